Source: an optimization exercise on an open RTL-to-GDS flow (aim: small area, a short achievable clock period and few clock cycles per item). Production flows keep margins and buffers that such runs may drop.
Function was checked by simulation only, so behaviour that the tests miss may differ from the original.
Order is by start time. A run may have started before the one above it ended, and the first run may already hold edits.
Some runs may be left out. An edit can pass the tests and still lose a function that they never use.

--- flow/run.sh ---
#!/bin/bash
# synth_recipe.tcl (not shown) runs the flow's synth.tcl, then flattens the netlist and writes it again
# the make line also repeats each setting of config.mk as NAME=value (left out here)
make -C /OpenROAD-flow-scripts/flow DESIGN_CONFIG=/design/flow/config.mk WORK_HOME=/design/flow/orfs CLKGATE_MAP_FILE= SYNTH_SCRIPT=/design/flow/synth_recipe.tcl finish
--- flow/config.mk ---
export PLATFORM = sky130hd
export DESIGN_NAME = running_standard_deviation_top
export DESIGN_NICKNAME = running_standard_deviation_top
export VERILOG_FILES = /design/flow/design.v
export SDC_FILE = /design/flow/constraint.sdc
export NUM_CORES = 4
export LEC_CHECK = 0
export CAP_MARGIN = 20
export CORE_MARGIN = 2
export CORE_UTILIZATION = 40
export SLEW_MARGIN = 20
--- flow/constraint.sdc ---
create_clock -name core_clock -period 11.0 [get_ports {clk}]
set_input_delay 2.2000 -clock core_clock [delete_from_list [all_inputs] [get_ports {clk}]]
set_output_delay 2.2000 -clock core_clock [all_outputs]
set_load 0.01 [all_outputs]
--- flow/design.v ---
package rsd_pkg;
  localparam int MAX_COUNT   = 65536;
  localparam int SAMPLE_BITS = 16;
  localparam int IN_W    = 16;
  localparam int CNT_W   = 17;
  localparam int SUM_W   = 33;
  localparam int SQ_W    = 47;
  localparam int MEAN_W  = 24;
  localparam int STD_W   = 24;
  localparam int MAG_W   = 32;
  localparam int ACC_W   = 64;
  localparam int NSQ_W   = 33;
  localparam int QUO_W   = 47;
  localparam int DEPTH   = 2;
  localparam int SNAP_W  = CNT_W + SUM_W + SQ_W + 1;
  localparam int MEAN_STEPS = MAG_W + 8;
  localparam int VAR_STEPS  = QUO_W;
  localparam int SQRT_STEPS = STD_W;
  typedef struct packed {
    logic [CNT_W-1:0]        n;
    logic signed [SUM_W-1:0] sum;
    logic [SQ_W-1:0]         sumsq;
    logic                    sat;
  } snap_t;
endpackage
import rsd_pkg::*;
module rsd_fifo (
  input  logic  clk,
  input  logic  rst_n,
  input  logic  push,
  input  rsd_pkg::snap_t push_data,
  output logic  full,
  input  logic  pop,
  output logic  not_empty,
  output rsd_pkg::snap_t pop_data
);
  logic [SNAP_W-1:0] mem_r [DEPTH];
  logic       wr_ptr_r;
  logic       rd_ptr_r;
  logic [1:0] fill_r;
  assign full      = (fill_r == 2'(DEPTH));
  assign not_empty = (fill_r != 2'd0);
  assign pop_data  = mem_r[rd_ptr_r];
  always_ff @(posedge clk) begin
    if (push) begin
      mem_r[wr_ptr_r] <= push_data;
    end
  end
  always_ff @(posedge clk) begin
    if (!rst_n) begin
      wr_ptr_r <= 1'b0;
      rd_ptr_r <= 1'b0;
      fill_r   <= 2'd0;
    end else begin
      if (push) wr_ptr_r <= ~wr_ptr_r;
      if (pop)  rd_ptr_r <= ~rd_ptr_r;
      fill_r <= fill_r + {1'b0, push} - {1'b0, pop};
    end
  end
endmodule
import rsd_pkg::*;
module rsd_front (
  input  logic            clk,
  input  logic            rst_n,
  input  logic            in_valid,
  output logic            in_ready,
  input  logic [IN_W-1:0] in_sample,
  input  logic            q_full,
  output logic            q_push,
  output rsd_pkg::snap_t           q_data
);
  logic [CNT_W-1:0]        count_r;
  logic signed [SUM_W-1:0] sum_r;
  logic [SQ_W-1:0]         sumsq_r;
  logic [SAMPLE_BITS-1:0]  raw;
  logic signed [SUM_W-1:0] s_ext;
  logic [SAMPLE_BITS-1:0]  s_mag;
  logic                    can_acc;
  logic [CNT_W-1:0]        count_nxt;
  logic signed [SUM_W-1:0] sum_nxt;
  logic [SQ_W-1:0]         sumsq_nxt;
  assign in_ready = !q_full;
  assign q_push   = in_valid && in_ready;
  assign raw      = in_sample[SAMPLE_BITS-1:0];
  assign s_ext    = {{(SUM_W-SAMPLE_BITS){raw[SAMPLE_BITS-1]}}, raw};
  assign s_mag    = raw[SAMPLE_BITS-1] ? SAMPLE_BITS'(-raw) : raw;
  assign can_acc  = (count_r < CNT_W'(MAX_COUNT));
  always_comb begin
    count_nxt = count_r;
    sum_nxt   = sum_r;
    sumsq_nxt = sumsq_r;
    if (can_acc) begin
      count_nxt = count_r + 1'b1;
      sum_nxt   = sum_r + s_ext;
      sumsq_nxt = sumsq_r + SQ_W'({1'b0, s_mag} * {1'b0, s_mag});
    end
  end
  assign q_data.n     = count_nxt;
  assign q_data.sum   = sum_nxt;
  assign q_data.sumsq = sumsq_nxt;
  assign q_data.sat   = (count_nxt >= CNT_W'(MAX_COUNT));
  always_ff @(posedge clk) begin
    if (!rst_n) begin
      count_r <= '0;
      sum_r   <= '0;
      sumsq_r <= '0;
    end else if (q_push) begin
      count_r <= count_nxt;
      sum_r   <= sum_nxt;
      sumsq_r <= sumsq_nxt;
    end
  end
endmodule
import rsd_pkg::*;
module rsd_back (
  input  logic                     clk,
  input  logic                     rst_n,
  input  logic                     q_not_empty,
  input  rsd_pkg::snap_t                    q_data,
  output logic                     q_pop,
  output logic                     out_valid,
  input  logic                     out_ready,
  output logic signed [MEAN_W-1:0] out_mean_q8,
  output logic [STD_W-1:0]         out_std_q8,
  output logic [CNT_W-1:0]         out_sample_count,
  output logic                     out_saturated
);
  typedef enum logic [2:0] {
    ST_IDLE, ST_MUL0, ST_MUL1, ST_MUL2, ST_DIVM, ST_DIVV, ST_SQRT, ST_DONE
  } state_t;
  state_t              state_r;
  logic [CNT_W-1:0]    n_r;
  logic [SQ_W-1:0]     sq_r;
  logic                sat_r;
  logic [MAG_W-1:0]    mag_r;
  logic                neg_r;
  logic [ACC_W-1:0]    acc_r;
  logic [NSQ_W-1:0]    nsq_r;
  logic [NSQ_W-1:0]    d_r;
  logic [NSQ_W:0]      rem_r;
  logic [QUO_W-1:0]    dvd_r;
  logic [QUO_W-1:0]    q_r;
  logic [5:0]          cnt_r;
  logic [MEAN_W-1:0]   mean_r;
  logic [2*STD_W-1:0]  rad_r;
  logic [STD_W+1:0]    srem_r;
  logic [STD_W-1:0]    root_r;
  logic                out_valid_r;
  logic [MEAN_W-1:0]   out_mean_r;
  logic [STD_W-1:0]    out_std_r;
  logic [CNT_W-1:0]    out_cnt_r;
  logic                out_sat_r;
  logic [NSQ_W:0]      rem_sh;
  logic                dv_ge;
  logic [NSQ_W:0]      rem_new;
  logic [QUO_W-1:0]    q_new;
  logic [STD_W+1:0]    srem_sh;
  logic [STD_W+1:0]    trial;
  logic                sq_ge;
  logic [MAG_W:0]      sum_abs;
  logic [MEAN_W-1:0]   mean_mag;
  assign rem_sh   = {rem_r[NSQ_W-1:0], dvd_r[QUO_W-1]};
  assign dv_ge    = (rem_sh >= {1'b0, d_r});
  assign rem_new  = dv_ge ? (rem_sh - {1'b0, d_r}) : rem_sh;
  assign q_new    = {q_r[QUO_W-2:0], dv_ge};
  assign srem_sh  = {srem_r[STD_W-1:0], rad_r[2*STD_W-1 -: 2]};
  assign trial    = {root_r, 2'b01};
  assign sq_ge    = (srem_sh >= trial);
  assign sum_abs  = q_data.sum[SUM_W-1] ? (MAG_W+1)'(-q_data.sum) : (MAG_W+1)'(q_data.sum);
  assign mean_mag = q_new[MEAN_W-1:0] + {{(MEAN_W-1){1'b0}}, (rem_new != '0)};
  assign q_pop            = (state_r == ST_IDLE) && q_not_empty;
  assign out_valid        = out_valid_r;
  assign out_mean_q8      = out_mean_r;
  assign out_std_q8       = out_std_r;
  assign out_sample_count = out_cnt_r;
  assign out_saturated    = out_sat_r;
  always_ff @(posedge clk) begin
    if (!rst_n) begin
      state_r     <= ST_IDLE;
      out_valid_r <= 1'b0;
    end else begin
      if (out_ready && (state_r != ST_DONE)) out_valid_r <= 1'b0;
      case (state_r)
        ST_IDLE: begin
          if (q_not_empty) begin
            n_r     <= q_data.n;
            sq_r    <= q_data.sumsq;
            sat_r   <= q_data.sat;
            mag_r   <= sum_abs[MAG_W-1:0];
            neg_r   <= q_data.sum[SUM_W-1];
            state_r <= ST_MUL0;
          end
        end
        ST_MUL0: begin
          acc_r   <= ACC_W'(n_r * sq_r[23:0]);
          nsq_r   <= NSQ_W'(n_r * n_r);
          state_r <= ST_MUL1;
        end
        ST_MUL1: begin
          acc_r   <= acc_r + (ACC_W'(n_r * sq_r[SQ_W-1:24]) << 24);
          state_r <= ST_MUL2;
        end
        ST_MUL2: begin
          acc_r   <= acc_r - ACC_W'(mag_r * mag_r);
          d_r     <= NSQ_W'(n_r);
          rem_r   <= '0;
          dvd_r   <= {mag_r, 8'd0, {(QUO_W-MEAN_STEPS){1'b0}}};
          q_r     <= '0;
          cnt_r   <= 6'(MEAN_STEPS - 1);
          state_r <= ST_DIVM;
        end
        ST_DIVM: begin
          rem_r <= rem_new;
          dvd_r <= dvd_r << 1;
          q_r   <= q_new;
          cnt_r <= cnt_r - 1'b1;
          if (cnt_r == 6'd0) begin
            mean_r  <= neg_r ? MEAN_W'(-mean_mag) : q_new[MEAN_W-1:0];
            rem_r   <= {1'b0, acc_r[ACC_W-1:ACC_W-NSQ_W]};
            dvd_r   <= {acc_r[ACC_W-NSQ_W-1:0], 16'd0};
            d_r     <= nsq_r;
            q_r     <= '0;
            cnt_r   <= 6'(VAR_STEPS - 1);
            state_r <= ST_DIVV;
          end
        end
        ST_DIVV: begin
          rem_r <= rem_new;
          dvd_r <= dvd_r << 1;
          q_r   <= q_new;
          cnt_r <= cnt_r - 1'b1;
          if (cnt_r == 6'd0) begin
            rad_r   <= {1'b0, q_new};
            srem_r  <= '0;
            root_r  <= '0;
            cnt_r   <= 6'(SQRT_STEPS - 1);
            state_r <= ST_SQRT;
          end
        end
        ST_SQRT: begin
          srem_r <= sq_ge ? (srem_sh - trial) : srem_sh;
          root_r <= {root_r[STD_W-2:0], sq_ge};
          rad_r  <= rad_r << 2;
          cnt_r  <= cnt_r - 1'b1;
          if (cnt_r == 6'd0) state_r <= ST_DONE;
        end
        ST_DONE: begin
          if (!out_valid_r || out_ready) begin
            out_valid_r <= 1'b1;
            out_mean_r  <= mean_r;
            out_std_r   <= root_r;
            out_cnt_r   <= n_r;
            out_sat_r   <= sat_r;
            state_r     <= ST_IDLE;
          end
        end
        default: state_r <= ST_IDLE;
      endcase
    end
  end
endmodule
import rsd_pkg::*;
module running_standard_deviation_top (
  input  logic                     clk,
  input  logic                     rst_n,
  input  logic                     in_valid,
  output logic                     in_ready,
  input  logic [IN_W-1:0]          in_sample,
  output logic                     out_valid,
  input  logic                     out_ready,
  output logic signed [MEAN_W-1:0] out_mean_q8,
  output logic [STD_W-1:0]         out_std_q8,
  output logic [CNT_W-1:0]         out_sample_count,
  output logic                     out_saturated
);
  logic  q_full;
  logic  q_push;
  logic  q_pop;
  logic  q_not_empty;
  rsd_pkg::snap_t q_wdata;
  rsd_pkg::snap_t q_rdata;
  rsd_front u_front (
    .clk       (clk),
    .rst_n     (rst_n),
    .in_valid  (in_valid),
    .in_ready  (in_ready),
    .in_sample (in_sample),
    .q_full    (q_full),
    .q_push    (q_push),
    .q_data    (q_wdata)
  );
  rsd_fifo u_fifo (
    .clk       (clk),
    .rst_n     (rst_n),
    .push      (q_push),
    .push_data (q_wdata),
    .full      (q_full),
    .pop       (q_pop),
    .not_empty (q_not_empty),
    .pop_data  (q_rdata)
  );
  rsd_back u_back (
    .clk              (clk),
    .rst_n            (rst_n),
    .q_not_empty      (q_not_empty),
    .q_data           (q_rdata),
    .q_pop            (q_pop),
    .out_valid        (out_valid),
    .out_ready        (out_ready),
    .out_mean_q8      (out_mean_q8),
    .out_std_q8       (out_std_q8),
    .out_sample_count (out_sample_count),
    .out_saturated    (out_saturated)
  );
endmodule
==> results of run 1 <==
[final timing paths]
path                              startpoint                                to  slack [ns]  cells past startpoint
hold reg to reg   u_back.mean_r[4]$_DFFE_PP_    u_back.out_mean_r[4]$_DFFE_PP_        0.42                      0
hold / removal    u_back.mean_r[4]$_DFFE_PP_    u_back.out_mean_r[4]$_DFFE_PP_        0.42                      0
setup / recovery                in_sample[3]  u_front.sumsq_r[39]$_SDFFE_PN0P_        0.38                     42
setup reg to reg   u_back.sq_r[31]$_DFFE_PP_        u_back.acc_r[61]$_DFFE_PP_        1.45                     34
[area by class of cell]
class	count	area [um2]
Multi-Input combinational cell	7917	79300
Tap cell	3743	4680
Timing Repair Buffer	479	3910
Fill cell	27200	158000
Antenna cell	3	7.51
Clock buffer	110	2460
Inverter	2552	9590
Clock inverter	67	826
Sequential cell	828	23800
[cell usage in the layout, fill, tap and decap left out, types with 327 or more instances in the layout]
cell	netlist	routed
o21ai_0	353	349
ha_1	920	916
fa_1	1928	1925
inv_1	2544	2542
buf_4	3	385
a21oi_1	337	327
edfxtp_1	722	722
and2_1	508	506
nand2_1	1580	1577
nor2_1	463	448
[registers in the layout, summed over array words and instances (netlist names), 32 cells and up, named ones only]
register,count
u_back.mag_r,32
u_back.q_r,46
u_back.dvd_r,32
u_back.sq_r,47
u_back.d_r,33
u_back.rem_r,33
u_fifo.mem_r,194
u_front.sum_r,33
u_back.nsq_r,32
u_back.acc_r,64
u_back.rad_r,48
u_front.sumsq_r,47
[cell families (layout without fill, tap and decap cells)]
logic type	after synthesis	in the layout
DFF	828	828
adders and majority gates	2848	2848
xor gates and xnor gates	486	486
buffers and inverters	3026	3208
and+or+nand+nor	3058	3058
muxes	173	173
AOI/OAI and AO/OA	1341	1341
other	2	14
[metrics by stage]
step | setup slack, ns | hold WS, ns | util (%)
5_1_grt | -0.0251 | 0.421 | 44.1
2_1_floorplan | 0.0148 | 0.400 | -
6_report | 0.379 | 0.420 | 44.1
4_1_cts | 0.00631 | 0.420 | 43.9
3_3_place_gp | -0.714 | 0.400 | 42.7
3_5_place_dp | -0.727 | 0.405 | 42.7
[per-layer routing]
metal / part of all wire [%] / vias to the layer above / wire length [um]
li1: - / 36800 / -
met1: 46 / 40300 / 140000
met2: 46 / 2004 / 140000
met3: 5.9 / 303 / 17800
met4: 2.1 / 8 / 6290
met5: 0.013 / - / 39
[cell usage after synthesis, types with 10 or more instances]
cell         n  area share, %
o41ai_1     10          0.077
o211ai_1    13          0.086
nor2_1     463            1.5
and4_1      11          0.085
a211o_1     13           0.10
buf_1       17          0.056
o21ai_1     12          0.053
nor2b_1     70           0.38
a31o_2      11          0.085
nor3b_1     31           0.20
nor3_1      63           0.28
nand3_1     74           0.32
edfxtp_1   722             19
a221oi_1    10          0.077
and3_1      48           0.26
or2_2       25           0.14
clkbuf_1   442            1.5
xor2_1     170            1.3
a211oi_1    36           0.24
a21o_1     204            1.3
o21bai_1    40           0.26
inv_1     2544            8.4
a21boi_0    33           0.22
o21ai_0    353            1.6
fa_1      1928             34
a221o_1     11          0.097
o32ai_1     12          0.092
and2_1     508            2.8
ha_1       920             10
or3_1       22           0.12
a31oi_1     38           0.21
xnor2_1    316            2.4
mux2i_1     92           0.81
o21a_1      51           0.34
a21oi_1    337            1.5
nor4_1      21           0.12
nand4_1     53           0.29
dfxtp_1    106            1.9
buf_2       12          0.053
mux2_2      80           0.79
nand2b_1    68           0.37
o22ai_1     34           0.19
nand2_1   1580            5.2
o31ai_1     27           0.18
[worst max-delay path: cells and delay by family]
| kind | cells | cell delay [ns] |
|---|---|---|
| XOR/XNOR | 3 | 0.52 |
| AND/OR/NAND/NOR | 10 | 1.19 |
| buffers and inverters | 13 | 1.88 |
| adder cells (fa/ha/maj) | 8 | 3.53 |
| AO/OA/AOI/OAI | 8 | 1.92 |
[timing repair]
| action | 4_1_cts | 5_1_grt |
|---|---|---|
| gates resized for setup | 0 | 68 |
| setup buffers | 0 | 11 |
| endpoints found under the setup margin | 0 | 61 |
==> out/metrics.yaml, run 1 <==
status:
  status: "timing/DRC/antenna clean"
placement:
  dpl.hpwl_um: 242000
  place.gp.congestion: 0.913
  dp_cells: 15500
  place.port_buffers: 87
  placed_cell_area_mm2: 0.121
hold_path:
  holdCritPathClass: "reg -> reg"
drt:
  postRouteAntennaNets: 0
  drt_iter0_markers: 5431
  drtPass1Iterations: 6
  via_per_inst: 5.06
  drc: 0
  vias: 79400
  avgRoutedWirePerCell_um: 19.4
  wl_um: 304000
grt:
  use_met3_pct: 2.75
  grt_first_pass_wirelength_um: 484000
  grt_pass1_vias: 83400
  grt_max_degree: 81
  antenna_found_initial: 11
  gr-total-overflow: 0
  use_met2_pct: 35.0
  grtUsageMet1_pct: 30.9
  grt.busiest_layer: "met2"
  gr-usage-all-layers_pct: 21.5
synthesis:
  synth_comb_area_leader: "adder cells"
  synthSimpleGateAreaFrac_pct: 12.2
  synth_area_mm2: 0.114
  ys_seq_area_share_pct: 20.9
  synth_xor_area_share_pct: 3.74
  syn_inst: 11800
  yosys_register_bits: 828
  synth_compound_area_share_pct: 7.56
  synth_flop_cell: "edfxtp_1"
  yosys_warnings: 3
  yosys-mux-area-fraction_pct: 1.61
  synth-async-reset-ratio_pct: 0
  synth_adder_area_share_pct: 44.0
  syn_area_per_cell_um2: 9.69
  synth_edf_count: 722
  ys_types: 100
layout:
  final_nets: 14700
  stdcell_count: 15700
  final_cell_area_mm2: 0.125
  layout-drive-gt1-share_pct: 6.53
  syn_to_final_growth_pct: 9.33
sta:
  max_slew_margin_pct: 27.5
  skew_ns: 0.0866
  maxClockFrequency_mhz: 94.2
  slew_viol_final: 0
  setup_viol: 0
  tns_ns: 0
  post-route-min-period_ns: 10.62
  finalCritPeriodShare_pct: 96.6
  finalHoldViolCount: 0
  tightest_slew_ns: 1.09
die:
  start_util_pct: 40.3
  die_x_um: 538
  die-area_mm2: 0.289
  core-area_mm2: 0.283
  row_count: 195
  die_height_um: 538
  io_pins: 88
clock_network:
  cts.htree.levels: 3
  clock_latency_ns: 0.76
  clkTransAtPathRegs_ns: 0.06
  clockRootBuffer: "clkbuf_16"
  cts_buffers: 95
  clk_path_buf_depth: 3
  cts_tree: "built"
  hold_buffers: 0
  clkSinkCount: 828
critical_path:
  cp.required_ns: 11.64
  endpoint_kind: "flop"
  start_kind: "input pin"
  cpPeakStageDelay_ns: 0.55
  path_max_fanout: 5
  crit_type: "in -> reg"
  cp.arrival_ns: 11.26
  critPathSlowestCell: "fa_1"
  crit_top_cell: "buf_4"
run:
  cap_violations: 0
Testbench counts, summed over its fixed seeds: cycles 237,584, items 2,048.
Power of run 1 is not shown: default switching activity piles up to over one toggle a cycle in this logic, so the estimate is an artifact.
==> inputs of run 2 (changes only) <==
==> flow/design.v (replaced) <==
module running_standard_deviation_top (
  input  logic        clk,
  input  logic        rst_n,
  input  logic        in_valid,
  output logic        in_ready,
  input  logic [15:0] in_sample,
  output logic        out_valid,
  input  logic        out_ready,
  output logic signed [23:0] out_mean_q8,
  output logic [23:0] out_std_q8,
  output logic [16:0] out_sample_count,
  output logic        out_saturated
);
  logic adv_r;
  logic adv;
  assign adv = adv_r;
  assign in_ready = adv_r;
  logic        v0;
  logic [15:0] x0;
  always_ff @(posedge clk) begin
    if (!rst_n) v0 <= 1'b0;
    else if (adv) v0 <= in_valid;
    if (adv) x0 <= in_sample;
  end
  logic        v1;
  logic [15:0] x1;
  logic [30:0] xsq1;
  logic signed [31:0] xsq0;
  logic signed [15:0] xs0;
  assign xs0 = x0;
  assign xsq0 = xs0 * xs0;
  always_ff @(posedge clk) begin
    if (!rst_n) v1 <= 1'b0;
    else if (adv) v1 <= v0;
    if (adv) begin
      x1   <= x0;
      xsq1 <= xsq0[30:0];
    end
  end
  logic        v2, a2;
  logic [15:0] x2;
  logic [16:0] n_r;
  logic signed [32:0] s_r;
  logic [46:0] q_r;
  logic        can1;
  assign can1 = !n_r[16];
  always_ff @(posedge clk) begin
    if (!rst_n) begin
      v2  <= 1'b0;
      n_r <= '0;
      s_r <= '0;
      q_r <= '0;
    end else if (adv) begin
      v2 <= v1;
      if (v1 && can1) begin
        n_r <= n_r + 17'd1;
        s_r <= s_r + {{17{x1[15]}}, x1};
        q_r <= q_r + {16'd0, xsq1};
      end
    end
    if (adv) begin
      x2 <= x1;
      a2 <= v1 && can1;
    end
  end
  logic        v3, a3;
  logic [15:0] x3;
  logic [46:0] q3;
  logic signed [34:0] e3;
  logic signed [34:0] e2;
  logic signed [17:0] ns2;
  logic signed [15:0] xs2;
  logic signed [34:0] s2x2;
  assign ns2 = {1'b0, n_r};
  assign xs2 = x2;
  assign s2x2 = {s_r[32], s_r, 1'b0};
  assign e2 = ns2 * xs2 - s2x2;
  always_ff @(posedge clk) begin
    if (!rst_n) v3 <= 1'b0;
    else if (adv) v3 <= v2;
    if (adv) begin
      a3 <= a2;
      x3 <= x2;
      q3 <= q_r;
      e3 <= e2;
    end
  end
  logic        v4, a4;
  logic [15:0] x4;
  logic [48:0] d4;
  logic signed [50:0] d3;
  logic signed [50:0] qs3;
  logic signed [15:0] xs3;
  assign qs3 = {4'd0, q3};
  assign xs3 = x3;
  assign d3 = qs3 + xs3 * e3;
  always_ff @(posedge clk) begin
    if (!rst_n) v4 <= 1'b0;
    else if (adv) v4 <= v3;
    if (adv) begin
      a4 <= a3;
      x4 <= x3;
      d4 <= d3[48:0];
    end
  end
  logic        v5;
  logic [15:0] x5;
  logic [61:0] m_r;
  always_ff @(posedge clk) begin
    if (!rst_n) begin
      v5  <= 1'b0;
      m_r <= '0;
    end else if (adv) begin
      v5 <= v4;
      if (v4 && a4) m_r <= m_r + {13'd0, d4};
    end
    if (adv) x5 <= x4;
  end
  logic [0:0] b1_rem_0;
  assign b1_rem_0 = 1'b0;
  logic [2:0] b1_cur_0;
  logic [3:0] b1_dif_0;
  logic b1_ge_0;
  logic [1:0] b1_rem_1;
  logic [0:0] b1_root_1;
  assign b1_cur_0 = {b1_rem_0, m_r[61:60]};
  assign b1_dif_0 = {1'b0, b1_cur_0} - 4'(2'b01);
  assign b1_ge_0 = !b1_dif_0[3];
  assign b1_rem_1 = b1_ge_0 ? b1_dif_0[1:0] : b1_cur_0[1:0];
  assign b1_root_1 = b1_ge_0;
  logic [3:0] b1_cur_1;
  logic [4:0] b1_dif_1;
  logic b1_ge_1;
  logic [2:0] b1_rem_2;
  logic [1:0] b1_root_2;
  assign b1_cur_1 = {b1_rem_1, m_r[59:58]};
  assign b1_dif_1 = {1'b0, b1_cur_1} - 5'({b1_root_1, 2'b01});
  assign b1_ge_1 = !b1_dif_1[4];
  assign b1_rem_2 = b1_ge_1 ? b1_dif_1[2:0] : b1_cur_1[2:0];
  assign b1_root_2 = {b1_root_1, b1_ge_1};
  logic [4:0] b1_cur_2;
  logic [5:0] b1_dif_2;
  logic b1_ge_2;
  logic [3:0] b1_rem_3;
  logic [2:0] b1_root_3;
  assign b1_cur_2 = {b1_rem_2, m_r[57:56]};
  assign b1_dif_2 = {1'b0, b1_cur_2} - 6'({b1_root_2, 2'b01});
  assign b1_ge_2 = !b1_dif_2[5];
  assign b1_rem_3 = b1_ge_2 ? b1_dif_2[3:0] : b1_cur_2[3:0];
  assign b1_root_3 = {b1_root_2, b1_ge_2};
  logic b1_v;
  logic [3:0] b1_rem;
  logic [2:0] b1_root;
  logic [55:0] b1_m;
  logic [15:0] b1_x;
  always_ff @(posedge clk) begin
    if (!rst_n) b1_v <= 1'b0;
    else if (adv) b1_v <= v5;
    if (adv) begin
      b1_rem <= b1_rem_3;
      b1_root <= b1_root_3;
      b1_m <= m_r[55:0];
      b1_x <= x5;
    end
  end
  logic [3:0] b2_rem_0;
  logic [2:0] b2_root_0;
  assign b2_rem_0 = b1_rem;
  assign b2_root_0 = b1_root;
  logic [5:0] b2_cur_0;
  logic [6:0] b2_dif_0;
  logic b2_ge_0;
  logic [4:0] b2_rem_1;
  logic [3:0] b2_root_1;
  assign b2_cur_0 = {b2_rem_0, b1_m[55:54]};
  assign b2_dif_0 = {1'b0, b2_cur_0} - 7'({b2_root_0, 2'b01});
  assign b2_ge_0 = !b2_dif_0[6];
  assign b2_rem_1 = b2_ge_0 ? b2_dif_0[4:0] : b2_cur_0[4:0];
  assign b2_root_1 = {b2_root_0, b2_ge_0};
  logic [6:0] b2_cur_1;
  logic [7:0] b2_dif_1;
  logic b2_ge_1;
  logic [5:0] b2_rem_2;
  logic [4:0] b2_root_2;
  assign b2_cur_1 = {b2_rem_1, b1_m[53:52]};
  assign b2_dif_1 = {1'b0, b2_cur_1} - 8'({b2_root_1, 2'b01});
  assign b2_ge_1 = !b2_dif_1[7];
  assign b2_rem_2 = b2_ge_1 ? b2_dif_1[5:0] : b2_cur_1[5:0];
  assign b2_root_2 = {b2_root_1, b2_ge_1};
  logic [7:0] b2_cur_2;
  logic [8:0] b2_dif_2;
  logic b2_ge_2;
  logic [6:0] b2_rem_3;
  logic [5:0] b2_root_3;
  assign b2_cur_2 = {b2_rem_2, b1_m[51:50]};
  assign b2_dif_2 = {1'b0, b2_cur_2} - 9'({b2_root_2, 2'b01});
  assign b2_ge_2 = !b2_dif_2[8];
  assign b2_rem_3 = b2_ge_2 ? b2_dif_2[6:0] : b2_cur_2[6:0];
  assign b2_root_3 = {b2_root_2, b2_ge_2};
  logic b2_v;
  logic [6:0] b2_rem;
  logic [5:0] b2_root;
  logic [49:0] b2_m;
  logic [15:0] b2_x;
  always_ff @(posedge clk) begin
    if (!rst_n) b2_v <= 1'b0;
    else if (adv) b2_v <= b1_v;
    if (adv) begin
      b2_rem <= b2_rem_3;
      b2_root <= b2_root_3;
      b2_m <= b1_m[49:0];
      b2_x <= b1_x;
    end
  end
  logic [6:0] b3_rem_0;
  logic [5:0] b3_root_0;
  assign b3_rem_0 = b2_rem;
  assign b3_root_0 = b2_root;
  logic [8:0] b3_cur_0;
  logic [9:0] b3_dif_0;
  logic b3_ge_0;
  logic [7:0] b3_rem_1;
  logic [6:0] b3_root_1;
  assign b3_cur_0 = {b3_rem_0, b2_m[49:48]};
  assign b3_dif_0 = {1'b0, b3_cur_0} - 10'({b3_root_0, 2'b01});
  assign b3_ge_0 = !b3_dif_0[9];
  assign b3_rem_1 = b3_ge_0 ? b3_dif_0[7:0] : b3_cur_0[7:0];
  assign b3_root_1 = {b3_root_0, b3_ge_0};
  logic [9:0] b3_cur_1;
  logic [10:0] b3_dif_1;
  logic b3_ge_1;
  logic [8:0] b3_rem_2;
  logic [7:0] b3_root_2;
  assign b3_cur_1 = {b3_rem_1, b2_m[47:46]};
  assign b3_dif_1 = {1'b0, b3_cur_1} - 11'({b3_root_1, 2'b01});
  assign b3_ge_1 = !b3_dif_1[10];
  assign b3_rem_2 = b3_ge_1 ? b3_dif_1[8:0] : b3_cur_1[8:0];
  assign b3_root_2 = {b3_root_1, b3_ge_1};
  logic [10:0] b3_cur_2;
  logic [11:0] b3_dif_2;
  logic b3_ge_2;
  logic [9:0] b3_rem_3;
  logic [8:0] b3_root_3;
  assign b3_cur_2 = {b3_rem_2, b2_m[45:44]};
  assign b3_dif_2 = {1'b0, b3_cur_2} - 12'({b3_root_2, 2'b01});
  assign b3_ge_2 = !b3_dif_2[11];
  assign b3_rem_3 = b3_ge_2 ? b3_dif_2[9:0] : b3_cur_2[9:0];
  assign b3_root_3 = {b3_root_2, b3_ge_2};
  logic b3_v;
  logic [9:0] b3_rem;
  logic [8:0] b3_root;
  logic [43:0] b3_m;
  logic [15:0] b3_x;
  always_ff @(posedge clk) begin
    if (!rst_n) b3_v <= 1'b0;
    else if (adv) b3_v <= b2_v;
    if (adv) begin
      b3_rem <= b3_rem_3;
      b3_root <= b3_root_3;
      b3_m <= b2_m[43:0];
      b3_x <= b2_x;
    end
  end
  logic [9:0] b4_rem_0;
  logic [8:0] b4_root_0;
  assign b4_rem_0 = b3_rem;
  assign b4_root_0 = b3_root;
  logic [11:0] b4_cur_0;
  logic [12:0] b4_dif_0;
  logic b4_ge_0;
  logic [10:0] b4_rem_1;
  logic [9:0] b4_root_1;
  assign b4_cur_0 = {b4_rem_0, b3_m[43:42]};
  assign b4_dif_0 = {1'b0, b4_cur_0} - 13'({b4_root_0, 2'b01});
  assign b4_ge_0 = !b4_dif_0[12];
  assign b4_rem_1 = b4_ge_0 ? b4_dif_0[10:0] : b4_cur_0[10:0];
  assign b4_root_1 = {b4_root_0, b4_ge_0};
  logic [12:0] b4_cur_1;
  logic [13:0] b4_dif_1;
  logic b4_ge_1;
  logic [11:0] b4_rem_2;
  logic [10:0] b4_root_2;
  assign b4_cur_1 = {b4_rem_1, b3_m[41:40]};
  assign b4_dif_1 = {1'b0, b4_cur_1} - 14'({b4_root_1, 2'b01});
  assign b4_ge_1 = !b4_dif_1[13];
  assign b4_rem_2 = b4_ge_1 ? b4_dif_1[11:0] : b4_cur_1[11:0];
  assign b4_root_2 = {b4_root_1, b4_ge_1};
  logic [13:0] b4_cur_2;
  logic [14:0] b4_dif_2;
  logic b4_ge_2;
  logic [12:0] b4_rem_3;
  logic [11:0] b4_root_3;
  assign b4_cur_2 = {b4_rem_2, b3_m[39:38]};
  assign b4_dif_2 = {1'b0, b4_cur_2} - 15'({b4_root_2, 2'b01});
  assign b4_ge_2 = !b4_dif_2[14];
  assign b4_rem_3 = b4_ge_2 ? b4_dif_2[12:0] : b4_cur_2[12:0];
  assign b4_root_3 = {b4_root_2, b4_ge_2};
  logic b4_v;
  logic [12:0] b4_rem;
  logic [11:0] b4_root;
  logic [37:0] b4_m;
  logic [15:0] b4_x;
  always_ff @(posedge clk) begin
    if (!rst_n) b4_v <= 1'b0;
    else if (adv) b4_v <= b3_v;
    if (adv) begin
      b4_rem <= b4_rem_3;
      b4_root <= b4_root_3;
      b4_m <= b3_m[37:0];
      b4_x <= b3_x;
    end
  end
  logic [12:0] b5_rem_0;
  logic [11:0] b5_root_0;
  assign b5_rem_0 = b4_rem;
  assign b5_root_0 = b4_root;
  logic [14:0] b5_cur_0;
  logic [15:0] b5_dif_0;
  logic b5_ge_0;
  logic [13:0] b5_rem_1;
  logic [12:0] b5_root_1;
  assign b5_cur_0 = {b5_rem_0, b4_m[37:36]};
  assign b5_dif_0 = {1'b0, b5_cur_0} - 16'({b5_root_0, 2'b01});
  assign b5_ge_0 = !b5_dif_0[15];
  assign b5_rem_1 = b5_ge_0 ? b5_dif_0[13:0] : b5_cur_0[13:0];
  assign b5_root_1 = {b5_root_0, b5_ge_0};
  logic [15:0] b5_cur_1;
  logic [16:0] b5_dif_1;
  logic b5_ge_1;
  logic [14:0] b5_rem_2;
  logic [13:0] b5_root_2;
  assign b5_cur_1 = {b5_rem_1, b4_m[35:34]};
  assign b5_dif_1 = {1'b0, b5_cur_1} - 17'({b5_root_1, 2'b01});
  assign b5_ge_1 = !b5_dif_1[16];
  assign b5_rem_2 = b5_ge_1 ? b5_dif_1[14:0] : b5_cur_1[14:0];
  assign b5_root_2 = {b5_root_1, b5_ge_1};
  logic [16:0] b5_cur_2;
  logic [17:0] b5_dif_2;
  logic b5_ge_2;
  logic [15:0] b5_rem_3;
  logic [14:0] b5_root_3;
  assign b5_cur_2 = {b5_rem_2, b4_m[33:32]};
  assign b5_dif_2 = {1'b0, b5_cur_2} - 18'({b5_root_2, 2'b01});
  assign b5_ge_2 = !b5_dif_2[17];
  assign b5_rem_3 = b5_ge_2 ? b5_dif_2[15:0] : b5_cur_2[15:0];
  assign b5_root_3 = {b5_root_2, b5_ge_2};
  logic [16:0] n2_r;
  logic signed [32:0] s2_r;
  always_ff @(posedge clk) begin
    if (!rst_n) begin
      n2_r <= '0;
      s2_r <= '0;
    end else if (adv && b4_v && !n2_r[16]) begin
      n2_r <= n2_r + 17'd1;
      s2_r <= s2_r + {{17{b4_x[15]}}, b4_x};
    end
  end
  logic b5_v;
  logic [15:0] b5_rem;
  logic [14:0] b5_root;
  logic [31:0] b5_m;
  always_ff @(posedge clk) begin
    if (!rst_n) b5_v <= 1'b0;
    else if (adv) b5_v <= b4_v;
    if (adv) begin
      b5_rem <= b5_rem_3;
      b5_root <= b5_root_3;
      b5_m <= b4_m[31:0];
    end
  end
  logic [15:0] b6_rem_0;
  logic [14:0] b6_root_0;
  assign b6_rem_0 = b5_rem;
  assign b6_root_0 = b5_root;
  logic [17:0] b6_cur_0;
  logic [18:0] b6_dif_0;
  logic b6_ge_0;
  logic [16:0] b6_rem_1;
  logic [15:0] b6_root_1;
  assign b6_cur_0 = {b6_rem_0, b5_m[31:30]};
  assign b6_dif_0 = {1'b0, b6_cur_0} - 19'({b6_root_0, 2'b01});
  assign b6_ge_0 = !b6_dif_0[18];
  assign b6_rem_1 = b6_ge_0 ? b6_dif_0[16:0] : b6_cur_0[16:0];
  assign b6_root_1 = {b6_root_0, b6_ge_0};
  logic [18:0] b6_cur_1;
  logic [19:0] b6_dif_1;
  logic b6_ge_1;
  logic [17:0] b6_rem_2;
  logic [16:0] b6_root_2;
  assign b6_cur_1 = {b6_rem_1, b5_m[29:28]};
  assign b6_dif_1 = {1'b0, b6_cur_1} - 20'({b6_root_1, 2'b01});
  assign b6_ge_1 = !b6_dif_1[19];
  assign b6_rem_2 = b6_ge_1 ? b6_dif_1[17:0] : b6_cur_1[17:0];
  assign b6_root_2 = {b6_root_1, b6_ge_1};
  logic [19:0] b6_cur_2;
  logic [20:0] b6_dif_2;
  logic b6_ge_2;
  logic [18:0] b6_rem_3;
  logic [17:0] b6_root_3;
  assign b6_cur_2 = {b6_rem_2, b5_m[27:26]};
  assign b6_dif_2 = {1'b0, b6_cur_2} - 21'({b6_root_2, 2'b01});
  assign b6_ge_2 = !b6_dif_2[20];
  assign b6_rem_3 = b6_ge_2 ? b6_dif_2[18:0] : b6_cur_2[18:0];
  assign b6_root_3 = {b6_root_2, b6_ge_2};
  logic [31:0] b6_sa;
  assign b6_sa = s2_r[31:0] ^ {32{s2_r[32]}};
  logic [15:0] b6_sr_0, b6_mr_0;
  assign b6_sr_0 = 16'(b5_root[14:0]);
  assign b6_mr_0 = b6_sa[31:16];
  logic b6_v;
  logic [18:0] b6_rem;
  logic [17:0] b6_root;
  logic [25:0] b6_m;
  logic [16:0] b6_n;
  logic [0:0] b6_sg;
  logic [15:0] b6_srem;
  logic [15:0] b6_mrem;
  logic [15:0] b6_mdiv;
  always_ff @(posedge clk) begin
    if (!rst_n) b6_v <= 1'b0;
    else if (adv) b6_v <= b5_v;
    if (adv) begin
      b6_rem <= b6_rem_3;
      b6_root <= b6_root_3;
      b6_m <= b5_m[25:0];
      b6_n <= n2_r;
      b6_sg <= s2_r[32];
      b6_srem <= b6_sr_0;
      b6_mrem <= b6_mr_0;
      b6_mdiv <= b6_sa[15:0];
    end
  end
  logic [18:0] b7_rem_0;
  logic [17:0] b7_root_0;
  assign b7_rem_0 = b6_rem;
  assign b7_root_0 = b6_root;
  logic [20:0] b7_cur_0;
  logic [21:0] b7_dif_0;
  logic b7_ge_0;
  logic [19:0] b7_rem_1;
  logic [18:0] b7_root_1;
  assign b7_cur_0 = {b7_rem_0, b6_m[25:24]};
  assign b7_dif_0 = {1'b0, b7_cur_0} - 22'({b7_root_0, 2'b01});
  assign b7_ge_0 = !b7_dif_0[21];
  assign b7_rem_1 = b7_ge_0 ? b7_dif_0[19:0] : b7_cur_0[19:0];
  assign b7_root_1 = {b7_root_0, b7_ge_0};
  logic [21:0] b7_cur_1;
  logic [22:0] b7_dif_1;
  logic b7_ge_1;
  logic [20:0] b7_rem_2;
  logic [19:0] b7_root_2;
  assign b7_cur_1 = {b7_rem_1, b6_m[23:22]};
  assign b7_dif_1 = {1'b0, b7_cur_1} - 23'({b7_root_1, 2'b01});
  assign b7_ge_1 = !b7_dif_1[22];
  assign b7_rem_2 = b7_ge_1 ? b7_dif_1[20:0] : b7_cur_1[20:0];
  assign b7_root_2 = {b7_root_1, b7_ge_1};
  logic [22:0] b7_cur_2;
  logic [23:0] b7_dif_2;
  logic b7_ge_2;
  logic [21:0] b7_rem_3;
  logic [20:0] b7_root_3;
  assign b7_cur_2 = {b7_rem_2, b6_m[21:20]};
  assign b7_dif_2 = {1'b0, b7_cur_2} - 24'({b7_root_2, 2'b01});
  assign b7_ge_2 = !b7_dif_2[23];
  assign b7_rem_3 = b7_ge_2 ? b7_dif_2[21:0] : b7_cur_2[21:0];
  assign b7_root_3 = {b7_root_2, b7_ge_2};
  logic [15:0] b7_sr_0, b7_mr_0;
  assign b7_sr_0 = 16'(b6_srem);
  assign b7_mr_0 = b6_mrem;
  logic [16:0] b7_sc_0;
  logic [17:0] b7_sd_0;
  logic b7_sg_0;
  logic [15:0] b7_sr_1;
  assign b7_sc_0 = {b7_sr_0, b6_root[2]};
  assign b7_sd_0 = {1'b0, b7_sc_0} - {1'b0, b6_n};
  assign b7_sg_0 = !b7_sd_0[17];
  assign b7_sr_1 = b7_sg_0 ? b7_sd_0[15:0] : b7_sc_0[15:0];
  logic [16:0] b7_mc_0;
  logic [17:0] b7_md_0;
  logic b7_mg_0;
  logic [15:0] b7_mr_1;
  assign b7_mc_0 = {b7_mr_0, b6_mdiv[15]};
  assign b7_md_0 = {1'b0, b7_mc_0} - {1'b0, b6_n};
  assign b7_mg_0 = !b7_md_0[17];
  assign b7_mr_1 = b7_mg_0 ? b7_md_0[15:0] : b7_mc_0[15:0];
  logic [16:0] b7_sc_1;
  logic [17:0] b7_sd_1;
  logic b7_sg_1;
  logic [15:0] b7_sr_2;
  assign b7_sc_1 = {b7_sr_1, b6_root[1]};
  assign b7_sd_1 = {1'b0, b7_sc_1} - {1'b0, b6_n};
  assign b7_sg_1 = !b7_sd_1[17];
  assign b7_sr_2 = b7_sg_1 ? b7_sd_1[15:0] : b7_sc_1[15:0];
  logic [16:0] b7_mc_1;
  logic [17:0] b7_md_1;
  logic b7_mg_1;
  logic [15:0] b7_mr_2;
  assign b7_mc_1 = {b7_mr_1, b6_mdiv[14]};
  assign b7_md_1 = {1'b0, b7_mc_1} - {1'b0, b6_n};
  assign b7_mg_1 = !b7_md_1[17];
  assign b7_mr_2 = b7_mg_1 ? b7_md_1[15:0] : b7_mc_1[15:0];
  logic [16:0] b7_sc_2;
  logic [17:0] b7_sd_2;
  logic b7_sg_2;
  logic [15:0] b7_sr_3;
  assign b7_sc_2 = {b7_sr_2, b6_root[0]};
  assign b7_sd_2 = {1'b0, b7_sc_2} - {1'b0, b6_n};
  assign b7_sg_2 = !b7_sd_2[17];
  assign b7_sr_3 = b7_sg_2 ? b7_sd_2[15:0] : b7_sc_2[15:0];
  logic [16:0] b7_mc_2;
  logic [17:0] b7_md_2;
  logic b7_mg_2;
  logic [15:0] b7_mr_3;
  assign b7_mc_2 = {b7_mr_2, b6_mdiv[13]};
  assign b7_md_2 = {1'b0, b7_mc_2} - {1'b0, b6_n};
  assign b7_mg_2 = !b7_md_2[17];
  assign b7_mr_3 = b7_mg_2 ? b7_md_2[15:0] : b7_mc_2[15:0];
  logic b7_v;
  logic [21:0] b7_rem;
  logic [20:0] b7_root;
  logic [19:0] b7_m;
  logic [16:0] b7_n;
  logic [0:0] b7_sg;
  logic [15:0] b7_srem;
  logic [15:0] b7_mrem;
  logic [12:0] b7_mdiv;
  logic [2:0] b7_sq;
  logic [2:0] b7_mq;
  always_ff @(posedge clk) begin
    if (!rst_n) b7_v <= 1'b0;
    else if (adv) b7_v <= b6_v;
    if (adv) begin
      b7_rem <= b7_rem_3;
      b7_root <= b7_root_3;
      b7_m <= b6_m[19:0];
      b7_n <= b6_n;
      b7_sg <= b6_sg;
      b7_srem <= b7_sr_3;
      b7_mrem <= b7_mr_3;
      b7_mdiv <= b6_mdiv[12:0];
      b7_sq <= {b7_sg_0, b7_sg_1, b7_sg_2};
      b7_mq <= {b7_mg_0, b7_mg_1, b7_mg_2};
    end
  end
  logic [21:0] b8_rem_0;
  logic [20:0] b8_root_0;
  assign b8_rem_0 = b7_rem;
  assign b8_root_0 = b7_root;
  logic [23:0] b8_cur_0;
  logic [24:0] b8_dif_0;
  logic b8_ge_0;
  logic [22:0] b8_rem_1;
  logic [21:0] b8_root_1;
  assign b8_cur_0 = {b8_rem_0, b7_m[19:18]};
  assign b8_dif_0 = {1'b0, b8_cur_0} - 25'({b8_root_0, 2'b01});
  assign b8_ge_0 = !b8_dif_0[24];
  assign b8_rem_1 = b8_ge_0 ? b8_dif_0[22:0] : b8_cur_0[22:0];
  assign b8_root_1 = {b8_root_0, b8_ge_0};
  logic [24:0] b8_cur_1;
  logic [25:0] b8_dif_1;
  logic b8_ge_1;
  logic [23:0] b8_rem_2;
  logic [22:0] b8_root_2;
  assign b8_cur_1 = {b8_rem_1, b7_m[17:16]};
  assign b8_dif_1 = {1'b0, b8_cur_1} - 26'({b8_root_1, 2'b01});
  assign b8_ge_1 = !b8_dif_1[25];
  assign b8_rem_2 = b8_ge_1 ? b8_dif_1[23:0] : b8_cur_1[23:0];
  assign b8_root_2 = {b8_root_1, b8_ge_1};
  logic [25:0] b8_cur_2;
  logic [26:0] b8_dif_2;
  logic b8_ge_2;
  logic [24:0] b8_rem_3;
  logic [23:0] b8_root_3;
  assign b8_cur_2 = {b8_rem_2, b7_m[15:14]};
  assign b8_dif_2 = {1'b0, b8_cur_2} - 27'({b8_root_2, 2'b01});
  assign b8_ge_2 = !b8_dif_2[26];
  assign b8_rem_3 = b8_ge_2 ? b8_dif_2[24:0] : b8_cur_2[24:0];
  assign b8_root_3 = {b8_root_2, b8_ge_2};
  logic [15:0] b8_sr_0, b8_mr_0;
  assign b8_sr_0 = 16'(b7_srem);
  assign b8_mr_0 = b7_mrem;
  logic [16:0] b8_sc_0;
  logic [17:0] b8_sd_0;
  logic b8_sg_0;
  logic [15:0] b8_sr_1;
  assign b8_sc_0 = {b8_sr_0, b7_root[2]};
  assign b8_sd_0 = {1'b0, b8_sc_0} - {1'b0, b7_n};
  assign b8_sg_0 = !b8_sd_0[17];
  assign b8_sr_1 = b8_sg_0 ? b8_sd_0[15:0] : b8_sc_0[15:0];
  logic [16:0] b8_mc_0;
  logic [17:0] b8_md_0;
  logic b8_mg_0;
  logic [15:0] b8_mr_1;
  assign b8_mc_0 = {b8_mr_0, b7_mdiv[12]};
  assign b8_md_0 = {1'b0, b8_mc_0} - {1'b0, b7_n};
  assign b8_mg_0 = !b8_md_0[17];
  assign b8_mr_1 = b8_mg_0 ? b8_md_0[15:0] : b8_mc_0[15:0];
  logic [16:0] b8_sc_1;
  logic [17:0] b8_sd_1;
  logic b8_sg_1;
  logic [15:0] b8_sr_2;
  assign b8_sc_1 = {b8_sr_1, b7_root[1]};
  assign b8_sd_1 = {1'b0, b8_sc_1} - {1'b0, b7_n};
  assign b8_sg_1 = !b8_sd_1[17];
  assign b8_sr_2 = b8_sg_1 ? b8_sd_1[15:0] : b8_sc_1[15:0];
  logic [16:0] b8_mc_1;
  logic [17:0] b8_md_1;
  logic b8_mg_1;
  logic [15:0] b8_mr_2;
  assign b8_mc_1 = {b8_mr_1, b7_mdiv[11]};
  assign b8_md_1 = {1'b0, b8_mc_1} - {1'b0, b7_n};
  assign b8_mg_1 = !b8_md_1[17];
  assign b8_mr_2 = b8_mg_1 ? b8_md_1[15:0] : b8_mc_1[15:0];
  logic [16:0] b8_sc_2;
  logic [17:0] b8_sd_2;
  logic b8_sg_2;
  logic [15:0] b8_sr_3;
  assign b8_sc_2 = {b8_sr_2, b7_root[0]};
  assign b8_sd_2 = {1'b0, b8_sc_2} - {1'b0, b7_n};
  assign b8_sg_2 = !b8_sd_2[17];
  assign b8_sr_3 = b8_sg_2 ? b8_sd_2[15:0] : b8_sc_2[15:0];
  logic [16:0] b8_mc_2;
  logic [17:0] b8_md_2;
  logic b8_mg_2;
  logic [15:0] b8_mr_3;
  assign b8_mc_2 = {b8_mr_2, b7_mdiv[10]};
  assign b8_md_2 = {1'b0, b8_mc_2} - {1'b0, b7_n};
  assign b8_mg_2 = !b8_md_2[17];
  assign b8_mr_3 = b8_mg_2 ? b8_md_2[15:0] : b8_mc_2[15:0];
  logic b8_v;
  logic [24:0] b8_rem;
  logic [23:0] b8_root;
  logic [13:0] b8_m;
  logic [16:0] b8_n;
  logic [0:0] b8_sg;
  logic [15:0] b8_srem;
  logic [15:0] b8_mrem;
  logic [9:0] b8_mdiv;
  logic [5:0] b8_sq;
  logic [5:0] b8_mq;
  always_ff @(posedge clk) begin
    if (!rst_n) b8_v <= 1'b0;
    else if (adv) b8_v <= b7_v;
    if (adv) begin
      b8_rem <= b8_rem_3;
      b8_root <= b8_root_3;
      b8_m <= b7_m[13:0];
      b8_n <= b7_n;
      b8_sg <= b7_sg;
      b8_srem <= b8_sr_3;
      b8_mrem <= b8_mr_3;
      b8_mdiv <= b7_mdiv[9:0];
      b8_sq <= {b7_sq, b8_sg_0, b8_sg_1, b8_sg_2};
      b8_mq <= {b7_mq, b8_mg_0, b8_mg_1, b8_mg_2};
    end
  end
  logic [24:0] b9_rem_0;
  logic [23:0] b9_root_0;
  assign b9_rem_0 = b8_rem;
  assign b9_root_0 = b8_root;
  logic [26:0] b9_cur_0;
  logic [27:0] b9_dif_0;
  logic b9_ge_0;
  logic [25:0] b9_rem_1;
  logic [24:0] b9_root_1;
  assign b9_cur_0 = {b9_rem_0, b8_m[13:12]};
  assign b9_dif_0 = {1'b0, b9_cur_0} - 28'({b9_root_0, 2'b01});
  assign b9_ge_0 = !b9_dif_0[27];
  assign b9_rem_1 = b9_ge_0 ? b9_dif_0[25:0] : b9_cur_0[25:0];
  assign b9_root_1 = {b9_root_0, b9_ge_0};
  logic [27:0] b9_cur_1;
  logic [28:0] b9_dif_1;
  logic b9_ge_1;
  logic [26:0] b9_rem_2;
  logic [25:0] b9_root_2;
  assign b9_cur_1 = {b9_rem_1, b8_m[11:10]};
  assign b9_dif_1 = {1'b0, b9_cur_1} - 29'({b9_root_1, 2'b01});
  assign b9_ge_1 = !b9_dif_1[28];
  assign b9_rem_2 = b9_ge_1 ? b9_dif_1[26:0] : b9_cur_1[26:0];
  assign b9_root_2 = {b9_root_1, b9_ge_1};
  logic [28:0] b9_cur_2;
  logic [29:0] b9_dif_2;
  logic b9_ge_2;
  logic [27:0] b9_rem_3;
  logic [26:0] b9_root_3;
  assign b9_cur_2 = {b9_rem_2, b8_m[9:8]};
  assign b9_dif_2 = {1'b0, b9_cur_2} - 30'({b9_root_2, 2'b01});
  assign b9_ge_2 = !b9_dif_2[29];
  assign b9_rem_3 = b9_ge_2 ? b9_dif_2[27:0] : b9_cur_2[27:0];
  assign b9_root_3 = {b9_root_2, b9_ge_2};
  logic [15:0] b9_sr_0, b9_mr_0;
  assign b9_sr_0 = 16'(b8_srem);
  assign b9_mr_0 = b8_mrem;
  logic [16:0] b9_sc_0;
  logic [17:0] b9_sd_0;
  logic b9_sg_0;
  logic [15:0] b9_sr_1;
  assign b9_sc_0 = {b9_sr_0, b8_root[2]};
  assign b9_sd_0 = {1'b0, b9_sc_0} - {1'b0, b8_n};
  assign b9_sg_0 = !b9_sd_0[17];
  assign b9_sr_1 = b9_sg_0 ? b9_sd_0[15:0] : b9_sc_0[15:0];
  logic [16:0] b9_mc_0;
  logic [17:0] b9_md_0;
  logic b9_mg_0;
  logic [15:0] b9_mr_1;
  assign b9_mc_0 = {b9_mr_0, b8_mdiv[9]};
  assign b9_md_0 = {1'b0, b9_mc_0} - {1'b0, b8_n};
  assign b9_mg_0 = !b9_md_0[17];
  assign b9_mr_1 = b9_mg_0 ? b9_md_0[15:0] : b9_mc_0[15:0];
  logic [16:0] b9_sc_1;
  logic [17:0] b9_sd_1;
  logic b9_sg_1;
  logic [15:0] b9_sr_2;
  assign b9_sc_1 = {b9_sr_1, b8_root[1]};
  assign b9_sd_1 = {1'b0, b9_sc_1} - {1'b0, b8_n};
  assign b9_sg_1 = !b9_sd_1[17];
  assign b9_sr_2 = b9_sg_1 ? b9_sd_1[15:0] : b9_sc_1[15:0];
  logic [16:0] b9_mc_1;
  logic [17:0] b9_md_1;
  logic b9_mg_1;
  logic [15:0] b9_mr_2;
  assign b9_mc_1 = {b9_mr_1, b8_mdiv[8]};
  assign b9_md_1 = {1'b0, b9_mc_1} - {1'b0, b8_n};
  assign b9_mg_1 = !b9_md_1[17];
  assign b9_mr_2 = b9_mg_1 ? b9_md_1[15:0] : b9_mc_1[15:0];
  logic [16:0] b9_sc_2;
  logic [17:0] b9_sd_2;
  logic b9_sg_2;
  logic [15:0] b9_sr_3;
  assign b9_sc_2 = {b9_sr_2, b8_root[0]};
  assign b9_sd_2 = {1'b0, b9_sc_2} - {1'b0, b8_n};
  assign b9_sg_2 = !b9_sd_2[17];
  assign b9_sr_3 = b9_sg_2 ? b9_sd_2[15:0] : b9_sc_2[15:0];
  logic [16:0] b9_mc_2;
  logic [17:0] b9_md_2;
  logic b9_mg_2;
  logic [15:0] b9_mr_3;
  assign b9_mc_2 = {b9_mr_2, b8_mdiv[7]};
  assign b9_md_2 = {1'b0, b9_mc_2} - {1'b0, b8_n};
  assign b9_mg_2 = !b9_md_2[17];
  assign b9_mr_3 = b9_mg_2 ? b9_md_2[15:0] : b9_mc_2[15:0];
  logic b9_v;
  logic [27:0] b9_rem;
  logic [26:0] b9_root;
  logic [7:0] b9_m;
  logic [16:0] b9_n;
  logic [0:0] b9_sg;
  logic [15:0] b9_srem;
  logic [15:0] b9_mrem;
  logic [6:0] b9_mdiv;
  logic [8:0] b9_sq;
  logic [8:0] b9_mq;
  always_ff @(posedge clk) begin
    if (!rst_n) b9_v <= 1'b0;
    else if (adv) b9_v <= b8_v;
    if (adv) begin
      b9_rem <= b9_rem_3;
      b9_root <= b9_root_3;
      b9_m <= b8_m[7:0];
      b9_n <= b8_n;
      b9_sg <= b8_sg;
      b9_srem <= b9_sr_3;
      b9_mrem <= b9_mr_3;
      b9_mdiv <= b8_mdiv[6:0];
      b9_sq <= {b8_sq, b9_sg_0, b9_sg_1, b9_sg_2};
      b9_mq <= {b8_mq, b9_mg_0, b9_mg_1, b9_mg_2};
    end
  end
  logic [27:0] b10_rem_0;
  logic [26:0] b10_root_0;
  assign b10_rem_0 = b9_rem;
  assign b10_root_0 = b9_root;
  logic [29:0] b10_cur_0;
  logic [30:0] b10_dif_0;
  logic b10_ge_0;
  logic [28:0] b10_rem_1;
  logic [27:0] b10_root_1;
  assign b10_cur_0 = {b10_rem_0, b9_m[7:6]};
  assign b10_dif_0 = {1'b0, b10_cur_0} - 31'({b10_root_0, 2'b01});
  assign b10_ge_0 = !b10_dif_0[30];
  assign b10_rem_1 = b10_ge_0 ? b10_dif_0[28:0] : b10_cur_0[28:0];
  assign b10_root_1 = {b10_root_0, b10_ge_0};
  logic [30:0] b10_cur_1;
  logic [31:0] b10_dif_1;
  logic b10_ge_1;
  logic [29:0] b10_rem_2;
  logic [28:0] b10_root_2;
  assign b10_cur_1 = {b10_rem_1, b9_m[5:4]};
  assign b10_dif_1 = {1'b0, b10_cur_1} - 32'({b10_root_1, 2'b01});
  assign b10_ge_1 = !b10_dif_1[31];
  assign b10_rem_2 = b10_ge_1 ? b10_dif_1[29:0] : b10_cur_1[29:0];
  assign b10_root_2 = {b10_root_1, b10_ge_1};
  logic [31:0] b10_cur_2;
  logic [32:0] b10_dif_2;
  logic b10_ge_2;
  logic [30:0] b10_rem_3;
  logic [29:0] b10_root_3;
  assign b10_cur_2 = {b10_rem_2, b9_m[3:2]};
  assign b10_dif_2 = {1'b0, b10_cur_2} - 33'({b10_root_2, 2'b01});
  assign b10_ge_2 = !b10_dif_2[32];
  assign b10_rem_3 = b10_ge_2 ? b10_dif_2[30:0] : b10_cur_2[30:0];
  assign b10_root_3 = {b10_root_2, b10_ge_2};
  logic [15:0] b10_sr_0, b10_mr_0;
  assign b10_sr_0 = 16'(b9_srem);
  assign b10_mr_0 = b9_mrem;
  logic [16:0] b10_sc_0;
  logic [17:0] b10_sd_0;
  logic b10_sg_0;
  logic [15:0] b10_sr_1;
  assign b10_sc_0 = {b10_sr_0, b9_root[2]};
  assign b10_sd_0 = {1'b0, b10_sc_0} - {1'b0, b9_n};
  assign b10_sg_0 = !b10_sd_0[17];
  assign b10_sr_1 = b10_sg_0 ? b10_sd_0[15:0] : b10_sc_0[15:0];
  logic [16:0] b10_mc_0;
  logic [17:0] b10_md_0;
  logic b10_mg_0;
  logic [15:0] b10_mr_1;
  assign b10_mc_0 = {b10_mr_0, b9_mdiv[6]};
  assign b10_md_0 = {1'b0, b10_mc_0} - {1'b0, b9_n};
  assign b10_mg_0 = !b10_md_0[17];
  assign b10_mr_1 = b10_mg_0 ? b10_md_0[15:0] : b10_mc_0[15:0];
  logic [16:0] b10_sc_1;
  logic [17:0] b10_sd_1;
  logic b10_sg_1;
  logic [15:0] b10_sr_2;
  assign b10_sc_1 = {b10_sr_1, b9_root[1]};
  assign b10_sd_1 = {1'b0, b10_sc_1} - {1'b0, b9_n};
  assign b10_sg_1 = !b10_sd_1[17];
  assign b10_sr_2 = b10_sg_1 ? b10_sd_1[15:0] : b10_sc_1[15:0];
  logic [16:0] b10_mc_1;
  logic [17:0] b10_md_1;
  logic b10_mg_1;
  logic [15:0] b10_mr_2;
  assign b10_mc_1 = {b10_mr_1, b9_mdiv[5]};
  assign b10_md_1 = {1'b0, b10_mc_1} - {1'b0, b9_n};
  assign b10_mg_1 = !b10_md_1[17];
  assign b10_mr_2 = b10_mg_1 ? b10_md_1[15:0] : b10_mc_1[15:0];
  logic [16:0] b10_sc_2;
  logic [17:0] b10_sd_2;
  logic b10_sg_2;
  logic [15:0] b10_sr_3;
  assign b10_sc_2 = {b10_sr_2, b9_root[0]};
  assign b10_sd_2 = {1'b0, b10_sc_2} - {1'b0, b9_n};
  assign b10_sg_2 = !b10_sd_2[17];
  assign b10_sr_3 = b10_sg_2 ? b10_sd_2[15:0] : b10_sc_2[15:0];
  logic [16:0] b10_mc_2;
  logic [17:0] b10_md_2;
  logic b10_mg_2;
  logic [15:0] b10_mr_3;
  assign b10_mc_2 = {b10_mr_2, b9_mdiv[4]};
  assign b10_md_2 = {1'b0, b10_mc_2} - {1'b0, b9_n};
  assign b10_mg_2 = !b10_md_2[17];
  assign b10_mr_3 = b10_mg_2 ? b10_md_2[15:0] : b10_mc_2[15:0];
  logic b10_v;
  logic [30:0] b10_rem;
  logic [29:0] b10_root;
  logic [1:0] b10_m;
  logic [16:0] b10_n;
  logic [0:0] b10_sg;
  logic [15:0] b10_srem;
  logic [15:0] b10_mrem;
  logic [3:0] b10_mdiv;
  logic [11:0] b10_sq;
  logic [11:0] b10_mq;
  always_ff @(posedge clk) begin
    if (!rst_n) b10_v <= 1'b0;
    else if (adv) b10_v <= b9_v;
    if (adv) begin
      b10_rem <= b10_rem_3;
      b10_root <= b10_root_3;
      b10_m <= b9_m[1:0];
      b10_n <= b9_n;
      b10_sg <= b9_sg;
      b10_srem <= b10_sr_3;
      b10_mrem <= b10_mr_3;
      b10_mdiv <= b9_mdiv[3:0];
      b10_sq <= {b9_sq, b10_sg_0, b10_sg_1, b10_sg_2};
      b10_mq <= {b9_mq, b10_mg_0, b10_mg_1, b10_mg_2};
    end
  end
  logic [30:0] b11_rem_0;
  logic [29:0] b11_root_0;
  assign b11_rem_0 = b10_rem;
  assign b11_root_0 = b10_root;
  logic [32:0] b11_cur_0;
  logic [33:0] b11_dif_0;
  logic b11_ge_0;
  logic [31:0] b11_rem_1;
  logic [30:0] b11_root_1;
  assign b11_cur_0 = {b11_rem_0, b10_m[1:0]};
  assign b11_dif_0 = {1'b0, b11_cur_0} - 34'({b11_root_0, 2'b01});
  assign b11_ge_0 = !b11_dif_0[33];
  assign b11_rem_1 = b11_ge_0 ? b11_dif_0[31:0] : b11_cur_0[31:0];
  assign b11_root_1 = {b11_root_0, b11_ge_0};
  logic [33:0] b11_cur_1;
  logic [34:0] b11_dif_1;
  logic b11_ge_1;
  logic [32:0] b11_rem_2;
  logic [31:0] b11_root_2;
  assign b11_cur_1 = {b11_rem_1, 2'b00};
  assign b11_dif_1 = {1'b0, b11_cur_1} - 35'({b11_root_1, 2'b01});
  assign b11_ge_1 = !b11_dif_1[34];
  assign b11_rem_2 = b11_ge_1 ? b11_dif_1[32:0] : b11_cur_1[32:0];
  assign b11_root_2 = {b11_root_1, b11_ge_1};
  logic [34:0] b11_cur_2;
  logic [35:0] b11_dif_2;
  logic b11_ge_2;
  logic [33:0] b11_rem_3;
  logic [32:0] b11_root_3;
  assign b11_cur_2 = {b11_rem_2, 2'b00};
  assign b11_dif_2 = {1'b0, b11_cur_2} - 36'({b11_root_2, 2'b01});
  assign b11_ge_2 = !b11_dif_2[35];
  assign b11_rem_3 = b11_ge_2 ? b11_dif_2[33:0] : b11_cur_2[33:0];
  assign b11_root_3 = {b11_root_2, b11_ge_2};
  logic [15:0] b11_sr_0, b11_mr_0;
  assign b11_sr_0 = 16'(b10_srem);
  assign b11_mr_0 = b10_mrem;
  logic [16:0] b11_sc_0;
  logic [17:0] b11_sd_0;
  logic b11_sg_0;
  logic [15:0] b11_sr_1;
  assign b11_sc_0 = {b11_sr_0, b10_root[2]};
  assign b11_sd_0 = {1'b0, b11_sc_0} - {1'b0, b10_n};
  assign b11_sg_0 = !b11_sd_0[17];
  assign b11_sr_1 = b11_sg_0 ? b11_sd_0[15:0] : b11_sc_0[15:0];
  logic [16:0] b11_mc_0;
  logic [17:0] b11_md_0;
  logic b11_mg_0;
  logic [15:0] b11_mr_1;
  assign b11_mc_0 = {b11_mr_0, b10_mdiv[3]};
  assign b11_md_0 = {1'b0, b11_mc_0} - {1'b0, b10_n};
  assign b11_mg_0 = !b11_md_0[17];
  assign b11_mr_1 = b11_mg_0 ? b11_md_0[15:0] : b11_mc_0[15:0];
  logic [16:0] b11_sc_1;
  logic [17:0] b11_sd_1;
  logic b11_sg_1;
  logic [15:0] b11_sr_2;
  assign b11_sc_1 = {b11_sr_1, b10_root[1]};
  assign b11_sd_1 = {1'b0, b11_sc_1} - {1'b0, b10_n};
  assign b11_sg_1 = !b11_sd_1[17];
  assign b11_sr_2 = b11_sg_1 ? b11_sd_1[15:0] : b11_sc_1[15:0];
  logic [16:0] b11_mc_1;
  logic [17:0] b11_md_1;
  logic b11_mg_1;
  logic [15:0] b11_mr_2;
  assign b11_mc_1 = {b11_mr_1, b10_mdiv[2]};
  assign b11_md_1 = {1'b0, b11_mc_1} - {1'b0, b10_n};
  assign b11_mg_1 = !b11_md_1[17];
  assign b11_mr_2 = b11_mg_1 ? b11_md_1[15:0] : b11_mc_1[15:0];
  logic [16:0] b11_sc_2;
  logic [17:0] b11_sd_2;
  logic b11_sg_2;
  logic [15:0] b11_sr_3;
  assign b11_sc_2 = {b11_sr_2, b10_root[0]};
  assign b11_sd_2 = {1'b0, b11_sc_2} - {1'b0, b10_n};
  assign b11_sg_2 = !b11_sd_2[17];
  assign b11_sr_3 = b11_sg_2 ? b11_sd_2[15:0] : b11_sc_2[15:0];
  logic [16:0] b11_mc_2;
  logic [17:0] b11_md_2;
  logic b11_mg_2;
  logic [15:0] b11_mr_3;
  assign b11_mc_2 = {b11_mr_2, b10_mdiv[1]};
  assign b11_md_2 = {1'b0, b11_mc_2} - {1'b0, b10_n};
  assign b11_mg_2 = !b11_md_2[17];
  assign b11_mr_3 = b11_mg_2 ? b11_md_2[15:0] : b11_mc_2[15:0];
  logic b11_v;
  logic [33:0] b11_rem;
  logic [32:0] b11_root;
  logic [16:0] b11_n;
  logic [0:0] b11_sg;
  logic [15:0] b11_srem;
  logic [15:0] b11_mrem;
  logic [0:0] b11_mdiv;
  logic [14:0] b11_sq;
  logic [14:0] b11_mq;
  always_ff @(posedge clk) begin
    if (!rst_n) b11_v <= 1'b0;
    else if (adv) b11_v <= b10_v;
    if (adv) begin
      b11_rem <= b11_rem_3;
      b11_root <= b11_root_3;
      b11_n <= b10_n;
      b11_sg <= b10_sg;
      b11_srem <= b11_sr_3;
      b11_mrem <= b11_mr_3;
      b11_mdiv <= b10_mdiv[0:0];
      b11_sq <= {b10_sq, b11_sg_0, b11_sg_1, b11_sg_2};
      b11_mq <= {b10_mq, b11_mg_0, b11_mg_1, b11_mg_2};
    end
  end
  logic [33:0] b12_rem_0;
  logic [32:0] b12_root_0;
  assign b12_rem_0 = b11_rem;
  assign b12_root_0 = b11_root;
  logic [35:0] b12_cur_0;
  logic [36:0] b12_dif_0;
  logic b12_ge_0;
  logic [34:0] b12_rem_1;
  logic [33:0] b12_root_1;
  assign b12_cur_0 = {b12_rem_0, 2'b00};
  assign b12_dif_0 = {1'b0, b12_cur_0} - 37'({b12_root_0, 2'b01});
  assign b12_ge_0 = !b12_dif_0[36];
  assign b12_rem_1 = b12_ge_0 ? b12_dif_0[34:0] : b12_cur_0[34:0];
  assign b12_root_1 = {b12_root_0, b12_ge_0};
  logic [36:0] b12_cur_1;
  logic [37:0] b12_dif_1;
  logic b12_ge_1;
  logic [35:0] b12_rem_2;
  logic [34:0] b12_root_2;
  assign b12_cur_1 = {b12_rem_1, 2'b00};
  assign b12_dif_1 = {1'b0, b12_cur_1} - 38'({b12_root_1, 2'b01});
  assign b12_ge_1 = !b12_dif_1[37];
  assign b12_rem_2 = b12_ge_1 ? b12_dif_1[35:0] : b12_cur_1[35:0];
  assign b12_root_2 = {b12_root_1, b12_ge_1};
  logic [37:0] b12_cur_2;
  logic [38:0] b12_dif_2;
  logic b12_ge_2;
  logic [36:0] b12_rem_3;
  logic [35:0] b12_root_3;
  assign b12_cur_2 = {b12_rem_2, 2'b00};
  assign b12_dif_2 = {1'b0, b12_cur_2} - 39'({b12_root_2, 2'b01});
  assign b12_ge_2 = !b12_dif_2[38];
  assign b12_rem_3 = b12_ge_2 ? b12_dif_2[36:0] : b12_cur_2[36:0];
  assign b12_root_3 = {b12_root_2, b12_ge_2};
  logic [15:0] b12_sr_0, b12_mr_0;
  assign b12_sr_0 = 16'(b11_srem);
  assign b12_mr_0 = b11_mrem;
  logic [16:0] b12_sc_0;
  logic [17:0] b12_sd_0;
  logic b12_sg_0;
  logic [15:0] b12_sr_1;
  assign b12_sc_0 = {b12_sr_0, b11_root[2]};
  assign b12_sd_0 = {1'b0, b12_sc_0} - {1'b0, b11_n};
  assign b12_sg_0 = !b12_sd_0[17];
  assign b12_sr_1 = b12_sg_0 ? b12_sd_0[15:0] : b12_sc_0[15:0];
  logic [16:0] b12_mc_0;
  logic [17:0] b12_md_0;
  logic b12_mg_0;
  logic [15:0] b12_mr_1;
  assign b12_mc_0 = {b12_mr_0, b11_mdiv[0]};
  assign b12_md_0 = {1'b0, b12_mc_0} - {1'b0, b11_n};
  assign b12_mg_0 = !b12_md_0[17];
  assign b12_mr_1 = b12_mg_0 ? b12_md_0[15:0] : b12_mc_0[15:0];
  logic [16:0] b12_sc_1;
  logic [17:0] b12_sd_1;
  logic b12_sg_1;
  logic [15:0] b12_sr_2;
  assign b12_sc_1 = {b12_sr_1, b11_root[1]};
  assign b12_sd_1 = {1'b0, b12_sc_1} - {1'b0, b11_n};
  assign b12_sg_1 = !b12_sd_1[17];
  assign b12_sr_2 = b12_sg_1 ? b12_sd_1[15:0] : b12_sc_1[15:0];
  logic [16:0] b12_mc_1;
  logic [17:0] b12_md_1;
  logic b12_mg_1;
  logic [15:0] b12_mr_2;
  assign b12_mc_1 = {b12_mr_1, b11_sg};
  assign b12_md_1 = {1'b0, b12_mc_1} - {1'b0, b11_n};
  assign b12_mg_1 = !b12_md_1[17];
  assign b12_mr_2 = b12_mg_1 ? b12_md_1[15:0] : b12_mc_1[15:0];
  logic [16:0] b12_sc_2;
  logic [17:0] b12_sd_2;
  logic b12_sg_2;
  logic [15:0] b12_sr_3;
  assign b12_sc_2 = {b12_sr_2, b11_root[0]};
  assign b12_sd_2 = {1'b0, b12_sc_2} - {1'b0, b11_n};
  assign b12_sg_2 = !b12_sd_2[17];
  assign b12_sr_3 = b12_sg_2 ? b12_sd_2[15:0] : b12_sc_2[15:0];
  logic [16:0] b12_mc_2;
  logic [17:0] b12_md_2;
  logic b12_mg_2;
  logic [15:0] b12_mr_3;
  assign b12_mc_2 = {b12_mr_2, b11_sg};
  assign b12_md_2 = {1'b0, b12_mc_2} - {1'b0, b11_n};
  assign b12_mg_2 = !b12_md_2[17];
  assign b12_mr_3 = b12_mg_2 ? b12_md_2[15:0] : b12_mc_2[15:0];
  logic b12_v;
  logic [36:0] b12_rem;
  logic [35:0] b12_root;
  logic [16:0] b12_n;
  logic [0:0] b12_sg;
  logic [15:0] b12_srem;
  logic [15:0] b12_mrem;
  logic [17:0] b12_sq;
  logic [17:0] b12_mq;
  always_ff @(posedge clk) begin
    if (!rst_n) b12_v <= 1'b0;
    else if (adv) b12_v <= b11_v;
    if (adv) begin
      b12_rem <= b12_rem_3;
      b12_root <= b12_root_3;
      b12_n <= b11_n;
      b12_sg <= b11_sg;
      b12_srem <= b12_sr_3;
      b12_mrem <= b12_mr_3;
      b12_sq <= {b11_sq, b12_sg_0, b12_sg_1, b12_sg_2};
      b12_mq <= {b11_mq, b12_mg_0, b12_mg_1, b12_mg_2};
    end
  end
  logic [36:0] b13_rem_0;
  logic [35:0] b13_root_0;
  assign b13_rem_0 = b12_rem;
  assign b13_root_0 = b12_root;
  logic [38:0] b13_cur_0;
  logic [39:0] b13_dif_0;
  logic b13_ge_0;
  logic [37:0] b13_rem_1;
  logic [36:0] b13_root_1;
  assign b13_cur_0 = {b13_rem_0, 2'b00};
  assign b13_dif_0 = {1'b0, b13_cur_0} - 40'({b13_root_0, 2'b01});
  assign b13_ge_0 = !b13_dif_0[39];
  assign b13_rem_1 = b13_ge_0 ? b13_dif_0[37:0] : b13_cur_0[37:0];
  assign b13_root_1 = {b13_root_0, b13_ge_0};
  logic [39:0] b13_cur_1;
  logic [40:0] b13_dif_1;
  logic b13_ge_1;
  logic [38:0] b13_rem_2;
  logic [37:0] b13_root_2;
  assign b13_cur_1 = {b13_rem_1, 2'b00};
  assign b13_dif_1 = {1'b0, b13_cur_1} - 41'({b13_root_1, 2'b01});
  assign b13_ge_1 = !b13_dif_1[40];
  assign b13_rem_2 = b13_ge_1 ? b13_dif_1[38:0] : b13_cur_1[38:0];
  assign b13_root_2 = {b13_root_1, b13_ge_1};
  logic [40:0] b13_cur_2;
  logic [41:0] b13_dif_2;
  logic b13_ge_2;
  logic [39:0] b13_rem_3;
  logic [38:0] b13_root_3;
  assign b13_cur_2 = {b13_rem_2, 2'b00};
  assign b13_dif_2 = {1'b0, b13_cur_2} - 42'({b13_root_2, 2'b01});
  assign b13_ge_2 = !b13_dif_2[41];
  assign b13_rem_3 = b13_ge_2 ? b13_dif_2[39:0] : b13_cur_2[39:0];
  assign b13_root_3 = {b13_root_2, b13_ge_2};
  logic [15:0] b13_sr_0, b13_mr_0;
  assign b13_sr_0 = 16'(b12_srem);
  assign b13_mr_0 = b12_mrem;
  logic [16:0] b13_sc_0;
  logic [17:0] b13_sd_0;
  logic b13_sg_0;
  logic [15:0] b13_sr_1;
  assign b13_sc_0 = {b13_sr_0, b12_root[2]};
  assign b13_sd_0 = {1'b0, b13_sc_0} - {1'b0, b12_n};
  assign b13_sg_0 = !b13_sd_0[17];
  assign b13_sr_1 = b13_sg_0 ? b13_sd_0[15:0] : b13_sc_0[15:0];
  logic [16:0] b13_mc_0;
  logic [17:0] b13_md_0;
  logic b13_mg_0;
  logic [15:0] b13_mr_1;
  assign b13_mc_0 = {b13_mr_0, b12_sg};
  assign b13_md_0 = {1'b0, b13_mc_0} - {1'b0, b12_n};
  assign b13_mg_0 = !b13_md_0[17];
  assign b13_mr_1 = b13_mg_0 ? b13_md_0[15:0] : b13_mc_0[15:0];
  logic [16:0] b13_sc_1;
  logic [17:0] b13_sd_1;
  logic b13_sg_1;
  logic [15:0] b13_sr_2;
  assign b13_sc_1 = {b13_sr_1, b12_root[1]};
  assign b13_sd_1 = {1'b0, b13_sc_1} - {1'b0, b12_n};
  assign b13_sg_1 = !b13_sd_1[17];
  assign b13_sr_2 = b13_sg_1 ? b13_sd_1[15:0] : b13_sc_1[15:0];
  logic [16:0] b13_mc_1;
  logic [17:0] b13_md_1;
  logic b13_mg_1;
  logic [15:0] b13_mr_2;
  assign b13_mc_1 = {b13_mr_1, b12_sg};
  assign b13_md_1 = {1'b0, b13_mc_1} - {1'b0, b12_n};
  assign b13_mg_1 = !b13_md_1[17];
  assign b13_mr_2 = b13_mg_1 ? b13_md_1[15:0] : b13_mc_1[15:0];
  logic [16:0] b13_sc_2;
  logic [17:0] b13_sd_2;
  logic b13_sg_2;
  logic [15:0] b13_sr_3;
  assign b13_sc_2 = {b13_sr_2, b12_root[0]};
  assign b13_sd_2 = {1'b0, b13_sc_2} - {1'b0, b12_n};
  assign b13_sg_2 = !b13_sd_2[17];
  assign b13_sr_3 = b13_sg_2 ? b13_sd_2[15:0] : b13_sc_2[15:0];
  logic [16:0] b13_mc_2;
  logic [17:0] b13_md_2;
  logic b13_mg_2;
  logic [15:0] b13_mr_3;
  assign b13_mc_2 = {b13_mr_2, b12_sg};
  assign b13_md_2 = {1'b0, b13_mc_2} - {1'b0, b12_n};
  assign b13_mg_2 = !b13_md_2[17];
  assign b13_mr_3 = b13_mg_2 ? b13_md_2[15:0] : b13_mc_2[15:0];
  logic b13_v;
  logic [38:0] b13_root;
  logic [16:0] b13_n;
  logic [0:0] b13_sg;
  logic [15:0] b13_srem;
  logic [15:0] b13_mrem;
  logic [20:0] b13_sq;
  logic [20:0] b13_mq;
  always_ff @(posedge clk) begin
    if (!rst_n) b13_v <= 1'b0;
    else if (adv) b13_v <= b12_v;
    if (adv) begin
      b13_root <= b13_root_3;
      b13_n <= b12_n;
      b13_sg <= b12_sg;
      b13_srem <= b13_sr_3;
      b13_mrem <= b13_mr_3;
      b13_sq <= {b12_sq, b13_sg_0, b13_sg_1, b13_sg_2};
      b13_mq <= {b12_mq, b13_mg_0, b13_mg_1, b13_mg_2};
    end
  end
  logic [15:0] b14_sr_0, b14_mr_0;
  assign b14_sr_0 = 16'(b13_srem);
  assign b14_mr_0 = b13_mrem;
  logic [16:0] b14_sc_0;
  logic [17:0] b14_sd_0;
  logic b14_sg_0;
  logic [15:0] b14_sr_1;
  assign b14_sc_0 = {b14_sr_0, b13_root[2]};
  assign b14_sd_0 = {1'b0, b14_sc_0} - {1'b0, b13_n};
  assign b14_sg_0 = !b14_sd_0[17];
  assign b14_sr_1 = b14_sg_0 ? b14_sd_0[15:0] : b14_sc_0[15:0];
  logic [16:0] b14_mc_0;
  logic [17:0] b14_md_0;
  logic b14_mg_0;
  logic [15:0] b14_mr_1;
  assign b14_mc_0 = {b14_mr_0, b13_sg};
  assign b14_md_0 = {1'b0, b14_mc_0} - {1'b0, b13_n};
  assign b14_mg_0 = !b14_md_0[17];
  assign b14_mr_1 = b14_mg_0 ? b14_md_0[15:0] : b14_mc_0[15:0];
  logic [16:0] b14_sc_1;
  logic [17:0] b14_sd_1;
  logic b14_sg_1;
  logic [15:0] b14_sr_2;
  assign b14_sc_1 = {b14_sr_1, b13_root[1]};
  assign b14_sd_1 = {1'b0, b14_sc_1} - {1'b0, b13_n};
  assign b14_sg_1 = !b14_sd_1[17];
  assign b14_sr_2 = b14_sg_1 ? b14_sd_1[15:0] : b14_sc_1[15:0];
  logic [16:0] b14_mc_1;
  logic [17:0] b14_md_1;
  logic b14_mg_1;
  logic [15:0] b14_mr_2;
  assign b14_mc_1 = {b14_mr_1, b13_sg};
  assign b14_md_1 = {1'b0, b14_mc_1} - {1'b0, b13_n};
  assign b14_mg_1 = !b14_md_1[17];
  assign b14_mr_2 = b14_mg_1 ? b14_md_1[15:0] : b14_mc_1[15:0];
  logic [16:0] b14_sc_2;
  logic [17:0] b14_sd_2;
  logic b14_sg_2;
  logic [15:0] b14_sr_3;
  assign b14_sc_2 = {b14_sr_2, b13_root[0]};
  assign b14_sd_2 = {1'b0, b14_sc_2} - {1'b0, b13_n};
  assign b14_sg_2 = !b14_sd_2[17];
  assign b14_sr_3 = b14_sg_2 ? b14_sd_2[15:0] : b14_sc_2[15:0];
  logic [16:0] b14_mc_2;
  logic [17:0] b14_md_2;
  logic b14_mg_2;
  logic [15:0] b14_mr_3;
  assign b14_mc_2 = {b14_mr_2, b13_sg};
  assign b14_md_2 = {1'b0, b14_mc_2} - {1'b0, b13_n};
  assign b14_mg_2 = !b14_md_2[17];
  assign b14_mr_3 = b14_mg_2 ? b14_md_2[15:0] : b14_mc_2[15:0];
  logic [23:0] res_mean, res_std;
  logic [16:0] res_n;
  assign res_std = {b13_sq, b14_sg_0, b14_sg_1, b14_sg_2};
  assign res_mean = {b13_mq, b14_mg_0, b14_mg_1, b14_mg_2} ^ {24{b13_sg}};
  assign res_n = b13_n;
  logic res_v;
  assign res_v = b13_v;
  logic        o_v, k_v;
  logic [23:0] o_mean, o_std, k_mean, k_std;
  logic [16:0] o_n, k_n;
  logic        o_free, in_res;
  assign o_free = !o_v || out_ready;
  assign in_res = adv && res_v;
  always_ff @(posedge clk) begin
    if (!rst_n) begin
      o_v   <= 1'b0;
      k_v   <= 1'b0;
      adv_r <= 1'b1;
    end else begin
      if (k_v) begin
        if (o_free) begin
          o_v   <= 1'b1;
          k_v   <= 1'b0;
          adv_r <= 1'b1;
        end
      end else if (in_res) begin
        if (o_free) o_v <= 1'b1;
        else begin
          k_v   <= 1'b1;
          adv_r <= 1'b0;
        end
      end else if (o_free) o_v <= 1'b0;
    end
    if (k_v) begin
      if (o_free) begin
        o_mean <= k_mean;
        o_std  <= k_std;
        o_n    <= k_n;
      end
    end else if (in_res) begin
      if (o_free) begin
        o_mean <= res_mean;
        o_std  <= res_std;
        o_n    <= res_n;
      end else begin
        k_mean <= res_mean;
        k_std  <= res_std;
        k_n    <= res_n;
      end
    end
  end
  assign out_valid        = o_v;
  assign out_mean_q8      = o_mean;
  assign out_std_q8       = o_std;
  assign out_sample_count = o_n;
  assign out_saturated    = o_n[16];
endmodule
--- a/flow/config.mk
+++ b/flow/config.mk
@@ -5,7 +5,9 @@
 export SDC_FILE = /design/flow/constraint.sdc
 export NUM_CORES = 4
 export LEC_CHECK = 0
+export ABC_CLOCK_PERIOD_IN_PS = 4000
 export CAP_MARGIN = 20
 export CORE_MARGIN = 2
 export CORE_UTILIZATION = 40
+export SETUP_SLACK_MARGIN = 5
 export SLEW_MARGIN = 20
==> out/metrics.yaml, run 2 <==
status:
  status: "timing/DRC/antenna clean"
critical_path:
  timing.rr.end: "b12_rem[27]$_DFFE_PP_"
  cp.required_ns: 11.68  # +0.04 ns
  reg2regPathDepth: 39  # +15%
  reg2reg_setup_slack_ns: 1.86  # +0.41 ns
  crit_top_cell: "a21o_1"
  cp.arrival_ns: 9.82  # -1.44 ns
  path_max_fanout: 7  # +2
  critPathSlowestCell: "or4b_4"
  start_kind: "flop"
  cpPeakStageDelay_ns: 0.54  # about the same
  endpoint_kind: "flop"
  r2r-start: "b11_rem[0]$_SDFFCE_PP0P_"
  crit_type: "reg -> reg"
grt:
  antenna_found_initial: 3  # -8
  grt_first_pass_wirelength_um: 757000  # +56%
  grt_max_degree: 162  # +100%
  grt_pass1_vias: 139000  # +67%
  gr-total-overflow: 0  # unchanged
  gr-usage-all-layers_pct: 19.4  # -2.2 points
synthesis:
  syn_area_per_cell_um2: 9.73  # +0.39%
  yosys-mux-area-fraction_pct: 5.19  # +3.6 points
  synth_top_area_cell: "edfxtp_1"
  synth_compound_area_share_pct: 14.5  # +6.9 points
  ys_top_cells_by_area: "edfxtp_1 29%, ha_1 14%, fa_1 11%, mux2_2 4.5%, xnor2_1 4.3%"
  synth-async-reset-ratio_pct: 0  # unchanged
  synth_flop_cell: "edfxtp_1"
  synth_common_cells: "2129 x inv_1, 2063 x ha_1, 1827 x edfxtp_1, 1705 x nand2_1, 1386 x a21oi_1"
  yosys_warnings: 1  # -2
  yosys_register_bits: 2058  # +150%
  synth_top_area_share_pct: 28.8  # -5.1 points
  synth_edf_count: 1827  # +150%
  synth.most_common_cell: "inv_1"
  synthSimpleGateAreaFrac_pct: 12.5  # +0.25 points
  ys_types: 100  # unchanged
  synth_comb_area_leader: "adder cells"
  ys_seq_area_share_pct: 31.2  # +10 points
  syn_inst: 19600  # +67%
  synth_xor_area_share_pct: 6.42  # +2.7 points
  synth_adder_area_share_pct: 25.0  # -19 points
  synth_area_mm2: 0.190  # +67%
sta:
  maxClockFrequency_mhz: 109  # +16%
  post-route-min-period_ns: 9.14  # -1.48 ns
  slew_viol_final: 0  # unchanged
  tightest_slew_ns: 1.40  # +0.313 ns
  grt_setup_unrepaired: "yes"
  max_slew_margin_pct: 6.13  # -21 points
  setup_viol: 0  # unchanged
  tns_ns: 0  # unchanged
  setup_ws_ns: 1.86  # +1.48 ns
  skew_ns: 0.0604  # -0.0262 ns
  finalCritPeriodShare_pct: 83.1  # -13 points
  finalHoldViolCount: 0  # unchanged
clock_network:
  cts_tree: "built"
  cts_buffers: 238  # +150%
  clock_latency_ns: 0.99  # +0.23 ns
  cts.htree.levels: 4  # +1
  clk_path_buf_depth: 4  # +1
  clockRootBuffer: "clkbuf_16"
  clkTransAtPathRegs_ns: 0.06  # about the same
  clkSinkCount: 2058  # +150%
layout:
  syn_to_final_growth_pct: 21.9
  final_common_cell: "inv_1"
  top_register: "m_r"
  largest_register_ffs: 62  # -68%
  reg_top3: "m_r: 62 flops, b1_m: 56 flops, b2_m: 50 flops"
  fillCellCount: 42700  # +57%
  final_nets: 24200  # +64%
  multi_input_area_mm2: 0.132  # +67%
  layout-drive-gt1-share_pct: 21.7  # +15 points
  seqCellArea_mm2: 0.0595  # +150%
  final_cell_mix: "1974 x inv_1, 1827 x edfxtp_1, 1785 x ha_1, 1615 x nand2_1, 1134 x nor2_1"
drt:
  vias: 146000  # +84%
  avgRoutedWirePerCell_um: 18.6  # -4.0%
  drt_iter0_markers: 8209  # +51%
  drtPass1Iterations: 6  # unchanged
  wl_um: 511000  # +68%
  drc: 0  # unchanged
  via_per_inst: 5.31  # +5.0%
  postRouteAntennaNets: 0  # unchanged
die:
  die_height_um: 694  # +29%
  io_pins: 88  # unchanged
  row_count: 253  # +30%
  core-area_mm2: 0.475  # +68%
  die_x_um: 694  # +29%
  die-area_mm2: 0.482  # +67%
  start_util_pct: 40.1  # -0.16 points
run:
  cap_violations: 0  # unchanged
placement:
  place.gp.congestion: 0.904  # -1.0%
  place.port_buffers: 87  # unchanged
  dpl.hpwl_um: 373000  # +54%
  pre_cts_ws_ns: -0.382  # +0.344 ns
hold_path:
  hold_path_depth: 0  # unchanged
  holdCritPathClass: "reg -> reg"
  hold_start: "b3_m[16]$_DFFE_PP_"
  holdPathEnd: "b4_m[16]$_DFFE_PP_"
## run 2: per-stage QoR
| stage | hold WS (ns) | util [%] | cell area [um2] | instances |
|---|---|---|---|---|
| 3_3_place_gp | 0.400 | 42.1 | 200000 | 25700 |
| 4_1_cts | 0.394 | 44.7 | 212000 | 26400 |
| 2_1_floorplan | 0.400 | - | 191000 | 19600 |
| 3_5_place_dp | 0.405 | 42.1 | 200000 | 25700 |
| 5_1_grt | 0.403 | 48.9 | 232000 | 27500 |
| 6_report | 0.396 | 48.9 | 232000 | 27500 |
## run 2: routing by layer
layer / part of all wire, % / up-vias / global-route usage (%)
met4: 5.0 / 2 / 7.17
li1: - / 71400 / -
met5: 0.0027 / - / 0
met3: 3.6 / 968 / 1.89
met2: 50 / 2935 / 34.7
met1: 42 / 70600 / 24.1
## run 2: cells by family (layout without fill, tap and decap cells)
logic type,count (synthesis),count (layout)
muxes,891,897
xor gates and xnor gates,1397,1397
and+or+nand+nor,5050,5057
DFF,2058,2058
buffers and inverters,2614,4213
AOI/OAI and AO/OA,4424,4439
adders and majority gates,3150,3150
other,0,1
## run 2: area by class of cell
cell class	instances	share of cell area [%]
multi-input cells	14900	57.0
flip-flops and latches	2058	25.6
repair buffers	1624	6.86
inverters	2139	3.56
well taps	6247	3.37
clock buffers	288	2.76
clock inverters	161	0.824
repair inverters	1	0.00323
diodes	1	0.00108
## run 2: worst max-delay path, delay by kind of cell (launching register included)
kind                     cells  cell delay, ns
AO/OA/AOI/OAI               23            4.46
AND/OR/NAND/NOR              6            1.52
multiplexers                 3            1.03
adder cells (fa/ha/maj)      3            0.85
buffers and inverters        3            0.49
flip-flops                   1            0.44
XOR/XNOR                     1            0.08
## run 2: worst max-delay path by stage
stage                                   startpoint                     to  slack, ns  cells past startpoint
final                     b11_rem[0]$_SDFFCE_PP0P_  b12_rem[27]$_DFFE_PP_       1.86                     39
after global routing      b11_rem[0]$_SDFFCE_PP0P_  b12_rem[27]$_DFFE_PP_       1.52                     39
after CTS                        b9_n[1]$_DFFE_PP_  b10_srem[7]$_DFFE_PP_       1.91                     45
after detailed placement     b11_root[0]$_DFFE_PP_  b12_rem[10]$_DFFE_PP_      -0.38                     42
after global placement       b11_root[0]$_DFFE_PP_  b12_rem[10]$_DFFE_PP_      -0.29                     42
after floorplan                 adv_r$_SDFFE_PN1P_   q_r[46]$_SDFFE_PN0P_      -2.80                     11
## run 2: repair_timing
item / in CTS / in global routing
setup buffers: 232 / 956
setup endpoints to repair: 583 / 589
hold buffers: 0 / 0
gates resized for setup: 440 / 2763
gates cloned: 28 / 77
endpoints found under the hold margin: 0 / 0
pin swaps: 143 / 1140
Testbench counts for the RTL of run 2, summed over its fixed seeds: cycles 2,208, items 2,048.
Power of run 2 is left out for the same reason.
==> inputs of run 3 (changes only) <==
==> flow/design.v (replaced) <==
module running_standard_deviation_top (
  input  logic        clk,
  input  logic        rst_n,
  input  logic        in_valid,
  output logic        in_ready,
  input  logic [15:0] in_sample,
  output logic        out_valid,
  input  logic        out_ready,
  output logic signed [23:0] out_mean_q8,
  output logic [23:0] out_std_q8,
  output logic [16:0] out_sample_count,
  output logic        out_saturated
);
  logic adv_r;
  logic adv;
  assign adv = adv_r;
  assign in_ready = adv_r;
  logic        v0;
  logic [15:0] x0;
  always_ff @(posedge clk) begin
    if (!rst_n) v0 <= 1'b0;
    else if (adv) v0 <= in_valid;
    if (adv) x0 <= in_sample;
  end
  logic        v1;
  logic [15:0] x1;
  logic [30:0] xsq1;
  logic signed [31:0] xsq0;
  logic signed [15:0] xs0;
  assign xs0 = x0;
  assign xsq0 = xs0 * xs0;
  always_ff @(posedge clk) begin
    if (!rst_n) v1 <= 1'b0;
    else if (adv) v1 <= v0;
    if (adv) begin
      x1   <= x0;
      xsq1 <= xsq0[30:0];
    end
  end
  logic        v2, a2;
  logic [15:0] x2;
  logic [16:0] n_r;
  logic signed [32:0] s_r;
  logic [46:0] q_r;
  logic        can1;
  assign can1 = !n_r[16];
  always_ff @(posedge clk) begin
    if (!rst_n) begin
      v2  <= 1'b0;
      n_r <= '0;
      s_r <= '0;
      q_r <= '0;
    end else if (adv) begin
      v2 <= v1;
      if (v1 && can1) begin
        n_r <= n_r + 17'd1;
        s_r <= s_r + {{17{x1[15]}}, x1};
        q_r <= q_r + {16'd0, xsq1};
      end
    end
    if (adv) begin
      x2 <= x1;
      a2 <= v1 && can1;
    end
  end
  logic        v3, a3;
  logic [15:0] x3;
  logic [46:0] q3;
  logic signed [34:0] ea3, ea2;
  logic signed [24:0] eb3, eb2;
  logic signed [17:0] ns2;
  logic signed [8:0]  xl2;
  logic signed [7:0]  xh2;
  logic signed [34:0] s2x2;
  assign ns2 = {1'b0, n_r};
  assign xl2 = {1'b0, x2[7:0]};
  assign xh2 = x2[15:8];
  assign s2x2 = {s_r[32], s_r, 1'b0};
  assign ea2 = ns2 * xl2 - s2x2;
  assign eb2 = ns2 * xh2;
  always_ff @(posedge clk) begin
    if (!rst_n) v3 <= 1'b0;
    else if (adv) v3 <= v2;
    if (adv) begin
      a3  <= a2;
      x3  <= x2;
      q3  <= q_r;
      ea3 <= ea2;
      eb3 <= eb2;
    end
  end
  logic        v4, a4;
  logic [15:0] x4;
  logic [46:0] q4;
  logic signed [34:0] e4, e3;
  assign e3 = {{2{eb3[24]}}, eb3, 8'd0} + ea3;
  always_ff @(posedge clk) begin
    if (!rst_n) v4 <= 1'b0;
    else if (adv) v4 <= v3;
    if (adv) begin
      a4 <= a3;
      x4 <= x3;
      q4 <= q3;
      e4 <= e3;
    end
  end
  logic        v5, a5;
  logic [15:0] x5;
  logic [46:0] q5;
  logic signed [43:0] pa5, pa4, pb5, pb4;
  logic signed [8:0]  xl4;
  logic signed [7:0]  xh4;
  assign xl4 = {1'b0, x4[7:0]};
  assign xh4 = x4[15:8];
  assign pa4 = xl4 * e4;
  assign pb4 = xh4 * e4;
  always_ff @(posedge clk) begin
    if (!rst_n) v5 <= 1'b0;
    else if (adv) v5 <= v4;
    if (adv) begin
      a5  <= a4;
      x5  <= x4;
      q5  <= q4;
      pa5 <= pa4;
      pb5 <= pb4;
    end
  end
  logic        v6;
  logic [15:0] x6;
  logic [61:0] m_r;
  logic [61:0] dq5, dpa5, dpb5;
  assign dq5  = a5 ? {15'd0, q5} : 62'd0;
  assign dpa5 = a5 ? {{18{pa5[43]}}, pa5} : 62'd0;
  assign dpb5 = a5 ? {{10{pb5[43]}}, pb5, 8'd0} : 62'd0;
  always_ff @(posedge clk) begin
    if (!rst_n) begin
      v6  <= 1'b0;
      m_r <= '0;
    end else if (adv) begin
      v6 <= v5;
      if (v5) m_r <= m_r + dq5 + dpa5 + dpb5;
    end
    if (adv) x6 <= x5;
  end
  logic [0:0] b1_rem_0;
  assign b1_rem_0 = 1'b0;
  logic [2:0] b1_cur_0;
  logic [3:0] b1_dif_0;
  logic b1_ge_0;
  logic [1:0] b1_rem_1;
  logic [0:0] b1_root_1;
  assign b1_cur_0 = {b1_rem_0, m_r[61:60]};
  assign b1_dif_0 = {1'b0, b1_cur_0} - 4'(2'b01);
  assign b1_ge_0 = !b1_dif_0[3];
  assign b1_rem_1 = b1_ge_0 ? b1_dif_0[1:0] : b1_cur_0[1:0];
  assign b1_root_1 = b1_ge_0;
  logic [3:0] b1_cur_1;
  logic [4:0] b1_dif_1;
  logic b1_ge_1;
  logic [2:0] b1_rem_2;
  logic [1:0] b1_root_2;
  assign b1_cur_1 = {b1_rem_1, m_r[59:58]};
  assign b1_dif_1 = {1'b0, b1_cur_1} - 5'({b1_root_1, 2'b01});
  assign b1_ge_1 = !b1_dif_1[4];
  assign b1_rem_2 = b1_ge_1 ? b1_dif_1[2:0] : b1_cur_1[2:0];
  assign b1_root_2 = {b1_root_1, b1_ge_1};
  logic [4:0] b1_cur_2;
  logic [5:0] b1_dif_2;
  logic b1_ge_2;
  logic [3:0] b1_rem_3;
  logic [2:0] b1_root_3;
  assign b1_cur_2 = {b1_rem_2, m_r[57:56]};
  assign b1_dif_2 = {1'b0, b1_cur_2} - 6'({b1_root_2, 2'b01});
  assign b1_ge_2 = !b1_dif_2[5];
  assign b1_rem_3 = b1_ge_2 ? b1_dif_2[3:0] : b1_cur_2[3:0];
  assign b1_root_3 = {b1_root_2, b1_ge_2};
  logic b1_v;
  logic [3:0] b1_rem;
  logic [2:0] b1_root;
  logic [55:0] b1_m;
  logic [15:0] b1_x;
  always_ff @(posedge clk) begin
    if (!rst_n) b1_v <= 1'b0;
    else if (adv) b1_v <= v6;
    if (adv) begin
      b1_rem <= b1_rem_3;
      b1_root <= b1_root_3;
      b1_m <= m_r[55:0];
      b1_x <= x6;
    end
  end
  logic [3:0] b2_rem_0;
  logic [2:0] b2_root_0;
  assign b2_rem_0 = b1_rem;
  assign b2_root_0 = b1_root;
  logic [5:0] b2_cur_0;
  logic [6:0] b2_dif_0;
  logic b2_ge_0;
  logic [4:0] b2_rem_1;
  logic [3:0] b2_root_1;
  assign b2_cur_0 = {b2_rem_0, b1_m[55:54]};
  assign b2_dif_0 = {1'b0, b2_cur_0} - 7'({b2_root_0, 2'b01});
  assign b2_ge_0 = !b2_dif_0[6];
  assign b2_rem_1 = b2_ge_0 ? b2_dif_0[4:0] : b2_cur_0[4:0];
  assign b2_root_1 = {b2_root_0, b2_ge_0};
  logic [6:0] b2_cur_1;
  logic [7:0] b2_dif_1;
  logic b2_ge_1;
  logic [5:0] b2_rem_2;
  logic [4:0] b2_root_2;
  assign b2_cur_1 = {b2_rem_1, b1_m[53:52]};
  assign b2_dif_1 = {1'b0, b2_cur_1} - 8'({b2_root_1, 2'b01});
  assign b2_ge_1 = !b2_dif_1[7];
  assign b2_rem_2 = b2_ge_1 ? b2_dif_1[5:0] : b2_cur_1[5:0];
  assign b2_root_2 = {b2_root_1, b2_ge_1};
  logic b2_v;
  logic [5:0] b2_rem;
  logic [4:0] b2_root;
  logic [51:0] b2_m;
  logic [15:0] b2_x;
  always_ff @(posedge clk) begin
    if (!rst_n) b2_v <= 1'b0;
    else if (adv) b2_v <= b1_v;
    if (adv) begin
      b2_rem <= b2_rem_2;
      b2_root <= b2_root_2;
      b2_m <= b1_m[51:0];
      b2_x <= b1_x;
    end
  end
  logic [5:0] b3_rem_0;
  logic [4:0] b3_root_0;
  assign b3_rem_0 = b2_rem;
  assign b3_root_0 = b2_root;
  logic [7:0] b3_cur_0;
  logic [8:0] b3_dif_0;
  logic b3_ge_0;
  logic [6:0] b3_rem_1;
  logic [5:0] b3_root_1;
  assign b3_cur_0 = {b3_rem_0, b2_m[51:50]};
  assign b3_dif_0 = {1'b0, b3_cur_0} - 9'({b3_root_0, 2'b01});
  assign b3_ge_0 = !b3_dif_0[8];
  assign b3_rem_1 = b3_ge_0 ? b3_dif_0[6:0] : b3_cur_0[6:0];
  assign b3_root_1 = {b3_root_0, b3_ge_0};
  logic [8:0] b3_cur_1;
  logic [9:0] b3_dif_1;
  logic b3_ge_1;
  logic [7:0] b3_rem_2;
  logic [6:0] b3_root_2;
  assign b3_cur_1 = {b3_rem_1, b2_m[49:48]};
  assign b3_dif_1 = {1'b0, b3_cur_1} - 10'({b3_root_1, 2'b01});
  assign b3_ge_1 = !b3_dif_1[9];
  assign b3_rem_2 = b3_ge_1 ? b3_dif_1[7:0] : b3_cur_1[7:0];
  assign b3_root_2 = {b3_root_1, b3_ge_1};
  logic b3_v;
  logic [7:0] b3_rem;
  logic [6:0] b3_root;
  logic [47:0] b3_m;
  logic [15:0] b3_x;
  always_ff @(posedge clk) begin
    if (!rst_n) b3_v <= 1'b0;
    else if (adv) b3_v <= b2_v;
    if (adv) begin
      b3_rem <= b3_rem_2;
      b3_root <= b3_root_2;
      b3_m <= b2_m[47:0];
      b3_x <= b2_x;
    end
  end
  logic [7:0] b4_rem_0;
  logic [6:0] b4_root_0;
  assign b4_rem_0 = b3_rem;
  assign b4_root_0 = b3_root;
  logic [9:0] b4_cur_0;
  logic [10:0] b4_dif_0;
  logic b4_ge_0;
  logic [8:0] b4_rem_1;
  logic [7:0] b4_root_1;
  assign b4_cur_0 = {b4_rem_0, b3_m[47:46]};
  assign b4_dif_0 = {1'b0, b4_cur_0} - 11'({b4_root_0, 2'b01});
  assign b4_ge_0 = !b4_dif_0[10];
  assign b4_rem_1 = b4_ge_0 ? b4_dif_0[8:0] : b4_cur_0[8:0];
  assign b4_root_1 = {b4_root_0, b4_ge_0};
  logic [10:0] b4_cur_1;
  logic [11:0] b4_dif_1;
  logic b4_ge_1;
  logic [9:0] b4_rem_2;
  logic [8:0] b4_root_2;
  assign b4_cur_1 = {b4_rem_1, b3_m[45:44]};
  assign b4_dif_1 = {1'b0, b4_cur_1} - 12'({b4_root_1, 2'b01});
  assign b4_ge_1 = !b4_dif_1[11];
  assign b4_rem_2 = b4_ge_1 ? b4_dif_1[9:0] : b4_cur_1[9:0];
  assign b4_root_2 = {b4_root_1, b4_ge_1};
  logic b4_v;
  logic [9:0] b4_rem;
  logic [8:0] b4_root;
  logic [43:0] b4_m;
  logic [15:0] b4_x;
  always_ff @(posedge clk) begin
    if (!rst_n) b4_v <= 1'b0;
    else if (adv) b4_v <= b3_v;
    if (adv) begin
      b4_rem <= b4_rem_2;
      b4_root <= b4_root_2;
      b4_m <= b3_m[43:0];
      b4_x <= b3_x;
    end
  end
  logic [9:0] b5_rem_0;
  logic [8:0] b5_root_0;
  assign b5_rem_0 = b4_rem;
  assign b5_root_0 = b4_root;
  logic [11:0] b5_cur_0;
  logic [12:0] b5_dif_0;
  logic b5_ge_0;
  logic [10:0] b5_rem_1;
  logic [9:0] b5_root_1;
  assign b5_cur_0 = {b5_rem_0, b4_m[43:42]};
  assign b5_dif_0 = {1'b0, b5_cur_0} - 13'({b5_root_0, 2'b01});
  assign b5_ge_0 = !b5_dif_0[12];
  assign b5_rem_1 = b5_ge_0 ? b5_dif_0[10:0] : b5_cur_0[10:0];
  assign b5_root_1 = {b5_root_0, b5_ge_0};
  logic [12:0] b5_cur_1;
  logic [13:0] b5_dif_1;
  logic b5_ge_1;
  logic [11:0] b5_rem_2;
  logic [10:0] b5_root_2;
  assign b5_cur_1 = {b5_rem_1, b4_m[41:40]};
  assign b5_dif_1 = {1'b0, b5_cur_1} - 14'({b5_root_1, 2'b01});
  assign b5_ge_1 = !b5_dif_1[13];
  assign b5_rem_2 = b5_ge_1 ? b5_dif_1[11:0] : b5_cur_1[11:0];
  assign b5_root_2 = {b5_root_1, b5_ge_1};
  logic b5_v;
  logic [11:0] b5_rem;
  logic [10:0] b5_root;
  logic [39:0] b5_m;
  logic [15:0] b5_x;
  always_ff @(posedge clk) begin
    if (!rst_n) b5_v <= 1'b0;
    else if (adv) b5_v <= b4_v;
    if (adv) begin
      b5_rem <= b5_rem_2;
      b5_root <= b5_root_2;
      b5_m <= b4_m[39:0];
      b5_x <= b4_x;
    end
  end
  logic [11:0] b6_rem_0;
  logic [10:0] b6_root_0;
  assign b6_rem_0 = b5_rem;
  assign b6_root_0 = b5_root;
  logic [13:0] b6_cur_0;
  logic [14:0] b6_dif_0;
  logic b6_ge_0;
  logic [12:0] b6_rem_1;
  logic [11:0] b6_root_1;
  assign b6_cur_0 = {b6_rem_0, b5_m[39:38]};
  assign b6_dif_0 = {1'b0, b6_cur_0} - 15'({b6_root_0, 2'b01});
  assign b6_ge_0 = !b6_dif_0[14];
  assign b6_rem_1 = b6_ge_0 ? b6_dif_0[12:0] : b6_cur_0[12:0];
  assign b6_root_1 = {b6_root_0, b6_ge_0};
  logic [14:0] b6_cur_1;
  logic [15:0] b6_dif_1;
  logic b6_ge_1;
  logic [13:0] b6_rem_2;
  logic [12:0] b6_root_2;
  assign b6_cur_1 = {b6_rem_1, b5_m[37:36]};
  assign b6_dif_1 = {1'b0, b6_cur_1} - 16'({b6_root_1, 2'b01});
  assign b6_ge_1 = !b6_dif_1[15];
  assign b6_rem_2 = b6_ge_1 ? b6_dif_1[13:0] : b6_cur_1[13:0];
  assign b6_root_2 = {b6_root_1, b6_ge_1};
  logic b6_v;
  logic [13:0] b6_rem;
  logic [12:0] b6_root;
  logic [35:0] b6_m;
  logic [15:0] b6_x;
  always_ff @(posedge clk) begin
    if (!rst_n) b6_v <= 1'b0;
    else if (adv) b6_v <= b5_v;
    if (adv) begin
      b6_rem <= b6_rem_2;
      b6_root <= b6_root_2;
      b6_m <= b5_m[35:0];
      b6_x <= b5_x;
    end
  end
  logic [13:0] b7_rem_0;
  logic [12:0] b7_root_0;
  assign b7_rem_0 = b6_rem;
  assign b7_root_0 = b6_root;
  logic [15:0] b7_cur_0;
  logic [16:0] b7_dif_0;
  logic b7_ge_0;
  logic [14:0] b7_rem_1;
  logic [13:0] b7_root_1;
  assign b7_cur_0 = {b7_rem_0, b6_m[35:34]};
  assign b7_dif_0 = {1'b0, b7_cur_0} - 17'({b7_root_0, 2'b01});
  assign b7_ge_0 = !b7_dif_0[16];
  assign b7_rem_1 = b7_ge_0 ? b7_dif_0[14:0] : b7_cur_0[14:0];
  assign b7_root_1 = {b7_root_0, b7_ge_0};
  logic [16:0] b7_cur_1;
  logic [17:0] b7_dif_1;
  logic b7_ge_1;
  logic [15:0] b7_rem_2;
  logic [14:0] b7_root_2;
  assign b7_cur_1 = {b7_rem_1, b6_m[33:32]};
  assign b7_dif_1 = {1'b0, b7_cur_1} - 18'({b7_root_1, 2'b01});
  assign b7_ge_1 = !b7_dif_1[17];
  assign b7_rem_2 = b7_ge_1 ? b7_dif_1[15:0] : b7_cur_1[15:0];
  assign b7_root_2 = {b7_root_1, b7_ge_1};
  logic [16:0] n2_r;
  logic signed [32:0] s2_r;
  always_ff @(posedge clk) begin
    if (!rst_n) begin
      n2_r <= '0;
      s2_r <= '0;
    end else if (adv && b6_v && !n2_r[16]) begin
      n2_r <= n2_r + 17'd1;
      s2_r <= s2_r + {{17{b6_x[15]}}, b6_x};
    end
  end
  logic b7_v;
  logic [15:0] b7_rem;
  logic [14:0] b7_root;
  logic [31:0] b7_m;
  always_ff @(posedge clk) begin
    if (!rst_n) b7_v <= 1'b0;
    else if (adv) b7_v <= b6_v;
    if (adv) begin
      b7_rem <= b7_rem_2;
      b7_root <= b7_root_2;
      b7_m <= b6_m[31:0];
    end
  end
  logic [15:0] b8_rem_0;
  logic [14:0] b8_root_0;
  assign b8_rem_0 = b7_rem;
  assign b8_root_0 = b7_root;
  logic [17:0] b8_cur_0;
  logic [18:0] b8_dif_0;
  logic b8_ge_0;
  logic [16:0] b8_rem_1;
  logic [15:0] b8_root_1;
  assign b8_cur_0 = {b8_rem_0, b7_m[31:30]};
  assign b8_dif_0 = {1'b0, b8_cur_0} - 19'({b8_root_0, 2'b01});
  assign b8_ge_0 = !b8_dif_0[18];
  assign b8_rem_1 = b8_ge_0 ? b8_dif_0[16:0] : b8_cur_0[16:0];
  assign b8_root_1 = {b8_root_0, b8_ge_0};
  logic [18:0] b8_cur_1;
  logic [19:0] b8_dif_1;
  logic b8_ge_1;
  logic [17:0] b8_rem_2;
  logic [16:0] b8_root_2;
  assign b8_cur_1 = {b8_rem_1, b7_m[29:28]};
  assign b8_dif_1 = {1'b0, b8_cur_1} - 20'({b8_root_1, 2'b01});
  assign b8_ge_1 = !b8_dif_1[19];
  assign b8_rem_2 = b8_ge_1 ? b8_dif_1[17:0] : b8_cur_1[17:0];
  assign b8_root_2 = {b8_root_1, b8_ge_1};
  logic [31:0] b8_sa;
  assign b8_sa = s2_r[31:0] ^ {32{s2_r[32]}};
  logic [15:0] b8_sr_0, b8_mr_0;
  assign b8_sr_0 = 16'(b7_root[14:0]);
  assign b8_mr_0 = b8_sa[31:16];
  logic b8_v;
  logic [17:0] b8_rem;
  logic [16:0] b8_root;
  logic [27:0] b8_m;
  logic [16:0] b8_n;
  logic [0:0] b8_sg;
  logic [15:0] b8_srem;
  logic [15:0] b8_mrem;
  logic [15:0] b8_mdiv;
  always_ff @(posedge clk) begin
    if (!rst_n) b8_v <= 1'b0;
    else if (adv) b8_v <= b7_v;
    if (adv) begin
      b8_rem <= b8_rem_2;
      b8_root <= b8_root_2;
      b8_m <= b7_m[27:0];
      b8_n <= n2_r;
      b8_sg <= s2_r[32];
      b8_srem <= b8_sr_0;
      b8_mrem <= b8_mr_0;
      b8_mdiv <= b8_sa[15:0];
    end
  end
  logic [17:0] b9_rem_0;
  logic [16:0] b9_root_0;
  assign b9_rem_0 = b8_rem;
  assign b9_root_0 = b8_root;
  logic [19:0] b9_cur_0;
  logic [20:0] b9_dif_0;
  logic b9_ge_0;
  logic [18:0] b9_rem_1;
  logic [17:0] b9_root_1;
  assign b9_cur_0 = {b9_rem_0, b8_m[27:26]};
  assign b9_dif_0 = {1'b0, b9_cur_0} - 21'({b9_root_0, 2'b01});
  assign b9_ge_0 = !b9_dif_0[20];
  assign b9_rem_1 = b9_ge_0 ? b9_dif_0[18:0] : b9_cur_0[18:0];
  assign b9_root_1 = {b9_root_0, b9_ge_0};
  logic [20:0] b9_cur_1;
  logic [21:0] b9_dif_1;
  logic b9_ge_1;
  logic [19:0] b9_rem_2;
  logic [18:0] b9_root_2;
  assign b9_cur_1 = {b9_rem_1, b8_m[25:24]};
  assign b9_dif_1 = {1'b0, b9_cur_1} - 22'({b9_root_1, 2'b01});
  assign b9_ge_1 = !b9_dif_1[21];
  assign b9_rem_2 = b9_ge_1 ? b9_dif_1[19:0] : b9_cur_1[19:0];
  assign b9_root_2 = {b9_root_1, b9_ge_1};
  logic [15:0] b9_sr_0, b9_mr_0;
  assign b9_sr_0 = 16'(b8_srem);
  assign b9_mr_0 = b8_mrem;
  logic [16:0] b9_sc_0;
  logic [17:0] b9_sd_0;
  logic b9_sg_0;
  logic [15:0] b9_sr_1;
  assign b9_sc_0 = {b9_sr_0, b8_root[1]};
  assign b9_sd_0 = {1'b0, b9_sc_0} - {1'b0, b8_n};
  assign b9_sg_0 = !b9_sd_0[17];
  assign b9_sr_1 = b9_sg_0 ? b9_sd_0[15:0] : b9_sc_0[15:0];
  logic [16:0] b9_mc_0;
  logic [17:0] b9_md_0;
  logic b9_mg_0;
  logic [15:0] b9_mr_1;
  assign b9_mc_0 = {b9_mr_0, b8_mdiv[15]};
  assign b9_md_0 = {1'b0, b9_mc_0} - {1'b0, b8_n};
  assign b9_mg_0 = !b9_md_0[17];
  assign b9_mr_1 = b9_mg_0 ? b9_md_0[15:0] : b9_mc_0[15:0];
  logic [16:0] b9_sc_1;
  logic [17:0] b9_sd_1;
  logic b9_sg_1;
  logic [15:0] b9_sr_2;
  assign b9_sc_1 = {b9_sr_1, b8_root[0]};
  assign b9_sd_1 = {1'b0, b9_sc_1} - {1'b0, b8_n};
  assign b9_sg_1 = !b9_sd_1[17];
  assign b9_sr_2 = b9_sg_1 ? b9_sd_1[15:0] : b9_sc_1[15:0];
  logic [16:0] b9_mc_1;
  logic [17:0] b9_md_1;
  logic b9_mg_1;
  logic [15:0] b9_mr_2;
  assign b9_mc_1 = {b9_mr_1, b8_mdiv[14]};
  assign b9_md_1 = {1'b0, b9_mc_1} - {1'b0, b8_n};
  assign b9_mg_1 = !b9_md_1[17];
  assign b9_mr_2 = b9_mg_1 ? b9_md_1[15:0] : b9_mc_1[15:0];
  logic b9_v;
  logic [19:0] b9_rem;
  logic [18:0] b9_root;
  logic [23:0] b9_m;
  logic [16:0] b9_n;
  logic [0:0] b9_sg;
  logic [15:0] b9_srem;
  logic [15:0] b9_mrem;
  logic [13:0] b9_mdiv;
  logic [1:0] b9_sq;
  logic [1:0] b9_mq;
  always_ff @(posedge clk) begin
    if (!rst_n) b9_v <= 1'b0;
    else if (adv) b9_v <= b8_v;
    if (adv) begin
      b9_rem <= b9_rem_2;
      b9_root <= b9_root_2;
      b9_m <= b8_m[23:0];
      b9_n <= b8_n;
      b9_sg <= b8_sg;
      b9_srem <= b9_sr_2;
      b9_mrem <= b9_mr_2;
      b9_mdiv <= b8_mdiv[13:0];
      b9_sq <= {b9_sg_0, b9_sg_1};
      b9_mq <= {b9_mg_0, b9_mg_1};
    end
  end
  logic [19:0] b10_rem_0;
  logic [18:0] b10_root_0;
  assign b10_rem_0 = b9_rem;
  assign b10_root_0 = b9_root;
  logic [21:0] b10_cur_0;
  logic [22:0] b10_dif_0;
  logic b10_ge_0;
  logic [20:0] b10_rem_1;
  logic [19:0] b10_root_1;
  assign b10_cur_0 = {b10_rem_0, b9_m[23:22]};
  assign b10_dif_0 = {1'b0, b10_cur_0} - 23'({b10_root_0, 2'b01});
  assign b10_ge_0 = !b10_dif_0[22];
  assign b10_rem_1 = b10_ge_0 ? b10_dif_0[20:0] : b10_cur_0[20:0];
  assign b10_root_1 = {b10_root_0, b10_ge_0};
  logic [22:0] b10_cur_1;
  logic [23:0] b10_dif_1;
  logic b10_ge_1;
  logic [21:0] b10_rem_2;
  logic [20:0] b10_root_2;
  assign b10_cur_1 = {b10_rem_1, b9_m[21:20]};
  assign b10_dif_1 = {1'b0, b10_cur_1} - 24'({b10_root_1, 2'b01});
  assign b10_ge_1 = !b10_dif_1[23];
  assign b10_rem_2 = b10_ge_1 ? b10_dif_1[21:0] : b10_cur_1[21:0];
  assign b10_root_2 = {b10_root_1, b10_ge_1};
  logic [15:0] b10_sr_0, b10_mr_0;
  assign b10_sr_0 = 16'(b9_srem);
  assign b10_mr_0 = b9_mrem;
  logic [16:0] b10_sc_0;
  logic [17:0] b10_sd_0;
  logic b10_sg_0;
  logic [15:0] b10_sr_1;
  assign b10_sc_0 = {b10_sr_0, b9_root[1]};
  assign b10_sd_0 = {1'b0, b10_sc_0} - {1'b0, b9_n};
  assign b10_sg_0 = !b10_sd_0[17];
  assign b10_sr_1 = b10_sg_0 ? b10_sd_0[15:0] : b10_sc_0[15:0];
  logic [16:0] b10_mc_0;
  logic [17:0] b10_md_0;
  logic b10_mg_0;
  logic [15:0] b10_mr_1;
  assign b10_mc_0 = {b10_mr_0, b9_mdiv[13]};
  assign b10_md_0 = {1'b0, b10_mc_0} - {1'b0, b9_n};
  assign b10_mg_0 = !b10_md_0[17];
  assign b10_mr_1 = b10_mg_0 ? b10_md_0[15:0] : b10_mc_0[15:0];
  logic [16:0] b10_sc_1;
  logic [17:0] b10_sd_1;
  logic b10_sg_1;
  logic [15:0] b10_sr_2;
  assign b10_sc_1 = {b10_sr_1, b9_root[0]};
  assign b10_sd_1 = {1'b0, b10_sc_1} - {1'b0, b9_n};
  assign b10_sg_1 = !b10_sd_1[17];
  assign b10_sr_2 = b10_sg_1 ? b10_sd_1[15:0] : b10_sc_1[15:0];
  logic [16:0] b10_mc_1;
  logic [17:0] b10_md_1;
  logic b10_mg_1;
  logic [15:0] b10_mr_2;
  assign b10_mc_1 = {b10_mr_1, b9_mdiv[12]};
  assign b10_md_1 = {1'b0, b10_mc_1} - {1'b0, b9_n};
  assign b10_mg_1 = !b10_md_1[17];
  assign b10_mr_2 = b10_mg_1 ? b10_md_1[15:0] : b10_mc_1[15:0];
  logic b10_v;
  logic [21:0] b10_rem;
  logic [20:0] b10_root;
  logic [19:0] b10_m;
  logic [16:0] b10_n;
  logic [0:0] b10_sg;
  logic [15:0] b10_srem;
  logic [15:0] b10_mrem;
  logic [11:0] b10_mdiv;
  logic [3:0] b10_sq;
  logic [3:0] b10_mq;
  always_ff @(posedge clk) begin
    if (!rst_n) b10_v <= 1'b0;
    else if (adv) b10_v <= b9_v;
    if (adv) begin
      b10_rem <= b10_rem_2;
      b10_root <= b10_root_2;
      b10_m <= b9_m[19:0];
      b10_n <= b9_n;
      b10_sg <= b9_sg;
      b10_srem <= b10_sr_2;
      b10_mrem <= b10_mr_2;
      b10_mdiv <= b9_mdiv[11:0];
      b10_sq <= {b9_sq, b10_sg_0, b10_sg_1};
      b10_mq <= {b9_mq, b10_mg_0, b10_mg_1};
    end
  end
  logic [21:0] b11_rem_0;
  logic [20:0] b11_root_0;
  assign b11_rem_0 = b10_rem;
  assign b11_root_0 = b10_root;
  logic [23:0] b11_cur_0;
  logic [24:0] b11_dif_0;
  logic b11_ge_0;
  logic [22:0] b11_rem_1;
  logic [21:0] b11_root_1;
  assign b11_cur_0 = {b11_rem_0, b10_m[19:18]};
  assign b11_dif_0 = {1'b0, b11_cur_0} - 25'({b11_root_0, 2'b01});
  assign b11_ge_0 = !b11_dif_0[24];
  assign b11_rem_1 = b11_ge_0 ? b11_dif_0[22:0] : b11_cur_0[22:0];
  assign b11_root_1 = {b11_root_0, b11_ge_0};
  logic [24:0] b11_cur_1;
  logic [25:0] b11_dif_1;
  logic b11_ge_1;
  logic [23:0] b11_rem_2;
  logic [22:0] b11_root_2;
  assign b11_cur_1 = {b11_rem_1, b10_m[17:16]};
  assign b11_dif_1 = {1'b0, b11_cur_1} - 26'({b11_root_1, 2'b01});
  assign b11_ge_1 = !b11_dif_1[25];
  assign b11_rem_2 = b11_ge_1 ? b11_dif_1[23:0] : b11_cur_1[23:0];
  assign b11_root_2 = {b11_root_1, b11_ge_1};
  logic [15:0] b11_sr_0, b11_mr_0;
  assign b11_sr_0 = 16'(b10_srem);
  assign b11_mr_0 = b10_mrem;
  logic [16:0] b11_sc_0;
  logic [17:0] b11_sd_0;
  logic b11_sg_0;
  logic [15:0] b11_sr_1;
  assign b11_sc_0 = {b11_sr_0, b10_root[1]};
  assign b11_sd_0 = {1'b0, b11_sc_0} - {1'b0, b10_n};
  assign b11_sg_0 = !b11_sd_0[17];
  assign b11_sr_1 = b11_sg_0 ? b11_sd_0[15:0] : b11_sc_0[15:0];
  logic [16:0] b11_mc_0;
  logic [17:0] b11_md_0;
  logic b11_mg_0;
  logic [15:0] b11_mr_1;
  assign b11_mc_0 = {b11_mr_0, b10_mdiv[11]};
  assign b11_md_0 = {1'b0, b11_mc_0} - {1'b0, b10_n};
  assign b11_mg_0 = !b11_md_0[17];
  assign b11_mr_1 = b11_mg_0 ? b11_md_0[15:0] : b11_mc_0[15:0];
  logic [16:0] b11_sc_1;
  logic [17:0] b11_sd_1;
  logic b11_sg_1;
  logic [15:0] b11_sr_2;
  assign b11_sc_1 = {b11_sr_1, b10_root[0]};
  assign b11_sd_1 = {1'b0, b11_sc_1} - {1'b0, b10_n};
  assign b11_sg_1 = !b11_sd_1[17];
  assign b11_sr_2 = b11_sg_1 ? b11_sd_1[15:0] : b11_sc_1[15:0];
  logic [16:0] b11_mc_1;
  logic [17:0] b11_md_1;
  logic b11_mg_1;
  logic [15:0] b11_mr_2;
  assign b11_mc_1 = {b11_mr_1, b10_mdiv[10]};
  assign b11_md_1 = {1'b0, b11_mc_1} - {1'b0, b10_n};
  assign b11_mg_1 = !b11_md_1[17];
  assign b11_mr_2 = b11_mg_1 ? b11_md_1[15:0] : b11_mc_1[15:0];
  logic b11_v;
  logic [23:0] b11_rem;
  logic [22:0] b11_root;
  logic [15:0] b11_m;
  logic [16:0] b11_n;
  logic [0:0] b11_sg;
  logic [15:0] b11_srem;
  logic [15:0] b11_mrem;
  logic [9:0] b11_mdiv;
  logic [5:0] b11_sq;
  logic [5:0] b11_mq;
  always_ff @(posedge clk) begin
    if (!rst_n) b11_v <= 1'b0;
    else if (adv) b11_v <= b10_v;
    if (adv) begin
      b11_rem <= b11_rem_2;
      b11_root <= b11_root_2;
      b11_m <= b10_m[15:0];
      b11_n <= b10_n;
      b11_sg <= b10_sg;
      b11_srem <= b11_sr_2;
      b11_mrem <= b11_mr_2;
      b11_mdiv <= b10_mdiv[9:0];
      b11_sq <= {b10_sq, b11_sg_0, b11_sg_1};
      b11_mq <= {b10_mq, b11_mg_0, b11_mg_1};
    end
  end
  logic [23:0] b12_rem_0;
  logic [22:0] b12_root_0;
  assign b12_rem_0 = b11_rem;
  assign b12_root_0 = b11_root;
  logic [25:0] b12_cur_0;
  logic [26:0] b12_dif_0;
  logic b12_ge_0;
  logic [24:0] b12_rem_1;
  logic [23:0] b12_root_1;
  assign b12_cur_0 = {b12_rem_0, b11_m[15:14]};
  assign b12_dif_0 = {1'b0, b12_cur_0} - 27'({b12_root_0, 2'b01});
  assign b12_ge_0 = !b12_dif_0[26];
  assign b12_rem_1 = b12_ge_0 ? b12_dif_0[24:0] : b12_cur_0[24:0];
  assign b12_root_1 = {b12_root_0, b12_ge_0};
  logic [26:0] b12_cur_1;
  logic [27:0] b12_dif_1;
  logic b12_ge_1;
  logic [25:0] b12_rem_2;
  logic [24:0] b12_root_2;
  assign b12_cur_1 = {b12_rem_1, b11_m[13:12]};
  assign b12_dif_1 = {1'b0, b12_cur_1} - 28'({b12_root_1, 2'b01});
  assign b12_ge_1 = !b12_dif_1[27];
  assign b12_rem_2 = b12_ge_1 ? b12_dif_1[25:0] : b12_cur_1[25:0];
  assign b12_root_2 = {b12_root_1, b12_ge_1};
  logic [15:0] b12_sr_0, b12_mr_0;
  assign b12_sr_0 = 16'(b11_srem);
  assign b12_mr_0 = b11_mrem;
  logic [16:0] b12_sc_0;
  logic [17:0] b12_sd_0;
  logic b12_sg_0;
  logic [15:0] b12_sr_1;
  assign b12_sc_0 = {b12_sr_0, b11_root[1]};
  assign b12_sd_0 = {1'b0, b12_sc_0} - {1'b0, b11_n};
  assign b12_sg_0 = !b12_sd_0[17];
  assign b12_sr_1 = b12_sg_0 ? b12_sd_0[15:0] : b12_sc_0[15:0];
  logic [16:0] b12_mc_0;
  logic [17:0] b12_md_0;
  logic b12_mg_0;
  logic [15:0] b12_mr_1;
  assign b12_mc_0 = {b12_mr_0, b11_mdiv[9]};
  assign b12_md_0 = {1'b0, b12_mc_0} - {1'b0, b11_n};
  assign b12_mg_0 = !b12_md_0[17];
  assign b12_mr_1 = b12_mg_0 ? b12_md_0[15:0] : b12_mc_0[15:0];
  logic [16:0] b12_sc_1;
  logic [17:0] b12_sd_1;
  logic b12_sg_1;
  logic [15:0] b12_sr_2;
  assign b12_sc_1 = {b12_sr_1, b11_root[0]};
  assign b12_sd_1 = {1'b0, b12_sc_1} - {1'b0, b11_n};
  assign b12_sg_1 = !b12_sd_1[17];
  assign b12_sr_2 = b12_sg_1 ? b12_sd_1[15:0] : b12_sc_1[15:0];
  logic [16:0] b12_mc_1;
  logic [17:0] b12_md_1;
  logic b12_mg_1;
  logic [15:0] b12_mr_2;
  assign b12_mc_1 = {b12_mr_1, b11_mdiv[8]};
  assign b12_md_1 = {1'b0, b12_mc_1} - {1'b0, b11_n};
  assign b12_mg_1 = !b12_md_1[17];
  assign b12_mr_2 = b12_mg_1 ? b12_md_1[15:0] : b12_mc_1[15:0];
  logic b12_v;
  logic [25:0] b12_rem;
  logic [24:0] b12_root;
  logic [11:0] b12_m;
  logic [16:0] b12_n;
  logic [0:0] b12_sg;
  logic [15:0] b12_srem;
  logic [15:0] b12_mrem;
  logic [7:0] b12_mdiv;
  logic [7:0] b12_sq;
  logic [7:0] b12_mq;
  always_ff @(posedge clk) begin
    if (!rst_n) b12_v <= 1'b0;
    else if (adv) b12_v <= b11_v;
    if (adv) begin
      b12_rem <= b12_rem_2;
      b12_root <= b12_root_2;
      b12_m <= b11_m[11:0];
      b12_n <= b11_n;
      b12_sg <= b11_sg;
      b12_srem <= b12_sr_2;
      b12_mrem <= b12_mr_2;
      b12_mdiv <= b11_mdiv[7:0];
      b12_sq <= {b11_sq, b12_sg_0, b12_sg_1};
      b12_mq <= {b11_mq, b12_mg_0, b12_mg_1};
    end
  end
  logic [25:0] b13_rem_0;
  logic [24:0] b13_root_0;
  assign b13_rem_0 = b12_rem;
  assign b13_root_0 = b12_root;
  logic [27:0] b13_cur_0;
  logic [28:0] b13_dif_0;
  logic b13_ge_0;
  logic [26:0] b13_rem_1;
  logic [25:0] b13_root_1;
  assign b13_cur_0 = {b13_rem_0, b12_m[11:10]};
  assign b13_dif_0 = {1'b0, b13_cur_0} - 29'({b13_root_0, 2'b01});
  assign b13_ge_0 = !b13_dif_0[28];
  assign b13_rem_1 = b13_ge_0 ? b13_dif_0[26:0] : b13_cur_0[26:0];
  assign b13_root_1 = {b13_root_0, b13_ge_0};
  logic [28:0] b13_cur_1;
  logic [29:0] b13_dif_1;
  logic b13_ge_1;
  logic [27:0] b13_rem_2;
  logic [26:0] b13_root_2;
  assign b13_cur_1 = {b13_rem_1, b12_m[9:8]};
  assign b13_dif_1 = {1'b0, b13_cur_1} - 30'({b13_root_1, 2'b01});
  assign b13_ge_1 = !b13_dif_1[29];
  assign b13_rem_2 = b13_ge_1 ? b13_dif_1[27:0] : b13_cur_1[27:0];
  assign b13_root_2 = {b13_root_1, b13_ge_1};
  logic [15:0] b13_sr_0, b13_mr_0;
  assign b13_sr_0 = 16'(b12_srem);
  assign b13_mr_0 = b12_mrem;
  logic [16:0] b13_sc_0;
  logic [17:0] b13_sd_0;
  logic b13_sg_0;
  logic [15:0] b13_sr_1;
  assign b13_sc_0 = {b13_sr_0, b12_root[1]};
  assign b13_sd_0 = {1'b0, b13_sc_0} - {1'b0, b12_n};
  assign b13_sg_0 = !b13_sd_0[17];
  assign b13_sr_1 = b13_sg_0 ? b13_sd_0[15:0] : b13_sc_0[15:0];
  logic [16:0] b13_mc_0;
  logic [17:0] b13_md_0;
  logic b13_mg_0;
  logic [15:0] b13_mr_1;
  assign b13_mc_0 = {b13_mr_0, b12_mdiv[7]};
  assign b13_md_0 = {1'b0, b13_mc_0} - {1'b0, b12_n};
  assign b13_mg_0 = !b13_md_0[17];
  assign b13_mr_1 = b13_mg_0 ? b13_md_0[15:0] : b13_mc_0[15:0];
  logic [16:0] b13_sc_1;
  logic [17:0] b13_sd_1;
  logic b13_sg_1;
  logic [15:0] b13_sr_2;
  assign b13_sc_1 = {b13_sr_1, b12_root[0]};
  assign b13_sd_1 = {1'b0, b13_sc_1} - {1'b0, b12_n};
  assign b13_sg_1 = !b13_sd_1[17];
  assign b13_sr_2 = b13_sg_1 ? b13_sd_1[15:0] : b13_sc_1[15:0];
  logic [16:0] b13_mc_1;
  logic [17:0] b13_md_1;
  logic b13_mg_1;
  logic [15:0] b13_mr_2;
  assign b13_mc_1 = {b13_mr_1, b12_mdiv[6]};
  assign b13_md_1 = {1'b0, b13_mc_1} - {1'b0, b12_n};
  assign b13_mg_1 = !b13_md_1[17];
  assign b13_mr_2 = b13_mg_1 ? b13_md_1[15:0] : b13_mc_1[15:0];
  logic b13_v;
  logic [27:0] b13_rem;
  logic [26:0] b13_root;
  logic [7:0] b13_m;
  logic [16:0] b13_n;
  logic [0:0] b13_sg;
  logic [15:0] b13_srem;
  logic [15:0] b13_mrem;
  logic [5:0] b13_mdiv;
  logic [9:0] b13_sq;
  logic [9:0] b13_mq;
  always_ff @(posedge clk) begin
    if (!rst_n) b13_v <= 1'b0;
    else if (adv) b13_v <= b12_v;
    if (adv) begin
      b13_rem <= b13_rem_2;
      b13_root <= b13_root_2;
      b13_m <= b12_m[7:0];
      b13_n <= b12_n;
      b13_sg <= b12_sg;
      b13_srem <= b13_sr_2;
      b13_mrem <= b13_mr_2;
      b13_mdiv <= b12_mdiv[5:0];
      b13_sq <= {b12_sq, b13_sg_0, b13_sg_1};
      b13_mq <= {b12_mq, b13_mg_0, b13_mg_1};
    end
  end
  logic [27:0] b14_rem_0;
  logic [26:0] b14_root_0;
  assign b14_rem_0 = b13_rem;
  assign b14_root_0 = b13_root;
  logic [29:0] b14_cur_0;
  logic [30:0] b14_dif_0;
  logic b14_ge_0;
  logic [28:0] b14_rem_1;
  logic [27:0] b14_root_1;
  assign b14_cur_0 = {b14_rem_0, b13_m[7:6]};
  assign b14_dif_0 = {1'b0, b14_cur_0} - 31'({b14_root_0, 2'b01});
  assign b14_ge_0 = !b14_dif_0[30];
  assign b14_rem_1 = b14_ge_0 ? b14_dif_0[28:0] : b14_cur_0[28:0];
  assign b14_root_1 = {b14_root_0, b14_ge_0};
  logic [30:0] b14_cur_1;
  logic [31:0] b14_dif_1;
  logic b14_ge_1;
  logic [29:0] b14_rem_2;
  logic [28:0] b14_root_2;
  assign b14_cur_1 = {b14_rem_1, b13_m[5:4]};
  assign b14_dif_1 = {1'b0, b14_cur_1} - 32'({b14_root_1, 2'b01});
  assign b14_ge_1 = !b14_dif_1[31];
  assign b14_rem_2 = b14_ge_1 ? b14_dif_1[29:0] : b14_cur_1[29:0];
  assign b14_root_2 = {b14_root_1, b14_ge_1};
  logic [15:0] b14_sr_0, b14_mr_0;
  assign b14_sr_0 = 16'(b13_srem);
  assign b14_mr_0 = b13_mrem;
  logic [16:0] b14_sc_0;
  logic [17:0] b14_sd_0;
  logic b14_sg_0;
  logic [15:0] b14_sr_1;
  assign b14_sc_0 = {b14_sr_0, b13_root[1]};
  assign b14_sd_0 = {1'b0, b14_sc_0} - {1'b0, b13_n};
  assign b14_sg_0 = !b14_sd_0[17];
  assign b14_sr_1 = b14_sg_0 ? b14_sd_0[15:0] : b14_sc_0[15:0];
  logic [16:0] b14_mc_0;
  logic [17:0] b14_md_0;
  logic b14_mg_0;
  logic [15:0] b14_mr_1;
  assign b14_mc_0 = {b14_mr_0, b13_mdiv[5]};
  assign b14_md_0 = {1'b0, b14_mc_0} - {1'b0, b13_n};
  assign b14_mg_0 = !b14_md_0[17];
  assign b14_mr_1 = b14_mg_0 ? b14_md_0[15:0] : b14_mc_0[15:0];
  logic [16:0] b14_sc_1;
  logic [17:0] b14_sd_1;
  logic b14_sg_1;
  logic [15:0] b14_sr_2;
  assign b14_sc_1 = {b14_sr_1, b13_root[0]};
  assign b14_sd_1 = {1'b0, b14_sc_1} - {1'b0, b13_n};
  assign b14_sg_1 = !b14_sd_1[17];
  assign b14_sr_2 = b14_sg_1 ? b14_sd_1[15:0] : b14_sc_1[15:0];
  logic [16:0] b14_mc_1;
  logic [17:0] b14_md_1;
  logic b14_mg_1;
  logic [15:0] b14_mr_2;
  assign b14_mc_1 = {b14_mr_1, b13_mdiv[4]};
  assign b14_md_1 = {1'b0, b14_mc_1} - {1'b0, b13_n};
  assign b14_mg_1 = !b14_md_1[17];
  assign b14_mr_2 = b14_mg_1 ? b14_md_1[15:0] : b14_mc_1[15:0];
  logic b14_v;
  logic [29:0] b14_rem;
  logic [28:0] b14_root;
  logic [3:0] b14_m;
  logic [16:0] b14_n;
  logic [0:0] b14_sg;
  logic [15:0] b14_srem;
  logic [15:0] b14_mrem;
  logic [3:0] b14_mdiv;
  logic [11:0] b14_sq;
  logic [11:0] b14_mq;
  always_ff @(posedge clk) begin
    if (!rst_n) b14_v <= 1'b0;
    else if (adv) b14_v <= b13_v;
    if (adv) begin
      b14_rem <= b14_rem_2;
      b14_root <= b14_root_2;
      b14_m <= b13_m[3:0];
      b14_n <= b13_n;
      b14_sg <= b13_sg;
      b14_srem <= b14_sr_2;
      b14_mrem <= b14_mr_2;
      b14_mdiv <= b13_mdiv[3:0];
      b14_sq <= {b13_sq, b14_sg_0, b14_sg_1};
      b14_mq <= {b13_mq, b14_mg_0, b14_mg_1};
    end
  end
  logic [29:0] b15_rem_0;
  logic [28:0] b15_root_0;
  assign b15_rem_0 = b14_rem;
  assign b15_root_0 = b14_root;
  logic [31:0] b15_cur_0;
  logic [32:0] b15_dif_0;
  logic b15_ge_0;
  logic [30:0] b15_rem_1;
  logic [29:0] b15_root_1;
  assign b15_cur_0 = {b15_rem_0, b14_m[3:2]};
  assign b15_dif_0 = {1'b0, b15_cur_0} - 33'({b15_root_0, 2'b01});
  assign b15_ge_0 = !b15_dif_0[32];
  assign b15_rem_1 = b15_ge_0 ? b15_dif_0[30:0] : b15_cur_0[30:0];
  assign b15_root_1 = {b15_root_0, b15_ge_0};
  logic [32:0] b15_cur_1;
  logic [33:0] b15_dif_1;
  logic b15_ge_1;
  logic [31:0] b15_rem_2;
  logic [30:0] b15_root_2;
  assign b15_cur_1 = {b15_rem_1, b14_m[1:0]};
  assign b15_dif_1 = {1'b0, b15_cur_1} - 34'({b15_root_1, 2'b01});
  assign b15_ge_1 = !b15_dif_1[33];
  assign b15_rem_2 = b15_ge_1 ? b15_dif_1[31:0] : b15_cur_1[31:0];
  assign b15_root_2 = {b15_root_1, b15_ge_1};
  logic [15:0] b15_sr_0, b15_mr_0;
  assign b15_sr_0 = 16'(b14_srem);
  assign b15_mr_0 = b14_mrem;
  logic [16:0] b15_sc_0;
  logic [17:0] b15_sd_0;
  logic b15_sg_0;
  logic [15:0] b15_sr_1;
  assign b15_sc_0 = {b15_sr_0, b14_root[1]};
  assign b15_sd_0 = {1'b0, b15_sc_0} - {1'b0, b14_n};
  assign b15_sg_0 = !b15_sd_0[17];
  assign b15_sr_1 = b15_sg_0 ? b15_sd_0[15:0] : b15_sc_0[15:0];
  logic [16:0] b15_mc_0;
  logic [17:0] b15_md_0;
  logic b15_mg_0;
  logic [15:0] b15_mr_1;
  assign b15_mc_0 = {b15_mr_0, b14_mdiv[3]};
  assign b15_md_0 = {1'b0, b15_mc_0} - {1'b0, b14_n};
  assign b15_mg_0 = !b15_md_0[17];
  assign b15_mr_1 = b15_mg_0 ? b15_md_0[15:0] : b15_mc_0[15:0];
  logic [16:0] b15_sc_1;
  logic [17:0] b15_sd_1;
  logic b15_sg_1;
  logic [15:0] b15_sr_2;
  assign b15_sc_1 = {b15_sr_1, b14_root[0]};
  assign b15_sd_1 = {1'b0, b15_sc_1} - {1'b0, b14_n};
  assign b15_sg_1 = !b15_sd_1[17];
  assign b15_sr_2 = b15_sg_1 ? b15_sd_1[15:0] : b15_sc_1[15:0];
  logic [16:0] b15_mc_1;
  logic [17:0] b15_md_1;
  logic b15_mg_1;
  logic [15:0] b15_mr_2;
  assign b15_mc_1 = {b15_mr_1, b14_mdiv[2]};
  assign b15_md_1 = {1'b0, b15_mc_1} - {1'b0, b14_n};
  assign b15_mg_1 = !b15_md_1[17];
  assign b15_mr_2 = b15_mg_1 ? b15_md_1[15:0] : b15_mc_1[15:0];
  logic b15_v;
  logic [31:0] b15_rem;
  logic [30:0] b15_root;
  logic [16:0] b15_n;
  logic [0:0] b15_sg;
  logic [15:0] b15_srem;
  logic [15:0] b15_mrem;
  logic [1:0] b15_mdiv;
  logic [13:0] b15_sq;
  logic [13:0] b15_mq;
  always_ff @(posedge clk) begin
    if (!rst_n) b15_v <= 1'b0;
    else if (adv) b15_v <= b14_v;
    if (adv) begin
      b15_rem <= b15_rem_2;
      b15_root <= b15_root_2;
      b15_n <= b14_n;
      b15_sg <= b14_sg;
      b15_srem <= b15_sr_2;
      b15_mrem <= b15_mr_2;
      b15_mdiv <= b14_mdiv[1:0];
      b15_sq <= {b14_sq, b15_sg_0, b15_sg_1};
      b15_mq <= {b14_mq, b15_mg_0, b15_mg_1};
    end
  end
  logic [31:0] b16_rem_0;
  logic [30:0] b16_root_0;
  assign b16_rem_0 = b15_rem;
  assign b16_root_0 = b15_root;
  logic [33:0] b16_cur_0;
  logic [34:0] b16_dif_0;
  logic b16_ge_0;
  logic [32:0] b16_rem_1;
  logic [31:0] b16_root_1;
  assign b16_cur_0 = {b16_rem_0, 2'b00};
  assign b16_dif_0 = {1'b0, b16_cur_0} - 35'({b16_root_0, 2'b01});
  assign b16_ge_0 = !b16_dif_0[34];
  assign b16_rem_1 = b16_ge_0 ? b16_dif_0[32:0] : b16_cur_0[32:0];
  assign b16_root_1 = {b16_root_0, b16_ge_0};
  logic [34:0] b16_cur_1;
  logic [35:0] b16_dif_1;
  logic b16_ge_1;
  logic [33:0] b16_rem_2;
  logic [32:0] b16_root_2;
  assign b16_cur_1 = {b16_rem_1, 2'b00};
  assign b16_dif_1 = {1'b0, b16_cur_1} - 36'({b16_root_1, 2'b01});
  assign b16_ge_1 = !b16_dif_1[35];
  assign b16_rem_2 = b16_ge_1 ? b16_dif_1[33:0] : b16_cur_1[33:0];
  assign b16_root_2 = {b16_root_1, b16_ge_1};
  logic [15:0] b16_sr_0, b16_mr_0;
  assign b16_sr_0 = 16'(b15_srem);
  assign b16_mr_0 = b15_mrem;
  logic [16:0] b16_sc_0;
  logic [17:0] b16_sd_0;
  logic b16_sg_0;
  logic [15:0] b16_sr_1;
  assign b16_sc_0 = {b16_sr_0, b15_root[1]};
  assign b16_sd_0 = {1'b0, b16_sc_0} - {1'b0, b15_n};
  assign b16_sg_0 = !b16_sd_0[17];
  assign b16_sr_1 = b16_sg_0 ? b16_sd_0[15:0] : b16_sc_0[15:0];
  logic [16:0] b16_mc_0;
  logic [17:0] b16_md_0;
  logic b16_mg_0;
  logic [15:0] b16_mr_1;
  assign b16_mc_0 = {b16_mr_0, b15_mdiv[1]};
  assign b16_md_0 = {1'b0, b16_mc_0} - {1'b0, b15_n};
  assign b16_mg_0 = !b16_md_0[17];
  assign b16_mr_1 = b16_mg_0 ? b16_md_0[15:0] : b16_mc_0[15:0];
  logic [16:0] b16_sc_1;
  logic [17:0] b16_sd_1;
  logic b16_sg_1;
  logic [15:0] b16_sr_2;
  assign b16_sc_1 = {b16_sr_1, b15_root[0]};
  assign b16_sd_1 = {1'b0, b16_sc_1} - {1'b0, b15_n};
  assign b16_sg_1 = !b16_sd_1[17];
  assign b16_sr_2 = b16_sg_1 ? b16_sd_1[15:0] : b16_sc_1[15:0];
  logic [16:0] b16_mc_1;
  logic [17:0] b16_md_1;
  logic b16_mg_1;
  logic [15:0] b16_mr_2;
  assign b16_mc_1 = {b16_mr_1, b15_mdiv[0]};
  assign b16_md_1 = {1'b0, b16_mc_1} - {1'b0, b15_n};
  assign b16_mg_1 = !b16_md_1[17];
  assign b16_mr_2 = b16_mg_1 ? b16_md_1[15:0] : b16_mc_1[15:0];
  logic b16_v;
  logic [33:0] b16_rem;
  logic [32:0] b16_root;
  logic [16:0] b16_n;
  logic [0:0] b16_sg;
  logic [15:0] b16_srem;
  logic [15:0] b16_mrem;
  logic [15:0] b16_sq;
  logic [15:0] b16_mq;
  always_ff @(posedge clk) begin
    if (!rst_n) b16_v <= 1'b0;
    else if (adv) b16_v <= b15_v;
    if (adv) begin
      b16_rem <= b16_rem_2;
      b16_root <= b16_root_2;
      b16_n <= b15_n;
      b16_sg <= b15_sg;
      b16_srem <= b16_sr_2;
      b16_mrem <= b16_mr_2;
      b16_sq <= {b15_sq, b16_sg_0, b16_sg_1};
      b16_mq <= {b15_mq, b16_mg_0, b16_mg_1};
    end
  end
  logic [33:0] b17_rem_0;
  logic [32:0] b17_root_0;
  assign b17_rem_0 = b16_rem;
  assign b17_root_0 = b16_root;
  logic [35:0] b17_cur_0;
  logic [36:0] b17_dif_0;
  logic b17_ge_0;
  logic [34:0] b17_rem_1;
  logic [33:0] b17_root_1;
  assign b17_cur_0 = {b17_rem_0, 2'b00};
  assign b17_dif_0 = {1'b0, b17_cur_0} - 37'({b17_root_0, 2'b01});
  assign b17_ge_0 = !b17_dif_0[36];
  assign b17_rem_1 = b17_ge_0 ? b17_dif_0[34:0] : b17_cur_0[34:0];
  assign b17_root_1 = {b17_root_0, b17_ge_0};
  logic [36:0] b17_cur_1;
  logic [37:0] b17_dif_1;
  logic b17_ge_1;
  logic [35:0] b17_rem_2;
  logic [34:0] b17_root_2;
  assign b17_cur_1 = {b17_rem_1, 2'b00};
  assign b17_dif_1 = {1'b0, b17_cur_1} - 38'({b17_root_1, 2'b01});
  assign b17_ge_1 = !b17_dif_1[37];
  assign b17_rem_2 = b17_ge_1 ? b17_dif_1[35:0] : b17_cur_1[35:0];
  assign b17_root_2 = {b17_root_1, b17_ge_1};
  logic [15:0] b17_sr_0, b17_mr_0;
  assign b17_sr_0 = 16'(b16_srem);
  assign b17_mr_0 = b16_mrem;
  logic [16:0] b17_sc_0;
  logic [17:0] b17_sd_0;
  logic b17_sg_0;
  logic [15:0] b17_sr_1;
  assign b17_sc_0 = {b17_sr_0, b16_root[1]};
  assign b17_sd_0 = {1'b0, b17_sc_0} - {1'b0, b16_n};
  assign b17_sg_0 = !b17_sd_0[17];
  assign b17_sr_1 = b17_sg_0 ? b17_sd_0[15:0] : b17_sc_0[15:0];
  logic [16:0] b17_mc_0;
  logic [17:0] b17_md_0;
  logic b17_mg_0;
  logic [15:0] b17_mr_1;
  assign b17_mc_0 = {b17_mr_0, b16_sg};
  assign b17_md_0 = {1'b0, b17_mc_0} - {1'b0, b16_n};
  assign b17_mg_0 = !b17_md_0[17];
  assign b17_mr_1 = b17_mg_0 ? b17_md_0[15:0] : b17_mc_0[15:0];
  logic [16:0] b17_sc_1;
  logic [17:0] b17_sd_1;
  logic b17_sg_1;
  logic [15:0] b17_sr_2;
  assign b17_sc_1 = {b17_sr_1, b16_root[0]};
  assign b17_sd_1 = {1'b0, b17_sc_1} - {1'b0, b16_n};
  assign b17_sg_1 = !b17_sd_1[17];
  assign b17_sr_2 = b17_sg_1 ? b17_sd_1[15:0] : b17_sc_1[15:0];
  logic [16:0] b17_mc_1;
  logic [17:0] b17_md_1;
  logic b17_mg_1;
  logic [15:0] b17_mr_2;
  assign b17_mc_1 = {b17_mr_1, b16_sg};
  assign b17_md_1 = {1'b0, b17_mc_1} - {1'b0, b16_n};
  assign b17_mg_1 = !b17_md_1[17];
  assign b17_mr_2 = b17_mg_1 ? b17_md_1[15:0] : b17_mc_1[15:0];
  logic b17_v;
  logic [35:0] b17_rem;
  logic [34:0] b17_root;
  logic [16:0] b17_n;
  logic [0:0] b17_sg;
  logic [15:0] b17_srem;
  logic [15:0] b17_mrem;
  logic [17:0] b17_sq;
  logic [17:0] b17_mq;
  always_ff @(posedge clk) begin
    if (!rst_n) b17_v <= 1'b0;
    else if (adv) b17_v <= b16_v;
    if (adv) begin
      b17_rem <= b17_rem_2;
      b17_root <= b17_root_2;
      b17_n <= b16_n;
      b17_sg <= b16_sg;
      b17_srem <= b17_sr_2;
      b17_mrem <= b17_mr_2;
      b17_sq <= {b16_sq, b17_sg_0, b17_sg_1};
      b17_mq <= {b16_mq, b17_mg_0, b17_mg_1};
    end
  end
  logic [35:0] b18_rem_0;
  logic [34:0] b18_root_0;
  assign b18_rem_0 = b17_rem;
  assign b18_root_0 = b17_root;
  logic [37:0] b18_cur_0;
  logic [38:0] b18_dif_0;
  logic b18_ge_0;
  logic [36:0] b18_rem_1;
  logic [35:0] b18_root_1;
  assign b18_cur_0 = {b18_rem_0, 2'b00};
  assign b18_dif_0 = {1'b0, b18_cur_0} - 39'({b18_root_0, 2'b01});
  assign b18_ge_0 = !b18_dif_0[38];
  assign b18_rem_1 = b18_ge_0 ? b18_dif_0[36:0] : b18_cur_0[36:0];
  assign b18_root_1 = {b18_root_0, b18_ge_0};
  logic [38:0] b18_cur_1;
  logic [39:0] b18_dif_1;
  logic b18_ge_1;
  logic [37:0] b18_rem_2;
  logic [36:0] b18_root_2;
  assign b18_cur_1 = {b18_rem_1, 2'b00};
  assign b18_dif_1 = {1'b0, b18_cur_1} - 40'({b18_root_1, 2'b01});
  assign b18_ge_1 = !b18_dif_1[39];
  assign b18_rem_2 = b18_ge_1 ? b18_dif_1[37:0] : b18_cur_1[37:0];
  assign b18_root_2 = {b18_root_1, b18_ge_1};
  logic [15:0] b18_sr_0, b18_mr_0;
  assign b18_sr_0 = 16'(b17_srem);
  assign b18_mr_0 = b17_mrem;
  logic [16:0] b18_sc_0;
  logic [17:0] b18_sd_0;
  logic b18_sg_0;
  logic [15:0] b18_sr_1;
  assign b18_sc_0 = {b18_sr_0, b17_root[1]};
  assign b18_sd_0 = {1'b0, b18_sc_0} - {1'b0, b17_n};
  assign b18_sg_0 = !b18_sd_0[17];
  assign b18_sr_1 = b18_sg_0 ? b18_sd_0[15:0] : b18_sc_0[15:0];
  logic [16:0] b18_mc_0;
  logic [17:0] b18_md_0;
  logic b18_mg_0;
  logic [15:0] b18_mr_1;
  assign b18_mc_0 = {b18_mr_0, b17_sg};
  assign b18_md_0 = {1'b0, b18_mc_0} - {1'b0, b17_n};
  assign b18_mg_0 = !b18_md_0[17];
  assign b18_mr_1 = b18_mg_0 ? b18_md_0[15:0] : b18_mc_0[15:0];
  logic [16:0] b18_sc_1;
  logic [17:0] b18_sd_1;
  logic b18_sg_1;
  logic [15:0] b18_sr_2;
  assign b18_sc_1 = {b18_sr_1, b17_root[0]};
  assign b18_sd_1 = {1'b0, b18_sc_1} - {1'b0, b17_n};
  assign b18_sg_1 = !b18_sd_1[17];
  assign b18_sr_2 = b18_sg_1 ? b18_sd_1[15:0] : b18_sc_1[15:0];
  logic [16:0] b18_mc_1;
  logic [17:0] b18_md_1;
  logic b18_mg_1;
  logic [15:0] b18_mr_2;
  assign b18_mc_1 = {b18_mr_1, b17_sg};
  assign b18_md_1 = {1'b0, b18_mc_1} - {1'b0, b17_n};
  assign b18_mg_1 = !b18_md_1[17];
  assign b18_mr_2 = b18_mg_1 ? b18_md_1[15:0] : b18_mc_1[15:0];
  logic b18_v;
  logic [37:0] b18_rem;
  logic [36:0] b18_root;
  logic [16:0] b18_n;
  logic [0:0] b18_sg;
  logic [15:0] b18_srem;
  logic [15:0] b18_mrem;
  logic [19:0] b18_sq;
  logic [19:0] b18_mq;
  always_ff @(posedge clk) begin
    if (!rst_n) b18_v <= 1'b0;
    else if (adv) b18_v <= b17_v;
    if (adv) begin
      b18_rem <= b18_rem_2;
      b18_root <= b18_root_2;
      b18_n <= b17_n;
      b18_sg <= b17_sg;
      b18_srem <= b18_sr_2;
      b18_mrem <= b18_mr_2;
      b18_sq <= {b17_sq, b18_sg_0, b18_sg_1};
      b18_mq <= {b17_mq, b18_mg_0, b18_mg_1};
    end
  end
  logic [37:0] b19_rem_0;
  logic [36:0] b19_root_0;
  assign b19_rem_0 = b18_rem;
  assign b19_root_0 = b18_root;
  logic [39:0] b19_cur_0;
  logic [40:0] b19_dif_0;
  logic b19_ge_0;
  logic [38:0] b19_rem_1;
  logic [37:0] b19_root_1;
  assign b19_cur_0 = {b19_rem_0, 2'b00};
  assign b19_dif_0 = {1'b0, b19_cur_0} - 41'({b19_root_0, 2'b01});
  assign b19_ge_0 = !b19_dif_0[40];
  assign b19_rem_1 = b19_ge_0 ? b19_dif_0[38:0] : b19_cur_0[38:0];
  assign b19_root_1 = {b19_root_0, b19_ge_0};
  logic [40:0] b19_cur_1;
  logic [41:0] b19_dif_1;
  logic b19_ge_1;
  logic [39:0] b19_rem_2;
  logic [38:0] b19_root_2;
  assign b19_cur_1 = {b19_rem_1, 2'b00};
  assign b19_dif_1 = {1'b0, b19_cur_1} - 42'({b19_root_1, 2'b01});
  assign b19_ge_1 = !b19_dif_1[41];
  assign b19_rem_2 = b19_ge_1 ? b19_dif_1[39:0] : b19_cur_1[39:0];
  assign b19_root_2 = {b19_root_1, b19_ge_1};
  logic [15:0] b19_sr_0, b19_mr_0;
  assign b19_sr_0 = 16'(b18_srem);
  assign b19_mr_0 = b18_mrem;
  logic [16:0] b19_sc_0;
  logic [17:0] b19_sd_0;
  logic b19_sg_0;
  logic [15:0] b19_sr_1;
  assign b19_sc_0 = {b19_sr_0, b18_root[1]};
  assign b19_sd_0 = {1'b0, b19_sc_0} - {1'b0, b18_n};
  assign b19_sg_0 = !b19_sd_0[17];
  assign b19_sr_1 = b19_sg_0 ? b19_sd_0[15:0] : b19_sc_0[15:0];
  logic [16:0] b19_mc_0;
  logic [17:0] b19_md_0;
  logic b19_mg_0;
  logic [15:0] b19_mr_1;
  assign b19_mc_0 = {b19_mr_0, b18_sg};
  assign b19_md_0 = {1'b0, b19_mc_0} - {1'b0, b18_n};
  assign b19_mg_0 = !b19_md_0[17];
  assign b19_mr_1 = b19_mg_0 ? b19_md_0[15:0] : b19_mc_0[15:0];
  logic [16:0] b19_sc_1;
  logic [17:0] b19_sd_1;
  logic b19_sg_1;
  logic [15:0] b19_sr_2;
  assign b19_sc_1 = {b19_sr_1, b18_root[0]};
  assign b19_sd_1 = {1'b0, b19_sc_1} - {1'b0, b18_n};
  assign b19_sg_1 = !b19_sd_1[17];
  assign b19_sr_2 = b19_sg_1 ? b19_sd_1[15:0] : b19_sc_1[15:0];
  logic [16:0] b19_mc_1;
  logic [17:0] b19_md_1;
  logic b19_mg_1;
  logic [15:0] b19_mr_2;
  assign b19_mc_1 = {b19_mr_1, b18_sg};
  assign b19_md_1 = {1'b0, b19_mc_1} - {1'b0, b18_n};
  assign b19_mg_1 = !b19_md_1[17];
  assign b19_mr_2 = b19_mg_1 ? b19_md_1[15:0] : b19_mc_1[15:0];
  logic b19_v;
  logic [38:0] b19_root;
  logic [16:0] b19_n;
  logic [0:0] b19_sg;
  logic [15:0] b19_srem;
  logic [15:0] b19_mrem;
  logic [21:0] b19_sq;
  logic [21:0] b19_mq;
  always_ff @(posedge clk) begin
    if (!rst_n) b19_v <= 1'b0;
    else if (adv) b19_v <= b18_v;
    if (adv) begin
      b19_root <= b19_root_2;
      b19_n <= b18_n;
      b19_sg <= b18_sg;
      b19_srem <= b19_sr_2;
      b19_mrem <= b19_mr_2;
      b19_sq <= {b18_sq, b19_sg_0, b19_sg_1};
      b19_mq <= {b18_mq, b19_mg_0, b19_mg_1};
    end
  end
  logic [15:0] b20_sr_0, b20_mr_0;
  assign b20_sr_0 = 16'(b19_srem);
  assign b20_mr_0 = b19_mrem;
  logic [16:0] b20_sc_0;
  logic [17:0] b20_sd_0;
  logic b20_sg_0;
  logic [15:0] b20_sr_1;
  assign b20_sc_0 = {b20_sr_0, b19_root[1]};
  assign b20_sd_0 = {1'b0, b20_sc_0} - {1'b0, b19_n};
  assign b20_sg_0 = !b20_sd_0[17];
  assign b20_sr_1 = b20_sg_0 ? b20_sd_0[15:0] : b20_sc_0[15:0];
  logic [16:0] b20_mc_0;
  logic [17:0] b20_md_0;
  logic b20_mg_0;
  logic [15:0] b20_mr_1;
  assign b20_mc_0 = {b20_mr_0, b19_sg};
  assign b20_md_0 = {1'b0, b20_mc_0} - {1'b0, b19_n};
  assign b20_mg_0 = !b20_md_0[17];
  assign b20_mr_1 = b20_mg_0 ? b20_md_0[15:0] : b20_mc_0[15:0];
  logic [16:0] b20_sc_1;
  logic [17:0] b20_sd_1;
  logic b20_sg_1;
  logic [15:0] b20_sr_2;
  assign b20_sc_1 = {b20_sr_1, b19_root[0]};
  assign b20_sd_1 = {1'b0, b20_sc_1} - {1'b0, b19_n};
  assign b20_sg_1 = !b20_sd_1[17];
  assign b20_sr_2 = b20_sg_1 ? b20_sd_1[15:0] : b20_sc_1[15:0];
  logic [16:0] b20_mc_1;
  logic [17:0] b20_md_1;
  logic b20_mg_1;
  logic [15:0] b20_mr_2;
  assign b20_mc_1 = {b20_mr_1, b19_sg};
  assign b20_md_1 = {1'b0, b20_mc_1} - {1'b0, b19_n};
  assign b20_mg_1 = !b20_md_1[17];
  assign b20_mr_2 = b20_mg_1 ? b20_md_1[15:0] : b20_mc_1[15:0];
  logic [23:0] res_mean, res_std;
  logic [16:0] res_n;
  assign res_std = {b19_sq, b20_sg_0, b20_sg_1};
  assign res_mean = {b19_mq, b20_mg_0, b20_mg_1} ^ {24{b19_sg}};
  assign res_n = b19_n;
  logic res_v;
  assign res_v = b19_v;
  logic        o_v, k_v;
  logic [23:0] o_mean, o_std, k_mean, k_std;
  logic [16:0] o_n, k_n;
  logic        o_free, in_res;
  assign o_free = !o_v || out_ready;
  assign in_res = adv && res_v;
  always_ff @(posedge clk) begin
    if (!rst_n) begin
      o_v   <= 1'b0;
      k_v   <= 1'b0;
      adv_r <= 1'b1;
    end else begin
      if (k_v) begin
        if (o_free) begin
          o_v   <= 1'b1;
          k_v   <= 1'b0;
          adv_r <= 1'b1;
        end
      end else if (in_res) begin
        if (o_free) o_v <= 1'b1;
        else begin
          k_v   <= 1'b1;
          adv_r <= 1'b0;
        end
      end else if (o_free) o_v <= 1'b0;
    end
    if (k_v) begin
      if (o_free) begin
        o_mean <= k_mean;
        o_std  <= k_std;
        o_n    <= k_n;
      end
    end else if (in_res) begin
      if (o_free) begin
        o_mean <= res_mean;
        o_std  <= res_std;
        o_n    <= res_n;
      end else begin
        k_mean <= res_mean;
        k_std  <= res_std;
        k_n    <= res_n;
      end
    end
  end
  assign out_valid        = o_v;
  assign out_mean_q8      = o_mean;
  assign out_std_q8       = o_std;
  assign out_sample_count = o_n;
  assign out_saturated    = o_n[16];
endmodule
--- a/flow/config.mk
+++ b/flow/config.mk
@@ -5,7 +5,6 @@
 export SDC_FILE = /design/flow/constraint.sdc
 export NUM_CORES = 4
 export LEC_CHECK = 0
-export ABC_CLOCK_PERIOD_IN_PS = 4000
 export CAP_MARGIN = 20
 export CORE_MARGIN = 2
 export CORE_UTILIZATION = 40
==> out/metrics.yaml, run 3 <==
status:
  status: "timing/DRC/antenna clean"
placement:
  place.gp.congestion: 0.887  # -1.9%
  pre_cts_ws_ns: 2.96  # +3.34 ns
  placed_cell_area_mm2: 0.233  # +17%
  dpl.hpwl_um: 399000  # +7.1%
  dp_cells: 28600  # +11%
  place.port_buffers: 87  # unchanged
synthesis:
  yosys_warnings: 1  # unchanged
  synth_top_area_share_pct: 37.2  # +8.4 points
  ys_top_cells_by_area: "edfxtp_1 37%, ha_1 12%, fa_1 9.0%, inv_1 3.8%, mux2_2 3.8%"
  synth_edf_count: 2771  # +52%
  ys_seq_area_share_pct: 39.3  # +8.1 points
  synth.most_common_cell: "edfxtp_1"
  ys_types: 117  # +17%
  synth_flop_cell: "edfxtp_1"
  synth_area_mm2: 0.224  # +17%
  synth_common_cells: "2771 x edfxtp_1, 2295 x inv_1, 2158 x ha_1, 1631 x nand2_1, 1445 x a21oi_1"
  yosys_register_bits: 3009  # +46%
  synth_top_area_cell: "edfxtp_1"
  syn_inst: 21400  # +9.1%
  synth-async-reset-ratio_pct: 0  # unchanged
  syn_area_per_cell_um2: 10.5  # +7.7%
layout:
  seqCellArea_mm2: 0.0880  # +48%
  largest_register_ffs: 62  # unchanged
  stdcell_count: 30300  # +10%
  multi_input_area_mm2: 0.132  # about the same
  top_register: "m_r"
  final_nets: 25700  # +6.3%
  reg_top3: "m_r: 62 flops, b1_m: 56 flops, b2_m: 52 flops"
  layout-drive-gt1-share_pct: 16.4  # -5.3 points
  fillCellCount: 50600  # +18%
  final_common_cell: "edfxtp_1"
  final_cell_mix: "2771 x edfxtp_1, 2170 x inv_1, 2016 x ha_1, 1587 x nand2_1, 1310 x a21oi_1"
  final_cell_area_mm2: 0.263  # +13%
  syn_to_final_growth_pct: 17.5
critical_path:
  endpoint_kind: "flop"
  startpoint: "b17_root[2]$_DFFE_PP_"
  crit_type: "reg -> reg"
  reg2reg_setup_slack_ns: 4.24  # +2.38 ns
  critPathSlowestCell: "edfxtp_1"
  cp.required_ns: 11.68  # about the same
  crit_end: "b18_rem[12]$_DFFE_PP_"
  path_max_fanout: 8  # +1
  crit_top_cell: "buf_12"
  reg2regPathDepth: 31  # -21%
  cpPeakStageDelay_ns: 0.44  # -0.10 ns
  cp.arrival_ns: 7.44  # -2.38 ns
  r2r-start: "b17_root[2]$_DFFE_PP_"
  timing.rr.end: "b18_rem[12]$_DFFE_PP_"
  start_kind: "flop"
sta:
  skew_ns: 0.0924  # +0.0321 ns
  tightest_slew_ns: 1.14  # -0.263 ns
  setup_viol: 0  # unchanged
  grt_setup_unrepaired: "yes"
  max_slew_margin_pct: 24.2  # +18 points
  finalCritPeriodShare_pct: 61.5  # -22 points
  post-route-min-period_ns: 6.76  # -2.38 ns
  tns_ns: 0  # unchanged
  finalHoldViolCount: 0  # unchanged
  setup_ws_ns: 4.24  # +2.38 ns
  maxClockFrequency_mhz: 148  # +35%
  slew_viol_final: 0  # unchanged
drt:
  vias: 158000  # +8.5%
  wl_um: 560000  # +9.6%
  via_per_inst: 5.23  # -1.5%
  avgRoutedWirePerCell_um: 18.5  # -0.50%
  postRouteAntennaNets: 0  # unchanged
  drt_iter0_markers: 8923  # +8.7%
  drtPass1Iterations: 6  # unchanged
  drc: 0  # unchanged
clock_network:
  clkSinkCount: 3009  # +46%
  clk_path_buf_depth: 4  # unchanged
  clock_latency_ns: 1.00  # about the same
  cts_buffers: 349  # +47%
  clkTransAtPathRegs_ns: 0.06  # about the same
  clockRootBuffer: "clkbuf_16"
  cts_tree: "built"
  cts.htree.levels: 5  # +1
hold_path:
  holdCritPathClass: "reg -> reg"
die:
  io_pins: 88  # unchanged
  core-area_mm2: 0.557  # +17%
  die_x_um: 752  # +8.3%
  die_height_um: 752  # +8.3%
  die-area_mm2: 0.565  # +17%
  start_util_pct: 40.2  # about the same
  row_count: 274  # +8.3%
grt:
  grt_first_pass_wirelength_um: 871000  # +15%
  grt_pass1_vias: 159000  # +14%
  gr-total-overflow: 0  # unchanged
  gr-usage-all-layers_pct: 19.0  # -0.33 points
  grt_max_degree: 198  # +22%
  antenna_found_initial: 12  # +9
run:
  cap_violations: 0  # unchanged
run 3: cell types whose count changed after synthesis, sizes merged, moves of 74 or more:
cell    before   now
nand2     1705  1631
edfxtp    1827  2771
and2       534   791
fa        1087  1004
inv       2137  2302
a21boi     243   157
a21oi     1388  1468
ha        2063  2158
run 3: how the worst min path moves through the flow:
stage	startpoint	to	cells after the start
after floorplan	a2$_DFFE_PP_	a3$_DFFE_PP_	0
after global placement	b17_mq[16]$_DFFE_PP_	b18_mq[18]$_DFFE_PP_	0
after detailed placement	b11_mdiv[2]$_DFFE_PP_	b12_mdiv[2]$_DFFE_PP_	0
after CTS	b15_mq[12]$_DFFE_PP_	b16_mq[14]$_DFFE_PP_	0
after global routing	b18_mq[16]$_DFFE_PP_	b19_mq[18]$_DFFE_PP_	0
final	b18_mq[16]$_DFFE_PP_	b19_mq[18]$_DFFE_PP_	0
run 3: area by class of cell:
type	count	share of cell area, %
Antenna cell	7	0.00666
Clock buffer	438	3.52
Clock inverter	205	0.933
Inverter	2304	3.37
Multi-Input combinational cell	15600	50.4
Sequential cell	3009	33.5
Tap cell	7452	3.55
Timing Repair Buffer	1252	4.79
Timing Repair inverter	4	0.0114
run 3: per-stage QoR:
step | utilization, % | hold slack, ns
CTS | 46.0 | 0.361
global route | 47.2 | 0.373
floorplan | - | 0.400
detailed placement | 41.9 | 0.405
finish | 47.2 | 0.358
global placement | 41.9 | 0.400
run 3: cells by family after synthesis:
| group | Yosys count | share of synthesized area (%) |
|---|---|---|
| adders and majority gates | 3162 | 21.0 |
| AOI/OAI and AO/OA | 4583 | 13.0 |
| DFF | 3009 | 39.3 |
| muxes | 874 | 4.35 |
| buffers and inverters | 2789 | 4.75 |
| xor gates and xnor gates | 1488 | 5.82 |
| and+or+nand+nor | 5461 | 11.7 |
run 3: what timing repair did:
item                        CTS  global route
pin swaps                   470           548
hold buffers                  0             0
gates resized for setup    1265           973
setup buffers               662           313
setup endpoints to repair   774           775
gates cloned                 50            16
run 3: critical path, delay by kind of cell, from the launching register on:
kind	cells	cell delay [ns]
AOI/OAI and AO/OA	17	3.36
buffers and inverters	8	1.20
and+or+nand+nor	3	0.69
adders and majority gates	2	0.48
DFF	1	0.44
muxes	1	0.28
run 3: metal layers:
| metal | wire [um] | global-route usage (%) | vias to the layer above |
|---|---|---|---|
| met3 | 18700 | 1.71 | 891 |
| li1 | - | - | 77700 |
| met4 | 20300 | 6.11 | 2 |
| met2 | 277000 | 34.0 | 2854 |
| met1 | 243000 | 24.3 | 76900 |
| met5 | 13 | 0 | - |
Testbench counts for the RTL of run 3, summed over its fixed seeds: cycles 2,264, items 2,048.
Power of run 3 is left out for the same reason.
==> inputs of run 4 (changes only) <==
--- a/flow/design.v
+++ b/flow/design.v
@@ -11,10 +11,8 @@
   output logic [16:0] out_sample_count,
   output logic        out_saturated
 );
-  logic adv_r;
   logic adv;
-  assign adv = adv_r;
-  assign in_ready = adv_r;
+  assign in_ready = adv;
   logic        v0;
   logic [15:0] x0;
   always_ff @(posedge clk) begin
@@ -22,125 +20,113 @@
     else if (adv) v0 <= in_valid;
     if (adv) x0 <= in_sample;
   end
-  logic        v1;
+  logic        v1, a1;
   logic [15:0] x1;
-  logic [30:0] xsq1;
-  logic signed [31:0] xsq0;
-  logic signed [15:0] xs0;
-  assign xs0 = x0;
-  assign xsq0 = xs0 * xs0;
-  always_ff @(posedge clk) begin
-    if (!rst_n) v1 <= 1'b0;
-    else if (adv) v1 <= v0;
-    if (adv) begin
-      x1   <= x0;
-      xsq1 <= xsq0[30:0];
-    end
-  end
-  logic        v2, a2;
-  logic [15:0] x2;
   logic [16:0] n_r;
   logic signed [32:0] s_r;
-  logic [46:0] q_r;
-  logic        can1;
-  assign can1 = !n_r[16];
+  logic        can0;
+  assign can0 = !n_r[16];
   always_ff @(posedge clk) begin
     if (!rst_n) begin
-      v2  <= 1'b0;
+      v1  <= 1'b0;
       n_r <= '0;
       s_r <= '0;
-      q_r <= '0;
     end else if (adv) begin
-      v2 <= v1;
-      if (v1 && can1) begin
+      v1 <= v0;
+      if (v0 && can0) begin
         n_r <= n_r + 17'd1;
-        s_r <= s_r + {{17{x1[15]}}, x1};
-        q_r <= q_r + {16'd0, xsq1};
+        s_r <= s_r + {{17{x0[15]}}, x0};
       end
     end
     if (adv) begin
-      x2 <= x1;
-      a2 <= v1 && can1;
+      x1 <= x0;
+      a1 <= v0 && can0;
+    end
+  end
+  logic        v2, a2;
+  logic [15:0] x2;
+  logic signed [34:0] ea2, ea1;
+  logic signed [24:0] eb2, eb1;
+  logic signed [17:0] ns1;
+  logic signed [8:0]  xl1;
+  logic signed [7:0]  xh1;
+  logic signed [34:0] s2x1;
+  assign ns1 = {1'b0, n_r};
+  assign xl1 = {1'b0, x1[7:0]};
+  assign xh1 = x1[15:8];
+  assign s2x1 = {s_r[32], s_r, 1'b0};
+  assign ea1 = ns1 * xl1 - s2x1;
+  assign eb1 = ns1 * xh1;
+  always_ff @(posedge clk) begin
+    if (!rst_n) v2 <= 1'b0;
+    else if (adv) v2 <= v1;
+    if (adv) begin
+      a2  <= a1;
+      x2  <= x1;
+      ea2 <= ea1;
+      eb2 <= eb1;
     end
   end
   logic        v3, a3;
   logic [15:0] x3;
-  logic [46:0] q3;
-  logic signed [34:0] ea3, ea2;
-  logic signed [24:0] eb3, eb2;
-  logic signed [17:0] ns2;
-  logic signed [8:0]  xl2;
-  logic signed [7:0]  xh2;
-  logic signed [34:0] s2x2;
-  assign ns2 = {1'b0, n_r};
-  assign xl2 = {1'b0, x2[7:0]};
-  assign xh2 = x2[15:8];
-  assign s2x2 = {s_r[32], s_r, 1'b0};
-  assign ea2 = ns2 * xl2 - s2x2;
-  assign eb2 = ns2 * xh2;
+  logic signed [34:0] e3, e2;
+  assign e2 = {{2{eb2[24]}}, eb2, 8'd0} + ea2;
   always_ff @(posedge clk) begin
     if (!rst_n) v3 <= 1'b0;
     else if (adv) v3 <= v2;
     if (adv) begin
-      a3  <= a2;
-      x3  <= x2;
-      q3  <= q_r;
-      ea3 <= ea2;
-      eb3 <= eb2;
+      a3 <= a2;
+      x3 <= x2;
+      e3 <= e2;
     end
   end
   logic        v4, a4;
   logic [15:0] x4;
-  logic [46:0] q4;
-  logic signed [34:0] e4, e3;
-  assign e3 = {{2{eb3[24]}}, eb3, 8'd0} + ea3;
+  logic [30:0] xsq4;
+  logic signed [43:0] pa4, pa3, pb4, pb3;
+  logic signed [8:0]  xl3;
+  logic signed [7:0]  xh3;
+  logic signed [15:0] xs3;
+  logic signed [31:0] xsq3;
+  assign xl3 = {1'b0, x3[7:0]};
+  assign xh3 = x3[15:8];
+  assign xs3 = x3;
+  assign pa3 = xl3 * e3;
+  assign pb3 = xh3 * e3;
+  assign xsq3 = xs3 * xs3;
   always_ff @(posedge clk) begin
     if (!rst_n) v4 <= 1'b0;
     else if (adv) v4 <= v3;
     if (adv) begin
-      a4 <= a3;
-      x4 <= x3;
-      q4 <= q3;
-      e4 <= e3;
+      a4   <= a3;
+      x4   <= x3;
+      pa4  <= pa3;
+      pb4  <= pb3;
+      xsq4 <= xsq3[30:0];
     end
   end
-  logic        v5, a5;
+  logic        v5;
   logic [15:0] x5;
-  logic [46:0] q5;
-  logic signed [43:0] pa5, pa4, pb5, pb4;
-  logic signed [8:0]  xl4;
-  logic signed [7:0]  xh4;
-  assign xl4 = {1'b0, x4[7:0]};
-  assign xh4 = x4[15:8];
-  assign pa4 = xl4 * e4;
-  assign pb4 = xh4 * e4;
-  always_ff @(posedge clk) begin
-    if (!rst_n) v5 <= 1'b0;
-    else if (adv) v5 <= v4;
-    if (adv) begin
-      a5  <= a4;
-      x5  <= x4;
-      q5  <= q4;
-      pa5 <= pa4;
-      pb5 <= pb4;
-    end
-  end
-  logic        v6;
-  logic [15:0] x6;
+  logic [46:0] q_r;
   logic [61:0] m_r;
-  logic [61:0] dq5, dpa5, dpb5;
-  assign dq5  = a5 ? {15'd0, q5} : 62'd0;
-  assign dpa5 = a5 ? {{18{pa5[43]}}, pa5} : 62'd0;
-  assign dpb5 = a5 ? {{10{pb5[43]}}, pb5, 8'd0} : 62'd0;
+  logic [61:0] dq4, dsq4, dpa4, dpb4;
+  assign dq4  = {15'd0, q_r};
+  assign dsq4 = {31'd0, xsq4};
+  assign dpa4 = {{18{pa4[43]}}, pa4};
+  assign dpb4 = {{10{pb4[43]}}, pb4, 8'd0};
   always_ff @(posedge clk) begin
     if (!rst_n) begin
-      v6  <= 1'b0;
+      v5  <= 1'b0;
+      q_r <= '0;
       m_r <= '0;
     end else if (adv) begin
-      v6 <= v5;
-      if (v5) m_r <= m_r + dq5 + dpa5 + dpb5;
+      v5 <= v4;
+      if (v4 && a4) begin
+        q_r <= q_r + {16'd0, xsq4};
+        m_r <= m_r + dq4 + dsq4 + dpa4 + dpb4;
+      end
     end
-    if (adv) x6 <= x5;
+    if (adv) x5 <= x4;
   end
   logic [0:0] b1_rem_0;
   assign b1_rem_0 = 1'b0;
@@ -181,12 +167,12 @@
   logic [15:0] b1_x;
   always_ff @(posedge clk) begin
     if (!rst_n) b1_v <= 1'b0;
-    else if (adv) b1_v <= v6;
+    else if (adv) b1_v <= v5;
     if (adv) begin
       b1_rem <= b1_rem_3;
       b1_root <= b1_root_3;
       b1_m <= m_r[55:0];
-      b1_x <= x6;
+      b1_x <= x5;
     end
   end
   logic [3:0] b2_rem_0;
@@ -1452,48 +1438,19 @@
   assign res_n = b19_n;
   logic res_v;
   assign res_v = b19_v;
-  logic        o_v, k_v;
-  logic [23:0] o_mean, o_std, k_mean, k_std;
-  logic [16:0] o_n, k_n;
-  logic        o_free, in_res;
+  logic        o_v;
+  logic [23:0] o_mean, o_std;
+  logic [16:0] o_n;
+  logic        o_free;
   assign o_free = !o_v || out_ready;
-  assign in_res = adv && res_v;
+  assign adv = o_free || !res_v;
   always_ff @(posedge clk) begin
-    if (!rst_n) begin
-      o_v   <= 1'b0;
-      k_v   <= 1'b0;
-      adv_r <= 1'b1;
-    end else begin
-      if (k_v) begin
-        if (o_free) begin
-          o_v   <= 1'b1;
-          k_v   <= 1'b0;
-          adv_r <= 1'b1;
-        end
-      end else if (in_res) begin
-        if (o_free) o_v <= 1'b1;
-        else begin
-          k_v   <= 1'b1;
-          adv_r <= 1'b0;
-        end
-      end else if (o_free) o_v <= 1'b0;
-    end
-    if (k_v) begin
-      if (o_free) begin
-        o_mean <= k_mean;
-        o_std  <= k_std;
-        o_n    <= k_n;
-      end
-    end else if (in_res) begin
-      if (o_free) begin
-        o_mean <= res_mean;
-        o_std  <= res_std;
-        o_n    <= res_n;
-      end else begin
-        k_mean <= res_mean;
-        k_std  <= res_std;
-        k_n    <= res_n;
-      end
+    if (!rst_n) o_v <= 1'b0;
+    else if (o_free) o_v <= res_v;
+    if (o_free && res_v) begin
+      o_mean <= res_mean;
+      o_std  <= res_std;
+      o_n    <= res_n;
     end
   end
   assign out_valid        = o_v;
==> out/metrics.yaml, run 4 <==
synthesis:
  synth_flop_cell: "edfxtp_1"
  ys_types: 108  # -7.7%
  syn_inst: 20600  # -3.4%
  synth_edf_count: 2549  # -8.0%
  yosys_register_bits: 2784  # -7.5%
  synth_area_mm2: 0.215  # -3.8%
  ys_seq_area_share_pct: 37.8  # -1.6 points
  synth_common_cells: "2549 x edfxtp_1, 2229 x inv_1, 2193 x ha_1, 1679 x nand2_1, 1280 x nor2_1"
  synth.most_common_cell: "edfxtp_1"
  synth_top_area_cell: "edfxtp_1"
  syn_area_per_cell_um2: 10.4  # -0.44%
  synth_top_area_share_pct: 35.6  # -1.6 points
  yosys_warnings: 1  # unchanged
  synth-async-reset-ratio_pct: 0  # unchanged
  ys_top_cells_by_area: "edfxtp_1 36%, ha_1 13%, fa_1 9.6%, mux2_2 4.1%, xnor2_1 3.9%"
die:
  die-area_mm2: 0.544  # -3.8%
  die_height_um: 737  # -1.9%
  io_pins: 88  # unchanged
  start_util_pct: 40.1  # about the same
  die_x_um: 737  # -1.9%
  row_count: 269  # -1.8%
  core-area_mm2: 0.536  # -3.8%
clock_network:
  clock_latency_ns: 1.00  # about the same
  clockRootBuffer: "clkbuf_16"
  hold_buffers: 0  # unchanged
  clk_path_buf_depth: 4  # unchanged
  clkTransAtPathRegs_ns: 0.06  # about the same
  cts_buffers: 324  # -7.2%
  clkSinkCount: 2784  # -7.5%
  cts.htree.levels: 5  # unchanged
  cts_tree: "built"
layout:
  top_register: "m_r"
  final_cell_area_mm2: 0.260  # -1.3%
  layout-drive-gt1-share_pct: 19.5  # +3.1 points
  syn_to_final_growth_pct: 20.6
  reg_top3: "m_r: 62 flops, b1_m: 56 flops, b2_m: 52 flops"
  largest_register_ffs: 62  # unchanged
  final_cell_mix: "2549 x edfxtp_1, 2108 x inv_1, 2005 x ha_1, 1625 x nand2_1, 1203 x nor2_1"
  final_nets: 25400  # -1.0%
  final_common_cell: "edfxtp_1"
  final_util_pct: 48.4  # +1.2 points
  stdcell_count: 29600  # -2.1%
sta:
  max_slew_margin_pct: 27.8  # +3.5 points
  grt_setup_unrepaired: "yes"
  finalHoldViolCount: 0  # unchanged
  tns_ns: 0  # unchanged
  setup_viol: 0  # unchanged
  skew_ns: 0.0571  # -0.0353 ns
  tightest_slew_ns: 1.08  # -0.0529 ns
  finalCritPeriodShare_pct: 63.2  # +1.7 points
  post-route-min-period_ns: 6.96  # +0.192 ns
  maxClockFrequency_mhz: 144  # -2.8%
  slew_viol_final: 0  # unchanged
critical_path:
  path_max_fanout: 7  # -1
  start_kind: "flop"
  crit_type: "reg -> reg"
  cpPeakStageDelay_ns: 0.52  # +0.08 ns
  cp.arrival_ns: 7.79  # +0.35 ns
  cp.required_ns: 11.83  # +0.15 ns
  critPathSlowestCell: "or4_4"
  endpoint_kind: "flop"
hold_path:
  holdCritPathClass: "reg -> reg"
grt:
  grt_pass1_vias: 158000  # -0.77%
  gr-usage-all-layers_pct: 20.1  # +1.0 points
  antenna_found_initial: 9  # -3
  grt_max_degree: 185  # -6.6%
  gr-total-overflow: 0  # unchanged
  grt_first_pass_wirelength_um: 877000  # +0.71%
placement:
  placed_cell_area_mm2: 0.224  # -3.8%
  place.gp.congestion: 0.858  # -3.3%
  place.port_buffers: 87  # unchanged
  dpl.hpwl_um: 383000  # -4.1%
  dp_cells: 27600  # -3.4%
drt:
  wl_met1_um: 238000  # -2.1%
  drt_iter0_markers: 9087  # +1.8%
  vias: 156000  # -1.5%
  drc: 0  # unchanged
  avgRoutedWirePerCell_um: 19.2  # +3.7%
  via_per_inst: 5.26  # +0.56%
  wl_met2_um: 285000  # +2.6%
  postRouteAntennaNets: 0  # unchanged
  wl_um: 569000  # +1.6%
  wl_met3_um: 20300  # +8.6%
  drtPass1Iterations: 6  # unchanged
  top_layer: "met4"
status:
  status: "timing/DRC/antenna clean"
run:
  cap_violations: 0  # unchanged
run 4: cell families (layout without fill, tap and decap cells):
logic type | Yosys count | in the layout | synth area share [%]
AOI/OAI and AO/OA | 4364 | 4411 | 13.0
xor gates and xnor gates | 1553 | 1553 | 6.32
adders and majority gates | 3225 | 3225 | 22.4
buffers and inverters | 2688 | 4447 | 4.77
DFF | 2784 | 2784 | 37.8
muxes | 854 | 854 | 4.43
other | 0 | 5 | 0
and+or+nand+nor | 5169 | 5170 | 11.3
run 4: path summary, 6_finish.rpt:
kind	from	end	slack, ns	cells past startpoint
setup / recovery	b17_root[2]$_DFFE_PP_	b18_rem[22]$_DFFE_PP_	4.04	31
hold / removal	b13_mq[6]$_DFFE_PP_	b14_mq[8]$_DFFE_PP_	0.38	0
setup reg to reg	b17_root[2]$_DFFE_PP_	b18_rem[22]$_DFFE_PP_	4.04	31
hold reg to reg	b13_mq[6]$_DFFE_PP_	b14_mq[8]$_DFFE_PP_	0.38	0
run 4: final cells by class:
type | instances | area [um2]
Antenna cell | 5 | 12.5
Clock buffer | 390 | 8560
Clock inverter | 203 | 2390
Fill cell | 48100 | 277000
Inverter | 2241 | 8600
Multi-Input combinational cell | 15200 | 134000
Sequential cell | 2784 | 81300
Tap cell | 7181 | 8980
Timing Repair Buffer | 1599 | 15900
Timing Repair inverter | 14 | 139
run 4: routing by layer:
| metal | global-route usage [%] | vias to the layer above |
|---|---|---|
| met2 | 36.2 | 2957 |
| li1 | - | 75700 |
| met3 | 2.04 | 1098 |
| met4 | 7.83 | 0 |
| met5 | 0 | - |
| met1 | 24.5 | 76100 |
run 4: worst max-delay path, delay by kind of cell, from the launching register on:
kind                       cells  cell delay [ns]
and+or+nand+nor                4             0.81
adders and majority gates      2             0.43
muxes                          1             0.32
AOI/OAI and AO/OA             18             3.92
DFF                            1             0.40
buffers and inverters          6             0.91
run 4: through the flow:
| step | setup slack, ns | hold WS [ns] |
|---|---|---|
| finish | 4.04 | 0.379 |
| global route | 3.85 | 0.387 |
| CTS | 4.20 | 0.389 |
| detailed placement | 1.91 | 0.405 |
| global placement | 1.90 | 0.401 |
| floorplan | 0.309 | 0.400 |
run 4: what timing repair did:
action | in CTS | in global routing
setup endpoints to repair | 776 | 765
cloned | 97 | 20
setup buffers | 971 | 354
gates resized for setup | 1578 | 1188
pin swaps | 702 | 755
Testbench counts for the RTL of run 4, summed over its fixed seeds: cycles 2,256, items 2,048.
Power of run 4 is left out for the same reason.
==> inputs of run 5 (changes only) <==
--- a/flow/config.mk
+++ b/flow/config.mk
@@ -8,5 +8,4 @@
 export CAP_MARGIN = 20
 export CORE_MARGIN = 2
 export CORE_UTILIZATION = 40
-export SETUP_SLACK_MARGIN = 5
 export SLEW_MARGIN = 20
==> out/metrics.yaml, run 5 <==
status:
  status: "timing/DRC/antenna clean"
clock_network:
  clock_latency_ns: 0.98  # -0.02 ns
  cts.htree.levels: 5  # unchanged
  clkSinkCount: 2784  # unchanged
  clockRootBuffer: "clkbuf_16"
  post_cts_resized: 0  # -100%
  clk_path_buf_depth: 4  # unchanged
  hold_buffers: 0  # unchanged
  cts_tree: "built"
  cts_buffers: 325  # +0.31%
  post_cts_buffers: 0  # -100%
  clkTransAtPathRegs_ns: 0.06  # about the same
hold_path:
  hold_path_depth: 0  # unchanged
  hold_start: "b16_mq[14]$_DFFE_PP_"
  holdCritPathClass: "reg -> reg"
  holdPathEnd: "b17_mq[16]$_DFFE_PP_"
layout:
  top_register: "m_r"
  final_nets: 24000  # -5.6%
  stdcell_count: 28200  # -4.8%
  layout-drive-gt1-share_pct: 7.76  # -12 points
  syn_to_final_growth_pct: 9.54
  final_common_cell: "edfxtp_1"
  final_cell_mix: "2549 x edfxtp_1, 2228 x inv_1, 2193 x ha_1, 1678 x nand2_1, 1280 x nor2_1"
  largest_register_ffs: 62  # unchanged
  reg_top3: "m_r: 62 flops, b1_m: 56 flops, b2_m: 52 flops"
  final_util_pct: 44.0  # -4.4 points
synthesis:
  ys_top_cells_by_area: "edfxtp_1 36%, ha_1 13%, fa_1 9.6%, mux2_2 4.1%, xnor2_1 3.9%"
  synth_flop_cell: "edfxtp_1"
  synth_common_cells: "2549 x edfxtp_1, 2229 x inv_1, 2193 x ha_1, 1679 x nand2_1, 1280 x nor2_1"
  synth_top_area_share_pct: 35.6  # unchanged
  ys_types: 108  # unchanged
  yosys_register_bits: 2784  # unchanged
  syn_area_per_cell_um2: 10.4  # unchanged
  synth.most_common_cell: "edfxtp_1"
  synth_area_mm2: 0.215  # unchanged
  synth_edf_count: 2549  # unchanged
  synth_top_area_cell: "edfxtp_1"
  yosys_warnings: 1  # unchanged
  synth-async-reset-ratio_pct: 0  # unchanged
  ys_seq_area_share_pct: 37.8  # unchanged
  syn_inst: 20600  # unchanged
grt:
  antenna_found_initial: 12  # +3
  grt_pass1_vias: 147000  # -6.5%
  gr-usage-all-layers_pct: 17.9  # -2.1 points
  grt_max_degree: 169  # -8.6%
  gr-total-overflow: 0  # unchanged
  grt_first_pass_wirelength_um: 797000  # -9.1%
drt:
  drt_iter0_markers: 7922  # -13%
  drc: 0  # unchanged
  vias: 146000  # -6.4%
  via_per_inst: 5.17  # -1.7%
  wl_um: 493000  # -13%
  drtPass1Iterations: 5  # -1
  avgRoutedWirePerCell_um: 17.5  # -8.8%
  postRouteAntennaNets: 0  # unchanged
sta:
  maxClockFrequency_mhz: 113  # -21%
  setup_viol: 0  # unchanged
  finalCritPeriodShare_pct: 80.3  # +17 points
  setup_ws_ns: 2.16  # -1.88 ns
  tightest_slew_ns: 1.13  # +0.0422 ns
  slew_viol_final: 0  # unchanged
  skew_ns: 0.0553  # -0.00182 ns
  grt_setup_unrepaired: "no"
  finalHoldViolCount: 0  # unchanged
  tns_ns: 0  # unchanged
  post-route-min-period_ns: 8.84  # +1.88 ns
  max_slew_margin_pct: 25.0  # -2.8 points
critical_path:
  cp.arrival_ns: 9.54  # +1.75 ns
  timing.rr.end: "b16_rem[12]$_DFFE_PP_"
  cp.required_ns: 11.70  # -0.13 ns
  reg2reg_setup_slack_ns: 2.16  # -1.88 ns
  reg2regPathDepth: 32  # +3.2%
  cpPeakStageDelay_ns: 0.81  # +0.29 ns
  cpLargestDelayFamily: "compound AO/OA/AOI/OAI gates"
  path_max_fanout: 36  # +29
  r2r-start: "b15_root[0]$_DFFE_PP_"
  worstSetupPathDepth: 32  # +3.2%
  cp_num_buf_inv: 4  # -2
  crit_type: "reg -> reg"
  start_kind: "flop"
  critPathSlowestCell: "a21oi_4"
  endpoint_kind: "flop"
die:
  die_x_um: 737  # unchanged
  row_count: 269  # unchanged
  die-area_mm2: 0.544  # unchanged
  core-area_mm2: 0.536  # unchanged
  start_util_pct: 40.1  # unchanged
  die_height_um: 737  # unchanged
  io_pins: 88  # unchanged
placement:
  pre_cts_ws_ns: 1.96  # +0.0498 ns
  place.gp.congestion: 0.874  # +1.9%
  place.port_buffers: 87  # unchanged
  dp_cells: 27600  # +0.033%
  dpl.hpwl_um: 382000  # -0.20%
run:
  cap_violations: 0  # unchanged
-- run 5: per-layer routing --
layer  vias up  GRT usage [%]  part of all wire (%)  wire length, um
met4         0           4.77                   2.8            13700
li1      72700              -                     -                -
met1     70400           23.4                    45           223000
met5         -              0                     0                0
met2      2135           31.8                    49           241000
met3       655           1.62                   3.2            15700
-- run 5: through the flow --
| step | area [um2] | hold slack (ns) |
|---|---|---|
| detailed placement | 225000 | 0.405 |
| global placement | 225000 | 0.401 |
| floorplan | 215000 | 0.400 |
| global route | 236000 | 0.380 |
| CTS | 236000 | 0.376 |
| finish | 236000 | 0.381 |
-- run 5: cells by family after synthesis --
logic type               count (synthesis)  synth area share, %
XOR/XNOR                              1553                 6.32
adder cells (fa/ha/maj)               3225                 22.4
AND/OR/NAND/NOR                       5169                 11.3
flip-flops                            2784                 37.8
multiplexers                           854                 4.43
buffers and inverters                 2688                 4.77
AO/OA/AOI/OAI                         4364                 13.0
-- run 5: final cells by class --
| class | instances | area [um2] |
|---|---|---|
| Fill cell | 50200 | 300000 |
| Multi-Input combinational cell | 15200 | 124000 |
| Sequential cell | 2784 | 81200 |
| Tap cell | 7181 | 8980 |
| Clock buffer | 396 | 8690 |
| Inverter | 2241 | 8420 |
| Clock inverter | 198 | 2380 |
| Timing Repair Buffer | 228 | 2110 |
| Antenna cell | 1 | 2.50 |
-- run 5: worst max path at each step --
stage,from,end,slack (ns)
2_1_floorplan,out_ready,in_ready,0.12
3_3_place_gp,b17_rem[0]$_SDFFCE_PP0P_,b18_rem[21]$_DFFE_PP_,1.88
3_5_place_dp,b16_root[0]$_DFFE_PP_,b17_rem[7]$_DFFE_PP_,1.96
4_1_cts,b16_root[0]$_DFFE_PP_,b17_rem[7]$_DFFE_PP_,1.94
6_report,b15_root[0]$_DFFE_PP_,b16_rem[12]$_DFFE_PP_,2.16
5_1_grt,b15_root[0]$_DFFE_PP_,b16_rem[12]$_DFFE_PP_,1.53
-- run 5: worst reg2reg max path, delay by kind of cell, from the launching register on --
kind / cells / cell delay, ns
buf+inv: 4 / 0.89
flops: 1 / 0.40
compound gates: 19 / 5.01
simple gates: 5 / 0.94
mux: 1 / 0.45
fa+ha+maj: 3 / 0.89
Power of run 5 is left out for the same reason.
==> inputs of run 6 (changes only) <==
--- a/flow/config.mk
+++ b/flow/config.mk
@@ -7,5 +7,9 @@
 export LEC_CHECK = 0
 export CAP_MARGIN = 20
 export CORE_MARGIN = 2
-export CORE_UTILIZATION = 40
+export CORE_UTILIZATION = 60
+export CTS_BUF_LIST = sky130_fd_sc_hd__clkbuf_8
+export PLACE_DENSITY = 0.72
+export SETUP_SLACK_MARGIN = 5
 export SLEW_MARGIN = 20
+export TNS_END_PERCENT = 10
==> out/metrics.yaml, run 6 <==
layout:
  layout-drive-gt1-share_pct: 13.2  # +5.4 points
  final_common_cell: "edfxtp_1"
  largest_register_ffs: 62  # unchanged
  final_cell_mix: "2549 x edfxtp_1, 2306 x inv_1, 2132 x ha_1, 1671 x nand2_1, 1256 x nor2_1"
  top_register: "m_r"
  syn_to_final_growth_pct: 11.9
  fillCellCount: 27300  # -46%
  final_nets: 24700  # +2.9%
  reg_top3: "m_r: 62 flops, b1_m: 56 flops, b2_m: 52 flops"
synthesis:
  ys_seq_area_share_pct: 37.8  # unchanged
  syn_area_per_cell_um2: 10.4  # unchanged
  yosys_warnings: 1  # unchanged
  synth_flop_cell: "edfxtp_1"
  synth_common_cells: "2549 x edfxtp_1, 2229 x inv_1, 2193 x ha_1, 1679 x nand2_1, 1280 x nor2_1"
  syn_inst: 20600  # unchanged
  synth-async-reset-ratio_pct: 0  # unchanged
  synth_area_mm2: 0.215  # unchanged
  synth_top_area_share_pct: 35.6  # unchanged
  synth_edf_count: 2549  # unchanged
  ys_types: 108  # unchanged
  yosys_register_bits: 2784  # unchanged
  synth_top_area_cell: "edfxtp_1"
  synth.most_common_cell: "edfxtp_1"
  ys_top_cells_by_area: "edfxtp_1 36%, ha_1 13%, fa_1 9.6%, mux2_2 4.1%, xnor2_1 3.9%"
drt:
  avgRoutedWirePerCell_um: 19.8  # +13%
  drt_iter0_markers: 9909  # +25%
  drc: 0  # unchanged
  wl_um: 526000  # +6.6%
  vias: 154000  # +5.4%
  via_per_inst: 5.78  # +12%
  drtPass1Iterations: 6  # +1
  postRouteAntennaNets: 0  # unchanged
clock_network:
  cts.htree.levels: 5  # unchanged
  clock_latency_ns: 1.23  # +0.25 ns
  clkTransAtPathRegs_ns: 0.06  # about the same
  clockRootBuffer: "clkbuf_8"
  hold_buffers: 0  # unchanged
  cts_buffers: 471  # +45%
  cts_tree: "built"
  clkSinkCount: 2784  # unchanged
  clk_path_buf_depth: 4  # unchanged
die:
  die_height_um: 603  # -18%
  start_util_pct: 60.4  # +20 points
  row_count: 219  # -19%
  die-area_mm2: 0.363  # -33%
  die_x_um: 603  # -18%
  core-area_mm2: 0.356  # -34%
  io_pins: 88  # unchanged
placement:
  dpl.hpwl_um: 379000  # -0.91%
  pre_cts_ws_ns: 1.89  # -0.0730 ns
  place.port_buffers: 87  # unchanged
  place.gp.congestion: 0.904  # +3.4%
status:
  status: "timing/DRC/antenna clean"
critical_path:
  endpoint_kind: "flop"
  path_max_fanout: 6  # -83%
  crit_type: "reg -> reg"
  cp_num_buf_inv: 4  # unchanged
  crit_top_cell: "fa_1"
  cpLargestDelayFamily: "adder cells"
  cp.required_ns: 11.89  # +0.19 ns
  startpoint: "x1[4]$_DFFE_PP_"
  cpPeakStageDelay_ns: 0.57  # -0.24 ns
  start_kind: "flop"
  r2r-start: "x1[4]$_DFFE_PP_"
  reg2regPathDepth: 27  # -16%
  critPathSlowestCell: "fa_1"
  reg2reg_setup_slack_ns: 4.14  # +1.98 ns
  timing.rr.end: "ea2[32]$_DFFE_PP_"
  cp.arrival_ns: 7.75  # -1.79 ns
hold_path:
  holdCritPathClass: "reg -> reg"
  holdPathEnd: "b3_m[41]$_DFFE_PP_"
  hold_start: "b2_m[41]$_DFFE_PP_"
  hold_path_depth: 0  # unchanged
grt:
  gr-usage-all-layers_pct: 28.3  # +10 points
  antenna_found_initial: 16  # +4
  gr-total-overflow: 0  # unchanged
  grt_pass1_vias: 154000  # +4.5%
  grt_max_degree: 196  # +16%
  grt_first_pass_wirelength_um: 823000  # +3.3%
sta:
  slew_viol_final: 0  # unchanged
  maxClockFrequency_mhz: 146  # +29%
  post-route-min-period_ns: 6.86  # -1.98 ns
  setup_ws_ns: 4.14  # +1.98 ns
  finalCritPeriodShare_pct: 62.4  # -18 points
  grt_setup_unrepaired: "yes"
  tns_ns: 0  # unchanged
  tightest_slew_ns: 1.24  # +0.119 ns
  finalHoldViolCount: 0  # unchanged
  skew_ns: 0.144  # +0.0886 ns
  setup_viol: 0  # unchanged
  max_slew_margin_pct: 17.0  # -7.9 points
run:
  cap_violations: 0  # unchanged
==> run 6: cell counts after synthesis <==
No cell type changed its count.
==> run 6: area by class of cell <==
class	count	area (um2)	area share, %
clock inverters	387	2930	1.22
repair inverters	4	26.3	0.0109
inverters	2241	8560	3.55
well taps	4751	5940	2.47
diodes	12	30.0	0.0125
flip-flops and latches	2784	81200	33.7
clock buffers	496	6830	2.83
multi-input cells	15200	128000	53.2
repair buffers	731	7180	2.98
==> run 6: worst max-delay path by stage <==
stage                                 endpoint  slack (ns)  cells after the start
after floorplan                       in_ready        0.31                      6
after global placement    b17_rem[7]$_DFFE_PP_        1.92                     32
after detailed placement  b17_rem[7]$_DFFE_PP_        1.89                     32
after CTS                   xsq4[30]$_DFFE_PP_        4.28                     25
after global routing         ea2[32]$_DFFE_PP_        3.87                     32
final                        ea2[32]$_DFFE_PP_        4.14                     27
==> run 6: routing by layer <==
layer | vias to the layer above | global-route usage, % | share of wire [%]
met4 | 4 | 12.8 | 5.1
met2 | 3548 | 50.1 | 50
li1 | 74300 | - | -
met3 | 1213 | 3.47 | 4.5
met1 | 74700 | 34.6 | 41
met5 | - | 0 | 0.0061
==> run 6: worst reg2reg max path, cell delays in order, from the launching register on <==
cell and delay (ns):
edfxtp_1 0.49, buf_4 0.21, and2_1 0.18, fa_1 0.55, fa_1 0.45, fa_1 0.57, inv_1 0.06, fa_1 0.54
inv_1 0.05, ha_1 0.33, a21oi_2 0.19, o21bai_2 0.11, a21oi_2 0.20, o21ai_1 0.11, a21o_1 0.24, a31oi_4 0.22
o21bai_1 0.09, xor2_1 0.15, ha_1 0.35, and2_1 0.20, o21a_1 0.21, a31oi_2 0.19, a211o_1 0.15, nand2_1 0.11
o31ai_4 0.24, buf_6 0.17, o31a_1 0.14, nor2_1 0.04
==> run 6: logic make-up after synthesis <==
family	count (synthesis)	synth area share, %
DFF	2784	37.8
buffers and inverters	2688	4.77
xor gates and xnor gates	1553	6.32
adders and majority gates	3225	22.4
AOI/OAI and AO/OA	4364	13.0
and+or+nand+nor	5169	11.3
muxes	854	4.43
==> run 6: what timing repair did <==
| action | 4_1_cts | 5_1_grt |
|---|---|---|
| resized for setup | 729 | 495 |
| hold endpoints to repair | 0 | 0 |
| setup endpoints to repair | 779 | 811 |
| pin swaps | 226 | 282 |
| cloned | 43 | 16 |
| setup buffers | 301 | 182 |
==> run 6: through the flow <==
step	hold WS [ns]	util [%]	instance area (um2)	cells
global route	0.400	67.6	241000	26600
global placement	0.400	62.1	221000	25200
CTS	0.377	66.6	237000	26400
detailed placement	0.405	62.1	221000	25200
finish	0.374	67.6	241000	26600
floorplan	0.400	-	215000	20600
Power of run 6 is left out for the same reason.
==> inputs of run 7 (changes only) <==
==> flow/design.v (replaced) <==
module running_standard_deviation_top (
  input  logic        clk,
  input  logic        rst_n,
  input  logic        in_valid,
  output logic        in_ready,
  input  logic [15:0] in_sample,
  output logic        out_valid,
  input  logic        out_ready,
  output logic signed [23:0] out_mean_q8,
  output logic [23:0] out_std_q8,
  output logic [16:0] out_sample_count,
  output logic        out_saturated
);
  logic adv;
  assign in_ready = adv;
  logic        v0;
  logic [15:0] x0;
  always_ff @(posedge clk) begin
    if (!rst_n) v0 <= 1'b0;
    else if (adv) v0 <= in_valid;
    if (adv) x0 <= in_sample;
  end
  logic        v1, a1;
  logic [15:0] x1;
  logic [16:0] n_r;
  logic signed [32:0] s_r;
  logic        can0;
  assign can0 = !n_r[16];
  always_ff @(posedge clk) begin
    if (!rst_n) begin
      v1  <= 1'b0;
      n_r <= '0;
      s_r <= '0;
    end else if (adv) begin
      v1 <= v0;
      if (v0 && can0) begin
        n_r <= n_r + 17'd1;
        s_r <= s_r + {{17{x0[15]}}, x0};
      end
    end
    if (adv) begin
      x1 <= x0;
      a1 <= v0 && can0;
    end
  end
  logic        v2, a2;
  logic [15:0] x2;
  logic signed [32:0] s2;
  logic signed [25:0] ea2, ea1;
  logic signed [25:0] eb2, eb1;
  logic [15:0] sll2, sll1;
  logic signed [16:0] slh2, slh1;
  logic [15:0] shh2, shh1;
  logic signed [17:0] ns1;
  logic signed [8:0]  xl1;
  logic signed [7:0]  xh1;
  assign ns1 = {1'b0, n_r};
  assign xl1 = {1'b0, x1[7:0]};
  assign xh1 = x1[15:8];
  assign ea1 = ns1 * xl1;
  assign eb1 = ns1 * xh1;
  assign sll1 = x1[7:0] * x1[7:0];
  assign slh1 = xl1 * xh1;
  assign shh1 = xh1 * xh1;
  always_ff @(posedge clk) begin
    if (!rst_n) v2 <= 1'b0;
    else if (adv) v2 <= v1;
    if (adv) begin
      a2   <= a1;
      x2   <= x1;
      s2   <= s_r;
      ea2  <= ea1;
      eb2  <= eb1;
      sll2 <= sll1;
      slh2 <= slh1;
      shh2 <= shh1;
    end
  end
  logic        v3, a3;
  logic [15:0] x3;
  logic signed [34:0] e3, e2;
  logic signed [31:0] xsq2;
  logic signed [31:0] sllx2, slhx2, shhx2;
  logic [30:0] xsq3;
  assign e2 = {{1{eb2[25]}}, eb2, 8'd0} + {{9{ea2[25]}}, ea2} - {s2[32], s2, 1'b0};
  assign sllx2 = {16'd0, sll2};
  assign slhx2 = {{6{slh2[16]}}, slh2, 9'd0};
  assign shhx2 = {shh2, 16'd0};
  assign xsq2 = sllx2 + slhx2 + shhx2;
  always_ff @(posedge clk) begin
    if (!rst_n) v3 <= 1'b0;
    else if (adv) v3 <= v2;
    if (adv) begin
      a3   <= a2;
      x3   <= x2;
      e3   <= e2;
      xsq3 <= xsq2[30:0];
    end
  end
  logic        v4, a4;
  logic [15:0] x4;
  logic [30:0] xsq4;
  logic signed [43:0] pa4, pa3, pb4, pb3;
  logic signed [8:0]  xl3;
  logic signed [7:0]  xh3;
  assign xl3 = {1'b0, x3[7:0]};
  assign xh3 = x3[15:8];
  assign pa3 = xl3 * e3;
  assign pb3 = xh3 * e3;
  always_ff @(posedge clk) begin
    if (!rst_n) v4 <= 1'b0;
    else if (adv) v4 <= v3;
    if (adv) begin
      a4   <= a3;
      x4   <= x3;
      pa4  <= pa3;
      pb4  <= pb3;
      xsq4 <= xsq3;
    end
  end
  logic        v5;
  logic [15:0] x5;
  logic [46:0] q_r;
  logic [61:0] m_r;
  logic [61:0] dq4, dsq4, dpa4, dpb4;
  assign dq4  = {15'd0, q_r};
  assign dsq4 = {31'd0, xsq4};
  assign dpa4 = {{18{pa4[43]}}, pa4};
  assign dpb4 = {{10{pb4[43]}}, pb4, 8'd0};
  always_ff @(posedge clk) begin
    if (!rst_n) begin
      v5  <= 1'b0;
      q_r <= '0;
      m_r <= '0;
    end else if (adv) begin
      v5 <= v4;
      if (v4 && a4) begin
        q_r <= q_r + {16'd0, xsq4};
        m_r <= m_r + dq4 + dsq4 + dpa4 + dpb4;
      end
    end
    if (adv) x5 <= x4;
  end
  logic [0:0] b1_rem_0;
  assign b1_rem_0 = 1'b0;
  logic [2:0] b1_cur_0;
  logic [3:0] b1_dif_0;
  logic b1_ge_0;
  logic [1:0] b1_rem_1;
  logic [0:0] b1_root_1;
  assign b1_cur_0 = {b1_rem_0, m_r[61:60]};
  assign b1_dif_0 = {1'b0, b1_cur_0} - 4'(2'b01);
  assign b1_ge_0 = !b1_dif_0[3];
  assign b1_rem_1 = b1_ge_0 ? b1_dif_0[1:0] : b1_cur_0[1:0];
  assign b1_root_1 = b1_ge_0;
  logic [3:0] b1_cur_1;
  logic [4:0] b1_dif_1;
  logic b1_ge_1;
  logic [2:0] b1_rem_2;
  logic [1:0] b1_root_2;
  assign b1_cur_1 = {b1_rem_1, m_r[59:58]};
  assign b1_dif_1 = {1'b0, b1_cur_1} - 5'({b1_root_1, 2'b01});
  assign b1_ge_1 = !b1_dif_1[4];
  assign b1_rem_2 = b1_ge_1 ? b1_dif_1[2:0] : b1_cur_1[2:0];
  assign b1_root_2 = {b1_root_1, b1_ge_1};
  logic [4:0] b1_cur_2;
  logic [5:0] b1_dif_2;
  logic b1_ge_2;
  logic [3:0] b1_rem_3;
  logic [2:0] b1_root_3;
  assign b1_cur_2 = {b1_rem_2, m_r[57:56]};
  assign b1_dif_2 = {1'b0, b1_cur_2} - 6'({b1_root_2, 2'b01});
  assign b1_ge_2 = !b1_dif_2[5];
  assign b1_rem_3 = b1_ge_2 ? b1_dif_2[3:0] : b1_cur_2[3:0];
  assign b1_root_3 = {b1_root_2, b1_ge_2};
  logic [5:0] b1_cur_3;
  logic [6:0] b1_dif_3;
  logic b1_ge_3;
  logic [4:0] b1_rem_4;
  logic [3:0] b1_root_4;
  assign b1_cur_3 = {b1_rem_3, m_r[55:54]};
  assign b1_dif_3 = {1'b0, b1_cur_3} - 7'({b1_root_3, 2'b01});
  assign b1_ge_3 = !b1_dif_3[6];
  assign b1_rem_4 = b1_ge_3 ? b1_dif_3[4:0] : b1_cur_3[4:0];
  assign b1_root_4 = {b1_root_3, b1_ge_3};
  logic b1_v;
  logic [4:0] b1_rem;
  logic [3:0] b1_root;
  logic [53:0] b1_m;
  logic [15:0] b1_x;
  always_ff @(posedge clk) begin
    if (!rst_n) b1_v <= 1'b0;
    else if (adv) b1_v <= v5;
    if (adv) begin
      b1_rem <= b1_rem_4;
      b1_root <= b1_root_4;
      b1_m <= m_r[53:0];
      b1_x <= x5;
    end
  end
  logic [4:0] b2_rem_0;
  logic [3:0] b2_root_0;
  assign b2_rem_0 = b1_rem;
  assign b2_root_0 = b1_root;
  logic [6:0] b2_cur_0;
  logic [7:0] b2_dif_0;
  logic b2_ge_0;
  logic [5:0] b2_rem_1;
  logic [4:0] b2_root_1;
  assign b2_cur_0 = {b2_rem_0, b1_m[53:52]};
  assign b2_dif_0 = {1'b0, b2_cur_0} - 8'({b2_root_0, 2'b01});
  assign b2_ge_0 = !b2_dif_0[7];
  assign b2_rem_1 = b2_ge_0 ? b2_dif_0[5:0] : b2_cur_0[5:0];
  assign b2_root_1 = {b2_root_0, b2_ge_0};
  logic [7:0] b2_cur_1;
  logic [8:0] b2_dif_1;
  logic b2_ge_1;
  logic [6:0] b2_rem_2;
  logic [5:0] b2_root_2;
  assign b2_cur_1 = {b2_rem_1, b1_m[51:50]};
  assign b2_dif_1 = {1'b0, b2_cur_1} - 9'({b2_root_1, 2'b01});
  assign b2_ge_1 = !b2_dif_1[8];
  assign b2_rem_2 = b2_ge_1 ? b2_dif_1[6:0] : b2_cur_1[6:0];
  assign b2_root_2 = {b2_root_1, b2_ge_1};
  logic [8:0] b2_cur_2;
  logic [9:0] b2_dif_2;
  logic b2_ge_2;
  logic [7:0] b2_rem_3;
  logic [6:0] b2_root_3;
  assign b2_cur_2 = {b2_rem_2, b1_m[49:48]};
  assign b2_dif_2 = {1'b0, b2_cur_2} - 10'({b2_root_2, 2'b01});
  assign b2_ge_2 = !b2_dif_2[9];
  assign b2_rem_3 = b2_ge_2 ? b2_dif_2[7:0] : b2_cur_2[7:0];
  assign b2_root_3 = {b2_root_2, b2_ge_2};
  logic b2_v;
  logic [7:0] b2_rem;
  logic [6:0] b2_root;
  logic [47:0] b2_m;
  logic [15:0] b2_x;
  always_ff @(posedge clk) begin
    if (!rst_n) b2_v <= 1'b0;
    else if (adv) b2_v <= b1_v;
    if (adv) begin
      b2_rem <= b2_rem_3;
      b2_root <= b2_root_3;
      b2_m <= b1_m[47:0];
      b2_x <= b1_x;
    end
  end
  logic [7:0] b3_rem_0;
  logic [6:0] b3_root_0;
  assign b3_rem_0 = b2_rem;
  assign b3_root_0 = b2_root;
  logic [9:0] b3_cur_0;
  logic [10:0] b3_dif_0;
  logic b3_ge_0;
  logic [8:0] b3_rem_1;
  logic [7:0] b3_root_1;
  assign b3_cur_0 = {b3_rem_0, b2_m[47:46]};
  assign b3_dif_0 = {1'b0, b3_cur_0} - 11'({b3_root_0, 2'b01});
  assign b3_ge_0 = !b3_dif_0[10];
  assign b3_rem_1 = b3_ge_0 ? b3_dif_0[8:0] : b3_cur_0[8:0];
  assign b3_root_1 = {b3_root_0, b3_ge_0};
  logic [10:0] b3_cur_1;
  logic [11:0] b3_dif_1;
  logic b3_ge_1;
  logic [9:0] b3_rem_2;
  logic [8:0] b3_root_2;
  assign b3_cur_1 = {b3_rem_1, b2_m[45:44]};
  assign b3_dif_1 = {1'b0, b3_cur_1} - 12'({b3_root_1, 2'b01});
  assign b3_ge_1 = !b3_dif_1[11];
  assign b3_rem_2 = b3_ge_1 ? b3_dif_1[9:0] : b3_cur_1[9:0];
  assign b3_root_2 = {b3_root_1, b3_ge_1};
  logic b3_v;
  logic [9:0] b3_rem;
  logic [8:0] b3_root;
  logic [43:0] b3_m;
  logic [15:0] b3_x;
  always_ff @(posedge clk) begin
    if (!rst_n) b3_v <= 1'b0;
    else if (adv) b3_v <= b2_v;
    if (adv) begin
      b3_rem <= b3_rem_2;
      b3_root <= b3_root_2;
      b3_m <= b2_m[43:0];
      b3_x <= b2_x;
    end
  end
  logic [9:0] b4_rem_0;
  logic [8:0] b4_root_0;
  assign b4_rem_0 = b3_rem;
  assign b4_root_0 = b3_root;
  logic [11:0] b4_cur_0;
  logic [12:0] b4_dif_0;
  logic b4_ge_0;
  logic [10:0] b4_rem_1;
  logic [9:0] b4_root_1;
  assign b4_cur_0 = {b4_rem_0, b3_m[43:42]};
  assign b4_dif_0 = {1'b0, b4_cur_0} - 13'({b4_root_0, 2'b01});
  assign b4_ge_0 = !b4_dif_0[12];
  assign b4_rem_1 = b4_ge_0 ? b4_dif_0[10:0] : b4_cur_0[10:0];
  assign b4_root_1 = {b4_root_0, b4_ge_0};
  logic [12:0] b4_cur_1;
  logic [13:0] b4_dif_1;
  logic b4_ge_1;
  logic [11:0] b4_rem_2;
  logic [10:0] b4_root_2;
  assign b4_cur_1 = {b4_rem_1, b3_m[41:40]};
  assign b4_dif_1 = {1'b0, b4_cur_1} - 14'({b4_root_1, 2'b01});
  assign b4_ge_1 = !b4_dif_1[13];
  assign b4_rem_2 = b4_ge_1 ? b4_dif_1[11:0] : b4_cur_1[11:0];
  assign b4_root_2 = {b4_root_1, b4_ge_1};
  logic b4_v;
  logic [11:0] b4_rem;
  logic [10:0] b4_root;
  logic [39:0] b4_m;
  logic [15:0] b4_x;
  always_ff @(posedge clk) begin
    if (!rst_n) b4_v <= 1'b0;
    else if (adv) b4_v <= b3_v;
    if (adv) begin
      b4_rem <= b4_rem_2;
      b4_root <= b4_root_2;
      b4_m <= b3_m[39:0];
      b4_x <= b3_x;
    end
  end
  logic [11:0] b5_rem_0;
  logic [10:0] b5_root_0;
  assign b5_rem_0 = b4_rem;
  assign b5_root_0 = b4_root;
  logic [13:0] b5_cur_0;
  logic [14:0] b5_dif_0;
  logic b5_ge_0;
  logic [12:0] b5_rem_1;
  logic [11:0] b5_root_1;
  assign b5_cur_0 = {b5_rem_0, b4_m[39:38]};
  assign b5_dif_0 = {1'b0, b5_cur_0} - 15'({b5_root_0, 2'b01});
  assign b5_ge_0 = !b5_dif_0[14];
  assign b5_rem_1 = b5_ge_0 ? b5_dif_0[12:0] : b5_cur_0[12:0];
  assign b5_root_1 = {b5_root_0, b5_ge_0};
  logic [14:0] b5_cur_1;
  logic [15:0] b5_dif_1;
  logic b5_ge_1;
  logic [13:0] b5_rem_2;
  logic [12:0] b5_root_2;
  assign b5_cur_1 = {b5_rem_1, b4_m[37:36]};
  assign b5_dif_1 = {1'b0, b5_cur_1} - 16'({b5_root_1, 2'b01});
  assign b5_ge_1 = !b5_dif_1[15];
  assign b5_rem_2 = b5_ge_1 ? b5_dif_1[13:0] : b5_cur_1[13:0];
  assign b5_root_2 = {b5_root_1, b5_ge_1};
  logic b5_v;
  logic [13:0] b5_rem;
  logic [12:0] b5_root;
  logic [35:0] b5_m;
  logic [15:0] b5_x;
  always_ff @(posedge clk) begin
    if (!rst_n) b5_v <= 1'b0;
    else if (adv) b5_v <= b4_v;
    if (adv) begin
      b5_rem <= b5_rem_2;
      b5_root <= b5_root_2;
      b5_m <= b4_m[35:0];
      b5_x <= b4_x;
    end
  end
  logic [13:0] b6_rem_0;
  logic [12:0] b6_root_0;
  assign b6_rem_0 = b5_rem;
  assign b6_root_0 = b5_root;
  logic [15:0] b6_cur_0;
  logic [16:0] b6_dif_0;
  logic b6_ge_0;
  logic [14:0] b6_rem_1;
  logic [13:0] b6_root_1;
  assign b6_cur_0 = {b6_rem_0, b5_m[35:34]};
  assign b6_dif_0 = {1'b0, b6_cur_0} - 17'({b6_root_0, 2'b01});
  assign b6_ge_0 = !b6_dif_0[16];
  assign b6_rem_1 = b6_ge_0 ? b6_dif_0[14:0] : b6_cur_0[14:0];
  assign b6_root_1 = {b6_root_0, b6_ge_0};
  logic [16:0] b6_cur_1;
  logic [17:0] b6_dif_1;
  logic b6_ge_1;
  logic [15:0] b6_rem_2;
  logic [14:0] b6_root_2;
  assign b6_cur_1 = {b6_rem_1, b5_m[33:32]};
  assign b6_dif_1 = {1'b0, b6_cur_1} - 18'({b6_root_1, 2'b01});
  assign b6_ge_1 = !b6_dif_1[17];
  assign b6_rem_2 = b6_ge_1 ? b6_dif_1[15:0] : b6_cur_1[15:0];
  assign b6_root_2 = {b6_root_1, b6_ge_1};
  logic [16:0] n2_r;
  logic signed [32:0] s2_r;
  always_ff @(posedge clk) begin
    if (!rst_n) begin
      n2_r <= '0;
      s2_r <= '0;
    end else if (adv && b5_v && !n2_r[16]) begin
      n2_r <= n2_r + 17'd1;
      s2_r <= s2_r + {{17{b5_x[15]}}, b5_x};
    end
  end
  logic b6_v;
  logic [15:0] b6_rem;
  logic [14:0] b6_root;
  logic [31:0] b6_m;
  always_ff @(posedge clk) begin
    if (!rst_n) b6_v <= 1'b0;
    else if (adv) b6_v <= b5_v;
    if (adv) begin
      b6_rem <= b6_rem_2;
      b6_root <= b6_root_2;
      b6_m <= b5_m[31:0];
    end
  end
  logic [15:0] b7_rem_0;
  logic [14:0] b7_root_0;
  assign b7_rem_0 = b6_rem;
  assign b7_root_0 = b6_root;
  logic [17:0] b7_cur_0;
  logic [18:0] b7_dif_0;
  logic b7_ge_0;
  logic [16:0] b7_rem_1;
  logic [15:0] b7_root_1;
  assign b7_cur_0 = {b7_rem_0, b6_m[31:30]};
  assign b7_dif_0 = {1'b0, b7_cur_0} - 19'({b7_root_0, 2'b01});
  assign b7_ge_0 = !b7_dif_0[18];
  assign b7_rem_1 = b7_ge_0 ? b7_dif_0[16:0] : b7_cur_0[16:0];
  assign b7_root_1 = {b7_root_0, b7_ge_0};
  logic [18:0] b7_cur_1;
  logic [19:0] b7_dif_1;
  logic b7_ge_1;
  logic [17:0] b7_rem_2;
  logic [16:0] b7_root_2;
  assign b7_cur_1 = {b7_rem_1, b6_m[29:28]};
  assign b7_dif_1 = {1'b0, b7_cur_1} - 20'({b7_root_1, 2'b01});
  assign b7_ge_1 = !b7_dif_1[19];
  assign b7_rem_2 = b7_ge_1 ? b7_dif_1[17:0] : b7_cur_1[17:0];
  assign b7_root_2 = {b7_root_1, b7_ge_1};
  logic [31:0] b7_sa;
  assign b7_sa = s2_r[31:0] ^ {32{s2_r[32]}};
  logic [15:0] b7_sr_0, b7_mr_0;
  assign b7_sr_0 = 16'(b6_root[14:0]);
  assign b7_mr_0 = b7_sa[31:16];
  logic b7_v;
  logic [17:0] b7_rem;
  logic [16:0] b7_root;
  logic [27:0] b7_m;
  logic [16:0] b7_n;
  logic [0:0] b7_sg;
  logic [15:0] b7_srem;
  logic [15:0] b7_mrem;
  logic [15:0] b7_mdiv;
  always_ff @(posedge clk) begin
    if (!rst_n) b7_v <= 1'b0;
    else if (adv) b7_v <= b6_v;
    if (adv) begin
      b7_rem <= b7_rem_2;
      b7_root <= b7_root_2;
      b7_m <= b6_m[27:0];
      b7_n <= n2_r;
      b7_sg <= s2_r[32];
      b7_srem <= b7_sr_0;
      b7_mrem <= b7_mr_0;
      b7_mdiv <= b7_sa[15:0];
    end
  end
  logic [17:0] b8_rem_0;
  logic [16:0] b8_root_0;
  assign b8_rem_0 = b7_rem;
  assign b8_root_0 = b7_root;
  logic [19:0] b8_cur_0;
  logic [20:0] b8_dif_0;
  logic b8_ge_0;
  logic [18:0] b8_rem_1;
  logic [17:0] b8_root_1;
  assign b8_cur_0 = {b8_rem_0, b7_m[27:26]};
  assign b8_dif_0 = {1'b0, b8_cur_0} - 21'({b8_root_0, 2'b01});
  assign b8_ge_0 = !b8_dif_0[20];
  assign b8_rem_1 = b8_ge_0 ? b8_dif_0[18:0] : b8_cur_0[18:0];
  assign b8_root_1 = {b8_root_0, b8_ge_0};
  logic [20:0] b8_cur_1;
  logic [21:0] b8_dif_1;
  logic b8_ge_1;
  logic [19:0] b8_rem_2;
  logic [18:0] b8_root_2;
  assign b8_cur_1 = {b8_rem_1, b7_m[25:24]};
  assign b8_dif_1 = {1'b0, b8_cur_1} - 22'({b8_root_1, 2'b01});
  assign b8_ge_1 = !b8_dif_1[21];
  assign b8_rem_2 = b8_ge_1 ? b8_dif_1[19:0] : b8_cur_1[19:0];
  assign b8_root_2 = {b8_root_1, b8_ge_1};
  logic [15:0] b8_sr_0, b8_mr_0;
  assign b8_sr_0 = 16'(b7_srem);
  assign b8_mr_0 = b7_mrem;
  logic [16:0] b8_sc_0;
  logic [17:0] b8_sd_0;
  logic b8_sg_0;
  logic [15:0] b8_sr_1;
  assign b8_sc_0 = {b8_sr_0, b7_root[1]};
  assign b8_sd_0 = {1'b0, b8_sc_0} - {1'b0, b7_n};
  assign b8_sg_0 = !b8_sd_0[17];
  assign b8_sr_1 = b8_sg_0 ? b8_sd_0[15:0] : b8_sc_0[15:0];
  logic [16:0] b8_mc_0;
  logic [17:0] b8_md_0;
  logic b8_mg_0;
  logic [15:0] b8_mr_1;
  assign b8_mc_0 = {b8_mr_0, b7_mdiv[15]};
  assign b8_md_0 = {1'b0, b8_mc_0} - {1'b0, b7_n};
  assign b8_mg_0 = !b8_md_0[17];
  assign b8_mr_1 = b8_mg_0 ? b8_md_0[15:0] : b8_mc_0[15:0];
  logic [16:0] b8_sc_1;
  logic [17:0] b8_sd_1;
  logic b8_sg_1;
  logic [15:0] b8_sr_2;
  assign b8_sc_1 = {b8_sr_1, b7_root[0]};
  assign b8_sd_1 = {1'b0, b8_sc_1} - {1'b0, b7_n};
  assign b8_sg_1 = !b8_sd_1[17];
  assign b8_sr_2 = b8_sg_1 ? b8_sd_1[15:0] : b8_sc_1[15:0];
  logic [16:0] b8_mc_1;
  logic [17:0] b8_md_1;
  logic b8_mg_1;
  logic [15:0] b8_mr_2;
  assign b8_mc_1 = {b8_mr_1, b7_mdiv[14]};
  assign b8_md_1 = {1'b0, b8_mc_1} - {1'b0, b7_n};
  assign b8_mg_1 = !b8_md_1[17];
  assign b8_mr_2 = b8_mg_1 ? b8_md_1[15:0] : b8_mc_1[15:0];
  logic b8_v;
  logic [19:0] b8_rem;
  logic [18:0] b8_root;
  logic [23:0] b8_m;
  logic [16:0] b8_n;
  logic [0:0] b8_sg;
  logic [15:0] b8_srem;
  logic [15:0] b8_mrem;
  logic [13:0] b8_mdiv;
  logic [1:0] b8_sq;
  logic [1:0] b8_mq;
  always_ff @(posedge clk) begin
    if (!rst_n) b8_v <= 1'b0;
    else if (adv) b8_v <= b7_v;
    if (adv) begin
      b8_rem <= b8_rem_2;
      b8_root <= b8_root_2;
      b8_m <= b7_m[23:0];
      b8_n <= b7_n;
      b8_sg <= b7_sg;
      b8_srem <= b8_sr_2;
      b8_mrem <= b8_mr_2;
      b8_mdiv <= b7_mdiv[13:0];
      b8_sq <= {b8_sg_0, b8_sg_1};
      b8_mq <= {b8_mg_0, b8_mg_1};
    end
  end
  logic [19:0] b9_rem_0;
  logic [18:0] b9_root_0;
  assign b9_rem_0 = b8_rem;
  assign b9_root_0 = b8_root;
  logic [21:0] b9_cur_0;
  logic [22:0] b9_dif_0;
  logic b9_ge_0;
  logic [20:0] b9_rem_1;
  logic [19:0] b9_root_1;
  assign b9_cur_0 = {b9_rem_0, b8_m[23:22]};
  assign b9_dif_0 = {1'b0, b9_cur_0} - 23'({b9_root_0, 2'b01});
  assign b9_ge_0 = !b9_dif_0[22];
  assign b9_rem_1 = b9_ge_0 ? b9_dif_0[20:0] : b9_cur_0[20:0];
  assign b9_root_1 = {b9_root_0, b9_ge_0};
  logic [22:0] b9_cur_1;
  logic [23:0] b9_dif_1;
  logic b9_ge_1;
  logic [21:0] b9_rem_2;
  logic [20:0] b9_root_2;
  assign b9_cur_1 = {b9_rem_1, b8_m[21:20]};
  assign b9_dif_1 = {1'b0, b9_cur_1} - 24'({b9_root_1, 2'b01});
  assign b9_ge_1 = !b9_dif_1[23];
  assign b9_rem_2 = b9_ge_1 ? b9_dif_1[21:0] : b9_cur_1[21:0];
  assign b9_root_2 = {b9_root_1, b9_ge_1};
  logic [15:0] b9_sr_0, b9_mr_0;
  assign b9_sr_0 = 16'(b8_srem);
  assign b9_mr_0 = b8_mrem;
  logic [16:0] b9_sc_0;
  logic [17:0] b9_sd_0;
  logic b9_sg_0;
  logic [15:0] b9_sr_1;
  assign b9_sc_0 = {b9_sr_0, b8_root[1]};
  assign b9_sd_0 = {1'b0, b9_sc_0} - {1'b0, b8_n};
  assign b9_sg_0 = !b9_sd_0[17];
  assign b9_sr_1 = b9_sg_0 ? b9_sd_0[15:0] : b9_sc_0[15:0];
  logic [16:0] b9_mc_0;
  logic [17:0] b9_md_0;
  logic b9_mg_0;
  logic [15:0] b9_mr_1;
  assign b9_mc_0 = {b9_mr_0, b8_mdiv[13]};
  assign b9_md_0 = {1'b0, b9_mc_0} - {1'b0, b8_n};
  assign b9_mg_0 = !b9_md_0[17];
  assign b9_mr_1 = b9_mg_0 ? b9_md_0[15:0] : b9_mc_0[15:0];
  logic [16:0] b9_sc_1;
  logic [17:0] b9_sd_1;
  logic b9_sg_1;
  logic [15:0] b9_sr_2;
  assign b9_sc_1 = {b9_sr_1, b8_root[0]};
  assign b9_sd_1 = {1'b0, b9_sc_1} - {1'b0, b8_n};
  assign b9_sg_1 = !b9_sd_1[17];
  assign b9_sr_2 = b9_sg_1 ? b9_sd_1[15:0] : b9_sc_1[15:0];
  logic [16:0] b9_mc_1;
  logic [17:0] b9_md_1;
  logic b9_mg_1;
  logic [15:0] b9_mr_2;
  assign b9_mc_1 = {b9_mr_1, b8_mdiv[12]};
  assign b9_md_1 = {1'b0, b9_mc_1} - {1'b0, b8_n};
  assign b9_mg_1 = !b9_md_1[17];
  assign b9_mr_2 = b9_mg_1 ? b9_md_1[15:0] : b9_mc_1[15:0];
  logic b9_v;
  logic [21:0] b9_rem;
  logic [20:0] b9_root;
  logic [19:0] b9_m;
  logic [16:0] b9_n;
  logic [0:0] b9_sg;
  logic [15:0] b9_srem;
  logic [15:0] b9_mrem;
  logic [11:0] b9_mdiv;
  logic [3:0] b9_sq;
  logic [3:0] b9_mq;
  always_ff @(posedge clk) begin
    if (!rst_n) b9_v <= 1'b0;
    else if (adv) b9_v <= b8_v;
    if (adv) begin
      b9_rem <= b9_rem_2;
      b9_root <= b9_root_2;
      b9_m <= b8_m[19:0];
      b9_n <= b8_n;
      b9_sg <= b8_sg;
      b9_srem <= b9_sr_2;
      b9_mrem <= b9_mr_2;
      b9_mdiv <= b8_mdiv[11:0];
      b9_sq <= {b8_sq, b9_sg_0, b9_sg_1};
      b9_mq <= {b8_mq, b9_mg_0, b9_mg_1};
    end
  end
  logic [21:0] b10_rem_0;
  logic [20:0] b10_root_0;
  assign b10_rem_0 = b9_rem;
  assign b10_root_0 = b9_root;
  logic [23:0] b10_cur_0;
  logic [24:0] b10_dif_0;
  logic b10_ge_0;
  logic [22:0] b10_rem_1;
  logic [21:0] b10_root_1;
  assign b10_cur_0 = {b10_rem_0, b9_m[19:18]};
  assign b10_dif_0 = {1'b0, b10_cur_0} - 25'({b10_root_0, 2'b01});
  assign b10_ge_0 = !b10_dif_0[24];
  assign b10_rem_1 = b10_ge_0 ? b10_dif_0[22:0] : b10_cur_0[22:0];
  assign b10_root_1 = {b10_root_0, b10_ge_0};
  logic [24:0] b10_cur_1;
  logic [25:0] b10_dif_1;
  logic b10_ge_1;
  logic [23:0] b10_rem_2;
  logic [22:0] b10_root_2;
  assign b10_cur_1 = {b10_rem_1, b9_m[17:16]};
  assign b10_dif_1 = {1'b0, b10_cur_1} - 26'({b10_root_1, 2'b01});
  assign b10_ge_1 = !b10_dif_1[25];
  assign b10_rem_2 = b10_ge_1 ? b10_dif_1[23:0] : b10_cur_1[23:0];
  assign b10_root_2 = {b10_root_1, b10_ge_1};
  logic [15:0] b10_sr_0, b10_mr_0;
  assign b10_sr_0 = 16'(b9_srem);
  assign b10_mr_0 = b9_mrem;
  logic [16:0] b10_sc_0;
  logic [17:0] b10_sd_0;
  logic b10_sg_0;
  logic [15:0] b10_sr_1;
  assign b10_sc_0 = {b10_sr_0, b9_root[1]};
  assign b10_sd_0 = {1'b0, b10_sc_0} - {1'b0, b9_n};
  assign b10_sg_0 = !b10_sd_0[17];
  assign b10_sr_1 = b10_sg_0 ? b10_sd_0[15:0] : b10_sc_0[15:0];
  logic [16:0] b10_mc_0;
  logic [17:0] b10_md_0;
  logic b10_mg_0;
  logic [15:0] b10_mr_1;
  assign b10_mc_0 = {b10_mr_0, b9_mdiv[11]};
  assign b10_md_0 = {1'b0, b10_mc_0} - {1'b0, b9_n};
  assign b10_mg_0 = !b10_md_0[17];
  assign b10_mr_1 = b10_mg_0 ? b10_md_0[15:0] : b10_mc_0[15:0];
  logic [16:0] b10_sc_1;
  logic [17:0] b10_sd_1;
  logic b10_sg_1;
  logic [15:0] b10_sr_2;
  assign b10_sc_1 = {b10_sr_1, b9_root[0]};
  assign b10_sd_1 = {1'b0, b10_sc_1} - {1'b0, b9_n};
  assign b10_sg_1 = !b10_sd_1[17];
  assign b10_sr_2 = b10_sg_1 ? b10_sd_1[15:0] : b10_sc_1[15:0];
  logic [16:0] b10_mc_1;
  logic [17:0] b10_md_1;
  logic b10_mg_1;
  logic [15:0] b10_mr_2;
  assign b10_mc_1 = {b10_mr_1, b9_mdiv[10]};
  assign b10_md_1 = {1'b0, b10_mc_1} - {1'b0, b9_n};
  assign b10_mg_1 = !b10_md_1[17];
  assign b10_mr_2 = b10_mg_1 ? b10_md_1[15:0] : b10_mc_1[15:0];
  logic b10_v;
  logic [23:0] b10_rem;
  logic [22:0] b10_root;
  logic [15:0] b10_m;
  logic [16:0] b10_n;
  logic [0:0] b10_sg;
  logic [15:0] b10_srem;
  logic [15:0] b10_mrem;
  logic [9:0] b10_mdiv;
  logic [5:0] b10_sq;
  logic [5:0] b10_mq;
  always_ff @(posedge clk) begin
    if (!rst_n) b10_v <= 1'b0;
    else if (adv) b10_v <= b9_v;
    if (adv) begin
      b10_rem <= b10_rem_2;
      b10_root <= b10_root_2;
      b10_m <= b9_m[15:0];
      b10_n <= b9_n;
      b10_sg <= b9_sg;
      b10_srem <= b10_sr_2;
      b10_mrem <= b10_mr_2;
      b10_mdiv <= b9_mdiv[9:0];
      b10_sq <= {b9_sq, b10_sg_0, b10_sg_1};
      b10_mq <= {b9_mq, b10_mg_0, b10_mg_1};
    end
  end
  logic [23:0] b11_rem_0;
  logic [22:0] b11_root_0;
  assign b11_rem_0 = b10_rem;
  assign b11_root_0 = b10_root;
  logic [25:0] b11_cur_0;
  logic [26:0] b11_dif_0;
  logic b11_ge_0;
  logic [24:0] b11_rem_1;
  logic [23:0] b11_root_1;
  assign b11_cur_0 = {b11_rem_0, b10_m[15:14]};
  assign b11_dif_0 = {1'b0, b11_cur_0} - 27'({b11_root_0, 2'b01});
  assign b11_ge_0 = !b11_dif_0[26];
  assign b11_rem_1 = b11_ge_0 ? b11_dif_0[24:0] : b11_cur_0[24:0];
  assign b11_root_1 = {b11_root_0, b11_ge_0};
  logic [26:0] b11_cur_1;
  logic [27:0] b11_dif_1;
  logic b11_ge_1;
  logic [25:0] b11_rem_2;
  logic [24:0] b11_root_2;
  assign b11_cur_1 = {b11_rem_1, b10_m[13:12]};
  assign b11_dif_1 = {1'b0, b11_cur_1} - 28'({b11_root_1, 2'b01});
  assign b11_ge_1 = !b11_dif_1[27];
  assign b11_rem_2 = b11_ge_1 ? b11_dif_1[25:0] : b11_cur_1[25:0];
  assign b11_root_2 = {b11_root_1, b11_ge_1};
  logic [15:0] b11_sr_0, b11_mr_0;
  assign b11_sr_0 = 16'(b10_srem);
  assign b11_mr_0 = b10_mrem;
  logic [16:0] b11_sc_0;
  logic [17:0] b11_sd_0;
  logic b11_sg_0;
  logic [15:0] b11_sr_1;
  assign b11_sc_0 = {b11_sr_0, b10_root[1]};
  assign b11_sd_0 = {1'b0, b11_sc_0} - {1'b0, b10_n};
  assign b11_sg_0 = !b11_sd_0[17];
  assign b11_sr_1 = b11_sg_0 ? b11_sd_0[15:0] : b11_sc_0[15:0];
  logic [16:0] b11_mc_0;
  logic [17:0] b11_md_0;
  logic b11_mg_0;
  logic [15:0] b11_mr_1;
  assign b11_mc_0 = {b11_mr_0, b10_mdiv[9]};
  assign b11_md_0 = {1'b0, b11_mc_0} - {1'b0, b10_n};
  assign b11_mg_0 = !b11_md_0[17];
  assign b11_mr_1 = b11_mg_0 ? b11_md_0[15:0] : b11_mc_0[15:0];
  logic [16:0] b11_sc_1;
  logic [17:0] b11_sd_1;
  logic b11_sg_1;
  logic [15:0] b11_sr_2;
  assign b11_sc_1 = {b11_sr_1, b10_root[0]};
  assign b11_sd_1 = {1'b0, b11_sc_1} - {1'b0, b10_n};
  assign b11_sg_1 = !b11_sd_1[17];
  assign b11_sr_2 = b11_sg_1 ? b11_sd_1[15:0] : b11_sc_1[15:0];
  logic [16:0] b11_mc_1;
  logic [17:0] b11_md_1;
  logic b11_mg_1;
  logic [15:0] b11_mr_2;
  assign b11_mc_1 = {b11_mr_1, b10_mdiv[8]};
  assign b11_md_1 = {1'b0, b11_mc_1} - {1'b0, b10_n};
  assign b11_mg_1 = !b11_md_1[17];
  assign b11_mr_2 = b11_mg_1 ? b11_md_1[15:0] : b11_mc_1[15:0];
  logic b11_v;
  logic [25:0] b11_rem;
  logic [24:0] b11_root;
  logic [11:0] b11_m;
  logic [16:0] b11_n;
  logic [0:0] b11_sg;
  logic [15:0] b11_srem;
  logic [15:0] b11_mrem;
  logic [7:0] b11_mdiv;
  logic [7:0] b11_sq;
  logic [7:0] b11_mq;
  always_ff @(posedge clk) begin
    if (!rst_n) b11_v <= 1'b0;
    else if (adv) b11_v <= b10_v;
    if (adv) begin
      b11_rem <= b11_rem_2;
      b11_root <= b11_root_2;
      b11_m <= b10_m[11:0];
      b11_n <= b10_n;
      b11_sg <= b10_sg;
      b11_srem <= b11_sr_2;
      b11_mrem <= b11_mr_2;
      b11_mdiv <= b10_mdiv[7:0];
      b11_sq <= {b10_sq, b11_sg_0, b11_sg_1};
      b11_mq <= {b10_mq, b11_mg_0, b11_mg_1};
    end
  end
  logic [25:0] b12_rem_0;
  logic [24:0] b12_root_0;
  assign b12_rem_0 = b11_rem;
  assign b12_root_0 = b11_root;
  logic [27:0] b12_cur_0;
  logic [28:0] b12_dif_0;
  logic b12_ge_0;
  logic [26:0] b12_rem_1;
  logic [25:0] b12_root_1;
  assign b12_cur_0 = {b12_rem_0, b11_m[11:10]};
  assign b12_dif_0 = {1'b0, b12_cur_0} - 29'({b12_root_0, 2'b01});
  assign b12_ge_0 = !b12_dif_0[28];
  assign b12_rem_1 = b12_ge_0 ? b12_dif_0[26:0] : b12_cur_0[26:0];
  assign b12_root_1 = {b12_root_0, b12_ge_0};
  logic [28:0] b12_cur_1;
  logic [29:0] b12_dif_1;
  logic b12_ge_1;
  logic [27:0] b12_rem_2;
  logic [26:0] b12_root_2;
  assign b12_cur_1 = {b12_rem_1, b11_m[9:8]};
  assign b12_dif_1 = {1'b0, b12_cur_1} - 30'({b12_root_1, 2'b01});
  assign b12_ge_1 = !b12_dif_1[29];
  assign b12_rem_2 = b12_ge_1 ? b12_dif_1[27:0] : b12_cur_1[27:0];
  assign b12_root_2 = {b12_root_1, b12_ge_1};
  logic [15:0] b12_sr_0, b12_mr_0;
  assign b12_sr_0 = 16'(b11_srem);
  assign b12_mr_0 = b11_mrem;
  logic [16:0] b12_sc_0;
  logic [17:0] b12_sd_0;
  logic b12_sg_0;
  logic [15:0] b12_sr_1;
  assign b12_sc_0 = {b12_sr_0, b11_root[1]};
  assign b12_sd_0 = {1'b0, b12_sc_0} - {1'b0, b11_n};
  assign b12_sg_0 = !b12_sd_0[17];
  assign b12_sr_1 = b12_sg_0 ? b12_sd_0[15:0] : b12_sc_0[15:0];
  logic [16:0] b12_mc_0;
  logic [17:0] b12_md_0;
  logic b12_mg_0;
  logic [15:0] b12_mr_1;
  assign b12_mc_0 = {b12_mr_0, b11_mdiv[7]};
  assign b12_md_0 = {1'b0, b12_mc_0} - {1'b0, b11_n};
  assign b12_mg_0 = !b12_md_0[17];
  assign b12_mr_1 = b12_mg_0 ? b12_md_0[15:0] : b12_mc_0[15:0];
  logic [16:0] b12_sc_1;
  logic [17:0] b12_sd_1;
  logic b12_sg_1;
  logic [15:0] b12_sr_2;
  assign b12_sc_1 = {b12_sr_1, b11_root[0]};
  assign b12_sd_1 = {1'b0, b12_sc_1} - {1'b0, b11_n};
  assign b12_sg_1 = !b12_sd_1[17];
  assign b12_sr_2 = b12_sg_1 ? b12_sd_1[15:0] : b12_sc_1[15:0];
  logic [16:0] b12_mc_1;
  logic [17:0] b12_md_1;
  logic b12_mg_1;
  logic [15:0] b12_mr_2;
  assign b12_mc_1 = {b12_mr_1, b11_mdiv[6]};
  assign b12_md_1 = {1'b0, b12_mc_1} - {1'b0, b11_n};
  assign b12_mg_1 = !b12_md_1[17];
  assign b12_mr_2 = b12_mg_1 ? b12_md_1[15:0] : b12_mc_1[15:0];
  logic b12_v;
  logic [27:0] b12_rem;
  logic [26:0] b12_root;
  logic [7:0] b12_m;
  logic [16:0] b12_n;
  logic [0:0] b12_sg;
  logic [15:0] b12_srem;
  logic [15:0] b12_mrem;
  logic [5:0] b12_mdiv;
  logic [9:0] b12_sq;
  logic [9:0] b12_mq;
  always_ff @(posedge clk) begin
    if (!rst_n) b12_v <= 1'b0;
    else if (adv) b12_v <= b11_v;
    if (adv) begin
      b12_rem <= b12_rem_2;
      b12_root <= b12_root_2;
      b12_m <= b11_m[7:0];
      b12_n <= b11_n;
      b12_sg <= b11_sg;
      b12_srem <= b12_sr_2;
      b12_mrem <= b12_mr_2;
      b12_mdiv <= b11_mdiv[5:0];
      b12_sq <= {b11_sq, b12_sg_0, b12_sg_1};
      b12_mq <= {b11_mq, b12_mg_0, b12_mg_1};
    end
  end
  logic [27:0] b13_rem_0;
  logic [26:0] b13_root_0;
  assign b13_rem_0 = b12_rem;
  assign b13_root_0 = b12_root;
  logic [29:0] b13_cur_0;
  logic [30:0] b13_dif_0;
  logic b13_ge_0;
  logic [28:0] b13_rem_1;
  logic [27:0] b13_root_1;
  assign b13_cur_0 = {b13_rem_0, b12_m[7:6]};
  assign b13_dif_0 = {1'b0, b13_cur_0} - 31'({b13_root_0, 2'b01});
  assign b13_ge_0 = !b13_dif_0[30];
  assign b13_rem_1 = b13_ge_0 ? b13_dif_0[28:0] : b13_cur_0[28:0];
  assign b13_root_1 = {b13_root_0, b13_ge_0};
  logic [30:0] b13_cur_1;
  logic [31:0] b13_dif_1;
  logic b13_ge_1;
  logic [29:0] b13_rem_2;
  logic [28:0] b13_root_2;
  assign b13_cur_1 = {b13_rem_1, b12_m[5:4]};
  assign b13_dif_1 = {1'b0, b13_cur_1} - 32'({b13_root_1, 2'b01});
  assign b13_ge_1 = !b13_dif_1[31];
  assign b13_rem_2 = b13_ge_1 ? b13_dif_1[29:0] : b13_cur_1[29:0];
  assign b13_root_2 = {b13_root_1, b13_ge_1};
  logic [15:0] b13_sr_0, b13_mr_0;
  assign b13_sr_0 = 16'(b12_srem);
  assign b13_mr_0 = b12_mrem;
  logic [16:0] b13_sc_0;
  logic [17:0] b13_sd_0;
  logic b13_sg_0;
  logic [15:0] b13_sr_1;
  assign b13_sc_0 = {b13_sr_0, b12_root[1]};
  assign b13_sd_0 = {1'b0, b13_sc_0} - {1'b0, b12_n};
  assign b13_sg_0 = !b13_sd_0[17];
  assign b13_sr_1 = b13_sg_0 ? b13_sd_0[15:0] : b13_sc_0[15:0];
  logic [16:0] b13_mc_0;
  logic [17:0] b13_md_0;
  logic b13_mg_0;
  logic [15:0] b13_mr_1;
  assign b13_mc_0 = {b13_mr_0, b12_mdiv[5]};
  assign b13_md_0 = {1'b0, b13_mc_0} - {1'b0, b12_n};
  assign b13_mg_0 = !b13_md_0[17];
  assign b13_mr_1 = b13_mg_0 ? b13_md_0[15:0] : b13_mc_0[15:0];
  logic [16:0] b13_sc_1;
  logic [17:0] b13_sd_1;
  logic b13_sg_1;
  logic [15:0] b13_sr_2;
  assign b13_sc_1 = {b13_sr_1, b12_root[0]};
  assign b13_sd_1 = {1'b0, b13_sc_1} - {1'b0, b12_n};
  assign b13_sg_1 = !b13_sd_1[17];
  assign b13_sr_2 = b13_sg_1 ? b13_sd_1[15:0] : b13_sc_1[15:0];
  logic [16:0] b13_mc_1;
  logic [17:0] b13_md_1;
  logic b13_mg_1;
  logic [15:0] b13_mr_2;
  assign b13_mc_1 = {b13_mr_1, b12_mdiv[4]};
  assign b13_md_1 = {1'b0, b13_mc_1} - {1'b0, b12_n};
  assign b13_mg_1 = !b13_md_1[17];
  assign b13_mr_2 = b13_mg_1 ? b13_md_1[15:0] : b13_mc_1[15:0];
  logic b13_v;
  logic [29:0] b13_rem;
  logic [28:0] b13_root;
  logic [3:0] b13_m;
  logic [16:0] b13_n;
  logic [0:0] b13_sg;
  logic [15:0] b13_srem;
  logic [15:0] b13_mrem;
  logic [3:0] b13_mdiv;
  logic [11:0] b13_sq;
  logic [11:0] b13_mq;
  always_ff @(posedge clk) begin
    if (!rst_n) b13_v <= 1'b0;
    else if (adv) b13_v <= b12_v;
    if (adv) begin
      b13_rem <= b13_rem_2;
      b13_root <= b13_root_2;
      b13_m <= b12_m[3:0];
      b13_n <= b12_n;
      b13_sg <= b12_sg;
      b13_srem <= b13_sr_2;
      b13_mrem <= b13_mr_2;
      b13_mdiv <= b12_mdiv[3:0];
      b13_sq <= {b12_sq, b13_sg_0, b13_sg_1};
      b13_mq <= {b12_mq, b13_mg_0, b13_mg_1};
    end
  end
  logic [29:0] b14_rem_0;
  logic [28:0] b14_root_0;
  assign b14_rem_0 = b13_rem;
  assign b14_root_0 = b13_root;
  logic [31:0] b14_cur_0;
  logic [32:0] b14_dif_0;
  logic b14_ge_0;
  logic [30:0] b14_rem_1;
  logic [29:0] b14_root_1;
  assign b14_cur_0 = {b14_rem_0, b13_m[3:2]};
  assign b14_dif_0 = {1'b0, b14_cur_0} - 33'({b14_root_0, 2'b01});
  assign b14_ge_0 = !b14_dif_0[32];
  assign b14_rem_1 = b14_ge_0 ? b14_dif_0[30:0] : b14_cur_0[30:0];
  assign b14_root_1 = {b14_root_0, b14_ge_0};
  logic [32:0] b14_cur_1;
  logic [33:0] b14_dif_1;
  logic b14_ge_1;
  logic [31:0] b14_rem_2;
  logic [30:0] b14_root_2;
  assign b14_cur_1 = {b14_rem_1, b13_m[1:0]};
  assign b14_dif_1 = {1'b0, b14_cur_1} - 34'({b14_root_1, 2'b01});
  assign b14_ge_1 = !b14_dif_1[33];
  assign b14_rem_2 = b14_ge_1 ? b14_dif_1[31:0] : b14_cur_1[31:0];
  assign b14_root_2 = {b14_root_1, b14_ge_1};
  logic [15:0] b14_sr_0, b14_mr_0;
  assign b14_sr_0 = 16'(b13_srem);
  assign b14_mr_0 = b13_mrem;
  logic [16:0] b14_sc_0;
  logic [17:0] b14_sd_0;
  logic b14_sg_0;
  logic [15:0] b14_sr_1;
  assign b14_sc_0 = {b14_sr_0, b13_root[1]};
  assign b14_sd_0 = {1'b0, b14_sc_0} - {1'b0, b13_n};
  assign b14_sg_0 = !b14_sd_0[17];
  assign b14_sr_1 = b14_sg_0 ? b14_sd_0[15:0] : b14_sc_0[15:0];
  logic [16:0] b14_mc_0;
  logic [17:0] b14_md_0;
  logic b14_mg_0;
  logic [15:0] b14_mr_1;
  assign b14_mc_0 = {b14_mr_0, b13_mdiv[3]};
  assign b14_md_0 = {1'b0, b14_mc_0} - {1'b0, b13_n};
  assign b14_mg_0 = !b14_md_0[17];
  assign b14_mr_1 = b14_mg_0 ? b14_md_0[15:0] : b14_mc_0[15:0];
  logic [16:0] b14_sc_1;
  logic [17:0] b14_sd_1;
  logic b14_sg_1;
  logic [15:0] b14_sr_2;
  assign b14_sc_1 = {b14_sr_1, b13_root[0]};
  assign b14_sd_1 = {1'b0, b14_sc_1} - {1'b0, b13_n};
  assign b14_sg_1 = !b14_sd_1[17];
  assign b14_sr_2 = b14_sg_1 ? b14_sd_1[15:0] : b14_sc_1[15:0];
  logic [16:0] b14_mc_1;
  logic [17:0] b14_md_1;
  logic b14_mg_1;
  logic [15:0] b14_mr_2;
  assign b14_mc_1 = {b14_mr_1, b13_mdiv[2]};
  assign b14_md_1 = {1'b0, b14_mc_1} - {1'b0, b13_n};
  assign b14_mg_1 = !b14_md_1[17];
  assign b14_mr_2 = b14_mg_1 ? b14_md_1[15:0] : b14_mc_1[15:0];
  logic b14_v;
  logic [31:0] b14_rem;
  logic [30:0] b14_root;
  logic [16:0] b14_n;
  logic [0:0] b14_sg;
  logic [15:0] b14_srem;
  logic [15:0] b14_mrem;
  logic [1:0] b14_mdiv;
  logic [13:0] b14_sq;
  logic [13:0] b14_mq;
  always_ff @(posedge clk) begin
    if (!rst_n) b14_v <= 1'b0;
    else if (adv) b14_v <= b13_v;
    if (adv) begin
      b14_rem <= b14_rem_2;
      b14_root <= b14_root_2;
      b14_n <= b13_n;
      b14_sg <= b13_sg;
      b14_srem <= b14_sr_2;
      b14_mrem <= b14_mr_2;
      b14_mdiv <= b13_mdiv[1:0];
      b14_sq <= {b13_sq, b14_sg_0, b14_sg_1};
      b14_mq <= {b13_mq, b14_mg_0, b14_mg_1};
    end
  end
  logic [31:0] b15_rem_0;
  logic [30:0] b15_root_0;
  assign b15_rem_0 = b14_rem;
  assign b15_root_0 = b14_root;
  logic [33:0] b15_cur_0;
  logic [34:0] b15_dif_0;
  logic b15_ge_0;
  logic [32:0] b15_rem_1;
  logic [31:0] b15_root_1;
  assign b15_cur_0 = {b15_rem_0, 2'b00};
  assign b15_dif_0 = {1'b0, b15_cur_0} - 35'({b15_root_0, 2'b01});
  assign b15_ge_0 = !b15_dif_0[34];
  assign b15_rem_1 = b15_ge_0 ? b15_dif_0[32:0] : b15_cur_0[32:0];
  assign b15_root_1 = {b15_root_0, b15_ge_0};
  logic [34:0] b15_cur_1;
  logic [35:0] b15_dif_1;
  logic b15_ge_1;
  logic [33:0] b15_rem_2;
  logic [32:0] b15_root_2;
  assign b15_cur_1 = {b15_rem_1, 2'b00};
  assign b15_dif_1 = {1'b0, b15_cur_1} - 36'({b15_root_1, 2'b01});
  assign b15_ge_1 = !b15_dif_1[35];
  assign b15_rem_2 = b15_ge_1 ? b15_dif_1[33:0] : b15_cur_1[33:0];
  assign b15_root_2 = {b15_root_1, b15_ge_1};
  logic [15:0] b15_sr_0, b15_mr_0;
  assign b15_sr_0 = 16'(b14_srem);
  assign b15_mr_0 = b14_mrem;
  logic [16:0] b15_sc_0;
  logic [17:0] b15_sd_0;
  logic b15_sg_0;
  logic [15:0] b15_sr_1;
  assign b15_sc_0 = {b15_sr_0, b14_root[1]};
  assign b15_sd_0 = {1'b0, b15_sc_0} - {1'b0, b14_n};
  assign b15_sg_0 = !b15_sd_0[17];
  assign b15_sr_1 = b15_sg_0 ? b15_sd_0[15:0] : b15_sc_0[15:0];
  logic [16:0] b15_mc_0;
  logic [17:0] b15_md_0;
  logic b15_mg_0;
  logic [15:0] b15_mr_1;
  assign b15_mc_0 = {b15_mr_0, b14_mdiv[1]};
  assign b15_md_0 = {1'b0, b15_mc_0} - {1'b0, b14_n};
  assign b15_mg_0 = !b15_md_0[17];
  assign b15_mr_1 = b15_mg_0 ? b15_md_0[15:0] : b15_mc_0[15:0];
  logic [16:0] b15_sc_1;
  logic [17:0] b15_sd_1;
  logic b15_sg_1;
  logic [15:0] b15_sr_2;
  assign b15_sc_1 = {b15_sr_1, b14_root[0]};
  assign b15_sd_1 = {1'b0, b15_sc_1} - {1'b0, b14_n};
  assign b15_sg_1 = !b15_sd_1[17];
  assign b15_sr_2 = b15_sg_1 ? b15_sd_1[15:0] : b15_sc_1[15:0];
  logic [16:0] b15_mc_1;
  logic [17:0] b15_md_1;
  logic b15_mg_1;
  logic [15:0] b15_mr_2;
  assign b15_mc_1 = {b15_mr_1, b14_mdiv[0]};
  assign b15_md_1 = {1'b0, b15_mc_1} - {1'b0, b14_n};
  assign b15_mg_1 = !b15_md_1[17];
  assign b15_mr_2 = b15_mg_1 ? b15_md_1[15:0] : b15_mc_1[15:0];
  logic b15_v;
  logic [33:0] b15_rem;
  logic [32:0] b15_root;
  logic [16:0] b15_n;
  logic [0:0] b15_sg;
  logic [15:0] b15_srem;
  logic [15:0] b15_mrem;
  logic [15:0] b15_sq;
  logic [15:0] b15_mq;
  always_ff @(posedge clk) begin
    if (!rst_n) b15_v <= 1'b0;
    else if (adv) b15_v <= b14_v;
    if (adv) begin
      b15_rem <= b15_rem_2;
      b15_root <= b15_root_2;
      b15_n <= b14_n;
      b15_sg <= b14_sg;
      b15_srem <= b15_sr_2;
      b15_mrem <= b15_mr_2;
      b15_sq <= {b14_sq, b15_sg_0, b15_sg_1};
      b15_mq <= {b14_mq, b15_mg_0, b15_mg_1};
    end
  end
  logic [33:0] b16_rem_0;
  logic [32:0] b16_root_0;
  assign b16_rem_0 = b15_rem;
  assign b16_root_0 = b15_root;
  logic [35:0] b16_cur_0;
  logic [36:0] b16_dif_0;
  logic b16_ge_0;
  logic [34:0] b16_rem_1;
  logic [33:0] b16_root_1;
  assign b16_cur_0 = {b16_rem_0, 2'b00};
  assign b16_dif_0 = {1'b0, b16_cur_0} - 37'({b16_root_0, 2'b01});
  assign b16_ge_0 = !b16_dif_0[36];
  assign b16_rem_1 = b16_ge_0 ? b16_dif_0[34:0] : b16_cur_0[34:0];
  assign b16_root_1 = {b16_root_0, b16_ge_0};
  logic [36:0] b16_cur_1;
  logic [37:0] b16_dif_1;
  logic b16_ge_1;
  logic [35:0] b16_rem_2;
  logic [34:0] b16_root_2;
  assign b16_cur_1 = {b16_rem_1, 2'b00};
  assign b16_dif_1 = {1'b0, b16_cur_1} - 38'({b16_root_1, 2'b01});
  assign b16_ge_1 = !b16_dif_1[37];
  assign b16_rem_2 = b16_ge_1 ? b16_dif_1[35:0] : b16_cur_1[35:0];
  assign b16_root_2 = {b16_root_1, b16_ge_1};
  logic [15:0] b16_sr_0, b16_mr_0;
  assign b16_sr_0 = 16'(b15_srem);
  assign b16_mr_0 = b15_mrem;
  logic [16:0] b16_sc_0;
  logic [17:0] b16_sd_0;
  logic b16_sg_0;
  logic [15:0] b16_sr_1;
  assign b16_sc_0 = {b16_sr_0, b15_root[1]};
  assign b16_sd_0 = {1'b0, b16_sc_0} - {1'b0, b15_n};
  assign b16_sg_0 = !b16_sd_0[17];
  assign b16_sr_1 = b16_sg_0 ? b16_sd_0[15:0] : b16_sc_0[15:0];
  logic [16:0] b16_mc_0;
  logic [17:0] b16_md_0;
  logic b16_mg_0;
  logic [15:0] b16_mr_1;
  assign b16_mc_0 = {b16_mr_0, b15_sg};
  assign b16_md_0 = {1'b0, b16_mc_0} - {1'b0, b15_n};
  assign b16_mg_0 = !b16_md_0[17];
  assign b16_mr_1 = b16_mg_0 ? b16_md_0[15:0] : b16_mc_0[15:0];
  logic [16:0] b16_sc_1;
  logic [17:0] b16_sd_1;
  logic b16_sg_1;
  logic [15:0] b16_sr_2;
  assign b16_sc_1 = {b16_sr_1, b15_root[0]};
  assign b16_sd_1 = {1'b0, b16_sc_1} - {1'b0, b15_n};
  assign b16_sg_1 = !b16_sd_1[17];
  assign b16_sr_2 = b16_sg_1 ? b16_sd_1[15:0] : b16_sc_1[15:0];
  logic [16:0] b16_mc_1;
  logic [17:0] b16_md_1;
  logic b16_mg_1;
  logic [15:0] b16_mr_2;
  assign b16_mc_1 = {b16_mr_1, b15_sg};
  assign b16_md_1 = {1'b0, b16_mc_1} - {1'b0, b15_n};
  assign b16_mg_1 = !b16_md_1[17];
  assign b16_mr_2 = b16_mg_1 ? b16_md_1[15:0] : b16_mc_1[15:0];
  logic b16_v;
  logic [35:0] b16_rem;
  logic [34:0] b16_root;
  logic [16:0] b16_n;
  logic [0:0] b16_sg;
  logic [15:0] b16_srem;
  logic [15:0] b16_mrem;
  logic [17:0] b16_sq;
  logic [17:0] b16_mq;
  always_ff @(posedge clk) begin
    if (!rst_n) b16_v <= 1'b0;
    else if (adv) b16_v <= b15_v;
    if (adv) begin
      b16_rem <= b16_rem_2;
      b16_root <= b16_root_2;
      b16_n <= b15_n;
      b16_sg <= b15_sg;
      b16_srem <= b16_sr_2;
      b16_mrem <= b16_mr_2;
      b16_sq <= {b15_sq, b16_sg_0, b16_sg_1};
      b16_mq <= {b15_mq, b16_mg_0, b16_mg_1};
    end
  end
  logic [35:0] b17_rem_0;
  logic [34:0] b17_root_0;
  assign b17_rem_0 = b16_rem;
  assign b17_root_0 = b16_root;
  logic [37:0] b17_cur_0;
  logic [38:0] b17_dif_0;
  logic b17_ge_0;
  logic [36:0] b17_rem_1;
  logic [35:0] b17_root_1;
  assign b17_cur_0 = {b17_rem_0, 2'b00};
  assign b17_dif_0 = {1'b0, b17_cur_0} - 39'({b17_root_0, 2'b01});
  assign b17_ge_0 = !b17_dif_0[38];
  assign b17_rem_1 = b17_ge_0 ? b17_dif_0[36:0] : b17_cur_0[36:0];
  assign b17_root_1 = {b17_root_0, b17_ge_0};
  logic [38:0] b17_cur_1;
  logic [39:0] b17_dif_1;
  logic b17_ge_1;
  logic [37:0] b17_rem_2;
  logic [36:0] b17_root_2;
  assign b17_cur_1 = {b17_rem_1, 2'b00};
  assign b17_dif_1 = {1'b0, b17_cur_1} - 40'({b17_root_1, 2'b01});
  assign b17_ge_1 = !b17_dif_1[39];
  assign b17_rem_2 = b17_ge_1 ? b17_dif_1[37:0] : b17_cur_1[37:0];
  assign b17_root_2 = {b17_root_1, b17_ge_1};
  logic [15:0] b17_sr_0, b17_mr_0;
  assign b17_sr_0 = 16'(b16_srem);
  assign b17_mr_0 = b16_mrem;
  logic [16:0] b17_sc_0;
  logic [17:0] b17_sd_0;
  logic b17_sg_0;
  logic [15:0] b17_sr_1;
  assign b17_sc_0 = {b17_sr_0, b16_root[1]};
  assign b17_sd_0 = {1'b0, b17_sc_0} - {1'b0, b16_n};
  assign b17_sg_0 = !b17_sd_0[17];
  assign b17_sr_1 = b17_sg_0 ? b17_sd_0[15:0] : b17_sc_0[15:0];
  logic [16:0] b17_mc_0;
  logic [17:0] b17_md_0;
  logic b17_mg_0;
  logic [15:0] b17_mr_1;
  assign b17_mc_0 = {b17_mr_0, b16_sg};
  assign b17_md_0 = {1'b0, b17_mc_0} - {1'b0, b16_n};
  assign b17_mg_0 = !b17_md_0[17];
  assign b17_mr_1 = b17_mg_0 ? b17_md_0[15:0] : b17_mc_0[15:0];
  logic [16:0] b17_sc_1;
  logic [17:0] b17_sd_1;
  logic b17_sg_1;
  logic [15:0] b17_sr_2;
  assign b17_sc_1 = {b17_sr_1, b16_root[0]};
  assign b17_sd_1 = {1'b0, b17_sc_1} - {1'b0, b16_n};
  assign b17_sg_1 = !b17_sd_1[17];
  assign b17_sr_2 = b17_sg_1 ? b17_sd_1[15:0] : b17_sc_1[15:0];
  logic [16:0] b17_mc_1;
  logic [17:0] b17_md_1;
  logic b17_mg_1;
  logic [15:0] b17_mr_2;
  assign b17_mc_1 = {b17_mr_1, b16_sg};
  assign b17_md_1 = {1'b0, b17_mc_1} - {1'b0, b16_n};
  assign b17_mg_1 = !b17_md_1[17];
  assign b17_mr_2 = b17_mg_1 ? b17_md_1[15:0] : b17_mc_1[15:0];
  logic b17_v;
  logic [37:0] b17_rem;
  logic [36:0] b17_root;
  logic [16:0] b17_n;
  logic [0:0] b17_sg;
  logic [15:0] b17_srem;
  logic [15:0] b17_mrem;
  logic [19:0] b17_sq;
  logic [19:0] b17_mq;
  always_ff @(posedge clk) begin
    if (!rst_n) b17_v <= 1'b0;
    else if (adv) b17_v <= b16_v;
    if (adv) begin
      b17_rem <= b17_rem_2;
      b17_root <= b17_root_2;
      b17_n <= b16_n;
      b17_sg <= b16_sg;
      b17_srem <= b17_sr_2;
      b17_mrem <= b17_mr_2;
      b17_sq <= {b16_sq, b17_sg_0, b17_sg_1};
      b17_mq <= {b16_mq, b17_mg_0, b17_mg_1};
    end
  end
  logic [37:0] b18_rem_0;
  logic [36:0] b18_root_0;
  assign b18_rem_0 = b17_rem;
  assign b18_root_0 = b17_root;
  logic [39:0] b18_cur_0;
  logic [40:0] b18_dif_0;
  logic b18_ge_0;
  logic [38:0] b18_rem_1;
  logic [37:0] b18_root_1;
  assign b18_cur_0 = {b18_rem_0, 2'b00};
  assign b18_dif_0 = {1'b0, b18_cur_0} - 41'({b18_root_0, 2'b01});
  assign b18_ge_0 = !b18_dif_0[40];
  assign b18_rem_1 = b18_ge_0 ? b18_dif_0[38:0] : b18_cur_0[38:0];
  assign b18_root_1 = {b18_root_0, b18_ge_0};
  logic [40:0] b18_cur_1;
  logic [41:0] b18_dif_1;
  logic b18_ge_1;
  logic [39:0] b18_rem_2;
  logic [38:0] b18_root_2;
  assign b18_cur_1 = {b18_rem_1, 2'b00};
  assign b18_dif_1 = {1'b0, b18_cur_1} - 42'({b18_root_1, 2'b01});
  assign b18_ge_1 = !b18_dif_1[41];
  assign b18_rem_2 = b18_ge_1 ? b18_dif_1[39:0] : b18_cur_1[39:0];
  assign b18_root_2 = {b18_root_1, b18_ge_1};
  logic [15:0] b18_sr_0, b18_mr_0;
  assign b18_sr_0 = 16'(b17_srem);
  assign b18_mr_0 = b17_mrem;
  logic [16:0] b18_sc_0;
  logic [17:0] b18_sd_0;
  logic b18_sg_0;
  logic [15:0] b18_sr_1;
  assign b18_sc_0 = {b18_sr_0, b17_root[1]};
  assign b18_sd_0 = {1'b0, b18_sc_0} - {1'b0, b17_n};
  assign b18_sg_0 = !b18_sd_0[17];
  assign b18_sr_1 = b18_sg_0 ? b18_sd_0[15:0] : b18_sc_0[15:0];
  logic [16:0] b18_mc_0;
  logic [17:0] b18_md_0;
  logic b18_mg_0;
  logic [15:0] b18_mr_1;
  assign b18_mc_0 = {b18_mr_0, b17_sg};
  assign b18_md_0 = {1'b0, b18_mc_0} - {1'b0, b17_n};
  assign b18_mg_0 = !b18_md_0[17];
  assign b18_mr_1 = b18_mg_0 ? b18_md_0[15:0] : b18_mc_0[15:0];
  logic [16:0] b18_sc_1;
  logic [17:0] b18_sd_1;
  logic b18_sg_1;
  logic [15:0] b18_sr_2;
  assign b18_sc_1 = {b18_sr_1, b17_root[0]};
  assign b18_sd_1 = {1'b0, b18_sc_1} - {1'b0, b17_n};
  assign b18_sg_1 = !b18_sd_1[17];
  assign b18_sr_2 = b18_sg_1 ? b18_sd_1[15:0] : b18_sc_1[15:0];
  logic [16:0] b18_mc_1;
  logic [17:0] b18_md_1;
  logic b18_mg_1;
  logic [15:0] b18_mr_2;
  assign b18_mc_1 = {b18_mr_1, b17_sg};
  assign b18_md_1 = {1'b0, b18_mc_1} - {1'b0, b17_n};
  assign b18_mg_1 = !b18_md_1[17];
  assign b18_mr_2 = b18_mg_1 ? b18_md_1[15:0] : b18_mc_1[15:0];
  logic b18_v;
  logic [38:0] b18_root;
  logic [16:0] b18_n;
  logic [0:0] b18_sg;
  logic [15:0] b18_srem;
  logic [15:0] b18_mrem;
  logic [21:0] b18_sq;
  logic [21:0] b18_mq;
  always_ff @(posedge clk) begin
    if (!rst_n) b18_v <= 1'b0;
    else if (adv) b18_v <= b17_v;
    if (adv) begin
      b18_root <= b18_root_2;
      b18_n <= b17_n;
      b18_sg <= b17_sg;
      b18_srem <= b18_sr_2;
      b18_mrem <= b18_mr_2;
      b18_sq <= {b17_sq, b18_sg_0, b18_sg_1};
      b18_mq <= {b17_mq, b18_mg_0, b18_mg_1};
    end
  end
  logic [15:0] b19_sr_0, b19_mr_0;
  assign b19_sr_0 = 16'(b18_srem);
  assign b19_mr_0 = b18_mrem;
  logic [16:0] b19_sc_0;
  logic [17:0] b19_sd_0;
  logic b19_sg_0;
  logic [15:0] b19_sr_1;
  assign b19_sc_0 = {b19_sr_0, b18_root[1]};
  assign b19_sd_0 = {1'b0, b19_sc_0} - {1'b0, b18_n};
  assign b19_sg_0 = !b19_sd_0[17];
  assign b19_sr_1 = b19_sg_0 ? b19_sd_0[15:0] : b19_sc_0[15:0];
  logic [16:0] b19_mc_0;
  logic [17:0] b19_md_0;
  logic b19_mg_0;
  logic [15:0] b19_mr_1;
  assign b19_mc_0 = {b19_mr_0, b18_sg};
  assign b19_md_0 = {1'b0, b19_mc_0} - {1'b0, b18_n};
  assign b19_mg_0 = !b19_md_0[17];
  assign b19_mr_1 = b19_mg_0 ? b19_md_0[15:0] : b19_mc_0[15:0];
  logic [16:0] b19_sc_1;
  logic [17:0] b19_sd_1;
  logic b19_sg_1;
  logic [15:0] b19_sr_2;
  assign b19_sc_1 = {b19_sr_1, b18_root[0]};
  assign b19_sd_1 = {1'b0, b19_sc_1} - {1'b0, b18_n};
  assign b19_sg_1 = !b19_sd_1[17];
  assign b19_sr_2 = b19_sg_1 ? b19_sd_1[15:0] : b19_sc_1[15:0];
  logic [16:0] b19_mc_1;
  logic [17:0] b19_md_1;
  logic b19_mg_1;
  logic [15:0] b19_mr_2;
  assign b19_mc_1 = {b19_mr_1, b18_sg};
  assign b19_md_1 = {1'b0, b19_mc_1} - {1'b0, b18_n};
  assign b19_mg_1 = !b19_md_1[17];
  assign b19_mr_2 = b19_mg_1 ? b19_md_1[15:0] : b19_mc_1[15:0];
  logic [23:0] res_mean, res_std;
  logic [16:0] res_n;
  assign res_std = {b18_sq, b19_sg_0, b19_sg_1};
  assign res_mean = {b18_mq, b19_mg_0, b19_mg_1} ^ {24{b18_sg}};
  assign res_n = b18_n;
  logic res_v;
  assign res_v = b18_v;
  logic        o_v;
  logic [23:0] o_mean, o_std;
  logic [16:0] o_n;
  logic        o_free;
  assign o_free = !o_v || out_ready;
  assign adv = o_free || !res_v;
  always_ff @(posedge clk) begin
    if (!rst_n) o_v <= 1'b0;
    else if (o_free) o_v <= res_v;
    if (o_free && res_v) begin
      o_mean <= res_mean;
      o_std  <= res_std;
      o_n    <= res_n;
    end
  end
  assign out_valid        = o_v;
  assign out_mean_q8      = o_mean;
  assign out_std_q8       = o_std;
  assign out_sample_count = o_n;
  assign out_saturated    = o_n[16];
endmodule
--- a/flow/config.mk
+++ b/flow/config.mk
@@ -7,9 +7,8 @@
 export LEC_CHECK = 0
 export CAP_MARGIN = 20
 export CORE_MARGIN = 2
-export CORE_UTILIZATION = 60
+export CORE_UTILIZATION = 45
 export CTS_BUF_LIST = sky130_fd_sc_hd__clkbuf_8
-export PLACE_DENSITY = 0.72
 export SETUP_SLACK_MARGIN = 5
 export SLEW_MARGIN = 20
-export TNS_END_PERCENT = 10
+export TNS_END_PERCENT = 5
==> out/metrics.yaml, run 7 <==
hold_path:
  hold_path_depth: 0  # unchanged
  holdCritPathClass: "reg -> reg"
drt:
  avgRoutedWirePerCell_um: 18.8  # -4.7%
  drtPass1Iterations: 7  # +1
  wl_um: 537000  # +2.2%
  via_per_inst: 5.37  # -7.0%
  postRouteAntennaNets: 0  # unchanged
  drt_iter0_markers: 9665  # -2.5%
  vias: 153000  # -0.29%
  drc: 0  # unchanged
synthesis:
  synth_edf_count: 2567  # +0.71%
  synth_common_cells: "2567 x edfxtp_1, 2396 x inv_1, 2224 x ha_1, 1741 x nand2_1, 1343 x a21oi_1"
  syn_inst: 20900  # +1.5%
  synth.most_common_cell: "edfxtp_1"
  ys_top_cells_by_area: "edfxtp_1 36%, ha_1 13%, fa_1 8.6%, inv_1 4.2%, xnor2_1 4.1%"
  synth_top_area_cell: "edfxtp_1"
  synth_area_mm2: 0.215  # about the same
  synth-async-reset-ratio_pct: 0  # unchanged
  yosys_warnings: 1  # unchanged
  synth_flop_cell: "edfxtp_1"
  syn_area_per_cell_um2: 10.3  # -1.5%
  ys_types: 110  # +1.9%
  synth_top_area_share_pct: 35.8  # +0.25 points
  yosys_register_bits: 2801  # +0.61%
  ys_seq_area_share_pct: 38.0  # +0.24 points
placement:
  pre_cts_ws_ns: 2.42  # +0.529 ns
  placed_cell_area_mm2: 0.224  # +0.98%
  dpl.hpwl_um: 397000  # +4.9%
  dp_cells: 27100  # +7.7%
  place.port_buffers: 87  # unchanged
  place.gp.congestion: 0.894  # -1.1%
layout:
  stdcell_count: 28500  # +7.2%
  largest_register_ffs: 62  # unchanged
  final_nets: 24900  # +0.87%
  syn_to_final_growth_pct: 12.6
  final_common_cell: "edfxtp_1"
  layout-drive-gt1-share_pct: 12.8  # -0.44 points
  reg_top3: "m_r: 62 flops, b1_m: 54 flops, b2_m: 48 flops"
  final_cell_mix: "2567 x edfxtp_1, 2489 x inv_1, 2175 x ha_1, 1739 x nand2_1, 1285 x a21oi_1"
  final_cell_area_mm2: 0.242  # +0.61%
  top_register: "m_r"
critical_path:
  path_max_fanout: 6  # unchanged
  reg2regPathDepth: 28  # +3.7%
  endpoint_kind: "flop"
  crit_type: "reg -> reg"
  start_kind: "flop"
  cp.required_ns: 11.97  # +0.08 ns
  cp.arrival_ns: 7.43  # -0.32 ns
  critPathSlowestCell: "a2111oi_4"
  cpPeakStageDelay_ns: 0.46  # -0.11 ns
clock_network:
  clk_path_buf_depth: 4  # unchanged
  clkTransAtPathRegs_ns: 0.06  # about the same
  clockRootBuffer: "clkbuf_8"
  hold_buffers: 0  # unchanged
  clock_latency_ns: 1.25  # +0.02 ns
  cts_buffers: 520  # +10%
  cts_tree: "built"
  cts.htree.levels: 6  # +1
  clkSinkCount: 2801  # +0.61%
sta:
  tns_ns: 0  # unchanged
  slew_viol_final: 0  # unchanged
  tightest_slew_ns: 1.14  # -0.102 ns
  skew_ns: 0.117  # -0.0270 ns
  setup_viol: 0  # unchanged
  setup_ws_ns: 4.54  # +0.403 ns
  finalCritPeriodShare_pct: 58.7  # -3.7 points
  max_slew_margin_pct: 23.2  # +6.2 points
  grt_setup_unrepaired: "yes"
  finalHoldViolCount: 0  # unchanged
  maxClockFrequency_mhz: 155  # +6.2%
  post-route-min-period_ns: 6.46  # -0.403 ns
die:
  core-area_mm2: 0.475  # +33%
  die-area_mm2: 0.484  # +33%
  start_util_pct: 45.3  # -15 points
  die_x_um: 696  # +15%
  io_pins: 88  # unchanged
  die_height_um: 696  # +15%
  row_count: 253  # +16%
grt:
  gr-usage-all-layers_pct: 21.8  # -6.6 points
  gr-total-overflow: 0  # unchanged
  grt_max_degree: 183  # -6.6%
  grt_pass1_vias: 154000  # -0.17%
  grt_first_pass_wirelength_um: 844000  # +2.6%
  antenna_found_initial: 11  # -5
run:
  cap_violations: 0  # unchanged
status:
  status: "timing/DRC/antenna clean"
## run 7: final timing paths
check / startpoint / to / slack, ns
worst max-delay path: b16_rem[0]$_SDFFCE_PP0P_ / b17_rem[25]$_DFFE_PP_ / 4.54
worst min-delay path: b10_m[5]$_DFFE_PP_ / b11_m[5]$_DFFE_PP_ / 0.35
worst max register to register: b16_rem[0]$_SDFFCE_PP0P_ / b17_rem[25]$_DFFE_PP_ / 4.54
worst min register to register: b10_m[5]$_DFFE_PP_ / b11_m[5]$_DFFE_PP_ / 0.35
## run 7: area by class of cell
type	instances	area [um2]
clock inverters	375	2710
fillers	42900	233000
repair buffers	709	6690
multi-input cells	15300	126000
clock buffers	562	7730
diodes	8	20.0
well taps	6375	7980
flip-flops and latches	2801	81800
inverters	2413	9220
## run 7: per-layer routing
| metal | track usage, % | share of wire, % | vias up | routed length [um] |
|---|---|---|---|---|
| li1 | - | - | 75600 | - |
| met1 | 27.8 | 44 | 74100 | 235000 |
| met4 | 7.51 | 3.8 | 2 | 20300 |
| met2 | 38.2 | 49 | 2717 | 263000 |
| met5 | 0 | 0.0022 | - | 12 |
| met3 | 2.39 | 3.6 | 929 | 19300 |
## run 7: timing repair
item                       in CTS  in global routing
pin swaps                     184                199
cloned                         27                 13
gates resized for setup       635                377
setup buffers                 283                154
setup endpoints to repair     771                847
## run 7: critical path, delay by kind of cell (launching register included)
family | cells | cell delay, ns
flip-flops | 1 | 0.44
buffers and inverters | 5 | 0.69
AND/OR/NAND/NOR | 4 | 0.58
adder cells (fa/ha/maj) | 2 | 0.68
AO/OA/AOI/OAI | 16 | 3.43
multiplexers | 1 | 0.36
## run 7: logic make-up (layout without fill, tap and decap cells)
logic type / count (synthesis) / after routing / synth area share (%)
xor gates and xnor gates: 1454 / 1454 / 5.92
muxes: 886 / 886 / 4.58
buffers and inverters: 2881 / 4059 / 5.08
adders and majority gates: 3146 / 3146 / 21.5
other: 0 / 8 / 0
and+or+nand+nor: 5237 / 5249 / 11.6
DFF: 2801 / 2801 / 38.0
AOI/OAI and AO/OA: 4541 / 4546 / 13.3
## run 7: per-stage QoR
step / hold slack (ns) / util [%]
final: 0.354 / 51.0
after global routing: 0.358 / 51.0
after CTS: 0.339 / 50.3
after detailed placement: 0.405 / 47.0
after global placement: 0.400 / 47.0
after floorplan: 0.400 / -
Testbench counts for the RTL of run 7, summed over its fixed seeds: cycles 2,248, items 2,048.
Power of run 7 is left out for the same reason.
==> inputs of run 8 (changes only) <==
--- a/flow/config.mk
+++ b/flow/config.mk
@@ -5,10 +5,11 @@
 export SDC_FILE = /design/flow/constraint.sdc
 export NUM_CORES = 4
 export LEC_CHECK = 0
-export CAP_MARGIN = 20
+export CAP_MARGIN = 10
 export CORE_MARGIN = 2
-export CORE_UTILIZATION = 45
+export CORE_UTILIZATION = 55
 export CTS_BUF_LIST = sky130_fd_sc_hd__clkbuf_8
+export PLACE_DENSITY = 0.68
 export SETUP_SLACK_MARGIN = 5
-export SLEW_MARGIN = 20
-export TNS_END_PERCENT = 5
+export SLEW_MARGIN = 10
+export TNS_END_PERCENT = 0
==> out/metrics.yaml, run 8 <==
clock_network:
  cts_buffers: 473  # -9.0%
  clkSinkCount: 2801  # unchanged
  clockRootBuffer: "clkbuf_8"
  clkTransAtPathRegs_ns: 0.06  # about the same
  cts.htree.levels: 5  # -1
  cts_tree: "built"
  clk_path_buf_depth: 4  # unchanged
  clock_latency_ns: 1.24  # about the same
layout:
  final_common_cell: "edfxtp_1"
  top_register: "m_r"
  largest_register_ffs: 62  # unchanged
  reg_top3: "m_r: 62 flops, b1_m: 54 flops, b2_m: 48 flops"
  final_nets: 24700  # -0.82%
  syn_to_final_growth_pct: 10.5
  final_cell_mix: "2567 x edfxtp_1, 2495 x inv_1, 2200 x ha_1, 1739 x nand2_1, 1295 x a21oi_1"
  layout-drive-gt1-share_pct: 11.3  # -1.4 points
die:
  io_pins: 88  # unchanged
  core-area_mm2: 0.389  # -18%
  row_count: 229  # -9.5%
  die-area_mm2: 0.396  # -18%
  die_height_um: 630  # -9.5%
  start_util_pct: 55.3  # +10 points
  die_x_um: 630  # -9.5%
critical_path:
  cpPeakStageDelay_ns: 0.47  # about the same
  r2r-start: "b14_rem[0]$_DFFE_PP_"
  start_kind: "flop"
  crit_top_cell: "a21oi_2"
  reg2regPathDepth: 30  # +7.1%
  cp.required_ns: 11.88  # -0.09 ns
  reg2reg_setup_slack_ns: 4.39  # -0.15 ns
  path_max_fanout: 16  # +10
  cp.arrival_ns: 7.49  # +0.06 ns
  critPathSlowestCell: "edfxtp_1"
  startpoint: "b14_rem[0]$_DFFE_PP_"
  endpoint_kind: "flop"
  timing.rr.end: "b15_rem[18]$_DFFE_PP_"
  crit_type: "reg -> reg"
run:
  cap_violations: 0  # unchanged
synthesis:
  yosys_warnings: 1  # unchanged
  synth_flop_cell: "edfxtp_1"
  ys_types: 110  # unchanged
  synth_top_area_share_pct: 35.8  # unchanged
  ys_top_cells_by_area: "edfxtp_1 36%, ha_1 13%, fa_1 8.6%, inv_1 4.2%, xnor2_1 4.1%"
  ys_seq_area_share_pct: 38.0  # unchanged
  syn_inst: 20900  # unchanged
  synth_common_cells: "2567 x edfxtp_1, 2396 x inv_1, 2224 x ha_1, 1741 x nand2_1, 1343 x a21oi_1"
  synth-async-reset-ratio_pct: 0  # unchanged
  synth.most_common_cell: "edfxtp_1"
  synth_area_mm2: 0.215  # unchanged
  synth_top_area_cell: "edfxtp_1"
  yosys_register_bits: 2801  # unchanged
  synth_edf_count: 2567  # unchanged
  syn_area_per_cell_um2: 10.3  # unchanged
status:
  status: "timing/DRC/antenna clean"
sta:
  finalCritPeriodShare_pct: 60.1  # +1.4 points
  grt_setup_unrepaired: "yes"
  slew_viol_final: 0  # unchanged
  max_slew_margin_pct: 21.4  # -1.8 points
  finalHoldViolCount: 0  # unchanged
  setup_viol: 0  # unchanged
  post-route-min-period_ns: 6.61  # +0.155 ns
  tightest_slew_ns: 1.15  # +0.00655 ns
  skew_ns: 0.150  # +0.0327 ns
  maxClockFrequency_mhz: 151  # -2.3%
  tns_ns: 0  # unchanged
drt:
  vias: 154000  # +0.65%
  avgRoutedWirePerCell_um: 19.4  # +2.8%
  drc: 0  # unchanged
  via_per_inst: 5.68  # +5.8%
  drt_iter0_markers: 10200  # +5.3%
  drtPass1Iterations: 8  # +1
  wl_um: 526000  # -2.2%
  postRouteAntennaNets: 0  # unchanged
hold_path:
  hold_path_depth: 0  # unchanged
  holdCritPathClass: "reg -> reg"
  holdPathEnd: "b7_m[19]$_DFFE_PP_"
  hold_start: "b6_m[19]$_DFFE_PP_"
grt:
  antenna_found_initial: 11  # unchanged
  grt_first_pass_wirelength_um: 825000  # -2.3%
  gr-total-overflow: 0  # unchanged
  gr-usage-all-layers_pct: 25.9  # +4.1 points
  grt_max_degree: 196  # +7.1%
  grt_pass1_vias: 152000  # -1.0%
placement:
  dpl.hpwl_um: 389000  # -2.0%
  place.port_buffers: 87  # unchanged
  place.gp.congestion: 0.918  # +2.7%
[run 8: cell types whose count changed in the layout (fill, tap and decap cells not counted), moves of 21 or more]
cell,previous run,this run
o21ai_2,54,17
a21boi_0,119,146
clkbuf_8,562,499
ha_1,2175,2200
clkinv_2,72,99
mux2_2,722,749
mux2_4,51,23
a21boi_2,33,12
buf_4,501,360
ha_4,47,20
[run 8: layer usage]
layer  up-vias  global-route usage [%]  wire, um
li1      75200                       -         -
met1     74500                    32.9    222000
met5         -                       0        28
met2      3555                    45.1    257000
met3      1042                    2.88     22500
met4         4                    10.6     24100
[run 8: cells by family (layout without fill, tap and decap cells)]
family,after synthesis,count (layout),synth area share [%]
compound gates,4541,4549,13.3
xor+xnor,1454,1454,5.92
fa+ha+maj,3146,3146,21.5
buf+inv,2881,3846,5.08
flops,2801,2801,38.0
mux,886,886,4.58
other cells,0,10,0
simple gates,5237,5251,11.6
[run 8: cell type report]
class,instances,area [um2]
repair inverters,2,12.5
clock inverters,387,2910
clock buffers,498,6850
flip-flops and latches,2801,81800
fillers,32200,152000
multi-input cells,15300,125000
diodes,10,25.0
well taps,5197,6500
repair buffers,546,5270
inverters,2413,9220
[run 8: critical path: cells and delay by family (launching register included)]
kind | cells | cell delay, ns
buf+inv | 5 | 0.83
simple gates | 1 | 0.13
compound gates | 20 | 3.70
flops | 1 | 0.47
fa+ha+maj | 3 | 0.80
mux | 1 | 0.36
[run 8: how the worst max path moves through the flow]
stage	end	slack (ns)	cells past startpoint
detailed placement	b15_srem[0]$_DFFE_PP_	2.48	28
floorplan	in_ready	0.38	5
global route	b15_rem[18]$_DFFE_PP_	4.16	30
CTS	b17_rem[27]$_DFFE_PP_	4.42	28
finish	b15_rem[18]$_DFFE_PP_	4.39	30
global placement	b15_srem[0]$_DFFE_PP_	2.51	28
[run 8: what timing repair did]
action	CTS	global route
setup endpoints to repair	780	792
hold buffers	0	0
setup buffers	193	114
gates resized for setup	436	304
pin swaps	97	133
cloned	28	9
[run 8: through the flow]
| step | instance area, um2 | std cells | util (%) | hold WS (ns) | worst slack (ns) |
|---|---|---|---|---|---|
| after floorplan | 215000 | 20900 | - | 0.400 | 0.383 |
| after global placement | 222000 | 25900 | 57.0 | 0.400 | 2.51 |
| after detailed placement | 222000 | 25900 | 57.0 | 0.405 | 2.48 |
| after CTS | 236000 | 27000 | 60.5 | 0.297 | 4.42 |
| after global routing | 238000 | 27100 | 61.1 | 0.289 | 4.16 |
| final | 238000 | 27100 | 61.1 | 0.309 | 4.39 |
Power of run 8 is left out for the same reason.
==> inputs of run 9 (changes only) <==
==> flow/config.mk (replaced) <==
export PLATFORM = sky130hd
export DESIGN_NAME = running_standard_deviation_top
export DESIGN_NICKNAME = running_standard_deviation_top
export VERILOG_FILES = /design/flow/design.v
export SDC_FILE = /design/flow/constraint.sdc
export NUM_CORES = 4
export LEC_CHECK = 0
export CAP_MARGIN = 20
export CORE_MARGIN = 2
export CORE_UTILIZATION = 45
export CTS_BUF_LIST = sky130_fd_sc_hd__clkbuf_8
export SETUP_SLACK_MARGIN = 5
export SLEW_MARGIN = 20
export TNS_END_PERCENT = 2
==> out/metrics.yaml, run 9 <==
drt:
  wl_um: 534000  # +1.5%
  vias: 153000  # -1.0%
  drtPass1Iterations: 6  # -2
  drc: 0  # unchanged
  postRouteAntennaNets: 0  # unchanged
  drt_iter0_markers: 9465  # -7.0%
  avgRoutedWirePerCell_um: 18.8  # -3.1%
  via_per_inst: 5.37  # -5.4%
die:
  start_util_pct: 45.3  # -10 points
  die_x_um: 696  # +10%
  die-area_mm2: 0.484  # +22%
  row_count: 253  # +10%
  core-area_mm2: 0.475  # +22%
  die_height_um: 696  # +10%
  io_pins: 88  # unchanged
synthesis:
  ys_top_cells_by_area: "edfxtp_1 36%, ha_1 13%, fa_1 8.6%, inv_1 4.2%, xnor2_1 4.1%"
  syn_inst: 20900  # unchanged
  synth_area_mm2: 0.215  # unchanged
  synth.most_common_cell: "edfxtp_1"
  synth_flop_cell: "edfxtp_1"
  synth_top_area_share_pct: 35.8  # unchanged
  synth-async-reset-ratio_pct: 0  # unchanged
  synth_edf_count: 2567  # unchanged
  syn_area_per_cell_um2: 10.3  # unchanged
  synth_common_cells: "2567 x edfxtp_1, 2396 x inv_1, 2224 x ha_1, 1741 x nand2_1, 1343 x a21oi_1"
  ys_seq_area_share_pct: 38.0  # unchanged
  ys_types: 110  # unchanged
  synth_top_area_cell: "edfxtp_1"
  yosys_warnings: 1  # unchanged
  yosys_register_bits: 2801  # unchanged
placement:
  place.gp.congestion: 0.894  # -2.7%
  dpl.hpwl_um: 397000  # +2.0%
  place.port_buffers: 87  # unchanged
  pre_cts_ws_ns: 2.42  # -0.0621 ns
layout:
  final_cell_mix: "2567 x edfxtp_1, 2495 x inv_1, 2189 x ha_1, 1739 x nand2_1, 1293 x a21oi_1"
  reg_top3: "m_r: 62 flops, b1_m: 54 flops, b2_m: 48 flops"
  syn_to_final_growth_pct: 11.8
  layout-drive-gt1-share_pct: 12.0  # +0.66 points
  final_common_cell: "edfxtp_1"
  final_nets: 24800  # +0.39%
  top_register: "m_r"
  largest_register_ffs: 62  # unchanged
clock_network:
  clock_latency_ns: 1.25  # about the same
  hold_buffers: 0  # unchanged
  cts.htree.levels: 6  # +1
  cts_tree: "built"
  clk_path_buf_depth: 4  # unchanged
  cts_buffers: 520  # +9.9%
  clockRootBuffer: "clkbuf_8"
  clkTransAtPathRegs_ns: 0.06  # about the same
  clkSinkCount: 2801  # unchanged
sta:
  setup_viol: 0  # unchanged
  post-route-min-period_ns: 6.46  # -0.153 ns
  setup_ws_ns: 4.54  # +0.153 ns
  finalCritPeriodShare_pct: 58.7  # -1.4 points
  skew_ns: 0.116  # -0.0339 ns
  grt_setup_unrepaired: "yes"
  finalHoldViolCount: 0  # unchanged
  tightest_slew_ns: 1.17  # +0.0156 ns
  slew_viol_final: 0  # unchanged
  max_slew_margin_pct: 21.7  # +0.35 points
  maxClockFrequency_mhz: 155  # +2.4%
  tns_ns: 0  # unchanged
critical_path:
  cp.arrival_ns: 7.43  # -0.06 ns
  start_kind: "flop"
  cp.required_ns: 11.97  # +0.09 ns
  crit_type: "reg -> reg"
  path_max_fanout: 36  # +20
  reg2reg_setup_slack_ns: 4.54  # +0.15 ns
  endpoint_kind: "flop"
hold_path:
  holdCritPathClass: "reg -> reg"
grt:
  antenna_found_initial: 10  # -1
  grt_max_degree: 183  # -6.6%
  gr-total-overflow: 0  # unchanged
  grt_first_pass_wirelength_um: 842000  # +2.1%
  grt_pass1_vias: 154000  # +0.81%
  gr-usage-all-layers_pct: 21.7  # -4.2 points
run:
  cap_violations: 0  # unchanged
status:
  status: "timing/DRC/antenna clean"
[run 9: final cells by class]
type,count,area [um2]
fill,43100,235000
multi-input combinational,15300,126000
sequential,2801,81800
inverter,2413,9220
tap,6375,7980
clock buffer,562,7730
timing repair buffer,603,5610
clock inverter,375,2710
antenna,7,17.5
[run 9: final timing paths]
path	from	endpoint	cells after the start
max	x3[10]$_DFFE_PP_	pb4[40]$_DFFE_PP_	22
min	b10_m[5]$_DFFE_PP_	b11_m[5]$_DFFE_PP_	0
max reg2reg	x3[10]$_DFFE_PP_	pb4[40]$_DFFE_PP_	22
min reg2reg	b10_m[5]$_DFFE_PP_	b11_m[5]$_DFFE_PP_	0
[run 9: cell families after synthesis]
| family | Yosys count | synth area share [%] |
|---|---|---|
| simple gates | 5237 | 11.6 |
| flops | 2801 | 38.0 |
| mux | 886 | 4.58 |
| compound gates | 4541 | 13.3 |
| xor+xnor | 1454 | 5.92 |
| buf+inv | 2881 | 5.08 |
| fa+ha+maj | 3146 | 21.5 |
[run 9: per-layer routing]
| metal | track usage, % | wire length, um |
|---|---|---|
| met3 | 2.37 | 19000 |
| met2 | 38.1 | 260000 |
| met5 | 0 | 0 |
| met1 | 27.7 | 234000 |
| met4 | 7.47 | 20000 |
[run 9: what timing repair did]
item | CTS | global route
cloned | 24 | 6
gates resized for setup | 582 | 273
setup endpoints to repair | 771 | 850
setup buffers | 230 | 111
pin swaps | 162 | 164
[run 9: critical path, cell delays in order (launching register included)]
cell,delay (ns)
edfxtp_1,0.35
buf_4,0.27
and2_1,0.24
fa_1,0.47
inv_1,0.05
fa_1,0.48
inv_1,0.06
fa_1,0.53
inv_1,0.05
fa_1,0.52
inv_1,0.04
ha_1,0.34
o21a_1,0.16
o21ai_0,0.13
a21oi_2,0.27
or4b_2,0.71
a31oi_4,0.29
o211ai_1,0.22
a21oi_2,0.24
nor3_1,0.09
o41ai_2,0.36
a21oi_1,0.14
xnor2_1,0.14
[run 9: per-stage QoR]
stage | cells | util, % | instance area (um2) | hold slack, ns
3_3_place_gp | 27100 | 47.0 | 224000 | 0.400
3_5_place_dp | 27100 | 47.0 | 224000 | 0.405
6_report | 28400 | 50.6 | 241000 | 0.357
4_1_cts | 28300 | 50.2 | 239000 | 0.339
2_1_floorplan | 20900 | - | 215000 | 0.400
5_1_grt | 28400 | 50.6 | 241000 | 0.358
Power of run 9 is left out for the same reason.
==> inputs of run 10 (changes only) <==
--- a/flow/config.mk
+++ b/flow/config.mk
@@ -5,10 +5,11 @@
 export SDC_FILE = /design/flow/constraint.sdc
 export NUM_CORES = 4
 export LEC_CHECK = 0
+export ABC_AREA = 1
 export CAP_MARGIN = 20
 export CORE_MARGIN = 2
 export CORE_UTILIZATION = 45
 export CTS_BUF_LIST = sky130_fd_sc_hd__clkbuf_8
 export SETUP_SLACK_MARGIN = 5
 export SLEW_MARGIN = 20
-export TNS_END_PERCENT = 2
+export TNS_END_PERCENT = 5
==> out/metrics.yaml, run 10 <==
status:
  status: "timing/DRC/antenna clean"
sta:
  grt_setup_unrepaired: "yes"
  max_slew_margin_pct: 10.7  # -11 points
  post-route-min-period_ns: 6.19  # -0.272 ns
  finalCritPeriodShare_pct: 56.2  # -2.5 points
  worst_hold_slack_ns: 0.387  # +0.0300 ns
  skew_ns: 0.0912  # -0.0245 ns
  slew_viol_final: 0  # unchanged
  setup_viol: 0  # unchanged
  finalHoldViolCount: 0  # unchanged
  maxClockFrequency_mhz: 162  # +4.4%
  tightest_slew_ns: 1.34  # +0.174 ns
  tns_ns: 0  # unchanged
  setup_ws_ns: 4.81  # +0.272 ns
layout:
  top_register: "m_r"
  final_cell_mix: "5976 x nand2_1, 4248 x inv_1, 2567 x edfxtp_1, 2224 x ha_1, 2045 x a21oi_1"
  syn_to_final_growth_pct: 8.41
  final_cell_area_mm2: 0.246  # +2.0%
  final_common_cell: "nand2_1"
  reg_top3: "m_r: 62 flops, b1_m: 54 flops, b2_m: 48 flops"
  final_nets: 30200  # +22%
  layout-drive-gt1-share_pct: 4.30  # -7.7 points
  fillCellCount: 48200  # +12%
  largest_register_ffs: 62  # unchanged
critical_path:
  r2r-start: "e3[10]$_DFFE_PP_"
  crit_type: "in -> out"
  path_max_fanout: 32  # -11%
  cp.arrival_ns: 3.99  # -3.44 ns
  crit_end: "in_ready"
  startpoint: "out_ready"
  start_kind: "input pin"
  cp.required_ns: 8.80  # -3.17 ns
  crit_chain: "clkdlybuf4s50_1 -> inv_12 -> nand3_4 -> buf_16 -> clkdlybuf4s15_2"
  cpPeakStageDelay_ns: 0.54  # -0.17 ns
  timing.rr.end: "pb4[34]$_DFFE_PP_"
  reg2regPathDepth: 20  # -9.1%
  reg2reg_setup_slack_ns: 4.95  # +0.41 ns
  endpoint_kind: "output port"
  critPathSlowestCell: "clkdlybuf4s50_1"
placement:
  place.port_buffers: 87  # unchanged
  place.gp.congestion: 0.947  # +6.0%
  pre_cts_ws_ns: 3.69  # +1.27 ns
  placed_cell_area_mm2: 0.235  # +4.9%
  dpl.hpwl_um: 514000  # +29%
hold_path:
  holdCritPathClass: "reg -> reg"
grt:
  antenna_found_initial: 10  # unchanged
  gr-total-overflow: 0  # unchanged
  gr-usage-all-layers_pct: 24.9  # +3.3 points
  grt_pass1_vias: 175000  # +14%
  grt_max_degree: 189  # +3.3%
  grt_first_pass_wirelength_um: 1000000  # +19%
clock_network:
  clockRootBuffer: "clkbuf_8"
  cts_tree: "built"
  cts_buffers: 526  # +1.2%
  clkSinkCount: 2801  # unchanged
  clock_latency_ns: 1.27  # +0.02 ns
  hold_buffers: 0  # unchanged
  clkTransAtPathRegs_ns: 0.06  # about the same
  clk_path_buf_depth: 4  # unchanged
  cts.htree.levels: 6  # unchanged
synthesis:
  synth.most_common_cell: "nand2_1"
  synth_comb_area_leader: "adder cells"
  synth_common_cells: "5978 x nand2_1, 4132 x inv_1, 2567 x edfxtp_1, 2224 x ha_1, 2050 x a21oi_1"
  synth_edf_count: 2567  # unchanged
  synth_flop_cell: "edfxtp_1"
  synthSimpleGateAreaFrac_pct: 17.0  # +5.4 points
  synth_top_area_share_pct: 34.0  # -1.8 points
  yosys_warnings: 1  # unchanged
  yosys-mux-area-fraction_pct: 0.00939  # -4.6 points
  synth_compound_area_share_pct: 12.8  # -0.51 points
  syn_inst: 26800  # +28%
  synth_area_mm2: 0.226  # +5.2%
  yosys_register_bits: 2801  # unchanged
  ys_top_cells_by_area: "edfxtp_1 34%, ha_1 12%, nand2_1 9.9%, fa_1 8.1%, inv_1 6.8%"
  syn_area_per_cell_um2: 8.44  # -18%
  ys_types: 76  # -31%
  ys_seq_area_share_pct: 36.1  # -1.9 points
  synth_top_area_cell: "edfxtp_1"
  synth-async-reset-ratio_pct: 0  # unchanged
  synth_adder_area_share_pct: 20.4  # -1.1 points
  synth_xor_area_share_pct: 5.73  # -0.19 points
die:
  die-area_mm2: 0.509  # +5.2%
  io_pins: 88  # unchanged
  die_x_um: 713  # +2.6%
  die_height_um: 713  # +2.6%
  core-area_mm2: 0.501  # +5.4%
  row_count: 260  # +2.8%
  start_util_pct: 45.2  # -0.081 points
drt:
  via_per_inst: 5.32  # -0.97%
  wl_um: 651000  # +22%
  vias: 182000  # +19%
  postRouteAntennaNets: 0  # unchanged
  avgRoutedWirePerCell_um: 19.1  # +1.5%
  drc: 0  # unchanged
  drt_iter0_markers: 13700  # +44%
  drtPass1Iterations: 6  # unchanged
run:
  cap_violations: 0  # unchanged
==> run 10: cell types whose count changed after synthesis, moves of 341 or more <==
cell | before | now
o21ai_0 | 1092 | 2006
xor2_1 | 456 | 825
a21oi_1 | 1343 | 2050
a21o_1 | 547 | 167
and2_1 | 607 | 19
nand3_1 | 314 | 843
mux2_2 | 765 | 0
nor2_1 | 1174 | 1767
inv_1 | 2396 | 4132
nand2_1 | 1741 | 5978
xnor2_1 | 998 | 657
==> run 10: cells by family (layout without fill, tap and decap cells) <==
family | after synthesis | in the layout
buffers and inverters | 4695 | 5331
XOR/XNOR | 1482 | 1482
AND/OR/NAND/NOR | 9445 | 9447
adder cells (fa/ha/maj) | 3146 | 3146
other | 0 | 5
multiplexers | 2 | 2
flip-flops | 2801 | 2801
AO/OA/AOI/OAI | 5251 | 5252
==> run 10: per-stage QoR <==
stage	std cells	util (%)
floorplan	26800	-
global placement	33200	46.8
detailed placement	33200	46.8
CTS	34100	48.9
global route	34100	49.0
finish	34100	49.0
==> run 10: final cells by class <==
cell class                      count  area (um2)  share of cell area, %
Inverter                         4162       15800                   6.42
Clock inverter                    400        2940                   1.20
Timing Repair Buffer              222        2140                  0.872
Antenna cell                        5        12.5                0.00510
Sequential cell                  2801       81800                   33.3
Tap cell                         6681        8360                   3.40
Multi-Input combinational cell  19300      127000                   51.8
Timing Repair inverter              7        47.5                 0.0194
Clock buffer                      540        7430                   3.03
==> run 10: routing by layer <==
metal	GRT usage [%]	vias to the layer above	share of wire [%]
met5	0	-	0.0040
met2	41.5	4678	47
met4	9.99	4	4.4
li1	-	90000	-
met1	33.4	85900	44
met3	2.52	1117	5.0
==> run 10: worst min-delay path by stage <==
stage	depth (start not counted)	to	slack, ns	from
final	0	b8_m[21]$_DFFE_PP_	0.39	b7_m[21]$_DFFE_PP_
after global routing	0	b18_sq[17]$_DFFE_PP_	0.39	b17_sq[15]$_DFFE_PP_
after CTS	0	b18_sq[17]$_DFFE_PP_	0.38	b17_sq[15]$_DFFE_PP_
after detailed placement	0	a2$_DFFE_PP_	0.40	a1$_DFFE_PP_
after global placement	0	b13_m[0]$_DFFE_PP_	0.40	b12_m[0]$_DFFE_PP_
after floorplan	0	a2$_DFFE_PP_	0.40	a1$_DFFE_PP_
==> run 10: critical path, delay by kind of cell <==
family	cells	cell delay (ns)
buf+inv	4	1.39
simple gates	1	0.36
==> run 10: repair_timing <==
| action | CTS | global route |
|---|---|---|
| setup buffers | 10 | 11 |
| setup endpoints to repair | 246 | 577 |
| gates cloned | 4 | 8 |
| pin swaps | 1 | 1 |
| resized for setup | 32 | 55 |
Power of run 10 is left out for the same reason.
==> inputs of run 11 (changes only) <==
--- a/flow/config.mk
+++ b/flow/config.mk
@@ -12,4 +12,4 @@
 export CTS_BUF_LIST = sky130_fd_sc_hd__clkbuf_8
 export SETUP_SLACK_MARGIN = 5
 export SLEW_MARGIN = 20
-export TNS_END_PERCENT = 5
+export TNS_END_PERCENT = 2
==> out/metrics.yaml, run 11 <==
status:
  status: "timing/DRC/antenna clean"
grt:
  grt_pass1_vias: 175000  # unchanged
  gr-total-overflow: 0  # unchanged
  gr-usage-all-layers_pct: 24.9  # unchanged
  grt_max_degree: 189  # unchanged
  antenna_found_initial: 10  # unchanged
  grt_first_pass_wirelength_um: 1000000  # unchanged
layout:
  final_cell_mix: "5976 x nand2_1, 4249 x inv_1, 2567 x edfxtp_1, 2224 x ha_1, 2045 x a21oi_1"
  layout-drive-gt1-share_pct: 4.28  # -0.025 points
  top_register: "m_r"
  fillCellCount: 48200  # +0.015%
  seqCellArea_mm2: 0.0818  # unchanged
  reg_top3: "m_r: 62 flops, b1_m: 54 flops, b2_m: 48 flops"
  syn_to_final_growth_pct: 8.38  # about the same
  largest_register_ffs: 62  # unchanged
  final_util_pct: 49.0  # about the same
  final_common_cell: "nand2_1"
  stdcell_count: 34100  # -0.020%
  multi_input_area_mm2: 0.127  # about the same
  final_nets: 30200  # -0.017%
placement:
  dp_cells: 33200  # unchanged
  place.gp.congestion: 0.947  # unchanged
  place.port_buffers: 87  # unchanged
  dpl.hpwl_um: 514000  # unchanged
clock_network:
  clkSinkCount: 2801  # unchanged
  clk_path_buf_depth: 4  # unchanged
  clkTransAtPathRegs_ns: 0.06  # about the same
  cts_buffers: 526  # unchanged
  cts.htree.levels: 6  # unchanged
  cts_tree: "built"
  clockRootBuffer: "clkbuf_8"
  clock_latency_ns: 1.28  # about the same
synthesis:
  synth_top_area_cell: "edfxtp_1"
  yosys_register_bits: 2801  # unchanged
  synth_area_mm2: 0.226  # unchanged
  synth_edf_count: 2567  # unchanged
  synth_common_cells: "5978 x nand2_1, 4132 x inv_1, 2567 x edfxtp_1, 2224 x ha_1, 2050 x a21oi_1"
  syn_area_per_cell_um2: 8.44  # unchanged
  synth_top_area_share_pct: 34.0  # unchanged
  synth-async-reset-ratio_pct: 0  # unchanged
  synth_flop_cell: "edfxtp_1"
  ys_seq_area_share_pct: 36.1  # unchanged
  ys_top_cells_by_area: "edfxtp_1 34%, ha_1 12%, nand2_1 9.9%, fa_1 8.1%, inv_1 6.8%"
  synth.most_common_cell: "nand2_1"
  ys_types: 76  # unchanged
  syn_inst: 26800  # unchanged
  yosys_warnings: 1  # unchanged
critical_path:
  path_max_fanout: 32  # unchanged
  cp.arrival_ns: 3.96  # -0.03 ns
  cp.required_ns: 8.80  # about the same
  crit_type: "in -> out"
  endpoint_kind: "output port"
  reg2regPathDepth: 23  # +15%
  start_kind: "input pin"
die:
  io_pins: 88  # unchanged
  start_util_pct: 45.2  # unchanged
  die_height_um: 713  # unchanged
  core-area_mm2: 0.501  # unchanged
  row_count: 260  # unchanged
  die_x_um: 713  # unchanged
  die-area_mm2: 0.509  # unchanged
drt:
  via_per_inst: 5.32  # about the same
  postRouteAntennaNets: 0  # unchanged
  vias: 182000  # -0.094%
  drt_iter0_markers: 14100  # +3.4%
  wl_um: 651000  # about the same
  drtPass1Iterations: 6  # unchanged
  avgRoutedWirePerCell_um: 19.1  # about the same
  drc: 0  # unchanged
sta:
  tightest_slew_ns: 1.22  # -0.121 ns
  maxClockFrequency_mhz: 162  # +0.50%
  setup_viol: 0  # unchanged
  max_slew_margin_pct: 18.7  # +8.1 points
  post-route-min-period_ns: 6.16  # -0.0310 ns
  finalHoldViolCount: 0  # unchanged
  finalCritPeriodShare_pct: 56.0  # -0.28 points
  skew_ns: 0.0923  # +0.00110 ns
  worst_hold_slack_ns: 0.386  # -0.00139 ns
  tns_ns: 0  # unchanged
  grt_setup_unrepaired: "yes"
  slew_viol_final: 0  # unchanged
run:
  cap_violations: 0  # unchanged
hold_path:
  holdCritPathClass: "reg -> reg"
  hold_path_depth: 0  # unchanged
[run 11: cell types whose count changed in the layout (fill, tap and decap cells not counted), sizes merged]
cell / change
diode: -2
buf: -4
clkinvlp: -2
inv: +1
[run 11: layer usage]
| layer | vias to the layer above | routed length (um) | GRT usage, % |
|---|---|---|---|
| met4 | 6 | 28400 | 9.99 |
| li1 | 90000 | - | - |
| met3 | 1095 | 32700 | 2.52 |
| met1 | 85700 | 286000 | 33.4 |
| met2 | 4717 | 304000 | 41.5 |
| met5 | - | 46 | 0 |
[run 11: logic make-up after synthesis]
logic type	after synthesis	share of synthesized area, %
buf+inv	4695	7.88
flops	2801	36.1
simple gates	9445	17.0
fa+ha+maj	3146	20.4
xor+xnor	1482	5.73
mux	2	0.00939
compound gates	5251	12.8
[run 11: path summary, 6_finish.rpt]
path / from / endpoint / slack (ns)
worst max register to register: b12_root[1]$_DFFE_PP_ / b13_rem[13]$_DFFE_PP_ / 4.88
worst min-delay path: b7_m[21]$_DFFE_PP_ / b8_m[21]$_DFFE_PP_ / 0.39
worst min register to register: b7_m[21]$_DFFE_PP_ / b8_m[21]$_DFFE_PP_ / 0.39
worst max-delay path: out_ready / in_ready / 4.84
[run 11: stage by stage]
step	setup slack, ns	cell area (um2)
after floorplan	0.527	227000
after global placement	2.05	235000
after detailed placement	3.69	235000
after CTS	4.78	245000
after global routing	4.62	245000
final	4.84	245000
[run 11: final cells by class]
cell class,count,share of cell area [%]
sequential,2801,33.3
clock buffer,540,3.03
timing repair inverter,6,0.0163
inverter,4162,6.42
multi-input combinational,19300,51.8
tap,6681,3.41
timing repair buffer,218,0.853
antenna,3,0.00306
clock inverter,400,1.20
[run 11: worst max-delay path: stages]
cell,delay [ns]
clkdlybuf4s50_1,0.54
inv_12,0.13
nand3_4,0.36
buf_16,0.37
clkdlybuf4s15_2,0.32
[run 11: timing repair]
| action | CTS | global route |
|---|---|---|
| setup buffers | 10 | 7 |
| pin swaps | 1 | 1 |
| resized for setup | 32 | 46 |
| hold buffers | 0 | 0 |
| setup endpoints to repair | 246 | 577 |
| cloned | 4 | 7 |
Power of run 11 is left out for the same reason.

## what the ideal ports hide
The results above use ideal ports. As a check the final layouts listed here were re-extracted and re-timed, cells and wires unchanged. Step 1, drivers: a clkbuf_16 drives clk and a buf_2 each remaining input, both assumed. Step 2 times the ports against the registers' clock, not the clock port: input delays grow and output delays shrink by t, the midpoint of the rising clock arrivals with the driver on. a / b / c = no drivers / after step 1 / after step 2; a / b = the first two.
| run | shift t [ns] | slack for setup (ns) | slew at the worst register clock pin (ns) | worst slew at a driven data input, ns |
|---|---|---|---|---|
| run 1 | 0.799 | 0.379 / 0.439 / -0.360 | 0.08 / 0.08 | 0.12 |
| run 2 | 1.059 | 1.855 / 1.855 / 1.855 | 0.07 / 0.07 | 0.07 |
| run 3 | 1.073 | 4.236 / 4.236 / 4.236 | 0.07 / 0.07 | 0.18 |
| run 4 | 1.090 | 4.044 / 4.044 / 4.044 | 0.08 / 0.08 | 0.12 |
| run 5 | 1.062 | 2.164 / 2.164 / 2.164 | 0.07 / 0.07 | 0.10 |
| run 6 | 1.258 | 4.140 / 4.140 / 4.140 | 0.07 / 0.07 | 0.05 |
| run 7 | 1.309 | 4.543 / 4.543 / 3.957 | 0.07 / 0.07 | 0.03 |
| run 8 | 1.277 | 4.389 / 4.389 / 3.925 | 0.08 / 0.08 | 0.12 |
| run 9 | 1.312 | 4.541 / 4.541 / 3.964 | 0.07 / 0.07 | 0.03 |
| run 10 | 1.344 | 4.813 / 4.790 / 4.666 | 0.08 / 0.08 | 0.07 |
| run 11 | 1.347 | 4.844 / 4.821 / 4.684 | 0.08 / 0.08 | 0.08 |
With both steps, setup timing fails in run 1, where it was met with ideal ports. The setup slack of run 1, which loses most, moves by +0.060 ns with the drivers and by -0.739 ns with both steps.
